This design comes from an exercise in tuning for small area, a short achievable clock period and few clock cycles per item on the open sky130 flow, not from production work.
At most, simulation tests tie the RTL to the original design; equivalence was not proved.
The runs stand in the order in which they began. Some may have run side by side, so a run need not build on the results above it, and the first need not be the original design.
Some runs may be left out. An edit can pass the tests and still lose a function that they never use.
Function not checked in runs 5 to 12, 14, 15, 17, 27, 28, 36 to 39, 41, 46, 56, 59, 60 and 62: the RTL went through the layout flow alone.
Power is estimated from default activity; no workload was simulated.

==> design/flow/config.mk <==
export PLATFORM = sky130hd
export DESIGN_NAME = priority_semaphore_bank_top
export DESIGN_NICKNAME = priority_semaphore_bank_top
export VERILOG_FILES = /design/flow/design.v
export SDC_FILE = /design/flow/constraint.sdc
export NUM_CORES = 4
export LEC_CHECK = 0
export CAP_MARGIN = 20
export CORE_MARGIN = 2
export CORE_UTILIZATION = 40
export SLEW_MARGIN = 20
==> design/flow/constraint.sdc <==
create_clock -name core_clock -period 5.0 [get_ports {aclk}]
set_input_delay 1.0000 -clock core_clock [delete_from_list [all_inputs] [get_ports {aclk}]]
set_output_delay 1.0000 -clock core_clock [all_outputs]
set_load 0.01 [all_outputs]
==> design/flow/design.v <==
package psb_pkg;
    localparam int NUM_SEMAPHORES_DEF = 8;
    localparam int MAX_TASKS_DEF      = 32;
    localparam int COUNT_WIDTH_DEF    = 16;
    localparam int MODE_W       = 2;
    localparam int SEM_ID_W     = 3;
    localparam int PRIO_W       = 6;
    localparam int TMO_W        = 32;
    localparam int STATUS_W     = 2;
    localparam int SLOT_COUNT   = 8;    
    localparam int INIT_COUNT_W = 8;
    localparam int MASK_CFG_W   = 8;
    localparam int CFG_DATA_W   = 64;
    localparam int CFG_IDX_W    = 1;
    localparam int S_TDATA_W    = 48;
    localparam int M_TDATA_W    = 16;
    typedef enum logic [MODE_W-1:0] {
        MODE_WAIT   = 2'd0,
        MODE_SIGNAL = 2'd1,
        MODE_RESUME = 2'd2
    } mode_t;
    typedef enum logic [STATUS_W-1:0] {
        ST_OK      = 2'd0,
        ST_BLOCKED = 2'd1,
        ST_REFUSED = 2'd2,
        ST_TIMEOUT = 2'd3
    } status_t;
    typedef enum logic [CFG_IDX_W-1:0] {
        CFG_COUNTING_MASK  = 1'd0,
        CFG_INITIAL_COUNTS = 1'd1
    } cfg_idx_t;
    typedef struct packed {
        logic [MODE_W-1:0]   mode;
        logic [SEM_ID_W-1:0] sem_id;
        logic [PRIO_W-1:0]   prio;
        logic                tmo_nz;
    } op_req_t;
    typedef struct packed {
        status_t             status;
        logic                rel_valid;
        logic [PRIO_W-1:0]   rel_prio;
    } op_rsp_t;
    typedef struct packed {
        logic                  wr_mask;
        logic                  wr_counts;
        logic [CFG_DATA_W-1:0] data;
    } cfg_wr_t;
endpackage
module psb_prienc #(
    parameter int WIDTH = psb_pkg::MAX_TASKS_DEF
) (
    input  logic [WIDTH-1:0]          vec,
    output logic                      any,
    output logic [psb_pkg::PRIO_W-1:0] idx
);
    always_comb begin
        idx = '0;
        for (int i = 0; i < WIDTH; i++) begin
            if (vec[i]) begin
                idx = psb_pkg::PRIO_W'(i);
            end
        end
        any = |vec;
    end
endmodule
module psb_core #(
    parameter int NUM_SEMAPHORES = psb_pkg::NUM_SEMAPHORES_DEF,
    parameter int MAX_TASKS      = psb_pkg::MAX_TASKS_DEF,
    parameter int COUNT_WIDTH    = psb_pkg::COUNT_WIDTH_DEF
) (
    input  logic              aclk,
    input  logic              aresetn,
    input  psb_pkg::cfg_wr_t  cfg,
    input  logic              op_fire,
    input  psb_pkg::op_req_t  req,
    output psb_pkg::op_rsp_t  rsp
);
    localparam int NumSlots = (NUM_SEMAPHORES < psb_pkg::SLOT_COUNT) ?
                              NUM_SEMAPHORES : psb_pkg::SLOT_COUNT;
    localparam logic [32:0] CountMaxWide = (33'd1 << COUNT_WIDTH) - 33'd1;
    localparam logic [COUNT_WIDTH-1:0] CountMax = CountMaxWide[COUNT_WIDTH-1:0];
    logic [psb_pkg::MASK_CFG_W-1:0] cmask_reg;
    logic [COUNT_WIDTH-1:0]         cnt_arr  [psb_pkg::SLOT_COUNT];
    logic [MAX_TASKS-1:0]           mask_arr [psb_pkg::SLOT_COUNT];
    logic [COUNT_WIDTH-1:0]     cnt_cur;
    logic [MAX_TASKS-1:0]       mask_cur;
    logic [COUNT_WIDTH-1:0]     cnt_new;
    logic [MAX_TASKS-1:0]       mask_new;
    logic [MAX_TASKS-1:0]       prio_bit;
    logic [MAX_TASKS-1:0]       mask_drop_top;
    logic [psb_pkg::PRIO_W-1:0] prio_m1;
    logic [psb_pkg::PRIO_W-1:0] top_idx;
    logic                       top_any;
    logic                       prio_ok;
    logic                       sem_ok;
    logic                       counting;
    function automatic logic [COUNT_WIDTH-1:0] reload_count(
        input logic [psb_pkg::INIT_COUNT_W-1:0] b,
        input logic                             is_cnt
    );
        logic [32:0] c;
        c = 33'(b);
        if (!is_cnt && c > 33'd1) begin
            c = 33'd1;
        end
        if (c > CountMaxWide) begin
            c = CountMaxWide;
        end
        reload_count = c[COUNT_WIDTH-1:0];
    endfunction
    always_ff @(posedge aclk) begin
        if (!aresetn) begin
            cmask_reg <= '0;
        end else if (cfg.wr_mask) begin
            cmask_reg <= cfg.data[psb_pkg::MASK_CFG_W-1:0];
        end
    end
    for (genvar s = 0; s < psb_pkg::SLOT_COUNT; s++) begin : g_slot
        if (s < NumSlots) begin : g_live
            logic [COUNT_WIDTH-1:0] cnt_reg;
            logic [MAX_TASKS-1:0]   mask_reg;
            always_ff @(posedge aclk) begin
                if (!aresetn) begin
                    cnt_reg  <= '0;
                    mask_reg <= '0;
                end else if (cfg.wr_counts) begin
                    cnt_reg  <= reload_count(
                        cfg.data[psb_pkg::INIT_COUNT_W*s +: psb_pkg::INIT_COUNT_W],
                        cmask_reg[s]);
                    mask_reg <= '0;
                end else if (op_fire && sem_ok &&
                             req.sem_id == psb_pkg::SEM_ID_W'(s)) begin
                    cnt_reg  <= cnt_new;
                    mask_reg <= mask_new;
                end
            end
            assign cnt_arr[s]  = cnt_reg;
            assign mask_arr[s] = mask_reg;
        end else begin : g_none
            assign cnt_arr[s]  = '0;
            assign mask_arr[s] = '0;
        end
    end
    assign sem_ok   = 32'(req.sem_id) < NUM_SEMAPHORES;
    assign cnt_cur  = cnt_arr[req.sem_id];
    assign mask_cur = mask_arr[req.sem_id];
    assign counting = cmask_reg[req.sem_id];
    assign prio_ok = (req.prio != '0) && (32'(req.prio) <= MAX_TASKS);
    assign prio_m1 = req.prio - psb_pkg::PRIO_W'(1);
    psb_prienc #(
        .WIDTH (MAX_TASKS)
    ) u_prienc (
        .vec (mask_cur),
        .any (top_any),
        .idx (top_idx)
    );
    always_comb begin
        for (int i = 0; i < MAX_TASKS; i++) begin
            prio_bit[i]      = prio_ok && (prio_m1 == psb_pkg::PRIO_W'(i));
            mask_drop_top[i] = mask_cur[i] && (top_idx != psb_pkg::PRIO_W'(i));
        end
    end
    always_comb begin
        cnt_new       = cnt_cur;
        mask_new      = mask_cur;
        rsp.status    = psb_pkg::ST_REFUSED;
        rsp.rel_valid = 1'b0;
        rsp.rel_prio  = '0;
        if (sem_ok) begin
            case (req.mode)
                psb_pkg::MODE_WAIT: begin
                    if (cnt_cur != '0) begin
                        cnt_new    = cnt_cur - COUNT_WIDTH'(1);
                        rsp.status = psb_pkg::ST_OK;
                    end else if (req.tmo_nz && prio_ok) begin
                        mask_new   = mask_cur | prio_bit;
                        rsp.status = psb_pkg::ST_BLOCKED;
                    end
                end
                psb_pkg::MODE_SIGNAL: begin
                    if (top_any) begin
                        mask_new      = mask_drop_top;
                        rsp.status    = psb_pkg::ST_OK;
                        rsp.rel_valid = 1'b1;
                        rsp.rel_prio  = top_idx + psb_pkg::PRIO_W'(1);
                    end else if (counting ? (cnt_cur != CountMax) : (cnt_cur == '0)) begin
                        cnt_new    = cnt_cur + COUNT_WIDTH'(1);
                        rsp.status = psb_pkg::ST_OK;
                    end
                end
                psb_pkg::MODE_RESUME: begin
                    if (prio_ok) begin
                        rsp.status = ((mask_cur & prio_bit) == '0) ?
                                     psb_pkg::ST_OK : psb_pkg::ST_TIMEOUT;
                        mask_new   = mask_cur & ~prio_bit;
                    end
                end
                default: begin
                    rsp.status = psb_pkg::ST_REFUSED;
                end
            endcase
        end
    end
endmodule
module priority_semaphore_bank_top #(
    parameter int NUM_SEMAPHORES = psb_pkg::NUM_SEMAPHORES_DEF,
    parameter int MAX_TASKS      = psb_pkg::MAX_TASKS_DEF,
    parameter int COUNT_WIDTH    = psb_pkg::COUNT_WIDTH_DEF
) (
    input  logic                            aclk,
    input  logic                            aresetn,
    input  logic                            s_tvalid,
    output logic                            s_tready,
    input  logic [psb_pkg::S_TDATA_W-1:0]   s_tdata,
    output logic                            m_tvalid,
    input  logic                            m_tready,
    output logic [psb_pkg::M_TDATA_W-1:0]   m_tdata,
    input  logic                            cfg_valid,
    output logic                            cfg_ready,
    input  logic [psb_pkg::CFG_IDX_W-1:0]   cfg_index,
    input  logic [psb_pkg::CFG_DATA_W-1:0]  cfg_data
);
    logic              in_vld_reg;
    logic              in_vld_next;
    psb_pkg::op_req_t  in_req_reg;
    logic              out_vld_reg;
    logic              out_vld_next;
    psb_pkg::op_rsp_t  out_rsp_reg;
    psb_pkg::op_rsp_t  rsp;
    psb_pkg::op_req_t  s_req;
    psb_pkg::cfg_wr_t  cfg;
    logic              advance;
    logic              op_fire;
    logic              s_fire;
    assign s_req.mode   = s_tdata[1:0];
    assign s_req.sem_id = s_tdata[4:2];
    assign s_req.prio   = s_tdata[10:5];
    assign s_req.tmo_nz = |s_tdata[42:11];
    assign cfg_ready     = 1'b1;
    assign cfg.wr_mask   = cfg_valid &&
                           (cfg_index == psb_pkg::CFG_COUNTING_MASK);
    assign cfg.wr_counts = cfg_valid &&
                           (cfg_index == psb_pkg::CFG_INITIAL_COUNTS);
    assign cfg.data      = cfg_data;
    assign advance  = !out_vld_reg || m_tready;
    assign op_fire  = in_vld_reg && advance;
    assign s_tready = !in_vld_reg || advance;
    assign s_fire   = s_tvalid && s_tready;
    assign in_vld_next  = s_fire || (in_vld_reg && !advance);
    assign out_vld_next = op_fire || (out_vld_reg && !m_tready);
    always_ff @(posedge aclk) begin
        if (!aresetn) begin
            in_vld_reg  <= 1'b0;
            out_vld_reg <= 1'b0;
        end else begin
            in_vld_reg  <= in_vld_next;
            out_vld_reg <= out_vld_next;
        end
    end
    always_ff @(posedge aclk) begin
        if (s_fire) begin
            in_req_reg <= s_req;
        end
        if (op_fire) begin
            out_rsp_reg <= rsp;
        end
    end
    psb_core #(
        .NUM_SEMAPHORES (NUM_SEMAPHORES),
        .MAX_TASKS      (MAX_TASKS),
        .COUNT_WIDTH    (COUNT_WIDTH)
    ) u_core (
        .aclk    (aclk),
        .aresetn (aresetn),
        .cfg     (cfg),
        .op_fire (op_fire),
        .req     (in_req_reg),
        .rsp     (rsp)
    );
    assign m_tvalid = out_vld_reg;
    assign m_tdata  = {7'd0, out_rsp_reg.rel_prio, out_rsp_reg.rel_valid,
                       out_rsp_reg.status};
endmodule
==> design/flow/run.sh <==
#!/bin/bash
# synth_recipe.tcl (not shown) runs the flow's synth.tcl, then flattens the netlist and writes it again
# the make line also repeats each setting of config.mk as NAME=value (left out here)
make -C /OpenROAD-flow-scripts/flow DESIGN_CONFIG=/design/flow/config.mk WORK_HOME=/design/flow/orfs CLKGATE_MAP_FILE= SYNTH_SCRIPT=/design/flow/synth_recipe.tcl finish
==> results of run 1 <==
## through the flow
stage / area [um^2] / hold slack (ns)
finish: 26800 / 0.452
global route: 26800 / 0.468
CTS: 26800 / 0.451
detailed placement: 25200 / 0.442
global placement: 25200 / 0.434
floorplan: 21400 / 0.427
## Yosys cell counts, drive strengths merged (7+ instances only)
master / n / share of area, %
o32ai: 36 / 1.6
nor4b: 11 / 0.48
a311oi: 9 / 0.48
a32o: 12 / 0.56
dfxtp: 394 / 37
o22a: 11 / 0.45
o41ai: 7 / 0.32
o21a: 10 / 0.35
o221a: 7 / 0.37
o31ai: 14 / 0.49
and3: 26 / 0.76
buf: 72 / 2.0
mux2i: 92 / 4.3
nand4: 17 / 0.50
a2111oi: 11 / 0.48
o2bb2ai: 8 / 0.33
or3: 7 / 0.20
a211oi: 23 / 0.81
nand3: 115 / 2.7
o22ai: 69 / 2.0
o21ai: 255 / 6.0
nor4: 34 / 1.2
and2: 14 / 0.42
nand3b: 17 / 0.60
or2: 7 / 0.20
a31oi: 33 / 0.97
or4: 8 / 0.28
a21oi: 352 / 8.3
a221oi: 32 / 1.3
nand2: 381 / 6.7
edfxtp: 21 / 2.9
nor2: 153 / 2.7
a22o: 8 / 0.33
o221ai: 20 / 0.82
inv: 39 / 0.68
nand2b: 17 / 0.50
nor3: 53 / 1.3
nor2b: 59 / 1.7
o32a: 11 / 0.57
clkbuf: 149 / 2.6
## worst max-delay path by stage
stage | startpoint | end | cells after the start
after floorplan | in_req_reg[7] | u_core.g_slot[1].g_live.cnt_reg[11] | 19
after global placement | in_req_reg[7] | u_core.g_slot[4].g_live.cnt_reg[12] | 18
after detailed placement | in_req_reg[7] | u_core.g_slot[5].g_live.cnt_reg[15] | 17
after CTS | in_req_reg[7] | u_core.g_slot[4].g_live.cnt_reg[15] | 17
after global routing | in_req_reg[8] | u_core.g_slot[0].g_live.mask_reg[29] | 19
final | in_req_reg[8] | u_core.g_slot[0].g_live.mask_reg[29] | 19
## what timing repair did
action,CTS,global route
endpoints found under the setup margin,0,68
hold endpoints to repair,0,0
resized for setup,0,3
setup buffers,0,2
## critical path, cell delays in order, from the launching register on
cell and delay [ns]:
sky130_fd_sc_hd__edfxtp_1 0.42, sky130_fd_sc_hd__buf_12 0.19, sky130_fd_sc_hd__buf_12 0.22, sky130_fd_sc_hd__nand2_1 0.13, sky130_fd_sc_hd__buf_4 0.27, sky130_fd_sc_hd__nor2_1 0.08
sky130_fd_sc_hd__a311oi_1 0.47, sky130_fd_sc_hd__o21ai_0 0.29, sky130_fd_sc_hd__and4b_1 0.31, sky130_fd_sc_hd__a211oi_1 0.07, sky130_fd_sc_hd__buf_4 0.15, sky130_fd_sc_hd__nor2_1 0.20
sky130_fd_sc_hd__nor2_1 0.07, sky130_fd_sc_hd__o22a_1 0.21, sky130_fd_sc_hd__inv_1 0.07, sky130_fd_sc_hd__ha_1 0.21, sky130_fd_sc_hd__buf_4 0.16, sky130_fd_sc_hd__a221oi_1 0.07
sky130_fd_sc_hd__a31oi_1 0.79, sky130_fd_sc_hd__a211oi_1 0.19
## layout make-up
type                            count  area [um^2]
Fill cell                        5055        26000
Multi-Input combinational cell   2031        11800
Sequential cell                   415         8520
Timing Repair Buffer              436         3820
Clock buffer                       64         1360
Tap cell                          688          861
Clock inverter                     17          244
Inverter                           41          154
## layer usage
metal	share of wire, %	track usage, %	vias to the layer above
met5	0	0	-
met4	3.7	11.6	0
met3	11	6.98	220
met2	43	50.7	1368
met1	42	45.8	11300
li1	-	-	10500
## power breakdown
part	switching [uW]	internal, uW
logic	901	563
clock network	1500	2070
registers	52.6	3410
total	2450	6050
## logic make-up after synthesis
family,Yosys count,share of synthesized area (%)
multiplexers,100,4.83
flip-flops,415,39.8
buffers and inverters,262,5.38
adder cells (fa/ha/maj),6,0.351
other,2,0.0351
AO/OA/AOI/OAI,977,28.4
AND/OR/NAND/NOR,935,20.9
XOR/XNOR,5,0.205
==> report_table.html, run 1 <==
<table>
<tr><th>Metric</th><th>Value</th></tr>
<tr><th colspan="2">Clocking</th></tr>
<tr><td>Total CTS buffers</td><td>47</td></tr>
<tr><td>Number of hold buffers added after CTS</td><td>0</td></tr>
<tr><td>CTS H-tree lvls</td><td>2</td></tr>
<tr><td>CTS tree</td><td>built</td></tr>
<tr><td>Skew-Pair Late Insertion Delay</td><td>0.63 ns</td></tr>
<tr><td>Longest Clk Path Bufs</td><td>3</td></tr>
<tr><td>Clock sink count</td><td>415</td></tr>
<tr><td>Root buffer cell</td><td>sky130_fd_sc_hd__clkbuf_16</td></tr>
<tr><td>Clock input transition at the sequential cells of the worst setup and hold paths</td><td>0.06 ns</td></tr>
<tr><th colspan="2">STA</th></tr>
<tr><td>Highest achievable clock rate</td><td>208 MHz</td></tr>
<tr><td>Hold Fails Final Rpt</td><td>0</td></tr>
<tr><td>Min Tclk post-route</td><td>4.81 ns</td></tr>
<tr><td>Final clock period utilization by the worst path</td><td>96.2%</td></tr>
<tr><td>Accumulated negative setup slack</td><td>0 ns</td></tr>
<tr><td>Worst setup skew after layout</td><td>0.0622 ns</td></tr>
<tr><td>Max-slew headroom</td><td>31.6%</td></tr>
<tr><td>Setup-violating endpoint count in the final report</td><td>0</td></tr>
<tr><td>RSZ-0062 raised after global routing</td><td>false</td></tr>
<tr><td>Measured slew at the worst slew-check pin</td><td>1.02 ns</td></tr>
<tr><td>Fin. max-slew vios</td><td>0</td></tr>
<tr><td>Final critical-path setup slack</td><td>0.190 ns</td></tr>
<tr><th colspan="2">Detailed routing</th></tr>
<tr><td>DR vias</td><td>23.4k</td></tr>
<tr><td>Via count normalized by instance count</td><td>6.33</td></tr>
<tr><td>WL final</td><td>95200 um</td></tr>
<tr><td>Number of nets still failing antenna checks after routing</td><td>0</td></tr>
<tr><td>Number of DRC violations after detailed-routing iteration 0</td><td>2977</td></tr>
<tr><td>Total iterations of the first detailed-routing run</td><td>6</td></tr>
<tr><td>DRC violation count after routing</td><td>0</td></tr>
<tr><td>DR WL/cell</td><td>25.8 um</td></tr>
<tr><th colspan="2">Power and ir drop</th></tr>
<tr><td>Pleak</td><td>0.00964 uW</td></tr>
<tr><td>Worst IR Drop VDD</td><td>272 uV</td></tr>
<tr><td>Total power draw</td><td>8500 uW</td></tr>
<tr><td>Power Density</td><td>317 nW/um^2</td></tr>
<tr><th colspan="2">Global routing</th></tr>
<tr><td>Grt total ovfl</td><td>0</td></tr>
<tr><td>Initial antenna violation count</td><td>0</td></tr>
<tr><td>Wire length of the first global-routing pass</td><td>140000 um</td></tr>
<tr><td>GRT Util Overall</td><td>33.0%</td></tr>
<tr><td>Number of global-route vias before repair</td><td>21.8k</td></tr>
<tr><td>Maximum number of pins on one net before global-route repair</td><td>149</td></tr>
<tr><th colspan="2">Placed design</th></tr>
<tr><td>Port Buffers</td><td>123</td></tr>
<tr><td>Post-placement cell count</td><td>3608</td></tr>
<tr><td>Detailed placement HPWL</td><td>66500 um</td></tr>
<tr><td>Dpl ws</td><td>0.0793 ns</td></tr>
<tr><td>Final weighted congestion in routability-driven placement</td><td>1.01</td></tr>
<tr><th colspan="2">Hold path</th></tr>
<tr><td>Hold path depth</td><td>2</td></tr>
<tr><td>Worst min path class</td><td>register to register</td></tr>
<tr><td>Worst hold start</td><td>u_core.g_slot[3].g_live.mask_reg[7]</td></tr>
<tr><td>Hold-critical path endpoint</td><td>u_core.g_slot[3].g_live.mask_reg[7]</td></tr>
<tr><th colspan="2">Logic synthesis</th></tr>
<tr><td>Post-synth EDFFs</td><td>21</td></tr>
<tr><td>Ys flop type</td><td>sky130_fd_sc_hd__dfxtp_1</td></tr>
<tr><td>FFs w/ async S/R, synth</td><td>0%</td></tr>
<tr><td>Cell Area, Synth</td><td>21400 um^2</td></tr>
<tr><td>Number of instances in the synthesized netlist</td><td>2702</td></tr>
<tr><td>Syn Area/Cell</td><td>7.92 um^2</td></tr>
<tr><td>Count of distinct cell types in the synthesized netlist</td><td>95</td></tr>
<tr><td>#FFs+latches synth</td><td>415</td></tr>
<tr><td>Seq/Total Area, Yosys</td><td>39.8%</td></tr>
<tr><td>Count of synthesis-stage warnings from yosys</td><td>5</td></tr>
<tr><th colspan="2">Cells and area</th></tr>
<tr><td>Relative area change from synthesis to final layout</td><td>25.3%</td></tr>
<tr><td>Non-filler instance count after layout</td><td>3692</td></tr>
<tr><td>Commonest cells after routing, fill and taps aside</td><td>sky130_fd_sc_hd__dfxtp_1 (394), sky130_fd_sc_hd__nand2_1 (379), sky130_fd_sc_hd__a21oi_1 (351)</td></tr>
<tr><td>Number of flip-flops in the largest register</td><td>256</td></tr>
<tr><td>Nets@finish</td><td>3096</td></tr>
<tr><td>Number of diodes added for antenna fixing</td><td>0</td></tr>
<tr><td>Core utilization of the finished layout</td><td>50.8%</td></tr>
<tr><td>Fraction of layout instances using a drive strength above 1</td><td>15.1%</td></tr>
<tr><td>Commonest non-fill, non-tap cell in the layout</td><td>sky130_fd_sc_hd__dfxtp_1</td></tr>
<tr><th colspan="2">Critical path</th></tr>
<tr><td>Largest fanout on the critical path</td><td>41</td></tr>
<tr><td>Reg-to-reg critical path startpoint</td><td>in_req_reg[8]</td></tr>
<tr><td>Worst R2R Setup Slack</td><td>0.19 ns</td></tr>
<tr><td>Worst reg2reg endpoint</td><td>u_core.g_slot[0].g_live.mask_reg[29]</td></tr>
<tr><td>Type of element capturing the critical path</td><td>register</td></tr>
<tr><td>Category of the critical setup timing path</td><td>register to register</td></tr>
<tr><td>Startpoint type of the worst setup path</td><td>register</td></tr>
<tr><td>Critical path arrival</td><td>5.27 ns</td></tr>
<tr><td>Worst path required time</td><td>5.46 ns</td></tr>
<tr><td>R2R depth</td><td>19</td></tr>
<tr><th colspan="2">Floorplanning</th></tr>
<tr><td>Die Width</td><td>235 um</td></tr>
<tr><td>Height of the die</td><td>235 um</td></tr>
<tr><td>Initial standard-cell utilization of the core</td><td>40.5%</td></tr>
<tr><td>Die area</td><td>55300 um^2</td></tr>
<tr><td>Floorplan Core Area</td><td>52800 um^2</td></tr>
<tr><td>Count of standard-cell rows</td><td>84</td></tr>
<tr><td>Top Ports</td><td>137</td></tr>
<tr><th colspan="2">Flow run</th></tr>
<tr><td>Max-cap viol count</td><td>0</td></tr>
<tr><th colspan="2">Run status</th></tr>
<tr><td>Run status</td><td>finished clean</td></tr>
</table>
Testbench counts, summed over its fixed seeds: cycles 19,264, items 19,200.
==> run 2: changes to the inputs <==
==> design/flow/design.v (replaced) <==
package psb_pkg;
    localparam int NUM_SEM    = 8;
    localparam int MAX_TASKS  = 32;
    localparam int CNT_W      = 16;
    localparam int S_TDATA_W  = 48;
    localparam int M_TDATA_W  = 16;
    localparam int CFG_DATA_W = 64;
    localparam logic [1:0] ST_OK      = 2'd0;
    localparam logic [1:0] ST_BLOCKED = 2'd1;
    localparam logic [1:0] ST_REFUSED = 2'd2;
    localparam logic [1:0] ST_TIMEOUT = 2'd3;
endpackage
module psb_prienc (
    input  logic [31:0] vec,
    output logic [31:0] top,
    output logic [5:0]  prio
);
    logic [31:0] above;    
    always_comb begin
        above[31] = 1'b0;
        for (int i = 30; i >= 0; i--) begin
            above[i] = above[i+1] | vec[i+1];
        end
        top = vec & ~above;
        prio = '0;
        for (int i = 0; i < 32; i++) begin
            prio = prio | ({6{top[i]}} & 6'(i + 1));
        end
    end
endmodule
module psb_core (
    input  logic        aclk,
    input  logic        aresetn,
    input  logic        cfg_mask,     
    input  logic        cfg_counts,   
    input  logic [63:0] cfg_data,
    input  logic        op_fire,
    input  logic [2:0]  sem,
    input  logic [4:0]  pidx,
    input  logic        op_wait,      
    input  logic        op_block,     
    input  logic        op_sig,       
    input  logic        op_res,       
    output logic [1:0]  status,
    output logic        rel_valid,
    output logic [5:0]  rel_prio
);
    logic [7:0]  cmask_reg;
    logic [15:0] cnt_reg  [8];
    logic [31:0] mask_reg [8];
    logic [15:0] c;
    logic [31:0] b;
    logic        cm;
    logic        z, full, any;
    logic [31:0] pbit;
    logic [31:0] top;
    logic [5:0]  top_prio;
    logic        dec, inc;
    logic [15:0] x;
    logic [15:0] tog;
    logic [15:0] cnt_new;
    logic [31:0] mask_new;
    logic        keep;         
    logic [15:0] cnt_base;
    logic [31:0] mask_wd;
    always_ff @(posedge aclk) begin
        if (!aresetn) begin
            cmask_reg <= '0;
        end else if (cfg_mask) begin
            cmask_reg <= cfg_data[7:0];
        end
    end
    assign c  = cnt_reg[sem];
    assign b  = mask_reg[sem];
    assign cm = cmask_reg[sem];
    assign z    = (c == 16'd0);
    assign full = (c == 16'hFFFF);
    assign any  = |b;
    always_comb begin
        for (int i = 0; i < 32; i++) pbit[i] = (pidx == 5'(i));
    end
    psb_prienc u_prienc (
        .vec  (b),
        .top  (top),
        .prio (top_prio)
    );
    assign dec = op_wait & ~z;
    assign inc = op_sig & ~any & (cm ? ~full : z);
    assign x   = dec ? ~c : c;
    always_comb begin
        tog[0] = 1'b1;
        for (int i = 1; i < 16; i++) tog[i] = tog[i-1] & x[i-1];
    end
    assign cnt_new = c ^ (tog & {16{dec | inc}});
    assign mask_new = (b & ~((op_sig ? top : '0) | (op_res ? pbit : '0))) |
                      ((op_block & z) ? pbit : '0);
    always_comb begin
        status = psb_pkg::ST_REFUSED;
        if (op_wait) begin
            if (!z)            status = psb_pkg::ST_OK;
            else if (op_block) status = psb_pkg::ST_BLOCKED;
        end else if (op_sig) begin
            if (any | inc)     status = psb_pkg::ST_OK;
        end else if (op_res) begin
            status = ((b & pbit) != '0) ? psb_pkg::ST_TIMEOUT : psb_pkg::ST_OK;
        end
    end
    assign rel_valid = op_sig & any;
    assign rel_prio  = op_sig ? top_prio : 6'd0;
    assign keep     = aresetn & ~cfg_counts;
    assign cnt_base = cnt_new & {16{keep}};
    assign mask_wd  = mask_new & {32{keep}};
    for (genvar s = 0; s < 8; s++) begin : g_sem
        logic        we;
        logic [7:0]  bt;
        logic [15:0] cw;
        assign bt = cfg_data[8*s +: 8];
        assign we = ~aresetn | cfg_counts | (op_fire & (sem == 3'(s)));
        assign cw[15:8] = cnt_base[15:8];
        assign cw[7:0]  = cfg_counts ?
                          {bt[7:1] & {7{cmask_reg[s]}}, cmask_reg[s] ? bt[0] : (bt != 8'd0)} :
                          cnt_base[7:0];
        always_ff @(posedge aclk) begin
            if (we) begin
                cnt_reg[s]  <= cw;
                mask_reg[s] <= mask_wd;
            end
        end
    end
endmodule
module priority_semaphore_bank_top (
    input  logic         aclk,
    input  logic         aresetn,
    input  logic         s_tvalid,
    output logic         s_tready,
    input  logic [47:0]  s_tdata,
    output logic         m_tvalid,
    input  logic         m_tready,
    output logic [15:0]  m_tdata,
    input  logic         cfg_valid,
    output logic         cfg_ready,
    input  logic [0:0]   cfg_index,
    input  logic [63:0]  cfg_data
);
    logic       in_vld_reg;
    logic       out_vld_reg;
    logic [2:0] sem_reg;
    logic [4:0] pidx_reg;
    logic       wait_reg, block_reg, sig_reg, res_reg;
    logic [1:0] st_reg;
    logic       rv_reg;
    logic [5:0] rp_reg;
    logic       advance, op_fire, s_fire;
    logic [1:0] mode;
    logic [5:0] prio;
    logic       prio_ok, tmo_nz;
    logic [1:0] status;
    logic       rel_valid;
    logic [5:0] rel_prio;
    assign mode    = s_tdata[1:0];
    assign prio    = s_tdata[10:5];
    assign tmo_nz  = |s_tdata[42:11];
    assign prio_ok = (prio != 6'd0) && (prio <= 6'd32);
    assign cfg_ready = 1'b1;
    assign advance  = !out_vld_reg || m_tready;
    assign op_fire  = in_vld_reg && advance;
    assign s_tready = !in_vld_reg || advance;
    assign s_fire   = s_tvalid && s_tready;
    always_ff @(posedge aclk) begin
        if (!aresetn) begin
            in_vld_reg  <= 1'b0;
            out_vld_reg <= 1'b0;
        end else begin
            in_vld_reg  <= s_fire || (in_vld_reg && !advance);
            out_vld_reg <= op_fire || (out_vld_reg && !m_tready);
        end
    end
    always_ff @(posedge aclk) begin
        if (s_fire) begin
            sem_reg   <= s_tdata[4:2];
            pidx_reg  <= prio[4:0] - 5'd1;
            wait_reg  <= (mode == 2'd0);
            block_reg <= (mode == 2'd0) && tmo_nz && prio_ok;
            sig_reg   <= (mode == 2'd1);
            res_reg   <= (mode == 2'd2) && prio_ok;
        end
        if (op_fire) begin
            st_reg <= status;
            rv_reg <= rel_valid;
            rp_reg <= rel_prio;
        end
    end
    psb_core u_core (
        .aclk       (aclk),
        .aresetn    (aresetn),
        .cfg_mask   (cfg_valid && (cfg_index == 1'b0)),
        .cfg_counts (cfg_valid && (cfg_index == 1'b1)),
        .cfg_data   (cfg_data),
        .op_fire    (op_fire),
        .sem        (sem_reg),
        .pidx       (pidx_reg),
        .op_wait    (wait_reg),
        .op_block   (block_reg),
        .op_sig     (sig_reg),
        .op_res     (res_reg),
        .status     (status),
        .rel_valid  (rel_valid),
        .rel_prio   (rel_prio)
    );
    assign m_tvalid = out_vld_reg;
    assign m_tdata  = {7'd0, rp_reg, rv_reg, st_reg};
endmodule
==> report_table.html, run 2 <==
<table>
<tr><th>Metric</th><th>Value</th></tr>
<tr><th colspan="2">Detailed routing</th></tr>
<tr><td>DR vias</td><td>14.2k (was 23.4k)</td></tr>
<tr><td>Number of nets still failing antenna checks after routing</td><td>0 (unchanged)</td></tr>
<tr><td>WL final</td><td>62400 um (was 95200 um)</td></tr>
<tr><th colspan="2">Logic synthesis</th></tr>
<tr><td>Top-area cell type share of the netlist area</td><td>60.8% (was 36.9%)</td></tr>
<tr><td>Share of synthesized cell area in full adder, half adder and majority cells</td><td>0.0626% (was 0.351%)</td></tr>
<tr><td>Library cell with the highest instance count after synthesis</td><td>sky130_fd_sc_hd__edfxtp_1 (was sky130_fd_sc_hd__dfxtp_1)</td></tr>
<tr><td>Complex-gate fraction of the synthesized area</td><td>15.2% (was 28.4%)</td></tr>
<tr><td>Cell types with the largest area share after synthesis</td><td>sky130_fd_sc_hd__edfxtp_1 (61%), sky130_fd_sc_hd__mux2i_1 (4.6%), sky130_fd_sc_hd__nand2_1 (2.3%), sky130_fd_sc_hd__a21oi_1 (2.1%), sky130_fd_sc_hd__nor2_1 (1.8%) (was sky130_fd_sc_hd__dfxtp_1 (37%), sky130_fd_sc_hd__a21oi_1 (8.2%), sky130_fd_sc_hd__nand2_1 (6.7%), sky130_fd_sc_hd__o21ai_0 (5.5%), sky130_fd_sc_hd__mux2i_1 (4.3%))</td></tr>
<tr><th colspan="2">Clocking</th></tr>
<tr><td>Total CTS buffers</td><td>46 (was 47)</td></tr>
<tr><td>Number of hold buffers added after CTS</td><td>0 (unchanged)</td></tr>
<tr><td>Longest Clk Path Bufs</td><td>3 (unchanged)</td></tr>
<tr><td>Skew-Pair Late Insertion Delay</td><td>0.59 ns (was 0.63 ns)</td></tr>
<tr><td>CTS tree</td><td>built (unchanged)</td></tr>
<tr><td>Clock input transition at the sequential cells of the worst setup and hold paths</td><td>0.06 ns (about the same)</td></tr>
<tr><th colspan="2">Critical path</th></tr>
<tr><td>Critical path arrival</td><td>4.78 ns (was 5.27 ns)</td></tr>
<tr><td>Category of the critical setup timing path</td><td>register to register (unchanged)</td></tr>
<tr><th colspan="2">Cells and area</th></tr>
<tr><td>Sequential cell area</td><td>12400 um^2 (was 8520 um^2)</td></tr>
<tr><td>Commonest non-fill, non-tap cell in the layout</td><td>sky130_fd_sc_hd__edfxtp_1 (was sky130_fd_sc_hd__dfxtp_1)</td></tr>
<tr><td>Non-filler instance count after layout</td><td>2435 (was 3692)</td></tr>
<tr><td>Nets@finish</td><td>1855 (was 3096)</td></tr>
<tr><td>Fraction of layout instances using a drive strength above 1</td><td>16.7% (was 15.1%)</td></tr>
<tr><th colspan="2">STA</th></tr>
<tr><td>Worst setup skew after layout</td><td>0.0180 ns (was 0.0622 ns)</td></tr>
<tr><td>Final clock period utilization by the worst path</td><td>89.4% (was 96.2%)</td></tr>
<tr><td>Final critical-path setup slack</td><td>0.530 ns (was 0.190 ns)</td></tr>
<tr><td>Measured slew at the worst slew-check pin</td><td>0.998 ns (was 1.02 ns)</td></tr>
<tr><th colspan="2">Global routing</th></tr>
<tr><td>Wire length of the first global-routing pass</td><td>91500 um (was 140000 um)</td></tr>
<tr><td>Initial antenna violation count</td><td>0 (unchanged)</td></tr>
<tr><th colspan="2">Run status</th></tr>
<tr><td>Run status</td><td>finished clean (unchanged)</td></tr>
<tr><th colspan="2">Placed design</th></tr>
<tr><td>Dpl ws</td><td>0.617 ns (was 0.0793 ns)</td></tr>
<tr><td>Port Buffers</td><td>123 (unchanged)</td></tr>
<tr><td>Post-placement cell count</td><td>2352 (was 3608)</td></tr>
<tr><th colspan="2">Floorplanning</th></tr>
<tr><td>Height of the die</td><td>228 um (was 235 um)</td></tr>
<tr><th colspan="2">Power and ir drop</th></tr>
<tr><td>Worst IR Drop VDD</td><td>219 uV (was 272 uV)</td></tr>
<tr><th colspan="2">Hold path</th></tr>
<tr><td>Worst min path class</td><td>register to register (unchanged)</td></tr>
</table>
[run 2: cell type report]
class	instances	area share, %
tap	664	3.45
timing repair buffer	250	9.70
clock buffer	63	5.05
multi-input combinational	990	29.2
clock inverter	20	0.754
sequential	415	51.4
inverter	33	0.525
[run 2: layer usage]
| metal | share of wire, % | vias up | GRT usage (%) |
|---|---|---|---|
| met5 | 0 | - | 0 |
| met4 | 3.2 | 0 | 8.50 |
| met3 | 8.4 | 122 | 5.32 |
| met2 | 46 | 638 | 39.0 |
| met1 | 42 | 7080 | 33.0 |
| li1 | - | 6386 | - |
[run 2: critical path, cell delays in order (launching register included)]
cell,delay [ns]
sky130_fd_sc_hd__edfxtp_1,0.71
sky130_fd_sc_hd__inv_2,0.66
sky130_fd_sc_hd__a211oi_1,0.19
sky130_fd_sc_hd__o32ai_2,0.50
sky130_fd_sc_hd__nand4_1,0.26
sky130_fd_sc_hd__or4_1,0.60
sky130_fd_sc_hd__nor2_1,0.19
sky130_fd_sc_hd__nand2_1,0.26
sky130_fd_sc_hd__nor2_2,0.19
sky130_fd_sc_hd__a22oi_1,0.17
sky130_fd_sc_hd__nor2_1,0.44
[run 2: path summary, 6_finish.rpt]
path,endpoint,slack [ns],from,cells past startpoint
max reg2reg,u_core.mask_reg[5][2],0.53,sem_reg[0],10
max,u_core.mask_reg[5][2],0.53,sem_reg[0],10
min reg2reg,in_vld_reg,0.55,in_vld_reg,2
min,in_vld_reg,0.55,in_vld_reg,2
[run 2: power breakdown]
part / internal (uW) / switching [uW] / total, uW
combinational: 553 / 878 / 1430
sequential: 4250 / 118 / 4370
clock: 1810 / 1380 / 3200
total: 6620 / 2380 / 9000
Testbench counts for the RTL of run 2, summed over its fixed seeds: cycles 19,264, items 19,200.
==> run 3: changes to the inputs <==
--- a/design/flow/config.mk
+++ b/design/flow/config.mk
@@ -8,4 +8,5 @@
 export CAP_MARGIN = 20
 export CORE_MARGIN = 2
 export CORE_UTILIZATION = 40
+export SETUP_SLACK_MARGIN = 2.0
 export SLEW_MARGIN = 20
==> report_table.html, run 3 <==
<table>
<tr><th>Metric</th><th>Value</th></tr>
<tr><th colspan="2">Run status</th></tr>
<tr><td>Run status</td><td>finished clean (unchanged)</td></tr>
<tr><th colspan="2">Logic synthesis</th></tr>
<tr><td>Count of distinct cell types in the synthesized netlist</td><td>102 (unchanged)</td></tr>
<tr><td>#FFs+latches synth</td><td>415 (unchanged)</td></tr>
<tr><th colspan="2">Floorplanning</th></tr>
<tr><td>Initial standard-cell utilization of the core</td><td>40.7% (unchanged)</td></tr>
<tr><td>Floorplan Core Area</td><td>49200 um^2 (unchanged)</td></tr>
<tr><td>Die area</td><td>51800 um^2 (unchanged)</td></tr>
<tr><td>Count of standard-cell rows</td><td>81 (unchanged)</td></tr>
<tr><th colspan="2">Power and ir drop</th></tr>
<tr><td>Pleak</td><td>0.0103 uW (was 0.00885 uW)</td></tr>
<tr><td>Power Density</td><td>343 nW/um^2 (was 374 nW/um^2)</td></tr>
<tr><td>Total power draw</td><td>9470 uW (was 9000 uW)</td></tr>
<tr><th colspan="2">STA</th></tr>
<tr><td>Max-slew headroom</td><td>28.2% (was 33.4%)</td></tr>
<tr><td>Worst setup skew after layout</td><td>0.0227 ns (was 0.0180 ns)</td></tr>
<tr><td>Min Tclk post-route</td><td>3.76 ns (was 4.47 ns)</td></tr>
<tr><td>Hold Fails Final Rpt</td><td>0 (unchanged)</td></tr>
<tr><td>Fin. max-slew vios</td><td>0 (unchanged)</td></tr>
<tr><th colspan="2">Placed design</th></tr>
<tr><td>Port Buffers</td><td>123 (unchanged)</td></tr>
<tr><td>Detailed placement HPWL</td><td>43200 um (was 42100 um)</td></tr>
<tr><th colspan="2">Critical path</th></tr>
<tr><td>Largest incremental delay on the critical path</td><td>0.43 ns (was 0.71 ns)</td></tr>
<tr><td>Buf/Inv on CP</td><td>7 (was 1)</td></tr>
<tr><td>Category of the critical setup timing path</td><td>register to register (unchanged)</td></tr>
<tr><td>Slowest CP cell</td><td>sky130_fd_sc_hd__or3_4 (was sky130_fd_sc_hd__edfxtp_1)</td></tr>
<tr><td>Type of element capturing the critical path</td><td>register (unchanged)</td></tr>
<tr><td>Largest fanout on the critical path</td><td>8 (was 22)</td></tr>
<tr><td>Worst path required time</td><td>5.32 ns (was 5.31 ns)</td></tr>
<tr><th colspan="2">Detailed routing</th></tr>
<tr><td>Number of nets still failing antenna checks after routing</td><td>0 (unchanged)</td></tr>
<tr><td>DR vias</td><td>15.2k (was 14.2k)</td></tr>
<tr><td>Total iterations of the first detailed-routing run</td><td>5 (unchanged)</td></tr>
<tr><th colspan="2">Cells and area</th></tr>
<tr><td>Commonest cells after routing, fill and taps aside</td><td>sky130_fd_sc_hd__edfxtp_1 (405), sky130_fd_sc_hd__buf_4 (152), sky130_fd_sc_hd__clkdlybuf4s50_1 (122) (was sky130_fd_sc_hd__edfxtp_1 (405), sky130_fd_sc_hd__clkdlybuf4s50_1 (123), sky130_fd_sc_hd__nand2_1 (121))</td></tr>
<tr><td>Filler Cells Inserted</td><td>3984 (was 4323)</td></tr>
<tr><td>Number of flip-flops in the largest register</td><td>256 (unchanged)</td></tr>
<tr><th colspan="2">Clocking</th></tr>
<tr><td>Skew-Pair Late Insertion Delay</td><td>0.58 ns (was 0.59 ns)</td></tr>
<tr><th colspan="2">Hold path</th></tr>
<tr><td>Worst min path class</td><td>register to register (unchanged)</td></tr>
<tr><th colspan="2">Global routing</th></tr>
<tr><td>GRT Util Overall</td><td>26.2% (was 24.4%)</td></tr>
<tr><td>Number of global-route vias before repair</td><td>15.0k (was 14.3k)</td></tr>
</table>
==> run 3: area by class of cell <==
class,instances,area (um^2),area share [%]
inverters,33,139,0.503
multi-input cells,993,8710,31.5
repair buffers,383,4210,15.2
clock buffers,58,1240,4.48
flip-flops and latches,415,12400,44.8
clock inverters,20,134,0.485
well taps,664,831,3.01
==> run 3: final timing paths <==
check,from,end,slack (ns),cells past startpoint
hold / removal,u_core.cmask_reg[5],u_core.cmask_reg[5],0.57,2
setup / recovery,sem_reg[2],u_core.cnt_reg[3][10],1.24,16
hold reg to reg,u_core.cmask_reg[5],u_core.cmask_reg[5],0.57,2
setup reg to reg,sem_reg[2],u_core.cnt_reg[3][10],1.24,16
==> run 3: logic make-up (layout without fill, tap and decap cells) <==
kind of cell / count (synthesis) / count (layout) / synth area share, %
other: 2 / 8 / 0.0376
DFF: 415 / 415 / 61.8
adders and majority gates: 1 / 1 / 0.0626
and+or+nand+nor: 462 / 463 / 12.1
buffers and inverters: 131 / 494 / 3.69
muxes: 113 / 113 / 6.37
AOI/OAI and AO/OA: 390 / 392 / 15.2
xor gates and xnor gates: 16 / 16 / 0.738
==> run 3: power by group <==
group | internal [uW] | switching (uW) | total [uW] | leakage [uW]
clock | 1790 | 1340 | 3130 | 0.000662
combinational | 843 | 1110 | 1960 | 0.00523
sequential | 4250 | 127 | 4380 | 0.00437
==> run 3: routing by layer <==
| layer | track usage [%] | vias to the layer above | routed length, um |
|---|---|---|---|
| met2 | 41.8 | 650 | 32800 |
| met4 | 11.1 | 0 | 2640 |
| met3 | 5.33 | 131 | 4920 |
| li1 | - | 6675 | - |
| met5 | 0 | - | 0 |
| met1 | 34.8 | 7745 | 28700 |
==> run 3: per-stage QoR <==
stage                     hold WS, ns  instance area (um^2)
after CTS                       0.575                 26700
final                           0.574                 27600
after floorplan                 0.514                 20500
after global placement          0.550                 23100
after global routing            0.591                 27600
after detailed placement        0.567                 23100
==> run 4: changes to the inputs <==
--- a/design/flow/config.mk
+++ b/design/flow/config.mk
@@ -5,6 +5,7 @@
 export SDC_FILE = /design/flow/constraint.sdc
 export NUM_CORES = 4
 export LEC_CHECK = 0
+export ABC_CLOCK_PERIOD_IN_PS = 2500
 export CAP_MARGIN = 20
 export CORE_MARGIN = 2
 export CORE_UTILIZATION = 40
==> report_table.html, run 4 <==
<table>
<tr><th>Metric</th><th>Value</th></tr>
<tr><th colspan="2">Clocking</th></tr>
<tr><td>Clock sink count</td><td>415 (unchanged)</td></tr>
<tr><td>CTS H-tree lvls</td><td>2 (unchanged)</td></tr>
<tr><td>Longest Clk Path Bufs</td><td>3 (unchanged)</td></tr>
<tr><th colspan="2">Critical path</th></tr>
<tr><td>Top delay family on crit path</td><td>buffers and inverters (unchanged)</td></tr>
<tr><td>Startpoint type of the worst setup path</td><td>register (unchanged)</td></tr>
<tr><td>Critical path arrival</td><td>4.08 ns (about the same)</td></tr>
<tr><td>Slowest CP cell</td><td>sky130_fd_sc_hd__or3_4 (unchanged)</td></tr>
<tr><td>Worst reg2reg endpoint</td><td>u_core.cnt_reg[3][10] (unchanged)</td></tr>
<tr><th colspan="2">Logic synthesis</th></tr>
<tr><td>Count of distinct cell types in the synthesized netlist</td><td>102 (unchanged)</td></tr>
<tr><td>Synth cell count leaders</td><td>sky130_fd_sc_hd__edfxtp_1 (405), sky130_fd_sc_hd__nand2_1 (122), sky130_fd_sc_hd__nor2_1 (98), sky130_fd_sc_hd__mux2i_1 (91), sky130_fd_sc_hd__a21oi_1 (83) (unchanged)</td></tr>
<tr><td>Post-synth EDFFs</td><td>405 (unchanged)</td></tr>
<tr><td>Cell types with the largest area share after synthesis</td><td>sky130_fd_sc_hd__edfxtp_1 (61%), sky130_fd_sc_hd__mux2i_1 (4.6%), sky130_fd_sc_hd__nand2_1 (2.3%), sky130_fd_sc_hd__a21oi_1 (2.1%), sky130_fd_sc_hd__nor2_1 (1.8%) (unchanged)</td></tr>
<tr><th colspan="2">Power and ir drop</th></tr>
<tr><td>Clock power share</td><td>33.1% (about the same)</td></tr>
<tr><td>Switch share</td><td>27.3% (unchanged)</td></tr>
<tr><td>Part of the power in combinational logic</td><td>20.7% (about the same)</td></tr>
<tr><td>Total power draw</td><td>9470 uW (unchanged)</td></tr>
<tr><td>Power Density</td><td>343 nW/um^2 (unchanged)</td></tr>
<tr><th colspan="2">Detailed routing</th></tr>
<tr><td>WL final</td><td>69100 um (unchanged)</td></tr>
<tr><td>Number of DRC violations after detailed-routing iteration 0</td><td>1561 (unchanged)</td></tr>
<tr><td>DRC violation count after routing</td><td>0 (unchanged)</td></tr>
<tr><td>Number of nets still failing antenna checks after routing</td><td>0 (unchanged)</td></tr>
<tr><th colspan="2">Hold path</th></tr>
<tr><td>Hold path depth</td><td>2 (unchanged)</td></tr>
<tr><th colspan="2">Cells and area</th></tr>
<tr><td>Commonest cells after routing, fill and taps aside</td><td>sky130_fd_sc_hd__edfxtp_1 (405), sky130_fd_sc_hd__buf_4 (152), sky130_fd_sc_hd__clkdlybuf4s50_1 (122) (unchanged)</td></tr>
<tr><td>Relative area change from synthesis to final layout</td><td>38.1% (unchanged)</td></tr>
<tr><td>Sequential cell area</td><td>12400 um^2 (unchanged)</td></tr>
<tr><th colspan="2">Floorplanning</th></tr>
<tr><td>Top Ports</td><td>137 (unchanged)</td></tr>
<tr><td>Initial standard-cell utilization of the core</td><td>40.7% (unchanged)</td></tr>
<tr><th colspan="2">Global routing</th></tr>
<tr><td>Number of global-route vias before repair</td><td>15.0k (unchanged)</td></tr>
<tr><td>Maximum number of pins on one net before global-route repair</td><td>43 (unchanged)</td></tr>
<tr><td>Wire length of the first global-routing pass</td><td>98200 um (unchanged)</td></tr>
<tr><th colspan="2">STA</th></tr>
<tr><td>Min Tclk post-route</td><td>3.76 ns (unchanged)</td></tr>
<tr><td>Fin. max-slew vios</td><td>0 (unchanged)</td></tr>
<tr><th colspan="2">Placed design</th></tr>
<tr><td>Dpl ws</td><td>0.622 ns (unchanged)</td></tr>
<tr><th colspan="2">Run status</th></tr>
<tr><td>Run status</td><td>finished clean (unchanged)</td></tr>
</table>
==> run 4: cell counts in the layout (fill, tap and decap cells not counted) <==
Identical to the previous run, type by type.
==> run 4: kinds of logic after synthesis <==
| kind of cell | synth area share, % |
|---|---|
| and+or+nand+nor | 12.1 |
| buffers and inverters | 3.69 |
| adders and majority gates | 0.0626 |
| AOI/OAI and AO/OA | 15.2 |
| other | 0.0376 |
| muxes | 6.37 |
| DFF | 61.8 |
| xor gates and xnor gates | 0.738 |
==> run 4: layout make-up <==
class                      instances  share of cell area (%)
inverter                          33                   0.503
timing repair buffer             383                    15.2
sequential                       415                    44.8
multi-input combinational        993                    31.5
clock inverter                    20                   0.485
tap                              664                    3.01
clock buffer                      58                    4.48
==> run 4: how the worst max path moves through the flow <==
stage / startpoint / to
2_1_floorplan: sem_reg[2] / u_core.cnt_reg[0][1]
3_3_place_gp: sem_reg[1] / u_core.cnt_reg[7][5]
3_5_place_dp: sem_reg[1] / u_core.cnt_reg[0][5]
4_1_cts: sem_reg[2] / u_core.cnt_reg[0][14]
5_1_grt: sem_reg[0] / u_core.cnt_reg[2][3]
6_report: sem_reg[2] / u_core.cnt_reg[3][10]
==> run 4: timing repair <==
action                     4_1_cts  5_1_grt
pin swaps                       48       59
hold buffers                     0        0
gates cloned                    16        3
gates resized for setup        218      151
setup buffers                   90       22
hold endpoints to repair         0        0
setup endpoints to repair      723      550
==> run 4: metal layers <==
layer	global-route usage, %	vias up	share of wire, %
li1	-	6675	-
met1	34.8	7745	42
met2	41.8	650	48
met3	5.33	131	7.1
met4	11.1	0	3.8
met5	0	-	0
==> run 4: through the flow <==
stage	instance area (um^2)	instances	hold WS, ns
4_1_cts	26700	2540	0.575
3_5_place_dp	23100	2356	0.567
5_1_grt	27600	2566	0.591
6_report	27600	2566	0.574
3_3_place_gp	23100	2355	0.550
2_1_floorplan	20500	1536	0.514
==> run 5: changes to the inputs <==
--- a/design/flow/design.v
+++ b/design/flow/design.v
@@ -34,7 +34,9 @@
     input  logic        cfg_mask,     
     input  logic        cfg_counts,   
     input  logic [63:0] cfg_data,
-    input  logic        op_fire,
+    input  logic        rd_load,      
+    input  logic [2:0]  rd_sem,
+    input  logic        ex_fire,
     input  logic [2:0]  sem,
     input  logic [4:0]  pidx,
     input  logic        op_wait,      
@@ -48,21 +50,21 @@
     logic [7:0]  cmask_reg;
     logic [15:0] cnt_reg  [8];
     logic [31:0] mask_reg [8];
-    logic [15:0] c;
-    logic [31:0] b;
+    logic [15:0] c;           
+    logic [31:0] b;           
     logic        cm;
+    logic [16:0] lz, lo;      
     logic        z, full, any;
     logic [31:0] pbit;
     logic [31:0] top;
     logic [5:0]  top_prio;
     logic        dec, inc;
-    logic [15:0] x;
-    logic [15:0] tog;
     logic [15:0] cnt_new;
     logic [31:0] mask_new;
-    logic        keep;         
+    logic        keep;
     logic [15:0] cnt_base;
     logic [31:0] mask_wd;
+    logic        fwd;
     always_ff @(posedge aclk) begin
         if (!aresetn) begin
             cmask_reg <= '0;
@@ -70,11 +72,17 @@
             cmask_reg <= cfg_data[7:0];
         end
     end
-    assign c  = cnt_reg[sem];
-    assign b  = mask_reg[sem];
     assign cm = cmask_reg[sem];
-    assign z    = (c == 16'd0);
-    assign full = (c == 16'hFFFF);
+    always_comb begin
+        lz[0] = 1'b1;
+        lo[0] = 1'b1;
+        for (int i = 0; i < 16; i++) begin
+            lz[i+1] = lz[i] & ~c[i];
+            lo[i+1] = lo[i] & c[i];
+        end
+    end
+    assign z    = lz[16];
+    assign full = lo[16];
     assign any  = |b;
     always_comb begin
         for (int i = 0; i < 32; i++) pbit[i] = (pidx == 5'(i));
@@ -84,14 +92,9 @@
         .top  (top),
         .prio (top_prio)
     );
-    assign dec = op_wait & ~z;
-    assign inc = op_sig & ~any & (cm ? ~full : z);
-    assign x   = dec ? ~c : c;
-    always_comb begin
-        tog[0] = 1'b1;
-        for (int i = 1; i < 16; i++) tog[i] = tog[i-1] & x[i-1];
-    end
-    assign cnt_new = c ^ (tog & {16{dec | inc}});
+    assign dec     = op_wait & ~z;
+    assign inc     = op_sig & ~any & (cm ? ~full : z);
+    assign cnt_new = c ^ (({16{dec}} & lz[15:0]) | ({16{inc}} & lo[15:0]));
     assign mask_new = (b & ~((op_sig ? top : '0) | (op_res ? pbit : '0))) |
                       ((op_block & z) ? pbit : '0);
     always_comb begin
@@ -115,7 +118,7 @@
         logic [7:0]  bt;
         logic [15:0] cw;
         assign bt = cfg_data[8*s +: 8];
-        assign we = ~aresetn | cfg_counts | (op_fire & (sem == 3'(s)));
+        assign we = ~aresetn | cfg_counts | (ex_fire & (sem == 3'(s)));
         assign cw[15:8] = cnt_base[15:8];
         assign cw[7:0]  = cfg_counts ?
                           {bt[7:1] & {7{cmask_reg[s]}}, cmask_reg[s] ? bt[0] : (bt != 8'd0)} :
@@ -125,6 +128,13 @@
                 cnt_reg[s]  <= cw;
                 mask_reg[s] <= mask_wd;
             end
+        end
+    end
+    assign fwd = ex_fire & (rd_sem == sem);
+    always_ff @(posedge aclk) begin
+        if (rd_load) begin
+            c <= fwd ? cnt_new  : cnt_reg[rd_sem];
+            b <= fwd ? mask_new : mask_reg[rd_sem];
         end
     end
 endmodule
@@ -142,15 +152,18 @@
     input  logic [0:0]   cfg_index,
     input  logic [63:0]  cfg_data
 );
-    logic       in_vld_reg;
-    logic       out_vld_reg;
-    logic [2:0] sem_reg;
-    logic [4:0] pidx_reg;
-    logic       wait_reg, block_reg, sig_reg, res_reg;
-    logic [1:0] st_reg;
-    logic       rv_reg;
-    logic [5:0] rp_reg;
-    logic       advance, op_fire, s_fire;
+    typedef struct packed {
+        logic [2:0] sem;
+        logic [4:0] pidx;
+        logic       op_wait;
+        logic       op_block;
+        logic       op_sig;
+        logic       op_res;
+    } req_t;
+    logic       r_vld, x_vld, o0_vld, o1_vld;
+    req_t       r_req, x_req, s_req;
+    logic [8:0] o0, o1, rsp;
+    logic       s_fire, x_fire, r_move, o_pop;
     logic [1:0] mode;
     logic [5:0] prio;
     logic       prio_ok, tmo_nz;
@@ -161,33 +174,43 @@
     assign prio    = s_tdata[10:5];
     assign tmo_nz  = |s_tdata[42:11];
     assign prio_ok = (prio != 6'd0) && (prio <= 6'd32);
+    assign s_req.sem      = s_tdata[4:2];
+    assign s_req.pidx     = prio[4:0] - 5'd1;
+    assign s_req.op_wait  = (mode == 2'd0);
+    assign s_req.op_block = (mode == 2'd0) && tmo_nz && prio_ok;
+    assign s_req.op_sig   = (mode == 2'd1);
+    assign s_req.op_res   = (mode == 2'd2) && prio_ok;
     assign cfg_ready = 1'b1;
-    assign advance  = !out_vld_reg || m_tready;
-    assign op_fire  = in_vld_reg && advance;
-    assign s_tready = !in_vld_reg || advance;
+    assign x_fire   = x_vld && !o1_vld;
+    assign r_move   = r_vld && (!x_vld || x_fire);
+    assign s_tready = !r_vld || !x_vld || x_fire;
     assign s_fire   = s_tvalid && s_tready;
+    assign o_pop    = o0_vld && m_tready;
     always_ff @(posedge aclk) begin
         if (!aresetn) begin
-            in_vld_reg  <= 1'b0;
-            out_vld_reg <= 1'b0;
+            r_vld  <= 1'b0;
+            x_vld  <= 1'b0;
+            o0_vld <= 1'b0;
+            o1_vld <= 1'b0;
         end else begin
-            in_vld_reg  <= s_fire || (in_vld_reg && !advance);
-            out_vld_reg <= op_fire || (out_vld_reg && !m_tready);
-        end
-    end
-    always_ff @(posedge aclk) begin
-        if (s_fire) begin
-            sem_reg   <= s_tdata[4:2];
-            pidx_reg  <= prio[4:0] - 5'd1;
-            wait_reg  <= (mode == 2'd0);
-            block_reg <= (mode == 2'd0) && tmo_nz && prio_ok;
-            sig_reg   <= (mode == 2'd1);
-            res_reg   <= (mode == 2'd2) && prio_ok;
-        end
-        if (op_fire) begin
-            st_reg <= status;
-            rv_reg <= rel_valid;
-            rp_reg <= rel_prio;
+            r_vld <= s_fire || (r_vld && !r_move);
+            x_vld <= r_move || (x_vld && !x_fire);
+            if (!o0_vld || o_pop) begin
+                o0_vld <= o1_vld || x_fire;
+                o1_vld <= 1'b0;
+            end else begin
+                o1_vld <= o1_vld || x_fire;
+            end
+        end
+    end
+    assign rsp = {rel_prio, rel_valid, status};
+    always_ff @(posedge aclk) begin
+        if (s_fire) r_req <= s_req;
+        if (r_move) x_req <= r_req;
+        if (!o0_vld || o_pop) begin
+            o0 <= o1_vld ? o1 : rsp;
+        end else if (!o1_vld) begin
+            o1 <= rsp;
         end
     end
     psb_core u_core (
@@ -196,17 +219,19 @@
         .cfg_mask   (cfg_valid && (cfg_index == 1'b0)),
         .cfg_counts (cfg_valid && (cfg_index == 1'b1)),
         .cfg_data   (cfg_data),
-        .op_fire    (op_fire),
-        .sem        (sem_reg),
-        .pidx       (pidx_reg),
-        .op_wait    (wait_reg),
-        .op_block   (block_reg),
-        .op_sig     (sig_reg),
-        .op_res     (res_reg),
+        .rd_load    (r_move),
+        .rd_sem     (r_req.sem),
+        .ex_fire    (x_fire),
+        .sem        (x_req.sem),
+        .pidx       (x_req.pidx),
+        .op_wait    (x_req.op_wait),
+        .op_block   (x_req.op_block),
+        .op_sig     (x_req.op_sig),
+        .op_res     (x_req.op_res),
         .status     (status),
         .rel_valid  (rel_valid),
         .rel_prio   (rel_prio)
     );
-    assign m_tvalid = out_vld_reg;
-    assign m_tdata  = {7'd0, rp_reg, rv_reg, st_reg};
+    assign m_tvalid = o0_vld;
+    assign m_tdata  = {7'd0, o0};
 endmodule
--- a/design/flow/config.mk
+++ b/design/flow/config.mk
@@ -5,9 +5,8 @@
 export SDC_FILE = /design/flow/constraint.sdc
 export NUM_CORES = 4
 export LEC_CHECK = 0
-export ABC_CLOCK_PERIOD_IN_PS = 2500
 export CAP_MARGIN = 20
 export CORE_MARGIN = 2
 export CORE_UTILIZATION = 40
-export SETUP_SLACK_MARGIN = 2.0
+export SETUP_SLACK_MARGIN = 2.5
 export SLEW_MARGIN = 20
==> report_table.html, run 5 <==
<table>
<tr><th>Metric</th><th>Value</th></tr>
<tr><th colspan="2">Clocking</th></tr>
<tr><td>Total CTS buffers</td><td>52 (was 45)</td></tr>
<tr><th colspan="2">Detailed routing</th></tr>
<tr><td>Met2 WL</td><td>33800 um (was 32800 um)</td></tr>
<tr><td>Highest layer used for signal routing</td><td>met4 (unchanged)</td></tr>
<tr><th colspan="2">Cells and area</th></tr>
<tr><td>Number of flip-flops in the largest register</td><td>256 (unchanged)</td></tr>
<tr><td>Commonest non-fill, non-tap cell in the layout</td><td>sky130_fd_sc_hd__edfxtp_1 (unchanged)</td></tr>
<tr><th colspan="2">Placed design</th></tr>
<tr><td>Port Buffers</td><td>123 (unchanged)</td></tr>
<tr><td>Final weighted congestion in routability-driven placement</td><td>0.929 (was 0.920)</td></tr>
<tr><th colspan="2">Logic synthesis</th></tr>
<tr><td>Cell Area, Synth</td><td>22100 um^2 (was 20000 um^2)</td></tr>
<tr><td>FFs w/ async S/R, synth</td><td>0% (unchanged)</td></tr>
<tr><td>Post-synth EDFFs</td><td>474 (was 405)</td></tr>
<tr><td>Syn Area/Cell</td><td>13.0 um^2 (was 13.1 um^2)</td></tr>
<tr><td>Ys flop type</td><td>sky130_fd_sc_hd__edfxtp_1 (unchanged)</td></tr>
<tr><td>Synth cell count leaders</td><td>sky130_fd_sc_hd__edfxtp_1 (474), sky130_fd_sc_hd__a21oi_1 (124), sky130_fd_sc_hd__nand2_1 (119), sky130_fd_sc_hd__o21ai_0 (108), sky130_fd_sc_hd__nor2_1 (102) (was sky130_fd_sc_hd__edfxtp_1 (405), sky130_fd_sc_hd__nand2_1 (122), sky130_fd_sc_hd__nor2_1 (98), sky130_fd_sc_hd__mux2i_1 (91), sky130_fd_sc_hd__a21oi_1 (83))</td></tr>
<tr><td>Multiplexer area fraction after synthesis</td><td>7.26% (was 6.37%)</td></tr>
<tr><th colspan="2">Critical path</th></tr>
<tr><td>Critical path arrival</td><td>3.41 ns (was 4.08 ns)</td></tr>
<tr><td>Category of the critical setup timing path</td><td>register to register (unchanged)</td></tr>
<tr><th colspan="2">STA</th></tr>
<tr><td>Max-slew headroom</td><td>31.5% (was 28.2%)</td></tr>
<tr><td>Measured slew at the worst slew-check pin</td><td>1.02 ns (was 1.07 ns)</td></tr>
<tr><th colspan="2">Run status</th></tr>
<tr><td>Run status</td><td>finished clean (unchanged)</td></tr>
<tr><th colspan="2">Global routing</th></tr>
<tr><td>Met2 usage in global routing</td><td>39.7% (was 41.8%)</td></tr>
<tr><td>GRT Util Overall</td><td>23.3% (was 26.2%)</td></tr>
<tr><th colspan="2">Power and ir drop</th></tr>
<tr><td>Switching component of the power</td><td>2380 uW (was 2580 uW)</td></tr>
<tr><th colspan="2">Floorplanning</th></tr>
<tr><td>Initial standard-cell utilization of the core</td><td>40.3% (was 40.7%)</td></tr>
</table>
-- run 5: changes by cell type after synthesis, sizes merged, moves of 15 or more --
cell,change
nor3,+21
o22ai,-40
a21oi,+38
mux2i,-45
clkbuf,+49
o32ai,-22
buf,-37
edfxtp,+69
mux2,+15
o21ai,+60
nand3,+31
mux4,+28
-- run 5: worst paths after layout --
check | to | startpoint
worst max-delay path | u_core.cnt_reg[3][1] | u_core.b[6]
worst min-delay path | x_req[6] | r_req[6]
worst max register to register | u_core.cnt_reg[3][1] | u_core.b[6]
worst min register to register | x_req[6] | r_req[6]
-- run 5: cell type report --
cell class | count | area [um^2] | share of cell area (%)
clock buffers | 71 | 1450 | 4.90
clock inverters | 23 | 179 | 0.607
well taps | 704 | 881 | 2.99
inverters | 44 | 165 | 0.560
repair buffers | 332 | 3320 | 11.3
multi-input cells | 1070 | 9010 | 30.6
flip-flops and latches | 486 | 14500 | 49.1
diodes | 1 | 2.50 | 0.00849
-- run 5: through the flow --
step	power (uW)	area, um^2	utilization [%]	hold WS, ns	cells
final	9860	29500	53.7	0.419	2731
after floorplan	5600	22500	-	0.400	1706
after detailed placement	6010	24400	44.4	0.408	2448
after CTS	9820	27900	50.9	0.421	2669
after global placement	5990	24400	44.4	0.412	2448
after global routing	10200	29500	53.7	0.425	2730
-- run 5: timing repair --
item	CTS	global route
gates cloned	4	1
resized for setup	204	221
pin swaps	64	124
setup buffers	123	60
endpoints found under the setup margin	818	585
-- run 5: worst max-delay path, stage by stage (launching register included) --
cell                       delay (ns)
sky130_fd_sc_hd__edfxtp_1        0.50
sky130_fd_sc_hd__nor4_4          0.32
sky130_fd_sc_hd__nand4_1         0.27
sky130_fd_sc_hd__or3_4           0.52
sky130_fd_sc_hd__or4_4           0.58
sky130_fd_sc_hd__a311oi_4        0.35
sky130_fd_sc_hd__buf_12          0.18
sky130_fd_sc_hd__a21o_1          0.11
==> run 6: changes to the inputs <==
--- a/design/flow/config.mk
+++ b/design/flow/config.mk
@@ -8,5 +8,4 @@
 export CAP_MARGIN = 20
 export CORE_MARGIN = 2
 export CORE_UTILIZATION = 40
-export SETUP_SLACK_MARGIN = 2.5
 export SLEW_MARGIN = 20
==> report_table.html, run 6 <==
<table>
<tr><th>Metric</th><th>Value</th></tr>
<tr><th colspan="2">Run status</th></tr>
<tr><td>Run status</td><td>finished clean (unchanged)</td></tr>
<tr><th colspan="2">Critical path</th></tr>
<tr><td>Startpoint type of the worst setup path</td><td>register (unchanged)</td></tr>
<tr><td>Critical path arrival</td><td>4.29 ns (was 3.41 ns)</td></tr>
<tr><td>Category of the critical setup timing path</td><td>register to register (unchanged)</td></tr>
<tr><td>R2R depth</td><td>6 (was 7)</td></tr>
<tr><th colspan="2">Detailed routing</th></tr>
<tr><td>Highest layer used for signal routing</td><td>met4 (unchanged)</td></tr>
<tr><td>Number of DRC violations after detailed-routing iteration 0</td><td>1318 (was 1691)</td></tr>
<tr><td>DRC violation count after routing</td><td>0 (unchanged)</td></tr>
<tr><th colspan="2">Logic synthesis</th></tr>
<tr><td>Seq/Total Area, Yosys</td><td>65.4% (unchanged)</td></tr>
<tr><td>Cell Area, Synth</td><td>22100 um^2 (unchanged)</td></tr>
<tr><td>Ys flop type</td><td>sky130_fd_sc_hd__edfxtp_1 (unchanged)</td></tr>
<tr><td>Yosys top cell by area</td><td>sky130_fd_sc_hd__edfxtp_1 (unchanged)</td></tr>
<tr><td>Synth cell count leaders</td><td>sky130_fd_sc_hd__edfxtp_1 (474), sky130_fd_sc_hd__a21oi_1 (124), sky130_fd_sc_hd__nand2_1 (119), sky130_fd_sc_hd__o21ai_0 (108), sky130_fd_sc_hd__nor2_1 (102) (unchanged)</td></tr>
<tr><th colspan="2">Clocking</th></tr>
<tr><td>CTS tree</td><td>built (unchanged)</td></tr>
<tr><td>Longest Clk Path Bufs</td><td>3 (unchanged)</td></tr>
<tr><td>Clock sink count</td><td>486 (unchanged)</td></tr>
<tr><td>Total CTS buffers</td><td>52 (unchanged)</td></tr>
<tr><td>Number of buffers added for setup after CTS</td><td>0 (was 123)</td></tr>
<tr><th colspan="2">STA</th></tr>
<tr><td>Worst setup skew after layout</td><td>0.0279 ns (was 0.0346 ns)</td></tr>
<tr><td>RSZ-0062 raised after global routing</td><td>false (was true)</td></tr>
<tr><th colspan="2">Cells and area</th></tr>
<tr><td>Core utilization of the finished layout</td><td>47.4% (was 53.7%)</td></tr>
<tr><td>Fraction of layout instances using a drive strength above 1</td><td>11.2% (was 30.1%)</td></tr>
<tr><td>FFs &amp; Latches</td><td>486 (unchanged)</td></tr>
<tr><td>Nets@finish</td><td>1927 (was 2105)</td></tr>
<tr><td>Logic inverters</td><td>44 (unchanged)</td></tr>
<tr><th colspan="2">Hold path</th></tr>
<tr><td>Worst hold start</td><td>r_req[8] (was r_req[6])</td></tr>
<tr><th colspan="2">Placed design</th></tr>
<tr><td>Cell area after placement</td><td>24200 um^2 (was 24400 um^2)</td></tr>
<tr><td>Detailed placement HPWL</td><td>40200 um (was 40400 um)</td></tr>
<tr><td>Port Buffers</td><td>123 (unchanged)</td></tr>
<tr><th colspan="2">Flow run</th></tr>
<tr><td>Max-cap viol count</td><td>0 (unchanged)</td></tr>
<tr><th colspan="2">Floorplanning</th></tr>
<tr><td>Floorplan Core Area</td><td>54900 um^2 (unchanged)</td></tr>
<tr><td>Top Ports</td><td>137 (unchanged)</td></tr>
<tr><td>Initial standard-cell utilization of the core</td><td>40.3% (unchanged)</td></tr>
<tr><th colspan="2">Global routing</th></tr>
<tr><td>Maximum number of pins on one net before global-route repair</td><td>95 (unchanged)</td></tr>
</table>
## run 6: cell types whose count changed in the layout (fill, tap and decap cells not counted), moves of 22 or more
cell / change
sky130_fd_sc_hd__a21oi_1: +38
sky130_fd_sc_hd__a21oi_4: -26
sky130_fd_sc_hd__buf_12: -22
sky130_fd_sc_hd__buf_4: -106
sky130_fd_sc_hd__buf_6: -42
sky130_fd_sc_hd__nand3_1: +36
sky130_fd_sc_hd__nand3_2: -33
sky130_fd_sc_hd__nor2_1: +40
sky130_fd_sc_hd__nor2_4: -29
sky130_fd_sc_hd__o21ai_0: +35
## run 6: report_power, final
| group | leakage (uW) | total [uW] | switching, uW | internal [uW] |
|---|---|---|---|---|
| sequential | 0.00504 | 5000 | 143 | 4850 |
| clock | 0.000853 | 3970 | 1590 | 2380 |
| combinational | 0.00333 | 915 | 543 | 372 |
| total | 0.00923 | 9880 | 2270 | 7600 |
## run 6: critical path: stages (launching register included)
cell,delay (ns)
sky130_fd_sc_hd__edfxtp_1,0.48
sky130_fd_sc_hd__nor4_1,0.74
sky130_fd_sc_hd__nand4_1,0.40
sky130_fd_sc_hd__or3_1,0.56
sky130_fd_sc_hd__or4_1,0.53
sky130_fd_sc_hd__and3b_1,0.21
sky130_fd_sc_hd__nor3_1,0.77
## run 6: kinds of logic after synthesis
group | count (synthesis) | share of synthesized area, %
AOI/OAI and AO/OA | 421 | 12.3
DFF | 486 | 65.4
and+or+nand+nor | 516 | 11.8
buffers and inverters | 154 | 2.84
other | 2 | 0.0339
xor gates and xnor gates | 9 | 0.356
muxes | 111 | 7.26
adders and majority gates | 1 | 0.0565
## run 6: per-layer routing
layer,GRT usage (%),vias to the layer above
li1,-,6846
met1,29.2,7577
met2,36.5,535
met3,2.87,97
met4,6.53,0
met5,0,-
==> run 7: changes to the inputs <==
--- a/design/flow/design.v
+++ b/design/flow/design.v
@@ -12,20 +12,24 @@
 endpackage
 module psb_prienc (
     input  logic [31:0] vec,
-    output logic [31:0] top,
-    output logic [5:0]  prio
+    output logic [31:0] drop,
+    output logic [5:0]  prio,
+    output logic        two
 );
     logic [31:0] above;    
+    logic [31:0] top;
     always_comb begin
         above[31] = 1'b0;
         for (int i = 30; i >= 0; i--) begin
             above[i] = above[i+1] | vec[i+1];
         end
-        top = vec & ~above;
+        drop = vec & above;
+        top  = vec & ~above;
         prio = '0;
         for (int i = 0; i < 32; i++) begin
             prio = prio | ({6{top[i]}} & 6'(i + 1));
         end
+        two = |drop;
     end
 endmodule
 module psb_core (
@@ -50,17 +54,22 @@
     logic [7:0]  cmask_reg;
     logic [15:0] cnt_reg  [8];
     logic [31:0] mask_reg [8];
-    logic [15:0] c;           
-    logic [31:0] b;           
-    logic        cm;
+    logic [15:0] c;
+    logic [31:0] b;
+    logic        z, full, any, cm;
+    logic [15:0] rc;
+    logic [31:0] rb;
     logic [16:0] lz, lo;      
-    logic        z, full, any;
+    logic        eq1, eqfe;
     logic [31:0] pbit;
-    logic [31:0] top;
+    logic        hit;         
+    logic [31:0] drop;
     logic [5:0]  top_prio;
-    logic        dec, inc;
+    logic        two;
+    logic        dec, inc, blk;
     logic [15:0] cnt_new;
     logic [31:0] mask_new;
+    logic        z_new, full_new, any_new;
     logic        keep;
     logic [15:0] cnt_base;
     logic [31:0] mask_wd;
@@ -72,7 +81,6 @@
             cmask_reg <= cfg_data[7:0];
         end
     end
-    assign cm = cmask_reg[sem];
     always_comb begin
         lz[0] = 1'b1;
         lo[0] = 1'b1;
@@ -81,22 +89,33 @@
             lo[i+1] = lo[i] & c[i];
         end
     end
-    assign z    = lz[16];
-    assign full = lo[16];
-    assign any  = |b;
+    assign eq1  = c[0] & (c[15:1] == 15'd0);
+    assign eqfe = ~c[0] & (c[15:1] == 15'h7FFF);
     always_comb begin
         for (int i = 0; i < 32; i++) pbit[i] = (pidx == 5'(i));
     end
+    assign hit = |(b & pbit);
     psb_prienc u_prienc (
         .vec  (b),
-        .top  (top),
-        .prio (top_prio)
+        .drop (drop),
+        .prio (top_prio),
+        .two  (two)
     );
     assign dec     = op_wait & ~z;
     assign inc     = op_sig & ~any & (cm ? ~full : z);
+    assign blk     = op_block & z;
     assign cnt_new = c ^ (({16{dec}} & lz[15:0]) | ({16{inc}} & lo[15:0]));
-    assign mask_new = (b & ~((op_sig ? top : '0) | (op_res ? pbit : '0))) |
-                      ((op_block & z) ? pbit : '0);
+    always_comb begin
+        mask_new = b;
+        if (op_sig)      mask_new = drop;
+        else if (op_res) mask_new = b & ~pbit;
+        else if (blk)    mask_new = b | pbit;
+    end
+    assign z_new    = dec ? eq1 : (z & ~inc);
+    assign full_new = inc ? eqfe : (full & ~dec);
+    assign any_new  = op_sig ? two :
+                      op_res ? (two | (any & ~hit)) :
+                      (any | blk);
     always_comb begin
         status = psb_pkg::ST_REFUSED;
         if (op_wait) begin
@@ -105,7 +124,7 @@
         end else if (op_sig) begin
             if (any | inc)     status = psb_pkg::ST_OK;
         end else if (op_res) begin
-            status = ((b & pbit) != '0) ? psb_pkg::ST_TIMEOUT : psb_pkg::ST_OK;
+            status = hit ? psb_pkg::ST_TIMEOUT : psb_pkg::ST_OK;
         end
     end
     assign rel_valid = op_sig & any;
@@ -131,10 +150,24 @@
         end
     end
     assign fwd = ex_fire & (rd_sem == sem);
+    assign rc  = cnt_reg[rd_sem];
+    assign rb  = mask_reg[rd_sem];
     always_ff @(posedge aclk) begin
         if (rd_load) begin
-            c <= fwd ? cnt_new  : cnt_reg[rd_sem];
-            b <= fwd ? mask_new : mask_reg[rd_sem];
+            if (fwd) begin
+                c    <= cnt_new;
+                b    <= mask_new;
+                z    <= z_new;
+                full <= full_new;
+                any  <= any_new;
+            end else begin
+                c    <= rc;
+                b    <= rb;
+                z    <= (rc == 16'd0);
+                full <= (rc == 16'hFFFF);
+                any  <= (rb != 32'd0);
+            end
+            cm <= cmask_reg[rd_sem];
         end
     end
 endmodule
--- a/design/flow/config.mk
+++ b/design/flow/config.mk
@@ -8,4 +8,5 @@
 export CAP_MARGIN = 20
 export CORE_MARGIN = 2
 export CORE_UTILIZATION = 40
+export SETUP_SLACK_MARGIN = 2.5
 export SLEW_MARGIN = 20
==> report_table.html, run 7 <==
<table>
<tr><th>Metric</th><th>Value</th></tr>
<tr><th colspan="2">Power and ir drop</th></tr>
<tr><td>Part of the power in combinational logic</td><td>12.6% (was 9.3%)</td></tr>
<tr><td>Power Density</td><td>354 nW/um^2 (was 379 nW/um^2)</td></tr>
<tr><th colspan="2">Critical path</th></tr>
<tr><td>Worst path cell trace</td><td>buf_6 -&gt; buf_12 -&gt; buf_16 -&gt; mux4_2 -&gt; mux2_4 -&gt; nor2_4 -&gt; nand4_1 -&gt; a2111oi_4 -&gt; and4_1 -&gt; nor3_1 (was nor4_1 -&gt; nand4_1 -&gt; or3_1 -&gt; or4_1 -&gt; and3b_1 -&gt; nor3_1)</td></tr>
<tr><td>Slowest CP cell</td><td>sky130_fd_sc_hd__mux4_2 (was sky130_fd_sc_hd__nor3_1)</td></tr>
<tr><td>Top delay family on crit path</td><td>multiplexers (was simple AND/OR/NAND/NOR gates)</td></tr>
<tr><th colspan="2">STA</th></tr>
<tr><td>Fin. max-slew vios</td><td>0 (unchanged)</td></tr>
<tr><td>Worst setup skew after layout</td><td>0.0292 ns (was 0.0279 ns)</td></tr>
<tr><th colspan="2">Detailed routing</th></tr>
<tr><td>Via count normalized by instance count</td><td>5.99 (was 5.89)</td></tr>
<tr><td>DR vias</td><td>16.3k (was 15.1k)</td></tr>
<tr><td>DR WL/cell</td><td>27.4 um (was 24.3 um)</td></tr>
<tr><th colspan="2">Cells and area</th></tr>
<tr><td>Number of flip-flops in the largest register</td><td>256 (unchanged)</td></tr>
<tr><th colspan="2">Logic synthesis</th></tr>
<tr><td>FFs w/ async S/R, synth</td><td>0% (unchanged)</td></tr>
<tr><td>Cell types with the largest area share after synthesis</td><td>sky130_fd_sc_hd__edfxtp_1 (63%), sky130_fd_sc_hd__mux4_2 (4.3%), sky130_fd_sc_hd__mux2i_1 (3.0%), sky130_fd_sc_hd__nor2_1 (2.4%), sky130_fd_sc_hd__nand2_1 (2.0%) (was sky130_fd_sc_hd__edfxtp_1 (64%), sky130_fd_sc_hd__mux4_2 (3.8%), sky130_fd_sc_hd__a21oi_1 (2.8%), sky130_fd_sc_hd__o21ai_0 (2.4%), sky130_fd_sc_hd__mux2i_1 (2.2%))</td></tr>
<tr><td>Dominant combinational cell family by area after synthesis</td><td>compound AO/OA/AOI/OAI gates (unchanged)</td></tr>
<tr><th colspan="2">Global routing</th></tr>
<tr><td>Met1 layer usage reported by global route</td><td>33.4% (was 29.2%)</td></tr>
<tr><th colspan="2">Clocking</th></tr>
<tr><td>Total CTS buffers</td><td>53 (was 52)</td></tr>
<tr><td>Clock sink count</td><td>490 (was 486)</td></tr>
<tr><td>Clock input transition at the sequential cells of the worst setup and hold paths</td><td>0.06 ns (about the same)</td></tr>
<tr><th colspan="2">Hold path</th></tr>
<tr><td>Worst min path class</td><td>register to register (unchanged)</td></tr>
<tr><td>Hold path depth</td><td>0 (unchanged)</td></tr>
<tr><th colspan="2">Floorplanning</th></tr>
<tr><td>Height of the die</td><td>242 um (was 239 um)</td></tr>
<tr><td>Initial standard-cell utilization of the core</td><td>40.4% (was 40.3%)</td></tr>
<tr><th colspan="2">Run status</th></tr>
<tr><td>Run status</td><td>finished clean (unchanged)</td></tr>
</table>
==> run 7: worst max path at each step <==
stage                     startpoint                    to  slack (ns)  cells past startpoint
after floorplan                x_vld  u_core.cnt_reg[4][0]        2.51                      3
after global placement     r_req[10]            u_core.any        1.15                      7
after detailed placement   r_req[10]            u_core.any        1.14                      7
after CTS                   r_req[9]            u_core.any        2.28                     10
after global routing        r_req[9]            u_core.any        2.16                     10
final                       r_req[9]            u_core.any        2.22                     10
==> run 7: power groups by stage <==
stage	clock network, uW	registers, uW	logic [uW]
finish	3850	5020	1280
global route	4070	5050	1360
CTS	3910	5020	1220
detailed placement	0	5130	1010
global placement	0	5120	1000
floorplan	0	5040	643
==> run 7: what timing repair did <==
item / CTS / global route
hold buffers: 0 / 0
cloned: 10 / 3
setup endpoints to repair: 786 / 445
setup buffers: 82 / 27
gates resized for setup: 152 / 91
pin swaps: 32 / 26
==> run 7: final cells by class <==
type / count / area [um^2]
fillers: 4780 / 27600
flip-flops and latches: 490 / 14600
multi-input cells: 1069 / 8290
repair buffers: 279 / 3070
clock buffers: 60 / 1370
well taps: 756 / 946
clock inverters: 35 / 314
inverters: 27 / 108
==> run 7: stage by stage <==
| step | hold slack [ns] | power [uW] | instance area, um^2 | worst slack (ns) |
|---|---|---|---|---|
| floorplan | 0.400 | 5690 | 22900 | 2.51 |
| global placement | 0.406 | 6120 | 24800 | 1.15 |
| detailed placement | 0.406 | 6150 | 24800 | 1.14 |
| CTS | 0.420 | 10100 | 28100 | 2.28 |
| global route | 0.438 | 10500 | 28700 | 2.16 |
| finish | 0.420 | 10200 | 28700 | 2.22 |
==> run 7: metal layers <==
| metal | routed length [um] | share of wire [%] |
|---|---|---|
| met2 | 35600 | 48 |
| met3 | 5610 | 7.5 |
| met5 | 13 | 0.017 |
| met4 | 2900 | 3.9 |
| met1 | 30300 | 41 |
==> run 8: changes to the inputs <==
--- a/design/flow/config.mk
+++ b/design/flow/config.mk
@@ -8,5 +8,5 @@
 export CAP_MARGIN = 20
 export CORE_MARGIN = 2
 export CORE_UTILIZATION = 40
-export SETUP_SLACK_MARGIN = 2.5
+export SETUP_SLACK_MARGIN = 3.0
 export SLEW_MARGIN = 20
==> report_table.html, run 8 <==
<table>
<tr><th>Metric</th><th>Value</th></tr>
<tr><th colspan="2">Run status</th></tr>
<tr><td>Run status</td><td>finished clean (unchanged)</td></tr>
<tr><th colspan="2">STA</th></tr>
<tr><td>RSZ-0062 raised after global routing</td><td>true (unchanged)</td></tr>
<tr><td>Worst hold-check slack</td><td>0.422 ns (was 0.420 ns)</td></tr>
<tr><td>Measured slew at the worst slew-check pin</td><td>0.720 ns (was 0.984 ns)</td></tr>
<tr><td>Max-slew headroom</td><td>52.0% (was 34.4%)</td></tr>
<tr><td>Min Tclk post-route</td><td>2.69 ns (was 2.78 ns)</td></tr>
<tr><th colspan="2">Cells and area</th></tr>
<tr><td>Core utilization of the finished layout</td><td>55.4% (was 51.0%)</td></tr>
<tr><td>Nets@finish</td><td>2169 (was 2039)</td></tr>
<tr><th colspan="2">Floorplanning</th></tr>
<tr><td>Count of standard-cell rows</td><td>87 (unchanged)</td></tr>
<tr><td>Height of the die</td><td>242 um (unchanged)</td></tr>
<tr><td>Floorplan Core Area</td><td>56300 um^2 (unchanged)</td></tr>
<tr><td>Top Ports</td><td>137 (unchanged)</td></tr>
<tr><th colspan="2">Logic synthesis</th></tr>
<tr><td>Yosys top cell by area</td><td>sky130_fd_sc_hd__edfxtp_1 (unchanged)</td></tr>
<tr><td>Complex-gate fraction of the synthesized area</td><td>12.6% (unchanged)</td></tr>
<tr><td>Library cell with the highest instance count after synthesis</td><td>sky130_fd_sc_hd__edfxtp_1 (unchanged)</td></tr>
<tr><td>Syn Area/Cell</td><td>13.3 um^2 (unchanged)</td></tr>
<tr><td>FFs w/ async S/R, synth</td><td>0% (unchanged)</td></tr>
<tr><td>#FFs+latches synth</td><td>490 (unchanged)</td></tr>
<tr><th colspan="2">Clocking</th></tr>
<tr><td>Clock sink count</td><td>490 (unchanged)</td></tr>
<tr><td>Longest Clk Path Bufs</td><td>3 (unchanged)</td></tr>
<tr><td>CTS tree</td><td>built (unchanged)</td></tr>
<tr><th colspan="2">Detailed routing</th></tr>
<tr><td>Number of DRC violations after detailed-routing iteration 0</td><td>1671 (was 1719)</td></tr>
<tr><td>DR WL/cell</td><td>27.0 um (was 27.4 um)</td></tr>
<tr><td>DRC violation count after routing</td><td>0 (unchanged)</td></tr>
<tr><td>DR vias</td><td>16.9k (was 16.3k)</td></tr>
<tr><th colspan="2">Placed design</th></tr>
<tr><td>Cell area after placement</td><td>25300 um^2 (was 24800 um^2)</td></tr>
<tr><td>Dpl ws</td><td>1.41 ns (was 1.14 ns)</td></tr>
<tr><td>Post-placement cell count</td><td>2509 (was 2499)</td></tr>
<tr><th colspan="2">Critical path</th></tr>
<tr><td>Slowest CP cell</td><td>sky130_fd_sc_hd__edfxtp_1 (was sky130_fd_sc_hd__mux4_2)</td></tr>
<tr><td>Critical path arrival</td><td>3.04 ns (was 3.14 ns)</td></tr>
<tr><td>Worst path required time</td><td>5.35 ns (was 5.36 ns)</td></tr>
<tr><th colspan="2">Power and ir drop</th></tr>
<tr><td>Power Density</td><td>333 nW/um^2 (was 354 nW/um^2)</td></tr>
<tr><th colspan="2">Global routing</th></tr>
<tr><td>Wire length of the first global-routing pass</td><td>111000 um (was 109000 um)</td></tr>
<tr><td>GRT Util Overall</td><td>25.3% (was 24.8%)</td></tr>
</table>
==> run 8: logic make-up (layout without fill, tap and decap cells) <==
kind of cell | after synthesis | in the layout
muxes | 130 | 130
and+or+nand+nor | 483 | 484
xor gates and xnor gates | 23 | 23
adders and majority gates | 3 | 3
buffers and inverters | 155 | 532
AOI/OAI and AO/OA | 420 | 422
DFF | 490 | 490
other | 2 | 8
==> run 8: worst reg2reg max path, delay by kind of cell, from the launching register on <==
family / cells / cell delay (ns)
simple gates: 5 / 0.99
compound gates: 2 / 0.50
buf+inv: 3 / 0.49
flops: 1 / 0.46
==> run 8: report_power, final <==
group	total (uW)	switching (uW)	internal [uW]
registers	5030	145	4890
clock network	3840	1640	2200
logic	1510	841	667
==> run 8: metal layers <==
layer / global-route usage (%) / vias to the layer above / routed length, um
li1: - / 7363 / -
met1: 34.7 / 8564 / 31800
met2: 40.4 / 825 / 35500
met3: 3.98 / 180 / 6190
met4: 10.4 / 2 / 3300
met5: 0 / - / 18
==> run 8: final timing paths <==
| path | start | endpoint | slack [ns] | cells past startpoint |
|---|---|---|---|---|
| max | r_req[9] | u_core.any | 2.31 | 10 |
| min | r_req[5] | x_req[5] | 0.42 | 0 |
| max reg2reg | r_req[9] | u_core.any | 2.31 | 10 |
| min reg2reg | r_req[5] | x_req[5] | 0.42 | 0 |
==> run 8: cell type report <==
cell class / instances / area [um^2]
multi-input cells: 1070 / 9600
clock inverters: 36 / 325
well taps: 756 / 946
repair buffers: 409 / 4230
inverters: 27 / 114
clock buffers: 60 / 1350
fillers: 4518 / 25100
flip-flops and latches: 490 / 14600
==> run 8: what timing repair did <==
item | CTS | global route
setup buffers | 161 | 70
endpoints found under the setup margin | 910 | 595
pin swaps | 72 | 71
cloned | 10 | 2
resized for setup | 355 | 161
==> run 9: changes to the inputs <==
--- a/design/flow/config.mk
+++ b/design/flow/config.mk
@@ -5,8 +5,9 @@
 export SDC_FILE = /design/flow/constraint.sdc
 export NUM_CORES = 4
 export LEC_CHECK = 0
+export ABC_AREA = 1
 export CAP_MARGIN = 20
 export CORE_MARGIN = 2
 export CORE_UTILIZATION = 40
-export SETUP_SLACK_MARGIN = 3.0
+export SETUP_SLACK_MARGIN = 2.5
 export SLEW_MARGIN = 20
==> report_table.html, run 9 <==
<table>
<tr><th>Metric</th><th>Value</th></tr>
<tr><th colspan="2">Run status</th></tr>
<tr><td>Run status</td><td>finished clean (unchanged)</td></tr>
<tr><th colspan="2">Power and ir drop</th></tr>
<tr><td>Switch share</td><td>25.4% (was 25.3%)</td></tr>
<tr><td>Part of the power in combinational logic</td><td>11.4% (was 14.5%)</td></tr>
<tr><td>P_comb</td><td>1130 uW (was 1510 uW)</td></tr>
<tr><td>Switching component of the power</td><td>2520 uW (was 2630 uW)</td></tr>
<tr><td>Power Density</td><td>352 nW/um^2 (was 333 nW/um^2)</td></tr>
<tr><td>Sequential power share</td><td>50.9% (was 48.5%)</td></tr>
<tr><th colspan="2">Clocking</th></tr>
<tr><td>Number of hold buffers added after CTS</td><td>0 (unchanged)</td></tr>
<tr><td>CTS H-tree lvls</td><td>2 (unchanged)</td></tr>
<tr><th colspan="2">Critical path</th></tr>
<tr><td>Worst path required time</td><td>5.37 ns (was 5.35 ns)</td></tr>
<tr><td>Largest fanout on the critical path</td><td>10 (was 8)</td></tr>
<tr><td>Type of element capturing the critical path</td><td>register (unchanged)</td></tr>
<tr><th colspan="2">Detailed routing</th></tr>
<tr><td>DRC violation count after routing</td><td>0 (unchanged)</td></tr>
<tr><td>Via count normalized by instance count</td><td>5.70 (was 5.95)</td></tr>
<tr><th colspan="2">Placed design</th></tr>
<tr><td>Final weighted congestion in routability-driven placement</td><td>0.981 (was 0.968)</td></tr>
<tr><td>Post-placement cell count</td><td>2762 (was 2509)</td></tr>
<tr><th colspan="2">Floorplanning</th></tr>
<tr><td>Initial standard-cell utilization of the core</td><td>40.6% (was 40.4%)</td></tr>
<tr><td>Top Ports</td><td>137 (unchanged)</td></tr>
<tr><th colspan="2">Global routing</th></tr>
<tr><td>GRT Util Overall</td><td>24.4% (was 25.3%)</td></tr>
<tr><td>Maximum number of pins on one net before global-route repair</td><td>67 (was 49)</td></tr>
<tr><td>Wire length of the first global-routing pass</td><td>103000 um (was 111000 um)</td></tr>
<tr><td>Number of global-route vias before repair</td><td>16.6k (was 16.8k)</td></tr>
<tr><th colspan="2">Cells and area</th></tr>
<tr><td>Sequential cell area</td><td>14600 um^2 (about the same)</td></tr>
<tr><td>Fraction of layout instances using a drive strength above 1</td><td>20.9% (was 35.5%)</td></tr>
<tr><td>Final Cell Area</td><td>28200 um^2 (was 31200 um^2)</td></tr>
<tr><td>Commonest cells after routing, fill and taps aside</td><td>sky130_fd_sc_hd__edfxtp_1 (478), sky130_fd_sc_hd__nand2_1 (353), sky130_fd_sc_hd__inv_1 (174) (was sky130_fd_sc_hd__edfxtp_1 (478), sky130_fd_sc_hd__buf_4 (183), sky130_fd_sc_hd__clkdlybuf4s50_1 (108))</td></tr>
<tr><td>Multi-input gate area in the final layout</td><td>7450 um^2 (was 9600 um^2)</td></tr>
<tr><th colspan="2">Logic synthesis</th></tr>
<tr><td>Post-synth EDFFs</td><td>478 (unchanged)</td></tr>
<tr><td>Library cell with the highest instance count after synthesis</td><td>sky130_fd_sc_hd__edfxtp_1 (unchanged)</td></tr>
<tr><td>FFs w/ async S/R, synth</td><td>0% (unchanged)</td></tr>
<tr><td>Number of instances in the synthesized netlist</td><td>1993 (was 1706)</td></tr>
<tr><th colspan="2">STA</th></tr>
<tr><td>Measured slew at the worst slew-check pin</td><td>0.921 ns (was 0.720 ns)</td></tr>
<tr><td>Highest achievable clock rate</td><td>320 MHz (was 372 MHz)</td></tr>
<tr><td>Max-slew headroom</td><td>38.6% (was 52.0%)</td></tr>
</table>
[run 9: changes by cell type after synthesis, moves of 37 or more]
cell / previous run / this run
sky130_fd_sc_hd__o21ai_0: 71 / 177
sky130_fd_sc_hd__nor2b_1: 37 / 0
sky130_fd_sc_hd__mux4_2: 43 / 0
sky130_fd_sc_hd__inv_1: 25 / 197
sky130_fd_sc_hd__a221oi_1: 23 / 68
sky130_fd_sc_hd__nand3_1: 20 / 87
sky130_fd_sc_hd__mux2i_1: 69 / 0
sky130_fd_sc_hd__nand2_1: 120 / 382
sky130_fd_sc_hd__a21o_1: 57 / 0
[run 9: area by class of cell]
class / instances / share of cell area [%]
clock inverters: 37 / 1.15
repair buffers: 275 / 9.87
multi-input cells: 1224 / 26.4
flip-flops and latches: 490 / 51.8
repair inverters: 3 / 0.0755
clock buffers: 59 / 4.63
well taps: 696 / 3.09
inverters: 204 / 2.94
[run 9: cell families after synthesis]
kind of cell,Yosys count,synth area share (%)
AOI/OAI and AO/OA,424,12.1
xor gates and xnor gates,20,0.798
adders and majority gates,1,0.0570
buffers and inverters,293,5.17
DFF,490,66.5
other,2,0.0342
and+or+nand+nor,763,15.3
[run 9: final timing paths]
path / cells past startpoint / endpoint / slack [ns]
setup / recovery: 11 / u_core.any / 1.87
hold / removal: 0 / x_req[3] / 0.42
setup reg to reg: 11 / u_core.any / 1.87
hold reg to reg: 0 / x_req[3] / 0.42
[run 9: per-layer routing]
layer  wire [um]  track usage [%]  part of all wire, %
met5          11                0                0.015
met3        4920             3.34                  6.9
met1       28800             31.0                   40
met4        2270             8.88                  3.2
met2       35400             42.8                   50
[run 9: metrics by stage]
step | power, uW | util (%) | hold slack [ns]
after floorplan | 5580 | - | 0.400
after global placement | 6000 | 44.8 | 0.403
after detailed placement | 6020 | 44.8 | 0.407
after CTS | 9850 | 50.2 | 0.422
after global routing | 10200 | 52.2 | 0.433
final | 9920 | 52.2 | 0.420
==> run 10: changes to the inputs <==
--- a/design/flow/config.mk
+++ b/design/flow/config.mk
@@ -5,9 +5,10 @@
 export SDC_FILE = /design/flow/constraint.sdc
 export NUM_CORES = 4
 export LEC_CHECK = 0
-export ABC_AREA = 1
 export CAP_MARGIN = 20
 export CORE_MARGIN = 2
 export CORE_UTILIZATION = 40
+export CTS_BUF_LIST = sky130_fd_sc_hd__clkbuf_8
+export CTS_CLUSTER_SIZE = 40
 export SETUP_SLACK_MARGIN = 2.5
 export SLEW_MARGIN = 20
==> report_table.html, run 10 <==
<table>
<tr><th>Metric</th><th>Value</th></tr>
<tr><th colspan="2">STA</th></tr>
<tr><td>Fin. max-slew vios</td><td>0 (unchanged)</td></tr>
<tr><td>Final critical-path setup slack</td><td>2.27 ns (was 1.87 ns)</td></tr>
<tr><td>Hold Fails Final Rpt</td><td>0 (unchanged)</td></tr>
<tr><td>Worst setup skew after layout</td><td>0.0336 ns (was 0.0271 ns)</td></tr>
<tr><th colspan="2">Cells and area</th></tr>
<tr><td>Core utilization of the finished layout</td><td>51.7% (was 52.2%)</td></tr>
<tr><td>Non-filler instance count after layout</td><td>2809 (was 2988)</td></tr>
<tr><th colspan="2">Clocking</th></tr>
<tr><td>Total CTS buffers</td><td>83 (was 51)</td></tr>
<tr><td>Clock input transition at the sequential cells of the worst setup and hold paths</td><td>0.07 ns (about the same)</td></tr>
<tr><td>Skew-Pair Late Insertion Delay</td><td>0.68 ns (was 0.62 ns)</td></tr>
<tr><th colspan="2">Critical path</th></tr>
<tr><td>Top delay family on crit path</td><td>multiplexers (was compound AO/OA/AOI/OAI gates)</td></tr>
<tr><td>Worst path cell trace</td><td>buf_6 -&gt; buf_12 -&gt; buf_12 -&gt; mux4_2 -&gt; mux2_4 -&gt; nor2_4 -&gt; nand4_1 -&gt; a2111oi_4 -&gt; and4_1 -&gt; nor3_1 (was buf_4 -&gt; inv_6 -&gt; nand2_8 -&gt; nor2_4 -&gt; clkinvlp_4 -&gt; buf_4 -&gt; o21ai_0 -&gt; and2_1 -&gt; nand4_1 -&gt; o41ai_2 -&gt; nand2_1)</td></tr>
<tr><td>Critical path arrival</td><td>3.15 ns (was 3.50 ns)</td></tr>
<tr><td>Type of element capturing the critical path</td><td>register (unchanged)</td></tr>
<tr><th colspan="2">Logic synthesis</th></tr>
<tr><td>Library cell with the highest instance count after synthesis</td><td>sky130_fd_sc_hd__edfxtp_1 (unchanged)</td></tr>
<tr><td>Syn Area/Cell</td><td>13.3 um^2 (was 11.0 um^2)</td></tr>
<tr><td>Multiplexer area fraction after synthesis</td><td>8.20% (was 0%)</td></tr>
<tr><td>Count of distinct cell types in the synthesized netlist</td><td>93 (was 53)</td></tr>
<tr><th colspan="2">Detailed routing</th></tr>
<tr><td>DR vias</td><td>16.7k (was 17.0k)</td></tr>
<tr><th colspan="2">Floorplanning</th></tr>
<tr><td>Initial standard-cell utilization of the core</td><td>40.4% (was 40.6%)</td></tr>
<tr><th colspan="2">Hold path</th></tr>
<tr><td>Hold-critical path endpoint</td><td>x_req[3] (unchanged)</td></tr>
<tr><td>Hold path depth</td><td>0 (unchanged)</td></tr>
<tr><th colspan="2">Run status</th></tr>
<tr><td>Run status</td><td>finished clean (unchanged)</td></tr>
<tr><th colspan="2">Placed design</th></tr>
<tr><td>Port Buffers</td><td>123 (unchanged)</td></tr>
</table>
[run 10: cell types whose count changed after synthesis, moves of 27 or more]
| cell | before | now |
|---|---|---|
| sky130_fd_sc_hd__mux4_2 | 0 | 43 |
| sky130_fd_sc_hd__nand2_1 | 382 | 120 |
| sky130_fd_sc_hd__nand3_1 | 87 | 20 |
| sky130_fd_sc_hd__a22oi_1 | 38 | 10 |
| sky130_fd_sc_hd__nor2_1 | 172 | 145 |
| sky130_fd_sc_hd__a221oi_1 | 68 | 23 |
| sky130_fd_sc_hd__mux2i_1 | 0 | 69 |
| sky130_fd_sc_hd__nand4_1 | 45 | 14 |
| sky130_fd_sc_hd__a31oi_1 | 12 | 39 |
| sky130_fd_sc_hd__inv_1 | 197 | 25 |
| sky130_fd_sc_hd__nor2b_1 | 0 | 37 |
| sky130_fd_sc_hd__o21ai_0 | 177 | 71 |
| sky130_fd_sc_hd__a21o_1 | 0 | 57 |
[run 10: area by class of cell]
type	count	area, um^2
antenna	1	2.50
clock buffer	86	1180
clock inverter	68	344
fill	4812	27200
inverter	27	108
multi-input combinational	1069	8480
sequential	490	14600
tap	756	946
timing repair buffer	312	3420
[run 10: power by group]
part	switching [uW]	internal [uW]	total, uW
Sequential	140	4890	5030
Combinational	764	577	1340
Clock	1630	1700	3340
Total	2540	7170	9710
[run 10: cell families after synthesis]
family / after synthesis
adders and majority gates: 3
muxes: 130
and+or+nand+nor: 483
xor gates and xnor gates: 23
DFF: 490
AOI/OAI and AO/OA: 420
other: 2
buffers and inverters: 155
[run 10: metal layers]
metal	part of all wire (%)	routed length, um	global-route usage, %
met5	0.014	11	0
met4	4.2	3190	10.4
met3	7.6	5820	4.95
met2	48	36700	41.2
met1	40	30600	32.9
==> run 11: changes to the inputs <==
--- a/design/flow/design.v
+++ b/design/flow/design.v
@@ -39,9 +39,9 @@
     input  logic        cfg_counts,   
     input  logic [63:0] cfg_data,
     input  logic        rd_load,      
-    input  logic [2:0]  rd_sem,
+    input  logic [7:0]  rd_sel,       
     input  logic        ex_fire,
-    input  logic [2:0]  sem,
+    input  logic [7:0]  sel,          
     input  logic [4:0]  pidx,
     input  logic        op_wait,      
     input  logic        op_block,     
@@ -74,6 +74,7 @@
     logic [15:0] cnt_base;
     logic [31:0] mask_wd;
     logic        fwd;
+    logic        rcm;
     always_ff @(posedge aclk) begin
         if (!aresetn) begin
             cmask_reg <= '0;
@@ -137,7 +138,7 @@
         logic [7:0]  bt;
         logic [15:0] cw;
         assign bt = cfg_data[8*s +: 8];
-        assign we = ~aresetn | cfg_counts | (ex_fire & (sem == 3'(s)));
+        assign we = ~aresetn | cfg_counts | (ex_fire & sel[s]);
         assign cw[15:8] = cnt_base[15:8];
         assign cw[7:0]  = cfg_counts ?
                           {bt[7:1] & {7{cmask_reg[s]}}, cmask_reg[s] ? bt[0] : (bt != 8'd0)} :
@@ -149,9 +150,17 @@
             end
         end
     end
-    assign fwd = ex_fire & (rd_sem == sem);
-    assign rc  = cnt_reg[rd_sem];
-    assign rb  = mask_reg[rd_sem];
+    assign fwd = ex_fire & ((rd_sel & sel) != 8'd0);
+    always_comb begin
+        rc  = '0;
+        rb  = '0;
+        rcm = 1'b0;
+        for (int s = 0; s < 8; s++) begin
+            rc  = rc  | (cnt_reg[s]  & {16{rd_sel[s]}});
+            rb  = rb  | (mask_reg[s] & {32{rd_sel[s]}});
+            rcm = rcm | (cmask_reg[s] & rd_sel[s]);
+        end
+    end
     always_ff @(posedge aclk) begin
         if (rd_load) begin
             if (fwd) begin
@@ -167,7 +176,7 @@
                 full <= (rc == 16'hFFFF);
                 any  <= (rb != 32'd0);
             end
-            cm <= cmask_reg[rd_sem];
+            cm <= rcm;
         end
     end
 endmodule
@@ -186,7 +195,7 @@
     input  logic [63:0]  cfg_data
 );
     typedef struct packed {
-        logic [2:0] sem;
+        logic [7:0] sel;
         logic [4:0] pidx;
         logic       op_wait;
         logic       op_block;
@@ -207,7 +216,7 @@
     assign prio    = s_tdata[10:5];
     assign tmo_nz  = |s_tdata[42:11];
     assign prio_ok = (prio != 6'd0) && (prio <= 6'd32);
-    assign s_req.sem      = s_tdata[4:2];
+    assign s_req.sel      = 8'd1 << s_tdata[4:2];
     assign s_req.pidx     = prio[4:0] - 5'd1;
     assign s_req.op_wait  = (mode == 2'd0);
     assign s_req.op_block = (mode == 2'd0) && tmo_nz && prio_ok;
@@ -253,9 +262,9 @@
         .cfg_counts (cfg_valid && (cfg_index == 1'b1)),
         .cfg_data   (cfg_data),
         .rd_load    (r_move),
-        .rd_sem     (r_req.sem),
+        .rd_sel     (r_req.sel),
         .ex_fire    (x_fire),
-        .sem        (x_req.sem),
+        .sel        (x_req.sel),
         .pidx       (x_req.pidx),
         .op_wait    (x_req.op_wait),
         .op_block   (x_req.op_block),
--- a/design/flow/config.mk
+++ b/design/flow/config.mk
@@ -8,7 +8,5 @@
 export CAP_MARGIN = 20
 export CORE_MARGIN = 2
 export CORE_UTILIZATION = 40
-export CTS_BUF_LIST = sky130_fd_sc_hd__clkbuf_8
-export CTS_CLUSTER_SIZE = 40
-export SETUP_SLACK_MARGIN = 2.5
+export SETUP_SLACK_MARGIN = 3.0
 export SLEW_MARGIN = 20
==> report_table.html, run 11 <==
<table>
<tr><th>Metric</th><th>Value</th></tr>
<tr><th colspan="2">Run status</th></tr>
<tr><td>Run status</td><td>finished clean (unchanged)</td></tr>
<tr><th colspan="2">Critical path</th></tr>
<tr><td>Startpoint type of the worst setup path</td><td>register (unchanged)</td></tr>
<tr><td>Worst path cell trace</td><td>or4_4 -&gt; nor4_4 -&gt; buf_6 -&gt; a31oi_4 -&gt; a2111oi_2 -&gt; nand4_1 -&gt; o41ai_2 -&gt; a21oi_1 (was buf_6 -&gt; buf_12 -&gt; buf_12 -&gt; mux4_2 -&gt; mux2_4 -&gt; nor2_4 -&gt; nand4_1 -&gt; a2111oi_4 -&gt; and4_1 -&gt; nor3_1)</td></tr>
<tr><td>Number of logic stages on the critical path including buffering</td><td>8 (was 10)</td></tr>
<tr><td>Largest fanout on the critical path</td><td>6 (unchanged)</td></tr>
<tr><td>Reg-to-reg critical path startpoint</td><td>u_core.b[11] (was r_req[9])</td></tr>
<tr><td>Worst reg2reg endpoint</td><td>u_core.any (unchanged)</td></tr>
<tr><td>Slowest CP cell</td><td>sky130_fd_sc_hd__edfxtp_1 (was sky130_fd_sc_hd__mux4_2)</td></tr>
<tr><td>Buf/Inv on CP</td><td>1 (was 3)</td></tr>
<tr><td>Worst path required time</td><td>5.36 ns (was 5.42 ns)</td></tr>
<tr><th colspan="2">Power and ir drop</th></tr>
<tr><td>Int Pwr</td><td>7670 uW (was 7170 uW)</td></tr>
<tr><td>Total power draw</td><td>10200 uW (was 9710 uW)</td></tr>
<tr><td>Power Density</td><td>336 nW/um^2 (was 334 nW/um^2)</td></tr>
<tr><td>Worst IR Drop VDD</td><td>289 uV (was 188 uV)</td></tr>
<tr><th colspan="2">Cells and area</th></tr>
<tr><td>Number of flip-flops in the largest register</td><td>256 (unchanged)</td></tr>
<tr><td>Final Cell Area</td><td>30400 um^2 (was 29100 um^2)</td></tr>
<tr><td>Filler Cells Inserted</td><td>4196 (was 4812)</td></tr>
<tr><th colspan="2">Clocking</th></tr>
<tr><td>Clock sink count</td><td>500 (was 490)</td></tr>
<tr><td>CTS tree</td><td>built (unchanged)</td></tr>
<tr><td>CTS H-tree lvls</td><td>2 (was 3)</td></tr>
<tr><td>Number of hold buffers added after CTS</td><td>0 (unchanged)</td></tr>
<tr><th colspan="2">Hold path</th></tr>
<tr><td>Worst hold start</td><td>r_req[1] (was r_req[3])</td></tr>
<tr><td>Hold path depth</td><td>0 (unchanged)</td></tr>
<tr><th colspan="2">Detailed routing</th></tr>
<tr><td>Via count normalized by instance count</td><td>6.40 (was 5.94)</td></tr>
<tr><td>DR vias</td><td>17.5k (was 16.7k)</td></tr>
<tr><td>Number of nets still failing antenna checks after routing</td><td>0 (unchanged)</td></tr>
<tr><th colspan="2">Logic synthesis</th></tr>
<tr><td>Ys flop type</td><td>sky130_fd_sc_hd__edfxtp_1 (unchanged)</td></tr>
<tr><td>Simple logic cell fraction of the synthesized area</td><td>10.5% (was 10.7%)</td></tr>
<tr><td>Multiplexer area fraction after synthesis</td><td>1.15% (was 8.20%)</td></tr>
<tr><td>#FFs+latches synth</td><td>500 (was 490)</td></tr>
<tr><th colspan="2">Floorplanning</th></tr>
<tr><td>Die area</td><td>56300 um^2 (was 58800 um^2)</td></tr>
<tr><td>Top Ports</td><td>137 (unchanged)</td></tr>
<tr><th colspan="2">STA</th></tr>
<tr><td>Measured slew at the worst slew-check pin</td><td>1.02 ns (was 0.988 ns)</td></tr>
<tr><th colspan="2">Global routing</th></tr>
<tr><td>Grt total ovfl</td><td>0 (unchanged)</td></tr>
</table>
## run 11: cell count changes after synthesis, sizes merged, moves of 20 or more
cell	before	now
mux2i	69	16
nand2	120	55
a31oi	39	19
nand4	15	64
clkbuf	70	93
buf	58	26
mux4	43	1
a22oi	11	203
## run 11: cells by family after synthesis
group / after synthesis
buffers and inverters: 142
AOI/OAI and AO/OA: 520
DFF: 500
other: 2
xor gates and xnor gates: 20
adders and majority gates: 6
muxes: 23
and+or+nand+nor: 439
## run 11: cell type report
| cell class | instances | area, um^2 | area share [%] |
|---|---|---|---|
| Inverter | 23 | 86.3 | 0.284 |
| Multi-Input combinational cell | 1042 | 8910 | 29.3 |
| Timing Repair Buffer | 380 | 4000 | 13.1 |
| Tap cell | 696 | 871 | 2.86 |
| Clock inverter | 32 | 323 | 1.06 |
| Antenna cell | 1 | 2.50 | 0.00822 |
| Clock buffer | 61 | 1340 | 4.39 |
| Sequential cell | 500 | 14900 | 49.0 |
## run 11: per-stage QoR
step,util [%],instances,worst slack [ns]
4_1_cts,53.9,2673,2.20
3_5_place_dp,44.4,2385,1.31
5_1_grt,56.5,2734,2.06
2_1_floorplan,-,1658,2.47
6_report,56.5,2735,2.14
3_3_place_gp,44.4,2385,1.37
## run 11: power groups by stage
stage	logic (uW)	clock network [uW]	registers [uW]
after floorplan	499	0	5150
after global placement	797	0	5220
after detailed placement	808	0	5230
after CTS	1120	3860	5130
after global routing	1330	4030	5150
final	1280	3820	5130
## run 11: per-layer routing
| metal | track usage [%] | vias to the layer above | share of wire (%) |
|---|---|---|---|
| met5 | 0 | - | 0 |
| met4 | 14.2 | 0 | 5.8 |
| met3 | 6.85 | 269 | 11 |
| met2 | 42.8 | 1118 | 46 |
| met1 | 36.1 | 8791 | 38 |
| li1 | - | 7322 | - |
==> run 12: changes to the inputs <==
--- a/design/flow/config.mk
+++ b/design/flow/config.mk
@@ -8,5 +8,5 @@
 export CAP_MARGIN = 20
 export CORE_MARGIN = 2
 export CORE_UTILIZATION = 40
-export SETUP_SLACK_MARGIN = 3.0
+export SETUP_SLACK_MARGIN = 2.5
 export SLEW_MARGIN = 20
==> report_table.html, run 12 <==
<table>
<tr><th>Metric</th><th>Value</th></tr>
<tr><th colspan="2">Logic synthesis</th></tr>
<tr><td>Yosys top cell by area</td><td>sky130_fd_sc_hd__edfxtp_1 (unchanged)</td></tr>
<tr><td>Multiplexer area fraction after synthesis</td><td>1.15% (unchanged)</td></tr>
<tr><td>Library cell with the highest instance count after synthesis</td><td>sky130_fd_sc_hd__edfxtp_1 (unchanged)</td></tr>
<tr><td>FFs w/ async S/R, synth</td><td>0% (unchanged)</td></tr>
<tr><td>Share of synthesized cell area in full adder, half adder and majority cells</td><td>0.287% (unchanged)</td></tr>
<tr><th colspan="2">Detailed routing</th></tr>
<tr><td>Number of DRC violations after detailed-routing iteration 0</td><td>1567 (was 2291)</td></tr>
<tr><td>Via count normalized by instance count</td><td>6.04 (was 6.40)</td></tr>
<tr><td>WL final</td><td>66000 um (was 81400 um)</td></tr>
<tr><td>Number of nets still failing antenna checks after routing</td><td>0 (unchanged)</td></tr>
<tr><th colspan="2">Global routing</th></tr>
<tr><td>Initial antenna violation count</td><td>2 (was 0)</td></tr>
<tr><td>Number of global-route vias before repair</td><td>15.5k (was 16.5k)</td></tr>
<tr><th colspan="2">Flow run</th></tr>
<tr><td>Max-cap viol count</td><td>0 (unchanged)</td></tr>
<tr><th colspan="2">Floorplanning</th></tr>
<tr><td>Count of standard-cell rows</td><td>85 (unchanged)</td></tr>
<tr><td>Initial standard-cell utilization of the core</td><td>40.5% (unchanged)</td></tr>
<tr><td>Die area</td><td>56300 um^2 (unchanged)</td></tr>
<tr><th colspan="2">Critical path</th></tr>
<tr><td>Category of the critical setup timing path</td><td>register to register (unchanged)</td></tr>
<tr><td>Reg-to-reg critical path startpoint</td><td>u_core.b[24] (was u_core.b[11])</td></tr>
<tr><td>Slowest CP cell</td><td>sky130_fd_sc_hd__or4_4 (was sky130_fd_sc_hd__edfxtp_1)</td></tr>
<tr><td>Worst path required time</td><td>5.34 ns (was 5.36 ns)</td></tr>
<tr><td>Largest incremental delay on the critical path</td><td>0.56 ns (was 0.59 ns)</td></tr>
<tr><th colspan="2">Clocking</th></tr>
<tr><td>Root buffer cell</td><td>sky130_fd_sc_hd__clkbuf_16 (unchanged)</td></tr>
<tr><th colspan="2">Run status</th></tr>
<tr><td>Run status</td><td>finished clean (unchanged)</td></tr>
<tr><th colspan="2">STA</th></tr>
<tr><td>Highest achievable clock rate</td><td>357 MHz (was 349 MHz)</td></tr>
<tr><td>Final clock period utilization by the worst path</td><td>56.1% (was 57.3%)</td></tr>
<tr><td>Accumulated negative setup slack</td><td>0 ns (unchanged)</td></tr>
<tr><th colspan="2">Cells and area</th></tr>
<tr><td>Relative area change from synthesis to final layout</td><td>22.6% (was 39.8%)</td></tr>
<tr><td>Sequential cell area</td><td>14900 um^2 (about the same)</td></tr>
<tr><td>Dominant kind of cell</td><td>sequential cells (unchanged)</td></tr>
<tr><td>Number of buffers outside the clock class in the layout</td><td>241 (was 380)</td></tr>
<tr><th colspan="2">Power and ir drop</th></tr>
<tr><td>Total power draw</td><td>9830 uW (was 10200 uW)</td></tr>
<tr><th colspan="2">Placed design</th></tr>
<tr><td>Port Buffers</td><td>123 (unchanged)</td></tr>
<tr><th colspan="2">Hold path</th></tr>
<tr><td>Worst min path class</td><td>register to register (unchanged)</td></tr>
<tr><td>Hold path depth</td><td>0 (unchanged)</td></tr>
<tr><td>Worst hold start</td><td>r_req[4] (was r_req[1])</td></tr>
</table>
run 12: metal layers:
metal  vias up  GRT usage [%]  share of wire [%]
met4         2           7.19                3.0
met1      7798           30.4                 41
li1       6941              -                  -
met3       135           4.13                7.8
met2       683           38.5                 48
met5         -              0              0.021
run 12: through the flow:
step	util [%]	cell area (um^2)	cells	worst slack, ns	hold WS [ns]
6_report	49.6	26700	2574	2.20	0.425
5_1_grt	49.6	26700	2574	2.12	0.440
3_3_place_gp	44.0	23700	2382	1.39	0.410
4_1_cts	48.7	26200	2543	2.23	0.419
2_1_floorplan	-	21900	1658	2.24	0.400
3_5_place_dp	44.0	23700	2382	1.32	0.405
run 12: worst reg2reg max path, cell delays in order, from the launching register on:
cell and delay (ns):
sky130_fd_sc_hd__edfxtp_1 0.53, sky130_fd_sc_hd__or4_4 0.56, sky130_fd_sc_hd__nor3_4 0.25, sky130_fd_sc_hd__bufbuf_16 0.29, sky130_fd_sc_hd__a31oi_1 0.08, sky130_fd_sc_hd__a2111oi_2 0.29, sky130_fd_sc_hd__nand4_1 0.19, sky130_fd_sc_hd__o41ai_2 0.25
sky130_fd_sc_hd__a21oi_1 0.11
run 12: where the power goes:
group          internal (uW)  switching [uW]
clock                   2150            1630
sequential              4990             132
combinational            340             586
total                   7480            2350
run 12: how the worst max path moves through the flow:
stage / startpoint / slack, ns / to
2_1_floorplan: cfg_index[0] / 2.24 / u_core.cnt_reg[6][0]
6_report: u_core.b[24] / 2.20 / u_core.any
3_5_place_dp: cfg_index[0] / 1.32 / u_core.mask_reg[7][12]
5_1_grt: u_core.b[26] / 2.12 / u_core.any
4_1_cts: u_core.b[30] / 2.23 / u_core.any
3_3_place_gp: cfg_index[0] / 1.39 / u_core.mask_reg[7][12]
==> run 13: changes to the inputs <==
--- a/design/flow/design.v
+++ b/design/flow/design.v
@@ -16,20 +16,45 @@
     output logic [5:0]  prio,
     output logic        two
 );
+    logic [31:0] s [6];    
     logic [31:0] above;    
     logic [31:0] top;
-    always_comb begin
-        above[31] = 1'b0;
-        for (int i = 30; i >= 0; i--) begin
-            above[i] = above[i+1] | vec[i+1];
-        end
-        drop = vec & above;
-        top  = vec & ~above;
-        prio = '0;
+    logic [15:0] a1, t1;   
+    logic [7:0]  a2, t2;
+    logic [3:0]  a3, t3;
+    logic [1:0]  a4, t4;
+    always_comb begin
+        s[0] = vec;
+        for (int k = 0; k < 5; k++) begin
+            for (int i = 0; i < 32; i++) begin
+                if (((i >> k) & 1) == 0) s[k+1][i] = s[k][i] | s[k][((i >> k) + 1) << k];
+                else                     s[k+1][i] = s[k][i];
+            end
+        end
+        above = {1'b0, s[5][31:1]};
+        drop  = vec & above;
+        top   = vec & ~above;
+        prio  = '0;
         for (int i = 0; i < 32; i++) begin
             prio = prio | ({6{top[i]}} & 6'(i + 1));
         end
-        two = |drop;
+        for (int i = 0; i < 16; i++) begin
+            a1[i] = vec[2*i] | vec[2*i+1];
+            t1[i] = vec[2*i] & vec[2*i+1];
+        end
+        for (int i = 0; i < 8; i++) begin
+            a2[i] = a1[2*i] | a1[2*i+1];
+            t2[i] = t1[2*i] | t1[2*i+1] | (a1[2*i] & a1[2*i+1]);
+        end
+        for (int i = 0; i < 4; i++) begin
+            a3[i] = a2[2*i] | a2[2*i+1];
+            t3[i] = t2[2*i] | t2[2*i+1] | (a2[2*i] & a2[2*i+1]);
+        end
+        for (int i = 0; i < 2; i++) begin
+            a4[i] = a3[2*i] | a3[2*i+1];
+            t4[i] = t3[2*i] | t3[2*i+1] | (a3[2*i] & a3[2*i+1]);
+        end
+        two = t4[0] | t4[1] | (a4[0] & a4[1]);
     end
 endmodule
 module psb_core (
@@ -59,7 +84,9 @@
     logic        z, full, any, cm;
     logic [15:0] rc;
     logic [31:0] rb;
-    logic [16:0] lz, lo;      
+    logic [15:0] pz [5];
+    logic [15:0] po [5];
+    logic [15:0] lz, lo;
     logic        eq1, eqfe;
     logic [31:0] pbit;
     logic        hit;         
@@ -83,19 +110,28 @@
         end
     end
     always_comb begin
-        lz[0] = 1'b1;
-        lo[0] = 1'b1;
-        for (int i = 0; i < 16; i++) begin
-            lz[i+1] = lz[i] & ~c[i];
-            lo[i+1] = lo[i] & c[i];
-        end
+        pz[0] = ~c;
+        po[0] = c;
+        for (int k = 0; k < 4; k++) begin
+            for (int i = 0; i < 16; i++) begin
+                if ((i >> k) & 1) begin
+                    pz[k+1][i] = pz[k][i] & pz[k][((i >> k) << k) - 1];
+                    po[k+1][i] = po[k][i] & po[k][((i >> k) << k) - 1];
+                end else begin
+                    pz[k+1][i] = pz[k][i];
+                    po[k+1][i] = po[k][i];
+                end
+            end
+        end
+        lz = {pz[4][14:0], 1'b1};
+        lo = {po[4][14:0], 1'b1};
     end
     assign eq1  = c[0] & (c[15:1] == 15'd0);
     assign eqfe = ~c[0] & (c[15:1] == 15'h7FFF);
     always_comb begin
         for (int i = 0; i < 32; i++) pbit[i] = (pidx == 5'(i));
     end
-    assign hit = |(b & pbit);
+    assign hit = b[pidx];
     psb_prienc u_prienc (
         .vec  (b),
         .drop (drop),
@@ -105,7 +141,7 @@
     assign dec     = op_wait & ~z;
     assign inc     = op_sig & ~any & (cm ? ~full : z);
     assign blk     = op_block & z;
-    assign cnt_new = c ^ (({16{dec}} & lz[15:0]) | ({16{inc}} & lo[15:0]));
+    assign cnt_new = c ^ (({16{dec}} & lz) | ({16{inc}} & lo));
     always_comb begin
         mask_new = b;
         if (op_sig)      mask_new = drop;
--- a/design/flow/config.mk
+++ b/design/flow/config.mk
@@ -8,5 +8,5 @@
 export CAP_MARGIN = 20
 export CORE_MARGIN = 2
 export CORE_UTILIZATION = 40
-export SETUP_SLACK_MARGIN = 2.5
+export SETUP_SLACK_MARGIN = 3.0
 export SLEW_MARGIN = 20
==> report_table.html, run 13 <==
<table>
<tr><th>Metric</th><th>Value</th></tr>
<tr><th colspan="2">Critical path</th></tr>
<tr><td>Slowest CP cell</td><td>sky130_fd_sc_hd__edfxtp_1 (was sky130_fd_sc_hd__or4_4)</td></tr>
<tr><td>Top delay family on crit path</td><td>simple AND/OR/NAND/NOR gates (unchanged)</td></tr>
<tr><td>R2R depth</td><td>8 (unchanged)</td></tr>
<tr><td>Largest fanout on the critical path</td><td>4 (was 5)</td></tr>
<tr><td>Type of element capturing the critical path</td><td>register (unchanged)</td></tr>
<tr><th colspan="2">STA</th></tr>
<tr><td>Max-slew headroom</td><td>35.1% (was 30.1%)</td></tr>
<tr><td>RSZ-0062 raised after global routing</td><td>true (unchanged)</td></tr>
<tr><th colspan="2">Placed design</th></tr>
<tr><td>Port Buffers</td><td>123 (unchanged)</td></tr>
<tr><th colspan="2">Detailed routing</th></tr>
<tr><td>Via count normalized by instance count</td><td>6.52 (was 6.04)</td></tr>
<tr><td>WL final</td><td>81600 um (was 66000 um)</td></tr>
<tr><td>Total iterations of the first detailed-routing run</td><td>6 (unchanged)</td></tr>
<tr><td>Number of DRC violations after detailed-routing iteration 0</td><td>2586 (was 1567)</td></tr>
<tr><td>DR vias</td><td>17.6k (was 15.6k)</td></tr>
<tr><th colspan="2">Cells and area</th></tr>
<tr><td>Dominant kind of cell</td><td>sequential cells (unchanged)</td></tr>
<tr><td>Commonest non-fill, non-tap cell in the layout</td><td>sky130_fd_sc_hd__edfxtp_1 (unchanged)</td></tr>
<tr><td>Relative area change from synthesis to final layout</td><td>40.1% (was 22.6%)</td></tr>
<tr><td>Clk_buf instances</td><td>62 (was 69)</td></tr>
<tr><td>Multi-Input Combinational</td><td>970 (was 1018)</td></tr>
<tr><th colspan="2">Clocking</th></tr>
<tr><td>Clock input transition at the sequential cells of the worst setup and hold paths</td><td>0.06 ns (was 0.07 ns)</td></tr>
<tr><td>CTS tree</td><td>built (unchanged)</td></tr>
<tr><td>Cells resized by post-CTS repair</td><td>387 (was 92)</td></tr>
<tr><td>Total CTS buffers</td><td>52 (unchanged)</td></tr>
<tr><th colspan="2">Run status</th></tr>
<tr><td>Run status</td><td>finished clean (unchanged)</td></tr>
<tr><th colspan="2">Global routing</th></tr>
<tr><td>Global routing usage on met3</td><td>6.69% (was 4.13%)</td></tr>
<tr><td>Maximum number of pins on one net before global-route repair</td><td>43 (was 56)</td></tr>
<tr><td>Met2 usage in global routing</td><td>40.3% (was 38.5%)</td></tr>
<tr><td>GRT Util Overall</td><td>26.5% (was 23.0%)</td></tr>
<tr><td>Grt total ovfl</td><td>0 (unchanged)</td></tr>
<tr><th colspan="2">Logic synthesis</th></tr>
<tr><td>Count of synthesis-stage warnings from yosys</td><td>8 (was 5)</td></tr>
<tr><th colspan="2">Power and ir drop</th></tr>
<tr><td>Total power draw</td><td>10200 uW (was 9830 uW)</td></tr>
<tr><td>Int Pwr</td><td>7640 uW (was 7480 uW)</td></tr>
<tr><td>P_comb</td><td>1290 uW (was 926 uW)</td></tr>
<tr><th colspan="2">Hold path</th></tr>
<tr><td>Hold path depth</td><td>0 (unchanged)</td></tr>
<tr><th colspan="2">Flow run</th></tr>
<tr><td>Max-cap viol count</td><td>0 (unchanged)</td></tr>
</table>
-- run 13: changes by cell type after synthesis, moves of 8 or more --
cell,delta
sky130_fd_sc_hd__a31oi_1,-16
sky130_fd_sc_hd__inv_1,-8
sky130_fd_sc_hd__o21ai_0,-51
sky130_fd_sc_hd__nor2_1,-31
sky130_fd_sc_hd__a221oi_1,+11
sky130_fd_sc_hd__buf_2,+10
sky130_fd_sc_hd__clkbuf_1,-11
sky130_fd_sc_hd__nand2_1,-12
-- run 13: cells by family (layout without fill, tap and decap cells) --
family,Yosys count,after routing,share of synthesized area (%)
muxes,36,36,2.18
xor gates and xnor gates,20,20,0.805
AOI/OAI and AO/OA,488,508,15.8
adders and majority gates,1,1,0.0575
other,2,8,0.0345
DFF,500,500,68.4
buffers and inverters,132,528,2.54
and+or+nand+nor,394,397,10.1
-- run 13: worst max-delay path by stage --
stage	startpoint	end	slack [ns]	cells past startpoint
4_1_cts	r_req[10]	u_core.any	2.55	8
3_5_place_dp	cfg_index[0]	u_core.cnt_reg[3][3]	1.33	5
6_report	r_req[13]	u_core.any	2.44	8
3_3_place_gp	cfg_index[0]	u_core.mask_reg[7][23]	1.36	4
2_1_floorplan	o1_vld	u_core.any	2.77	3
5_1_grt	r_req[15]	u_core.any	2.40	9
-- run 13: routing by layer --
metal	up-vias	part of all wire, %
met2	1352	45
met4	0	5.2
li1	7172	-
met5	-	0
met3	280	12
met1	8759	38
-- run 13: through the flow --
step | util [%] | setup slack [ns] | instance area, um^2
2_1_floorplan | - | 2.77 | 22300
3_3_place_gp | 44.6 | 1.36 | 24000
6_report | 56.7 | 2.44 | 30500
3_5_place_dp | 44.6 | 1.33 | 24000
5_1_grt | 56.7 | 2.40 | 30500
4_1_cts | 54.0 | 2.55 | 29100
Testbench counts for the RTL of run 13, summed over its fixed seeds: cycles 19,296, items 19,200.
==> run 14: changes to the inputs <==
--- a/design/flow/design.v
+++ b/design/flow/design.v
@@ -102,6 +102,7 @@
     logic [31:0] mask_wd;
     logic        fwd;
     logic        rcm;
+    logic [7:0]  rsel;
     always_ff @(posedge aclk) begin
         if (!aresetn) begin
             cmask_reg <= '0;
@@ -186,34 +187,33 @@
             end
         end
     end
-    assign fwd = ex_fire & ((rd_sel & sel) != 8'd0);
+    assign fwd  = ex_fire & ((rd_sel & sel) != 8'd0);
+    assign rsel = rd_load ? rd_sel : sel;
     always_comb begin
         rc  = '0;
         rb  = '0;
         rcm = 1'b0;
         for (int s = 0; s < 8; s++) begin
-            rc  = rc  | (cnt_reg[s]  & {16{rd_sel[s]}});
-            rb  = rb  | (mask_reg[s] & {32{rd_sel[s]}});
-            rcm = rcm | (cmask_reg[s] & rd_sel[s]);
+            rc  = rc  | (cnt_reg[s]  & {16{rsel[s]}});
+            rb  = rb  | (mask_reg[s] & {32{rsel[s]}});
+            rcm = rcm | (cmask_reg[s] & rsel[s]);
         end
     end
     always_ff @(posedge aclk) begin
-        if (rd_load) begin
-            if (fwd) begin
-                c    <= cnt_new;
-                b    <= mask_new;
-                z    <= z_new;
-                full <= full_new;
-                any  <= any_new;
-            end else begin
-                c    <= rc;
-                b    <= rb;
-                z    <= (rc == 16'd0);
-                full <= (rc == 16'hFFFF);
-                any  <= (rb != 32'd0);
-            end
-            cm <= rcm;
+        if (fwd) begin
+            c    <= cnt_new;
+            b    <= mask_new;
+            z    <= z_new;
+            full <= full_new;
+            any  <= any_new;
+        end else begin
+            c    <= rc;
+            b    <= rb;
+            z    <= (rc == 16'd0);
+            full <= (rc == 16'hFFFF);
+            any  <= (rb != 32'd0);
         end
+        cm <= rcm;
     end
 endmodule
 module priority_semaphore_bank_top (
--- a/design/flow/config.mk
+++ b/design/flow/config.mk
@@ -8,5 +8,5 @@
 export CAP_MARGIN = 20
 export CORE_MARGIN = 2
 export CORE_UTILIZATION = 40
-export SETUP_SLACK_MARGIN = 3.0
+export SETUP_SLACK_MARGIN = 2.5
 export SLEW_MARGIN = 20
==> report_table.html, run 14 <==
<table>
<tr><th>Metric</th><th>Value</th></tr>
<tr><th colspan="2">Detailed routing</th></tr>
<tr><td>Number of DRC violations after detailed-routing iteration 0</td><td>1879 (was 2586)</td></tr>
<tr><td>DR vias</td><td>15.9k (was 17.6k)</td></tr>
<tr><td>Via count normalized by instance count</td><td>6.30 (was 6.52)</td></tr>
<tr><th colspan="2">Cells and area</th></tr>
<tr><td>Number of diodes added for antenna fixing</td><td>0 (unchanged)</td></tr>
<tr><td>Number of flip-flops in the largest register</td><td>256 (unchanged)</td></tr>
<tr><td>Fraction of layout instances using a drive strength above 1</td><td>22.9% (was 35.9%)</td></tr>
<tr><td>Relative area change from synthesis to final layout</td><td>28.2% (was 40.1%)</td></tr>
<tr><td>Commonest non-fill, non-tap cell in the layout</td><td>sky130_fd_sc_hd__edfxtp_1 (unchanged)</td></tr>
<tr><th colspan="2">Hold path</th></tr>
<tr><td>Worst min path class</td><td>register to register (unchanged)</td></tr>
<tr><td>Hold path depth</td><td>0 (unchanged)</td></tr>
<tr><th colspan="2">Logic synthesis</th></tr>
<tr><td>#FFs+latches synth</td><td>500 (unchanged)</td></tr>
<tr><td>Seq/Total Area, Yosys</td><td>67.5% (was 68.4%)</td></tr>
<tr><td>FFs w/ async S/R, synth</td><td>0% (unchanged)</td></tr>
<tr><th colspan="2">Critical path</th></tr>
<tr><td>Type of element capturing the critical path</td><td>register (unchanged)</td></tr>
<tr><td>Critical path arrival</td><td>3.41 ns (was 2.90 ns)</td></tr>
<tr><td>Worst path cell trace</td><td>a21boi_4 -&gt; buf_12 -&gt; buf_12 -&gt; mux2_8 -&gt; buf_12 -&gt; a22o_4 -&gt; a221oi_4 -&gt; and3_4 -&gt; nand4_1 -&gt; or4_1 -&gt; o22ai_1 (was buf_6 -&gt; buf_4 -&gt; a22oi_1 -&gt; nand4_1 -&gt; nor4_4 -&gt; nand4_1 -&gt; nor4_4 -&gt; a21oi_1)</td></tr>
<tr><td>Crit path top cell by count</td><td>sky130_fd_sc_hd__buf_12</td></tr>
<tr><td>Startpoint type of the worst setup path</td><td>register (unchanged)</td></tr>
<tr><td>Top delay family on crit path</td><td>compound AO/OA/AOI/OAI gates (was simple AND/OR/NAND/NOR gates)</td></tr>
<tr><th colspan="2">Placed design</th></tr>
<tr><td>Detailed placement HPWL</td><td>35800 um (was 39900 um)</td></tr>
<tr><td>Dpl ws</td><td>1.30 ns (was 1.33 ns)</td></tr>
<tr><td>Port Buffers</td><td>123 (unchanged)</td></tr>
<tr><th colspan="2">STA</th></tr>
<tr><td>RSZ-0062 raised after global routing</td><td>true (unchanged)</td></tr>
<tr><td>Hold Fails Final Rpt</td><td>0 (unchanged)</td></tr>
<tr><td>Fin. max-slew vios</td><td>0 (unchanged)</td></tr>
<tr><td>Final critical-path setup slack</td><td>2.11 ns (was 2.44 ns)</td></tr>
<tr><th colspan="2">Clocking</th></tr>
<tr><td>Longest Clk Path Bufs</td><td>3 (unchanged)</td></tr>
<tr><td>Skew-Pair Late Insertion Delay</td><td>0.61 ns (about the same)</td></tr>
<tr><td>Number of hold buffers added after CTS</td><td>0 (unchanged)</td></tr>
<tr><th colspan="2">Global routing</th></tr>
<tr><td>Maximum number of pins on one net before global-route repair</td><td>57 (was 43)</td></tr>
<tr><td>GRT Util Overall</td><td>25.6% (was 26.5%)</td></tr>
<tr><td>Grt total ovfl</td><td>0 (unchanged)</td></tr>
<tr><th colspan="2">Floorplanning</th></tr>
<tr><td>Floorplan Core Area</td><td>52600 um^2 (was 53800 um^2)</td></tr>
<tr><th colspan="2">Run status</th></tr>
<tr><td>Run status</td><td>finished clean (unchanged)</td></tr>
</table>
==> run 14: changes by cell type after synthesis, moves of 31 or more <==
cell                       change
sky130_fd_sc_hd__dfxtp_1      +52
sky130_fd_sc_hd__a22oi_1      -75
sky130_fd_sc_hd__a22o_1       +35
sky130_fd_sc_hd__a221oi_1     +38
sky130_fd_sc_hd__nand4_1      -40
sky130_fd_sc_hd__edfxtp_1     -52
sky130_fd_sc_hd__and3_1       +31
==> run 14: worst paths after layout <==
check / slack [ns] / to / start
hold / removal: 0.42 / x_req[1] / r_req[1]
hold reg to reg: 0.42 / x_req[1] / r_req[1]
setup reg to reg: 2.11 / u_core.z / o1_vld
setup / recovery: 2.11 / u_core.z / o1_vld
==> run 14: logic make-up after synthesis <==
group           after synthesis  share of synthesized area (%)
compound gates              453                           15.4
simple gates                418                           10.2
fa+ha+maj                     2                          0.106
other cells                   2                         0.0353
buf+inv                     127                           2.49
xor+xnor                     20                          0.823
mux                          59                           3.43
flops                       500                           67.5
==> run 14: power by group <==
part / switching [uW] / leakage (uW) / internal (uW)
sequential: 388 / 0.00513 / 5190
clock: 1600 / 0.000877 / 2470
combinational: 959 / 0.00432 / 701
==> run 14: metal layers <==
layer  track usage (%)  vias to the layer above  part of all wire, %
met3              5.72                      197                  9.8
met1              34.4                     7972                   40
met2              39.4                      941                   45
met4              12.6                        0                  5.3
li1                  -                     6758                    -
met5                 0                        -                    0
==> run 14: metrics by stage <==
step,area (um^2),hold slack [ns]
after global routing,27300,0.427
final,27300,0.424
after detailed placement,23300,0.407
after CTS,26600,0.419
after global placement,23300,0.411
after floorplan,21600,0.400
==> run 14: final cells by class <==
class,instances,area (um^2),area share (%)
sequential,500,14400,52.9
multi-input combinational,990,7870,28.8
timing repair buffer,237,2290,8.40
clock buffer,61,1380,5.04
tap,688,861,3.15
clock inverter,30,413,1.51
inverter,14,52.6,0.193
==> run 15: changes to the inputs <==
--- a/design/flow/design.v
+++ b/design/flow/design.v
@@ -79,6 +79,7 @@
     logic [7:0]  cmask_reg;
     logic [15:0] cnt_reg  [8];
     logic [31:0] mask_reg [8];
+    logic [7:0]  any_reg;     
     logic [15:0] c;
     logic [31:0] b;
     logic        z, full, any, cm;
@@ -100,6 +101,8 @@
     logic        keep;
     logic [15:0] cnt_base;
     logic [31:0] mask_wd;
+    logic        any_wd;
+    logic        rany;
     logic        fwd;
     logic        rcm;
     logic [7:0]  rsel;
@@ -170,6 +173,7 @@
     assign keep     = aresetn & ~cfg_counts;
     assign cnt_base = cnt_new & {16{keep}};
     assign mask_wd  = mask_new & {32{keep}};
+    assign any_wd   = any_new & keep;
     for (genvar s = 0; s < 8; s++) begin : g_sem
         logic        we;
         logic [7:0]  bt;
@@ -184,6 +188,7 @@
             if (we) begin
                 cnt_reg[s]  <= cw;
                 mask_reg[s] <= mask_wd;
+                any_reg[s]  <= any_wd;
             end
         end
     end
@@ -193,7 +198,9 @@
         rc  = '0;
         rb  = '0;
         rcm = 1'b0;
+        rany = 1'b0;
         for (int s = 0; s < 8; s++) begin
+            rany = rany | (any_reg[s] & rsel[s]);
             rc  = rc  | (cnt_reg[s]  & {16{rsel[s]}});
             rb  = rb  | (mask_reg[s] & {32{rsel[s]}});
             rcm = rcm | (cmask_reg[s] & rsel[s]);
@@ -211,7 +218,7 @@
             b    <= rb;
             z    <= (rc == 16'd0);
             full <= (rc == 16'hFFFF);
-            any  <= (rb != 32'd0);
+            any  <= rany;
         end
         cm <= rcm;
     end
==> report_table.html, run 15 <==
<table>
<tr><th>Metric</th><th>Value</th></tr>
<tr><th colspan="2">Run status</th></tr>
<tr><td>Run status</td><td>finished clean (unchanged)</td></tr>
<tr><th colspan="2">STA</th></tr>
<tr><td>RSZ-0062 raised after global routing</td><td>true (unchanged)</td></tr>
<tr><td>Final clock period utilization by the worst path</td><td>52.9% (was 57.7%)</td></tr>
<tr><td>Fin. max-slew vios</td><td>0 (unchanged)</td></tr>
<tr><td>Setup-violating endpoint count in the final report</td><td>0 (unchanged)</td></tr>
<tr><th colspan="2">Power and ir drop</th></tr>
<tr><td>Switch share</td><td>25.7% (was 26.0%)</td></tr>
<tr><td>Top Consumer</td><td>sequential cells (unchanged)</td></tr>
<tr><td>Clock-net power</td><td>4190 uW (was 4070 uW)</td></tr>
<tr><td>Switching component of the power</td><td>2920 uW (was 2950 uW)</td></tr>
<tr><th colspan="2">Cells and area</th></tr>
<tr><td>Nets@finish</td><td>1941 (was 1912)</td></tr>
<tr><td>Number of diodes added for antenna fixing</td><td>0 (unchanged)</td></tr>
<tr><td>Non-filler instance count after layout</td><td>2562 (was 2520)</td></tr>
<tr><td>Core utilization of the finished layout</td><td>50.8% (was 51.9%)</td></tr>
<tr><td>Fraction of layout instances using a drive strength above 1</td><td>20.1% (was 22.9%)</td></tr>
<tr><th colspan="2">Floorplanning</th></tr>
<tr><td>Count of standard-cell rows</td><td>85 (was 84)</td></tr>
<tr><td>Die Width</td><td>237 um (was 235 um)</td></tr>
<tr><td>Die area</td><td>56300 um^2 (was 55100 um^2)</td></tr>
<tr><th colspan="2">Logic synthesis</th></tr>
<tr><td>Ys flop type</td><td>sky130_fd_sc_hd__edfxtp_1 (unchanged)</td></tr>
<tr><td>FFs w/ async S/R, synth</td><td>0% (unchanged)</td></tr>
<tr><td>Syn Area/Cell</td><td>13.3 um^2 (was 13.5 um^2)</td></tr>
<tr><td>Synth cell count leaders</td><td>sky130_fd_sc_hd__edfxtp_1 (444), sky130_fd_sc_hd__nor2_1 (126), sky130_fd_sc_hd__nand2_1 (111), sky130_fd_sc_hd__a22oi_1 (106), sky130_fd_sc_hd__a21oi_1 (85) (was sky130_fd_sc_hd__edfxtp_1 (436), sky130_fd_sc_hd__a22oi_1 (127), sky130_fd_sc_hd__nor2_1 (113), sky130_fd_sc_hd__clkbuf_1 (78), sky130_fd_sc_hd__nand2_1 (73))</td></tr>
<tr><td>Yosys top cell by area</td><td>sky130_fd_sc_hd__edfxtp_1 (unchanged)</td></tr>
<tr><td>Count of distinct cell types in the synthesized netlist</td><td>75 (was 68)</td></tr>
<tr><td>#FFs+latches synth</td><td>508 (was 500)</td></tr>
<tr><td>Seq/Total Area, Yosys</td><td>67.2% (was 67.5%)</td></tr>
<tr><th colspan="2">Clocking</th></tr>
<tr><td>Root buffer cell</td><td>sky130_fd_sc_hd__clkbuf_16 (unchanged)</td></tr>
<tr><td>Clock input transition at the sequential cells of the worst setup and hold paths</td><td>0.06 ns (about the same)</td></tr>
<tr><td>Total CTS buffers</td><td>53 (was 50)</td></tr>
<tr><td>Skew-Pair Late Insertion Delay</td><td>0.61 ns (about the same)</td></tr>
<tr><th colspan="2">Detailed routing</th></tr>
<tr><td>Via count normalized by instance count</td><td>6.13 (was 6.30)</td></tr>
<tr><td>Number of nets still failing antenna checks after routing</td><td>0 (unchanged)</td></tr>
<tr><th colspan="2">Critical path</th></tr>
<tr><td>Slowest CP cell</td><td>sky130_fd_sc_hd__a2111oi_4 (was sky130_fd_sc_hd__or4_1)</td></tr>
<tr><td>Largest fanout on the critical path</td><td>8 (was 6)</td></tr>
<tr><th colspan="2">Placed design</th></tr>
<tr><td>Detailed placement HPWL</td><td>38000 um (was 35800 um)</td></tr>
</table>
## run 15: cell count changes in the layout (fill, tap and decap cells not counted), sizes merged, moves of 14 or more
| cell | change |
|---|---|
| and3 | -33 |
| a21o | -20 |
| a31oi | +14 |
| nand2 | +35 |
| a22oi | -20 |
## run 15: worst register-to-register path, delay by kind of cell, from the launching register on
kind	cells	cell delay (ns)
buffers and inverters	1	0.17
AOI/OAI and AO/OA	3	1.02
and+or+nand+nor	3	0.56
muxes	1	0.43
DFF	1	0.36
## run 15: kinds of logic after synthesis
group / Yosys count / share of synthesized area [%]
flops: 508 / 67.2
fa+ha+maj: 3 / 0.150
simple gates: 442 / 9.97
mux: 51 / 2.98
compound gates: 479 / 16.2
buf+inv: 129 / 2.64
other cells: 2 / 0.0345
xor+xnor: 20 / 0.805
## run 15: layer usage
layer	track usage (%)	part of all wire, %	routed length, um	vias to the layer above
met1	32.0	41	27900	7874
met2	39.3	48	32800	797
li1	-	-	-	6861
met3	3.97	7.8	5330	163
met5	0	0	0	-
met4	8.98	3.6	2500	0
## run 15: area by class of cell
class                   count  area (um^2)
fillers                  4563        26500
flip-flops and latches    508        14600
multi-input cells        1016         7480
repair buffers            232         2390
clock buffers              71         1510
well taps                 696          871
clock inverters            28          378
inverters                  11         41.3
## run 15: per-stage QoR
step           hold slack, ns  cell area (um^2)  power (uW)
2_1_floorplan           0.400             21800        6430
3_3_place_gp            0.405             23600        6970
3_5_place_dp            0.406             23600        7010
4_1_cts                 0.416             26700       11300
5_1_grt                 0.419             27300       11800
6_report                0.420             27300       11400
## run 15: path summary, 6_finish.rpt
| path | startpoint | endpoint | slack, ns | depth (start not counted) |
|---|---|---|---|---|
| max | x_vld | u_core.z | 2.35 | 8 |
| min | r_req[6] | x_req[6] | 0.42 | 0 |
| max reg2reg | x_vld | u_core.z | 2.35 | 8 |
| min reg2reg | r_req[6] | x_req[6] | 0.42 | 0 |
==> run 16: changes to the inputs <==
==> design/flow/design.v: back to that of run 13 <==
==> report_table.html, run 16 <==
<table>
<tr><th>Metric</th><th>Value</th></tr>
<tr><th colspan="2">Floorplanning</th></tr>
<tr><td>Top Ports</td><td>137 (unchanged)</td></tr>
<tr><td>Count of standard-cell rows</td><td>85 (unchanged)</td></tr>
<tr><th colspan="2">Logic synthesis</th></tr>
<tr><td>FFs w/ async S/R, synth</td><td>0% (unchanged)</td></tr>
<tr><td>Ys flop type</td><td>sky130_fd_sc_hd__edfxtp_1 (unchanged)</td></tr>
<tr><td>Library cell with the highest instance count after synthesis</td><td>sky130_fd_sc_hd__edfxtp_1 (unchanged)</td></tr>
<tr><td>Syn Area/Cell</td><td>13.8 um^2 (was 13.3 um^2)</td></tr>
<tr><td>Count of distinct cell types in the synthesized netlist</td><td>72 (was 75)</td></tr>
<tr><th colspan="2">Critical path</th></tr>
<tr><td>Critical path arrival</td><td>2.95 ns (was 3.15 ns)</td></tr>
<tr><td>Largest fanout on the critical path</td><td>26 (was 8)</td></tr>
<tr><td>Worst path cell trace</td><td>buf_4 -&gt; buf_4 -&gt; a22oi_1 -&gt; nand4_1 -&gt; nor4_1 -&gt; nand4_1 -&gt; nor4_1 -&gt; a21oi_1 (was a21boi_4 -&gt; buf_12 -&gt; mux2_8 -&gt; a2111oi_4 -&gt; nand3_2 -&gt; nor3_4 -&gt; nand4_1 -&gt; o32ai_2)</td></tr>
<tr><td>Reg-to-reg critical path startpoint</td><td>r_req[12] (was x_vld)</td></tr>
<tr><td>Worst reg2reg endpoint</td><td>u_core.any (was u_core.z)</td></tr>
<tr><td>Startpoint of the worst setup timing path</td><td>r_req[12] (was x_vld)</td></tr>
<tr><th colspan="2">Detailed routing</th></tr>
<tr><td>Number of nets still failing antenna checks after routing</td><td>0 (unchanged)</td></tr>
<tr><td>Via count normalized by instance count</td><td>6.20 (was 6.13)</td></tr>
<tr><td>DR vias</td><td>15.7k (about the same)</td></tr>
<tr><td>WL final</td><td>68200 um (was 68500 um)</td></tr>
<tr><td>Number of DRC violations after detailed-routing iteration 0</td><td>1900 (was 1702)</td></tr>
<tr><td>Total iterations of the first detailed-routing run</td><td>5 (unchanged)</td></tr>
<tr><th colspan="2">Clocking</th></tr>
<tr><td>CTS tree</td><td>built (unchanged)</td></tr>
<tr><td>Total CTS buffers</td><td>51 (was 53)</td></tr>
<tr><td>Root buffer cell</td><td>sky130_fd_sc_hd__clkbuf_16 (unchanged)</td></tr>
<tr><th colspan="2">Global routing</th></tr>
<tr><td>GRT Util Overall</td><td>23.7% (was 23.9%)</td></tr>
<tr><td>Number of global-route vias before repair</td><td>15.1k (was 15.6k)</td></tr>
<tr><td>Maximum number of pins on one net before global-route repair</td><td>70 (was 50)</td></tr>
<tr><th colspan="2">Cells and area</th></tr>
<tr><td>Relative area change from synthesis to final layout</td><td>23.5% (was 25.6%)</td></tr>
<tr><td>Multi-input gate area in the final layout</td><td>6820 um^2 (was 7480 um^2)</td></tr>
<tr><td>Commonest cells after routing, fill and taps aside</td><td>sky130_fd_sc_hd__edfxtp_1 (488), sky130_fd_sc_hd__a22oi_1 (202), sky130_fd_sc_hd__buf_4 (119) (was sky130_fd_sc_hd__edfxtp_1 (444), sky130_fd_sc_hd__clkdlybuf4s50_1 (116), sky130_fd_sc_hd__nand2_1 (108))</td></tr>
<tr><th colspan="2">Power and ir drop</th></tr>
<tr><td>Worst IR Drop VDD</td><td>277 uV (was 259 uV)</td></tr>
<tr><th colspan="2">STA</th></tr>
<tr><td>RSZ-0062 raised after global routing</td><td>true (unchanged)</td></tr>
<tr><td>Highest achievable clock rate</td><td>386 MHz (was 378 MHz)</td></tr>
<tr><th colspan="2">Hold path</th></tr>
<tr><td>Hold-critical path endpoint</td><td>x_req[6] (unchanged)</td></tr>
<tr><td>Worst min path class</td><td>register to register (unchanged)</td></tr>
<tr><th colspan="2">Run status</th></tr>
<tr><td>Run status</td><td>finished clean (unchanged)</td></tr>
</table>
## run 16: area by class of cell
type,instances,area share (%)
clock buffer,59,4.86
clock inverter,35,1.36
inverter,15,0.209
multi-input combinational,956,25.4
sequential,500,55.4
tap,696,3.24
timing repair buffer,266,9.54
## run 16: routing by layer
metal  GRT usage, %  routed length (um)
met1           33.5               28800
met2           35.0               29900
met3           6.02                6800
met4           9.13                2700
met5              0                  13
## run 16: critical path, delay by kind of cell (launching register included)
kind,cells,cell delay (ns)
buffers and inverters,2,0.46
AO/OA/AOI/OAI,2,0.30
AND/OR/NAND/NOR,4,1.17
flip-flops,1,0.40
## run 16: stage by stage
step	instances	cell area (um^2)	utilization, %	hold slack, ns
finish	2527	26900	50.0	0.418
global route	2527	26900	50.0	0.438
CTS	2469	26200	48.7	0.419
detailed placement	2311	23800	44.2	0.405
global placement	2311	23800	44.2	0.407
floorplan	1579	21900	-	0.400
## run 16: timing repair
| action | 4_1_cts | 5_1_grt |
|---|---|---|
| hold endpoints to repair | 0 | 0 |
| endpoints found under the setup margin | 773 | 460 |
| cloned | 10 | 0 |
| setup buffers | 54 | 58 |
| gates resized for setup | 34 | 56 |
| pin swaps | 2 | 12 |
## run 16: cell families (layout without fill, tap and decap cells)
| logic type | after synthesis | after routing | synth area share (%) |
|---|---|---|---|
| flip-flops | 500 | 500 | 68.4 |
| AO/OA/AOI/OAI | 488 | 496 | 15.8 |
| AND/OR/NAND/NOR | 394 | 395 | 10.1 |
| buffers and inverters | 132 | 375 | 2.54 |
| multiplexers | 36 | 36 | 2.18 |
| XOR/XNOR | 20 | 20 | 0.805 |
| other | 2 | 8 | 0.0345 |
| adder cells (fa/ha/maj) | 1 | 1 | 0.0575 |
Testbench counts for the RTL of run 16, summed over its fixed seeds: cycles 19,296, items 19,200.
==> run 17: changes to the inputs <==
--- a/design/flow/design.v
+++ b/design/flow/design.v
@@ -63,7 +63,7 @@
     input  logic        cfg_mask,     
     input  logic        cfg_counts,   
     input  logic [63:0] cfg_data,
-    input  logic        rd_load,      
+    input  logic        rd_take,      
     input  logic [7:0]  rd_sel,       
     input  logic        ex_fire,
     input  logic [7:0]  sel,          
@@ -79,6 +79,7 @@
     logic [7:0]  cmask_reg;
     logic [15:0] cnt_reg  [8];
     logic [31:0] mask_reg [8];
+    logic [7:0]  any_reg;     
     logic [15:0] c;
     logic [31:0] b;
     logic        z, full, any, cm;
@@ -100,8 +101,11 @@
     logic        keep;
     logic [15:0] cnt_base;
     logic [31:0] mask_wd;
+    logic        any_wd;
+    logic        rany;
     logic        fwd;
     logic        rcm;
+    logic [7:0]  rsel;
     always_ff @(posedge aclk) begin
         if (!aresetn) begin
             cmask_reg <= '0;
@@ -169,6 +173,7 @@
     assign keep     = aresetn & ~cfg_counts;
     assign cnt_base = cnt_new & {16{keep}};
     assign mask_wd  = mask_new & {32{keep}};
+    assign any_wd   = any_new & keep;
     for (genvar s = 0; s < 8; s++) begin : g_sem
         logic        we;
         logic [7:0]  bt;
@@ -183,37 +188,39 @@
             if (we) begin
                 cnt_reg[s]  <= cw;
                 mask_reg[s] <= mask_wd;
+                any_reg[s]  <= any_wd;
             end
         end
     end
-    assign fwd = ex_fire & ((rd_sel & sel) != 8'd0);
+    assign fwd  = ex_fire & ((rd_sel & sel) != 8'd0);
+    assign rsel = rd_take ? rd_sel : sel;
     always_comb begin
         rc  = '0;
         rb  = '0;
         rcm = 1'b0;
+        rany = 1'b0;
         for (int s = 0; s < 8; s++) begin
-            rc  = rc  | (cnt_reg[s]  & {16{rd_sel[s]}});
-            rb  = rb  | (mask_reg[s] & {32{rd_sel[s]}});
-            rcm = rcm | (cmask_reg[s] & rd_sel[s]);
+            rany = rany | (any_reg[s] & rsel[s]);
+            rc  = rc  | (cnt_reg[s]  & {16{rsel[s]}});
+            rb  = rb  | (mask_reg[s] & {32{rsel[s]}});
+            rcm = rcm | (cmask_reg[s] & rsel[s]);
         end
     end
     always_ff @(posedge aclk) begin
-        if (rd_load) begin
-            if (fwd) begin
-                c    <= cnt_new;
-                b    <= mask_new;
-                z    <= z_new;
-                full <= full_new;
-                any  <= any_new;
-            end else begin
-                c    <= rc;
-                b    <= rb;
-                z    <= (rc == 16'd0);
-                full <= (rc == 16'hFFFF);
-                any  <= (rb != 32'd0);
-            end
-            cm <= rcm;
+        if (fwd) begin
+            c    <= cnt_new;
+            b    <= mask_new;
+            z    <= z_new;
+            full <= full_new;
+            any  <= any_new;
+        end else begin
+            c    <= rc;
+            b    <= rb;
+            z    <= (rc == 16'd0);
+            full <= (rc == 16'hFFFF);
+            any  <= rany;
         end
+        cm <= rcm;
     end
 endmodule
 module priority_semaphore_bank_top (
@@ -238,10 +245,10 @@
         logic       op_sig;
         logic       op_res;
     } req_t;
-    logic       r_vld, x_vld, o0_vld, o1_vld;
-    req_t       r_req, x_req, s_req;
+    logic       x_vld, o0_vld, o1_vld;
+    req_t       x_req, s_req;
     logic [8:0] o0, o1, rsp;
-    logic       s_fire, x_fire, r_move, o_pop;
+    logic       s_fire, x_fire, o_pop;
     logic [1:0] mode;
     logic [5:0] prio;
     logic       prio_ok, tmo_nz;
@@ -260,19 +267,16 @@
     assign s_req.op_res   = (mode == 2'd2) && prio_ok;
     assign cfg_ready = 1'b1;
     assign x_fire   = x_vld && !o1_vld;
-    assign r_move   = r_vld && (!x_vld || x_fire);
-    assign s_tready = !r_vld || !x_vld || x_fire;
+    assign s_tready = !x_vld || !o1_vld;
     assign s_fire   = s_tvalid && s_tready;
     assign o_pop    = o0_vld && m_tready;
     always_ff @(posedge aclk) begin
         if (!aresetn) begin
-            r_vld  <= 1'b0;
             x_vld  <= 1'b0;
             o0_vld <= 1'b0;
             o1_vld <= 1'b0;
         end else begin
-            r_vld <= s_fire || (r_vld && !r_move);
-            x_vld <= r_move || (x_vld && !x_fire);
+            x_vld <= s_fire || (x_vld && !x_fire);
             if (!o0_vld || o_pop) begin
                 o0_vld <= o1_vld || x_fire;
                 o1_vld <= 1'b0;
@@ -283,8 +287,7 @@
     end
     assign rsp = {rel_prio, rel_valid, status};
     always_ff @(posedge aclk) begin
-        if (s_fire) r_req <= s_req;
-        if (r_move) x_req <= r_req;
+        if (s_fire) x_req <= s_req;
         if (!o0_vld || o_pop) begin
             o0 <= o1_vld ? o1 : rsp;
         end else if (!o1_vld) begin
@@ -297,8 +300,8 @@
         .cfg_mask   (cfg_valid && (cfg_index == 1'b0)),
         .cfg_counts (cfg_valid && (cfg_index == 1'b1)),
         .cfg_data   (cfg_data),
-        .rd_load    (r_move),
-        .rd_sel     (r_req.sel),
+        .rd_take    (s_tready),
+        .rd_sel     (s_req.sel),
         .ex_fire    (x_fire),
         .sel        (x_req.sel),
         .pidx       (x_req.pidx),
==> report_table.html, run 17 <==
<table>
<tr><th>Metric</th><th>Value</th></tr>
<tr><th colspan="2">STA</th></tr>
<tr><td>Final clock period utilization by the worst path</td><td>52.7% (was 51.9%)</td></tr>
<tr><td>Min Tclk post-route</td><td>2.63 ns (was 2.59 ns)</td></tr>
<tr><td>Final critical-path setup slack</td><td>2.37 ns (was 2.41 ns)</td></tr>
<tr><th colspan="2">Cells and area</th></tr>
<tr><td>Logic inverters</td><td>18 (was 15)</td></tr>
<tr><td>Non-clock buffer contribution to total cell area</td><td>8.64% (was 9.54%)</td></tr>
<tr><td>Fraction of area in registers</td><td>51.8% (was 55.4%)</td></tr>
<tr><td>Nets@finish</td><td>2023 (was 1909)</td></tr>
<tr><td>Dominant kind of cell</td><td>sequential cells (unchanged)</td></tr>
<tr><td>Non-filler instance count after layout</td><td>2693 (was 2527)</td></tr>
<tr><td>Core utilization of the finished layout</td><td>49.5% (was 50.0%)</td></tr>
<tr><td>Clk_buf instances</td><td>67 (was 59)</td></tr>
<tr><th colspan="2">Run status</th></tr>
<tr><td>Run status</td><td>finished clean (unchanged)</td></tr>
<tr><th colspan="2">Critical path</th></tr>
<tr><td>R2R depth</td><td>6 (was 8)</td></tr>
<tr><td>Reg-to-reg critical path startpoint</td><td>u_core.b[6] (was r_req[12])</td></tr>
<tr><td>Startpoint type of the worst setup path</td><td>register (unchanged)</td></tr>
<tr><td>Worst reg2reg endpoint</td><td>o0[1] (was u_core.any)</td></tr>
<tr><td>Category of the critical setup timing path</td><td>register to primary output (was register to register)</td></tr>
<tr><td>Type of element capturing the critical path</td><td>primary output (was register)</td></tr>
<tr><th colspan="2">Logic synthesis</th></tr>
<tr><td>Post-synth EDFFs</td><td>427 (was 488)</td></tr>
<tr><td>Count of synthesis-stage warnings from yosys</td><td>8 (unchanged)</td></tr>
<tr><td>Count of distinct cell types in the synthesized netlist</td><td>82 (was 72)</td></tr>
<tr><td>Yosys top cell by area</td><td>sky130_fd_sc_hd__edfxtp_1 (unchanged)</td></tr>
<tr><td>Syn Area/Cell</td><td>12.7 um^2 (was 13.8 um^2)</td></tr>
<tr><th colspan="2">Detailed routing</th></tr>
<tr><td>Number of DRC violations after detailed-routing iteration 0</td><td>2297 (was 1900)</td></tr>
<tr><td>Met2 WL</td><td>34000 um (was 29900 um)</td></tr>
<tr><td>DRC violation count after routing</td><td>0 (unchanged)</td></tr>
<tr><th colspan="2">Clocking</th></tr>
<tr><td>Total CTS buffers</td><td>50 (was 51)</td></tr>
<tr><td>Clock input transition at the sequential cells of the worst setup and hold paths</td><td>0.06 ns (about the same)</td></tr>
<tr><th colspan="2">Global routing</th></tr>
<tr><td>Maximum number of pins on one net before global-route repair</td><td>47 (was 70)</td></tr>
<tr><td>GRT Util Overall</td><td>24.9% (was 23.7%)</td></tr>
<tr><th colspan="2">Power and ir drop</th></tr>
<tr><td>Sequential-cell power consumption</td><td>5400 uW (was 5120 uW)</td></tr>
<tr><th colspan="2">Floorplanning</th></tr>
<tr><td>Height of the die</td><td>240 um (was 237 um)</td></tr>
<tr><th colspan="2">Placed design</th></tr>
<tr><td>Post-placement cell count</td><td>2522 (was 2311)</td></tr>
<tr><th colspan="2">Hold path</th></tr>
<tr><td>Worst min path class</td><td>register to register (unchanged)</td></tr>
</table>
## run 17: changes by cell type after synthesis, moves of 11 or more
cell | before | now
sky130_fd_sc_hd__a221oi_1 | 17 | 31
sky130_fd_sc_hd__a31oi_1 | 3 | 16
sky130_fd_sc_hd__buf_2 | 13 | 28
sky130_fd_sc_hd__dfxtp_1 | 12 | 63
sky130_fd_sc_hd__edfxtp_1 | 488 | 427
sky130_fd_sc_hd__mux2_2 | 12 | 23
sky130_fd_sc_hd__mux2i_1 | 16 | 38
sky130_fd_sc_hd__nand2_1 | 43 | 102
sky130_fd_sc_hd__nor2_1 | 109 | 127
## run 17: critical path, cell delays in order, from the launching register on
cell                         delay (ns)
sky130_fd_sc_hd__dfxtp_2           0.35
sky130_fd_sc_hd__buf_12            0.10
sky130_fd_sc_hd__and2_4            0.15
sky130_fd_sc_hd__buf_12            0.10
sky130_fd_sc_hd__clkinvlp_4        0.09
sky130_fd_sc_hd__buf_12            0.14
sky130_fd_sc_hd__buf_6             0.11
## run 17: kinds of logic after synthesis
logic type | synth area share, %
AND/OR/NAND/NOR | 11.1
buffers and inverters | 3.18
AO/OA/AOI/OAI | 16.7
other | 0.0338
multiplexers | 4.71
XOR/XNOR | 0.789
flip-flops | 63.4
adder cells (fa/ha/maj) | 0.101
## run 17: worst max path at each step
stage | startpoint | end | slack, ns | cells past startpoint
after global routing | o1_vld | s_tready | 2.34 | 6
after detailed placement | s_tdata[2] | u_core.full | 1.05 | 8
after floorplan | cfg_index[0] | u_core.any_reg[4] | 2.32 | 4
after CTS | o1_vld | s_tready | 2.34 | 6
final | o1_vld | s_tready | 2.37 | 6
after global placement | s_tdata[2] | u_core.full | 1.07 | 8
## run 17: what timing repair did
item / in CTS / in global routing
pin swaps: 4 / 11
endpoints found under the hold margin: 0 / 0
setup buffers: 46 / 23
cloned: 7 / 2
endpoints found under the setup margin: 848 / 476
resized for setup: 111 / 80
==> run 18: changes to the inputs <==
--- a/design/flow/design.v
+++ b/design/flow/design.v
@@ -63,8 +63,8 @@
     input  logic        cfg_mask,     
     input  logic        cfg_counts,   
     input  logic [63:0] cfg_data,
-    input  logic        rd_take,      
     input  logic [7:0]  rd_sel,       
+    input  logic [7:0]  rd_bank,      
     input  logic        ex_fire,
     input  logic [7:0]  sel,          
     input  logic [4:0]  pidx,
@@ -193,7 +193,7 @@
         end
     end
     assign fwd  = ex_fire & ((rd_sel & sel) != 8'd0);
-    assign rsel = rd_take ? rd_sel : sel;
+    assign rsel = rd_bank;
     always_comb begin
         rc  = '0;
         rb  = '0;
@@ -245,10 +245,12 @@
         logic       op_sig;
         logic       op_res;
     } req_t;
-    logic       x_vld, o0_vld, o1_vld;
-    req_t       x_req, s_req;
+    logic       r_vld, x_vld, o0_vld, o1_vld;
+    req_t       r_req, x_req, s_req;
     logic [8:0] o0, o1, rsp;
-    logic       s_fire, x_fire, o_pop;
+    logic       s_fire, x_fire, r_move, o_pop;
+    logic       r_vld_n, x_vld_n, o0_vld_n, o1_vld_n, r_move_n;
+    logic [7:0] bank_n, bank_sel;
     logic [1:0] mode;
     logic [5:0] prio;
     logic       prio_ok, tmo_nz;
@@ -267,27 +269,42 @@
     assign s_req.op_res   = (mode == 2'd2) && prio_ok;
     assign cfg_ready = 1'b1;
     assign x_fire   = x_vld && !o1_vld;
-    assign s_tready = !x_vld || !o1_vld;
+    assign r_move   = r_vld && (!x_vld || x_fire);
+    assign s_tready = !r_vld || !x_vld || x_fire;
     assign s_fire   = s_tvalid && s_tready;
     assign o_pop    = o0_vld && m_tready;
-    always_ff @(posedge aclk) begin
+    always_comb begin
         if (!aresetn) begin
-            x_vld  <= 1'b0;
-            o0_vld <= 1'b0;
-            o1_vld <= 1'b0;
+            r_vld_n  = 1'b0;
+            x_vld_n  = 1'b0;
+            o0_vld_n = 1'b0;
+            o1_vld_n = 1'b0;
         end else begin
-            x_vld <= s_fire || (x_vld && !x_fire);
+            r_vld_n = s_fire || (r_vld && !r_move);
+            x_vld_n = r_move || (x_vld && !x_fire);
             if (!o0_vld || o_pop) begin
-                o0_vld <= o1_vld || x_fire;
-                o1_vld <= 1'b0;
+                o0_vld_n = o1_vld || x_fire;
+                o1_vld_n = 1'b0;
             end else begin
-                o1_vld <= o1_vld || x_fire;
+                o0_vld_n = o0_vld;
+                o1_vld_n = o1_vld || x_fire;
             end
         end
+        r_move_n = r_vld_n && (!x_vld_n || !o1_vld_n);
+        bank_n   = r_move_n ? (s_fire ? s_req.sel : r_req.sel) :
+                              (r_move ? r_req.sel : x_req.sel);
+    end
+    always_ff @(posedge aclk) begin
+        r_vld    <= r_vld_n;
+        x_vld    <= x_vld_n;
+        o0_vld   <= o0_vld_n;
+        o1_vld   <= o1_vld_n;
+        bank_sel <= bank_n;
     end
     assign rsp = {rel_prio, rel_valid, status};
     always_ff @(posedge aclk) begin
-        if (s_fire) x_req <= s_req;
+        if (s_fire) r_req <= s_req;
+        if (r_move) x_req <= r_req;
         if (!o0_vld || o_pop) begin
             o0 <= o1_vld ? o1 : rsp;
         end else if (!o1_vld) begin
@@ -300,8 +317,8 @@
         .cfg_mask   (cfg_valid && (cfg_index == 1'b0)),
         .cfg_counts (cfg_valid && (cfg_index == 1'b1)),
         .cfg_data   (cfg_data),
-        .rd_take    (s_tready),
-        .rd_sel     (s_req.sel),
+        .rd_sel     (r_req.sel),
+        .rd_bank    (bank_sel),
         .ex_fire    (x_fire),
         .sel        (x_req.sel),
         .pidx       (x_req.pidx),
==> report_table.html, run 18 <==
<table>
<tr><th>Metric</th><th>Value</th></tr>
<tr><th colspan="2">Logic synthesis</th></tr>
<tr><td>Number of instances in the synthesized netlist</td><td>1623 (was 1748)</td></tr>
<tr><td>FFs w/ async S/R, synth</td><td>0% (unchanged)</td></tr>
<tr><td>Top-area cell type share of the netlist area</td><td>61.7% (was 57.7%)</td></tr>
<tr><td>#FFs+latches synth</td><td>516 (was 490)</td></tr>
<tr><td>Count of synthesis-stage warnings from yosys</td><td>8 (unchanged)</td></tr>
<tr><th colspan="2">Detailed routing</th></tr>
<tr><td>Total iterations of the first detailed-routing run</td><td>5 (was 6)</td></tr>
<tr><td>DR WL/cell</td><td>24.8 um (was 27.3 um)</td></tr>
<tr><td>Met2 WL</td><td>29600 um (was 34000 um)</td></tr>
<tr><td>Number of nets still failing antenna checks after routing</td><td>0 (unchanged)</td></tr>
<tr><td>WL final</td><td>61700 um (was 73600 um)</td></tr>
<tr><td>Via count normalized by instance count</td><td>5.99 (was 6.18)</td></tr>
<tr><td>Wire length the detailed router placed on met1</td><td>26900 um (was 30400 um)</td></tr>
<tr><th colspan="2">STA</th></tr>
<tr><td>Min Tclk post-route</td><td>2.57 ns (was 2.63 ns)</td></tr>
<tr><td>RSZ-0062 raised after global routing</td><td>true (unchanged)</td></tr>
<tr><td>Hold Fails Final Rpt</td><td>0 (unchanged)</td></tr>
<tr><td>Fin. max-slew vios</td><td>0 (unchanged)</td></tr>
<tr><th colspan="2">Power and ir drop</th></tr>
<tr><td>Worst IR Drop VDD</td><td>268 uV (was 225 uV)</td></tr>
<tr><td>Pleak</td><td>0.00950 uW (was 0.00998 uW)</td></tr>
<tr><th colspan="2">Global routing</th></tr>
<tr><td>Grt total ovfl</td><td>0 (unchanged)</td></tr>
<tr><td>GRT Util Overall</td><td>21.9% (was 24.9%)</td></tr>
<tr><th colspan="2">Critical path</th></tr>
<tr><td>Worst path required time</td><td>5.42 ns (was 4.00 ns)</td></tr>
<tr><td>Startpoint of the worst setup timing path</td><td>u_core.b[19] (was o1_vld)</td></tr>
<tr><td>Top delay family on crit path</td><td>simple AND/OR/NAND/NOR gates (was buffers and inverters)</td></tr>
<tr><th colspan="2">Placed design</th></tr>
<tr><td>Final weighted congestion in routability-driven placement</td><td>0.900 (was 0.952)</td></tr>
<tr><th colspan="2">Cells and area</th></tr>
<tr><td>Number of diodes added for antenna fixing</td><td>0 (unchanged)</td></tr>
<tr><td>Commonest cells after routing, fill and taps aside</td><td>sky130_fd_sc_hd__edfxtp_1 (444), sky130_fd_sc_hd__a22oi_1 (209), sky130_fd_sc_hd__clkdlybuf4s50_1 (118) (was sky130_fd_sc_hd__edfxtp_1 (427), sky130_fd_sc_hd__a22oi_1 (191), sky130_fd_sc_hd__clkdlybuf4s50_1 (107))</td></tr>
<tr><td>Commonest non-fill, non-tap cell in the layout</td><td>sky130_fd_sc_hd__edfxtp_1 (unchanged)</td></tr>
<tr><th colspan="2">Clocking</th></tr>
<tr><td>Root buffer cell</td><td>sky130_fd_sc_hd__clkbuf_16 (unchanged)</td></tr>
<tr><td>Number of hold buffers added after CTS</td><td>0 (unchanged)</td></tr>
<tr><td>Skew-Pair Late Insertion Delay</td><td>0.60 ns (was 0.59 ns)</td></tr>
<tr><td>CTS tree</td><td>built (unchanged)</td></tr>
<tr><th colspan="2">Run status</th></tr>
<tr><td>Run status</td><td>finished clean (unchanged)</td></tr>
<tr><th colspan="2">Flow run</th></tr>
<tr><td>Max-cap viol count</td><td>0 (unchanged)</td></tr>
<tr><th colspan="2">Floorplanning</th></tr>
<tr><td>Top Ports</td><td>137 (unchanged)</td></tr>
</table>
==> run 18: kinds of logic (layout without fill, tap and decap cells) <==
kind of cell | after synthesis | count (layout) | share of synthesized area [%]
mux | 35 | 35 | 2.11
fa+ha+maj | 2 | 2 | 0.104
other cells | 2 | 8 | 0.0347
compound gates | 493 | 493 | 15.9
xor+xnor | 20 | 20 | 0.810
flops | 516 | 516 | 68.3
simple gates | 420 | 420 | 10.2
buf+inv | 135 | 300 | 2.54
==> run 18: worst min path at each step <==
stage / start / cells past startpoint / slack (ns) / to
global placement: r_req[0] / 0 / 0.41 / x_req[0]
CTS: r_req[8] / 0 / 0.42 / x_req[8]
detailed placement: r_req[8] / 0 / 0.40 / x_req[8]
global route: r_req[8] / 0 / 0.44 / x_req[8]
finish: r_req[8] / 0 / 0.41 / x_req[8]
floorplan: r_req[0] / 0 / 0.40 / x_req[0]
==> run 18: power by group through the flow <==
| stage | registers (uW) | clock network, uW | logic (uW) |
|---|---|---|---|
| 2_1_floorplan | 5730 | 0 | 1120 |
| 3_3_place_gp | 5970 | 0 | 1540 |
| 3_5_place_dp | 5990 | 0 | 1560 |
| 4_1_cts | 5910 | 4120 | 1620 |
| 5_1_grt | 6000 | 4300 | 1830 |
| 6_report | 5930 | 4060 | 1670 |
==> run 18: metrics by stage <==
step | hold slack, ns | utilization, %
6_report | 0.415 | 48.8
5_1_grt | 0.441 | 48.8
3_5_place_dp | 0.405 | 44.1
2_1_floorplan | 0.400 | -
4_1_cts | 0.416 | 48.3
3_3_place_gp | 0.405 | 44.1
==> run 18: area by class of cell <==
class | count | area, um^2
tap | 696 | 871
sequential | 516 | 14800
clock buffer | 70 | 1400
timing repair buffer | 186 | 1880
multi-input combinational | 978 | 6760
inverter | 17 | 67.6
fill | 4705 | 27400
clock inverter | 27 | 383
Testbench counts for the RTL of run 18, summed over its fixed seeds: cycles 19,296, items 19,200.
==> run 19: changes to the inputs <==
--- a/design/flow/config.mk
+++ b/design/flow/config.mk
@@ -8,5 +8,5 @@
 export CAP_MARGIN = 20
 export CORE_MARGIN = 2
 export CORE_UTILIZATION = 40
-export SETUP_SLACK_MARGIN = 2.5
+export SETUP_SLACK_MARGIN = 2.8
 export SLEW_MARGIN = 20
==> report_table.html, run 19 <==
<table>
<tr><th>Metric</th><th>Value</th></tr>
<tr><th colspan="2">Run status</th></tr>
<tr><td>Run status</td><td>finished clean (unchanged)</td></tr>
<tr><th colspan="2">Floorplanning</th></tr>
<tr><td>Initial standard-cell utilization of the core</td><td>40.3% (unchanged)</td></tr>
<tr><td>Height of the die</td><td>236 um (unchanged)</td></tr>
<tr><td>Tap cells</td><td>696 (unchanged)</td></tr>
<tr><td>Count of standard-cell rows</td><td>85 (unchanged)</td></tr>
<tr><th colspan="2">Critical path</th></tr>
<tr><td>Worst path cell trace</td><td>buf_12 -&gt; buf_4 -&gt; mux4_2 -&gt; mux2i_1 -&gt; nand3_1 -&gt; o211ai_1 -&gt; buf_4 -&gt; a311oi_4 -&gt; nor3_4 (was or4_4 -&gt; or4_4 -&gt; or4b_4 -&gt; and3_4 -&gt; a31oi_4)</td></tr>
<tr><td>Buf/Inv on CP</td><td>3 (was 0)</td></tr>
<tr><td>Critical path arrival</td><td>2.97 ns (was 2.98 ns)</td></tr>
<tr><td>Category of the critical setup timing path</td><td>register to register (unchanged)</td></tr>
<tr><td>Worst path required time</td><td>5.39 ns (was 5.42 ns)</td></tr>
<tr><td>Startpoint type of the worst setup path</td><td>register (unchanged)</td></tr>
<tr><td>Startpoint of the worst setup timing path</td><td>x_req[5] (was u_core.b[19])</td></tr>
<tr><th colspan="2">STA</th></tr>
<tr><td>Accumulated negative setup slack</td><td>0 ns (unchanged)</td></tr>
<tr><td>Max-slew headroom</td><td>28.1% (was 37.7%)</td></tr>
<tr><td>Fin. max-slew vios</td><td>0 (unchanged)</td></tr>
<tr><td>RSZ-0062 raised after global routing</td><td>true (unchanged)</td></tr>
<tr><td>Setup-violating endpoint count in the final report</td><td>0 (unchanged)</td></tr>
<tr><td>Highest achievable clock rate</td><td>388 MHz (was 390 MHz)</td></tr>
<tr><td>Final critical-path setup slack</td><td>2.42 ns (was 2.43 ns)</td></tr>
<tr><th colspan="2">Logic synthesis</th></tr>
<tr><td>Count of distinct cell types in the synthesized netlist</td><td>72 (unchanged)</td></tr>
<tr><td>Syn Area/Cell</td><td>13.3 um^2 (unchanged)</td></tr>
<tr><td>Top-area cell type share of the netlist area</td><td>61.7% (unchanged)</td></tr>
<tr><td>Ys flop type</td><td>sky130_fd_sc_hd__edfxtp_1 (unchanged)</td></tr>
<tr><th colspan="2">Clocking</th></tr>
<tr><td>Root buffer cell</td><td>sky130_fd_sc_hd__clkbuf_16 (unchanged)</td></tr>
<tr><td>Number of hold buffers added after CTS</td><td>0 (unchanged)</td></tr>
<tr><td>CTS tree</td><td>built (unchanged)</td></tr>
<tr><th colspan="2">Cells and area</th></tr>
<tr><td>Fraction of area in registers</td><td>53.1% (was 56.6%)</td></tr>
<tr><td>Multi-Input Combinational</td><td>1001 (was 978)</td></tr>
<tr><td>Sequential cell area</td><td>14900 um^2 (was 14800 um^2)</td></tr>
<tr><th colspan="2">Power and ir drop</th></tr>
<tr><td>Worst IR Drop VDD</td><td>318 uV (was 268 uV)</td></tr>
<tr><td>Power Density</td><td>422 nW/um^2 (was 445 nW/um^2)</td></tr>
<tr><th colspan="2">Placed design</th></tr>
<tr><td>Cell area after placement</td><td>23700 um^2 (about the same)</td></tr>
<tr><td>Dpl ws</td><td>1.17 ns (was 1.29 ns)</td></tr>
<tr><th colspan="2">Detailed routing</th></tr>
<tr><td>Via count normalized by instance count</td><td>6.25 (was 5.99)</td></tr>
</table>
run 19: cell types whose count changed in the layout (fill, tap and decap cells not counted), sizes merged, moves of 2 or more:
cell,before,now
dlymetal6s2s,3,0
clkinv,13,9
bufinv,9,2
nand2,57,59
a21o,56,75
clkdlybuf4s50,118,110
buf,63,153
clkbuf,71,91
clkinvlp,4,2
run 19: worst register-to-register path, stage by stage (launching register included):
cell and delay (ns):
sky130_fd_sc_hd__edfxtp_1 0.37, sky130_fd_sc_hd__buf_12 0.13, sky130_fd_sc_hd__buf_4 0.22, sky130_fd_sc_hd__mux4_2 0.52
sky130_fd_sc_hd__mux2i_1 0.25, sky130_fd_sc_hd__nand3_1 0.13, sky130_fd_sc_hd__o211ai_1 0.13, sky130_fd_sc_hd__buf_4 0.16
sky130_fd_sc_hd__a311oi_4 0.14, sky130_fd_sc_hd__nor3_4 0.32
run 19: metal layers:
metal | part of all wire [%] | GRT usage [%]
met5 | 0 | 0
met4 | 3.8 | 9.47
met3 | 9.1 | 4.39
met2 | 47 | 39.7
met1 | 40 | 33.2
run 19: path summary, 6_finish.rpt:
| kind | to | depth (start not counted) | slack [ns] |
|---|---|---|---|
| worst max register to register | u_core.any_reg[1] | 9 | 2.42 |
| worst max-delay path | u_core.any_reg[1] | 9 | 2.42 |
| worst min-delay path | x_req[3] | 0 | 0.42 |
| worst min register to register | x_req[3] | 0 | 0.42 |
run 19: cells by family after synthesis:
logic type      after synthesis  synth area share (%)
mux                          35                  2.11
fa+ha+maj                     2                 0.104
simple gates                420                  10.2
compound gates              493                  15.9
buf+inv                     135                  2.54
other cells                   2                0.0347
flops                       516                  68.3
xor+xnor                     20                 0.810
run 19: power breakdown:
| part | switching [uW] | internal, uW | leakage, uW |
|---|---|---|---|
| sequential | 497 | 5470 | 0.00527 |
| combinational | 1200 | 870 | 0.00425 |
| clock | 1620 | 2160 | 0.000798 |
| total | 3330 | 8500 | 0.0103 |
==> run 20: changes to the inputs <==
--- a/design/flow/config.mk
+++ b/design/flow/config.mk
@@ -7,6 +7,6 @@
 export LEC_CHECK = 0
 export CAP_MARGIN = 20
 export CORE_MARGIN = 2
-export CORE_UTILIZATION = 40
-export SETUP_SLACK_MARGIN = 2.8
+export CORE_UTILIZATION = 55
+export SETUP_SLACK_MARGIN = 2.5
 export SLEW_MARGIN = 20
==> report_table.html, run 20 <==
<table>
<tr><th>Metric</th><th>Value</th></tr>
<tr><th colspan="2">STA</th></tr>
<tr><td>RSZ-0062 raised after global routing</td><td>true (unchanged)</td></tr>
<tr><td>Worst setup skew after layout</td><td>0.0315 ns (was 0.0184 ns)</td></tr>
<tr><td>Fin. max-slew vios</td><td>0 (unchanged)</td></tr>
<tr><td>Highest achievable clock rate</td><td>390 MHz (was 388 MHz)</td></tr>
<tr><th colspan="2">Logic synthesis</th></tr>
<tr><td>Synth cell count leaders</td><td>sky130_fd_sc_hd__edfxtp_1 (444), sky130_fd_sc_hd__a22oi_1 (209), sky130_fd_sc_hd__nor2_1 (121), sky130_fd_sc_hd__a21oi_1 (102), sky130_fd_sc_hd__clkbuf_1 (93) (unchanged)</td></tr>
<tr><td>Cell types with the largest area share after synthesis</td><td>sky130_fd_sc_hd__edfxtp_1 (62%), sky130_fd_sc_hd__a22oi_1 (7.3%), sky130_fd_sc_hd__dfxtp_1 (6.7%), sky130_fd_sc_hd__a21oi_1 (2.4%), sky130_fd_sc_hd__nor2_1 (2.1%) (unchanged)</td></tr>
<tr><td>Count of distinct cell types in the synthesized netlist</td><td>72 (unchanged)</td></tr>
<tr><td>FFs w/ async S/R, synth</td><td>0% (unchanged)</td></tr>
<tr><td>Complex-gate fraction of the synthesized area</td><td>15.9% (unchanged)</td></tr>
<tr><td>Cell Area, Synth</td><td>21600 um^2 (unchanged)</td></tr>
<tr><td>Top-area cell type share of the netlist area</td><td>61.7% (unchanged)</td></tr>
<tr><td>Number of instances in the synthesized netlist</td><td>1623 (unchanged)</td></tr>
<tr><td>Post-synth EDFFs</td><td>444 (unchanged)</td></tr>
<tr><th colspan="2">Critical path</th></tr>
<tr><td>Worst R2R Setup Slack</td><td>2.44 ns (was 2.42 ns)</td></tr>
<tr><td>Largest incremental delay on the critical path</td><td>0.52 ns (about the same)</td></tr>
<tr><td>Slowest CP cell</td><td>sky130_fd_sc_hd__mux4_2 (unchanged)</td></tr>
<tr><td>Critical path arrival</td><td>2.95 ns (was 2.97 ns)</td></tr>
<tr><th colspan="2">Cells and area</th></tr>
<tr><td>Fraction of layout instances using a drive strength above 1</td><td>17.1% (was 25.3%)</td></tr>
<tr><td>Commonest non-fill, non-tap cell in the layout</td><td>sky130_fd_sc_hd__edfxtp_1 (unchanged)</td></tr>
<tr><td>Number of diodes added for antenna fixing</td><td>0 (was 1)</td></tr>
<tr><th colspan="2">Clocking</th></tr>
<tr><td>CTS tree</td><td>built (unchanged)</td></tr>
<tr><th colspan="2">Floorplanning</th></tr>
<tr><td>Height of the die</td><td>202 um (was 236 um)</td></tr>
<tr><td>Count of standard-cell rows</td><td>72 (was 85)</td></tr>
<tr><th colspan="2">Detailed routing</th></tr>
<tr><td>DR WL/cell</td><td>25.9 um (was 27.5 um)</td></tr>
<tr><td>Number of DRC violations after detailed-routing iteration 0</td><td>1468 (was 2202)</td></tr>
<tr><td>Total iterations of the first detailed-routing run</td><td>5 (was 6)</td></tr>
<tr><th colspan="2">Global routing</th></tr>
<tr><td>GRT Util Overall</td><td>29.3% (was 24.6%)</td></tr>
<tr><td>Initial antenna violation count</td><td>0 (was 1)</td></tr>
<tr><td>Number of global-route vias before repair</td><td>15.2k (was 15.8k)</td></tr>
<tr><td>Global routing usage on met3</td><td>3.72% (was 4.39%)</td></tr>
<tr><th colspan="2">Hold path</th></tr>
<tr><td>Worst min path class</td><td>register to register (unchanged)</td></tr>
<tr><th colspan="2">Placed design</th></tr>
<tr><td>Detailed placement HPWL</td><td>37300 um (was 37600 um)</td></tr>
<tr><td>Final weighted congestion in routability-driven placement</td><td>0.975 (was 0.928)</td></tr>
<tr><th colspan="2">Run status</th></tr>
<tr><td>Run status</td><td>finished clean (unchanged)</td></tr>
</table>
[run 20: path summary, 6_finish.rpt]
| path | start | depth (start not counted) | endpoint |
|---|---|---|---|
| max reg2reg | u_core.b[22] | 7 | u_core.any_reg[0] |
| min reg2reg | r_req[5] | 0 | x_req[5] |
| min | r_req[5] | 0 | x_req[5] |
| max | u_core.b[22] | 7 | u_core.any_reg[0] |
[run 20: final cells by class]
type                            instances  area share, %
Clock buffer                           75           5.73
Sequential cell                       516           57.0
Clock inverter                         23           1.01
Tap cell                              518           2.49
Inverter                               17          0.260
Multi-Input combinational cell        978           26.0
Timing Repair Buffer                  200           7.49
[run 20: metal layers]
layer / vias to the layer above / part of all wire [%]
met5: - / 0
met4: 0 / 3.5
met3: 146 / 6.2
met2: 661 / 50
met1: 7651 / 40
li1: 6752 / -
[run 20: cell families (layout without fill, tap and decap cells)]
family / after synthesis / in the layout
simple gates: 420 / 420
fa+ha+maj: 2 / 2
mux: 35 / 35
xor+xnor: 20 / 20
flops: 516 / 516
compound gates: 493 / 493
buf+inv: 135 / 315
other cells: 2 / 8
[run 20: report_power, final]
group / total (uW) / internal (uW) / switching [uW] / leakage (uW)
combinational: 1710 / 712 / 996 / 0.00341
clock: 3960 / 2340 / 1630 / 0.000859
sequential: 5940 / 5460 / 482 / 0.00527
[run 20: through the flow]
step                      instances  utilization (%)  setup WS, ns
after floorplan                1629                -          2.38
after detailed placement       2180             60.2          1.20
final                          2327             67.2          2.44
after CTS                      2311             66.4          2.45
after global routing           2327             67.2          2.38
after global placement         2180             60.2          1.25
[run 20: repair_timing]
action | 4_1_cts | 5_1_grt
hold endpoints to repair | 0 | 0
setup endpoints to repair | 788 | 474
setup buffers | 33 | 16
pin swaps | 9 | 15
cloned | 0 | 0
gates resized for setup | 100 | 53
==> run 21: changes to the inputs <==
--- a/design/flow/config.mk
+++ b/design/flow/config.mk
@@ -7,6 +7,6 @@
 export LEC_CHECK = 0
 export CAP_MARGIN = 20
 export CORE_MARGIN = 2
-export CORE_UTILIZATION = 55
-export SETUP_SLACK_MARGIN = 2.5
+export CORE_UTILIZATION = 40
+export SETUP_SLACK_MARGIN = 2.2
 export SLEW_MARGIN = 20
==> report_table.html, run 21 <==
<table>
<tr><th>Metric</th><th>Value</th></tr>
<tr><th colspan="2">Critical path</th></tr>
<tr><td>Reg-to-reg critical path startpoint</td><td>u_core.b[15] (was u_core.b[22])</td></tr>
<tr><td>Largest fanout on the critical path</td><td>30 (was 10)</td></tr>
<tr><td>Top delay family on crit path</td><td>buffers and inverters (was multiplexers)</td></tr>
<tr><th colspan="2">Logic synthesis</th></tr>
<tr><td>Ys flop type</td><td>sky130_fd_sc_hd__edfxtp_1 (unchanged)</td></tr>
<tr><td>Yosys top cell by area</td><td>sky130_fd_sc_hd__edfxtp_1 (unchanged)</td></tr>
<tr><td>Count of synthesis-stage warnings from yosys</td><td>8 (unchanged)</td></tr>
<tr><td>FFs w/ async S/R, synth</td><td>0% (unchanged)</td></tr>
<tr><td>Complex-gate fraction of the synthesized area</td><td>15.9% (unchanged)</td></tr>
<tr><td>Count of distinct cell types in the synthesized netlist</td><td>72 (unchanged)</td></tr>
<tr><td>#FFs+latches synth</td><td>516 (unchanged)</td></tr>
<tr><td>Dominant combinational cell family by area after synthesis</td><td>compound AO/OA/AOI/OAI gates (unchanged)</td></tr>
<tr><th colspan="2">Floorplanning</th></tr>
<tr><td>Height of the die</td><td>236 um (was 202 um)</td></tr>
<tr><td>Top Ports</td><td>137 (unchanged)</td></tr>
<tr><td>Initial standard-cell utilization of the core</td><td>40.3% (was 55.8%)</td></tr>
<tr><td>Floorplan Core Area</td><td>53600 um^2 (was 38700 um^2)</td></tr>
<tr><td>Die Width</td><td>236 um (was 202 um)</td></tr>
<tr><td>Die area</td><td>55900 um^2 (was 40900 um^2)</td></tr>
<tr><th colspan="2">Placed design</th></tr>
<tr><td>Detailed placement HPWL</td><td>38300 um (was 37300 um)</td></tr>
<tr><td>Final weighted congestion in routability-driven placement</td><td>0.939 (was 0.975)</td></tr>
<tr><td>Port Buffers</td><td>123 (unchanged)</td></tr>
<tr><td>Dpl ws</td><td>1.10 ns (was 1.20 ns)</td></tr>
<tr><th colspan="2">Cells and area</th></tr>
<tr><td>Number of diodes added for antenna fixing</td><td>0 (unchanged)</td></tr>
<tr><td>Final Cell Area</td><td>25700 um^2 (was 26000 um^2)</td></tr>
<tr><td>Non-filler instance count after layout</td><td>2473 (was 2327)</td></tr>
<tr><th colspan="2">Detailed routing</th></tr>
<tr><td>DR WL/cell</td><td>25.1 um (was 25.9 um)</td></tr>
<tr><td>DRC violation count after routing</td><td>0 (unchanged)</td></tr>
<tr><th colspan="2">Hold path</th></tr>
<tr><td>Worst min path class</td><td>register to register (unchanged)</td></tr>
<tr><th colspan="2">Power and ir drop</th></tr>
<tr><td>Int Pwr</td><td>8480 uW (was 8510 uW)</td></tr>
<tr><td>Power Density</td><td>450 nW/um^2 (was 446 nW/um^2)</td></tr>
<tr><th colspan="2">Global routing</th></tr>
<tr><td>Met1 layer usage reported by global route</td><td>29.4% (was 38.8%)</td></tr>
<tr><th colspan="2">Run status</th></tr>
<tr><td>Run status</td><td>finished clean (unchanged)</td></tr>
<tr><th colspan="2">STA</th></tr>
<tr><td>Measured slew at the worst slew-check pin</td><td>0.983 ns (was 0.959 ns)</td></tr>
<tr><th colspan="2">Clocking</th></tr>
<tr><td>Root buffer cell</td><td>sky130_fd_sc_hd__clkbuf_16 (unchanged)</td></tr>
<tr><td>Longest Clk Path Bufs</td><td>3 (unchanged)</td></tr>
</table>
run 21: cell counts after synthesis:
Identical to the previous run, type by type.
run 21: cell type report:
| cell class | instances | area (um^2) |
|---|---|---|
| fill | 4785 | 27900 |
| sequential | 516 | 14800 |
| multi-input combinational | 979 | 6550 |
| timing repair buffer | 169 | 1670 |
| clock buffer | 70 | 1480 |
| tap | 696 | 871 |
| clock inverter | 26 | 293 |
| inverter | 17 | 67.6 |
run 21: worst paths after layout:
check,to,depth (start not counted)
max,u_core.cnt_reg[6][13],5
min,x_req[4],0
max reg2reg,u_core.any_reg[7],6
min reg2reg,x_req[4],0
run 21: logic make-up (layout without fill, tap and decap cells):
family                   Yosys count  in the layout
flip-flops                       516            516
buffers and inverters            135            282
other                              2              8
multiplexers                      35             35
XOR/XNOR                          20             20
adder cells (fa/ha/maj)            2              2
AO/OA/AOI/OAI                    493            494
AND/OR/NAND/NOR                  420            420
run 21: per-stage QoR:
stage                     power (uW)  hold slack (ns)
after global routing           12000            0.431
final                          11600            0.421
after global placement          7510            0.405
after floorplan                 6840            0.400
after CTS                      11600            0.420
after detailed placement        7560            0.406
run 21: power groups by stage:
stage | clock network, uW | registers, uW | logic (uW)
after floorplan | 0 | 5730 | 1120
after global placement | 0 | 6030 | 1490
after detailed placement | 0 | 6050 | 1510
after CTS | 4070 | 5970 | 1540
after global routing | 4240 | 6050 | 1720
final | 4010 | 5990 | 1570
run 21: what timing repair did:
item / CTS / global route
resized for setup: 32 / 40
gates cloned: 1 / 0
setup buffers: 12 / 7
pin swaps: 3 / 4
setup endpoints to repair: 595 / 456
run 21: per-layer routing:
layer  vias up  part of all wire (%)
li1       6677                     -
met4         0                   2.7
met5         -                     0
met3       127                   7.5
met1      7574                    42
met2       646                    47
==> run 22: changes to the inputs <==
--- a/design/flow/config.mk
+++ b/design/flow/config.mk
@@ -8,5 +8,8 @@
 export CAP_MARGIN = 20
 export CORE_MARGIN = 2
 export CORE_UTILIZATION = 40
-export SETUP_SLACK_MARGIN = 2.2
+export CTS_BUF_LIST = sky130_fd_sc_hd__clkbuf_16
+export CTS_CLUSTER_DIAMETER = 100
+export CTS_CLUSTER_SIZE = 30
+export SETUP_SLACK_MARGIN = 2.5
 export SLEW_MARGIN = 20
==> report_table.html, run 22 <==
<table>
<tr><th>Metric</th><th>Value</th></tr>
<tr><th colspan="2">Run status</th></tr>
<tr><td>Run status</td><td>finished clean (unchanged)</td></tr>
<tr><th colspan="2">STA</th></tr>
<tr><td>Worst hold-check slack</td><td>0.433 ns (was 0.421 ns)</td></tr>
<tr><td>Fin. max-slew vios</td><td>0 (unchanged)</td></tr>
<tr><td>Min Tclk post-route</td><td>2.55 ns (was 2.91 ns)</td></tr>
<tr><th colspan="2">Critical path</th></tr>
<tr><td>Top delay family on crit path</td><td>simple AND/OR/NAND/NOR gates (was buffers and inverters)</td></tr>
<tr><td>Startpoint type of the worst setup path</td><td>register (was primary input)</td></tr>
<tr><td>Slowest CP cell</td><td>sky130_fd_sc_hd__or4_4 (was sky130_fd_sc_hd__clkdlybuf4s50_1)</td></tr>
<tr><th colspan="2">Logic synthesis</th></tr>
<tr><td>Complex-gate fraction of the synthesized area</td><td>15.9% (unchanged)</td></tr>
<tr><td>Number of instances in the synthesized netlist</td><td>1623 (unchanged)</td></tr>
<tr><th colspan="2">Detailed routing</th></tr>
<tr><td>DR vias</td><td>14.8k (was 15.0k)</td></tr>
<tr><td>Number of DRC violations after detailed-routing iteration 0</td><td>1622 (was 1464)</td></tr>
<tr><td>Met2 WL</td><td>29900 um (was 29400 um)</td></tr>
<tr><td>Met3 wire length</td><td>3240 um (was 4680 um)</td></tr>
<tr><th colspan="2">Floorplanning</th></tr>
<tr><td>Floorplan Core Area</td><td>53600 um^2 (unchanged)</td></tr>
<tr><td>Die Width</td><td>236 um (unchanged)</td></tr>
<tr><th colspan="2">Clocking</th></tr>
<tr><td>CTS H-tree lvls</td><td>1 (was 2)</td></tr>
<tr><th colspan="2">Global routing</th></tr>
<tr><td>Wire length of the first global-routing pass</td><td>92000 um (was 92800 um)</td></tr>
<tr><td>GRT Util Overall</td><td>21.5% (was 21.8%)</td></tr>
<tr><th colspan="2">Cells and area</th></tr>
<tr><td>Core utilization of the finished layout</td><td>47.1% (was 48.0%)</td></tr>
<tr><th colspan="2">Power and ir drop</th></tr>
<tr><td>Power Density</td><td>393 nW/um^2 (was 450 nW/um^2)</td></tr>
<tr><td>Worst IR Drop VDD</td><td>251 uV (was 235 uV)</td></tr>
<tr><th colspan="2">Placed design</th></tr>
<tr><td>Final weighted congestion in routability-driven placement</td><td>0.900 (was 0.939)</td></tr>
<tr><td>Detailed placement HPWL</td><td>37800 um (was 38300 um)</td></tr>
</table>
[run 22: cell counts after synthesis]
No cell type changed its count.
[run 22: where the power goes]
group / switching, uW / leakage (uW) / internal [uW]
clock: 1330 / 0.000400 / 975
sequential: 470 / 0.00527 / 5450
combinational: 1000 / 0.00342 / 696
total: 2800 / 0.00909 / 7120
[run 22: per-stage QoR]
| stage | std cells | setup slack, ns | power (uW) |
|---|---|---|---|
| after CTS | 2425 | 2.40 | 9870 |
| after global placement | 2358 | 1.36 | 7510 |
| final | 2442 | 2.45 | 9920 |
| after detailed placement | 2358 | 1.29 | 7550 |
| after floorplan | 1629 | 2.38 | 6840 |
| after global routing | 2441 | 2.37 | 10300 |
[run 22: cells by family after synthesis]
kind of cell	count (synthesis)
buffers and inverters	135
DFF	516
muxes	35
other	2
AOI/OAI and AO/OA	493
adders and majority gates	2
xor gates and xnor gates	20
and+or+nand+nor	420
[run 22: final timing paths]
path | start | endpoint | cells past startpoint
worst max-delay path | u_core.b[18] | o1[3] | 5
worst min-delay path | r_req[8] | x_req[8] | 0
worst max register to register | u_core.b[18] | o1[3] | 5
worst min register to register | r_req[8] | x_req[8] | 0
[run 22: final cells by class]
cell class | count | area share, %
Sequential cell | 516 | 58.8
Multi-Input combinational cell | 978 | 26.8
Timing Repair Buffer | 194 | 7.79
Tap cell | 696 | 3.45
Clock buffer | 23 | 2.28
Clock inverter | 17 | 0.610
Inverter | 17 | 0.268
Antenna cell | 1 | 0.00992
[run 22: timing repair]
| item | in CTS | in global routing |
|---|---|---|
| setup buffers | 27 | 15 |
| cloned | 0 | 1 |
| setup endpoints to repair | 823 | 428 |
| gates resized for setup | 73 | 62 |
| pin swaps | 7 | 11 |
| hold endpoints to repair | 0 | 0 |
[run 22: routing by layer]
metal	vias up	track usage, %
met5	-	0
met4	0	5.43
met3	71	2.05
met2	536	36.0
met1	7590	30.2
li1	6633	-
==> run 23: changes to the inputs <==
==> design/flow/flow/run.sh (new file) <==
#!/bin/bash
# Own layout flow: the standard ORFS flow (standard.sh, unchanged synthesis
# script and registers), with two settings added on the make command line:
#  - slow OR / NOR3 / NOR4 cells marked don't-use (on top of the platform's
#    list), so synthesis and repair build the logic from faster gates;
#  - port buffers use sky130_fd_sc_hd__buf_2.
# The make output goes to standard.log in the work folder; ORFS writes each
# tool's log under orfs/logs/.
set -euo pipefail
cd "$(dirname "$0")/.."

PLATFORM_DONT_USE="$(sed -n '/^export DONT_USE_CELLS += /,/^#/p' "$FLOW_HOME/platforms/sky130hd/config.mk" \
  | sed -e 's/export DONT_USE_CELLS += //' -e 's/\\//g' -e 's/^#.*//' | tr -s ' \n' ' ')"

EXTRA=""
for c in or2_0 or2_1 or2_2 or2_4 or2b_1 or2b_2 or2b_4 \
         or3_1 or3_2 or3_4 or3b_1 or3b_2 or3b_4 \
         or4_1 or4_2 or4_4 or4b_1 or4b_2 or4b_4 or4bb_1 or4bb_2 or4bb_4 \
         nor3_1 nor3_2 nor3_4 nor3b_1 nor3b_2 nor3b_4 \
         nor4_1 nor4_2 nor4_4 nor4b_1 nor4b_2 nor4b_4 nor4bb_1 nor4bb_2 nor4bb_4; do
  EXTRA="$EXTRA sky130_fd_sc_hd__$c"
done

echo "DONT_USE_CELLS=$PLATFORM_DONT_USE $EXTRA" > dont_use.txt
bash standard.sh "DONT_USE_CELLS=$PLATFORM_DONT_USE $EXTRA" \
  "BUFFER_PORTS_ARGS=-buffer_cell sky130_fd_sc_hd__buf_2" finish > standard.log 2>&1
==> design/flow/standard.sh (new file) <==
#!/bin/bash
# synth_recipe.tcl (not shown) runs the flow's synth.tcl, then flattens the netlist and writes it again
# the make line also repeats each setting of config.mk as NAME=value (left out here)
make -C /OpenROAD-flow-scripts/flow DESIGN_CONFIG=/design/flow/config.mk WORK_HOME=/design/flow/orfs CLKGATE_MAP_FILE= SYNTH_SCRIPT=/design/flow/synth_recipe.tcl "${@:-finish}"
--- a/design/flow/config.mk
+++ b/design/flow/config.mk
@@ -8,8 +8,5 @@
 export CAP_MARGIN = 20
 export CORE_MARGIN = 2
 export CORE_UTILIZATION = 40
-export CTS_BUF_LIST = sky130_fd_sc_hd__clkbuf_16
-export CTS_CLUSTER_DIAMETER = 100
-export CTS_CLUSTER_SIZE = 30
 export SETUP_SLACK_MARGIN = 2.5
 export SLEW_MARGIN = 20
removed: design/flow/run.sh
==> report_table.html, run 23 <==
<table>
<tr><th>Metric</th><th>Value</th></tr>
<tr><th colspan="2">Cells and area</th></tr>
<tr><td>Sequential cell area</td><td>14800 um^2 (about the same)</td></tr>
<tr><td>Commonest cells after routing, fill and taps aside</td><td>sky130_fd_sc_hd__edfxtp_1 (444), sky130_fd_sc_hd__a22oi_1 (209), sky130_fd_sc_hd__nor2_1 (176) (was sky130_fd_sc_hd__edfxtp_1 (444), sky130_fd_sc_hd__a22oi_1 (209), sky130_fd_sc_hd__clkdlybuf4s50_1 (119))</td></tr>
<tr><td>Non-filler instance count after layout</td><td>2544 (was 2442)</td></tr>
<tr><td>Final Cell Area</td><td>25400 um^2 (was 25200 um^2)</td></tr>
<tr><th colspan="2">Critical path</th></tr>
<tr><td>R2R depth</td><td>8 (was 5)</td></tr>
<tr><td>Worst path required time</td><td>5.45 ns (was 5.40 ns)</td></tr>
<tr><td>Startpoint type of the worst setup path</td><td>register (unchanged)</td></tr>
<tr><td>Reg-to-reg critical path startpoint</td><td>x_req[5] (was u_core.b[18])</td></tr>
<tr><td>Worst reg2reg endpoint</td><td>u_core.any_reg[1] (was o1[3])</td></tr>
<tr><td>Crit path top cell by count</td><td>sky130_fd_sc_hd__mux4_2 (was sky130_fd_sc_hd__or4_4)</td></tr>
<tr><td>Top delay family on crit path</td><td>multiplexers (was simple AND/OR/NAND/NOR gates)</td></tr>
<tr><td>Type of element capturing the critical path</td><td>register (unchanged)</td></tr>
<tr><th colspan="2">STA</th></tr>
<tr><td>Max-slew headroom</td><td>35.2% (was 38.8%)</td></tr>
<tr><td>Accumulated negative setup slack</td><td>0 ns (unchanged)</td></tr>
<tr><td>Final critical-path setup slack</td><td>2.40 ns (was 2.45 ns)</td></tr>
<tr><td>Highest achievable clock rate</td><td>385 MHz (was 393 MHz)</td></tr>
<tr><td>Min Tclk post-route</td><td>2.60 ns (was 2.55 ns)</td></tr>
<tr><th colspan="2">Run status</th></tr>
<tr><td>Run status</td><td>finished clean (unchanged)</td></tr>
<tr><th colspan="2">Logic synthesis</th></tr>
<tr><td>Post-synth EDFFs</td><td>444 (unchanged)</td></tr>
<tr><td>Ys flop type</td><td>sky130_fd_sc_hd__edfxtp_1 (unchanged)</td></tr>
<tr><td>Count of synthesis-stage warnings from yosys</td><td>8 (unchanged)</td></tr>
<tr><td>Seq/Total Area, Yosys</td><td>67.6% (was 68.3%)</td></tr>
<tr><td>FFs w/ async S/R, synth</td><td>0% (unchanged)</td></tr>
<tr><td>Top-area cell type share of the netlist area</td><td>61.0% (was 61.7%)</td></tr>
<tr><th colspan="2">Clocking</th></tr>
<tr><td>CTS tree</td><td>built (unchanged)</td></tr>
<tr><th colspan="2">Flow run</th></tr>
<tr><td>Max-cap viol count</td><td>0 (unchanged)</td></tr>
<tr><th colspan="2">Global routing</th></tr>
<tr><td>Grt total ovfl</td><td>0 (unchanged)</td></tr>
<tr><td>Initial antenna violation count</td><td>0 (unchanged)</td></tr>
<tr><td>Maximum number of pins on one net before global-route repair</td><td>81 (was 89)</td></tr>
<tr><td>Number of global-route vias before repair</td><td>15.2k (was 14.8k)</td></tr>
<tr><th colspan="2">Detailed routing</th></tr>
<tr><td>Met3 wire length</td><td>4240 um (was 3240 um)</td></tr>
<tr><th colspan="2">Placed design</th></tr>
<tr><td>Dpl ws</td><td>1.67 ns (was 1.29 ns)</td></tr>
<tr><th colspan="2">Power and ir drop</th></tr>
<tr><td>Power Density</td><td>450 nW/um^2 (was 393 nW/um^2)</td></tr>
<tr><th colspan="2">Floorplanning</th></tr>
<tr><td>Floorplan Core Area</td><td>53900 um^2 (was 53600 um^2)</td></tr>
</table>
run 23: stage by stage:
stage	power, uW	util [%]
after floorplan	6890	-
after global placement	7510	43.0
after detailed placement	7560	43.0
after CTS	11400	46.9
after global routing	11900	47.1
final	11400	47.1
run 23: how the worst max path moves through the flow:
stage                                         to  slack, ns  cells after the start  startpoint
after CTS                      u_core.any_reg[1]       2.41                      8    x_req[5]
after global placement      u_core.cnt_reg[5][6]       1.73                      6     aresetn
final                          u_core.any_reg[1]       2.40                      8    x_req[5]
after floorplan                u_core.any_reg[0]       2.51                      7    x_req[5]
after detailed placement    u_core.cnt_reg[2][6]       1.67                      6     aresetn
after global routing      u_core.mask_reg[2][15]       2.34                      8    x_req[5]
run 23: cells by family (layout without fill, tap and decap cells):
| kind of cell | after synthesis | count (layout) | synth area share [%] |
|---|---|---|---|
| flip-flops | 516 | 516 | 67.6 |
| buffers and inverters | 137 | 297 | 2.55 |
| adder cells (fa/ha/maj) | 2 | 2 | 0.103 |
| other | 2 | 8 | 0.0344 |
| AO/OA/AOI/OAI | 488 | 488 | 16.0 |
| multiplexers | 41 | 41 | 2.43 |
| AND/OR/NAND/NOR | 477 | 477 | 10.5 |
| XOR/XNOR | 19 | 19 | 0.762 |
run 23: power breakdown:
group          leakage, uW  internal (uW)  switching (uW)
Combinational      0.00354            617             967
Sequential         0.00525           5480             519
Clock             0.000819           2220            1620
Total              0.00961           8320            3110
run 23: cell type report:
| class | count | area share (%) |
|---|---|---|
| clock buffer | 76 | 5.84 |
| inverter | 28 | 0.414 |
| timing repair buffer | 171 | 4.30 |
| tap | 696 | 3.43 |
| clock inverter | 22 | 0.828 |
| multi-input combinational | 1035 | 26.9 |
| sequential | 516 | 58.3 |
run 23: per-layer routing:
layer | vias up | GRT usage, %
li1 | 6807 | -
met1 | 7694 | 30.4
met2 | 633 | 34.6
met3 | 123 | 2.71
met4 | 0 | 7.32
met5 | - | 0
==> run 24: changes to the inputs <==
==> design/flow/run.sh (new file) <==
#!/bin/bash
# synth_recipe.tcl (not shown) runs the flow's synth.tcl, then flattens the netlist and writes it again
# the make line also repeats each setting of config.mk as NAME=value (left out here)
make -C /OpenROAD-flow-scripts/flow DESIGN_CONFIG=/design/flow/config.mk WORK_HOME=/design/flow/orfs CLKGATE_MAP_FILE= SYNTH_SCRIPT=/design/flow/synth_recipe.tcl finish
--- a/design/flow/config.mk
+++ b/design/flow/config.mk
@@ -8,5 +8,8 @@
 export CAP_MARGIN = 20
 export CORE_MARGIN = 2
 export CORE_UTILIZATION = 40
-export SETUP_SLACK_MARGIN = 2.5
+export CTS_BUF_LIST = sky130_fd_sc_hd__clkbuf_8
+export CTS_CLUSTER_DIAMETER = 80
+export CTS_CLUSTER_SIZE = 16
+export SETUP_SLACK_MARGIN = 2.65
 export SLEW_MARGIN = 20
removed: design/flow/flow/run.sh
removed: design/flow/standard.sh
==> report_table.html, run 24 <==
<table>
<tr><th>Metric</th><th>Value</th></tr>
<tr><th colspan="2">Clocking</th></tr>
<tr><td>Clock sink count</td><td>516 (unchanged)</td></tr>
<tr><td>Clock input transition at the sequential cells of the worst setup and hold paths</td><td>0.11 ns (was 0.06 ns)</td></tr>
<tr><td>Root buffer cell</td><td>sky130_fd_sc_hd__clkbuf_8 (was sky130_fd_sc_hd__clkbuf_16)</td></tr>
<tr><th colspan="2">Cells and area</th></tr>
<tr><td>Commonest non-fill, non-tap cell in the layout</td><td>sky130_fd_sc_hd__edfxtp_1 (unchanged)</td></tr>
<tr><td>Number of diodes added for antenna fixing</td><td>0 (unchanged)</td></tr>
<tr><td>Commonest cells after routing, fill and taps aside</td><td>sky130_fd_sc_hd__edfxtp_1 (444), sky130_fd_sc_hd__a22oi_1 (209), sky130_fd_sc_hd__clkdlybuf4s50_1 (109) (was sky130_fd_sc_hd__edfxtp_1 (444), sky130_fd_sc_hd__a22oi_1 (209), sky130_fd_sc_hd__nor2_1 (176))</td></tr>
<tr><th colspan="2">Floorplanning</th></tr>
<tr><td>Die area</td><td>55900 um^2 (was 56500 um^2)</td></tr>
<tr><td>Count of standard-cell rows</td><td>85 (unchanged)</td></tr>
<tr><th colspan="2">Detailed routing</th></tr>
<tr><td>DRC violation count after routing</td><td>0 (unchanged)</td></tr>
<tr><th colspan="2">Power and ir drop</th></tr>
<tr><td>Sequential-cell power consumption</td><td>5950 uW (was 6000 uW)</td></tr>
<tr><td>Int Pwr</td><td>6990 uW (was 8320 uW)</td></tr>
<tr><td>Clock-net power</td><td>2190 uW (was 3850 uW)</td></tr>
<tr><td>Switching component of the power</td><td>2990 uW (was 3110 uW)</td></tr>
<tr><td>P_comb</td><td>1840 uW (was 1580 uW)</td></tr>
<tr><td>Switch share</td><td>30.0% (was 27.2%)</td></tr>
<tr><th colspan="2">Logic synthesis</th></tr>
<tr><td>Syn Area/Cell</td><td>13.3 um^2 (was 13.0 um^2)</td></tr>
<tr><td>Ys flop type</td><td>sky130_fd_sc_hd__edfxtp_1 (unchanged)</td></tr>
<tr><td>Post-synth EDFFs</td><td>444 (unchanged)</td></tr>
<tr><td>Library cell with the highest instance count after synthesis</td><td>sky130_fd_sc_hd__edfxtp_1 (unchanged)</td></tr>
<tr><td>Top-area cell type share of the netlist area</td><td>61.7% (was 61.0%)</td></tr>
<tr><td>Number of instances in the synthesized netlist</td><td>1623 (was 1682)</td></tr>
<tr><th colspan="2">Global routing</th></tr>
<tr><td>GRT Util Overall</td><td>23.3% (was 21.6%)</td></tr>
<tr><td>Grt total ovfl</td><td>0 (unchanged)</td></tr>
<tr><th colspan="2">STA</th></tr>
<tr><td>Worst setup skew after layout</td><td>0.0379 ns (was 0.0213 ns)</td></tr>
<tr><td>Min Tclk post-route</td><td>2.56 ns (was 2.60 ns)</td></tr>
<tr><td>Max-slew headroom</td><td>34.3% (was 35.2%)</td></tr>
<tr><th colspan="2">Placed design</th></tr>
<tr><td>Dpl ws</td><td>1.06 ns (was 1.67 ns)</td></tr>
<tr><td>Final weighted congestion in routability-driven placement</td><td>0.944 (was 0.952)</td></tr>
<tr><th colspan="2">Run status</th></tr>
<tr><td>Run status</td><td>finished clean (unchanged)</td></tr>
<tr><th colspan="2">Critical path</th></tr>
<tr><td>Worst reg2reg endpoint</td><td>u_core.any_reg[5] (was u_core.any_reg[1])</td></tr>
<tr><td>Worst path required time</td><td>5.45 ns (about the same)</td></tr>
<tr><td>Category of the critical setup timing path</td><td>register to register (unchanged)</td></tr>
<tr><td>R2R depth</td><td>8 (unchanged)</td></tr>
<tr><th colspan="2">Hold path</th></tr>
<tr><td>Hold path depth</td><td>0 (unchanged)</td></tr>
</table>
## run 24: final cells by class
cell class | count | area, um^2
Clock buffer | 41 | 564
Clock inverter | 30 | 143
Fill cell | 4751 | 27700
Inverter | 17 | 71.3
Multi-Input combinational cell | 992 | 7240
Sequential cell | 516 | 14900
Tap cell | 696 | 871
Timing Repair Buffer | 208 | 2110
## run 24: cell families after synthesis
logic type / Yosys count / synth area share (%)
other: 2 / 0.0347
buffers and inverters: 135 / 2.54
adder cells (fa/ha/maj): 2 / 0.104
XOR/XNOR: 20 / 0.810
AO/OA/AOI/OAI: 493 / 15.9
flip-flops: 516 / 68.3
multiplexers: 35 / 2.11
AND/OR/NAND/NOR: 420 / 10.2
## run 24: worst max-delay path: stages, from the launching register on
cell                       delay [ns]
sky130_fd_sc_hd__edfxtp_1        0.39
sky130_fd_sc_hd__buf_12          0.13
sky130_fd_sc_hd__mux4_2          0.49
sky130_fd_sc_hd__mux4_2          0.52
sky130_fd_sc_hd__o211ai_1        0.18
sky130_fd_sc_hd__buf_4           0.15
sky130_fd_sc_hd__a311oi_2        0.09
sky130_fd_sc_hd__buf_4           0.18
sky130_fd_sc_hd__nor3_4          0.25
## run 24: timing repair
action	in CTS	in global routing
pin swaps	15	18
setup buffers	47	23
setup endpoints to repair	868	580
gates resized for setup	169	54
cloned	10	4
## run 24: layer usage
metal  share of wire (%)  routed length (um)  GRT usage, %
met4                 2.8                1930          7.46
met3                 8.4                5690          3.44
met5                   0                   0             0
met2                  47               32000          37.7
met1                  42               28200          32.5
## run 24: worst max path at each step
stage	from	to
5_1_grt	x_req[5]	u_core.any_reg[5]
6_report	x_req[5]	u_core.any_reg[5]
4_1_cts	x_vld	s_tready
3_3_place_gp	cfg_index[0]	u_core.cnt_reg[2][12]
2_1_floorplan	cfg_index[0]	u_core.any_reg[0]
3_5_place_dp	cfg_index[0]	u_core.cnt_reg[2][12]
==> run 25: changes to the inputs <==
--- a/design/flow/config.mk
+++ b/design/flow/config.mk
@@ -11,5 +11,5 @@
 export CTS_BUF_LIST = sky130_fd_sc_hd__clkbuf_8
 export CTS_CLUSTER_DIAMETER = 80
 export CTS_CLUSTER_SIZE = 16
-export SETUP_SLACK_MARGIN = 2.65
+export SETUP_SLACK_MARGIN = 2.35
 export SLEW_MARGIN = 20
==> report_table.html, run 25 <==
<table>
<tr><th>Metric</th><th>Value</th></tr>
<tr><th colspan="2">Detailed routing</th></tr>
<tr><td>DR WL/cell</td><td>25.2 um (was 27.1 um)</td></tr>
<tr><td>WL final</td><td>61900 um (was 67900 um)</td></tr>
<tr><td>Total iterations of the first detailed-routing run</td><td>6 (unchanged)</td></tr>
<tr><td>Number of nets still failing antenna checks after routing</td><td>0 (unchanged)</td></tr>
<tr><th colspan="2">STA</th></tr>
<tr><td>Final clock period utilization by the worst path</td><td>52.6% (was 51.2%)</td></tr>
<tr><td>Worst setup skew after layout</td><td>0.0351 ns (was 0.0379 ns)</td></tr>
<tr><td>Accumulated negative setup slack</td><td>0 ns (unchanged)</td></tr>
<tr><td>Max-slew headroom</td><td>38.1% (was 34.3%)</td></tr>
<tr><th colspan="2">Logic synthesis</th></tr>
<tr><td>Ys flop type</td><td>sky130_fd_sc_hd__edfxtp_1 (unchanged)</td></tr>
<tr><td>Yosys top cell by area</td><td>sky130_fd_sc_hd__edfxtp_1 (unchanged)</td></tr>
<tr><td>Seq/Total Area, Yosys</td><td>68.3% (unchanged)</td></tr>
<tr><td>Count of distinct cell types in the synthesized netlist</td><td>72 (unchanged)</td></tr>
<tr><td>FFs w/ async S/R, synth</td><td>0% (unchanged)</td></tr>
<tr><th colspan="2">Run status</th></tr>
<tr><td>Run status</td><td>finished clean (unchanged)</td></tr>
<tr><th colspan="2">Critical path</th></tr>
<tr><td>Category of the critical setup timing path</td><td>register to register (unchanged)</td></tr>
<tr><td>Type of element capturing the critical path</td><td>register (unchanged)</td></tr>
<tr><td>Critical path arrival</td><td>3.00 ns (was 3.01 ns)</td></tr>
<tr><td>Worst path required time</td><td>5.37 ns (was 5.45 ns)</td></tr>
<tr><td>Top delay family on crit path</td><td>simple AND/OR/NAND/NOR gates (was multiplexers)</td></tr>
<tr><th colspan="2">Global routing</th></tr>
<tr><td>Grt total ovfl</td><td>0 (unchanged)</td></tr>
<tr><td>Maximum number of pins on one net before global-route repair</td><td>51 (was 89)</td></tr>
<tr><td>GRT Util Overall</td><td>21.8% (was 23.3%)</td></tr>
<tr><td>Initial antenna violation count</td><td>0 (was 1)</td></tr>
<tr><td>Wire length of the first global-routing pass</td><td>92400 um (was 98000 um)</td></tr>
<tr><th colspan="2">Power and ir drop</th></tr>
<tr><td>Pleak</td><td>0.00901 uW (was 0.00941 uW)</td></tr>
<tr><td>P_comb</td><td>1600 uW (was 1840 uW)</td></tr>
<tr><td>Top Consumer</td><td>sequential cells (unchanged)</td></tr>
<tr><td>Clock-net power</td><td>2210 uW (was 2190 uW)</td></tr>
<tr><td>Switching component of the power</td><td>2850 uW (was 2990 uW)</td></tr>
<tr><th colspan="2">Cells and area</th></tr>
<tr><td>Number of diodes added for antenna fixing</td><td>0 (unchanged)</td></tr>
<tr><td>Relative area change from synthesis to final layout</td><td>15.3% (was 19.6%)</td></tr>
<tr><td>Core utilization of the finished layout</td><td>46.5% (was 48.2%)</td></tr>
<tr><td>Commonest cells after routing, fill and taps aside</td><td>sky130_fd_sc_hd__edfxtp_1 (444), sky130_fd_sc_hd__a22oi_1 (209), sky130_fd_sc_hd__clkdlybuf4s50_1 (120) (was sky130_fd_sc_hd__edfxtp_1 (444), sky130_fd_sc_hd__a22oi_1 (209), sky130_fd_sc_hd__clkdlybuf4s50_1 (109))</td></tr>
<tr><th colspan="2">Clocking</th></tr>
<tr><td>Root buffer cell</td><td>sky130_fd_sc_hd__clkbuf_8 (unchanged)</td></tr>
</table>
[run 25: cell counts after synthesis]
No cell type changed its count.
[run 25: kinds of logic after synthesis]
group | count (synthesis) | share of synthesized area [%]
other cells | 2 | 0.0347
xor+xnor | 20 | 0.810
buf+inv | 135 | 2.54
mux | 35 | 2.11
compound gates | 493 | 15.9
simple gates | 420 | 10.2
fa+ha+maj | 2 | 0.104
flops | 516 | 68.3
[run 25: final timing paths]
path,from,endpoint,slack [ns],cells past startpoint
worst max-delay path,u_core.b[13],u_core.any_reg[3],2.37,7
worst min-delay path,r_req[4],x_req[4],0.43,0
worst max register to register,u_core.b[13],u_core.any_reg[3],2.37,7
worst min register to register,r_req[4],x_req[4],0.43,0
[run 25: cell type report]
class                      instances  area (um^2)
clock buffer                      42          578
sequential                       516        14800
tap                              696          871
inverter                          17         67.6
clock inverter                    29          150
fill                            4879        28700
multi-input combinational        979         6660
timing repair buffer             182         1780
[run 25: metrics by stage]
stage | worst slack [ns] | hold WS (ns) | std cells | area (um^2) | power, uW
4_1_cts | 2.16 | 0.431 | 2444 | 24600 | 9770
5_1_grt | 2.31 | 0.447 | 2461 | 24900 | 10200
3_3_place_gp | 1.16 | 0.405 | 2357 | 23600 | 7510
3_5_place_dp | 1.10 | 0.406 | 2357 | 23600 | 7560
6_report | 2.37 | 0.431 | 2461 | 24900 | 9800
2_1_floorplan | 2.35 | 0.400 | 1629 | 21700 | 6840
[run 25: timing repair]
action,4_1_cts,5_1_grt
setup endpoints to repair,640,389
gates cloned,1,0
resized for setup,58,50
hold buffers,0,0
pin swaps,5,9
setup buffers,15,17
[run 25: per-layer routing]
metal  global-route usage [%]  up-vias  part of all wire (%)
met3                     4.27      112                   7.0
met1                     29.7     7521                    43
met4                     5.47        0                   2.5
met5                        0        -                     0
met2                     36.1      598                    48
li1                         -     6647                     -
==> run 26: changes to the inputs <==
--- a/design/flow/config.mk
+++ b/design/flow/config.mk
@@ -11,5 +11,5 @@
 export CTS_BUF_LIST = sky130_fd_sc_hd__clkbuf_8
 export CTS_CLUSTER_DIAMETER = 80
 export CTS_CLUSTER_SIZE = 16
-export SETUP_SLACK_MARGIN = 2.35
+export SETUP_SLACK_MARGIN = 2.5
 export SLEW_MARGIN = 20
==> report_table.html, run 26 <==
<table>
<tr><th>Metric</th><th>Value</th></tr>
<tr><th colspan="2">Hold path</th></tr>
<tr><td>Worst min path class</td><td>register to register (unchanged)</td></tr>
<tr><th colspan="2">Floorplanning</th></tr>
<tr><td>Floorplan Core Area</td><td>53600 um^2 (unchanged)</td></tr>
<tr><th colspan="2">Clocking</th></tr>
<tr><td>CTS tree</td><td>built (unchanged)</td></tr>
<tr><td>Clock sink count</td><td>516 (unchanged)</td></tr>
<tr><th colspan="2">Global routing</th></tr>
<tr><td>Number of global-route vias before repair</td><td>15.0k (was 14.9k)</td></tr>
<tr><td>Wire length of the first global-routing pass</td><td>92900 um (was 92400 um)</td></tr>
<tr><td>Initial antenna violation count</td><td>1 (was 0)</td></tr>
<tr><td>Maximum number of pins on one net before global-route repair</td><td>89 (was 51)</td></tr>
<tr><th colspan="2">Placed design</th></tr>
<tr><td>Final weighted congestion in routability-driven placement</td><td>0.900 (was 0.939)</td></tr>
<tr><th colspan="2">Detailed routing</th></tr>
<tr><td>Met3 wire length</td><td>3560 um (was 4350 um)</td></tr>
<tr><td>Via count normalized by instance count</td><td>6.04 (was 6.05)</td></tr>
<tr><td>Met2 WL</td><td>30000 um (was 29400 um)</td></tr>
<tr><td>DRC violation count after routing</td><td>0 (unchanged)</td></tr>
<tr><th colspan="2">STA</th></tr>
<tr><td>Setup-violating endpoint count in the final report</td><td>0 (unchanged)</td></tr>
<tr><td>Worst setup skew after layout</td><td>0.0456 ns (was 0.0351 ns)</td></tr>
<tr><td>Hold Fails Final Rpt</td><td>0 (unchanged)</td></tr>
<tr><td>Accumulated negative setup slack</td><td>0 ns (unchanged)</td></tr>
<tr><td>Final clock period utilization by the worst path</td><td>51.5% (was 52.6%)</td></tr>
<tr><td>RSZ-0062 raised after global routing</td><td>true (unchanged)</td></tr>
<tr><th colspan="2">Logic synthesis</th></tr>
<tr><td>Count of distinct cell types in the synthesized netlist</td><td>72 (unchanged)</td></tr>
<tr><td>Library cell with the highest instance count after synthesis</td><td>sky130_fd_sc_hd__edfxtp_1 (unchanged)</td></tr>
<tr><td>Dominant combinational cell family by area after synthesis</td><td>compound AO/OA/AOI/OAI gates (unchanged)</td></tr>
<tr><td>Count of synthesis-stage warnings from yosys</td><td>8 (unchanged)</td></tr>
<tr><td>Top-area cell type share of the netlist area</td><td>61.7% (unchanged)</td></tr>
<tr><td>Ys flop type</td><td>sky130_fd_sc_hd__edfxtp_1 (unchanged)</td></tr>
<tr><th colspan="2">Power and ir drop</th></tr>
<tr><td>Switch share</td><td>29.1% (about the same)</td></tr>
<tr><td>Int Pwr</td><td>6980 uW (was 6950 uW)</td></tr>
<tr><th colspan="2">Cells and area</th></tr>
<tr><td>Core utilization of the finished layout</td><td>47.0% (was 46.5%)</td></tr>
<tr><td>Commonest cells after routing, fill and taps aside</td><td>sky130_fd_sc_hd__edfxtp_1 (444), sky130_fd_sc_hd__a22oi_1 (209), sky130_fd_sc_hd__clkdlybuf4s50_1 (111) (was sky130_fd_sc_hd__edfxtp_1 (444), sky130_fd_sc_hd__a22oi_1 (209), sky130_fd_sc_hd__clkdlybuf4s50_1 (120))</td></tr>
<tr><td>Number of flip-flops in the largest register</td><td>256 (unchanged)</td></tr>
<tr><th colspan="2">Run status</th></tr>
<tr><td>Run status</td><td>finished clean (unchanged)</td></tr>
<tr><th colspan="2">Flow run</th></tr>
<tr><td>Max-cap viol count</td><td>0 (unchanged)</td></tr>
<tr><th colspan="2">Critical path</th></tr>
<tr><td>Crit path top cell by count</td><td>sky130_fd_sc_hd__mux4_2</td></tr>
<tr><td>Category of the critical setup timing path</td><td>register to register (unchanged)</td></tr>
</table>
run 26: cell counts after synthesis:
Identical to the previous run, type by type.
run 26: power groups by stage:
stage	registers [uW]	logic, uW	clock network, uW
after floorplan	5730	1120	0
after global placement	5970	1540	0
after detailed placement	5990	1560	0
after CTS	5890	1640	2250
after global routing	5980	1890	2410
final	5910	1730	2200
run 26: path summary, 6_finish.rpt:
kind              endpoint  startpoint  cells after the start
setup / recovery     o0[1]    x_req[5]                      7
hold / removal    x_req[8]    r_req[8]                      0
setup reg to reg     o0[1]    x_req[5]                      7
hold reg to reg   x_req[8]    r_req[8]                      0
run 26: cell type report:
cell class | instances | area [um^2]
sequential | 516 | 14800
fill | 4821 | 28400
clock buffer | 40 | 551
tap | 696 | 871
antenna | 1 | 2.50
timing repair buffer | 196 | 1950
multi-input combinational | 978 | 6760
clock inverter | 32 | 173
inverter | 17 | 67.6
run 26: layer usage:
layer  vias up  global-route usage [%]
li1       6682                       -
met1      7635                    30.5
met2       542                    36.1
met3        92                    2.31
met4         0                    7.13
met5         -                       0
run 26: what timing repair did:
item                                    CTS  global route
gates resized for setup                  77            69
setup buffers                            34            11
pin swaps                                10            10
hold buffers                              0             0
endpoints found under the setup margin  833           550
run 26: worst max-delay path: cells and delay by family (launching register included):
kind	cells	cell delay, ns
DFF	1	0.35
AOI/OAI and AO/OA	3	0.60
muxes	2	1.02
buffers and inverters	2	0.31
run 26: stage by stage:
step           cell area [um^2]  total power [uW]  hold WS (ns)  setup WS (ns)  cells
6_report                  25200              9850         0.426           2.43   2476
3_5_place_dp              23700              7550         0.405           1.29   2358
3_3_place_gp              23700              7510         0.405           1.36   2358
4_1_cts                   24900              9780         0.432           2.41   2464
5_1_grt                   25200             10300         0.451           2.37   2476
2_1_floorplan             21700              6840         0.400           2.38   1629
==> run 27: changes to the inputs <==
--- a/design/flow/design.v
+++ b/design/flow/design.v
@@ -135,7 +135,7 @@
     always_comb begin
         for (int i = 0; i < 32; i++) pbit[i] = (pidx == 5'(i));
     end
-    assign hit = b[pidx];
+    assign hit = |(b & pbit);
     psb_prienc u_prienc (
         .vec  (b),
         .drop (drop),
@@ -155,7 +155,7 @@
     assign z_new    = dec ? eq1 : (z & ~inc);
     assign full_new = inc ? eqfe : (full & ~dec);
     assign any_new  = op_sig ? two :
-                      op_res ? (two | (any & ~hit)) :
+                      op_res ? ((b & ~pbit) != 32'd0) :
                       (any | blk);
     always_comb begin
         status = psb_pkg::ST_REFUSED;
==> report_table.html, run 27 <==
<table>
<tr><th>Metric</th><th>Value</th></tr>
<tr><th colspan="2">Cells and area</th></tr>
<tr><td>Fraction of layout instances using a drive strength above 1</td><td>15.7% (was 15.0%)</td></tr>
<tr><td>Filler Cells Inserted</td><td>4924 (was 4821)</td></tr>
<tr><td>Core utilization of the finished layout</td><td>47.1% (was 47.0%)</td></tr>
<tr><td>Relative area change from synthesis to final layout</td><td>17.0% (was 16.6%)</td></tr>
<tr><td>Final Cell Area</td><td>25900 um^2 (was 25200 um^2)</td></tr>
<tr><th colspan="2">STA</th></tr>
<tr><td>Worst setup skew after layout</td><td>0.0373 ns (was 0.0456 ns)</td></tr>
<tr><td>Accumulated negative setup slack</td><td>0 ns (unchanged)</td></tr>
<tr><th colspan="2">Critical path</th></tr>
<tr><td>Critical path arrival</td><td>2.91 ns (was 2.93 ns)</td></tr>
<tr><td>Last element of the critical path</td><td>u_core.mask_reg[2][23] (was o0[1])</td></tr>
<tr><td>Startpoint type of the worst setup path</td><td>primary input (was register)</td></tr>
<tr><td>Worst path required time</td><td>5.27 ns (was 5.36 ns)</td></tr>
<tr><td>Worst R2R Setup Slack</td><td>2.45 ns (was 2.43 ns)</td></tr>
<tr><th colspan="2">Logic synthesis</th></tr>
<tr><td>#FFs+latches synth</td><td>516 (unchanged)</td></tr>
<tr><td>Count of synthesis-stage warnings from yosys</td><td>8 (unchanged)</td></tr>
<tr><th colspan="2">Global routing</th></tr>
<tr><td>Met1 layer usage reported by global route</td><td>32.2% (was 30.5%)</td></tr>
<tr><td>Maximum number of pins on one net before global-route repair</td><td>51 (was 89)</td></tr>
<tr><td>GRT Util Overall</td><td>23.9% (was 21.9%)</td></tr>
<tr><th colspan="2">Clocking</th></tr>
<tr><td>Total CTS buffers</td><td>38 (was 39)</td></tr>
<tr><th colspan="2">Run status</th></tr>
<tr><td>Run status</td><td>finished clean (unchanged)</td></tr>
<tr><th colspan="2">Detailed routing</th></tr>
<tr><td>Number of DRC violations after detailed-routing iteration 0</td><td>1779 (was 1480)</td></tr>
<tr><th colspan="2">Floorplanning</th></tr>
<tr><td>Height of the die</td><td>239 um (was 236 um)</td></tr>
<tr><th colspan="2">Flow run</th></tr>
<tr><td>Max-cap viol count</td><td>0 (unchanged)</td></tr>
<tr><th colspan="2">Power and ir drop</th></tr>
<tr><td>Pleak</td><td>0.00937 uW (was 0.00916 uW)</td></tr>
</table>
## run 27: worst min-delay path by stage
stage                to  cells after the start  startpoint
3_3_place_gp   x_req[2]                      0    r_req[2]
3_5_place_dp   x_req[7]                      0    r_req[7]
5_1_grt        x_req[5]                      0    r_req[5]
4_1_cts        x_req[0]                      0    r_req[0]
2_1_floorplan  x_req[0]                      0    r_req[0]
6_report       x_req[5]                      0    r_req[5]
## run 27: layer usage
layer  wire (um)  part of all wire (%)  up-vias
li1            -                     -     7070
met1       29500                    42     8193
met2       33600                    48      737
met3        5030                   7.1      137
met4        2400                   3.4        0
met5           0                     0        -
## run 27: kinds of logic after synthesis
group	synth area share [%]
and+or+nand+nor	11.1
other	0.0339
muxes	1.15
adders and majority gates	0.147
DFF	66.8
xor gates and xnor gates	0.792
AOI/OAI and AO/OA	17.1
buffers and inverters	2.90
## run 27: area by class of cell
class	count	area [um^2]	area share [%]
diodes	1	2.50	0.00967
clock buffers	39	537	2.07
clock inverters	29	119	0.459
inverters	14	60.1	0.232
multi-input cells	1074	7410	28.6
flip-flops and latches	516	14800	57.4
well taps	704	881	3.40
repair buffers	211	2020	7.83
## run 27: worst register-to-register path, delay by kind of cell (launching register included)
family                 cells  cell delay, ns
and+or+nand+nor            1            0.27
AOI/OAI and AO/OA          6            1.36
DFF                        1            0.50
buffers and inverters      1            0.19
## run 27: through the flow
step,instances,total power (uW)
after floorplan,1736,6750
after global placement,2448,7430
after detailed placement,2448,7460
after CTS,2557,9600
after global routing,2587,10100
final,2588,9700
## run 27: repair_timing
action | in CTS | in global routing
gates cloned | 5 | 3
pin swaps | 11 | 16
endpoints found under the setup margin | 856 | 721
hold buffers | 0 | 0
resized for setup | 106 | 81
setup buffers | 36 | 27
## run 27: power by group
group	internal (uW)	switching (uW)	total (uW)
logic	638	954	1590
registers	5390	605	6000
clock network	739	1370	2110
==> run 28: changes to the inputs <==
--- a/design/flow/design.v
+++ b/design/flow/design.v
@@ -63,8 +63,8 @@
     input  logic        cfg_mask,     
     input  logic        cfg_counts,   
     input  logic [63:0] cfg_data,
+    input  logic        rd_take,      
     input  logic [7:0]  rd_sel,       
-    input  logic [7:0]  rd_bank,      
     input  logic        ex_fire,
     input  logic [7:0]  sel,          
     input  logic [4:0]  pidx,
@@ -193,7 +193,7 @@
         end
     end
     assign fwd  = ex_fire & ((rd_sel & sel) != 8'd0);
-    assign rsel = rd_bank;
+    assign rsel = rd_take ? rd_sel : sel;
     always_comb begin
         rc  = '0;
         rb  = '0;
@@ -245,12 +245,11 @@
         logic       op_sig;
         logic       op_res;
     } req_t;
-    logic       r_vld, x_vld, o0_vld, o1_vld;
-    req_t       r_req, x_req, s_req;
+    logic       x_vld, o0_vld, o1_vld;
+    req_t       x_req, s_req;
     logic [8:0] o0, o1, rsp;
-    logic       s_fire, x_fire, r_move, o_pop;
-    logic       r_vld_n, x_vld_n, o0_vld_n, o1_vld_n, r_move_n;
-    logic [7:0] bank_n, bank_sel;
+    logic       s_fire, x_fire, o_pop;
+    logic       x_vld_n, o0_vld_n, o1_vld_n, take;
     logic [1:0] mode;
     logic [5:0] prio;
     logic       prio_ok, tmo_nz;
@@ -269,19 +268,16 @@
     assign s_req.op_res   = (mode == 2'd2) && prio_ok;
     assign cfg_ready = 1'b1;
     assign x_fire   = x_vld && !o1_vld;
-    assign r_move   = r_vld && (!x_vld || x_fire);
-    assign s_tready = !r_vld || !x_vld || x_fire;
-    assign s_fire   = s_tvalid && s_tready;
+    assign s_tready = take;
+    assign s_fire   = s_tvalid && take;
     assign o_pop    = o0_vld && m_tready;
     always_comb begin
         if (!aresetn) begin
-            r_vld_n  = 1'b0;
             x_vld_n  = 1'b0;
             o0_vld_n = 1'b0;
             o1_vld_n = 1'b0;
         end else begin
-            r_vld_n = s_fire || (r_vld && !r_move);
-            x_vld_n = r_move || (x_vld && !x_fire);
+            x_vld_n = s_fire || (x_vld && !x_fire);
             if (!o0_vld || o_pop) begin
                 o0_vld_n = o1_vld || x_fire;
                 o1_vld_n = 1'b0;
@@ -290,21 +286,16 @@
                 o1_vld_n = o1_vld || x_fire;
             end
         end
-        r_move_n = r_vld_n && (!x_vld_n || !o1_vld_n);
-        bank_n   = r_move_n ? (s_fire ? s_req.sel : r_req.sel) :
-                              (r_move ? r_req.sel : x_req.sel);
     end
     always_ff @(posedge aclk) begin
-        r_vld    <= r_vld_n;
-        x_vld    <= x_vld_n;
-        o0_vld   <= o0_vld_n;
-        o1_vld   <= o1_vld_n;
-        bank_sel <= bank_n;
+        x_vld  <= x_vld_n;
+        o0_vld <= o0_vld_n;
+        o1_vld <= o1_vld_n;
+        take   <= !x_vld_n || !o1_vld_n;
     end
     assign rsp = {rel_prio, rel_valid, status};
     always_ff @(posedge aclk) begin
-        if (s_fire) r_req <= s_req;
-        if (r_move) x_req <= r_req;
+        if (s_fire) x_req <= s_req;
         if (!o0_vld || o_pop) begin
             o0 <= o1_vld ? o1 : rsp;
         end else if (!o1_vld) begin
@@ -317,8 +308,8 @@
         .cfg_mask   (cfg_valid && (cfg_index == 1'b0)),
         .cfg_counts (cfg_valid && (cfg_index == 1'b1)),
         .cfg_data   (cfg_data),
-        .rd_sel     (r_req.sel),
-        .rd_bank    (bank_sel),
+        .rd_take    (take),
+        .rd_sel     (s_req.sel),
         .ex_fire    (x_fire),
         .sel        (x_req.sel),
         .pidx       (x_req.pidx),
==> report_table.html, run 28 <==
<table>
<tr><th>Metric</th><th>Value</th></tr>
<tr><th colspan="2">Critical path</th></tr>
<tr><td>Critical path arrival</td><td>3.29 ns (was 2.91 ns)</td></tr>
<tr><td>Startpoint type of the worst setup path</td><td>register (was primary input)</td></tr>
<tr><td>Type of element capturing the critical path</td><td>register (unchanged)</td></tr>
<tr><td>Largest fanout on the critical path</td><td>8 (was 49)</td></tr>
<tr><th colspan="2">Logic synthesis</th></tr>
<tr><td>FFs w/ async S/R, synth</td><td>0% (unchanged)</td></tr>
<tr><td>Syn Area/Cell</td><td>12.4 um^2 (was 12.8 um^2)</td></tr>
<tr><td>Seq/Total Area, Yosys</td><td>65.6% (was 66.8%)</td></tr>
<tr><td>Cell Area, Synth</td><td>21500 um^2 (was 22100 um^2)</td></tr>
<tr><td>Count of distinct cell types in the synthesized netlist</td><td>80 (was 82)</td></tr>
<tr><td>Top-area cell type share of the netlist area</td><td>59.6% (was 60.3%)</td></tr>
<tr><td>#FFs+latches synth</td><td>491 (was 516)</td></tr>
<tr><th colspan="2">Cells and area</th></tr>
<tr><td>Commonest cells after routing, fill and taps aside</td><td>sky130_fd_sc_hd__edfxtp_1 (427), sky130_fd_sc_hd__a22oi_1 (180), sky130_fd_sc_hd__buf_4 (111) (was sky130_fd_sc_hd__edfxtp_1 (444), sky130_fd_sc_hd__a22oi_1 (210), sky130_fd_sc_hd__nor2_1 (111), sky130_fd_sc_hd__clkdlybuf4s50_1 (111), sky130_fd_sc_hd__a21oi_1 (81))</td></tr>
<tr><td>Relative area change from synthesis to final layout</td><td>22.1% (was 17.0%)</td></tr>
<tr><td>Non-filler instance count after layout</td><td>2648 (was 2588)</td></tr>
<tr><td>Number of diodes added for antenna fixing</td><td>0 (was 1)</td></tr>
<tr><td>Number of flip-flops in the largest register</td><td>256 (unchanged)</td></tr>
<tr><th colspan="2">STA</th></tr>
<tr><td>Accumulated negative setup slack</td><td>0 ns (unchanged)</td></tr>
<tr><td>Final critical-path setup slack</td><td>2.25 ns (was 2.36 ns)</td></tr>
<tr><td>Min Tclk post-route</td><td>2.75 ns (was 2.64 ns)</td></tr>
<tr><td>RSZ-0062 raised after global routing</td><td>true (unchanged)</td></tr>
<tr><td>Setup-violating endpoint count in the final report</td><td>0 (unchanged)</td></tr>
<tr><td>Fin. max-slew vios</td><td>0 (unchanged)</td></tr>
<tr><td>Worst setup skew after layout</td><td>0.0493 ns (was 0.0373 ns)</td></tr>
<tr><td>Max-slew headroom</td><td>32.7% (was 33.3%)</td></tr>
<tr><th colspan="2">Flow run</th></tr>
<tr><td>Max-cap viol count</td><td>0 (unchanged)</td></tr>
<tr><th colspan="2">Power and ir drop</th></tr>
<tr><td>Clock power share</td><td>23.0% (was 21.7%)</td></tr>
<tr><td>Sequential-cell power consumption</td><td>5460 uW (was 6000 uW)</td></tr>
<tr><th colspan="2">Placed design</th></tr>
<tr><td>Final weighted congestion in routability-driven placement</td><td>0.980 (was 0.941)</td></tr>
<tr><td>Detailed placement HPWL</td><td>38700 um (was 39500 um)</td></tr>
<tr><th colspan="2">Floorplanning</th></tr>
<tr><td>Top Ports</td><td>137 (unchanged)</td></tr>
<tr><td>Die area</td><td>55600 um^2 (was 57200 um^2)</td></tr>
<tr><th colspan="2">Clocking</th></tr>
<tr><td>Root buffer cell</td><td>sky130_fd_sc_hd__clkbuf_8 (unchanged)</td></tr>
<tr><td>CTS tree</td><td>built (unchanged)</td></tr>
<tr><th colspan="2">Run status</th></tr>
<tr><td>Run status</td><td>finished clean (unchanged)</td></tr>
</table>
run 28: final cells by class:
class | count | area share [%]
multi-input cells | 1122 | 30.7
clock buffers | 39 | 2.04
repair buffers | 262 | 9.15
well taps | 688 | 3.28
inverters | 18 | 0.276
flip-flops and latches | 491 | 53.9
clock inverters | 28 | 0.662
run 28: kinds of logic after synthesis:
family,count (synthesis),synth area share (%)
AO/OA/AOI/OAI,541,17.3
XOR/XNOR,20,0.814
adder cells (fa/ha/maj),3,0.151
buffers and inverters,154,2.93
flip-flops,491,65.6
multiplexers,27,1.27
other,2,0.0349
AND/OR/NAND/NOR,494,11.9
run 28: worst max-delay path, cell delays in order (launching register included):
cell and delay, ns:
sky130_fd_sc_hd__edfxtp_1 0.77, sky130_fd_sc_hd__nor2b_4 0.49, sky130_fd_sc_hd__or2_4 0.34, sky130_fd_sc_hd__a22oi_1 0.10
sky130_fd_sc_hd__and4_1 0.27, sky130_fd_sc_hd__nor2b_2 0.19, sky130_fd_sc_hd__and4_1 0.21, sky130_fd_sc_hd__a32o_2 0.27
run 28: path summary, 6_finish.rpt:
path               to  startpoint  cells after the start  slack (ns)
max          u_core.z   x_req[12]                      7        2.25
min            o0_vld       x_vld                      1        0.55
max reg2reg  u_core.z   x_req[12]                      7        2.25
min reg2reg    o0_vld       x_vld                      1        0.55
run 28: metal layers:
metal / track usage [%] / up-vias / routed length [um]
li1: - / 7203 / -
met1: 37.7 / 8486 / 31900
met2: 40.2 / 1141 / 33600
met3: 4.73 / 220 / 8790
met4: 9.94 / 4 / 4220
met5: 0 / - / 40
run 28: timing repair:
| action | in CTS | in global routing |
|---|---|---|
| hold buffers | 0 | 0 |
| gates cloned | 21 | 8 |
| pin swaps | 26 | 43 |
| setup endpoints to repair | 853 | 507 |
| setup buffers | 70 | 47 |
| endpoints found under the hold margin | 0 | 0 |
| gates resized for setup | 163 | 144 |
==> run 29: changes to the inputs <==
==> design/flow/design.v: back to that of run 18 <==
==> design/flow/flow/run.sh (new file) <==
#!/bin/bash
# Own layout flow: the standard ORFS flow (standard.sh, unchanged synthesis
# script and registers), with two settings added on the make command line:
#  - slow OR / NOR3 / NOR4 cells marked don't-use (on top of the platform's
#    list), so synthesis and repair build the logic from faster gates;
#  - port buffers use sky130_fd_sc_hd__buf_2.
# The make output goes to standard.log in the work folder; ORFS writes each
# tool's log under orfs/logs/.
set -euo pipefail
cd "$(dirname "$0")/.."

PLATFORM_DONT_USE="$(sed -n '/^export DONT_USE_CELLS += /,/^#/p' "$FLOW_HOME/platforms/sky130hd/config.mk" \
  | sed -e 's/export DONT_USE_CELLS += //' -e 's/\\//g' -e 's/^#.*//' | tr -s ' \n' ' ')"

EXTRA=""
for c in or2_0 or2_1 or2_2 or2_4 or2b_1 or2b_2 or2b_4 \
         or3_1 or3_2 or3_4 or3b_1 or3b_2 or3b_4 \
         or4_1 or4_2 or4_4 or4b_1 or4b_2 or4b_4 or4bb_1 or4bb_2 or4bb_4 \
         nor3_1 nor3_2 nor3_4 nor3b_1 nor3b_2 nor3b_4 \
         nor4_1 nor4_2 nor4_4 nor4b_1 nor4b_2 nor4b_4 nor4bb_1 nor4bb_2 nor4bb_4; do
  EXTRA="$EXTRA sky130_fd_sc_hd__$c"
done

echo "DONT_USE_CELLS=$PLATFORM_DONT_USE $EXTRA" > dont_use.txt
bash standard.sh "DONT_USE_CELLS=$PLATFORM_DONT_USE $EXTRA" \
  "BUFFER_PORTS_ARGS=-buffer_cell sky130_fd_sc_hd__buf_2" finish > standard.log 2>&1
==> design/flow/standard.sh (new file) <==
#!/bin/bash
# synth_recipe.tcl (not shown) runs the flow's synth.tcl, then flattens the netlist and writes it again
# the make line also repeats each setting of config.mk as NAME=value (left out here)
make -C /OpenROAD-flow-scripts/flow DESIGN_CONFIG=/design/flow/config.mk WORK_HOME=/design/flow/orfs CLKGATE_MAP_FILE= SYNTH_SCRIPT=/design/flow/synth_recipe.tcl "${@:-finish}"
removed: design/flow/run.sh
==> report_table.html, run 29 <==
<table>
<tr><th>Metric</th><th>Value</th></tr>
<tr><th colspan="2">Run status</th></tr>
<tr><td>Run status</td><td>finished clean (unchanged)</td></tr>
<tr><th colspan="2">Global routing</th></tr>
<tr><td>Met2 usage in global routing</td><td>33.8% (was 40.2%)</td></tr>
<tr><td>Grt total ovfl</td><td>0 (unchanged)</td></tr>
<tr><td>GRT Util Overall</td><td>21.5% (was 26.4%)</td></tr>
<tr><td>Number of global-route vias before repair</td><td>15.0k (was 15.8k)</td></tr>
<tr><th colspan="2">Critical path</th></tr>
<tr><td>R2R depth</td><td>8 (was 7)</td></tr>
<tr><td>Largest fanout on the critical path</td><td>8 (unchanged)</td></tr>
<tr><td>Largest incremental delay on the critical path</td><td>0.53 ns (was 0.77 ns)</td></tr>
<tr><td>Critical path arrival</td><td>3.10 ns (was 3.29 ns)</td></tr>
<tr><th colspan="2">Cells and area</th></tr>
<tr><td>Fraction of layout instances using a drive strength above 1</td><td>17.3% (was 21.5%)</td></tr>
<tr><td>Core utilization of the finished layout</td><td>45.3% (was 49.7%)</td></tr>
<tr><td>Dominant kind of cell</td><td>sequential cells (unchanged)</td></tr>
<tr><td>Relative area change from synthesis to final layout</td><td>11.8% (was 22.1%)</td></tr>
<tr><th colspan="2">Floorplanning</th></tr>
<tr><td>Die area</td><td>56500 um^2 (was 55600 um^2)</td></tr>
<tr><td>Initial standard-cell utilization of the core</td><td>40.5% (was 40.7%)</td></tr>
<tr><td>Floorplan Core Area</td><td>53900 um^2 (was 52900 um^2)</td></tr>
<tr><td>Tap cells</td><td>696 (was 688)</td></tr>
<tr><th colspan="2">Clocking</th></tr>
<tr><td>Number of hold buffers added after CTS</td><td>0 (unchanged)</td></tr>
<tr><td>CTS H-tree lvls</td><td>2 (unchanged)</td></tr>
<tr><td>Skew-Pair Late Insertion Delay</td><td>0.65 ns (about the same)</td></tr>
<tr><th colspan="2">Detailed routing</th></tr>
<tr><td>Highest layer used for signal routing</td><td>met4 (was met5)</td></tr>
<tr><td>Total iterations of the first detailed-routing run</td><td>5 (unchanged)</td></tr>
<tr><th colspan="2">STA</th></tr>
<tr><td>RSZ-0062 raised after global routing</td><td>true (unchanged)</td></tr>
<tr><td>Setup-violating endpoint count in the final report</td><td>0 (unchanged)</td></tr>
<tr><td>Max-slew headroom</td><td>34.8% (was 32.7%)</td></tr>
<tr><th colspan="2">Logic synthesis</th></tr>
<tr><td>Dominant combinational cell family by area after synthesis</td><td>compound AO/OA/AOI/OAI gates (unchanged)</td></tr>
<tr><td>Share of synthesized cell area in full adder, half adder and majority cells</td><td>0.103% (was 0.151%)</td></tr>
<tr><td>Library cell with the highest instance count after synthesis</td><td>sky130_fd_sc_hd__edfxtp_1 (unchanged)</td></tr>
<tr><td>Multiplexer area fraction after synthesis</td><td>2.43% (was 1.27%)</td></tr>
<tr><td>Seq/Total Area, Yosys</td><td>67.6% (was 65.6%)</td></tr>
<tr><td>Syn Area/Cell</td><td>13.0 um^2 (was 12.4 um^2)</td></tr>
<tr><th colspan="2">Placed design</th></tr>
<tr><td>Detailed placement HPWL</td><td>37100 um (was 38700 um)</td></tr>
<tr><th colspan="2">Power and ir drop</th></tr>
<tr><td>Part of the power in combinational logic</td><td>16.3% (was 18.8%)</td></tr>
<tr><td>Int Pwr</td><td>6860 uW (was 6600 uW)</td></tr>
</table>
run 29: cell types whose count changed in the layout (fill, tap and decap cells not counted), moves of 23 or more:
cell                              before  now
sky130_fd_sc_hd__nor2_1               66  184
sky130_fd_sc_hd__nor2_2               42   18
sky130_fd_sc_hd__nand2_1             104   74
sky130_fd_sc_hd__buf_6                25    2
sky130_fd_sc_hd__nor3_1               54    0
sky130_fd_sc_hd__buf_4               111   43
sky130_fd_sc_hd__buf_2                 0  122
sky130_fd_sc_hd__o21ai_0              69   37
sky130_fd_sc_hd__nand4_1              26   66
sky130_fd_sc_hd__a22oi_1             180  209
sky130_fd_sc_hd__clkdlybuf4s50_1     109    0
run 29: critical path: cells and delay by family, from the launching register on:
| family | cells | cell delay [ns] |
|---|---|---|
| buffers and inverters | 2 | 0.31 |
| flip-flops | 1 | 0.40 |
| multiplexers | 2 | 1.02 |
| AO/OA/AOI/OAI | 3 | 0.62 |
| AND/OR/NAND/NOR | 1 | 0.12 |
run 29: timing repair:
action,CTS,global route
gates resized for setup,44,29
pin swaps,7,4
gates cloned,1,0
endpoints found under the hold margin,0,0
setup endpoints to repair,675,534
setup buffers,22,5
run 29: power groups by stage:
stage	clock, uW	combinational, uW	sequential (uW)
floorplan	0	1130	5760
global placement	0	1480	6040
detailed placement	0	1500	6060
CTS	2190	1550	5970
global route	2350	1740	6050
finish	2140	1580	5980
run 29: kinds of logic after synthesis:
kind of cell               count (synthesis)
other                                      2
adders and majority gates                  2
DFF                                      516
muxes                                     41
and+or+nand+nor                          477
buffers and inverters                    137
xor gates and xnor gates                  19
AOI/OAI and AO/OA                        488
run 29: metrics by stage:
step | total power [uW] | hold slack, ns
after CTS | 9710 | 0.438
after global routing | 10100 | 0.443
after detailed placement | 7560 | 0.408
final | 9700 | 0.435
after global placement | 7510 | 0.405
after floorplan | 6890 | 0.400
Testbench counts for the RTL of run 29, summed over its fixed seeds: cycles 19,296, items 19,200.
==> run 30: changes to the inputs <==
==> design/flow/flow/run.sh (replaced) <==
#!/bin/bash
# Own layout flow: the standard ORFS flow (standard.sh: the unchanged
# synthesis script and registers, the design's clock and constraints), with
# one setting added on the make command line: the port buffers that
# buffer_ports inserts on every input and output are sky130_fd_sc_hd__buf_2.
# make's output goes to standard.log in the work folder; ORFS writes each
# step's tool log under orfs/logs/.
set -euo pipefail
cd "$(dirname "$0")/.."
bash standard.sh "BUFFER_PORTS_ARGS=-buffer_cell sky130_fd_sc_hd__buf_2" finish > standard.log 2>&1
==> report_table.html, run 30 <==
<table>
<tr><th>Metric</th><th>Value</th></tr>
<tr><th colspan="2">Global routing</th></tr>
<tr><td>Peak-usage layer in the global routing report</td><td>met2 (unchanged)</td></tr>
<tr><td>Grt total ovfl</td><td>0 (unchanged)</td></tr>
<tr><td>GRT Util Overall</td><td>21.5% (about the same)</td></tr>
<tr><td>Met1 layer usage reported by global route</td><td>30.0% (was 30.1%)</td></tr>
<tr><th colspan="2">Cells and area</th></tr>
<tr><td>Number of flip-flops in the largest register</td><td>256 (unchanged)</td></tr>
<tr><td>Filler Cells Inserted</td><td>4864 (was 4754)</td></tr>
<tr><td>Nets@finish</td><td>1866 (was 1913)</td></tr>
<tr><td>Relative area change from synthesis to final layout</td><td>13.4% (was 11.8%)</td></tr>
<tr><th colspan="2">Critical path</th></tr>
<tr><td>Last element of the critical path</td><td>u_core.mask_reg[0][9] (was u_core.any_reg[0])</td></tr>
<tr><td>Reg-to-reg critical path startpoint</td><td>u_core.b[19] (was x_req[5])</td></tr>
<tr><th colspan="2">Logic synthesis</th></tr>
<tr><td>Count of synthesis-stage warnings from yosys</td><td>8 (unchanged)</td></tr>
<tr><td>Library cell with the highest instance count after synthesis</td><td>sky130_fd_sc_hd__edfxtp_1 (unchanged)</td></tr>
<tr><td>Seq/Total Area, Yosys</td><td>68.3% (was 67.6%)</td></tr>
<tr><td>Syn Area/Cell</td><td>13.3 um^2 (was 13.0 um^2)</td></tr>
<tr><td>Cell types with the largest area share after synthesis</td><td>sky130_fd_sc_hd__edfxtp_1 (62%), sky130_fd_sc_hd__a22oi_1 (7.3%), sky130_fd_sc_hd__dfxtp_1 (6.7%), sky130_fd_sc_hd__a21oi_1 (2.4%), sky130_fd_sc_hd__nor2_1 (2.1%) (was sky130_fd_sc_hd__edfxtp_1 (61%), sky130_fd_sc_hd__a22oi_1 (7.2%), sky130_fd_sc_hd__dfxtp_1 (6.6%), sky130_fd_sc_hd__nor2_1 (3.5%), sky130_fd_sc_hd__a21oi_1 (2.0%))</td></tr>
<tr><td>Top-area cell type share of the netlist area</td><td>61.7% (was 61.0%)</td></tr>
<tr><td>Number of instances in the synthesized netlist</td><td>1623 (was 1682)</td></tr>
<tr><th colspan="2">Detailed routing</th></tr>
<tr><td>Met3 wire length</td><td>4300 um (was 4250 um)</td></tr>
<tr><td>Met2 WL</td><td>29300 um (was 28200 um)</td></tr>
<tr><td>Highest layer used for signal routing</td><td>met4 (unchanged)</td></tr>
<tr><td>DR vias</td><td>14.9k (was 15.1k)</td></tr>
<tr><th colspan="2">Floorplanning</th></tr>
<tr><td>Die area</td><td>55900 um^2 (was 56500 um^2)</td></tr>
<tr><th colspan="2">STA</th></tr>
<tr><td>Fin. max-slew vios</td><td>0 (unchanged)</td></tr>
<tr><td>Final critical-path setup slack</td><td>2.47 ns (was 2.40 ns)</td></tr>
<tr><td>Accumulated negative setup slack</td><td>0 ns (unchanged)</td></tr>
<tr><td>Max-slew headroom</td><td>39.7% (was 34.8%)</td></tr>
<tr><th colspan="2">Power and ir drop</th></tr>
<tr><td>Pleak</td><td>0.00911 uW (was 0.00926 uW)</td></tr>
<tr><td>Power Density</td><td>398 nW/um^2 (was 397 nW/um^2)</td></tr>
<tr><th colspan="2">Hold path</th></tr>
<tr><td>Worst hold start</td><td>r_req[0] (was r_req[8])</td></tr>
<tr><td>Worst min path class</td><td>register to register (unchanged)</td></tr>
<tr><th colspan="2">Run status</th></tr>
<tr><td>Run status</td><td>finished clean (unchanged)</td></tr>
<tr><th colspan="2">Clocking</th></tr>
<tr><td>Clock sink count</td><td>516 (unchanged)</td></tr>
<tr><td>Longest Clk Path Bufs</td><td>3 (unchanged)</td></tr>
<tr><td>CTS tree</td><td>built (unchanged)</td></tr>
</table>
-- run 30: critical path, stage by stage, from the launching register on --
cell and delay, ns:
sky130_fd_sc_hd__dfxtp_4 0.39, sky130_fd_sc_hd__or4_4 0.53, sky130_fd_sc_hd__or4_4 0.58, sky130_fd_sc_hd__buf_12 0.15, sky130_fd_sc_hd__o31ai_1 0.36, sky130_fd_sc_hd__nor2_1 0.21
-- run 30: where the power goes --
| group | leakage (uW) | switching [uW] | total [uW] | internal (uW) |
|---|---|---|---|---|
| sequential | 0.00527 | 513 | 5970 | 5460 |
| combinational | 0.00339 | 1010 | 1680 | 662 |
| clock | 0.000443 | 1360 | 2110 | 746 |
| total | 0.00911 | 2890 | 9750 | 6860 |
-- run 30: cell type report --
class / instances / area, um^2 / share of cell area (%)
clock inverters: 31 / 135 / 0.551
multi-input cells: 978 / 6840 / 27.9
inverters: 17 / 71.3 / 0.291
repair buffers: 196 / 1220 / 5.00
clock buffers: 39 / 537 / 2.19
flip-flops and latches: 516 / 14800 / 60.5
well taps: 696 / 871 / 3.55
-- run 30: cells by family after synthesis --
logic type                 count (synthesis)  share of synthesized area (%)
DFF                                      516                           68.3
AOI/OAI and AO/OA                        493                           15.9
and+or+nand+nor                          420                           10.2
buffers and inverters                    135                           2.54
muxes                                     35                           2.11
xor gates and xnor gates                  20                          0.810
adders and majority gates                  2                          0.104
other                                      2                         0.0347
-- run 30: what timing repair did --
action	CTS	global route
pin swaps	10	14
setup buffers	26	17
endpoints found under the setup margin	674	550
gates cloned	0	0
endpoints found under the hold margin	0	0
resized for setup	89	69
-- run 30: per-stage QoR --
stage               utilization (%)  instance area, um^2  cells
global route                   45.7                24500   2473
CTS                            45.0                24100   2456
floorplan                         -                21700   1629
finish                         45.7                24500   2473
detailed placement             42.8                22900   2360
global placement               42.8                22900   2360
==> run 31: changes to the inputs <==
--- a/design/flow/design.v
+++ b/design/flow/design.v
@@ -63,11 +63,12 @@
     input  logic        cfg_mask,     
     input  logic        cfg_counts,   
     input  logic [63:0] cfg_data,
-    input  logic [7:0]  rd_sel,       
+    input  logic [2:0]  rd_sem,       
     input  logic [7:0]  rd_bank,      
     input  logic        ex_fire,
-    input  logic [7:0]  sel,          
-    input  logic [4:0]  pidx,
+    input  logic [2:0]  sem,          
+    input  logic [3:0]  plo,          
+    input  logic [7:0]  phi,          
     input  logic        op_wait,      
     input  logic        op_block,     
     input  logic        op_sig,       
@@ -133,9 +134,9 @@
     assign eq1  = c[0] & (c[15:1] == 15'd0);
     assign eqfe = ~c[0] & (c[15:1] == 15'h7FFF);
     always_comb begin
-        for (int i = 0; i < 32; i++) pbit[i] = (pidx == 5'(i));
+        for (int i = 0; i < 32; i++) pbit[i] = plo[i % 4] & phi[i / 4];
     end
-    assign hit = b[pidx];
+    assign hit = |(b & pbit);
     psb_prienc u_prienc (
         .vec  (b),
         .drop (drop),
@@ -179,7 +180,7 @@
         logic [7:0]  bt;
         logic [15:0] cw;
         assign bt = cfg_data[8*s +: 8];
-        assign we = ~aresetn | cfg_counts | (ex_fire & sel[s]);
+        assign we = ~aresetn | cfg_counts | (ex_fire & (sem == 3'(s)));
         assign cw[15:8] = cnt_base[15:8];
         assign cw[7:0]  = cfg_counts ?
                           {bt[7:1] & {7{cmask_reg[s]}}, cmask_reg[s] ? bt[0] : (bt != 8'd0)} :
@@ -192,7 +193,7 @@
             end
         end
     end
-    assign fwd  = ex_fire & ((rd_sel & sel) != 8'd0);
+    assign fwd  = ex_fire & (rd_sem == sem);
     assign rsel = rd_bank;
     always_comb begin
         rc  = '0;
@@ -238,7 +239,7 @@
     input  logic [63:0]  cfg_data
 );
     typedef struct packed {
-        logic [7:0] sel;
+        logic [2:0] sem;
         logic [4:0] pidx;
         logic       op_wait;
         logic       op_block;
@@ -251,6 +252,8 @@
     logic       s_fire, x_fire, r_move, o_pop;
     logic       r_vld_n, x_vld_n, o0_vld_n, o1_vld_n, r_move_n;
     logic [7:0] bank_n, bank_sel;
+    logic [3:0] x_plo;            
+    logic [7:0] x_phi;
     logic [1:0] mode;
     logic [5:0] prio;
     logic       prio_ok, tmo_nz;
@@ -261,7 +264,7 @@
     assign prio    = s_tdata[10:5];
     assign tmo_nz  = |s_tdata[42:11];
     assign prio_ok = (prio != 6'd0) && (prio <= 6'd32);
-    assign s_req.sel      = 8'd1 << s_tdata[4:2];
+    assign s_req.sem      = s_tdata[4:2];
     assign s_req.pidx     = prio[4:0] - 5'd1;
     assign s_req.op_wait  = (mode == 2'd0);
     assign s_req.op_block = (mode == 2'd0) && tmo_nz && prio_ok;
@@ -291,8 +294,8 @@
             end
         end
         r_move_n = r_vld_n && (!x_vld_n || !o1_vld_n);
-        bank_n   = r_move_n ? (s_fire ? s_req.sel : r_req.sel) :
-                              (r_move ? r_req.sel : x_req.sel);
+        bank_n   = 8'd1 << (r_move_n ? (s_fire ? s_req.sem : r_req.sem) :
+                                       (r_move ? r_req.sem : x_req.sem));
     end
     always_ff @(posedge aclk) begin
         r_vld    <= r_vld_n;
@@ -304,7 +307,11 @@
     assign rsp = {rel_prio, rel_valid, status};
     always_ff @(posedge aclk) begin
         if (s_fire) r_req <= s_req;
-        if (r_move) x_req <= r_req;
+        if (r_move) begin
+            x_req <= r_req;
+            x_plo <= 4'd1 << r_req.pidx[1:0];
+            x_phi <= 8'd1 << r_req.pidx[4:2];
+        end
         if (!o0_vld || o_pop) begin
             o0 <= o1_vld ? o1 : rsp;
         end else if (!o1_vld) begin
@@ -317,11 +324,12 @@
         .cfg_mask   (cfg_valid && (cfg_index == 1'b0)),
         .cfg_counts (cfg_valid && (cfg_index == 1'b1)),
         .cfg_data   (cfg_data),
-        .rd_sel     (r_req.sel),
+        .rd_sem     (r_req.sem),
         .rd_bank    (bank_sel),
         .ex_fire    (x_fire),
-        .sel        (x_req.sel),
-        .pidx       (x_req.pidx),
+        .sem        (x_req.sem),
+        .plo        (x_plo),
+        .phi        (x_phi),
         .op_wait    (x_req.op_wait),
         .op_block   (x_req.op_block),
         .op_sig     (x_req.op_sig),
==> design/flow/flow/run.sh (replaced) <==
#!/bin/bash
# Own layout flow: the standard ORFS flow (standard.sh, unchanged synthesis
# script and registers), with two settings added on the make command line:
#  - slow OR / NOR3 / NOR4 cells marked don't-use (on top of the platform's
#    list), so synthesis and repair build the logic from faster gates;
#  - port buffers use sky130_fd_sc_hd__buf_2.
# The make output goes to standard.log in the work folder; ORFS writes each
# tool's log under orfs/logs/.
set -euo pipefail
cd "$(dirname "$0")/.."

PLATFORM_DONT_USE="$(sed -n '/^export DONT_USE_CELLS += /,/^#/p' "$FLOW_HOME/platforms/sky130hd/config.mk" \
  | sed -e 's/export DONT_USE_CELLS += //' -e 's/\\//g' -e 's/^#.*//' | tr -s ' \n' ' ')"

EXTRA=""
for c in or2_0 or2_1 or2_2 or2_4 or2b_1 or2b_2 or2b_4 \
         or3_1 or3_2 or3_4 or3b_1 or3b_2 or3b_4 \
         or4_1 or4_2 or4_4 or4b_1 or4b_2 or4b_4 or4bb_1 or4bb_2 or4bb_4 \
         nor3_1 nor3_2 nor3_4 nor3b_1 nor3b_2 nor3b_4 \
         nor4_1 nor4_2 nor4_4 nor4b_1 nor4b_2 nor4b_4 nor4bb_1 nor4bb_2 nor4bb_4; do
  EXTRA="$EXTRA sky130_fd_sc_hd__$c"
done

echo "DONT_USE_CELLS=$PLATFORM_DONT_USE $EXTRA" > dont_use.txt
bash standard.sh "DONT_USE_CELLS=$PLATFORM_DONT_USE $EXTRA" \
  "BUFFER_PORTS_ARGS=-buffer_cell sky130_fd_sc_hd__buf_2" finish > standard.log 2>&1
==> report_table.html, run 31 <==
<table>
<tr><th>Metric</th><th>Value</th></tr>
<tr><th colspan="2">Detailed routing</th></tr>
<tr><td>DR vias</td><td>15.1k (was 14.9k)</td></tr>
<tr><td>WL final</td><td>64900 um (was 61300 um)</td></tr>
<tr><td>Met2 WL</td><td>32200 um (was 29300 um)</td></tr>
<tr><td>DR WL/cell</td><td>25.8 um (was 24.8 um)</td></tr>
<tr><th colspan="2">STA</th></tr>
<tr><td>Accumulated negative setup slack</td><td>0 ns (unchanged)</td></tr>
<tr><td>Final clock period utilization by the worst path</td><td>50.9% (was 50.6%)</td></tr>
<tr><td>Final critical-path setup slack</td><td>2.46 ns (was 2.47 ns)</td></tr>
<tr><td>Measured slew at the worst slew-check pin</td><td>0.927 ns (was 0.902 ns)</td></tr>
<tr><td>Min Tclk post-route</td><td>2.54 ns (was 2.53 ns)</td></tr>
<tr><th colspan="2">Floorplanning</th></tr>
<tr><td>Initial standard-cell utilization of the core</td><td>40.3% (about the same)</td></tr>
<tr><td>Die area</td><td>55900 um^2 (about the same)</td></tr>
<tr><th colspan="2">Power and ir drop</th></tr>
<tr><td>Int Pwr</td><td>6800 uW (was 6860 uW)</td></tr>
<tr><td>Clock power share</td><td>21.4% (was 21.6%)</td></tr>
<tr><td>Part of the power in combinational logic</td><td>18.1% (was 17.2%)</td></tr>
<tr><th colspan="2">Flow run</th></tr>
<tr><td>Max-cap viol count</td><td>0 (unchanged)</td></tr>
<tr><th colspan="2">Logic synthesis</th></tr>
<tr><td>Number of instances in the synthesized netlist</td><td>1699 (was 1623)</td></tr>
<tr><td>Syn Area/Cell</td><td>12.7 um^2 (was 13.3 um^2)</td></tr>
<tr><td>Count of distinct cell types in the synthesized netlist</td><td>78 (was 72)</td></tr>
<tr><th colspan="2">Critical path</th></tr>
<tr><td>Buf/Inv on CP</td><td>2 (was 1)</td></tr>
<tr><td>Worst R2R Setup Slack</td><td>2.46 ns (was 2.47 ns)</td></tr>
<tr><td>Largest fanout on the critical path</td><td>37 (was 8)</td></tr>
<tr><td>Largest incremental delay on the critical path</td><td>0.61 ns (was 0.58 ns)</td></tr>
<tr><td>Slowest CP cell</td><td>sky130_fd_sc_hd__o21ai_4 (was sky130_fd_sc_hd__or4_4)</td></tr>
<tr><td>Top delay family on crit path</td><td>buffers and inverters (was simple AND/OR/NAND/NOR gates)</td></tr>
<tr><th colspan="2">Cells and area</th></tr>
<tr><td>Number of flip-flops in the largest register</td><td>256 (unchanged)</td></tr>
<tr><td>Nets@finish</td><td>1915 (was 1866)</td></tr>
<tr><td>Sequential cell area</td><td>14700 um^2 (was 14800 um^2)</td></tr>
<tr><th colspan="2">Clocking</th></tr>
<tr><td>CTS H-tree lvls</td><td>2 (unchanged)</td></tr>
<tr><td>CTS tree</td><td>built (unchanged)</td></tr>
<tr><td>Clock sink count</td><td>513 (was 516)</td></tr>
<tr><th colspan="2">Global routing</th></tr>
<tr><td>Maximum number of pins on one net before global-route repair</td><td>76 (was 89)</td></tr>
<tr><td>Met1 layer usage reported by global route</td><td>29.1% (was 30.0%)</td></tr>
<tr><th colspan="2">Placed design</th></tr>
<tr><td>Cell area after placement</td><td>22900 um^2 (about the same)</td></tr>
<tr><th colspan="2">Run status</th></tr>
<tr><td>Run status</td><td>finished clean (unchanged)</td></tr>
</table>
[run 31: cell count changes after synthesis, sizes merged, moves of 13 or more]
cell | before | now
nor2 | 121 | 219
nand2 | 57 | 99
nor4 | 35 | 0
nor3 | 31 | 0
inv | 17 | 33
a21o | 56 | 43
buf | 24 | 37
clkbuf | 94 | 81
[run 31: per-stage QoR]
step | instances | util, %
2_1_floorplan | 1705 | -
5_1_grt | 2519 | 44.9
3_3_place_gp | 2425 | 42.8
6_report | 2519 | 44.9
3_5_place_dp | 2425 | 42.8
4_1_cts | 2504 | 44.4
[run 31: final cells by class]
cell class	count	share of cell area [%]
Multi-Input combinational cell	1043	27.5
Sequential cell	513	61.2
Tap cell	696	3.62
Timing Repair Buffer	167	4.38
Inverter	33	0.531
Clock buffer	40	2.29
Clock inverter	27	0.468
[run 31: path summary, 6_finish.rpt]
| kind | startpoint | endpoint | cells past startpoint |
|---|---|---|---|
| setup / recovery | o1_vld | u_core.mask_reg[1][12] | 5 |
| hold reg to reg | r_req[3] | x_req[3] | 0 |
| hold / removal | r_req[3] | x_req[3] | 0 |
| setup reg to reg | o1_vld | u_core.mask_reg[1][12] | 5 |
[run 31: logic make-up (layout without fill, tap and decap cells)]
family,after synthesis,after routing,synth area share [%]
buffers and inverters,151,267,2.90
adders and majority gates,2,2,0.110
muxes,17,17,0.816
and+or+nand+nor,485,487,10.6
AOI/OAI and AO/OA,506,506,16.7
DFF,513,513,67.9
other,2,8,0.0347
xor gates and xnor gates,23,23,0.932
[run 31: power by group through the flow]
| stage | registers [uW] | clock network (uW) | logic [uW] |
|---|---|---|---|
| finish | 5950 | 2110 | 1790 |
| global route | 6010 | 2290 | 1960 |
| CTS | 5940 | 2150 | 1710 |
| detailed placement | 6040 | 0 | 1670 |
| global placement | 6020 | 0 | 1660 |
| floorplan | 5720 | 0 | 1280 |
Testbench counts for the RTL of run 31, summed over its fixed seeds: cycles 19,296, items 19,200.
==> run 32: changes to the inputs <==
--- a/design/flow/design.v
+++ b/design/flow/design.v
@@ -67,8 +67,7 @@
     input  logic [7:0]  rd_bank,      
     input  logic        ex_fire,
     input  logic [2:0]  sem,          
-    input  logic [3:0]  plo,          
-    input  logic [7:0]  phi,          
+    input  logic [4:0]  pidx,
     input  logic        op_wait,      
     input  logic        op_block,     
     input  logic        op_sig,       
@@ -134,9 +133,9 @@
     assign eq1  = c[0] & (c[15:1] == 15'd0);
     assign eqfe = ~c[0] & (c[15:1] == 15'h7FFF);
     always_comb begin
-        for (int i = 0; i < 32; i++) pbit[i] = plo[i % 4] & phi[i / 4];
+        for (int i = 0; i < 32; i++) pbit[i] = (pidx == 5'(i));
     end
-    assign hit = |(b & pbit);
+    assign hit = b[pidx];
     psb_prienc u_prienc (
         .vec  (b),
         .drop (drop),
@@ -252,8 +251,6 @@
     logic       s_fire, x_fire, r_move, o_pop;
     logic       r_vld_n, x_vld_n, o0_vld_n, o1_vld_n, r_move_n;
     logic [7:0] bank_n, bank_sel;
-    logic [3:0] x_plo;            
-    logic [7:0] x_phi;
     logic [1:0] mode;
     logic [5:0] prio;
     logic       prio_ok, tmo_nz;
@@ -307,11 +304,7 @@
     assign rsp = {rel_prio, rel_valid, status};
     always_ff @(posedge aclk) begin
         if (s_fire) r_req <= s_req;
-        if (r_move) begin
-            x_req <= r_req;
-            x_plo <= 4'd1 << r_req.pidx[1:0];
-            x_phi <= 8'd1 << r_req.pidx[4:2];
-        end
+        if (r_move) x_req <= r_req;
         if (!o0_vld || o_pop) begin
             o0 <= o1_vld ? o1 : rsp;
         end else if (!o1_vld) begin
@@ -328,8 +321,7 @@
         .rd_bank    (bank_sel),
         .ex_fire    (x_fire),
         .sem        (x_req.sem),
-        .plo        (x_plo),
-        .phi        (x_phi),
+        .pidx       (x_req.pidx),
         .op_wait    (x_req.op_wait),
         .op_block   (x_req.op_block),
         .op_sig     (x_req.op_sig),
==> design/flow/flow/run.sh (replaced) <==
#!/bin/bash
# Own layout flow: the standard ORFS flow (standard.sh: the unchanged
# synthesis script and registers, the design's clock and constraints), with
# one setting added on the make command line: the port buffers that
# buffer_ports inserts on every input and output are sky130_fd_sc_hd__buf_2.
# make's output goes to standard.log in the work folder; ORFS writes each
# step's tool log under orfs/logs/.
set -euo pipefail
cd "$(dirname "$0")/.."
bash standard.sh "BUFFER_PORTS_ARGS=-buffer_cell sky130_fd_sc_hd__buf_2" finish > standard.log 2>&1
==> report_table.html, run 32 <==
<table>
<tr><th>Metric</th><th>Value</th></tr>
<tr><th colspan="2">Run status</th></tr>
<tr><td>Run status</td><td>finished clean (unchanged)</td></tr>
<tr><th colspan="2">Cells and area</th></tr>
<tr><td>Fraction of layout instances using a drive strength above 1</td><td>20.7% (was 16.3%)</td></tr>
<tr><th colspan="2">Power and ir drop</th></tr>
<tr><td>Power Density</td><td>404 nW/um^2 (was 409 nW/um^2)</td></tr>
<tr><td>Pleak</td><td>0.00883 uW (was 0.00896 uW)</td></tr>
<tr><td>Clock-net power</td><td>2080 uW (was 2110 uW)</td></tr>
<tr><th colspan="2">STA</th></tr>
<tr><td>Accumulated negative setup slack</td><td>0 ns (unchanged)</td></tr>
<tr><td>Final critical-path setup slack</td><td>2.54 ns (was 2.46 ns)</td></tr>
<tr><td>Worst setup skew after layout</td><td>0.0377 ns (was 0.0607 ns)</td></tr>
<tr><th colspan="2">Detailed routing</th></tr>
<tr><td>Number of DRC violations after detailed-routing iteration 0</td><td>1382 (was 1379)</td></tr>
<tr><td>Number of nets still failing antenna checks after routing</td><td>0 (unchanged)</td></tr>
<tr><th colspan="2">Logic synthesis</th></tr>
<tr><td>Count of synthesis-stage warnings from yosys</td><td>8 (unchanged)</td></tr>
<tr><td>Cell types with the largest area share after synthesis</td><td>sky130_fd_sc_hd__edfxtp_1 (61%), sky130_fd_sc_hd__a22oi_1 (7.3%), sky130_fd_sc_hd__dfxtp_1 (6.7%), sky130_fd_sc_hd__a21oi_1 (2.6%), sky130_fd_sc_hd__nor2_1 (2.4%) (was sky130_fd_sc_hd__edfxtp_1 (61%), sky130_fd_sc_hd__a22oi_1 (7.5%), sky130_fd_sc_hd__dfxtp_1 (6.7%), sky130_fd_sc_hd__nor2_1 (3.7%), sky130_fd_sc_hd__a21oi_1 (2.3%))</td></tr>
<tr><th colspan="2">Placed design</th></tr>
<tr><td>Port Buffers</td><td>123 (unchanged)</td></tr>
<tr><td>Post-placement cell count</td><td>2356 (was 2425)</td></tr>
<tr><td>Detailed placement HPWL</td><td>36000 um (was 38900 um)</td></tr>
<tr><th colspan="2">Critical path</th></tr>
<tr><td>Startpoint type of the worst setup path</td><td>register (unchanged)</td></tr>
<tr><th colspan="2">Clocking</th></tr>
<tr><td>CTS H-tree lvls</td><td>2 (unchanged)</td></tr>
<tr><td>Total CTS buffers</td><td>38 (unchanged)</td></tr>
<tr><td>CTS tree</td><td>built (unchanged)</td></tr>
<tr><td>Clock input transition at the sequential cells of the worst setup and hold paths</td><td>0.11 ns (about the same)</td></tr>
<tr><th colspan="2">Floorplanning</th></tr>
<tr><td>Top Ports</td><td>137 (unchanged)</td></tr>
<tr><td>Initial standard-cell utilization of the core</td><td>40.5% (was 40.3%)</td></tr>
<tr><td>Die area</td><td>55300 um^2 (was 55900 um^2)</td></tr>
</table>
-- run 32: layout make-up --
cell class              instances  area (um^2)  area share (%)
flip-flops and latches        506        14500            60.3
multi-input cells             999         6820            28.3
repair buffers                183         1160            4.83
well taps                     688          861            3.57
clock buffers                  39          537            2.23
clock inverters                29          128           0.530
inverters                      16         63.8           0.265
-- run 32: worst min-delay path by stage --
stage                   from        to  slack, ns  cells after the start
floorplan           r_req[0]  x_req[0]       0.40                      0
global placement    r_req[0]  x_req[0]       0.41                      0
detailed placement  r_req[2]  x_req[2]       0.41                      0
CTS                 r_req[2]  x_req[2]       0.43                      0
global route        r_req[8]  x_req[8]       0.44                      0
finish              r_req[8]  x_req[8]       0.43                      0
-- run 32: metal layers --
metal	wire (um)	GRT usage, %
met4	1570	6.20
met2	28900	35.1
met5	0	0
met3	3820	2.99
met1	26900	30.4
-- run 32: cell families (layout without fill, tap and decap cells) --
logic type,count (synthesis),in the layout,share of synthesized area (%)
multiplexers,31,31,1.67
flip-flops,506,506,67.7
XOR/XNOR,23,23,0.942
AO/OA/AOI/OAI,511,511,16.6
AND/OR/NAND/NOR,424,424,10.2
adder cells (fa/ha/maj),2,2,0.105
buffers and inverters,140,267,2.71
other,2,8,0.0351
-- run 32: critical path: stages, from the launching register on --
cell	delay, ns
sky130_fd_sc_hd__edfxtp_1	0.49
sky130_fd_sc_hd__or4b_4	0.53
sky130_fd_sc_hd__or3_4	0.39
sky130_fd_sc_hd__nor4_1	0.27
sky130_fd_sc_hd__a41oi_1	0.09
sky130_fd_sc_hd__xor2_1	0.19
sky130_fd_sc_hd__nor2_2	0.28
-- run 32: timing repair --
action,in CTS,in global routing
setup endpoints to repair,656,444
setup buffers,18,18
endpoints found under the hold margin,0,0
hold buffers,0,0
pin swaps,5,9
cloned,0,0
gates resized for setup,52,66
Testbench counts for the RTL of run 32, summed over its fixed seeds: cycles 19,296, items 19,200.
==> run 33: changes to the inputs <==
--- a/design/flow/design.v
+++ b/design/flow/design.v
@@ -67,7 +67,8 @@
     input  logic [7:0]  rd_bank,      
     input  logic        ex_fire,
     input  logic [2:0]  sem,          
-    input  logic [4:0]  pidx,
+    input  logic [3:0]  plo,          
+    input  logic [7:0]  phi,          
     input  logic        op_wait,      
     input  logic        op_block,     
     input  logic        op_sig,       
@@ -133,9 +134,9 @@
     assign eq1  = c[0] & (c[15:1] == 15'd0);
     assign eqfe = ~c[0] & (c[15:1] == 15'h7FFF);
     always_comb begin
-        for (int i = 0; i < 32; i++) pbit[i] = (pidx == 5'(i));
+        for (int i = 0; i < 32; i++) pbit[i] = plo[i % 4] & phi[i / 4];
     end
-    assign hit = b[pidx];
+    assign hit = |(b & pbit);
     psb_prienc u_prienc (
         .vec  (b),
         .drop (drop),
@@ -251,6 +252,8 @@
     logic       s_fire, x_fire, r_move, o_pop;
     logic       r_vld_n, x_vld_n, o0_vld_n, o1_vld_n, r_move_n;
     logic [7:0] bank_n, bank_sel;
+    logic [3:0] x_plo;            
+    logic [7:0] x_phi;
     logic [1:0] mode;
     logic [5:0] prio;
     logic       prio_ok, tmo_nz;
@@ -304,7 +307,11 @@
     assign rsp = {rel_prio, rel_valid, status};
     always_ff @(posedge aclk) begin
         if (s_fire) r_req <= s_req;
-        if (r_move) x_req <= r_req;
+        if (r_move) begin
+            x_req <= r_req;
+            x_plo <= 4'd1 << r_req.pidx[1:0];
+            x_phi <= 8'd1 << r_req.pidx[4:2];
+        end
         if (!o0_vld || o_pop) begin
             o0 <= o1_vld ? o1 : rsp;
         end else if (!o1_vld) begin
@@ -321,7 +328,8 @@
         .rd_bank    (bank_sel),
         .ex_fire    (x_fire),
         .sem        (x_req.sem),
-        .pidx       (x_req.pidx),
+        .plo        (x_plo),
+        .phi        (x_phi),
         .op_wait    (x_req.op_wait),
         .op_block   (x_req.op_block),
         .op_sig     (x_req.op_sig),
==> report_table.html, run 33 <==
<table>
<tr><th>Metric</th><th>Value</th></tr>
<tr><th colspan="2">Run status</th></tr>
<tr><td>Run status</td><td>finished clean (unchanged)</td></tr>
<tr><th colspan="2">STA</th></tr>
<tr><td>Accumulated negative setup slack</td><td>0 ns (unchanged)</td></tr>
<tr><td>Hold Fails Final Rpt</td><td>0 (unchanged)</td></tr>
<tr><td>Measured slew at the worst slew-check pin</td><td>1.17 ns (was 1.02 ns)</td></tr>
<tr><td>Final clock period utilization by the worst path</td><td>48.7% (was 49.2%)</td></tr>
<tr><td>Final critical-path setup slack</td><td>2.56 ns (was 2.54 ns)</td></tr>
<tr><th colspan="2">Clocking</th></tr>
<tr><td>Root buffer cell</td><td>sky130_fd_sc_hd__clkbuf_8 (unchanged)</td></tr>
<tr><td>Clock sink count</td><td>513 (was 506)</td></tr>
<tr><td>Longest Clk Path Bufs</td><td>3 (unchanged)</td></tr>
<tr><th colspan="2">Critical path</th></tr>
<tr><td>Category of the critical setup timing path</td><td>register to primary output (was register to register)</td></tr>
<tr><td>Type of element capturing the critical path</td><td>primary output (was register)</td></tr>
<tr><td>Number of logic stages on the critical path including buffering</td><td>3 (was 6)</td></tr>
<tr><td>Worst reg2reg endpoint</td><td>u_core.cnt_reg[7][13] (was u_core.cnt_reg[5][14])</td></tr>
<tr><td>Critical path arrival</td><td>1.44 ns (was 2.86 ns)</td></tr>
<tr><td>Reg-to-reg critical path startpoint</td><td>x_req[3] (unchanged)</td></tr>
<tr><th colspan="2">Power and ir drop</th></tr>
<tr><td>Power Density</td><td>412 nW/um^2 (was 404 nW/um^2)</td></tr>
<tr><td>Int Pwr</td><td>6800 uW (was 6740 uW)</td></tr>
<tr><td>Switch share</td><td>31.0% (was 30.7%)</td></tr>
<tr><td>Sequential-cell power consumption</td><td>6010 uW (was 5880 uW)</td></tr>
<tr><th colspan="2">Placed design</th></tr>
<tr><td>Cell area after placement</td><td>22800 um^2 (was 22700 um^2)</td></tr>
<tr><td>Port Buffers</td><td>123 (unchanged)</td></tr>
<tr><th colspan="2">Cells and area</th></tr>
<tr><td>Nets@finish</td><td>1851 (was 1863)</td></tr>
<tr><td>Fraction of layout instances using a drive strength above 1</td><td>18.4% (was 20.7%)</td></tr>
<tr><td>Final Cell Area</td><td>23900 um^2 (was 24100 um^2)</td></tr>
<tr><td>Commonest non-fill, non-tap cell in the layout</td><td>sky130_fd_sc_hd__edfxtp_1 (unchanged)</td></tr>
<tr><th colspan="2">Hold path</th></tr>
<tr><td>Hold-critical path endpoint</td><td>x_req[3] (was x_req[8])</td></tr>
<tr><th colspan="2">Detailed routing</th></tr>
<tr><td>WL final</td><td>62100 um (was 61100 um)</td></tr>
<tr><td>Number of nets still failing antenna checks after routing</td><td>0 (unchanged)</td></tr>
<tr><td>DR vias</td><td>14.9k (about the same)</td></tr>
<tr><th colspan="2">Global routing</th></tr>
<tr><td>Grt total ovfl</td><td>0 (unchanged)</td></tr>
<tr><td>Number of global-route vias before repair</td><td>14.5k (was 15.0k)</td></tr>
<tr><th colspan="2">Floorplanning</th></tr>
<tr><td>Count of standard-cell rows</td><td>85 (was 84)</td></tr>
<tr><td>Top Ports</td><td>137 (unchanged)</td></tr>
<tr><th colspan="2">Flow run</th></tr>
<tr><td>Max-cap viol count</td><td>0 (unchanged)</td></tr>
</table>
run 33: changes by cell type in the layout (fill, tap and decap cells not counted), moves of 7 or more:
cell	before	now
sky130_fd_sc_hd__buf_4	48	40
sky130_fd_sc_hd__mux2_2	17	5
sky130_fd_sc_hd__a21oi_1	113	99
sky130_fd_sc_hd__nor2_1	103	114
sky130_fd_sc_hd__a21o_1	57	49
sky130_fd_sc_hd__a31oi_1	7	15
sky130_fd_sc_hd__edfxtp_1	434	441
sky130_fd_sc_hd__a22oi_1	208	218
sky130_fd_sc_hd__nand2_1	40	68
sky130_fd_sc_hd__nor2_2	32	22
run 33: final cells by class:
type	instances	area [um^2]	share of cell area [%]
clock buffer	38	523	2.18
clock inverter	29	124	0.517
inverter	17	67.6	0.282
multi-input combinational	988	6590	27.5
sequential	513	14700	61.5
tap	696	871	3.64
timing repair buffer	174	1040	4.36
run 33: metal layers:
metal	global-route usage [%]	vias up	part of all wire, %
met5	0	-	0
met4	7.52	0	2.8
met3	2.76	106	6.7
met2	36.3	602	49
met1	29.6	7522	42
li1	-	6621	-
run 33: repair_timing:
item / 4_1_cts / 5_1_grt
gates cloned: 0 / 0
endpoints found under the hold margin: 0 / 0
gates resized for setup: 31 / 57
pin swaps: 3 / 10
endpoints found under the setup margin: 513 / 319
setup buffers: 11 / 15
run 33: cells by family (layout without fill, tap and decap cells):
group                      Yosys count  after routing  synth area share [%]
AOI/OAI and AO/OA                  505            505                  16.5
xor gates and xnor gates            23             23                 0.934
adders and majority gates            2              2                 0.104
buffers and inverters              148            258                  3.10
DFF                                513            513                  68.1
muxes                               15             15                 0.725
other                                2              8                0.0348
and+or+nand+nor                    435            435                  10.6
run 33: worst reg2reg max path, delay by kind of cell, from the launching register on:
kind / cells / cell delay [ns]
xor gates and xnor gates: 1 / 0.29
and+or+nand+nor: 4 / 1.31
AOI/OAI and AO/OA: 1 / 0.08
DFF: 1 / 0.44
Testbench counts for the RTL of run 33, summed over its fixed seeds: cycles 19,296, items 19,200.
==> run 34: changes to the inputs <==
--- a/design/flow/config.mk
+++ b/design/flow/config.mk
@@ -11,5 +11,5 @@
 export CTS_BUF_LIST = sky130_fd_sc_hd__clkbuf_8
 export CTS_CLUSTER_DIAMETER = 80
 export CTS_CLUSTER_SIZE = 16
-export SETUP_SLACK_MARGIN = 2.5
+export SETUP_SLACK_MARGIN = 2.7
 export SLEW_MARGIN = 20
==> report_table.html, run 34 <==
<table>
<tr><th>Metric</th><th>Value</th></tr>
<tr><th colspan="2">Run status</th></tr>
<tr><td>Run status</td><td>finished clean (unchanged)</td></tr>
<tr><th colspan="2">STA</th></tr>
<tr><td>Fin. max-slew vios</td><td>0 (unchanged)</td></tr>
<tr><td>RSZ-0062 raised after global routing</td><td>true (unchanged)</td></tr>
<tr><td>Worst setup skew after layout</td><td>0.0591 ns (was 0.0540 ns)</td></tr>
<tr><td>Measured slew at the worst slew-check pin</td><td>0.914 ns (was 1.17 ns)</td></tr>
<tr><th colspan="2">Clocking</th></tr>
<tr><td>Skew-Pair Late Insertion Delay</td><td>0.66 ns (was 0.64 ns)</td></tr>
<tr><td>CTS tree</td><td>built (unchanged)</td></tr>
<tr><td>Clock input transition at the sequential cells of the worst setup and hold paths</td><td>0.10 ns (about the same)</td></tr>
<tr><td>Root buffer cell</td><td>sky130_fd_sc_hd__clkbuf_8 (unchanged)</td></tr>
<tr><th colspan="2">Cells and area</th></tr>
<tr><td>Commonest cells after routing, fill and taps aside</td><td>sky130_fd_sc_hd__edfxtp_1 (441), sky130_fd_sc_hd__a22oi_1 (218), sky130_fd_sc_hd__buf_2 (122) (was sky130_fd_sc_hd__edfxtp_1 (441), sky130_fd_sc_hd__a22oi_1 (218), sky130_fd_sc_hd__buf_2 (123))</td></tr>
<tr><td>Final Cell Area</td><td>24900 um^2 (was 23900 um^2)</td></tr>
<tr><td>Non-filler instance count after layout</td><td>2506 (was 2455)</td></tr>
<tr><td>Multi-input gate area in the final layout</td><td>6960 um^2 (was 6590 um^2)</td></tr>
<tr><td>Commonest non-fill, non-tap cell in the layout</td><td>sky130_fd_sc_hd__edfxtp_1 (unchanged)</td></tr>
<tr><th colspan="2">Critical path</th></tr>
<tr><td>Last element of the critical path</td><td>s_tready (unchanged)</td></tr>
<tr><td>Largest incremental delay on the critical path</td><td>0.37 ns (was 0.40 ns)</td></tr>
<tr><td>Worst reg2reg endpoint</td><td>u_core.cnt_reg[2][13] (was u_core.cnt_reg[7][13])</td></tr>
<tr><td>Startpoint type of the worst setup path</td><td>register (unchanged)</td></tr>
<tr><td>Critical path arrival</td><td>1.46 ns (was 1.44 ns)</td></tr>
<tr><td>Worst path required time</td><td>4.00 ns (about the same)</td></tr>
<tr><th colspan="2">Logic synthesis</th></tr>
<tr><td>#FFs+latches synth</td><td>513 (unchanged)</td></tr>
<tr><td>Post-synth EDFFs</td><td>441 (unchanged)</td></tr>
<tr><td>Number of instances in the synthesized netlist</td><td>1643 (unchanged)</td></tr>
<tr><td>Seq/Total Area, Yosys</td><td>68.1% (unchanged)</td></tr>
<tr><th colspan="2">Floorplanning</th></tr>
<tr><td>Die area</td><td>55800 um^2 (unchanged)</td></tr>
<tr><th colspan="2">Power and ir drop</th></tr>
<tr><td>Int Pwr</td><td>6990 uW (was 6800 uW)</td></tr>
<tr><th colspan="2">Hold path</th></tr>
<tr><td>Worst min path class</td><td>register to register (unchanged)</td></tr>
<tr><th colspan="2">Placed design</th></tr>
<tr><td>Port Buffers</td><td>123 (unchanged)</td></tr>
<tr><td>Detailed placement HPWL</td><td>37700 um (was 38500 um)</td></tr>
<tr><td>Dpl ws</td><td>1.94 ns (was 1.53 ns)</td></tr>
<tr><th colspan="2">Detailed routing</th></tr>
<tr><td>Total iterations of the first detailed-routing run</td><td>6 (was 8)</td></tr>
<tr><td>DR vias</td><td>15.2k (was 14.9k)</td></tr>
<tr><th colspan="2">Global routing</th></tr>
<tr><td>Maximum number of pins on one net before global-route repair</td><td>65 (was 72)</td></tr>
<tr><td>GRT Util Overall</td><td>22.6% (was 21.8%)</td></tr>
</table>
run 34: worst min path at each step:
stage / startpoint / end / slack [ns]
floorplan: r_req[0] / x_req[0] / 0.40
global placement: r_req[0] / x_req[0] / 0.41
detailed placement: r_req[2] / x_req[2] / 0.42
CTS: r_req[2] / x_req[2] / 0.44
global route: r_req[1] / x_req[1] / 0.45
finish: r_req[2] / x_req[2] / 0.44
run 34: area by class of cell:
class | count | share of cell area, %
flip-flops and latches | 513 | 59.2
multi-input cells | 988 | 27.9
repair buffers | 221 | 6.28
well taps | 696 | 3.49
clock buffers | 40 | 2.21
clock inverters | 31 | 0.612
inverters | 17 | 0.261
run 34: critical path: cells and delay by family, from the launching register on:
family        cells  cell delay [ns]
buf+inv           3             0.26
flops             1             0.37
simple gates      1             0.18
run 34: per-layer routing:
layer | wire, um | up-vias | GRT usage, % | share of wire [%]
met2 | 32000 | 542 | 38.2 | 50
li1 | - | 6731 | - | -
met1 | 27100 | 7862 | 29.9 | 42
met4 | 1640 | 0 | 7.31 | 2.5
met3 | 3880 | 114 | 3.37 | 6.0
met5 | 0 | - | 0 | 0
run 34: through the flow:
stage / utilization [%] / hold WS (ns)
after floorplan: - / 0.400
after global placement: 42.6 / 0.407
after detailed placement: 42.6 / 0.418
after CTS: 45.2 / 0.442
after global routing: 46.5 / 0.454
final: 46.5 / 0.441
run 34: cell families after synthesis:
kind of cell	count (synthesis)	share of synthesized area (%)
AO/OA/AOI/OAI	505	16.5
XOR/XNOR	23	0.934
multiplexers	15	0.725
adder cells (fa/ha/maj)	2	0.104
flip-flops	513	68.1
other	2	0.0348
buffers and inverters	148	3.10
AND/OR/NAND/NOR	435	10.6
run 34: timing repair:
action	CTS	global route
setup buffers	45	29
resized for setup	87	95
setup endpoints to repair	634	345
pin swaps	21	22
gates cloned	1	1
==> run 35: changes to the inputs <==
--- a/design/flow/config.mk
+++ b/design/flow/config.mk
@@ -11,5 +11,5 @@
 export CTS_BUF_LIST = sky130_fd_sc_hd__clkbuf_8
 export CTS_CLUSTER_DIAMETER = 80
 export CTS_CLUSTER_SIZE = 16
-export SETUP_SLACK_MARGIN = 2.7
+export SETUP_SLACK_MARGIN = 2.9
 export SLEW_MARGIN = 20
==> report_table.html, run 35 <==
<table>
<tr><th>Metric</th><th>Value</th></tr>
<tr><th colspan="2">Critical path</th></tr>
<tr><td>R2R depth</td><td>7 (unchanged)</td></tr>
<tr><td>Critical path arrival</td><td>1.47 ns (was 1.46 ns)</td></tr>
<tr><td>Category of the critical setup timing path</td><td>register to primary output (unchanged)</td></tr>
<tr><td>Worst path cell trace</td><td>buf_12 -&gt; and3_4 -&gt; inv_2 -&gt; buf_6 (unchanged)</td></tr>
<tr><td>Worst path required time</td><td>4.00 ns (about the same)</td></tr>
<tr><th colspan="2">Logic synthesis</th></tr>
<tr><td>Cell types with the largest area share after synthesis</td><td>sky130_fd_sc_hd__edfxtp_1 (61%), sky130_fd_sc_hd__a22oi_1 (7.6%), sky130_fd_sc_hd__dfxtp_1 (6.7%), sky130_fd_sc_hd__nor2_1 (2.3%), sky130_fd_sc_hd__a21oi_1 (2.3%) (unchanged)</td></tr>
<tr><td>Count of synthesis-stage warnings from yosys</td><td>8 (unchanged)</td></tr>
<tr><td>Library cell with the highest instance count after synthesis</td><td>sky130_fd_sc_hd__edfxtp_1 (unchanged)</td></tr>
<tr><td>Syn Area/Cell</td><td>13.1 um^2 (unchanged)</td></tr>
<tr><td>Ys flop type</td><td>sky130_fd_sc_hd__edfxtp_1 (unchanged)</td></tr>
<tr><th colspan="2">Cells and area</th></tr>
<tr><td>Relative area change from synthesis to final layout</td><td>25.8% (was 15.5%)</td></tr>
<tr><td>Fraction of area in registers</td><td>54.6% (was 59.2%)</td></tr>
<tr><td>Number of flip-flops in the largest register</td><td>256 (unchanged)</td></tr>
<tr><td>Fraction of area in multi-input gates</td><td>28.7% (was 27.9%)</td></tr>
<tr><td>Number of diodes added for antenna fixing</td><td>0 (unchanged)</td></tr>
<tr><td>Non-filler instance count after layout</td><td>2610 (was 2506)</td></tr>
<tr><td>Non-clock buffer contribution to total cell area</td><td>10.6% (was 6.28%)</td></tr>
<tr><th colspan="2">Floorplanning</th></tr>
<tr><td>Height of the die</td><td>236 um (unchanged)</td></tr>
<tr><td>Tap cells</td><td>696 (unchanged)</td></tr>
<tr><td>Die Width</td><td>236 um (unchanged)</td></tr>
<tr><td>Top Ports</td><td>137 (unchanged)</td></tr>
<tr><td>Initial standard-cell utilization of the core</td><td>40.3% (unchanged)</td></tr>
<tr><td>Count of standard-cell rows</td><td>85 (unchanged)</td></tr>
<tr><th colspan="2">Global routing</th></tr>
<tr><td>Wire length of the first global-routing pass</td><td>97200 um (was 95400 um)</td></tr>
<tr><td>Met1 layer usage reported by global route</td><td>30.5% (was 29.9%)</td></tr>
<tr><td>Initial antenna violation count</td><td>2 (was 0)</td></tr>
<tr><th colspan="2">Run status</th></tr>
<tr><td>Run status</td><td>finished clean (unchanged)</td></tr>
<tr><th colspan="2">Clocking</th></tr>
<tr><td>Longest Clk Path Bufs</td><td>3 (unchanged)</td></tr>
<tr><th colspan="2">Power and ir drop</th></tr>
<tr><td>Power Density</td><td>400 nW/um^2 (was 410 nW/um^2)</td></tr>
<tr><td>Int Pwr</td><td>7340 uW (was 6990 uW)</td></tr>
<tr><th colspan="2">Flow run</th></tr>
<tr><td>Max-cap viol count</td><td>0 (unchanged)</td></tr>
<tr><th colspan="2">Detailed routing</th></tr>
<tr><td>Number of nets still failing antenna checks after routing</td><td>0 (unchanged)</td></tr>
<tr><td>Met3 wire length</td><td>5490 um (was 3880 um)</td></tr>
<tr><td>Via count normalized by instance count</td><td>6.15 (was 6.08)</td></tr>
</table>
run 35: logic make-up (layout without fill, tap and decap cells):
| kind of cell | after synthesis | in the layout | share of synthesized area, % |
|---|---|---|---|
| adders and majority gates | 2 | 2 | 0.104 |
| AOI/OAI and AO/OA | 505 | 506 | 16.5 |
| and+or+nand+nor | 435 | 435 | 10.6 |
| other | 2 | 8 | 0.0348 |
| muxes | 15 | 15 | 0.725 |
| xor gates and xnor gates | 23 | 23 | 0.934 |
| buffers and inverters | 148 | 412 | 3.10 |
| DFF | 513 | 513 | 68.1 |
run 35: worst paths after layout:
path / startpoint / endpoint / slack (ns)
worst max-delay path: o1_vld / s_tready / 2.53
worst min-delay path: r_req[3] / x_req[3] / 0.44
worst max register to register: x_req[3] / u_core.cnt_reg[1][12] / 2.57
worst min register to register: r_req[3] / x_req[3] / 0.44
run 35: critical path: cells and delay by family, from the launching register on:
family	cells	cell delay, ns
buf+inv	3	0.24
flops	1	0.38
simple gates	1	0.18
run 35: power groups by stage:
| stage | clock network, uW | logic [uW] | registers (uW) |
|---|---|---|---|
| floorplan | 0 | 1370 | 5690 |
| global placement | 0 | 1690 | 6040 |
| detailed placement | 0 | 1690 | 6050 |
| CTS | 2290 | 2140 | 5940 |
| global route | 2430 | 2750 | 6040 |
| finish | 2280 | 2580 | 5990 |
run 35: what timing repair did:
item,CTS,global route
hold buffers,0,0
gates resized for setup,202,203
pin swaps,43,60
setup buffers,88,75
endpoints found under the setup margin,746,546
cloned,2,15
run 35: per-stage QoR:
stage | area [um^2] | hold slack (ns) | util (%) | setup slack (ns)
detailed placement | 22900 | 0.412 | 42.8 | 1.91
CTS | 25300 | 0.437 | 47.2 | 2.21
floorplan | 22000 | 0.400 | - | 2.54
global placement | 22900 | 0.407 | 42.8 | 1.92
global route | 27100 | 0.450 | 50.6 | 2.48
finish | 27100 | 0.441 | 50.6 | 2.53
==> run 36: changes to the inputs <==
--- a/design/flow/design.v
+++ b/design/flow/design.v
@@ -252,6 +252,7 @@
     logic       s_fire, x_fire, r_move, o_pop;
     logic       r_vld_n, x_vld_n, o0_vld_n, o1_vld_n, r_move_n;
     logic [7:0] bank_n, bank_sel;
+    logic       take;
     logic [3:0] x_plo;            
     logic [7:0] x_phi;
     logic [1:0] mode;
@@ -273,8 +274,8 @@
     assign cfg_ready = 1'b1;
     assign x_fire   = x_vld && !o1_vld;
     assign r_move   = r_vld && (!x_vld || x_fire);
-    assign s_tready = !r_vld || !x_vld || x_fire;
-    assign s_fire   = s_tvalid && s_tready;
+    assign s_tready = take;
+    assign s_fire   = s_tvalid && take;
     assign o_pop    = o0_vld && m_tready;
     always_comb begin
         if (!aresetn) begin
@@ -303,6 +304,7 @@
         o0_vld   <= o0_vld_n;
         o1_vld   <= o1_vld_n;
         bank_sel <= bank_n;
+        take     <= !r_vld_n || !x_vld_n || !o1_vld_n;
     end
     assign rsp = {rel_prio, rel_valid, status};
     always_ff @(posedge aclk) begin
--- a/design/flow/config.mk
+++ b/design/flow/config.mk
@@ -11,5 +11,5 @@
 export CTS_BUF_LIST = sky130_fd_sc_hd__clkbuf_8
 export CTS_CLUSTER_DIAMETER = 80
 export CTS_CLUSTER_SIZE = 16
-export SETUP_SLACK_MARGIN = 2.9
+export SETUP_SLACK_MARGIN = 2.7
 export SLEW_MARGIN = 20
==> report_table.html, run 36 <==
<table>
<tr><th>Metric</th><th>Value</th></tr>
<tr><th colspan="2">STA</th></tr>
<tr><td>Highest achievable clock rate</td><td>398 MHz (was 404 MHz)</td></tr>
<tr><td>Measured slew at the worst slew-check pin</td><td>0.868 ns (was 0.936 ns)</td></tr>
<tr><td>Accumulated negative setup slack</td><td>0 ns (unchanged)</td></tr>
<tr><td>RSZ-0062 raised after global routing</td><td>true (unchanged)</td></tr>
<tr><td>Setup-violating endpoint count in the final report</td><td>0 (unchanged)</td></tr>
<tr><td>Fin. max-slew vios</td><td>0 (unchanged)</td></tr>
<tr><th colspan="2">Cells and area</th></tr>
<tr><td>Commonest non-fill, non-tap cell in the layout</td><td>sky130_fd_sc_hd__edfxtp_1 (unchanged)</td></tr>
<tr><td>Number of flip-flops in the largest register</td><td>256 (unchanged)</td></tr>
<tr><td>Relative area change from synthesis to final layout</td><td>16.3% (was 25.8%)</td></tr>
<tr><td>Non-filler instance count after layout</td><td>2474 (was 2610)</td></tr>
<tr><td>Filler Cells Inserted</td><td>4729 (was 4576)</td></tr>
<tr><th colspan="2">Detailed routing</th></tr>
<tr><td>DRC violation count after routing</td><td>0 (unchanged)</td></tr>
<tr><td>DR WL/cell</td><td>25.8 um (was 27.4 um)</td></tr>
<tr><th colspan="2">Global routing</th></tr>
<tr><td>Grt total ovfl</td><td>0 (unchanged)</td></tr>
<tr><th colspan="2">Critical path</th></tr>
<tr><td>Reg-to-reg critical path startpoint</td><td>x_req[3] (unchanged)</td></tr>
<tr><td>Worst path required time</td><td>5.39 ns (was 4.00 ns)</td></tr>
<tr><td>Startpoint type of the worst setup path</td><td>register (unchanged)</td></tr>
<tr><td>Startpoint of the worst setup timing path</td><td>x_req[3] (was o1_vld)</td></tr>
<tr><td>Top delay family on crit path</td><td>simple AND/OR/NAND/NOR gates (was flip-flops)</td></tr>
<tr><td>Largest fanout on the critical path</td><td>8 (was 4)</td></tr>
<tr><th colspan="2">Logic synthesis</th></tr>
<tr><td>Top-area cell type share of the netlist area</td><td>61.8% (was 61.4%)</td></tr>
<tr><td>Count of distinct cell types in the synthesized netlist</td><td>75 (was 85)</td></tr>
<tr><td>Syn Area/Cell</td><td>13.2 um^2 (was 13.1 um^2)</td></tr>
<tr><td>FFs w/ async S/R, synth</td><td>0% (unchanged)</td></tr>
<tr><td>Ys flop type</td><td>sky130_fd_sc_hd__edfxtp_1 (unchanged)</td></tr>
<tr><th colspan="2">Power and ir drop</th></tr>
<tr><td>Power Density</td><td>397 nW/um^2 (was 400 nW/um^2)</td></tr>
<tr><td>Pleak</td><td>0.00917 uW (was 0.00998 uW)</td></tr>
<tr><td>Worst IR Drop VDD</td><td>216 uV (was 223 uV)</td></tr>
<tr><th colspan="2">Hold path</th></tr>
<tr><td>Worst min path class</td><td>register to register (unchanged)</td></tr>
<tr><th colspan="2">Clocking</th></tr>
<tr><td>Total CTS buffers</td><td>38 (was 39)</td></tr>
<tr><th colspan="2">Floorplanning</th></tr>
<tr><td>Count of standard-cell rows</td><td>84 (was 85)</td></tr>
<tr><td>Initial standard-cell utilization of the core</td><td>40.6% (was 40.3%)</td></tr>
<tr><th colspan="2">Placed design</th></tr>
<tr><td>Dpl ws</td><td>1.76 ns (was 1.91 ns)</td></tr>
<tr><th colspan="2">Run status</th></tr>
<tr><td>Run status</td><td>finished clean (unchanged)</td></tr>
</table>
==> run 36: cell type report <==
cell class	instances	share of cell area [%]
clock buffer	38	2.10
clock inverter	28	0.572
inverter	20	0.301
multi-input combinational	978	28.6
sequential	514	59.3
tap	688	3.45
timing repair buffer	208	5.66
==> run 36: path summary, 6_finish.rpt <==
| check | slack, ns | endpoint | cells past startpoint |
|---|---|---|---|
| max reg2reg | 2.49 | u_core.cnt_reg[5][5] | 8 |
| min | 0.43 | x_req[2] | 0 |
| max | 2.49 | u_core.cnt_reg[5][5] | 8 |
| min reg2reg | 0.43 | x_req[2] | 0 |
==> run 36: what timing repair did <==
item,in CTS,in global routing
pin swaps,31,35
gates cloned,0,1
hold endpoints to repair,0,0
setup buffers,41,20
gates resized for setup,124,91
setup endpoints to repair,784,495
==> run 36: routing by layer <==
metal | vias to the layer above | wire length, um | track usage (%)
met3 | 152 | 4520 | 3.31
met1 | 7553 | 25600 | 28.8
li1 | 6665 | - | -
met2 | 705 | 31600 | 38.6
met4 | 0 | 2210 | 8.57
met5 | - | 0 | 0
==> run 36: kinds of logic (layout without fill, tap and decap cells) <==
group,after synthesis,in the layout,synth area share [%]
DFF,514,514,68.6
other,2,8,0.0350
buffers and inverters,142,294,2.70
adders and majority gates,2,2,0.105
xor gates and xnor gates,23,23,0.940
AOI/OAI and AO/OA,489,489,16.0
and+or+nand+nor,436,436,10.6
muxes,20,20,0.992
==> run 36: power by group <==
group | switching, uW | internal [uW]
Combinational | 1120 | 753
Clock | 1340 | 773
Sequential | 545 | 5360
Total | 3000 | 6890
==> run 36: metrics by stage <==
step | area [um^2] | utilization (%) | hold WS, ns
after floorplan | 21700 | - | 0.400
after CTS | 24400 | 46.2 | 0.437
final | 24900 | 47.2 | 0.433
after global routing | 24900 | 47.2 | 0.440
after detailed placement | 22900 | 43.3 | 0.412
after global placement | 22900 | 43.3 | 0.408
==> run 37: changes to the inputs <==
--- a/design/flow/config.mk
+++ b/design/flow/config.mk
@@ -11,5 +11,5 @@
 export CTS_BUF_LIST = sky130_fd_sc_hd__clkbuf_8
 export CTS_CLUSTER_DIAMETER = 80
 export CTS_CLUSTER_SIZE = 16
-export SETUP_SLACK_MARGIN = 2.7
+export SETUP_SLACK_MARGIN = 2.5
 export SLEW_MARGIN = 20
==> report_table.html, run 37 <==
<table>
<tr><th>Metric</th><th>Value</th></tr>
<tr><th colspan="2">Clocking</th></tr>
<tr><td>Clock input transition at the sequential cells of the worst setup and hold paths</td><td>0.11 ns (about the same)</td></tr>
<tr><td>Skew-Pair Late Insertion Delay</td><td>0.62 ns (was 0.64 ns)</td></tr>
<tr><td>Total CTS buffers</td><td>39 (was 38)</td></tr>
<tr><td>Number of hold buffers added after CTS</td><td>0 (unchanged)</td></tr>
<tr><td>CTS tree</td><td>built (unchanged)</td></tr>
<tr><td>Number of buffers added for setup after CTS</td><td>19 (was 41)</td></tr>
<tr><td>CTS H-tree lvls</td><td>2 (unchanged)</td></tr>
<tr><th colspan="2">Logic synthesis</th></tr>
<tr><td>FFs w/ async S/R, synth</td><td>0% (unchanged)</td></tr>
<tr><td>Cell types with the largest area share after synthesis</td><td>sky130_fd_sc_hd__edfxtp_1 (62%), sky130_fd_sc_hd__a22oi_1 (7.5%), sky130_fd_sc_hd__dfxtp_1 (6.8%), sky130_fd_sc_hd__nor2_1 (2.3%), sky130_fd_sc_hd__a21oi_1 (2.1%) (unchanged)</td></tr>
<tr><td>Top-area cell type share of the netlist area</td><td>61.8% (unchanged)</td></tr>
<tr><td>Yosys top cell by area</td><td>sky130_fd_sc_hd__edfxtp_1 (unchanged)</td></tr>
<tr><td>Seq/Total Area, Yosys</td><td>68.6% (unchanged)</td></tr>
<tr><td>Library cell with the highest instance count after synthesis</td><td>sky130_fd_sc_hd__edfxtp_1 (unchanged)</td></tr>
<tr><td>Number of instances in the synthesized netlist</td><td>1628 (unchanged)</td></tr>
<tr><td>Ys flop type</td><td>sky130_fd_sc_hd__edfxtp_1 (unchanged)</td></tr>
<tr><th colspan="2">Flow run</th></tr>
<tr><td>Max-cap viol count</td><td>0 (unchanged)</td></tr>
<tr><th colspan="2">Detailed routing</th></tr>
<tr><td>WL final</td><td>61200 um (was 63900 um)</td></tr>
<tr><td>Via count normalized by instance count</td><td>6.04 (was 6.09)</td></tr>
<tr><th colspan="2">Run status</th></tr>
<tr><td>Run status</td><td>finished clean (unchanged)</td></tr>
<tr><th colspan="2">Power and ir drop</th></tr>
<tr><td>Worst IR Drop VDD</td><td>243 uV (was 216 uV)</td></tr>
<tr><td>Power Density</td><td>402 nW/um^2 (was 397 nW/um^2)</td></tr>
<tr><th colspan="2">Global routing</th></tr>
<tr><td>Grt total ovfl</td><td>0 (unchanged)</td></tr>
<tr><td>Initial antenna violation count</td><td>0 (unchanged)</td></tr>
<tr><td>GRT Util Overall</td><td>21.5% (was 22.5%)</td></tr>
<tr><td>Met1 layer usage reported by global route</td><td>29.7% (was 28.8%)</td></tr>
<tr><th colspan="2">Critical path</th></tr>
<tr><td>Reg-to-reg critical path startpoint</td><td>u_core.b[24] (was x_req[3])</td></tr>
<tr><td>Startpoint type of the worst setup path</td><td>register (unchanged)</td></tr>
<tr><td>Startpoint of the worst setup timing path</td><td>u_core.b[24] (was x_req[3])</td></tr>
<tr><td>Critical path arrival</td><td>2.79 ns (was 2.91 ns)</td></tr>
<tr><th colspan="2">Placed design</th></tr>
<tr><td>Cell area after placement</td><td>22800 um^2 (was 22900 um^2)</td></tr>
<tr><td>Port Buffers</td><td>123 (unchanged)</td></tr>
<tr><th colspan="2">Floorplanning</th></tr>
<tr><td>Floorplan Core Area</td><td>52800 um^2 (unchanged)</td></tr>
<tr><th colspan="2">STA</th></tr>
<tr><td>Measured slew at the worst slew-check pin</td><td>0.990 ns (was 0.868 ns)</td></tr>
<tr><th colspan="2">Cells and area</th></tr>
<tr><td>Commonest non-fill, non-tap cell in the layout</td><td>sky130_fd_sc_hd__edfxtp_1 (unchanged)</td></tr>
</table>
run 37: worst paths after layout:
kind	endpoint	slack (ns)
worst max register to register	u_core.mask_reg[6][10]	2.50
worst min-delay path	x_req[3]	0.43
worst max-delay path	u_core.mask_reg[6][10]	2.50
worst min register to register	x_req[3]	0.43
run 37: worst max-delay path, stage by stage (launching register included):
cell                      delay [ns]
sky130_fd_sc_hd__dfxtp_4        0.42
sky130_fd_sc_hd__nor4_4         0.43
sky130_fd_sc_hd__nand4_4        0.17
sky130_fd_sc_hd__buf_12         0.19
sky130_fd_sc_hd__or3_1          0.43
sky130_fd_sc_hd__o21ai_1        0.18
sky130_fd_sc_hd__a22o_1         0.21
sky130_fd_sc_hd__nor2_1         0.14
run 37: report_power, final:
group / internal (uW) / switching (uW)
Combinational: 642 / 1010
Clock: 850 / 1360
Sequential: 5360 / 516
run 37: cell families after synthesis:
kind of cell | count (synthesis) | share of synthesized area (%)
fa+ha+maj | 2 | 0.105
flops | 514 | 68.6
simple gates | 436 | 10.6
mux | 20 | 0.992
xor+xnor | 23 | 0.940
other cells | 2 | 0.0350
compound gates | 489 | 16.0
buf+inv | 142 | 2.70
run 37: cell type report:
type / instances / area, um^2
fill: 4767 / 28500
sequential: 514 / 14800
multi-input combinational: 978 / 6690
timing repair buffer: 190 / 1150
tap: 688 / 861
clock buffer: 39 / 537
clock inverter: 29 / 185
inverter: 20 / 75.1
run 37: per-stage QoR:
step / utilization (%) / hold slack, ns / setup slack [ns] / power (uW) / cells
2_1_floorplan: - / 0.400 / 2.49 / 6760 / 1634
3_3_place_gp: 43.1 / 0.405 / 1.51 / 7370 / 2345
3_5_place_dp: 43.1 / 0.415 / 1.43 / 7390 / 2345
4_1_cts: 45.2 / 0.420 / 2.43 / 9700 / 2432
5_1_grt: 46.0 / 0.443 / 2.43 / 10200 / 2458
6_report: 46.0 / 0.429 / 2.50 / 9740 / 2458
==> run 38: changes to the inputs <==
--- a/design/flow/design.v
+++ b/design/flow/design.v
@@ -100,6 +100,7 @@
     logic [31:0] mask_new;
     logic        z_new, full_new, any_new;
     logic        keep;
+    logic        sd, si, sk, ms_sig, ms_res, ms_oth;
     logic [15:0] cnt_base;
     logic [31:0] mask_wd;
     logic        any_wd;
@@ -146,13 +147,17 @@
     assign dec     = op_wait & ~z;
     assign inc     = op_sig & ~any & (cm ? ~full : z);
     assign blk     = op_block & z;
-    assign cnt_new = c ^ (({16{dec}} & lz) | ({16{inc}} & lo));
-    always_comb begin
-        mask_new = b;
-        if (op_sig)      mask_new = drop;
-        else if (op_res) mask_new = b & ~pbit;
-        else if (blk)    mask_new = b | pbit;
-    end
+    assign keep = aresetn & ~cfg_counts;
+    assign sd   = keep & dec;
+    assign si   = keep & inc;
+    assign sk   = keep & ~dec & ~inc;
+    assign cnt_new = ({16{sd}} & (c ^ lz)) | ({16{si}} & (c ^ lo)) | ({16{sk}} & c);
+    assign ms_sig = keep & op_sig;
+    assign ms_res = keep & op_res;
+    assign ms_oth = keep & ~op_sig & ~op_res;
+    assign mask_new = ({32{ms_sig}} & drop) |
+                      ({32{ms_res}} & b & ~pbit) |
+                      ({32{ms_oth}} & (b | ({32{blk}} & pbit)));
     assign z_new    = dec ? eq1 : (z & ~inc);
     assign full_new = inc ? eqfe : (full & ~dec);
     assign any_new  = op_sig ? two :
@@ -171,9 +176,8 @@
     end
     assign rel_valid = op_sig & any;
     assign rel_prio  = op_sig ? top_prio : 6'd0;
-    assign keep     = aresetn & ~cfg_counts;
-    assign cnt_base = cnt_new & {16{keep}};
-    assign mask_wd  = mask_new & {32{keep}};
+    assign cnt_base = cnt_new;
+    assign mask_wd  = mask_new;
     assign any_wd   = any_new & keep;
     for (genvar s = 0; s < 8; s++) begin : g_sem
         logic        we;
==> report_table.html, run 38 <==
<table>
<tr><th>Metric</th><th>Value</th></tr>
<tr><th colspan="2">Run status</th></tr>
<tr><td>Run status</td><td>finished clean (unchanged)</td></tr>
<tr><th colspan="2">Flow run</th></tr>
<tr><td>Max-cap viol count</td><td>0 (unchanged)</td></tr>
<tr><th colspan="2">Logic synthesis</th></tr>
<tr><td>Syn Area/Cell</td><td>13.3 um^2 (was 13.2 um^2)</td></tr>
<tr><td>Library cell with the highest instance count after synthesis</td><td>sky130_fd_sc_hd__edfxtp_1 (unchanged)</td></tr>
<tr><td>#FFs+latches synth</td><td>514 (unchanged)</td></tr>
<tr><td>Top-area cell type share of the netlist area</td><td>60.4% (was 61.8%)</td></tr>
<tr><th colspan="2">Floorplanning</th></tr>
<tr><td>Count of standard-cell rows</td><td>85 (was 84)</td></tr>
<tr><th colspan="2">Global routing</th></tr>
<tr><td>Number of global-route vias before repair</td><td>15.6k (was 14.8k)</td></tr>
<tr><td>GRT Util Overall</td><td>22.4% (was 21.5%)</td></tr>
<tr><th colspan="2">Critical path</th></tr>
<tr><td>Worst path required time</td><td>5.54 ns (was 5.28 ns)</td></tr>
<tr><td>Critical path arrival</td><td>3.03 ns (was 2.79 ns)</td></tr>
<tr><td>Top delay family on crit path</td><td>simple AND/OR/NAND/NOR gates (unchanged)</td></tr>
<tr><td>Startpoint of the worst setup timing path</td><td>u_core.any (was u_core.b[24])</td></tr>
<tr><th colspan="2">Placed design</th></tr>
<tr><td>Final weighted congestion in routability-driven placement</td><td>0.975 (was 0.960)</td></tr>
<tr><th colspan="2">Clocking</th></tr>
<tr><td>Total CTS buffers</td><td>38 (was 39)</td></tr>
<tr><td>Clock sink count</td><td>514 (unchanged)</td></tr>
<tr><td>Root buffer cell</td><td>sky130_fd_sc_hd__clkbuf_8 (unchanged)</td></tr>
<tr><td>Skew-Pair Late Insertion Delay</td><td>0.65 ns (was 0.62 ns)</td></tr>
<tr><th colspan="2">Cells and area</th></tr>
<tr><td>Number of diodes added for antenna fixing</td><td>0 (unchanged)</td></tr>
<tr><th colspan="2">STA</th></tr>
<tr><td>Worst hold-check slack</td><td>0.443 ns (was 0.429 ns)</td></tr>
<tr><td>Fin. max-slew vios</td><td>0 (unchanged)</td></tr>
<tr><td>Highest achievable clock rate</td><td>402 MHz (was 399 MHz)</td></tr>
<tr><th colspan="2">Power and ir drop</th></tr>
<tr><td>Clock-net power</td><td>2130 uW (was 2210 uW)</td></tr>
</table>
run 38: cell types whose count changed in the layout (fill, tap and decap cells not counted), sizes merged, moves of 9 or more:
cell,previous run,this run
and2,20,6
buf,190,205
a221o,10,0
nor2,138,66
a21o,50,59
nand3,10,22
a211oi,7,17
nor3,32,45
mux2,10,46
run 38: timing repair:
action,in CTS,in global routing
endpoints found under the setup margin,600,350
resized for setup,74,53
pin swaps,18,14
hold buffers,0,0
setup buffers,27,27
cloned,0,2
run 38: metrics by stage:
stage | total power, uW | cells | setup WS (ns)
after floorplan | 6670 | 1651 | 2.24
after global placement | 7230 | 2370 | 1.55
after detailed placement | 7260 | 2370 | 1.49
after CTS | 9470 | 2462 | 2.40
after global routing | 9950 | 2491 | 2.43
final | 9560 | 2491 | 2.51
run 38: final cells by class:
type / instances / area share (%)
Inverter: 26 / 0.389
Tap cell: 696 / 3.47
Sequential cell: 514 / 58.8
Multi-Input combinational cell: 985 / 29.5
Clock buffer: 38 / 2.09
Clock inverter: 27 / 0.589
Timing Repair Buffer: 205 / 5.18
run 38: cell families (layout without fill, tap and decap cells):
group / after synthesis / count (layout) / share of synthesized area, %
muxes: 55 / 55 / 2.79
buffers and inverters: 154 / 296 / 2.89
DFF: 514 / 514 / 67.0
and+or+nand+nor: 381 / 381 / 9.60
adders and majority gates: 10 / 10 / 0.559
xor gates and xnor gates: 8 / 8 / 0.319
other: 2 / 8 / 0.0342
AOI/OAI and AO/OA: 521 / 523 / 16.8
run 38: final timing paths:
kind	to
max	u_core.c[13]
min reg2reg	x_req[0]
max reg2reg	u_core.c[13]
min	x_req[0]
run 38: routing by layer:
layer | vias up | share of wire [%] | GRT usage [%]
met4 | 0 | 2.6 | 6.76
met5 | - | 0 | 0
met3 | 125 | 7.8 | 3.94
met1 | 7899 | 43 | 31.5
met2 | 766 | 47 | 35.6
li1 | 6818 | - | -
==> run 39: changes to the inputs <==
--- a/design/flow/config.mk
+++ b/design/flow/config.mk
@@ -11,5 +11,5 @@
 export CTS_BUF_LIST = sky130_fd_sc_hd__clkbuf_8
 export CTS_CLUSTER_DIAMETER = 80
 export CTS_CLUSTER_SIZE = 16
-export SETUP_SLACK_MARGIN = 2.5
+export SETUP_SLACK_MARGIN = 2.8
 export SLEW_MARGIN = 20
==> report_table.html, run 39 <==
<table>
<tr><th>Metric</th><th>Value</th></tr>
<tr><th colspan="2">STA</th></tr>
<tr><td>Highest achievable clock rate</td><td>402 MHz (about the same)</td></tr>
<tr><td>Worst hold-check slack</td><td>0.425 ns (was 0.443 ns)</td></tr>
<tr><td>Min Tclk post-route</td><td>2.49 ns (about the same)</td></tr>
<tr><th colspan="2">Logic synthesis</th></tr>
<tr><td>Syn Area/Cell</td><td>13.3 um^2 (unchanged)</td></tr>
<tr><td>Count of distinct cell types in the synthesized netlist</td><td>81 (unchanged)</td></tr>
<tr><td>Cell types with the largest area share after synthesis</td><td>sky130_fd_sc_hd__edfxtp_1 (60%), sky130_fd_sc_hd__a22oi_1 (7.3%), sky130_fd_sc_hd__dfxtp_1 (6.7%), sky130_fd_sc_hd__mux2_2 (2.3%), sky130_fd_sc_hd__a21o_1 (2.0%) (unchanged)</td></tr>
<tr><td>Count of synthesis-stage warnings from yosys</td><td>8 (unchanged)</td></tr>
<tr><th colspan="2">Placed design</th></tr>
<tr><td>Final weighted congestion in routability-driven placement</td><td>0.967 (was 0.975)</td></tr>
<tr><th colspan="2">Detailed routing</th></tr>
<tr><td>WL final</td><td>73100 um (was 65000 um)</td></tr>
<tr><td>DRC violation count after routing</td><td>0 (unchanged)</td></tr>
<tr><td>DR WL/cell</td><td>27.6 um (was 26.1 um)</td></tr>
<tr><th colspan="2">Critical path</th></tr>
<tr><td>Slowest CP cell</td><td>sky130_fd_sc_hd__or3b_4 (was sky130_fd_sc_hd__or4_4)</td></tr>
<tr><td>Type of element capturing the critical path</td><td>register (unchanged)</td></tr>
<tr><td>Buf/Inv on CP</td><td>4 (was 0)</td></tr>
<tr><td>Crit path top cell by count</td><td>sky130_fd_sc_hd__buf_4</td></tr>
<tr><th colspan="2">Power and ir drop</th></tr>
<tr><td>Worst IR Drop VDD</td><td>210 uV (was 253 uV)</td></tr>
<tr><th colspan="2">Global routing</th></tr>
<tr><td>Grt total ovfl</td><td>0 (unchanged)</td></tr>
<tr><td>Number of global-route vias before repair</td><td>16.2k (was 15.6k)</td></tr>
<tr><td>Wire length of the first global-routing pass</td><td>104000 um (was 96400 um)</td></tr>
<tr><th colspan="2">Cells and area</th></tr>
<tr><td>Number of diodes added for antenna fixing</td><td>0 (unchanged)</td></tr>
<tr><td>Filler Cells Inserted</td><td>4565 (was 4817)</td></tr>
<tr><th colspan="2">Floorplanning</th></tr>
<tr><td>Count of standard-cell rows</td><td>85 (unchanged)</td></tr>
<tr><th colspan="2">Run status</th></tr>
<tr><td>Run status</td><td>finished clean (unchanged)</td></tr>
</table>
[run 39: per-layer routing]
layer  up-vias  share of wire, %  GRT usage [%]
li1       7174                 -              -
met1      8481                41           33.4
met2       873                46           38.9
met3       180               9.0           4.97
met4         0               3.6           9.66
met5         -                 0              0
[run 39: timing repair]
| action | in CTS | in global routing |
|---|---|---|
| pin swaps | 69 | 72 |
| cloned | 10 | 9 |
| setup buffers | 126 | 65 |
| resized for setup | 183 | 125 |
| hold endpoints to repair | 0 | 0 |
| endpoints found under the setup margin | 728 | 524 |
[run 39: worst paths after layout]
check / to / cells after the start
min reg2reg: x_req[3] / 0
max: u_core.c[14] / 11
max reg2reg: u_core.c[14] / 11
min: x_req[3] / 0
[run 39: logic make-up after synthesis]
group	share of synthesized area, %
fa+ha+maj	0.559
mux	2.79
simple gates	9.60
xor+xnor	0.319
flops	67.0
buf+inv	2.89
compound gates	16.8
other cells	0.0342
[run 39: final cells by class]
class	instances	area (um^2)	area share (%)
clock buffers	42	578	2.08
clock inverters	27	124	0.445
inverters	26	104	0.373
multi-input cells	997	8410	30.2
flip-flops and latches	514	14800	53.2
well taps	696	871	3.13
repair buffers	349	2950	10.6
[run 39: metrics by stage]
stage | cells | worst slack [ns] | utilization (%) | area (um^2)
finish | 2651 | 2.51 | 51.5 | 27800
global route | 2651 | 2.51 | 51.5 | 27800
CTS | 2577 | 2.59 | 49.3 | 26700
detailed placement | 2372 | 1.36 | 44.2 | 23900
global placement | 2372 | 1.38 | 44.2 | 23900
floorplan | 1651 | 2.24 | - | 22800
[run 39: power by group]
group	total [uW]	switching [uW]	internal, uW
Combinational	2290	1280	1010
Sequential	5800	488	5320
Clock	2170	1380	791
==> run 40: changes to the inputs <==
==> design/flow/design.v: back to that of run 31 <==
==> design/flow/flow/run.sh (replaced) <==
#!/bin/bash
# Own layout flow: the standard ORFS flow (standard.sh: the unchanged
# synthesis script and registers, the design's clock and constraints), with
# one setting added on the make command line: the port buffers that
# buffer_ports inserts on every input and output are sky130_fd_sc_hd__buf_1.
# make's output goes to standard.log in the work folder; ORFS writes each
# step's tool log under orfs/logs/.
set -euo pipefail
cd "$(dirname "$0")/.."
bash standard.sh "BUFFER_PORTS_ARGS=-buffer_cell sky130_fd_sc_hd__buf_1" finish > standard.log 2>&1
--- a/design/flow/config.mk
+++ b/design/flow/config.mk
@@ -11,5 +11,5 @@
 export CTS_BUF_LIST = sky130_fd_sc_hd__clkbuf_8
 export CTS_CLUSTER_DIAMETER = 80
 export CTS_CLUSTER_SIZE = 16
-export SETUP_SLACK_MARGIN = 2.8
+export SETUP_SLACK_MARGIN = 2.5
 export SLEW_MARGIN = 20
==> report_table.html, run 40 <==
<table>
<tr><th>Metric</th><th>Value</th></tr>
<tr><th colspan="2">Detailed routing</th></tr>
<tr><td>Total iterations of the first detailed-routing run</td><td>6 (unchanged)</td></tr>
<tr><td>WL final</td><td>62500 um (was 73100 um)</td></tr>
<tr><td>Via count normalized by instance count</td><td>6.06 (was 6.30)</td></tr>
<tr><th colspan="2">Critical path</th></tr>
<tr><td>Buf/Inv on CP</td><td>1 (was 4)</td></tr>
<tr><td>Startpoint type of the worst setup path</td><td>register (unchanged)</td></tr>
<tr><td>Category of the critical setup timing path</td><td>register to register (unchanged)</td></tr>
<tr><td>Slowest CP cell</td><td>sky130_fd_sc_hd__or3_1 (was sky130_fd_sc_hd__or3b_4)</td></tr>
<tr><th colspan="2">Clocking</th></tr>
<tr><td>Root buffer cell</td><td>sky130_fd_sc_hd__clkbuf_8 (unchanged)</td></tr>
<tr><td>Cells resized by post-CTS repair</td><td>27 (was 183)</td></tr>
<tr><th colspan="2">STA</th></tr>
<tr><td>Max-slew headroom</td><td>33.0% (was 40.9%)</td></tr>
<tr><td>Setup-violating endpoint count in the final report</td><td>0 (unchanged)</td></tr>
<tr><td>Highest achievable clock rate</td><td>403 MHz (was 402 MHz)</td></tr>
<tr><td>Hold Fails Final Rpt</td><td>0 (unchanged)</td></tr>
<tr><td>Min Tclk post-route</td><td>2.48 ns (was 2.49 ns)</td></tr>
<tr><td>Final clock period utilization by the worst path</td><td>49.6% (was 49.8%)</td></tr>
<tr><th colspan="2">Floorplanning</th></tr>
<tr><td>Count of standard-cell rows</td><td>85 (unchanged)</td></tr>
<tr><td>Die Width</td><td>236 um (was 238 um)</td></tr>
<tr><td>Height of the die</td><td>236 um (was 238 um)</td></tr>
<tr><td>Initial standard-cell utilization of the core</td><td>40.3% (was 40.6%)</td></tr>
<tr><th colspan="2">Cells and area</th></tr>
<tr><td>Filler Cells Inserted</td><td>5020 (was 4565)</td></tr>
<tr><td>Number of diodes added for antenna fixing</td><td>0 (unchanged)</td></tr>
<tr><td>Number of flip-flops in the largest register</td><td>256 (unchanged)</td></tr>
<tr><th colspan="2">Logic synthesis</th></tr>
<tr><td>Syn Area/Cell</td><td>13.1 um^2 (was 13.3 um^2)</td></tr>
<tr><td>Ys flop type</td><td>sky130_fd_sc_hd__edfxtp_1 (unchanged)</td></tr>
<tr><td>Cell types with the largest area share after synthesis</td><td>sky130_fd_sc_hd__edfxtp_1 (61%), sky130_fd_sc_hd__a22oi_1 (7.6%), sky130_fd_sc_hd__dfxtp_1 (6.7%), sky130_fd_sc_hd__nor2_1 (2.3%), sky130_fd_sc_hd__a21oi_1 (2.3%) (was sky130_fd_sc_hd__edfxtp_1 (60%), sky130_fd_sc_hd__a22oi_1 (7.3%), sky130_fd_sc_hd__dfxtp_1 (6.7%), sky130_fd_sc_hd__mux2_2 (2.3%), sky130_fd_sc_hd__a21o_1 (2.0%))</td></tr>
<tr><th colspan="2">Global routing</th></tr>
<tr><td>Maximum number of pins on one net before global-route repair</td><td>97 (was 57)</td></tr>
<tr><td>GRT Util Overall</td><td>22.0% (was 24.6%)</td></tr>
<tr><th colspan="2">Power and ir drop</th></tr>
<tr><td>Int Pwr</td><td>6810 uW (was 7120 uW)</td></tr>
<tr><td>Clock power share</td><td>21.5% (was 21.1%)</td></tr>
<tr><td>Worst IR Drop VDD</td><td>183 uV (was 210 uV)</td></tr>
<tr><td>Power Density</td><td>411 nW/um^2 (was 369 nW/um^2)</td></tr>
<tr><th colspan="2">Run status</th></tr>
<tr><td>Run status</td><td>finished clean (unchanged)</td></tr>
<tr><th colspan="2">Flow run</th></tr>
<tr><td>Max-cap viol count</td><td>0 (unchanged)</td></tr>
<tr><th colspan="2">Hold path</th></tr>
<tr><td>Worst min path class</td><td>register to register (unchanged)</td></tr>
</table>
==> run 40: cell types whose count changed after synthesis, sizes merged, moves of 10 or more <==
cell and delta:
mux2 -41, a211oi -14, a21oi +18, nor3 -20, xor2 +12, a21o -10
nand3 -12, nor2 +71
==> run 40: logic make-up (layout without fill, tap and decap cells) <==
family | after synthesis | after routing | synth area share (%)
buffers and inverters | 148 | 272 | 3.10
muxes | 15 | 15 | 0.725
other | 2 | 8 | 0.0348
xor gates and xnor gates | 23 | 23 | 0.934
DFF | 513 | 513 | 68.1
AOI/OAI and AO/OA | 505 | 507 | 16.5
and+or+nand+nor | 435 | 435 | 10.6
adders and majority gates | 2 | 2 | 0.104
==> run 40: cell type report <==
type / count / area [um^2] / share of cell area, %
sequential: 513 / 14700 / 61.3
multi-input combinational: 990 / 6540 / 27.3
timing repair buffer: 185 / 1130 / 4.71
tap: 696 / 871 / 3.63
clock buffer: 39 / 537 / 2.24
clock inverter: 31 / 145 / 0.605
inverter: 17 / 63.8 / 0.266
==> run 40: per-stage QoR <==
stage | instances | power (uW)
after floorplan | 1649 | 7020
after global placement | 2365 | 7650
after detailed placement | 2367 | 7690
after CTS | 2447 | 9820
after global routing | 2471 | 10300
final | 2471 | 9870
==> run 40: metal layers <==
layer	global-route usage [%]	share of wire, %
met1	28.9	41
met2	37.3	49
met3	4.01	7.1
met4	6.35	2.8
met5	0	0
==> run 40: final timing paths <==
path	startpoint	to	slack (ns)	depth (start not counted)
setup / recovery	u_core.b[27]	u_core.mask_reg[3][16]	2.52	6
hold / removal	r_req[3]	x_req[3]	0.43	0
setup reg to reg	u_core.b[27]	u_core.mask_reg[3][16]	2.52	6
hold reg to reg	r_req[3]	x_req[3]	0.43	0
Testbench counts for the RTL of run 40, summed over its fixed seeds: cycles 19,296, items 19,200.
==> run 41: changes to the inputs <==
--- a/design/flow/design.v
+++ b/design/flow/design.v
@@ -251,7 +251,7 @@
     logic [8:0] o0, o1, rsp;
     logic       s_fire, x_fire, r_move, o_pop;
     logic       r_vld_n, x_vld_n, o0_vld_n, o1_vld_n, r_move_n;
-    logic [7:0] bank_n, bank_sel;
+    logic [2:0] bank_n, bank_sem;
     logic [3:0] x_plo;            
     logic [7:0] x_phi;
     logic [1:0] mode;
@@ -294,15 +294,15 @@
             end
         end
         r_move_n = r_vld_n && (!x_vld_n || !o1_vld_n);
-        bank_n   = 8'd1 << (r_move_n ? (s_fire ? s_req.sem : r_req.sem) :
-                                       (r_move ? r_req.sem : x_req.sem));
+        bank_n   = r_move_n ? (s_fire ? s_req.sem : r_req.sem) :
+                              (r_move ? r_req.sem : x_req.sem);
     end
     always_ff @(posedge aclk) begin
         r_vld    <= r_vld_n;
         x_vld    <= x_vld_n;
         o0_vld   <= o0_vld_n;
         o1_vld   <= o1_vld_n;
-        bank_sel <= bank_n;
+        bank_sem <= bank_n;
     end
     assign rsp = {rel_prio, rel_valid, status};
     always_ff @(posedge aclk) begin
@@ -325,7 +325,7 @@
         .cfg_counts (cfg_valid && (cfg_index == 1'b1)),
         .cfg_data   (cfg_data),
         .rd_sem     (r_req.sem),
-        .rd_bank    (bank_sel),
+        .rd_bank    (8'd1 << bank_sem),
         .ex_fire    (x_fire),
         .sem        (x_req.sem),
         .plo        (x_plo),
==> design/flow/flow/run.sh (replaced) <==
#!/bin/bash
# Own layout flow: the standard ORFS flow (standard.sh: the unchanged
# synthesis script and registers, the design's clock and constraints), with
# one setting added on the make command line: the port buffers that
# buffer_ports inserts on every input and output are sky130_fd_sc_hd__buf_2.
# make's output goes to standard.log in the work folder; ORFS writes each
# step's tool log under orfs/logs/.
set -euo pipefail
cd "$(dirname "$0")/.."
bash standard.sh "BUFFER_PORTS_ARGS=-buffer_cell sky130_fd_sc_hd__buf_2" finish > standard.log 2>&1
==> report_table.html, run 41 <==
<table>
<tr><th>Metric</th><th>Value</th></tr>
<tr><th colspan="2">Run status</th></tr>
<tr><td>Run status</td><td>finished clean (unchanged)</td></tr>
<tr><th colspan="2">Logic synthesis</th></tr>
<tr><td>Post-synth EDFFs</td><td>441 (unchanged)</td></tr>
<tr><td>Library cell with the highest instance count after synthesis</td><td>sky130_fd_sc_hd__edfxtp_1 (unchanged)</td></tr>
<tr><td>Ys flop type</td><td>sky130_fd_sc_hd__edfxtp_1 (unchanged)</td></tr>
<tr><td>Yosys top cell by area</td><td>sky130_fd_sc_hd__edfxtp_1 (unchanged)</td></tr>
<tr><td>Count of distinct cell types in the synthesized netlist</td><td>85 (unchanged)</td></tr>
<tr><td>Top-area cell type share of the netlist area</td><td>60.7% (was 61.4%)</td></tr>
<tr><th colspan="2">Hold path</th></tr>
<tr><td>Worst min path class</td><td>register to register (unchanged)</td></tr>
<tr><th colspan="2">STA</th></tr>
<tr><td>Hold Fails Final Rpt</td><td>0 (unchanged)</td></tr>
<tr><td>Max-slew headroom</td><td>35.8% (was 33.0%)</td></tr>
<tr><td>Setup-violating endpoint count in the final report</td><td>0 (unchanged)</td></tr>
<tr><th colspan="2">Clocking</th></tr>
<tr><td>Number of buffers added for setup after CTS</td><td>30 (was 7)</td></tr>
<tr><td>Skew-Pair Late Insertion Delay</td><td>0.65 ns (about the same)</td></tr>
<tr><td>Total CTS buffers</td><td>39 (unchanged)</td></tr>
<tr><td>Root buffer cell</td><td>sky130_fd_sc_hd__clkbuf_8 (unchanged)</td></tr>
<tr><th colspan="2">Detailed routing</th></tr>
<tr><td>DRC violation count after routing</td><td>0 (unchanged)</td></tr>
<tr><td>Met3 wire length</td><td>5710 um (was 4420 um)</td></tr>
<tr><td>Number of nets still failing antenna checks after routing</td><td>0 (unchanged)</td></tr>
<tr><td>DR WL/cell</td><td>27.2 um (was 25.3 um)</td></tr>
<tr><th colspan="2">Global routing</th></tr>
<tr><td>Grt total ovfl</td><td>0 (unchanged)</td></tr>
<tr><td>Global routing usage on met3</td><td>3.67% (was 4.01%)</td></tr>
<tr><td>GRT Util Overall</td><td>23.5% (was 22.0%)</td></tr>
<tr><th colspan="2">Floorplanning</th></tr>
<tr><td>Top Ports</td><td>137 (unchanged)</td></tr>
<tr><td>Die Width</td><td>238 um (was 236 um)</td></tr>
<tr><th colspan="2">Power and ir drop</th></tr>
<tr><td>Sequential-cell power consumption</td><td>5680 uW (was 5990 uW)</td></tr>
<tr><th colspan="2">Cells and area</th></tr>
<tr><td>Nets@finish</td><td>1893 (was 1865)</td></tr>
<tr><td>Proportion of cell area spent on the clock network</td><td>2.89% (was 2.84%)</td></tr>
<tr><td>Fraction of area in registers</td><td>59.1% (was 61.3%)</td></tr>
<tr><td>Sequential cell area</td><td>14600 um^2 (was 14700 um^2)</td></tr>
<tr><td>Fraction of layout instances using a drive strength above 1</td><td>21.1% (was 11.3%)</td></tr>
<tr><th colspan="2">Critical path</th></tr>
<tr><td>Largest fanout on the critical path</td><td>8 (was 9)</td></tr>
<tr><td>Worst reg2reg endpoint</td><td>u_core.cnt_reg[7][15] (was u_core.mask_reg[3][16])</td></tr>
<tr><td>Startpoint type of the worst setup path</td><td>register (unchanged)</td></tr>
<tr><th colspan="2">Placed design</th></tr>
<tr><td>Dpl ws</td><td>1.59 ns (was 1.52 ns)</td></tr>
</table>
run 41: changes by cell type after synthesis, moves of 7 or more:
cell / before / now
sky130_fd_sc_hd__mux2i_1: 10 / 26
sky130_fd_sc_hd__nand4_1: 60 / 26
sky130_fd_sc_hd__nor3_1: 25 / 32
sky130_fd_sc_hd__a22o_1: 3 / 33
sky130_fd_sc_hd__a22oi_1: 218 / 111
sky130_fd_sc_hd__a21oi_1: 101 / 92
sky130_fd_sc_hd__buf_1: 13 / 6
sky130_fd_sc_hd__buf_2: 9 / 21
sky130_fd_sc_hd__a221oi_1: 2 / 39
sky130_fd_sc_hd__a31oi_1: 17 / 30
sky130_fd_sc_hd__nand2_1: 73 / 62
sky130_fd_sc_hd__nand3_1: 9 / 32
run 41: cells by family after synthesis:
kind of cell	Yosys count	synth area share (%)
DFF	508	66.8
adders and majority gates	4	0.195
buffers and inverters	146	2.91
other	2	0.0344
AOI/OAI and AO/OA	483	15.9
muxes	41	2.22
and+or+nand+nor	447	11.0
xor gates and xnor gates	23	0.923
run 41: worst max-delay path, stage by stage, from the launching register on:
cell	delay [ns]
sky130_fd_sc_hd__edfxtp_1	0.51
sky130_fd_sc_hd__or4b_4	0.53
sky130_fd_sc_hd__or3b_4	0.45
sky130_fd_sc_hd__nor3_1	0.22
sky130_fd_sc_hd__a41oi_1	0.09
sky130_fd_sc_hd__xor2_1	0.26
sky130_fd_sc_hd__nor2_2	0.06
sky130_fd_sc_hd__buf_4	0.17
run 41: worst max path at each step:
stage / startpoint / to / slack [ns]
6_report: x_req[3] / u_core.cnt_reg[7][15] / 2.48
5_1_grt: bank_sem[0] / u_core.z / 2.36
4_1_cts: bank_sem[2] / u_core.z / 2.25
3_5_place_dp: cfg_index[0] / u_core.mask_reg[7][10] / 1.59
3_3_place_gp: cfg_index[0] / u_core.mask_reg[7][10] / 1.64
2_1_floorplan: x_vld / u_core.any_reg[0] / 2.43
==> run 42: changes to the inputs <==
--- a/design/flow/design.v
+++ b/design/flow/design.v
@@ -251,7 +251,7 @@
     logic [8:0] o0, o1, rsp;
     logic       s_fire, x_fire, r_move, o_pop;
     logic       r_vld_n, x_vld_n, o0_vld_n, o1_vld_n, r_move_n;
-    logic [2:0] bank_n, bank_sem;
+    logic [7:0] bank_n, bank_sel;
     logic [3:0] x_plo;            
     logic [7:0] x_phi;
     logic [1:0] mode;
@@ -294,15 +294,15 @@
             end
         end
         r_move_n = r_vld_n && (!x_vld_n || !o1_vld_n);
-        bank_n   = r_move_n ? (s_fire ? s_req.sem : r_req.sem) :
-                              (r_move ? r_req.sem : x_req.sem);
+        bank_n   = 8'd1 << (r_move_n ? (s_fire ? s_req.sem : r_req.sem) :
+                                       (r_move ? r_req.sem : x_req.sem));
     end
     always_ff @(posedge aclk) begin
         r_vld    <= r_vld_n;
         x_vld    <= x_vld_n;
         o0_vld   <= o0_vld_n;
         o1_vld   <= o1_vld_n;
-        bank_sem <= bank_n;
+        bank_sel <= bank_n;
     end
     assign rsp = {rel_prio, rel_valid, status};
     always_ff @(posedge aclk) begin
@@ -325,7 +325,7 @@
         .cfg_counts (cfg_valid && (cfg_index == 1'b1)),
         .cfg_data   (cfg_data),
         .rd_sem     (r_req.sem),
-        .rd_bank    (8'd1 << bank_sem),
+        .rd_bank    (bank_sel),
         .ex_fire    (x_fire),
         .sem        (x_req.sem),
         .plo        (x_plo),
--- a/design/flow/config.mk
+++ b/design/flow/config.mk
@@ -13,3 +13,4 @@
 export CTS_CLUSTER_SIZE = 16
 export SETUP_SLACK_MARGIN = 2.5
 export SLEW_MARGIN = 20
+export TNS_END_PERCENT = 50
==> report_table.html, run 42 <==
<table>
<tr><th>Metric</th><th>Value</th></tr>
<tr><th colspan="2">STA</th></tr>
<tr><td>Final critical-path setup slack</td><td>2.40 ns (was 2.48 ns)</td></tr>
<tr><td>Setup-violating endpoint count in the final report</td><td>0 (unchanged)</td></tr>
<tr><td>Max-slew headroom</td><td>24.0% (was 35.8%)</td></tr>
<tr><td>RSZ-0062 raised after global routing</td><td>true (unchanged)</td></tr>
<tr><th colspan="2">Detailed routing</th></tr>
<tr><td>Total iterations of the first detailed-routing run</td><td>5 (was 6)</td></tr>
<tr><td>Via count normalized by instance count</td><td>6.05 (was 6.22)</td></tr>
<tr><th colspan="2">Logic synthesis</th></tr>
<tr><td>Cell Area, Synth</td><td>21600 um^2 (was 21800 um^2)</td></tr>
<tr><td>FFs w/ async S/R, synth</td><td>0% (unchanged)</td></tr>
<tr><td>Library cell with the highest instance count after synthesis</td><td>sky130_fd_sc_hd__edfxtp_1 (unchanged)</td></tr>
<tr><td>Synth cell count leaders</td><td>sky130_fd_sc_hd__edfxtp_1 (441), sky130_fd_sc_hd__a22oi_1 (218), sky130_fd_sc_hd__nor2_1 (135), sky130_fd_sc_hd__a21oi_1 (101), sky130_fd_sc_hd__clkbuf_1 (89) (was sky130_fd_sc_hd__edfxtp_1 (441), sky130_fd_sc_hd__nor2_1 (132), sky130_fd_sc_hd__a22oi_1 (111), sky130_fd_sc_hd__a21oi_1 (92), sky130_fd_sc_hd__clkbuf_1 (92))</td></tr>
<tr><td>Post-synth EDFFs</td><td>441 (unchanged)</td></tr>
<tr><td>Number of instances in the synthesized netlist</td><td>1643 (was 1654)</td></tr>
<tr><td>Seq/Total Area, Yosys</td><td>68.1% (was 66.8%)</td></tr>
<tr><th colspan="2">Floorplanning</th></tr>
<tr><td>Count of standard-cell rows</td><td>85 (unchanged)</td></tr>
<tr><td>Top Ports</td><td>137 (unchanged)</td></tr>
<tr><th colspan="2">Power and ir drop</th></tr>
<tr><td>Sequential-cell power consumption</td><td>6010 uW (was 5680 uW)</td></tr>
<tr><td>Int Pwr</td><td>6790 uW (was 6680 uW)</td></tr>
<tr><td>Total power draw</td><td>9840 uW (was 9540 uW)</td></tr>
<tr><td>Clock power share</td><td>21.2% (was 22.7%)</td></tr>
<tr><td>Switch share</td><td>31.0% (was 30.0%)</td></tr>
<tr><th colspan="2">Global routing</th></tr>
<tr><td>Initial antenna violation count</td><td>0 (was 3)</td></tr>
<tr><td>Grt total ovfl</td><td>0 (unchanged)</td></tr>
<tr><td>Number of global-route vias before repair</td><td>14.5k (was 15.2k)</td></tr>
<tr><th colspan="2">Flow run</th></tr>
<tr><td>Max-cap viol count</td><td>0 (unchanged)</td></tr>
<tr><th colspan="2">Cells and area</th></tr>
<tr><td>Number of flip-flops in the largest register</td><td>256 (unchanged)</td></tr>
<tr><td>Number of diodes added for antenna fixing</td><td>0 (was 1)</td></tr>
<tr><td>Relative area change from synthesis to final layout</td><td>10.6% (was 13.2%)</td></tr>
<tr><th colspan="2">Clocking</th></tr>
<tr><td>Number of buffers added for setup after CTS</td><td>7 (was 30)</td></tr>
<tr><td>CTS H-tree lvls</td><td>2 (unchanged)</td></tr>
<tr><th colspan="2">Critical path</th></tr>
<tr><td>Startpoint type of the worst setup path</td><td>register (unchanged)</td></tr>
<tr><th colspan="2">Placed design</th></tr>
<tr><td>Final weighted congestion in routability-driven placement</td><td>0.970 (was 0.934)</td></tr>
<tr><th colspan="2">Hold path</th></tr>
<tr><td>Hold path depth</td><td>0 (unchanged)</td></tr>
<tr><td>Worst min path class</td><td>register to register (unchanged)</td></tr>
<tr><th colspan="2">Run status</th></tr>
<tr><td>Run status</td><td>finished clean (unchanged)</td></tr>
</table>
[run 42: cell count changes in the layout (fill, tap and decap cells not counted), sizes merged, moves of 11 or more]
cell / previous run / this run
buf: 198 / 171
a22o: 33 / 3
mux2i: 26 / 10
nand3: 32 / 10
a22oi: 111 / 218
nand2: 62 / 73
a221oi: 39 / 2
nand4: 26 / 60
a31oi: 30 / 17
[run 42: area by class of cell]
| class | instances | area, um^2 | area share [%] |
|---|---|---|---|
| sequential | 513 | 14700 | 61.7 |
| multi-input combinational | 988 | 6560 | 27.5 |
| timing repair buffer | 171 | 1010 | 4.22 |
| tap | 696 | 871 | 3.65 |
| clock buffer | 38 | 523 | 2.19 |
| clock inverter | 29 | 124 | 0.519 |
| inverter | 17 | 67.6 | 0.283 |
[run 42: worst max path at each step]
stage,start,end,cells after the start
3_5_place_dp,cfg_index[0],u_core.mask_reg[3][16],5
5_1_grt,u_core.b[6],u_core.any_reg[4],6
3_3_place_gp,cfg_index[0],u_core.mask_reg[3][16],5
2_1_floorplan,cfg_index[0],u_core.mask_reg[0][20],6
6_report,u_core.b[6],u_core.any_reg[2],6
4_1_cts,bank_sel[3],u_core.full,6
[run 42: kinds of logic (layout without fill, tap and decap cells)]
kind of cell               count (synthesis)  count (layout)  synth area share (%)
DFF                                      513             513                  68.1
adders and majority gates                  2               2                 0.104
buffers and inverters                    148             255                  3.10
muxes                                     15              15                 0.725
xor gates and xnor gates                  23              23                 0.934
other                                      2               8                0.0348
AOI/OAI and AO/OA                        505             505                  16.5
and+or+nand+nor                          435             435                  10.6
[run 42: per-layer routing]
layer  wire (um)  up-vias  track usage (%)  share of wire, %
li1            -     6629                -                 -
met1       25800     7505             29.5                42
met2       30000      603             36.1                49
met3        4220      109             2.76               6.8
met4        1690        0             7.35               2.7
met5           0        -                0                 0
Testbench counts for the RTL of run 42, summed over its fixed seeds: cycles 19,296, items 19,200.
==> run 43: changes to the inputs <==
--- a/design/flow/config.mk
+++ b/design/flow/config.mk
@@ -13,4 +13,4 @@
 export CTS_CLUSTER_SIZE = 16
 export SETUP_SLACK_MARGIN = 2.5
 export SLEW_MARGIN = 20
-export TNS_END_PERCENT = 50
+export TNS_END_PERCENT = 20
==> report_table.html, run 43 <==
<table>
<tr><th>Metric</th><th>Value</th></tr>
<tr><th colspan="2">Logic synthesis</th></tr>
<tr><td>#FFs+latches synth</td><td>513 (unchanged)</td></tr>
<tr><td>Synth cell count leaders</td><td>sky130_fd_sc_hd__edfxtp_1 (441), sky130_fd_sc_hd__a22oi_1 (218), sky130_fd_sc_hd__nor2_1 (135), sky130_fd_sc_hd__a21oi_1 (101), sky130_fd_sc_hd__clkbuf_1 (89) (unchanged)</td></tr>
<tr><td>Cell Area, Synth</td><td>21600 um^2 (unchanged)</td></tr>
<tr><td>Library cell with the highest instance count after synthesis</td><td>sky130_fd_sc_hd__edfxtp_1 (unchanged)</td></tr>
<tr><td>Count of distinct cell types in the synthesized netlist</td><td>85 (unchanged)</td></tr>
<tr><td>Dominant combinational cell family by area after synthesis</td><td>compound AO/OA/AOI/OAI gates (unchanged)</td></tr>
<tr><th colspan="2">Clocking</th></tr>
<tr><td>Root buffer cell</td><td>sky130_fd_sc_hd__clkbuf_8 (unchanged)</td></tr>
<tr><td>Number of hold buffers added after CTS</td><td>0 (unchanged)</td></tr>
<tr><td>Clock input transition at the sequential cells of the worst setup and hold paths</td><td>0.11 ns (was 0.10 ns)</td></tr>
<tr><td>CTS tree</td><td>built (unchanged)</td></tr>
<tr><th colspan="2">Floorplanning</th></tr>
<tr><td>Floorplan Core Area</td><td>53600 um^2 (unchanged)</td></tr>
<tr><td>Initial standard-cell utilization of the core</td><td>40.3% (unchanged)</td></tr>
<tr><th colspan="2">Power and ir drop</th></tr>
<tr><td>Total power draw</td><td>9820 uW (was 9840 uW)</td></tr>
<tr><td>Power Density</td><td>414 nW/um^2 (was 412 nW/um^2)</td></tr>
<tr><th colspan="2">Critical path</th></tr>
<tr><td>Top delay family on crit path</td><td>compound AO/OA/AOI/OAI gates (unchanged)</td></tr>
<tr><td>Largest incremental delay on the critical path</td><td>0.61 ns (was 0.54 ns)</td></tr>
<tr><td>Type of element capturing the critical path</td><td>register (unchanged)</td></tr>
<tr><td>Startpoint of the worst setup timing path</td><td>x_phi[3] (was u_core.b[6])</td></tr>
<tr><td>Number of logic stages on the critical path including buffering</td><td>6 (unchanged)</td></tr>
<tr><td>Critical path arrival</td><td>2.96 ns (was 2.97 ns)</td></tr>
<tr><td>Category of the critical setup timing path</td><td>register to register (unchanged)</td></tr>
<tr><th colspan="2">Global routing</th></tr>
<tr><td>Maximum number of pins on one net before global-route repair</td><td>72 (unchanged)</td></tr>
<tr><td>GRT Util Overall</td><td>21.7% (unchanged)</td></tr>
<tr><td>Initial antenna violation count</td><td>0 (unchanged)</td></tr>
<tr><th colspan="2">STA</th></tr>
<tr><td>Hold Fails Final Rpt</td><td>0 (unchanged)</td></tr>
<tr><td>Final critical-path setup slack</td><td>2.43 ns (was 2.40 ns)</td></tr>
<tr><td>Setup-violating endpoint count in the final report</td><td>0 (unchanged)</td></tr>
<tr><td>Fin. max-slew vios</td><td>0 (unchanged)</td></tr>
<tr><th colspan="2">Run status</th></tr>
<tr><td>Run status</td><td>finished clean (unchanged)</td></tr>
<tr><th colspan="2">Cells and area</th></tr>
<tr><td>Relative area change from synthesis to final layout</td><td>10.1% (was 10.6%)</td></tr>
<tr><td>Filler Cells Inserted</td><td>4975 (was 4963)</td></tr>
<tr><td>Commonest cells after routing, fill and taps aside</td><td>sky130_fd_sc_hd__edfxtp_1 (441), sky130_fd_sc_hd__a22oi_1 (218), sky130_fd_sc_hd__nor2_1 (126) (was sky130_fd_sc_hd__edfxtp_1 (441), sky130_fd_sc_hd__a22oi_1 (218), sky130_fd_sc_hd__buf_2 (123))</td></tr>
<tr><th colspan="2">Detailed routing</th></tr>
<tr><td>Number of DRC violations after detailed-routing iteration 0</td><td>1590 (was 1413)</td></tr>
<tr><th colspan="2">Placed design</th></tr>
<tr><td>Detailed placement HPWL</td><td>38500 um (unchanged)</td></tr>
</table>
==> run 43: changes by cell type in the layout (fill, tap and decap cells not counted), moves of 2 or more <==
cell / before / now
sky130_fd_sc_hd__and2_1: 11 / 13
sky130_fd_sc_hd__buf_4: 41 / 34
sky130_fd_sc_hd__buf_6: 6 / 2
sky130_fd_sc_hd__dfxtp_2: 9 / 7
sky130_fd_sc_hd__nor2_1: 121 / 126
sky130_fd_sc_hd__nor2_2: 13 / 8
==> run 43: cell type report <==
class	count	area, um^2	area share [%]
Sequential cell	513	14700	62.0
Multi-Input combinational cell	988	6530	27.5
Timing Repair Buffer	161	921	3.88
Tap cell	696	871	3.67
Clock buffer	38	523	2.20
Clock inverter	29	124	0.521
Inverter	17	67.6	0.284
==> run 43: metal layers <==
layer	global-route usage [%]	vias up	part of all wire (%)
met5	0	-	0
met4	7.44	0	2.7
met3	2.77	105	6.8
met2	36.1	613	49
met1	29.5	7471	42
li1	-	6601	-
==> run 43: timing repair <==
item / in CTS / in global routing
resized for setup: 14 / 38
setup buffers: 6 / 7
setup endpoints to repair: 513 / 505
hold endpoints to repair: 0 / 0
pin swaps: 3 / 4
==> run 43: final timing paths <==
kind | slack [ns] | end
worst min register to register | 0.43 | x_req[3]
worst min-delay path | 0.43 | x_req[3]
worst max-delay path | 2.43 | o0[1]
worst max register to register | 2.43 | o0[1]
==> run 43: through the flow <==
step	hold WS [ns]	area, um^2	cells
finish	0.427	23800	2442
global route	0.446	23800	2442
CTS	0.430	23600	2435
detailed placement	0.405	22800	2362
global placement	0.405	22800	2362
floorplan	0.400	21700	1649
==> run 43: power breakdown <==
part	total (uW)	internal [uW]	switching, uW	leakage (uW)
clock network	2090	726	1360	0.000425
logic	1720	645	1080	0.00299
registers	6010	5400	609	0.00525
total	9820	6780	3050	0.00867
==> run 44: changes to the inputs <==
--- a/design/flow/config.mk
+++ b/design/flow/config.mk
@@ -11,6 +11,6 @@
 export CTS_BUF_LIST = sky130_fd_sc_hd__clkbuf_8
 export CTS_CLUSTER_DIAMETER = 80
 export CTS_CLUSTER_SIZE = 16
+export GPL_TIMING_DRIVEN = 0
 export SETUP_SLACK_MARGIN = 2.5
 export SLEW_MARGIN = 20
-export TNS_END_PERCENT = 20
==> report_table.html, run 44 <==
<table>
<tr><th>Metric</th><th>Value</th></tr>
<tr><th colspan="2">Logic synthesis</th></tr>
<tr><td>Ys flop type</td><td>sky130_fd_sc_hd__edfxtp_1 (unchanged)</td></tr>
<tr><td>Seq/Total Area, Yosys</td><td>68.1% (unchanged)</td></tr>
<tr><td>Syn Area/Cell</td><td>13.1 um^2 (unchanged)</td></tr>
<tr><td>Cell Area, Synth</td><td>21600 um^2 (unchanged)</td></tr>
<tr><td>FFs w/ async S/R, synth</td><td>0% (unchanged)</td></tr>
<tr><td>Top-area cell type share of the netlist area</td><td>61.4% (unchanged)</td></tr>
<tr><td>Yosys top cell by area</td><td>sky130_fd_sc_hd__edfxtp_1 (unchanged)</td></tr>
<tr><th colspan="2">Cells and area</th></tr>
<tr><td>Commonest non-fill, non-tap cell in the layout</td><td>sky130_fd_sc_hd__edfxtp_1 (unchanged)</td></tr>
<tr><td>Number of diodes added for antenna fixing</td><td>0 (unchanged)</td></tr>
<tr><th colspan="2">Hold path</th></tr>
<tr><td>Worst min path class</td><td>register to register (unchanged)</td></tr>
<tr><td>Worst hold start</td><td>r_req[1] (was r_req[3])</td></tr>
<tr><th colspan="2">Global routing</th></tr>
<tr><td>Grt total ovfl</td><td>0 (unchanged)</td></tr>
<tr><td>Global routing usage on met3</td><td>3.04% (was 2.77%)</td></tr>
<tr><th colspan="2">Flow run</th></tr>
<tr><td>Max-cap viol count</td><td>0 (unchanged)</td></tr>
<tr><th colspan="2">Floorplanning</th></tr>
<tr><td>Die Width</td><td>236 um (unchanged)</td></tr>
<tr><td>Top Ports</td><td>137 (unchanged)</td></tr>
<tr><td>Initial standard-cell utilization of the core</td><td>40.3% (unchanged)</td></tr>
<tr><td>Height of the die</td><td>236 um (unchanged)</td></tr>
<tr><td>Die area</td><td>55800 um^2 (unchanged)</td></tr>
<tr><th colspan="2">Critical path</th></tr>
<tr><td>Reg-to-reg critical path startpoint</td><td>u_core.b[21] (was x_phi[3])</td></tr>
<tr><td>Type of element capturing the critical path</td><td>register (unchanged)</td></tr>
<tr><th colspan="2">Detailed routing</th></tr>
<tr><td>Number of DRC violations after detailed-routing iteration 0</td><td>1564 (was 1590)</td></tr>
<tr><td>Met2 WL</td><td>32800 um (was 30100 um)</td></tr>
<tr><td>DRC violation count after routing</td><td>0 (unchanged)</td></tr>
<tr><td>Via count normalized by instance count</td><td>6.00 (was 6.06)</td></tr>
<tr><th colspan="2">Clocking</th></tr>
<tr><td>CTS tree</td><td>built (unchanged)</td></tr>
<tr><td>Skew-Pair Late Insertion Delay</td><td>0.64 ns (about the same)</td></tr>
<tr><th colspan="2">STA</th></tr>
<tr><td>Setup-violating endpoint count in the final report</td><td>0 (unchanged)</td></tr>
<tr><td>Measured slew at the worst slew-check pin</td><td>1.00 ns (was 1.13 ns)</td></tr>
<tr><td>Worst setup skew after layout</td><td>0.0192 ns (was 0.0537 ns)</td></tr>
<tr><th colspan="2">Placed design</th></tr>
<tr><td>Detailed placement HPWL</td><td>46700 um (was 38500 um)</td></tr>
<tr><th colspan="2">Power and ir drop</th></tr>
<tr><td>Top Consumer</td><td>sequential cells (unchanged)</td></tr>
<tr><td>Clock-net power</td><td>2080 uW (was 2090 uW)</td></tr>
<tr><th colspan="2">Run status</th></tr>
<tr><td>Run status</td><td>finished clean (unchanged)</td></tr>
</table>
==> run 44: worst min path at each step <==
stage	endpoint	slack, ns	depth (start not counted)
2_1_floorplan	x_req[0]	0.40	0
3_3_place_gp	x_req[2]	0.41	0
3_5_place_dp	x_req[3]	0.41	0
4_1_cts	x_req[1]	0.43	0
5_1_grt	x_req[2]	0.44	0
6_report	x_req[1]	0.43	0
==> run 44: worst register-to-register path, delay by kind of cell, from the launching register on <==
family	cells	cell delay [ns]
flops	1	0.31
simple gates	5	1.24
buf+inv	2	0.40
compound gates	1	0.31
==> run 44: kinds of logic (layout without fill, tap and decap cells) <==
family / count (synthesis) / in the layout / synth area share, %
buffers and inverters: 148 / 383 / 3.10
DFF: 513 / 513 / 68.1
adders and majority gates: 2 / 2 / 0.104
other: 2 / 8 / 0.0348
xor gates and xnor gates: 23 / 23 / 0.934
AOI/OAI and AO/OA: 505 / 506 / 16.5
and+or+nand+nor: 435 / 435 / 10.6
muxes: 15 / 15 / 0.725
==> run 44: stage by stage <==
stage | cell area [um^2] | std cells | power, uW | hold slack (ns) | utilization [%]
finish | 25000 | 2581 | 10100 | 0.426 | 46.7
global placement | 23200 | 2465 | 7820 | 0.406 | 43.3
floorplan | 21700 | 1649 | 7020 | 0.400 | -
global route | 25000 | 2581 | 10500 | 0.445 | 46.7
detailed placement | 23800 | 2494 | 7920 | 0.410 | 44.5
CTS | 24700 | 2564 | 10000 | 0.431 | 46.1
==> run 44: cell type report <==
cell class | count | share of cell area (%)
clock buffer | 38 | 2.09
inverter | 17 | 0.255
multi-input combinational | 989 | 26.6
buffer | 131 | 2.77
sequential | 513 | 58.7
timing repair buffer | 175 | 5.72
clock inverter | 22 | 0.430
tap | 696 | 3.48
==> run 44: timing repair <==
action	in CTS	in global routing
pin swaps	5	9
endpoints found under the setup margin	368	352
resized for setup	63	75
setup buffers	10	16
gates cloned	0	1
==> run 45: changes to the inputs <==
--- a/design/flow/config.mk
+++ b/design/flow/config.mk
@@ -11,6 +11,6 @@
 export CTS_BUF_LIST = sky130_fd_sc_hd__clkbuf_8
 export CTS_CLUSTER_DIAMETER = 80
 export CTS_CLUSTER_SIZE = 16
-export GPL_TIMING_DRIVEN = 0
+export PLACE_DENSITY = 0.75
 export SETUP_SLACK_MARGIN = 2.5
 export SLEW_MARGIN = 20
==> report_table.html, run 45 <==
<table>
<tr><th>Metric</th><th>Value</th></tr>
<tr><th colspan="2">Logic synthesis</th></tr>
<tr><td>Synth cell count leaders</td><td>sky130_fd_sc_hd__edfxtp_1 (441), sky130_fd_sc_hd__a22oi_1 (218), sky130_fd_sc_hd__nor2_1 (135), sky130_fd_sc_hd__a21oi_1 (101), sky130_fd_sc_hd__clkbuf_1 (89) (unchanged)</td></tr>
<tr><td>Seq/Total Area, Yosys</td><td>68.1% (unchanged)</td></tr>
<tr><td>Library cell with the highest instance count after synthesis</td><td>sky130_fd_sc_hd__edfxtp_1 (unchanged)</td></tr>
<tr><th colspan="2">Critical path</th></tr>
<tr><td>Worst path cell trace</td><td>and2_2 -&gt; nor3b_1 -&gt; and2_1 -&gt; nand2_1 -&gt; a21oi_1 (was clkbuf_2 -&gt; nor4_4 -&gt; buf_4 -&gt; nand3_2 -&gt; nor4_4 -&gt; nand2b_1 -&gt; a31oi_1 -&gt; nor2_1)</td></tr>
<tr><td>Type of element capturing the critical path</td><td>register (unchanged)</td></tr>
<tr><th colspan="2">Power and ir drop</th></tr>
<tr><td>Clock power share</td><td>21.1% (was 20.6%)</td></tr>
<tr><td>Switching component of the power</td><td>3030 uW (was 3180 uW)</td></tr>
<tr><td>Worst IR Drop VDD</td><td>179 uV (was 171 uV)</td></tr>
<tr><td>Pleak</td><td>0.00870 uW (was 0.00926 uW)</td></tr>
<tr><td>Switch share</td><td>30.8% (was 31.4%)</td></tr>
<tr><th colspan="2">Clocking</th></tr>
<tr><td>CTS tree</td><td>built (unchanged)</td></tr>
<tr><td>CTS H-tree lvls</td><td>2 (unchanged)</td></tr>
<tr><td>Clock input transition at the sequential cells of the worst setup and hold paths</td><td>0.11 ns (was 0.10 ns)</td></tr>
<tr><th colspan="2">Global routing</th></tr>
<tr><td>Grt total ovfl</td><td>0 (unchanged)</td></tr>
<tr><td>Maximum number of pins on one net before global-route repair</td><td>70 (was 22)</td></tr>
<tr><td>Peak-usage layer in the global routing report</td><td>met2 (unchanged)</td></tr>
<tr><td>GRT Util Overall</td><td>21.1% (was 23.1%)</td></tr>
<tr><td>Number of global-route vias before repair</td><td>14.8k (was 15.4k)</td></tr>
<tr><td>Wire length of the first global-routing pass</td><td>90700 um (was 97100 um)</td></tr>
<tr><th colspan="2">Hold path</th></tr>
<tr><td>Hold path depth</td><td>0 (unchanged)</td></tr>
<tr><th colspan="2">Detailed routing</th></tr>
<tr><td>Via count normalized by instance count</td><td>6.13 (was 6.00)</td></tr>
<tr><td>Number of DRC violations after detailed-routing iteration 0</td><td>1838 (was 1564)</td></tr>
<tr><td>DR vias</td><td>15.0k (was 15.5k)</td></tr>
<tr><td>DRC violation count after routing</td><td>0 (unchanged)</td></tr>
<tr><th colspan="2">STA</th></tr>
<tr><td>Final clock period utilization by the worst path</td><td>48.6% (was 51.4%)</td></tr>
<tr><td>Final critical-path setup slack</td><td>2.57 ns (was 2.43 ns)</td></tr>
<tr><th colspan="2">Run status</th></tr>
<tr><td>Run status</td><td>finished clean (unchanged)</td></tr>
<tr><th colspan="2">Floorplanning</th></tr>
<tr><td>Height of the die</td><td>236 um (unchanged)</td></tr>
<tr><td>Floorplan Core Area</td><td>53600 um^2 (unchanged)</td></tr>
<tr><td>Count of standard-cell rows</td><td>85 (unchanged)</td></tr>
<tr><th colspan="2">Placed design</th></tr>
<tr><td>Port Buffers</td><td>123 (was 120)</td></tr>
<tr><td>Detailed placement HPWL</td><td>35700 um (was 46700 um)</td></tr>
<tr><th colspan="2">Cells and area</th></tr>
<tr><td>Fraction of layout instances using a drive strength above 1</td><td>17.0% (was 20.4%)</td></tr>
<tr><td>Final Cell Area</td><td>23800 um^2 (was 25000 um^2)</td></tr>
</table>
[run 45: layout make-up]
class	count	area [um^2]	share of cell area (%)
Clock inverter	30	126	0.530
Timing Repair Buffer	166	990	4.15
Multi-Input combinational cell	990	6530	27.4
Sequential cell	513	14700	61.8
Clock buffer	39	537	2.25
Inverter	17	63.8	0.268
Tap cell	696	871	3.65
[run 45: cell families (layout without fill, tap and decap cells)]
family | Yosys count | count (layout) | share of synthesized area (%)
DFF | 513 | 513 | 68.1
xor gates and xnor gates | 23 | 23 | 0.934
muxes | 15 | 15 | 0.725
adders and majority gates | 2 | 2 | 0.104
buffers and inverters | 148 | 252 | 3.10
AOI/OAI and AO/OA | 505 | 507 | 16.5
other | 2 | 8 | 0.0348
and+or+nand+nor | 435 | 435 | 10.6
[run 45: stage by stage]
step / power [uW] / std cells / hold WS [ns] / util [%]
detailed placement: 7680 / 2354 / 0.405 / 42.4
global route: 10200 / 2451 / 0.453 / 44.5
global placement: 7630 / 2354 / 0.401 / 42.4
floorplan: 7020 / 1649 / 0.400 / -
finish: 9830 / 2451 / 0.440 / 44.5
CTS: 9760 / 2433 / 0.440 / 44.0
[run 45: critical path: cells and delay by family (launching register included)]
kind,cells,cell delay (ns)
compound gates,1,0.50
simple gates,4,1.13
flops,1,0.51
[run 45: power groups by stage]
stage / Sequential (uW) / Combinational, uW / Clock [uW]
4_1_cts: 6010 / 1650 / 2100
2_1_floorplan: 5690 / 1330 / 0
6_report: 6040 / 1720 / 2080
3_3_place_gp: 6070 / 1570 / 0
3_5_place_dp: 6090 / 1590 / 0
5_1_grt: 6090 / 1870 / 2270
[run 45: final timing paths]
path	slack, ns	from	to
setup / recovery	2.57	u_core.z	u_core.mask_reg[4][24]
setup reg to reg	2.57	u_core.z	u_core.mask_reg[4][24]
hold / removal	0.44	r_req[1]	x_req[1]
hold reg to reg	0.44	r_req[1]	x_req[1]
==> run 46: changes to the inputs <==
--- a/design/flow/design.v
+++ b/design/flow/design.v
@@ -63,8 +63,8 @@
     input  logic        cfg_mask,     
     input  logic        cfg_counts,   
     input  logic [63:0] cfg_data,
+    input  logic        rd_take,      
     input  logic [2:0]  rd_sem,       
-    input  logic [7:0]  rd_bank,      
     input  logic        ex_fire,
     input  logic [2:0]  sem,          
     input  logic [3:0]  plo,          
@@ -194,7 +194,7 @@
         end
     end
     assign fwd  = ex_fire & (rd_sem == sem);
-    assign rsel = rd_bank;
+    assign rsel = 8'd1 << (rd_take ? rd_sem : sem);
     always_comb begin
         rc  = '0;
         rb  = '0;
@@ -246,14 +246,13 @@
         logic       op_sig;
         logic       op_res;
     } req_t;
-    logic       r_vld, x_vld, o0_vld, o1_vld;
-    req_t       r_req, x_req, s_req;
-    logic [8:0] o0, o1, rsp;
-    logic       s_fire, x_fire, r_move, o_pop;
-    logic       r_vld_n, x_vld_n, o0_vld_n, o1_vld_n, r_move_n;
-    logic [7:0] bank_n, bank_sel;
+    logic       x_vld, o0_vld, o1_vld;
+    req_t       x_req, s_req;
     logic [3:0] x_plo;            
     logic [7:0] x_phi;
+    logic [8:0] o0, o1, rsp;
+    logic       s_fire, x_fire, o_pop;
+    logic       x_vld_n, o0_vld_n, o1_vld_n, take;
     logic [1:0] mode;
     logic [5:0] prio;
     logic       prio_ok, tmo_nz;
@@ -272,19 +271,16 @@
     assign s_req.op_res   = (mode == 2'd2) && prio_ok;
     assign cfg_ready = 1'b1;
     assign x_fire   = x_vld && !o1_vld;
-    assign r_move   = r_vld && (!x_vld || x_fire);
-    assign s_tready = !r_vld || !x_vld || x_fire;
-    assign s_fire   = s_tvalid && s_tready;
+    assign s_tready = take;
+    assign s_fire   = s_tvalid && take;
     assign o_pop    = o0_vld && m_tready;
     always_comb begin
         if (!aresetn) begin
-            r_vld_n  = 1'b0;
             x_vld_n  = 1'b0;
             o0_vld_n = 1'b0;
             o1_vld_n = 1'b0;
         end else begin
-            r_vld_n = s_fire || (r_vld && !r_move);
-            x_vld_n = r_move || (x_vld && !x_fire);
+            x_vld_n = s_fire || (x_vld && !x_fire);
             if (!o0_vld || o_pop) begin
                 o0_vld_n = o1_vld || x_fire;
                 o1_vld_n = 1'b0;
@@ -293,24 +289,19 @@
                 o1_vld_n = o1_vld || x_fire;
             end
         end
-        r_move_n = r_vld_n && (!x_vld_n || !o1_vld_n);
-        bank_n   = 8'd1 << (r_move_n ? (s_fire ? s_req.sem : r_req.sem) :
-                                       (r_move ? r_req.sem : x_req.sem));
     end
     always_ff @(posedge aclk) begin
-        r_vld    <= r_vld_n;
-        x_vld    <= x_vld_n;
-        o0_vld   <= o0_vld_n;
-        o1_vld   <= o1_vld_n;
-        bank_sel <= bank_n;
+        x_vld  <= x_vld_n;
+        o0_vld <= o0_vld_n;
+        o1_vld <= o1_vld_n;
+        take   <= !x_vld_n || !o1_vld_n;
     end
     assign rsp = {rel_prio, rel_valid, status};
     always_ff @(posedge aclk) begin
-        if (s_fire) r_req <= s_req;
-        if (r_move) begin
-            x_req <= r_req;
-            x_plo <= 4'd1 << r_req.pidx[1:0];
-            x_phi <= 8'd1 << r_req.pidx[4:2];
+        if (s_fire) begin
+            x_req <= s_req;
+            x_plo <= 4'd1 << s_req.pidx[1:0];
+            x_phi <= 8'd1 << s_req.pidx[4:2];
         end
         if (!o0_vld || o_pop) begin
             o0 <= o1_vld ? o1 : rsp;
@@ -324,8 +315,8 @@
         .cfg_mask   (cfg_valid && (cfg_index == 1'b0)),
         .cfg_counts (cfg_valid && (cfg_index == 1'b1)),
         .cfg_data   (cfg_data),
-        .rd_sem     (r_req.sem),
-        .rd_bank    (bank_sel),
+        .rd_take    (take),
+        .rd_sem     (s_req.sem),
         .ex_fire    (x_fire),
         .sem        (x_req.sem),
         .plo        (x_plo),
--- a/design/flow/config.mk
+++ b/design/flow/config.mk
@@ -11,6 +11,5 @@
 export CTS_BUF_LIST = sky130_fd_sc_hd__clkbuf_8
 export CTS_CLUSTER_DIAMETER = 80
 export CTS_CLUSTER_SIZE = 16
-export PLACE_DENSITY = 0.75
 export SETUP_SLACK_MARGIN = 2.5
 export SLEW_MARGIN = 20
==> report_table.html, run 46 <==
<table>
<tr><th>Metric</th><th>Value</th></tr>
<tr><th colspan="2">Run status</th></tr>
<tr><td>Run status</td><td>finished clean (unchanged)</td></tr>
<tr><th colspan="2">Power and ir drop</th></tr>
<tr><td>Total power draw</td><td>8900 uW (was 9830 uW)</td></tr>
<tr><td>Switching component of the power</td><td>2590 uW (was 3030 uW)</td></tr>
<tr><td>Sequential-cell power consumption</td><td>5330 uW (was 6040 uW)</td></tr>
<tr><td>P_comb</td><td>1470 uW (was 1720 uW)</td></tr>
<tr><td>Part of the power in combinational logic</td><td>16.5% (was 17.5%)</td></tr>
<tr><th colspan="2">STA</th></tr>
<tr><td>Min Tclk post-route</td><td>2.88 ns (was 2.43 ns)</td></tr>
<tr><td>Setup-violating endpoint count in the final report</td><td>0 (unchanged)</td></tr>
<tr><td>Fin. max-slew vios</td><td>0 (unchanged)</td></tr>
<tr><th colspan="2">Cells and area</th></tr>
<tr><td>Nets@finish</td><td>2135 (was 1845)</td></tr>
<tr><td>Multi-input gate area in the final layout</td><td>7970 um^2 (was 6530 um^2)</td></tr>
<tr><td>Clk_buf instances</td><td>40 (was 39)</td></tr>
<tr><td>Sequential cell area</td><td>14200 um^2 (was 14700 um^2)</td></tr>
<tr><td>Logic inverters</td><td>16 (was 17)</td></tr>
<tr><th colspan="2">Detailed routing</th></tr>
<tr><td>DR WL/cell</td><td>27.1 um (was 24.8 um)</td></tr>
<tr><td>DR vias</td><td>16.8k (was 15.0k)</td></tr>
<tr><td>Number of nets still failing antenna checks after routing</td><td>0 (unchanged)</td></tr>
<tr><th colspan="2">Critical path</th></tr>
<tr><td>Top delay family on crit path</td><td>compound AO/OA/AOI/OAI gates (was simple AND/OR/NAND/NOR gates)</td></tr>
<tr><td>Largest incremental delay on the critical path</td><td>0.47 ns (was 0.51 ns)</td></tr>
<tr><td>Crit path top cell by count</td><td>sky130_fd_sc_hd__buf_4</td></tr>
<tr><td>R2R depth</td><td>9 (was 5)</td></tr>
<tr><td>Startpoint type of the worst setup path</td><td>primary input (was register)</td></tr>
<tr><td>Type of element capturing the critical path</td><td>register (unchanged)</td></tr>
<tr><th colspan="2">Floorplanning</th></tr>
<tr><td>Initial standard-cell utilization of the core</td><td>40.6% (was 40.3%)</td></tr>
<tr><td>Die Width</td><td>238 um (was 236 um)</td></tr>
<tr><td>Floorplan Core Area</td><td>53900 um^2 (was 53600 um^2)</td></tr>
<tr><th colspan="2">Clocking</th></tr>
<tr><td>Number of hold buffers added after CTS</td><td>0 (unchanged)</td></tr>
<tr><td>Total CTS buffers</td><td>37 (was 38)</td></tr>
<tr><td>Number of buffers added for setup after CTS</td><td>75 (was 8)</td></tr>
<tr><td>CTS H-tree lvls</td><td>2 (unchanged)</td></tr>
<tr><th colspan="2">Logic synthesis</th></tr>
<tr><td>Ys flop type</td><td>sky130_fd_sc_hd__edfxtp_1 (unchanged)</td></tr>
<tr><td>Syn Area/Cell</td><td>12.0 um^2 (was 13.1 um^2)</td></tr>
<tr><td>Yosys top cell by area</td><td>sky130_fd_sc_hd__edfxtp_1 (unchanged)</td></tr>
<tr><th colspan="2">Placed design</th></tr>
<tr><td>Detailed placement HPWL</td><td>42900 um (was 35700 um)</td></tr>
</table>
==> run 46: cell count changes in the layout (fill, tap and decap cells not counted), moves of 28 or more <==
cell	before	now
sky130_fd_sc_hd__nand2_1	69	221
sky130_fd_sc_hd__a22oi_1	218	29
sky130_fd_sc_hd__a211oi_1	3	31
sky130_fd_sc_hd__nand4_1	60	10
sky130_fd_sc_hd__a21oi_1	100	161
sky130_fd_sc_hd__buf_4	32	115
==> run 46: routing by layer <==
metal | vias up | wire length [um] | global-route usage (%)
li1 | 7375 | - | -
met1 | 8427 | 30100 | 34.9
met2 | 844 | 35000 | 41.6
met3 | 138 | 6430 | 3.90
met4 | 0 | 2740 | 10.0
met5 | - | 0 | 0
==> run 46: cell families (layout without fill, tap and decap cells) <==
logic type	after synthesis	in the layout	synth area share, %
AOI/OAI and AO/OA	527	527	16.4
xor gates and xnor gates	21	21	0.841
adders and majority gates	3	3	0.149
buffers and inverters	158	369	3.02
DFF	493	493	64.7
muxes	56	59	3.01
other	2	10	0.0343
and+or+nand+nor	564	564	11.9
==> run 46: stage by stage <==
| step | utilization, % | cells | cell area, um^2 | hold WS, ns |
|---|---|---|---|---|
| 4_1_cts | 47.0 | 2704 | 25400 | 0.531 |
| 3_5_place_dp | 43.4 | 2556 | 23400 | 0.506 |
| 3_3_place_gp | 43.4 | 2555 | 23400 | 0.504 |
| 6_report | 48.4 | 2742 | 26100 | 0.526 |
| 5_1_grt | 48.4 | 2741 | 26100 | 0.572 |
| 2_1_floorplan | - | 1830 | 22200 | 0.482 |
==> run 46: path summary, 6_finish.rpt <==
path | from | endpoint | slack [ns]
max | s_tdata[2] | u_core.z | 2.12
min | u_core.mask_reg[3][14] | u_core.b[14] | 0.53
max reg2reg | take | u_core.z | 2.16
min reg2reg | u_core.mask_reg[3][14] | u_core.b[14] | 0.53
==> run 47: changes to the inputs <==
--- a/design/flow/design.v
+++ b/design/flow/design.v
@@ -63,9 +63,10 @@
     input  logic        cfg_mask,     
     input  logic        cfg_counts,   
     input  logic [63:0] cfg_data,
-    input  logic        rd_take,      
     input  logic [2:0]  rd_sem,       
+    input  logic [7:0]  rd_bank,      
     input  logic        ex_fire,
+    input  logic [7:0]  ex_we,        
     input  logic [2:0]  sem,          
     input  logic [3:0]  plo,          
     input  logic [7:0]  phi,          
@@ -180,7 +181,7 @@
         logic [7:0]  bt;
         logic [15:0] cw;
         assign bt = cfg_data[8*s +: 8];
-        assign we = ~aresetn | cfg_counts | (ex_fire & (sem == 3'(s)));
+        assign we = ~aresetn | cfg_counts | ex_we[s];
         assign cw[15:8] = cnt_base[15:8];
         assign cw[7:0]  = cfg_counts ?
                           {bt[7:1] & {7{cmask_reg[s]}}, cmask_reg[s] ? bt[0] : (bt != 8'd0)} :
@@ -194,7 +195,7 @@
         end
     end
     assign fwd  = ex_fire & (rd_sem == sem);
-    assign rsel = 8'd1 << (rd_take ? rd_sem : sem);
+    assign rsel = rd_bank;
     always_comb begin
         rc  = '0;
         rb  = '0;
@@ -246,13 +247,16 @@
         logic       op_sig;
         logic       op_res;
     } req_t;
-    logic       x_vld, o0_vld, o1_vld;
-    req_t       x_req, s_req;
+    logic       r_vld, x_vld, o0_vld, o1_vld;
+    req_t       r_req, x_req, s_req;
+    logic [8:0] o0, o1, rsp;
+    logic       s_fire, x_fire, r_move, o_pop;
+    logic       r_vld_n, x_vld_n, o0_vld_n, o1_vld_n, r_move_n;
+    logic [7:0] bank_n, bank_sel;
+    logic       take;
+    logic [7:0] ex_we;            
     logic [3:0] x_plo;            
     logic [7:0] x_phi;
-    logic [8:0] o0, o1, rsp;
-    logic       s_fire, x_fire, o_pop;
-    logic       x_vld_n, o0_vld_n, o1_vld_n, take;
     logic [1:0] mode;
     logic [5:0] prio;
     logic       prio_ok, tmo_nz;
@@ -271,16 +275,19 @@
     assign s_req.op_res   = (mode == 2'd2) && prio_ok;
     assign cfg_ready = 1'b1;
     assign x_fire   = x_vld && !o1_vld;
+    assign r_move   = r_vld && (!x_vld || x_fire);
     assign s_tready = take;
     assign s_fire   = s_tvalid && take;
     assign o_pop    = o0_vld && m_tready;
     always_comb begin
         if (!aresetn) begin
+            r_vld_n  = 1'b0;
             x_vld_n  = 1'b0;
             o0_vld_n = 1'b0;
             o1_vld_n = 1'b0;
         end else begin
-            x_vld_n = s_fire || (x_vld && !x_fire);
+            r_vld_n = s_fire || (r_vld && !r_move);
+            x_vld_n = r_move || (x_vld && !x_fire);
             if (!o0_vld || o_pop) begin
                 o0_vld_n = o1_vld || x_fire;
                 o1_vld_n = 1'b0;
@@ -289,19 +296,27 @@
                 o1_vld_n = o1_vld || x_fire;
             end
         end
+        r_move_n = r_vld_n && (!x_vld_n || !o1_vld_n);
+        bank_n   = 8'd1 << (r_move_n ? (s_fire ? s_req.sem : r_req.sem) :
+                                       (r_move ? r_req.sem : x_req.sem));
     end
     always_ff @(posedge aclk) begin
-        x_vld  <= x_vld_n;
-        o0_vld <= o0_vld_n;
-        o1_vld <= o1_vld_n;
-        take   <= !x_vld_n || !o1_vld_n;
+        r_vld    <= r_vld_n;
+        x_vld    <= x_vld_n;
+        o0_vld   <= o0_vld_n;
+        o1_vld   <= o1_vld_n;
+        bank_sel <= bank_n;
+        take     <= !r_vld_n || !x_vld_n || !o1_vld_n;
+        ex_we    <= (x_vld_n && !o1_vld_n) ?
+                    (8'd1 << (r_move ? r_req.sem : x_req.sem)) : 8'd0;
     end
     assign rsp = {rel_prio, rel_valid, status};
     always_ff @(posedge aclk) begin
-        if (s_fire) begin
-            x_req <= s_req;
-            x_plo <= 4'd1 << s_req.pidx[1:0];
-            x_phi <= 8'd1 << s_req.pidx[4:2];
+        if (s_fire) r_req <= s_req;
+        if (r_move) begin
+            x_req <= r_req;
+            x_plo <= 4'd1 << r_req.pidx[1:0];
+            x_phi <= 8'd1 << r_req.pidx[4:2];
         end
         if (!o0_vld || o_pop) begin
             o0 <= o1_vld ? o1 : rsp;
@@ -315,9 +330,10 @@
         .cfg_mask   (cfg_valid && (cfg_index == 1'b0)),
         .cfg_counts (cfg_valid && (cfg_index == 1'b1)),
         .cfg_data   (cfg_data),
-        .rd_take    (take),
-        .rd_sem     (s_req.sem),
+        .rd_sem     (r_req.sem),
+        .rd_bank    (bank_sel),
         .ex_fire    (x_fire),
+        .ex_we      (ex_we),
         .sem        (x_req.sem),
         .plo        (x_plo),
         .phi        (x_phi),
==> report_table.html, run 47 <==
<table>
<tr><th>Metric</th><th>Value</th></tr>
<tr><th colspan="2">Run status</th></tr>
<tr><td>Run status</td><td>finished clean (unchanged)</td></tr>
<tr><th colspan="2">Critical path</th></tr>
<tr><td>Worst path cell trace</td><td>a22oi_2 -&gt; nand4_1 -&gt; a222oi_1 -&gt; nor3b_4 -&gt; a2111oi_1 -&gt; a211o_1 (was buf_4 -&gt; mux2_8 -&gt; buf_4 -&gt; mux2_2 -&gt; a221oi_1 -&gt; o21a_1 -&gt; nand4_1 -&gt; or4_1 -&gt; o41ai_2)</td></tr>
<tr><td>Largest incremental delay on the critical path</td><td>0.54 ns (was 0.47 ns)</td></tr>
<tr><td>Startpoint type of the worst setup path</td><td>register (was primary input)</td></tr>
<tr><td>Category of the critical setup timing path</td><td>register to register (was primary input to register)</td></tr>
<tr><td>Largest fanout on the critical path</td><td>5 (was 7)</td></tr>
<tr><td>Buf/Inv on CP</td><td>0 (was 2)</td></tr>
<tr><td>Type of element capturing the critical path</td><td>register (unchanged)</td></tr>
<tr><th colspan="2">Detailed routing</th></tr>
<tr><td>Total iterations of the first detailed-routing run</td><td>7 (was 6)</td></tr>
<tr><td>DR vias</td><td>14.9k (was 16.8k)</td></tr>
<tr><td>Number of DRC violations after detailed-routing iteration 0</td><td>1552 (was 1949)</td></tr>
<tr><td>Via count normalized by instance count</td><td>6.04 (was 6.12)</td></tr>
<tr><td>WL final</td><td>62600 um (was 74300 um)</td></tr>
<tr><td>DR WL/cell</td><td>25.3 um (was 27.1 um)</td></tr>
<tr><th colspan="2">Power and ir drop</th></tr>
<tr><td>Power Density</td><td>393 nW/um^2 (was 341 nW/um^2)</td></tr>
<tr><td>Pleak</td><td>0.00893 uW (was 0.00997 uW)</td></tr>
<tr><td>Sequential power share</td><td>61.2% (was 59.9%)</td></tr>
<tr><td>Switching component of the power</td><td>2770 uW (was 2590 uW)</td></tr>
<tr><td>Top Consumer</td><td>sequential cells (unchanged)</td></tr>
<tr><td>Clock power share</td><td>23.4% (was 23.6%)</td></tr>
<tr><th colspan="2">Clocking</th></tr>
<tr><td>Longest Clk Path Bufs</td><td>3 (unchanged)</td></tr>
<tr><td>Number of hold buffers added after CTS</td><td>0 (unchanged)</td></tr>
<tr><td>CTS H-tree lvls</td><td>2 (unchanged)</td></tr>
<tr><td>CTS tree</td><td>built (unchanged)</td></tr>
<tr><td>Clock input transition at the sequential cells of the worst setup and hold paths</td><td>0.10 ns (was 0.11 ns)</td></tr>
<tr><th colspan="2">Logic synthesis</th></tr>
<tr><td>Seq/Total Area, Yosys</td><td>68.7% (was 64.7%)</td></tr>
<tr><td>Number of instances in the synthesized netlist</td><td>1642 (was 1824)</td></tr>
<tr><th colspan="2">Hold path</th></tr>
<tr><td>Worst min path class</td><td>register to register (unchanged)</td></tr>
<tr><th colspan="2">STA</th></tr>
<tr><td>Max-slew headroom</td><td>36.0% (was 35.5%)</td></tr>
<tr><td>Setup-violating endpoint count in the final report</td><td>0 (unchanged)</td></tr>
<tr><td>Worst hold-check slack</td><td>0.426 ns (was 0.526 ns)</td></tr>
<tr><th colspan="2">Global routing</th></tr>
<tr><td>GRT Util Overall</td><td>21.9% (was 25.7%)</td></tr>
<tr><td>Number of global-route vias before repair</td><td>14.9k (was 16.3k)</td></tr>
<tr><th colspan="2">Cells and area</th></tr>
<tr><td>Fraction of layout instances using a drive strength above 1</td><td>19.7% (was 24.5%)</td></tr>
</table>
[run 47: cell count changes after synthesis, sizes merged, moves of 27 or more]
cell and change:
nand2 -164, o21ai -27, nand4 +54, a221oi -39, a22oi +189, a21oi -77
[run 47: repair_timing]
| item | in CTS | in global routing |
|---|---|---|
| pin swaps | 5 | 11 |
| gates cloned | 1 | 0 |
| gates resized for setup | 49 | 64 |
| setup endpoints to repair | 584 | 696 |
| setup buffers | 18 | 11 |
[run 47: per-layer routing]
layer	part of all wire, %	global-route usage (%)
met3	6.1	2.76
met1	44	30.2
met2	48	36.5
met5	0	0
met4	2.4	6.46
[run 47: through the flow]
step	area, um^2	util [%]	cells	total power [uW]	setup WS (ns)
6_report	24300	45.3	2471	9540	2.51
5_1_grt	24300	45.3	2471	9920	2.41
4_1_cts	24000	44.7	2460	9500	2.47
3_5_place_dp	22900	42.7	2372	7220	1.60
3_3_place_gp	22900	42.7	2372	7190	1.64
2_1_floorplan	21700	-	1648	6630	2.38
[run 47: kinds of logic after synthesis]
family                   share of synthesized area [%]
flip-flops                                        68.7
AO/OA/AOI/OAI                                     15.6
AND/OR/NAND/NOR                                   10.4
buffers and inverters                             2.75
multiplexers                                      1.51
XOR/XNOR                                         0.931
other                                           0.0347
adder cells (fa/ha/maj)                         0.0578
[run 47: path summary, 6_finish.rpt]
path / startpoint / to / slack (ns) / cells past startpoint
worst min-delay path: r_req[3] / x_req[3] / 0.43 / 0
worst min register to register: r_req[3] / x_req[3] / 0.43 / 0
worst max-delay path: x_phi[6] / o0[1] / 2.51 / 6
worst max register to register: x_phi[6] / o0[1] / 2.51 / 6
[run 47: final cells by class]
cell class                      instances  area, um^2  area share, %
Sequential cell                       522       14900           61.3
Tap cell                              696         871           3.58
Clock inverter                         30         181          0.746
Timing Repair Buffer                  181        1110           4.57
Clock buffer                           39         537           2.21
Inverter                               20        75.1          0.309
Multi-Input combinational cell        983        6620           27.2
Testbench counts for the RTL of run 47, summed over its fixed seeds: cycles 19,296, items 19,200.
==> run 48: changes to the inputs <==
==> design/flow/flow/run.sh (replaced) <==
#!/bin/bash
# Own layout flow: the standard ORFS flow (standard.sh: the unchanged
# synthesis script and registers, the design's clock and constraints), with
# two settings added on the make command line:
#  - the slow OR3 / OR4 cells are marked don't-use, on top of the platform's
#    own list, so synthesis and repair build wide ORs from faster gates;
#  - the port buffers that buffer_ports inserts on every input and output are
#    sky130_fd_sc_hd__buf_2.
# make's output goes to standard.log in the work folder; ORFS writes each
# step's tool log under orfs/logs/.
set -euo pipefail
cd "$(dirname "$0")/.."

PLATFORM_DONT_USE="$(sed -n '/^export DONT_USE_CELLS += /,/^#/p' "$FLOW_HOME/platforms/sky130hd/config.mk" \
  | sed -e 's/export DONT_USE_CELLS += //' -e 's/\\//g' -e 's/^#.*//' | tr -s ' \n' ' ')"

EXTRA=""
for c in or3_1 or3_2 or3_4 or3b_1 or3b_2 or3b_4 \
         or4_1 or4_2 or4_4 or4b_1 or4b_2 or4b_4 or4bb_1 or4bb_2 or4bb_4; do
  EXTRA="$EXTRA sky130_fd_sc_hd__$c"
done

echo "DONT_USE_CELLS=$PLATFORM_DONT_USE $EXTRA" > dont_use.txt
bash standard.sh "DONT_USE_CELLS=$PLATFORM_DONT_USE $EXTRA" \
  "BUFFER_PORTS_ARGS=-buffer_cell sky130_fd_sc_hd__buf_2" finish > standard.log 2>&1
--- a/design/flow/config.mk
+++ b/design/flow/config.mk
@@ -11,5 +11,5 @@
 export CTS_BUF_LIST = sky130_fd_sc_hd__clkbuf_8
 export CTS_CLUSTER_DIAMETER = 80
 export CTS_CLUSTER_SIZE = 16
-export SETUP_SLACK_MARGIN = 2.5
+export SETUP_SLACK_MARGIN = 2.9
 export SLEW_MARGIN = 20
==> report_table.html, run 48 <==
<table>
<tr><th>Metric</th><th>Value</th></tr>
<tr><th colspan="2">Critical path</th></tr>
<tr><td>Worst R2R Setup Slack</td><td>2.68 ns (was 2.51 ns)</td></tr>
<tr><td>R2R depth</td><td>8 (was 6)</td></tr>
<tr><td>Critical path arrival</td><td>2.73 ns (was 2.87 ns)</td></tr>
<tr><th colspan="2">STA</th></tr>
<tr><td>RSZ-0062 raised after global routing</td><td>true (unchanged)</td></tr>
<tr><td>Final clock period utilization by the worst path</td><td>46.4% (was 49.7%)</td></tr>
<tr><td>Max-slew headroom</td><td>40.4% (was 36.0%)</td></tr>
<tr><td>Setup-violating endpoint count in the final report</td><td>0 (unchanged)</td></tr>
<tr><th colspan="2">Detailed routing</th></tr>
<tr><td>WL final</td><td>67800 um (was 62600 um)</td></tr>
<tr><td>Total iterations of the first detailed-routing run</td><td>5 (was 7)</td></tr>
<tr><th colspan="2">Floorplanning</th></tr>
<tr><td>Die area</td><td>56100 um^2 (was 56000 um^2)</td></tr>
<tr><td>Die Width</td><td>237 um (about the same)</td></tr>
<tr><td>Height of the die</td><td>237 um (about the same)</td></tr>
<tr><th colspan="2">Global routing</th></tr>
<tr><td>Maximum number of pins on one net before global-route repair</td><td>95 (was 96)</td></tr>
<tr><td>Grt total ovfl</td><td>0 (unchanged)</td></tr>
<tr><td>Wire length of the first global-routing pass</td><td>98200 um (was 93000 um)</td></tr>
<tr><th colspan="2">Cells and area</th></tr>
<tr><td>Relative area change from synthesis to final layout</td><td>17.0% (was 12.3%)</td></tr>
<tr><td>Commonest non-fill, non-tap cell in the layout</td><td>sky130_fd_sc_hd__edfxtp_1 (unchanged)</td></tr>
<tr><td>Non-filler instance count after layout</td><td>2539 (was 2471)</td></tr>
<tr><th colspan="2">Hold path</th></tr>
<tr><td>Hold path depth</td><td>0 (unchanged)</td></tr>
<tr><td>Worst hold start</td><td>r_req[3] (unchanged)</td></tr>
<tr><th colspan="2">Logic synthesis</th></tr>
<tr><td>Library cell with the highest instance count after synthesis</td><td>sky130_fd_sc_hd__edfxtp_1 (unchanged)</td></tr>
<tr><td>Count of synthesis-stage warnings from yosys</td><td>8 (unchanged)</td></tr>
<tr><th colspan="2">Run status</th></tr>
<tr><td>Run status</td><td>finished clean (unchanged)</td></tr>
</table>
-- run 48: logic make-up (layout without fill, tap and decap cells) --
group                      count (synthesis)  count (layout)  synth area share [%]
AOI/OAI and AO/OA                        482             482                  15.5
other                                      2               8                0.0347
and+or+nand+nor                          435             450                  10.7
buffers and inverters                    146             327                  2.80
muxes                                     30              30                  1.47
adders and majority gates                  1               1                0.0577
DFF                                      522             522                  68.6
xor gates and xnor gates                  23              23                 0.929
-- run 48: report_power, final --
part | internal [uW] | leakage (uW) | switching (uW)
registers | 5380 | 0.00535 | 448
clock network | 841 | 0.000461 | 1430
logic | 688 | 0.00357 | 1040
-- run 48: cell type report --
cell class / instances / area [um^2] / share of cell area, %
flip-flops and latches: 522 / 15000 / 59.0
well taps: 696 / 871 / 3.43
clock inverters: 31 / 180 / 0.710
inverters: 24 / 90.1 / 0.355
repair buffers: 231 / 1650 / 6.52
clock buffers: 41 / 564 / 2.22
multi-input cells: 994 / 7050 / 27.8
-- run 48: routing by layer --
metal,GRT usage [%],up-vias,wire (um)
met4,9.40,0,2690
met3,3.23,149,4920
li1,-,6806,-
met2,37.9,723,31600
met1,32.1,7855,28600
met5,0,-,0
-- run 48: worst max-delay path: stages, from the launching register on --
cell and delay (ns):
sky130_fd_sc_hd__edfxtp_1 0.41, sky130_fd_sc_hd__buf_6 0.15, sky130_fd_sc_hd__nand2b_4 0.07, sky130_fd_sc_hd__a2111o_1 0.44, sky130_fd_sc_hd__buf_4 0.21, sky130_fd_sc_hd__nor2_4 0.13
sky130_fd_sc_hd__a31oi_1 0.11, sky130_fd_sc_hd__xor2_1 0.17, sky130_fd_sc_hd__nor2_1 0.38
-- run 48: worst min path at each step --
stage | end | slack (ns)
after detailed placement | x_req[3] | 0.42
after floorplan | x_req[0] | 0.40
final | x_req[3] | 0.44
after global placement | x_req[3] | 0.41
after global routing | x_req[2] | 0.45
after CTS | x_req[3] | 0.44
==> run 49: changes to the inputs <==
--- a/design/flow/design.v
+++ b/design/flow/design.v
@@ -66,7 +66,6 @@
     input  logic [2:0]  rd_sem,       
     input  logic [7:0]  rd_bank,      
     input  logic        ex_fire,
-    input  logic [7:0]  ex_we,        
     input  logic [2:0]  sem,          
     input  logic [3:0]  plo,          
     input  logic [7:0]  phi,          
@@ -181,7 +180,7 @@
         logic [7:0]  bt;
         logic [15:0] cw;
         assign bt = cfg_data[8*s +: 8];
-        assign we = ~aresetn | cfg_counts | ex_we[s];
+        assign we = ~aresetn | cfg_counts | (ex_fire & (sem == 3'(s)));
         assign cw[15:8] = cnt_base[15:8];
         assign cw[7:0]  = cfg_counts ?
                           {bt[7:1] & {7{cmask_reg[s]}}, cmask_reg[s] ? bt[0] : (bt != 8'd0)} :
@@ -253,8 +252,6 @@
     logic       s_fire, x_fire, r_move, o_pop;
     logic       r_vld_n, x_vld_n, o0_vld_n, o1_vld_n, r_move_n;
     logic [7:0] bank_n, bank_sel;
-    logic       take;
-    logic [7:0] ex_we;            
     logic [3:0] x_plo;            
     logic [7:0] x_phi;
     logic [1:0] mode;
@@ -276,8 +273,8 @@
     assign cfg_ready = 1'b1;
     assign x_fire   = x_vld && !o1_vld;
     assign r_move   = r_vld && (!x_vld || x_fire);
-    assign s_tready = take;
-    assign s_fire   = s_tvalid && take;
+    assign s_tready = !r_vld || !x_vld || x_fire;
+    assign s_fire   = s_tvalid && s_tready;
     assign o_pop    = o0_vld && m_tready;
     always_comb begin
         if (!aresetn) begin
@@ -306,9 +303,6 @@
         o0_vld   <= o0_vld_n;
         o1_vld   <= o1_vld_n;
         bank_sel <= bank_n;
-        take     <= !r_vld_n || !x_vld_n || !o1_vld_n;
-        ex_we    <= (x_vld_n && !o1_vld_n) ?
-                    (8'd1 << (r_move ? r_req.sem : x_req.sem)) : 8'd0;
     end
     assign rsp = {rel_prio, rel_valid, status};
     always_ff @(posedge aclk) begin
@@ -333,7 +327,6 @@
         .rd_sem     (r_req.sem),
         .rd_bank    (bank_sel),
         .ex_fire    (x_fire),
-        .ex_we      (ex_we),
         .sem        (x_req.sem),
         .plo        (x_plo),
         .phi        (x_phi),
--- a/design/flow/config.mk
+++ b/design/flow/config.mk
@@ -11,5 +11,5 @@
 export CTS_BUF_LIST = sky130_fd_sc_hd__clkbuf_8
 export CTS_CLUSTER_DIAMETER = 80
 export CTS_CLUSTER_SIZE = 16
-export SETUP_SLACK_MARGIN = 2.9
+export SETUP_SLACK_MARGIN = 2.7
 export SLEW_MARGIN = 20
==> report_table.html, run 49 <==
<table>
<tr><th>Metric</th><th>Value</th></tr>
<tr><th colspan="2">Run status</th></tr>
<tr><td>Run status</td><td>finished clean (unchanged)</td></tr>
<tr><th colspan="2">Cells and area</th></tr>
<tr><td>Number of diodes added for antenna fixing</td><td>0 (unchanged)</td></tr>
<tr><td>Relative area change from synthesis to final layout</td><td>13.2% (was 17.0%)</td></tr>
<tr><th colspan="2">Logic synthesis</th></tr>
<tr><td>Syn Area/Cell</td><td>13.1 um^2 (was 13.2 um^2)</td></tr>
<tr><td>Seq/Total Area, Yosys</td><td>68.2% (was 68.6%)</td></tr>
<tr><td>Ys flop type</td><td>sky130_fd_sc_hd__edfxtp_1 (unchanged)</td></tr>
<tr><td>Top-area cell type share of the netlist area</td><td>61.5% (was 61.1%)</td></tr>
<tr><th colspan="2">Detailed routing</th></tr>
<tr><td>Via count normalized by instance count</td><td>6.00 (was 6.12)</td></tr>
<tr><td>Met2 WL</td><td>30600 um (was 31600 um)</td></tr>
<tr><td>Total iterations of the first detailed-routing run</td><td>5 (unchanged)</td></tr>
<tr><td>Wire length the detailed router placed on met1</td><td>26700 um (was 28600 um)</td></tr>
<tr><th colspan="2">Critical path</th></tr>
<tr><td>R2R depth</td><td>6 (was 8)</td></tr>
<tr><td>Type of element capturing the critical path</td><td>primary output (was register)</td></tr>
<tr><td>Worst reg2reg endpoint</td><td>o1[1] (was u_core.cnt_reg[0][11])</td></tr>
<tr><td>Worst path required time</td><td>4.00 ns (was 5.41 ns)</td></tr>
<tr><td>Startpoint of the worst setup timing path</td><td>o1_vld (was x_req[1])</td></tr>
<tr><td>Worst path cell trace</td><td>and3_4 -&gt; inv_1 -&gt; buf_2 (was buf_6 -&gt; nand2b_4 -&gt; a2111o_1 -&gt; buf_4 -&gt; nor2_4 -&gt; a31oi_1 -&gt; xor2_1 -&gt; nor2_1)</td></tr>
<tr><td>Number of logic stages on the critical path including buffering</td><td>3 (was 8)</td></tr>
<tr><th colspan="2">Clocking</th></tr>
<tr><td>Root buffer cell</td><td>sky130_fd_sc_hd__clkbuf_8 (unchanged)</td></tr>
<tr><td>Number of hold buffers added after CTS</td><td>0 (unchanged)</td></tr>
<tr><td>Longest Clk Path Bufs</td><td>3 (unchanged)</td></tr>
<tr><th colspan="2">Global routing</th></tr>
<tr><td>Maximum number of pins on one net before global-route repair</td><td>57 (was 95)</td></tr>
<tr><td>Peak-usage layer in the global routing report</td><td>met2 (unchanged)</td></tr>
<tr><td>Met1 layer usage reported by global route</td><td>29.8% (was 32.1%)</td></tr>
<tr><td>GRT Util Overall</td><td>22.1% (was 23.5%)</td></tr>
<tr><th colspan="2">STA</th></tr>
<tr><td>Final critical-path setup slack</td><td>2.62 ns (was 2.68 ns)</td></tr>
<tr><th colspan="2">Floorplanning</th></tr>
<tr><td>Die Width</td><td>236 um (was 237 um)</td></tr>
<tr><td>Top Ports</td><td>137 (unchanged)</td></tr>
<tr><th colspan="2">Power and ir drop</th></tr>
<tr><td>Power Density</td><td>410 nW/um^2 (was 387 nW/um^2)</td></tr>
<tr><th colspan="2">Placed design</th></tr>
<tr><td>Cell area after placement</td><td>22800 um^2 (was 22900 um^2)</td></tr>
<tr><td>Detailed placement HPWL</td><td>39200 um (was 35500 um)</td></tr>
<tr><td>Post-placement cell count</td><td>2373 (was 2357)</td></tr>
<tr><th colspan="2">Hold path</th></tr>
<tr><td>Hold path depth</td><td>0 (unchanged)</td></tr>
<tr><td>Worst min path class</td><td>register to register (unchanged)</td></tr>
</table>
-- run 49: cell count changes after synthesis, moves of 5 or more --
cell                       previous run  this run
sky130_fd_sc_hd__nand3_1             21        15
sky130_fd_sc_hd__a21oi_1             91       111
sky130_fd_sc_hd__mux2i_1             18         9
sky130_fd_sc_hd__and2_1               7        14
sky130_fd_sc_hd__nand2_1             59        73
sky130_fd_sc_hd__a211oi_1             6         0
sky130_fd_sc_hd__and3_1              14        22
sky130_fd_sc_hd__o22ai_1             13         8
sky130_fd_sc_hd__or2_2                9         0
sky130_fd_sc_hd__dfxtp_1             81        72
sky130_fd_sc_hd__nor3_1              37        24
sky130_fd_sc_hd__o21ai_0             23        43
sky130_fd_sc_hd__nor2b_1             26        21
sky130_fd_sc_hd__o31ai_1              5        11
-- run 49: cell families after synthesis --
kind of cell	after synthesis	synth area share (%)
flops	513	68.2
simple gates	428	10.4
mux	17	0.837
buf+inv	149	2.96
xor+xnor	23	0.936
other cells	2	0.0349
compound gates	514	16.5
fa+ha+maj	2	0.110
-- run 49: what timing repair did --
item                                    CTS  global route
endpoints found under the setup margin  812           382
pin swaps                                16            18
resized for setup                        64            65
gates cloned                              0             0
setup buffers                            31            19
-- run 49: power breakdown --
group          internal, uW  switching [uW]  leakage [uW]
sequential             5410             562       0.00525
clock                   756            1370      0.000432
combinational           723            1180       0.00328
total                  6890            3110       0.00896
-- run 49: stage by stage --
step,hold WS (ns),util (%)
after floorplan,0.400,-
after global routing,0.448,45.5
final,0.430,45.5
after global placement,0.403,42.7
after detailed placement,0.408,42.7
after CTS,0.430,44.8
-- run 49: area by class of cell --
type / instances / area share, %
clock buffers: 39 / 2.20
clock inverters: 31 / 0.627
inverters: 23 / 0.370
multi-input cells: 992 / 27.5
flip-flops and latches: 513 / 60.5
well taps: 696 / 3.58
repair buffers: 199 / 5.21
Testbench counts for the RTL of run 49, summed over its fixed seeds: cycles 19,296, items 19,200.
==> run 50: changes to the inputs <==
--- a/design/flow/design.v
+++ b/design/flow/design.v
@@ -66,6 +66,7 @@
     input  logic [2:0]  rd_sem,       
     input  logic [7:0]  rd_bank,      
     input  logic        ex_fire,
+    input  logic [7:0]  ex_we,        
     input  logic [2:0]  sem,          
     input  logic [3:0]  plo,          
     input  logic [7:0]  phi,          
@@ -180,7 +181,7 @@
         logic [7:0]  bt;
         logic [15:0] cw;
         assign bt = cfg_data[8*s +: 8];
-        assign we = ~aresetn | cfg_counts | (ex_fire & (sem == 3'(s)));
+        assign we = ~aresetn | cfg_counts | ex_we[s];
         assign cw[15:8] = cnt_base[15:8];
         assign cw[7:0]  = cfg_counts ?
                           {bt[7:1] & {7{cmask_reg[s]}}, cmask_reg[s] ? bt[0] : (bt != 8'd0)} :
@@ -252,6 +253,8 @@
     logic       s_fire, x_fire, r_move, o_pop;
     logic       r_vld_n, x_vld_n, o0_vld_n, o1_vld_n, r_move_n;
     logic [7:0] bank_n, bank_sel;
+    logic       take;
+    logic [7:0] ex_we;            
     logic [3:0] x_plo;            
     logic [7:0] x_phi;
     logic [1:0] mode;
@@ -273,8 +276,8 @@
     assign cfg_ready = 1'b1;
     assign x_fire   = x_vld && !o1_vld;
     assign r_move   = r_vld && (!x_vld || x_fire);
-    assign s_tready = !r_vld || !x_vld || x_fire;
-    assign s_fire   = s_tvalid && s_tready;
+    assign s_tready = take;
+    assign s_fire   = s_tvalid && take;
     assign o_pop    = o0_vld && m_tready;
     always_comb begin
         if (!aresetn) begin
@@ -303,6 +306,9 @@
         o0_vld   <= o0_vld_n;
         o1_vld   <= o1_vld_n;
         bank_sel <= bank_n;
+        take     <= !r_vld_n || !x_vld_n || !o1_vld_n;
+        ex_we    <= (x_vld_n && !o1_vld_n) ?
+                    (8'd1 << (r_move ? r_req.sem : x_req.sem)) : 8'd0;
     end
     assign rsp = {rel_prio, rel_valid, status};
     always_ff @(posedge aclk) begin
@@ -327,6 +333,7 @@
         .rd_sem     (r_req.sem),
         .rd_bank    (bank_sel),
         .ex_fire    (x_fire),
+        .ex_we      (ex_we),
         .sem        (x_req.sem),
         .plo        (x_plo),
         .phi        (x_phi),
==> report_table.html, run 50 <==
<table>
<tr><th>Metric</th><th>Value</th></tr>
<tr><th colspan="2">Run status</th></tr>
<tr><td>Run status</td><td>finished clean (unchanged)</td></tr>
<tr><th colspan="2">Cells and area</th></tr>
<tr><td>Fraction of layout instances using a drive strength above 1</td><td>21.2% (was 20.9%)</td></tr>
<tr><td>Non-filler instance count after layout</td><td>2490 (was 2493)</td></tr>
<tr><td>Commonest cells after routing, fill and taps aside</td><td>sky130_fd_sc_hd__edfxtp_1 (441), sky130_fd_sc_hd__a22oi_1 (218), sky130_fd_sc_hd__buf_2 (123) (was sky130_fd_sc_hd__edfxtp_1 (441), sky130_fd_sc_hd__a22oi_1 (220), sky130_fd_sc_hd__buf_2 (123))</td></tr>
<tr><th colspan="2">Power and ir drop</th></tr>
<tr><td>Part of the power in combinational logic</td><td>16.5% (was 19.0%)</td></tr>
<tr><td>Clock power share</td><td>22.3% (was 21.3%)</td></tr>
<tr><td>P_comb</td><td>1570 uW (was 1900 uW)</td></tr>
<tr><td>Worst IR Drop VDD</td><td>171 uV (was 227 uV)</td></tr>
<tr><th colspan="2">Logic synthesis</th></tr>
<tr><td>#FFs+latches synth</td><td>522 (was 513)</td></tr>
<tr><td>Count of distinct cell types in the synthesized netlist</td><td>76 (was 77)</td></tr>
<tr><th colspan="2">STA</th></tr>
<tr><td>Measured slew at the worst slew-check pin</td><td>0.870 ns (was 0.887 ns)</td></tr>
<tr><td>Max-slew headroom</td><td>41.9% (was 40.7%)</td></tr>
<tr><td>Worst hold-check slack</td><td>0.441 ns (was 0.430 ns)</td></tr>
<tr><td>Hold Fails Final Rpt</td><td>0 (unchanged)</td></tr>
<tr><td>Final clock period utilization by the worst path</td><td>46.6% (was 47.6%)</td></tr>
<tr><th colspan="2">Clocking</th></tr>
<tr><td>Skew-Pair Late Insertion Delay</td><td>0.64 ns (about the same)</td></tr>
<tr><th colspan="2">Hold path</th></tr>
<tr><td>Hold-critical path endpoint</td><td>x_req[3] (was x_req[1])</td></tr>
<tr><th colspan="2">Floorplanning</th></tr>
<tr><td>Height of the die</td><td>237 um (was 236 um)</td></tr>
<tr><th colspan="2">Global routing</th></tr>
<tr><td>Initial antenna violation count</td><td>0 (was 1)</td></tr>
<tr><th colspan="2">Critical path</th></tr>
<tr><td>R2R depth</td><td>7 (was 6)</td></tr>
<tr><td>Worst path cell trace</td><td>nor4_4 -&gt; nand4_4 -&gt; buf_12 -&gt; nor4b_4 -&gt; o21ai_1 -&gt; and3_1 -&gt; o31ai_2 (was and3_4 -&gt; inv_1 -&gt; buf_2)</td></tr>
<tr><th colspan="2">Detailed routing</th></tr>
<tr><td>WL final</td><td>64800 um (was 63200 um)</td></tr>
<tr><td>DR vias</td><td>15.1k (was 15.0k)</td></tr>
</table>
## run 50: cells by family (layout without fill, tap and decap cells)
family | count (synthesis) | after routing | synth area share, %
compound gates | 482 | 482 | 15.5
xor+xnor | 23 | 23 | 0.929
fa+ha+maj | 1 | 1 | 0.0577
buf+inv | 146 | 284 | 2.80
flops | 522 | 522 | 68.6
mux | 30 | 30 | 1.47
other cells | 2 | 8 | 0.0347
simple gates | 435 | 444 | 10.7
## run 50: worst max-delay path by stage
stage,to,slack (ns),from,cells past startpoint
2_1_floorplan,bank_sel[2],2.61,m_tready,6
3_3_place_gp,u_core.mask_reg[6][8],1.62,cfg_index[0],4
3_5_place_dp,u_core.any_reg[7],1.60,cfg_index[0],5
4_1_cts,u_core.mask_reg[3][18],2.57,x_req[1],6
5_1_grt,u_core.any_reg[4],2.58,x_phi[1],7
6_report,o0[4],2.67,u_core.b[31],7
## run 50: critical path, delay by kind of cell, from the launching register on
kind,cells,cell delay [ns]
AND/OR/NAND/NOR,4,1.10
flip-flops,1,0.44
AO/OA/AOI/OAI,2,0.41
buffers and inverters,1,0.19
## run 50: repair_timing
action | CTS | global route
endpoints found under the setup margin | 827 | 301
hold endpoints to repair | 0 | 0
setup buffers | 28 | 21
gates cloned | 9 | 1
gates resized for setup | 68 | 82
pin swaps | 18 | 18
## run 50: routing by layer
layer  global-route usage, %  share of wire (%)
met1                    29.9                 41
met5                       0                  0
met3                    3.24                7.0
met4                    9.11                3.6
met2                    37.7                 48
## run 50: through the flow
stage | power (uW) | setup WS, ns
finish | 9510 | 2.67
global placement | 7180 | 1.62
global route | 9870 | 2.58
detailed placement | 7210 | 1.60
CTS | 9430 | 2.57
floorplan | 6660 | 2.61
## run 50: final cells by class
class                      instances  area (um^2)
multi-input combinational        988         6810
tap                              696          871
clock buffer                      39          537
fill                            4826        29100
inverter                          24         91.3
timing repair buffer             192         1210
sequential                       522        14900
clock inverter                    29          129
Testbench counts for the RTL of run 50, summed over its fixed seeds: cycles 19,296, items 19,200.
==> run 51: changes to the inputs <==
--- a/design/flow/flow/run.sh
+++ b/design/flow/flow/run.sh
@@ -2,7 +2,7 @@
 # Own layout flow: the standard ORFS flow (standard.sh: the unchanged
 # synthesis script and registers, the design's clock and constraints), with
 # two settings added on the make command line:
-#  - the slow OR3 / OR4 cells are marked don't-use, on top of the platform's
+#  - the slow OR3 / OR4 / NOR4 cells are marked don't-use, on top of the platform's
 #    own list, so synthesis and repair build wide ORs from faster gates;
 #  - the port buffers that buffer_ports inserts on every input and output are
 #    sky130_fd_sc_hd__buf_2.
@@ -16,7 +16,8 @@
 
 EXTRA=""
 for c in or3_1 or3_2 or3_4 or3b_1 or3b_2 or3b_4 \
-         or4_1 or4_2 or4_4 or4b_1 or4b_2 or4b_4 or4bb_1 or4bb_2 or4bb_4; do
+         or4_1 or4_2 or4_4 or4b_1 or4b_2 or4b_4 or4bb_1 or4bb_2 or4bb_4 \
+         nor4_1 nor4_2 nor4_4 nor4b_1 nor4b_2 nor4b_4 nor4bb_1 nor4bb_2 nor4bb_4; do
   EXTRA="$EXTRA sky130_fd_sc_hd__$c"
 done
 
==> report_table.html, run 51 <==
<table>
<tr><th>Metric</th><th>Value</th></tr>
<tr><th colspan="2">Run status</th></tr>
<tr><td>Run status</td><td>finished clean (unchanged)</td></tr>
<tr><th colspan="2">STA</th></tr>
<tr><td>RSZ-0062 raised after global routing</td><td>true (unchanged)</td></tr>
<tr><td>Final clock period utilization by the worst path</td><td>47.9% (was 46.6%)</td></tr>
<tr><td>Measured slew at the worst slew-check pin</td><td>1.05 ns (was 0.870 ns)</td></tr>
<tr><td>Setup-violating endpoint count in the final report</td><td>0 (unchanged)</td></tr>
<tr><td>Accumulated negative setup slack</td><td>0 ns (unchanged)</td></tr>
<tr><th colspan="2">Floorplanning</th></tr>
<tr><td>Height of the die</td><td>238 um (was 237 um)</td></tr>
<tr><td>Initial standard-cell utilization of the core</td><td>40.5% (was 40.4%)</td></tr>
<tr><td>Floorplan Core Area</td><td>53800 um^2 (was 53700 um^2)</td></tr>
<tr><th colspan="2">Global routing</th></tr>
<tr><td>Grt total ovfl</td><td>0 (unchanged)</td></tr>
<tr><td>Maximum number of pins on one net before global-route repair</td><td>101 (was 95)</td></tr>
<tr><td>Wire length of the first global-routing pass</td><td>94700 um (was 95000 um)</td></tr>
<tr><th colspan="2">Power and ir drop</th></tr>
<tr><td>Switch share</td><td>29.4% (about the same)</td></tr>
<tr><td>Int Pwr</td><td>6720 uW (about the same)</td></tr>
<tr><th colspan="2">Critical path</th></tr>
<tr><td>Largest fanout on the critical path</td><td>24 (was 12)</td></tr>
<tr><td>Top delay family on crit path</td><td>simple AND/OR/NAND/NOR gates (unchanged)</td></tr>
<tr><td>Buf/Inv on CP</td><td>1 (unchanged)</td></tr>
<tr><td>Category of the critical setup timing path</td><td>primary input to register (was register to register)</td></tr>
<tr><td>Largest incremental delay on the critical path</td><td>0.71 ns (was 0.44 ns)</td></tr>
<tr><td>Startpoint of the worst setup timing path</td><td>aresetn (was u_core.b[31])</td></tr>
<tr><th colspan="2">Flow run</th></tr>
<tr><td>Max-cap viol count</td><td>0 (unchanged)</td></tr>
<tr><th colspan="2">Cells and area</th></tr>
<tr><td>Core utilization of the finished layout</td><td>45.7% (about the same)</td></tr>
<tr><td>Nets@finish</td><td>1907 (was 1886)</td></tr>
<tr><th colspan="2">Logic synthesis</th></tr>
<tr><td>Count of synthesis-stage warnings from yosys</td><td>8 (unchanged)</td></tr>
<tr><td>Number of instances in the synthesized netlist</td><td>1663 (was 1641)</td></tr>
<tr><td>Area share of xor/xnor cells in the synthesized design</td><td>0.958% (was 0.929%)</td></tr>
<tr><td>Cell types with the largest area share after synthesis</td><td>sky130_fd_sc_hd__edfxtp_1 (61%), sky130_fd_sc_hd__dfxtp_1 (7.4%), sky130_fd_sc_hd__a22oi_1 (7.4%), sky130_fd_sc_hd__nor2_1 (3.2%), sky130_fd_sc_hd__a21oi_1 (2.0%) (was sky130_fd_sc_hd__edfxtp_1 (61%), sky130_fd_sc_hd__a22oi_1 (7.6%), sky130_fd_sc_hd__dfxtp_1 (7.5%), sky130_fd_sc_hd__nor2_1 (2.2%), sky130_fd_sc_hd__a21oi_1 (2.1%))</td></tr>
<tr><th colspan="2">Detailed routing</th></tr>
<tr><td>Number of DRC violations after detailed-routing iteration 0</td><td>1370 (was 1475)</td></tr>
<tr><td>WL final</td><td>64400 um (was 64800 um)</td></tr>
<tr><td>DR vias</td><td>15.1k (about the same)</td></tr>
<tr><th colspan="2">Clocking</th></tr>
<tr><td>CTS H-tree lvls</td><td>2 (unchanged)</td></tr>
<tr><td>Longest Clk Path Bufs</td><td>3 (unchanged)</td></tr>
<tr><td>Number of hold buffers added after CTS</td><td>0 (unchanged)</td></tr>
<tr><td>Root buffer cell</td><td>sky130_fd_sc_hd__clkbuf_8 (unchanged)</td></tr>
</table>
==> run 51: cell families after synthesis <==
| family | Yosys count |
|---|---|
| AOI/OAI and AO/OA | 504 |
| xor gates and xnor gates | 23 |
| adders and majority gates | 2 |
| buffers and inverters | 135 |
| DFF | 522 |
| muxes | 23 |
| other | 2 |
| and+or+nand+nor | 452 |
==> run 51: cell type report <==
class	count	share of cell area, %
Clock buffer	38	2.13
Inverter	23	0.351
Multi-Input combinational cell	1015	27.9
Clock inverter	30	0.585
Tap cell	696	3.54
Timing Repair Buffer	188	4.93
Sequential cell	522	60.6
==> run 51: power groups by stage <==
stage	Sequential (uW)	Combinational (uW)	Clock (uW)
after detailed placement	5880	1410	0
after floorplan	5640	1050	0
after CTS	5770	1510	2190
after global placement	5860	1400	0
final	5800	1580	2140
after global routing	5850	1720	2350
==> run 51: routing by layer <==
layer  vias up  track usage, %  wire, um
met5         -               0         0
met4         0            7.26      1870
met3       127            3.41      3810
met2       570            38.1     31500
met1      7701            29.6     27200
li1       6748               -         -
==> run 51: what timing repair did <==
item	4_1_cts	5_1_grt
setup endpoints to repair	480	616
setup buffers	35	16
gates resized for setup	59	60
cloned	4	0
pin swaps	10	16
==> run 51: how the worst min path moves through the flow <==
stage,endpoint,slack [ns],cells past startpoint
final,x_req[0],0.43,0
after global routing,x_req[3],0.46,0
after CTS,x_req[0],0.43,0
after detailed placement,x_req[0],0.41,0
after global placement,x_req[0],0.42,0
after floorplan,x_req[0],0.40,0
==> run 51: per-stage QoR <==
step	setup slack, ns	total power, uW	cell area [um^2]	hold WS (ns)
5_1_grt	2.55	9920	24600	0.455
2_1_floorplan	2.60	6690	22000	0.400
3_5_place_dp	1.82	7290	23000	0.406
6_report	2.61	9520	24600	0.435
3_3_place_gp	1.85	7260	23000	0.417
4_1_cts	2.62	9470	24200	0.432
==> run 52: changes to the inputs <==
--- a/design/flow/flow/run.sh
+++ b/design/flow/flow/run.sh
@@ -2,7 +2,7 @@
 # Own layout flow: the standard ORFS flow (standard.sh: the unchanged
 # synthesis script and registers, the design's clock and constraints), with
 # two settings added on the make command line:
-#  - the slow OR3 / OR4 / NOR4 cells are marked don't-use, on top of the platform's
+#  - the slow OR3 / OR4 cells are marked don't-use, on top of the platform's
 #    own list, so synthesis and repair build wide ORs from faster gates;
 #  - the port buffers that buffer_ports inserts on every input and output are
 #    sky130_fd_sc_hd__buf_2.
@@ -16,8 +16,7 @@
 
 EXTRA=""
 for c in or3_1 or3_2 or3_4 or3b_1 or3b_2 or3b_4 \
-         or4_1 or4_2 or4_4 or4b_1 or4b_2 or4b_4 or4bb_1 or4bb_2 or4bb_4 \
-         nor4_1 nor4_2 nor4_4 nor4b_1 nor4b_2 nor4b_4 nor4bb_1 nor4bb_2 nor4bb_4; do
+         or4_1 or4_2 or4_4 or4b_1 or4b_2 or4b_4 or4bb_1 or4bb_2 or4bb_4; do
   EXTRA="$EXTRA sky130_fd_sc_hd__$c"
 done
 
--- a/design/flow/config.mk
+++ b/design/flow/config.mk
@@ -11,5 +11,5 @@
 export CTS_BUF_LIST = sky130_fd_sc_hd__clkbuf_8
 export CTS_CLUSTER_DIAMETER = 80
 export CTS_CLUSTER_SIZE = 16
-export SETUP_SLACK_MARGIN = 2.7
+export SETUP_SLACK_MARGIN = 2.6
 export SLEW_MARGIN = 20
==> report_table.html, run 52 <==
<table>
<tr><th>Metric</th><th>Value</th></tr>
<tr><th colspan="2">Run status</th></tr>
<tr><td>Run status</td><td>finished clean (unchanged)</td></tr>
<tr><th colspan="2">Logic synthesis</th></tr>
<tr><td>Library cell with the highest instance count after synthesis</td><td>sky130_fd_sc_hd__edfxtp_1 (unchanged)</td></tr>
<tr><td>Synth cell count leaders</td><td>sky130_fd_sc_hd__edfxtp_1 (441), sky130_fd_sc_hd__a22oi_1 (220), sky130_fd_sc_hd__nor2_1 (127), sky130_fd_sc_hd__a21oi_1 (91), sky130_fd_sc_hd__clkbuf_1 (91) (was sky130_fd_sc_hd__edfxtp_1 (441), sky130_fd_sc_hd__a22oi_1 (215), sky130_fd_sc_hd__nor2_1 (185), sky130_fd_sc_hd__a21oi_1 (86), sky130_fd_sc_hd__dfxtp_1 (81))</td></tr>
<tr><td>Multiplexer area fraction after synthesis</td><td>1.47% (was 1.14%)</td></tr>
<tr><td>Cell Area, Synth</td><td>21700 um^2 (was 21800 um^2)</td></tr>
<tr><th colspan="2">STA</th></tr>
<tr><td>Worst hold-check slack</td><td>0.434 ns (was 0.435 ns)</td></tr>
<tr><td>Final critical-path setup slack</td><td>2.48 ns (was 2.61 ns)</td></tr>
<tr><td>Hold Fails Final Rpt</td><td>0 (unchanged)</td></tr>
<tr><td>Measured slew at the worst slew-check pin</td><td>0.981 ns (was 1.05 ns)</td></tr>
<tr><th colspan="2">Cells and area</th></tr>
<tr><td>Number of diodes added for antenna fixing</td><td>0 (unchanged)</td></tr>
<tr><td>Sequential cell area</td><td>14900 um^2 (about the same)</td></tr>
<tr><td>Logic inverters</td><td>24 (was 23)</td></tr>
<tr><td>Proportion of cell area spent on the clock network</td><td>2.68% (was 2.71%)</td></tr>
<tr><td>Clk_buf instances</td><td>38 (unchanged)</td></tr>
<tr><td>Nets@finish</td><td>1893 (was 1907)</td></tr>
<tr><td>Commonest cells after routing, fill and taps aside</td><td>sky130_fd_sc_hd__edfxtp_1 (441), sky130_fd_sc_hd__a22oi_1 (218), sky130_fd_sc_hd__buf_2 (123) (was sky130_fd_sc_hd__edfxtp_1 (441), sky130_fd_sc_hd__a22oi_1 (215), sky130_fd_sc_hd__nor2_1 (152))</td></tr>
<tr><td>Number of flip-flops in the largest register</td><td>256 (unchanged)</td></tr>
<tr><td>Non-clock buffer contribution to total cell area</td><td>5.56% (was 4.93%)</td></tr>
<tr><th colspan="2">Flow run</th></tr>
<tr><td>Max-cap viol count</td><td>0 (unchanged)</td></tr>
<tr><th colspan="2">Power and ir drop</th></tr>
<tr><td>Sequential power share</td><td>61.2% (was 60.9%)</td></tr>
<tr><td>Clock power share</td><td>22.1% (was 22.5%)</td></tr>
<tr><td>Int Pwr</td><td>6700 uW (was 6720 uW)</td></tr>
<tr><td>Total power draw</td><td>9500 uW (was 9520 uW)</td></tr>
<tr><td>Part of the power in combinational logic</td><td>16.6% (about the same)</td></tr>
<tr><th colspan="2">Detailed routing</th></tr>
<tr><td>DR vias</td><td>15.0k (was 15.1k)</td></tr>
<tr><td>DR WL/cell</td><td>25.3 um (was 25.6 um)</td></tr>
<tr><th colspan="2">Placed design</th></tr>
<tr><td>Port Buffers</td><td>123 (unchanged)</td></tr>
<tr><td>Dpl ws</td><td>1.58 ns (was 1.82 ns)</td></tr>
<tr><td>Final weighted congestion in routability-driven placement</td><td>0.981 (was 0.955)</td></tr>
<tr><th colspan="2">Global routing</th></tr>
<tr><td>Maximum number of pins on one net before global-route repair</td><td>95 (was 101)</td></tr>
<tr><td>Grt total ovfl</td><td>0 (unchanged)</td></tr>
<tr><th colspan="2">Clocking</th></tr>
<tr><td>Total CTS buffers</td><td>38 (unchanged)</td></tr>
<tr><th colspan="2">Critical path</th></tr>
<tr><td>Largest incremental delay on the critical path</td><td>0.53 ns (was 0.71 ns)</td></tr>
<tr><td>Worst path required time</td><td>5.38 ns (was 5.15 ns)</td></tr>
</table>
[run 52: cell types whose count changed in the layout (fill, tap and decap cells not counted), moves of 5 or more]
| cell | before | now |
|---|---|---|
| sky130_fd_sc_hd__a31oi_1 | 26 | 21 |
| sky130_fd_sc_hd__or2_4 | 0 | 8 |
| sky130_fd_sc_hd__nor2_4 | 16 | 3 |
| sky130_fd_sc_hd__buf_4 | 53 | 70 |
| sky130_fd_sc_hd__nand2_1 | 50 | 58 |
| sky130_fd_sc_hd__nor2_2 | 23 | 18 |
| sky130_fd_sc_hd__nor2_1 | 152 | 107 |
| sky130_fd_sc_hd__mux2_2 | 5 | 11 |
| sky130_fd_sc_hd__nand3_1 | 10 | 21 |
| sky130_fd_sc_hd__a22o_1 | 13 | 2 |
| sky130_fd_sc_hd__nand2b_4 | 10 | 0 |
| sky130_fd_sc_hd__nor4_4 | 0 | 7 |
| sky130_fd_sc_hd__nor4_1 | 0 | 31 |
[run 52: worst paths after layout]
path	from	to	slack, ns	cells past startpoint
max	x_phi[6]	o0[1]	2.48	7
min	r_req[2]	x_req[2]	0.43	0
max reg2reg	x_phi[6]	o0[1]	2.48	7
min reg2reg	r_req[2]	x_req[2]	0.43	0
[run 52: metal layers]
layer / global-route usage [%] / up-vias / share of wire, %
met5: 0 / - / 0
met4: 6.52 / 0 / 2.6
li1: - / 6718 / -
met1: 29.9 / 7598 / 43
met3: 2.73 / 98 / 5.9
met2: 37.1 / 595 / 48
[run 52: repair_timing]
| action | 4_1_cts | 5_1_grt |
|---|---|---|
| cloned | 3 | 0 |
| setup buffers | 32 | 24 |
| gates resized for setup | 61 | 50 |
| endpoints found under the setup margin | 672 | 661 |
| pin swaps | 8 | 15 |
| hold buffers | 0 | 0 |
==> run 53: changes to the inputs <==
--- a/design/flow/flow/run.sh
+++ b/design/flow/flow/run.sh
@@ -2,7 +2,7 @@
 # Own layout flow: the standard ORFS flow (standard.sh: the unchanged
 # synthesis script and registers, the design's clock and constraints), with
 # two settings added on the make command line:
-#  - the slow OR3 / OR4 cells are marked don't-use, on top of the platform's
+#  - the slow OR2 / OR3 / OR4 cells are marked don't-use, on top of the platform's
 #    own list, so synthesis and repair build wide ORs from faster gates;
 #  - the port buffers that buffer_ports inserts on every input and output are
 #    sky130_fd_sc_hd__buf_2.
@@ -15,7 +15,8 @@
   | sed -e 's/export DONT_USE_CELLS += //' -e 's/\\//g' -e 's/^#.*//' | tr -s ' \n' ' ')"
 
 EXTRA=""
-for c in or3_1 or3_2 or3_4 or3b_1 or3b_2 or3b_4 \
+for c in or2_0 or2_1 or2_2 or2_4 or2b_1 or2b_2 or2b_4 \
+         or3_1 or3_2 or3_4 or3b_1 or3b_2 or3b_4 \
          or4_1 or4_2 or4_4 or4b_1 or4b_2 or4b_4 or4bb_1 or4bb_2 or4bb_4; do
   EXTRA="$EXTRA sky130_fd_sc_hd__$c"
 done
--- a/design/flow/config.mk
+++ b/design/flow/config.mk
@@ -11,5 +11,5 @@
 export CTS_BUF_LIST = sky130_fd_sc_hd__clkbuf_8
 export CTS_CLUSTER_DIAMETER = 80
 export CTS_CLUSTER_SIZE = 16
-export SETUP_SLACK_MARGIN = 2.6
+export SETUP_SLACK_MARGIN = 2.7
 export SLEW_MARGIN = 20
==> report_table.html, run 53 <==
<table>
<tr><th>Metric</th><th>Value</th></tr>
<tr><th colspan="2">Critical path</th></tr>
<tr><td>R2R depth</td><td>7 (unchanged)</td></tr>
<tr><td>Worst reg2reg endpoint</td><td>o0[1] (unchanged)</td></tr>
<tr><td>Category of the critical setup timing path</td><td>primary input to register (was register to register)</td></tr>
<tr><td>Reg-to-reg critical path startpoint</td><td>x_phi[2] (was x_phi[6])</td></tr>
<tr><td>Worst path cell trace</td><td>buf_2 -&gt; nand2_4 -&gt; and2_4 -&gt; nand2b_2 (was a222oi_1 -&gt; nand2_1 -&gt; a222oi_1 -&gt; nor3b_4 -&gt; buf_4 -&gt; a2111oi_2 -&gt; a211o_1)</td></tr>
<tr><td>Startpoint type of the worst setup path</td><td>primary input (was register)</td></tr>
<tr><td>Slowest CP cell</td><td>sky130_fd_sc_hd__nand2b_2 (was sky130_fd_sc_hd__edfxtp_1)</td></tr>
<tr><th colspan="2">Logic synthesis</th></tr>
<tr><td>Syn Area/Cell</td><td>13.2 um^2 (about the same)</td></tr>
<tr><td>Seq/Total Area, Yosys</td><td>68.6% (about the same)</td></tr>
<tr><td>Count of distinct cell types in the synthesized netlist</td><td>68 (was 76)</td></tr>
<tr><th colspan="2">Flow run</th></tr>
<tr><td>Max-cap viol count</td><td>0 (unchanged)</td></tr>
<tr><th colspan="2">Global routing</th></tr>
<tr><td>Wire length of the first global-routing pass</td><td>94100 um (was 93100 um)</td></tr>
<tr><td>Met1 layer usage reported by global route</td><td>30.2% (was 29.9%)</td></tr>
<tr><td>Met2 usage in global routing</td><td>36.9% (was 37.1%)</td></tr>
<tr><td>GRT Util Overall</td><td>22.1% (was 22.0%)</td></tr>
<tr><td>Global routing usage on met3</td><td>3.35% (was 2.73%)</td></tr>
<tr><td>Initial antenna violation count</td><td>1 (unchanged)</td></tr>
<tr><th colspan="2">Cells and area</th></tr>
<tr><td>Relative area change from synthesis to final layout</td><td>12.6% (was 13.1%)</td></tr>
<tr><td>Dominant kind of cell</td><td>sequential cells (unchanged)</td></tr>
<tr><td>Commonest non-fill, non-tap cell in the layout</td><td>sky130_fd_sc_hd__edfxtp_1 (unchanged)</td></tr>
<tr><td>Multi-input gate area in the final layout</td><td>6690 um^2 (was 6630 um^2)</td></tr>
<tr><td>Filler Cells Inserted</td><td>4812 (was 4837)</td></tr>
<tr><th colspan="2">Detailed routing</th></tr>
<tr><td>DR vias</td><td>15.1k (was 15.0k)</td></tr>
<tr><td>Total iterations of the first detailed-routing run</td><td>5 (was 7)</td></tr>
<tr><th colspan="2">Hold path</th></tr>
<tr><td>Worst min path class</td><td>register to register (unchanged)</td></tr>
<tr><th colspan="2">Power and ir drop</th></tr>
<tr><td>P_comb</td><td>1500 uW (was 1580 uW)</td></tr>
<tr><td>Power Density</td><td>388 nW/um^2 (was 387 nW/um^2)</td></tr>
<tr><th colspan="2">Floorplanning</th></tr>
<tr><td>Count of standard-cell rows</td><td>85 (unchanged)</td></tr>
<tr><td>Initial standard-cell utilization of the core</td><td>40.4% (about the same)</td></tr>
<tr><td>Die area</td><td>56100 um^2 (about the same)</td></tr>
<tr><th colspan="2">Run status</th></tr>
<tr><td>Run status</td><td>finished clean (unchanged)</td></tr>
<tr><th colspan="2">STA</th></tr>
<tr><td>Min Tclk post-route</td><td>2.39 ns (was 2.52 ns)</td></tr>
<tr><td>Final clock period utilization by the worst path</td><td>47.9% (was 50.5%)</td></tr>
<tr><th colspan="2">Clocking</th></tr>
<tr><td>Longest Clk Path Bufs</td><td>3 (unchanged)</td></tr>
</table>
[run 53: cell types whose count changed after synthesis, sizes merged, moves of 3 or more]
cell	change
nand3	-6
a31oi	-5
nor2b	-8
nand2	+22
nand2b	+11
mux2	+3
a21oi	-3
nor4	-4
a21o	-5
and2	+15
buf	-3
or2	-10
[run 53: logic make-up (layout without fill, tap and decap cells)]
logic type               Yosys count  after routing  synth area share [%]
flip-flops                       522            522                  68.6
other                              2              8                0.0346
buffers and inverters            144            279                  2.70
multiplexers                      32             32                  1.58
adder cells (fa/ha/maj)            1              1                0.0577
AND/OR/NAND/NOR                  454            455                  11.0
XOR/XNOR                          23             23                 0.929
AO/OA/AOI/OAI                    468            468                  15.1
[run 53: worst max-delay path, delay by kind of cell]
family | cells | cell delay [ns]
AND/OR/NAND/NOR | 3 | 1.33
buffers and inverters | 1 | 0.16
[run 53: how the worst max path moves through the flow]
stage	startpoint	end	slack, ns	cells after the start
after floorplan	m_tready	bank_sel[2]	2.65	6
after global routing	cfg_index[0]	u_core.mask_reg[7][3]	2.56	4
final	cfg_index[0]	u_core.mask_reg[6][21]	2.61	4
after global placement	cfg_index[0]	u_core.cnt_reg[2][13]	1.90	5
after detailed placement	cfg_index[0]	u_core.cnt_reg[2][13]	1.81	5
after CTS	cfg_index[0]	u_core.mask_reg[2][3]	2.61	4
[run 53: through the flow]
stage | total power, uW | cells | hold WS (ns) | util (%) | setup slack (ns)
detailed placement | 7230 | 2362 | 0.414 | 42.6 | 1.81
floorplan | 6660 | 1652 | 0.400 | - | 2.65
finish | 9470 | 2484 | 0.430 | 45.4 | 2.61
global placement | 7200 | 2362 | 0.413 | 42.6 | 1.90
global route | 9860 | 2484 | 0.452 | 45.4 | 2.56
CTS | 9430 | 2461 | 0.441 | 44.8 | 2.61
[run 53: repair_timing]
item	CTS	global route
pin swaps	12	6
cloned	0	1
setup buffers	29	22
gates resized for setup	70	47
setup endpoints to repair	635	697
==> run 54: changes to the inputs <==
--- a/design/flow/flow/run.sh
+++ b/design/flow/flow/run.sh
@@ -2,7 +2,7 @@
 # Own layout flow: the standard ORFS flow (standard.sh: the unchanged
 # synthesis script and registers, the design's clock and constraints), with
 # two settings added on the make command line:
-#  - the slow OR2 / OR3 / OR4 cells are marked don't-use, on top of the platform's
+#  - the slow OR3 / OR4 cells are marked don't-use, on top of the platform's
 #    own list, so synthesis and repair build wide ORs from faster gates;
 #  - the port buffers that buffer_ports inserts on every input and output are
 #    sky130_fd_sc_hd__buf_2.
@@ -15,8 +15,7 @@
   | sed -e 's/export DONT_USE_CELLS += //' -e 's/\\//g' -e 's/^#.*//' | tr -s ' \n' ' ')"
 
 EXTRA=""
-for c in or2_0 or2_1 or2_2 or2_4 or2b_1 or2b_2 or2b_4 \
-         or3_1 or3_2 or3_4 or3b_1 or3b_2 or3b_4 \
+for c in or3_1 or3_2 or3_4 or3b_1 or3b_2 or3b_4 \
          or4_1 or4_2 or4_4 or4b_1 or4b_2 or4b_4 or4bb_1 or4bb_2 or4bb_4; do
   EXTRA="$EXTRA sky130_fd_sc_hd__$c"
 done
--- a/design/flow/config.mk
+++ b/design/flow/config.mk
@@ -11,5 +11,5 @@
 export CTS_BUF_LIST = sky130_fd_sc_hd__clkbuf_8
 export CTS_CLUSTER_DIAMETER = 80
 export CTS_CLUSTER_SIZE = 16
-export SETUP_SLACK_MARGIN = 2.7
+export SETUP_SLACK_MARGIN = 2.75
 export SLEW_MARGIN = 20
==> report_table.html, run 54 <==
<table>
<tr><th>Metric</th><th>Value</th></tr>
<tr><th colspan="2">Cells and area</th></tr>
<tr><td>Commonest cells after routing, fill and taps aside</td><td>sky130_fd_sc_hd__edfxtp_1 (441), sky130_fd_sc_hd__a22oi_1 (216), sky130_fd_sc_hd__buf_2 (123) (unchanged)</td></tr>
<tr><td>Sequential cell area</td><td>14900 um^2 (about the same)</td></tr>
<tr><td>Relative area change from synthesis to final layout</td><td>14.4% (was 12.6%)</td></tr>
<tr><td>Commonest non-fill, non-tap cell in the layout</td><td>sky130_fd_sc_hd__edfxtp_1 (unchanged)</td></tr>
<tr><td>Number of flip-flops in the largest register</td><td>256 (unchanged)</td></tr>
<tr><td>Non-filler instance count after layout</td><td>2506 (was 2484)</td></tr>
<tr><th colspan="2">Hold path</th></tr>
<tr><td>Worst min path class</td><td>register to register (unchanged)</td></tr>
<tr><td>Hold path depth</td><td>0 (unchanged)</td></tr>
<tr><th colspan="2">Logic synthesis</th></tr>
<tr><td>Yosys top cell by area</td><td>sky130_fd_sc_hd__edfxtp_1 (unchanged)</td></tr>
<tr><td>Ys flop type</td><td>sky130_fd_sc_hd__edfxtp_1 (unchanged)</td></tr>
<tr><td>Syn Area/Cell</td><td>13.2 um^2 (about the same)</td></tr>
<tr><th colspan="2">Placed design</th></tr>
<tr><td>Detailed placement HPWL</td><td>37200 um (was 36000 um)</td></tr>
<tr><td>Cell area after placement</td><td>22900 um^2 (about the same)</td></tr>
<tr><td>Final weighted congestion in routability-driven placement</td><td>0.973 (was 0.941)</td></tr>
<tr><th colspan="2">Floorplanning</th></tr>
<tr><td>Height of the die</td><td>237 um (about the same)</td></tr>
<tr><td>Die area</td><td>56100 um^2 (about the same)</td></tr>
<tr><th colspan="2">Critical path</th></tr>
<tr><td>Type of element capturing the critical path</td><td>register (unchanged)</td></tr>
<tr><td>R2R depth</td><td>6 (was 7)</td></tr>
<tr><td>Worst path required time</td><td>5.36 ns (was 5.14 ns)</td></tr>
<tr><td>Top delay family on crit path</td><td>compound AO/OA/AOI/OAI gates (was simple AND/OR/NAND/NOR gates)</td></tr>
<tr><td>Largest fanout on the critical path</td><td>3 (was 24)</td></tr>
<tr><td>Startpoint of the worst setup timing path</td><td>x_phi[2] (was cfg_index[0])</td></tr>
<tr><td>Largest incremental delay on the critical path</td><td>0.54 ns (was 0.71 ns)</td></tr>
<tr><th colspan="2">Power and ir drop</th></tr>
<tr><td>Sequential power share</td><td>60.7% (was 61.7%)</td></tr>
<tr><td>Top Consumer</td><td>sequential cells (unchanged)</td></tr>
<tr><td>Clock-net power</td><td>2140 uW (was 2130 uW)</td></tr>
<tr><th colspan="2">Clocking</th></tr>
<tr><td>Clock sink count</td><td>522 (unchanged)</td></tr>
<tr><th colspan="2">Detailed routing</th></tr>
<tr><td>DRC violation count after routing</td><td>0 (unchanged)</td></tr>
<tr><td>Total iterations of the first detailed-routing run</td><td>6 (was 5)</td></tr>
<tr><th colspan="2">STA</th></tr>
<tr><td>Max-slew headroom</td><td>37.0% (was 27.2%)</td></tr>
<tr><td>Accumulated negative setup slack</td><td>0 ns (unchanged)</td></tr>
<tr><td>Min Tclk post-route</td><td>2.43 ns (was 2.39 ns)</td></tr>
<tr><th colspan="2">Run status</th></tr>
<tr><td>Run status</td><td>finished clean (unchanged)</td></tr>
<tr><th colspan="2">Global routing</th></tr>
<tr><td>Maximum number of pins on one net before global-route repair</td><td>95 (was 92)</td></tr>
</table>
-- run 54: cell count changes after synthesis, sizes merged, moves of 4 or more --
cell    before  now
or2          0   10
nand3       15   21
a21o        44   49
and2        22    7
nand2b      20    9
nand2       82   60
nor4        37   41
a31oi       16   21
nor2b       18   26
-- run 54: path summary, 6_finish.rpt --
check / slack [ns] / to
hold reg to reg: 0.45 / x_req[0]
setup reg to reg: 2.57 / o0[1]
setup / recovery: 2.57 / o0[1]
hold / removal: 0.45 / x_req[0]
-- run 54: logic make-up after synthesis --
kind of cell,Yosys count,share of synthesized area [%]
and+or+nand+nor,435,10.7
muxes,30,1.47
DFF,522,68.6
xor gates and xnor gates,23,0.929
buffers and inverters,146,2.80
other,2,0.0347
AOI/OAI and AO/OA,482,15.5
adders and majority gates,1,0.0577
-- run 54: metal layers --
layer  global-route usage, %  up-vias  part of all wire, %
met3                    3.91      128                  7.6
met1                    30.4     7643                   41
met2                    38.4      703                   49
met5                       0        -                    0
met4                    7.46        0                  2.7
li1                        -     6732                    -
-- run 54: timing repair --
action,4_1_cts,5_1_grt
gates cloned,10,0
setup endpoints to repair,826,371
gates resized for setup,96,82
pin swaps,22,26
endpoints found under the hold margin,0,0
setup buffers,38,26
-- run 54: metrics by stage --
step | util [%] | setup slack, ns
2_1_floorplan | - | 2.61
3_3_place_gp | 42.6 | 1.34
4_1_cts | 45.2 | 2.66
6_report | 46.2 | 2.57
5_1_grt | 46.2 | 2.55
3_5_place_dp | 42.6 | 1.31
-- run 54: layout make-up --
| cell class | instances | area share, % |
|---|---|---|
| clock buffers | 39 | 2.16 |
| clock inverters | 31 | 0.535 |
| well taps | 696 | 3.51 |
| inverters | 24 | 0.368 |
| repair buffers | 206 | 5.40 |
| flip-flops and latches | 522 | 60.2 |
| multi-input cells | 988 | 27.8 |
==> run 55: changes to the inputs <==
==> design/flow/design.v: back to that of run 32 <==
--- a/design/flow/config.mk
+++ b/design/flow/config.mk
@@ -11,5 +11,5 @@
 export CTS_BUF_LIST = sky130_fd_sc_hd__clkbuf_8
 export CTS_CLUSTER_DIAMETER = 80
 export CTS_CLUSTER_SIZE = 16
-export SETUP_SLACK_MARGIN = 2.75
+export SETUP_SLACK_MARGIN = 2.7
 export SLEW_MARGIN = 20
==> report_table.html, run 55 <==
<table>
<tr><th>Metric</th><th>Value</th></tr>
<tr><th colspan="2">Global routing</th></tr>
<tr><td>Number of global-route vias before repair</td><td>14.7k (was 15.2k)</td></tr>
<tr><td>Met2 usage in global routing</td><td>36.4% (was 38.4%)</td></tr>
<tr><th colspan="2">Critical path</th></tr>
<tr><td>Reg-to-reg critical path startpoint</td><td>u_core.b[31] (was x_phi[2])</td></tr>
<tr><td>Number of logic stages on the critical path including buffering</td><td>4 (was 6)</td></tr>
<tr><td>R2R depth</td><td>7 (was 6)</td></tr>
<tr><td>Worst path cell trace</td><td>buf_12 -&gt; and3_4 -&gt; inv_2 -&gt; buf_6 (was a22oi_2 -&gt; nand4_1 -&gt; a222oi_1 -&gt; nor3b_4 -&gt; a2111oi_2 -&gt; a211o_1)</td></tr>
<tr><th colspan="2">Logic synthesis</th></tr>
<tr><td>FFs w/ async S/R, synth</td><td>0% (unchanged)</td></tr>
<tr><td>Dominant combinational cell family by area after synthesis</td><td>compound AO/OA/AOI/OAI gates (unchanged)</td></tr>
<tr><td>Synth cell count leaders</td><td>sky130_fd_sc_hd__edfxtp_1 (434), sky130_fd_sc_hd__a22oi_1 (209), sky130_fd_sc_hd__nor2_1 (123), sky130_fd_sc_hd__a21oi_1 (106), sky130_fd_sc_hd__clkbuf_1 (84) (was sky130_fd_sc_hd__edfxtp_1 (441), sky130_fd_sc_hd__a22oi_1 (220), sky130_fd_sc_hd__nor2_1 (127), sky130_fd_sc_hd__a21oi_1 (91), sky130_fd_sc_hd__clkbuf_1 (91))</td></tr>
<tr><td>Post-synth EDFFs</td><td>434 (was 441)</td></tr>
<tr><td>Count of distinct cell types in the synthesized netlist</td><td>77 (was 76)</td></tr>
<tr><td>Cell Area, Synth</td><td>21400 um^2 (was 21700 um^2)</td></tr>
<tr><th colspan="2">Flow run</th></tr>
<tr><td>Max-cap viol count</td><td>0 (unchanged)</td></tr>
<tr><th colspan="2">Power and ir drop</th></tr>
<tr><td>Pleak</td><td>0.00909 uW (was 0.00913 uW)</td></tr>
<tr><td>Sequential power share</td><td>58.5% (was 60.7%)</td></tr>
<tr><th colspan="2">Run status</th></tr>
<tr><td>Run status</td><td>finished clean (unchanged)</td></tr>
<tr><th colspan="2">Clocking</th></tr>
<tr><td>Root buffer cell</td><td>sky130_fd_sc_hd__clkbuf_8 (unchanged)</td></tr>
<tr><td>Skew-Pair Late Insertion Delay</td><td>0.65 ns (was 0.66 ns)</td></tr>
<tr><th colspan="2">Detailed routing</th></tr>
<tr><td>DR vias</td><td>15.1k (was 15.2k)</td></tr>
<tr><th colspan="2">Floorplanning</th></tr>
<tr><td>Initial standard-cell utilization of the core</td><td>40.6% (was 40.4%)</td></tr>
<tr><th colspan="2">STA</th></tr>
<tr><td>Highest achievable clock rate</td><td>414 MHz (was 411 MHz)</td></tr>
<tr><td>Hold Fails Final Rpt</td><td>0 (unchanged)</td></tr>
<tr><th colspan="2">Cells and area</th></tr>
<tr><td>Fraction of layout instances using a drive strength above 1</td><td>24.6% (was 22.9%)</td></tr>
</table>
-- run 55: kinds of logic after synthesis --
kind of cell | count (synthesis)
fa+ha+maj | 2
flops | 506
mux | 37
compound gates | 515
xor+xnor | 23
other cells | 2
simple gates | 399
buf+inv | 138
-- run 55: worst min path at each step --
stage | start | slack [ns] | end | cells past startpoint
3_5_place_dp | r_req[4] | 0.41 | x_req[4] | 0
3_3_place_gp | r_req[7] | 0.41 | x_req[7] | 0
5_1_grt | r_req[7] | 0.43 | x_req[7] | 0
2_1_floorplan | r_req[0] | 0.40 | x_req[0] | 0
4_1_cts | r_req[4] | 0.43 | x_req[4] | 0
6_report | r_req[7] | 0.43 | x_req[7] | 0
-- run 55: per-layer routing --
metal / routed length, um / vias up
li1: - / 6715
met1: 25600 / 7641
met2: 30300 / 613
met3: 3850 / 118
met4: 1710 / 0
met5: 0 / -
-- run 55: through the flow --
stage	instance area, um^2	cells	hold slack [ns]	setup WS, ns	util (%)
finish	24700	2484	0.428	2.59	46.9
global route	24700	2484	0.427	2.53	46.9
global placement	22800	2346	0.406	1.83	43.1
floorplan	21600	1628	0.400	2.57	-
CTS	24200	2462	0.431	2.53	45.9
detailed placement	22800	2347	0.407	1.83	43.2
-- run 55: timing repair --
item | 4_1_cts | 5_1_grt
setup endpoints to repair | 719 | 441
setup buffers | 44 | 22
cloned | 2 | 0
endpoints found under the hold margin | 0 | 0
pin swaps | 20 | 14
resized for setup | 108 | 82
-- run 55: cell type report --
| class | count | area (um^2) | area share, % |
|---|---|---|---|
| multi-input combinational | 985 | 7060 | 28.5 |
| inverter | 20 | 78.8 | 0.319 |
| clock buffer | 38 | 523 | 2.11 |
| clock inverter | 31 | 169 | 0.683 |
| timing repair buffer | 216 | 1510 | 6.11 |
| tap | 688 | 861 | 3.48 |
| sequential | 506 | 14500 | 58.8 |
Testbench counts for the RTL of run 55, summed over its fixed seeds: cycles 19,296, items 19,200.
==> run 56: changes to the inputs <==
==> design/flow/design.v: back to that of run 36 <==
==> report_table.html, run 56 <==
<table>
<tr><th>Metric</th><th>Value</th></tr>
<tr><th colspan="2">Detailed routing</th></tr>
<tr><td>Via count normalized by instance count</td><td>6.08 (was 6.07)</td></tr>
<tr><td>Number of nets still failing antenna checks after routing</td><td>0 (unchanged)</td></tr>
<tr><th colspan="2">Floorplanning</th></tr>
<tr><td>Count of standard-cell rows</td><td>84 (unchanged)</td></tr>
<tr><td>Height of the die</td><td>236 um (was 235 um)</td></tr>
<tr><th colspan="2">Global routing</th></tr>
<tr><td>Grt total ovfl</td><td>0 (unchanged)</td></tr>
<tr><td>Wire length of the first global-routing pass</td><td>93300 um (was 90700 um)</td></tr>
<tr><td>GRT Util Overall</td><td>22.2% (was 21.3%)</td></tr>
<tr><td>Number of global-route vias before repair</td><td>15.1k (was 14.7k)</td></tr>
<tr><th colspan="2">Logic synthesis</th></tr>
<tr><td>Syn Area/Cell</td><td>13.2 um^2 (about the same)</td></tr>
<tr><td>#FFs+latches synth</td><td>514 (was 506)</td></tr>
<tr><td>Ys flop type</td><td>sky130_fd_sc_hd__edfxtp_1 (unchanged)</td></tr>
<tr><td>FFs w/ async S/R, synth</td><td>0% (unchanged)</td></tr>
<tr><td>Count of distinct cell types in the synthesized netlist</td><td>77 (unchanged)</td></tr>
<tr><th colspan="2">Critical path</th></tr>
<tr><td>Last element of the critical path</td><td>u_core.any_reg[7] (was s_tready)</td></tr>
<tr><td>Buf/Inv on CP</td><td>3 (unchanged)</td></tr>
<tr><td>Largest incremental delay on the critical path</td><td>0.40 ns (was 0.36 ns)</td></tr>
<tr><td>Reg-to-reg critical path startpoint</td><td>u_core.b[28] (was u_core.b[31])</td></tr>
<tr><td>Category of the critical setup timing path</td><td>register to register (was register to primary output)</td></tr>
<tr><td>Startpoint type of the worst setup path</td><td>register (unchanged)</td></tr>
<tr><td>Slowest CP cell</td><td>sky130_fd_sc_hd__dfxtp_4 (was sky130_fd_sc_hd__dfxtp_2)</td></tr>
<tr><th colspan="2">STA</th></tr>
<tr><td>RSZ-0062 raised after global routing</td><td>true (unchanged)</td></tr>
<tr><td>Final clock period utilization by the worst path</td><td>46.8% (was 48.3%)</td></tr>
<tr><td>Highest achievable clock rate</td><td>427 MHz (was 414 MHz)</td></tr>
<tr><th colspan="2">Run status</th></tr>
<tr><td>Run status</td><td>finished clean (unchanged)</td></tr>
<tr><th colspan="2">Placed design</th></tr>
<tr><td>Post-placement cell count</td><td>2349 (was 2347)</td></tr>
<tr><td>Final weighted congestion in routability-driven placement</td><td>0.964 (was 0.946)</td></tr>
<tr><th colspan="2">Flow run</th></tr>
<tr><td>Max-cap viol count</td><td>0 (unchanged)</td></tr>
<tr><th colspan="2">Cells and area</th></tr>
<tr><td>Core utilization of the finished layout</td><td>46.3% (was 46.9%)</td></tr>
<tr><td>Fraction of layout instances using a drive strength above 1</td><td>21.1% (was 24.6%)</td></tr>
<tr><th colspan="2">Clocking</th></tr>
<tr><td>Root buffer cell</td><td>sky130_fd_sc_hd__clkbuf_8 (unchanged)</td></tr>
<tr><td>Total CTS buffers</td><td>38 (unchanged)</td></tr>
<tr><td>Skew-Pair Late Insertion Delay</td><td>0.63 ns (was 0.65 ns)</td></tr>
<tr><th colspan="2">Hold path</th></tr>
<tr><td>Worst hold start</td><td>r_req[3] (was r_req[7])</td></tr>
<tr><th colspan="2">Power and ir drop</th></tr>
<tr><td>Pleak</td><td>0.00911 uW (was 0.00909 uW)</td></tr>
</table>
[run 56: cell types whose count changed in the layout (fill, tap and decap cells not counted), sizes merged, moves of 7 or more]
cell and change:
edfxtp +7, nand2 +22, a22oi +7, a31oi +12, a21oi -19, mux2 -11
o31ai -11, a221oi -13, o21ai -9, nor2b -13, a21o -9, and3 +10
nor2 +27
[run 56: cells by family after synthesis]
group / Yosys count / synth area share (%)
fa+ha+maj: 2 / 0.105
xor+xnor: 23 / 0.938
buf+inv: 136 / 2.63
simple gates: 444 / 10.9
mux: 21 / 1.05
flops: 514 / 68.4
other cells: 2 / 0.0350
compound gates: 483 / 15.9
[run 56: repair_timing]
item | 4_1_cts | 5_1_grt
gates cloned | 1 | 1
setup buffers | 42 | 19
resized for setup | 60 | 63
hold endpoints to repair | 0 | 0
pin swaps | 14 | 16
endpoints found under the setup margin | 810 | 468
[run 56: where the power goes]
part | leakage (uW) | switching [uW] | internal [uW]
Combinational | 0.00339 | 1050 | 674
Clock | 0.000428 | 1340 | 774
Sequential | 0.00529 | 522 | 5370
Total | 0.00911 | 2920 | 6810
[run 56: layout make-up]
class,count,area [um^2],share of cell area [%]
sequential,514,14800,60.3
multi-input combinational,982,6730,27.5
timing repair buffer,208,1400,5.70
tap,688,861,3.51
clock buffer,38,523,2.14
clock inverter,28,143,0.582
inverter,20,75.1,0.306
[run 56: routing by layer]
layer / part of all wire (%) / vias up / wire (um) / global-route usage, %
li1: - / 6673 / - / -
met1: 42 / 7598 / 27000 / 29.7
met2: 48 / 644 / 30700 / 36.7
met3: 6.9 / 142 / 4410 / 3.71
met4: 3.2 / 2 / 2070 / 7.59
met5: 0.011 / - / 7 / 0
==> run 57: changes to the inputs <==
--- a/design/flow/design.v
+++ b/design/flow/design.v
@@ -66,6 +66,7 @@
     input  logic [2:0]  rd_sem,       
     input  logic [7:0]  rd_bank,      
     input  logic        ex_fire,
+    input  logic [7:0]  ex_we,        
     input  logic [2:0]  sem,          
     input  logic [3:0]  plo,          
     input  logic [7:0]  phi,          
@@ -180,7 +181,7 @@
         logic [7:0]  bt;
         logic [15:0] cw;
         assign bt = cfg_data[8*s +: 8];
-        assign we = ~aresetn | cfg_counts | (ex_fire & (sem == 3'(s)));
+        assign we = ~aresetn | cfg_counts | ex_we[s];
         assign cw[15:8] = cnt_base[15:8];
         assign cw[7:0]  = cfg_counts ?
                           {bt[7:1] & {7{cmask_reg[s]}}, cmask_reg[s] ? bt[0] : (bt != 8'd0)} :
@@ -253,6 +254,7 @@
     logic       r_vld_n, x_vld_n, o0_vld_n, o1_vld_n, r_move_n;
     logic [7:0] bank_n, bank_sel;
     logic       take;
+    logic [7:0] ex_we;            
     logic [3:0] x_plo;            
     logic [7:0] x_phi;
     logic [1:0] mode;
@@ -305,6 +307,8 @@
         o1_vld   <= o1_vld_n;
         bank_sel <= bank_n;
         take     <= !r_vld_n || !x_vld_n || !o1_vld_n;
+        ex_we    <= (x_vld_n && !o1_vld_n) ?
+                    (8'd1 << (r_move ? r_req.sem : x_req.sem)) : 8'd0;
     end
     assign rsp = {rel_prio, rel_valid, status};
     always_ff @(posedge aclk) begin
@@ -329,6 +333,7 @@
         .rd_sem     (r_req.sem),
         .rd_bank    (bank_sel),
         .ex_fire    (x_fire),
+        .ex_we      (ex_we),
         .sem        (x_req.sem),
         .plo        (x_plo),
         .phi        (x_phi),
--- a/design/flow/config.mk
+++ b/design/flow/config.mk
@@ -11,5 +11,6 @@
 export CTS_BUF_LIST = sky130_fd_sc_hd__clkbuf_8
 export CTS_CLUSTER_DIAMETER = 80
 export CTS_CLUSTER_SIZE = 16
+export PLACE_DENSITY = 0.7
 export SETUP_SLACK_MARGIN = 2.7
 export SLEW_MARGIN = 20
==> report_table.html, run 57 <==
<table>
<tr><th>Metric</th><th>Value</th></tr>
<tr><th colspan="2">Critical path</th></tr>
<tr><td>Top delay family on crit path</td><td>compound AO/OA/AOI/OAI gates (unchanged)</td></tr>
<tr><th colspan="2">Detailed routing</th></tr>
<tr><td>Number of DRC violations after detailed-routing iteration 0</td><td>1970 (was 1529)</td></tr>
<tr><td>Wire length the detailed router placed on met1</td><td>25700 um (was 27000 um)</td></tr>
<tr><th colspan="2">Floorplanning</th></tr>
<tr><td>Floorplan Core Area</td><td>53700 um^2 (was 52900 um^2)</td></tr>
<tr><th colspan="2">Cells and area</th></tr>
<tr><td>Nets@finish</td><td>1899 (was 1883)</td></tr>
<tr><td>Number of diodes added for antenna fixing</td><td>0 (unchanged)</td></tr>
<tr><td>Number of flip-flops in the largest register</td><td>256 (unchanged)</td></tr>
<tr><td>Commonest cells after routing, fill and taps aside</td><td>sky130_fd_sc_hd__edfxtp_1 (441), sky130_fd_sc_hd__a22oi_1 (219), sky130_fd_sc_hd__buf_2 (123) (was sky130_fd_sc_hd__edfxtp_1 (441), sky130_fd_sc_hd__a22oi_1 (216), sky130_fd_sc_hd__nor2_1 (127))</td></tr>
<tr><td>Filler Cells Inserted</td><td>4752 (was 4790)</td></tr>
<tr><th colspan="2">Logic synthesis</th></tr>
<tr><td>Post-synth EDFFs</td><td>441 (unchanged)</td></tr>
<tr><td>Number of instances in the synthesized netlist</td><td>1641 (was 1625)</td></tr>
<tr><td>FFs w/ async S/R, synth</td><td>0% (unchanged)</td></tr>
<tr><th colspan="2">Hold path</th></tr>
<tr><td>Worst min path class</td><td>register to register (unchanged)</td></tr>
<tr><th colspan="2">Power and ir drop</th></tr>
<tr><td>Total power draw</td><td>9530 uW (was 9730 uW)</td></tr>
<tr><th colspan="2">Global routing</th></tr>
<tr><td>Initial antenna violation count</td><td>1 (unchanged)</td></tr>
<tr><td>GRT Util Overall</td><td>22.4% (was 22.2%)</td></tr>
<tr><th colspan="2">Clocking</th></tr>
<tr><td>Number of hold buffers added after CTS</td><td>0 (unchanged)</td></tr>
<tr><td>Clock input transition at the sequential cells of the worst setup and hold paths</td><td>0.11 ns (was 0.10 ns)</td></tr>
<tr><td>Skew-Pair Late Insertion Delay</td><td>0.62 ns (was 0.63 ns)</td></tr>
<tr><th colspan="2">Run status</th></tr>
<tr><td>Run status</td><td>finished clean (unchanged)</td></tr>
<tr><th colspan="2">STA</th></tr>
<tr><td>Worst hold-check slack</td><td>0.438 ns (was 0.434 ns)</td></tr>
<tr><td>Max-slew headroom</td><td>41.3% (was 36.9%)</td></tr>
<tr><td>RSZ-0062 raised after global routing</td><td>true (unchanged)</td></tr>
</table>
-- run 57: cell types whose count changed after synthesis, moves of 10 or more --
cell,before,now
sky130_fd_sc_hd__o21ai_0,33,23
sky130_fd_sc_hd__nor2b_1,11,26
sky130_fd_sc_hd__clkbuf_1,80,91
sky130_fd_sc_hd__and2_1,17,7
sky130_fd_sc_hd__nor2_1,147,127
-- run 57: layout make-up --
cell class / count / area [um^2] / area share [%]
flip-flops and latches: 522 / 14900 / 60.1
multi-input cells: 984 / 6770 / 27.2
clock inverters: 30 / 120 / 0.484
inverters: 24 / 90.1 / 0.363
clock buffers: 39 / 537 / 2.16
repair buffers: 210 / 1520 / 6.12
well taps: 696 / 871 / 3.51
-- run 57: path summary, 6_finish.rpt --
path / end / slack [ns] / cells past startpoint
min: x_req[3] / 0.44 / 0
min reg2reg: x_req[3] / 0.44 / 0
max: o0[1] / 2.47 / 6
max reg2reg: o0[1] / 2.47 / 6
-- run 57: per-stage QoR --
stage / cell area [um^2] / std cells
floorplan: 21700 / 1647
global placement: 23000 / 2362
detailed placement: 23000 / 2362
CTS: 24300 / 2478
global route: 24800 / 2505
finish: 24800 / 2505
-- run 57: where the power goes --
group | total (uW) | switching (uW) | internal (uW) | leakage, uW
Clock | 2080 | 1350 | 736 | 0.000430
Sequential | 5850 | 481 | 5370 | 0.00535
Combinational | 1600 | 971 | 625 | 0.00336
-- run 57: logic make-up (layout without fill, tap and decap cells) --
group	after synthesis	count (layout)	synth area share (%)
flip-flops	522	522	68.6
AND/OR/NAND/NOR	435	440	10.7
adder cells (fa/ha/maj)	1	1	0.0577
buffers and inverters	146	303	2.80
multiplexers	30	30	1.47
AO/OA/AOI/OAI	482	482	15.5
XOR/XNOR	23	23	0.929
other	2	8	0.0347
-- run 57: repair_timing --
action	in CTS	in global routing
setup buffers	42	26
setup endpoints to repair	704	495
gates resized for setup	54	87
pin swaps	20	24
cloned	5	1
Testbench counts for the RTL of run 57, summed over its fixed seeds: cycles 19,296, items 19,200.
==> run 58: changes to the inputs <==
--- a/design/flow/flow/run.sh
+++ b/design/flow/flow/run.sh
@@ -2,7 +2,7 @@
 # Own layout flow: the standard ORFS flow (standard.sh: the unchanged
 # synthesis script and registers, the design's clock and constraints), with
 # two settings added on the make command line:
-#  - the slow OR3 / OR4 cells are marked don't-use, on top of the platform's
+#  - the slow OR3 / OR4 / AND4 / MUX4 cells are marked don't-use, on top of the platform's
 #    own list, so synthesis and repair build wide ORs from faster gates;
 #  - the port buffers that buffer_ports inserts on every input and output are
 #    sky130_fd_sc_hd__buf_2.
@@ -16,7 +16,8 @@
 
 EXTRA=""
 for c in or3_1 or3_2 or3_4 or3b_1 or3b_2 or3b_4 \
-         or4_1 or4_2 or4_4 or4b_1 or4b_2 or4b_4 or4bb_1 or4bb_2 or4bb_4; do
+         or4_1 or4_2 or4_4 or4b_1 or4b_2 or4b_4 or4bb_1 or4bb_2 or4bb_4 \
+         mux4_1 mux4_2 mux4_4 and4_1 and4_2 and4_4 and4b_1 and4b_2 and4b_4 and4bb_1 and4bb_2 and4bb_4; do
   EXTRA="$EXTRA sky130_fd_sc_hd__$c"
 done
 
--- a/design/flow/config.mk
+++ b/design/flow/config.mk
@@ -11,6 +11,5 @@
 export CTS_BUF_LIST = sky130_fd_sc_hd__clkbuf_8
 export CTS_CLUSTER_DIAMETER = 80
 export CTS_CLUSTER_SIZE = 16
-export PLACE_DENSITY = 0.7
 export SETUP_SLACK_MARGIN = 2.7
 export SLEW_MARGIN = 20
==> report_table.html, run 58 <==
<table>
<tr><th>Metric</th><th>Value</th></tr>
<tr><th colspan="2">Run status</th></tr>
<tr><td>Run status</td><td>finished clean (unchanged)</td></tr>
<tr><th colspan="2">Cells and area</th></tr>
<tr><td>FFs &amp; Latches</td><td>522 (unchanged)</td></tr>
<tr><td>Relative area change from synthesis to final layout</td><td>13.4% (was 14.6%)</td></tr>
<tr><td>Number of flip-flops in the largest register</td><td>256 (unchanged)</td></tr>
<tr><td>Filler Cells Inserted</td><td>4862 (was 4752)</td></tr>
<tr><td>Dominant kind of cell</td><td>sequential cells (unchanged)</td></tr>
<tr><td>Multi-Input Combinational</td><td>982 (was 984)</td></tr>
<tr><td>Clk_buf instances</td><td>40 (was 39)</td></tr>
<tr><td>Non-clock buffer contribution to total cell area</td><td>5.11% (was 6.12%)</td></tr>
<tr><td>Fraction of area in registers</td><td>60.7% (was 60.1%)</td></tr>
<tr><th colspan="2">Logic synthesis</th></tr>
<tr><td>Library cell with the highest instance count after synthesis</td><td>sky130_fd_sc_hd__edfxtp_1 (unchanged)</td></tr>
<tr><td>#FFs+latches synth</td><td>522 (unchanged)</td></tr>
<tr><td>Ys flop type</td><td>sky130_fd_sc_hd__edfxtp_1 (unchanged)</td></tr>
<tr><th colspan="2">Detailed routing</th></tr>
<tr><td>Total iterations of the first detailed-routing run</td><td>6 (unchanged)</td></tr>
<tr><td>Wire length the detailed router placed on met1</td><td>27000 um (was 25700 um)</td></tr>
<tr><th colspan="2">Placed design</th></tr>
<tr><td>Port Buffers</td><td>123 (unchanged)</td></tr>
<tr><th colspan="2">Power and ir drop</th></tr>
<tr><td>Clock power share</td><td>22.4% (was 21.9%)</td></tr>
<tr><td>Switch share</td><td>29.5% (was 29.4%)</td></tr>
<tr><th colspan="2">Clocking</th></tr>
<tr><td>Clock input transition at the sequential cells of the worst setup and hold paths</td><td>0.11 ns (about the same)</td></tr>
<tr><th colspan="2">Floorplanning</th></tr>
<tr><td>Height of the die</td><td>237 um (about the same)</td></tr>
<tr><td>Count of standard-cell rows</td><td>85 (unchanged)</td></tr>
<tr><th colspan="2">STA</th></tr>
<tr><td>Setup-violating endpoint count in the final report</td><td>0 (unchanged)</td></tr>
<tr><th colspan="2">Global routing</th></tr>
<tr><td>Initial antenna violation count</td><td>1 (unchanged)</td></tr>
</table>
-- run 58: cell count changes after synthesis, moves of 4 or more --
cell / before / now
sky130_fd_sc_hd__nor3_1: 37 / 32
sky130_fd_sc_hd__nand3_1: 21 / 25
sky130_fd_sc_hd__nor2_1: 127 / 120
sky130_fd_sc_hd__a221oi_1: 2 / 9
sky130_fd_sc_hd__clkbuf_1: 91 / 79
sky130_fd_sc_hd__a211oi_1: 6 / 2
sky130_fd_sc_hd__a22oi_1: 220 / 213
sky130_fd_sc_hd__a21oi_1: 91 / 78
sky130_fd_sc_hd__buf_1: 12 / 17
sky130_fd_sc_hd__nand2_1: 59 / 64
sky130_fd_sc_hd__nor4_1: 35 / 31
sky130_fd_sc_hd__a31oi_1: 21 / 32
-- run 58: repair_timing --
item / in CTS / in global routing
setup endpoints to repair: 790 / 357
setup buffers: 34 / 18
gates cloned: 8 / 1
pin swaps: 13 / 18
hold buffers: 0 / 0
endpoints found under the hold margin: 0 / 0
gates resized for setup: 69 / 66
-- run 58: stage by stage --
step | worst slack (ns) | total power [uW] | instances | utilization, % | area [um^2]
floorplan | 2.61 | 6660 | 1634 | - | 21800
global placement | 1.69 | 7240 | 2362 | 42.7 | 22900
detailed placement | 1.69 | 7270 | 2362 | 42.7 | 22900
CTS | 2.58 | 9500 | 2473 | 45.1 | 24200
global route | 2.56 | 9940 | 2492 | 45.8 | 24600
finish | 2.60 | 9570 | 2493 | 45.8 | 24600
-- run 58: final timing paths --
| check | start | end | slack (ns) | depth (start not counted) |
|---|---|---|---|---|
| worst max-delay path | x_phi[4] | u_core.any_reg[3] | 2.60 | 7 |
| worst min-delay path | r_req[1] | x_req[1] | 0.43 | 0 |
| worst max register to register | x_phi[4] | u_core.any_reg[3] | 2.60 | 7 |
| worst min register to register | r_req[1] | x_req[1] | 0.43 | 0 |
==> run 59: changes to the inputs <==
--- a/design/flow/design.v
+++ b/design/flow/design.v
@@ -18,7 +18,6 @@
 );
     logic [31:0] s [6];    
     logic [31:0] above;    
-    logic [31:0] top;
     logic [15:0] a1, t1;   
     logic [7:0]  a2, t2;
     logic [3:0]  a3, t3;
@@ -33,10 +32,14 @@
         end
         above = {1'b0, s[5][31:1]};
         drop  = vec & above;
-        top   = vec & ~above;
         prio  = '0;
-        for (int i = 0; i < 32; i++) begin
-            prio = prio | ({6{top[i]}} & 6'(i + 1));
+        for (int k = 0; k < 6; k++) begin
+            for (int lo = 0; lo < 32; lo++) begin
+                if ((((lo + 1) >> k) & 1) == 1 && (lo == 0 || ((lo >> k) & 1) == 0)) begin
+                    if (lo + (1 << k) > 31) prio[k] = prio[k] | s[5][lo];
+                    else prio[k] = prio[k] | (s[5][lo] & ~s[5][lo + (1 << k)]);
+                end
+            end
         end
         for (int i = 0; i < 16; i++) begin
             a1[i] = vec[2*i] | vec[2*i+1];
--- a/design/flow/flow/run.sh
+++ b/design/flow/flow/run.sh
@@ -2,7 +2,7 @@
 # Own layout flow: the standard ORFS flow (standard.sh: the unchanged
 # synthesis script and registers, the design's clock and constraints), with
 # two settings added on the make command line:
-#  - the slow OR3 / OR4 / AND4 / MUX4 cells are marked don't-use, on top of the platform's
+#  - the slow OR3 / OR4 cells are marked don't-use, on top of the platform's
 #    own list, so synthesis and repair build wide ORs from faster gates;
 #  - the port buffers that buffer_ports inserts on every input and output are
 #    sky130_fd_sc_hd__buf_2.
@@ -16,8 +16,7 @@
 
 EXTRA=""
 for c in or3_1 or3_2 or3_4 or3b_1 or3b_2 or3b_4 \
-         or4_1 or4_2 or4_4 or4b_1 or4b_2 or4b_4 or4bb_1 or4bb_2 or4bb_4 \
-         mux4_1 mux4_2 mux4_4 and4_1 and4_2 and4_4 and4b_1 and4b_2 and4b_4 and4bb_1 and4bb_2 and4bb_4; do
+         or4_1 or4_2 or4_4 or4b_1 or4b_2 or4b_4 or4bb_1 or4bb_2 or4bb_4; do
   EXTRA="$EXTRA sky130_fd_sc_hd__$c"
 done
 
==> report_table.html, run 59 <==
<table>
<tr><th>Metric</th><th>Value</th></tr>
<tr><th colspan="2">Critical path</th></tr>
<tr><td>Worst R2R Setup Slack</td><td>2.74 ns (was 2.60 ns)</td></tr>
<tr><td>Worst path required time</td><td>5.14 ns (was 5.41 ns)</td></tr>
<tr><td>Type of element capturing the critical path</td><td>register (unchanged)</td></tr>
<tr><td>Slowest CP cell</td><td>sky130_fd_sc_hd__nand2b_4 (was sky130_fd_sc_hd__edfxtp_1)</td></tr>
<tr><td>Buf/Inv on CP</td><td>1 (unchanged)</td></tr>
<tr><th colspan="2">Clocking</th></tr>
<tr><td>Number of hold buffers added after CTS</td><td>0 (unchanged)</td></tr>
<tr><td>Skew-Pair Late Insertion Delay</td><td>0.64 ns (was 0.63 ns)</td></tr>
<tr><th colspan="2">Power and ir drop</th></tr>
<tr><td>Pleak</td><td>0.00903 uW (was 0.00908 uW)</td></tr>
<tr><td>Switching component of the power</td><td>2920 uW (was 2820 uW)</td></tr>
<tr><td>Power Density</td><td>397 nW/um^2 (was 389 nW/um^2)</td></tr>
<tr><td>Int Pwr</td><td>6810 uW (was 6740 uW)</td></tr>
<tr><td>Sequential power share</td><td>60.9% (about the same)</td></tr>
<tr><th colspan="2">Logic synthesis</th></tr>
<tr><td>FFs w/ async S/R, synth</td><td>0% (unchanged)</td></tr>
<tr><td>#FFs+latches synth</td><td>522 (unchanged)</td></tr>
<tr><td>Count of distinct cell types in the synthesized netlist</td><td>79 (was 70)</td></tr>
<tr><td>Syn Area/Cell</td><td>13.3 um^2 (about the same)</td></tr>
<tr><td>Post-synth EDFFs</td><td>441 (unchanged)</td></tr>
<tr><td>Number of instances in the synthesized netlist</td><td>1634 (was 1628)</td></tr>
<tr><td>Synth cell count leaders</td><td>sky130_fd_sc_hd__edfxtp_1 (441), sky130_fd_sc_hd__a22oi_1 (215), sky130_fd_sc_hd__nor2_1 (118), sky130_fd_sc_hd__clkbuf_1 (91), sky130_fd_sc_hd__dfxtp_1 (81) (was sky130_fd_sc_hd__edfxtp_1 (441), sky130_fd_sc_hd__a22oi_1 (213), sky130_fd_sc_hd__nor2_1 (120), sky130_fd_sc_hd__dfxtp_1 (81), sky130_fd_sc_hd__clkbuf_1 (79))</td></tr>
<tr><th colspan="2">Floorplanning</th></tr>
<tr><td>Top Ports</td><td>137 (unchanged)</td></tr>
<tr><td>Height of the die</td><td>237 um (about the same)</td></tr>
<tr><td>Floorplan Core Area</td><td>53800 um^2 (was 53700 um^2)</td></tr>
<tr><th colspan="2">STA</th></tr>
<tr><td>Min Tclk post-route</td><td>2.45 ns (was 2.40 ns)</td></tr>
<tr><td>Accumulated negative setup slack</td><td>0 ns (unchanged)</td></tr>
<tr><td>RSZ-0062 raised after global routing</td><td>true (unchanged)</td></tr>
<tr><td>Final clock period utilization by the worst path</td><td>48.9% (was 48.1%)</td></tr>
<tr><td>Worst setup skew after layout</td><td>0.0460 ns (was 0.0235 ns)</td></tr>
<tr><td>Highest achievable clock rate</td><td>409 MHz (was 416 MHz)</td></tr>
<tr><th colspan="2">Cells and area</th></tr>
<tr><td>Commonest non-fill, non-tap cell in the layout</td><td>sky130_fd_sc_hd__edfxtp_1 (unchanged)</td></tr>
<tr><td>Fraction of layout instances using a drive strength above 1</td><td>20.1% (was 21.4%)</td></tr>
<tr><th colspan="2">Detailed routing</th></tr>
<tr><td>Number of DRC violations after detailed-routing iteration 0</td><td>1615 (was 1634)</td></tr>
<tr><th colspan="2">Placed design</th></tr>
<tr><td>Post-placement cell count</td><td>2347 (was 2362)</td></tr>
<tr><th colspan="2">Run status</th></tr>
<tr><td>Run status</td><td>finished clean (unchanged)</td></tr>
<tr><th colspan="2">Global routing</th></tr>
<tr><td>Number of global-route vias before repair</td><td>14.7k (was 15.4k)</td></tr>
</table>
-- run 59: cell count changes after synthesis, sizes merged, moves of 9 or more --
cell,change
a31oi,-17
clkbuf,+14
a22o,+13
and2,+13
nor3,-11
or2,-10
nand2b,+9
nand3,-9
-- run 59: layer usage --
metal | global-route usage [%] | vias up
met3 | 3.24 | 114
met5 | 0 | -
met2 | 36.0 | 687
met4 | 7.87 | 0
met1 | 30.3 | 7534
li1 | - | 6624
-- run 59: layout make-up --
type | count | share of cell area, %
Timing Repair Buffer | 187 | 5.05
Clock inverter | 31 | 0.562
Sequential cell | 522 | 60.9
Antenna cell | 1 | 0.0102
Clock buffer | 39 | 2.19
Multi-Input combinational cell | 975 | 27.5
Inverter | 18 | 0.276
Tap cell | 696 | 3.55
-- run 59: logic make-up after synthesis --
family / synth area share [%]
simple gates: 10.9
buf+inv: 2.69
compound gates: 15.4
other cells: 0.0345
xor+xnor: 0.960
fa+ha+maj: 0.161
flops: 68.3
mux: 1.60
-- run 59: repair_timing --
| action | in CTS | in global routing |
|---|---|---|
| cloned | 0 | 3 |
| resized for setup | 55 | 50 |
| setup buffers | 35 | 13 |
| endpoints found under the setup margin | 648 | 678 |
| pin swaps | 15 | 10 |
-- run 59: power groups by stage --
| stage | Combinational (uW) | Clock (uW) | Sequential [uW] |
|---|---|---|---|
| floorplan | 1130 | 0 | 5660 |
| global placement | 1430 | 0 | 5980 |
| detailed placement | 1440 | 0 | 6000 |
| CTS | 1560 | 2180 | 5920 |
| global route | 1810 | 2330 | 5980 |
| finish | 1670 | 2130 | 5930 |
-- run 59: stage by stage --
step,worst slack (ns),power (uW),util [%],hold WS [ns]
after global placement,1.97,7420,42.7,0.407
after floorplan,2.70,6790,-,0.400
after CTS,2.63,9670,44.9,0.438
after detailed placement,1.97,7440,42.7,0.408
final,2.55,9730,45.5,0.440
after global routing,2.52,10100,45.5,0.458
==> run 60: changes to the inputs <==
--- a/design/flow/config.mk
+++ b/design/flow/config.mk
@@ -11,5 +11,5 @@
 export CTS_BUF_LIST = sky130_fd_sc_hd__clkbuf_8
 export CTS_CLUSTER_DIAMETER = 80
 export CTS_CLUSTER_SIZE = 16
-export SETUP_SLACK_MARGIN = 2.7
+export SETUP_SLACK_MARGIN = 2.75
 export SLEW_MARGIN = 20
==> report_table.html, run 60 <==
<table>
<tr><th>Metric</th><th>Value</th></tr>
<tr><th colspan="2">Run status</th></tr>
<tr><td>Run status</td><td>finished clean (unchanged)</td></tr>
<tr><th colspan="2">Floorplanning</th></tr>
<tr><td>Die area</td><td>56300 um^2 (unchanged)</td></tr>
<tr><td>Count of standard-cell rows</td><td>85 (unchanged)</td></tr>
<tr><th colspan="2">Detailed routing</th></tr>
<tr><td>Met2 WL</td><td>30500 um (about the same)</td></tr>
<tr><td>Number of DRC violations after detailed-routing iteration 0</td><td>1558 (was 1615)</td></tr>
<tr><td>Via count normalized by instance count</td><td>6.06 (about the same)</td></tr>
<tr><td>Met3 wire length</td><td>4160 um (was 4960 um)</td></tr>
<tr><th colspan="2">Global routing</th></tr>
<tr><td>Maximum number of pins on one net before global-route repair</td><td>76 (unchanged)</td></tr>
<tr><td>Wire length of the first global-routing pass</td><td>94000 um (was 93600 um)</td></tr>
<tr><td>GRT Util Overall</td><td>22.1% (about the same)</td></tr>
<tr><th colspan="2">Logic synthesis</th></tr>
<tr><td>Seq/Total Area, Yosys</td><td>68.3% (unchanged)</td></tr>
<tr><td>Synth cell count leaders</td><td>sky130_fd_sc_hd__edfxtp_1 (441), sky130_fd_sc_hd__a22oi_1 (215), sky130_fd_sc_hd__nor2_1 (118), sky130_fd_sc_hd__clkbuf_1 (91), sky130_fd_sc_hd__dfxtp_1 (81) (unchanged)</td></tr>
<tr><td>Ys flop type</td><td>sky130_fd_sc_hd__edfxtp_1 (unchanged)</td></tr>
<tr><td>Count of synthesis-stage warnings from yosys</td><td>8 (unchanged)</td></tr>
<tr><td>Cell types with the largest area share after synthesis</td><td>sky130_fd_sc_hd__edfxtp_1 (61%), sky130_fd_sc_hd__dfxtp_1 (7.4%), sky130_fd_sc_hd__a22oi_1 (7.4%), sky130_fd_sc_hd__nor2_1 (2.0%), sky130_fd_sc_hd__a21oi_1 (1.8%) (unchanged)</td></tr>
<tr><th colspan="2">Critical path</th></tr>
<tr><td>Largest incremental delay on the critical path</td><td>0.63 ns (was 0.66 ns)</td></tr>
<tr><td>Startpoint type of the worst setup path</td><td>primary input (unchanged)</td></tr>
<tr><td>Buf/Inv on CP</td><td>1 (unchanged)</td></tr>
<tr><td>Critical path arrival</td><td>2.52 ns (was 2.58 ns)</td></tr>
<tr><th colspan="2">Power and ir drop</th></tr>
<tr><td>Worst IR Drop VDD</td><td>180 uV (was 184 uV)</td></tr>
<tr><td>Pleak</td><td>0.00905 uW (was 0.00903 uW)</td></tr>
<tr><th colspan="2">Placed design</th></tr>
<tr><td>Cell area after placement</td><td>23000 um^2 (about the same)</td></tr>
<tr><td>Port Buffers</td><td>123 (unchanged)</td></tr>
<tr><td>Detailed placement HPWL</td><td>37200 um (was 38400 um)</td></tr>
<tr><th colspan="2">STA</th></tr>
<tr><td>Max-slew headroom</td><td>34.6% (was 33.5%)</td></tr>
<tr><td>Fin. max-slew vios</td><td>0 (unchanged)</td></tr>
<tr><td>Accumulated negative setup slack</td><td>0 ns (unchanged)</td></tr>
<tr><th colspan="2">Clocking</th></tr>
<tr><td>Root buffer cell</td><td>sky130_fd_sc_hd__clkbuf_8 (unchanged)</td></tr>
<tr><td>Clock sink count</td><td>522 (unchanged)</td></tr>
<tr><td>Longest Clk Path Bufs</td><td>3 (unchanged)</td></tr>
<tr><td>Number of hold buffers added after CTS</td><td>0 (unchanged)</td></tr>
<tr><th colspan="2">Hold path</th></tr>
<tr><td>Worst min path class</td><td>register to register (unchanged)</td></tr>
<tr><th colspan="2">Cells and area</th></tr>
<tr><td>Commonest cells after routing, fill and taps aside</td><td>sky130_fd_sc_hd__edfxtp_1 (441), sky130_fd_sc_hd__a22oi_1 (215), sky130_fd_sc_hd__buf_2 (123) (unchanged)</td></tr>
<tr><td>Final Cell Area</td><td>24600 um^2 (was 24500 um^2)</td></tr>
</table>
run 60: cell count changes in the layout (fill, tap and decap cells not counted), sizes merged:
cell and delta:
nand2b -1, clkbuf -1, inv -1, clkinv +1, bufbuf +1, clkinvlp -1, buf -2
run 60: final cells by class:
class,count,area [um^2]
fillers,4837,29200
repair buffers,185,1240
flip-flops and latches,522,14900
well taps,696,871
multi-input cells,974,6820
clock buffers,39,537
inverters,18,67.6
diodes,1,2.50
clock inverters,30,124
run 60: per-layer routing:
layer / global-route usage [%] / up-vias
li1: - / 6616
met1: 30.6 / 7542
met2: 35.7 / 636
met3: 2.82 / 140
met4: 8.56 / 0
met5: 0 / -
run 60: where the power goes:
part           switching (uW)  total, uW  internal (uW)
clock network            1360       2100            740
registers                 516       5930           5410
logic                    1040       1720            679
total                    2910       9740           6830
run 60: how the worst max path moves through the flow:
stage,to,slack (ns),cells after the start
4_1_cts,u_core.mask_reg[6][12],2.65,3
6_report,u_core.mask_reg[1][29],2.63,4
2_1_floorplan,u_core.any_reg[0],2.75,5
3_5_place_dp,u_core.mask_reg[1][24],1.91,4
5_1_grt,u_core.mask_reg[1][24],2.58,3
3_3_place_gp,u_core.mask_reg[6][29],1.98,3
run 60: logic make-up after synthesis:
logic type                 Yosys count  share of synthesized area [%]
buffers and inverters              144                           2.69
AOI/OAI and AO/OA                  470                           15.4
xor gates and xnor gates            23                          0.960
DFF                                522                           68.3
other                                2                         0.0345
and+or+nand+nor                    437                           10.9
adders and majority gates            3                          0.161
muxes                               33                           1.60
run 60: timing repair:
| action | in CTS | in global routing |
|---|---|---|
| pin swaps | 13 | 14 |
| gates resized for setup | 58 | 68 |
| hold endpoints to repair | 0 | 0 |
| endpoints found under the setup margin | 836 | 706 |
| gates cloned | 1 | 2 |
| setup buffers | 28 | 21 |
==> run 61: changes to the inputs <==
--- a/design/flow/design.v
+++ b/design/flow/design.v
@@ -18,6 +18,7 @@
 );
     logic [31:0] s [6];    
     logic [31:0] above;    
+    logic [31:0] top;
     logic [15:0] a1, t1;   
     logic [7:0]  a2, t2;
     logic [3:0]  a3, t3;
@@ -32,14 +33,10 @@
         end
         above = {1'b0, s[5][31:1]};
         drop  = vec & above;
+        top   = vec & ~above;
         prio  = '0;
-        for (int k = 0; k < 6; k++) begin
-            for (int lo = 0; lo < 32; lo++) begin
-                if ((((lo + 1) >> k) & 1) == 1 && (lo == 0 || ((lo >> k) & 1) == 0)) begin
-                    if (lo + (1 << k) > 31) prio[k] = prio[k] | s[5][lo];
-                    else prio[k] = prio[k] | (s[5][lo] & ~s[5][lo + (1 << k)]);
-                end
-            end
+        for (int i = 0; i < 32; i++) begin
+            prio = prio | ({6{top[i]}} & 6'(i + 1));
         end
         for (int i = 0; i < 16; i++) begin
             a1[i] = vec[2*i] | vec[2*i+1];
--- a/design/flow/config.mk
+++ b/design/flow/config.mk
@@ -5,11 +5,12 @@
 export SDC_FILE = /design/flow/constraint.sdc
 export NUM_CORES = 4
 export LEC_CHECK = 0
+export ABC_AREA = 1
 export CAP_MARGIN = 20
 export CORE_MARGIN = 2
 export CORE_UTILIZATION = 40
 export CTS_BUF_LIST = sky130_fd_sc_hd__clkbuf_8
 export CTS_CLUSTER_DIAMETER = 80
 export CTS_CLUSTER_SIZE = 16
-export SETUP_SLACK_MARGIN = 2.75
+export SETUP_SLACK_MARGIN = 2.7
 export SLEW_MARGIN = 20
==> report_table.html, run 61 <==
<table>
<tr><th>Metric</th><th>Value</th></tr>
<tr><th colspan="2">Floorplanning</th></tr>
<tr><td>Initial standard-cell utilization of the core</td><td>40.4% (was 40.5%)</td></tr>
<tr><td>Die area</td><td>58900 um^2 (was 56300 um^2)</td></tr>
<tr><td>Count of standard-cell rows</td><td>87 (was 85)</td></tr>
<tr><td>Height of the die</td><td>243 um (was 237 um)</td></tr>
<tr><th colspan="2">Critical path</th></tr>
<tr><td>Startpoint of the worst setup timing path</td><td>aresetn (was cfg_index[0])</td></tr>
<tr><td>Reg-to-reg critical path startpoint</td><td>x_req[2] (was x_phi[1])</td></tr>
<tr><td>Worst reg2reg endpoint</td><td>u_core.mask_reg[1][27] (was u_core.any_reg[7])</td></tr>
<tr><td>Category of the critical setup timing path</td><td>primary input to register (unchanged)</td></tr>
<tr><td>Top delay family on crit path</td><td>buffers and inverters (was simple AND/OR/NAND/NOR gates)</td></tr>
<tr><td>Worst path required time</td><td>5.34 ns (was 5.16 ns)</td></tr>
<tr><th colspan="2">Placed design</th></tr>
<tr><td>Detailed placement HPWL</td><td>40700 um (was 37200 um)</td></tr>
<tr><td>Cell area after placement</td><td>24200 um^2 (was 23000 um^2)</td></tr>
<tr><th colspan="2">Run status</th></tr>
<tr><td>Run status</td><td>finished clean (unchanged)</td></tr>
<tr><th colspan="2">Logic synthesis</th></tr>
<tr><td>Cell Area, Synth</td><td>22800 um^2 (was 21800 um^2)</td></tr>
<tr><td>Number of instances in the synthesized netlist</td><td>2207 (was 1634)</td></tr>
<tr><td>Top-area cell type share of the netlist area</td><td>58.1% (was 60.8%)</td></tr>
<tr><td>Ys flop type</td><td>sky130_fd_sc_hd__edfxtp_1 (unchanged)</td></tr>
<tr><td>Library cell with the highest instance count after synthesis</td><td>sky130_fd_sc_hd__nand2_1 (was sky130_fd_sc_hd__edfxtp_1)</td></tr>
<tr><th colspan="2">Clocking</th></tr>
<tr><td>Cells resized by post-CTS repair</td><td>23 (was 58)</td></tr>
<tr><td>Number of hold buffers added after CTS</td><td>0 (unchanged)</td></tr>
<tr><td>Clock sink count</td><td>522 (unchanged)</td></tr>
<tr><th colspan="2">Power and ir drop</th></tr>
<tr><td>Power Density</td><td>379 nW/um^2 (was 396 nW/um^2)</td></tr>
<tr><th colspan="2">Hold path</th></tr>
<tr><td>Worst min path class</td><td>register to register (unchanged)</td></tr>
<tr><td>Hold path depth</td><td>0 (unchanged)</td></tr>
<tr><th colspan="2">STA</th></tr>
<tr><td>Fin. max-slew vios</td><td>0 (unchanged)</td></tr>
<tr><td>Min Tclk post-route</td><td>2.30 ns (was 2.37 ns)</td></tr>
<tr><td>Hold Fails Final Rpt</td><td>0 (unchanged)</td></tr>
<tr><td>Highest achievable clock rate</td><td>435 MHz (was 422 MHz)</td></tr>
<tr><td>Setup-violating endpoint count in the final report</td><td>0 (unchanged)</td></tr>
<tr><td>Final clock period utilization by the worst path</td><td>46.0% (was 47.4%)</td></tr>
<tr><th colspan="2">Flow run</th></tr>
<tr><td>Max-cap viol count</td><td>0 (unchanged)</td></tr>
<tr><th colspan="2">Detailed routing</th></tr>
<tr><td>Number of DRC violations after detailed-routing iteration 0</td><td>1726 (was 1558)</td></tr>
<tr><th colspan="2">Cells and area</th></tr>
<tr><td>Commonest cells after routing, fill and taps aside</td><td>sky130_fd_sc_hd__nand2_1 (623), sky130_fd_sc_hd__edfxtp_1 (441), sky130_fd_sc_hd__inv_1 (188) (was sky130_fd_sc_hd__edfxtp_1 (441), sky130_fd_sc_hd__a22oi_1 (215), sky130_fd_sc_hd__buf_2 (123))</td></tr>
<tr><td>Number of flip-flops in the largest register</td><td>256 (unchanged)</td></tr>
</table>
## run 61: report_power, final
part / internal [uW] / switching (uW)
clock: 789 / 1420
combinational: 517 / 1160
sequential: 5380 / 333
## run 61: area by class of cell
cell class / count / area [um^2]
fill: 5400 / 31100
sequential: 522 / 14900
multi-input combinational: 1434 / 7000
timing repair buffer: 171 / 1070
tap: 756 / 946
inverter: 175 / 683
clock buffer: 41 / 564
clock inverter: 32 / 158
antenna: 1 / 2.50
## run 61: cells by family after synthesis
group | count (synthesis) | share of synthesized area [%]
buffers and inverters | 262 | 4.88
flip-flops | 522 | 65.2
AO/OA/AOI/OAI | 309 | 8.51
multiplexers | 3 | 0.132
adder cells (fa/ha/maj) | 1 | 0.0549
other | 2 | 0.0329
XOR/XNOR | 10 | 0.384
AND/OR/NAND/NOR | 1098 | 20.8
## run 61: per-layer routing
layer / vias up / track usage [%] / wire length [um]
met5: - / 0 / 0
met4: 0 / 5.94 / 1340
met3: 74 / 2.71 / 4030
met2: 571 / 35.0 / 29800
met1: 8146 / 30.2 / 28800
li1: 7911 / - / -
## run 61: worst min-delay path by stage
stage	start	endpoint	slack [ns]
5_1_grt	r_req[0]	x_req[0]	0.45
3_5_place_dp	r_req[0]	x_req[0]	0.41
3_3_place_gp	r_req[0]	x_req[0]	0.41
6_report	r_req[0]	x_req[0]	0.44
2_1_floorplan	r_req[0]	x_req[0]	0.40
4_1_cts	r_req[0]	x_req[0]	0.44
## run 61: through the flow
stage | instances | hold WS [ns] | utilization, % | worst slack, ns
floorplan | 2213 | 0.400 | - | 2.64
global placement | 3029 | 0.407 | 43.0 | 1.73
detailed placement | 3029 | 0.415 | 43.0 | 1.69
CTS | 3115 | 0.439 | 44.6 | 2.67
global route | 3132 | 0.448 | 44.9 | 2.58
finish | 3132 | 0.435 | 44.9 | 2.70
Testbench counts for the RTL of run 61, summed over its fixed seeds: cycles 19,296, items 19,200.
==> run 62: changes to the inputs <==
--- a/design/flow/design.v
+++ b/design/flow/design.v
@@ -63,8 +63,8 @@
     input  logic        cfg_mask,     
     input  logic        cfg_counts,   
     input  logic [63:0] cfg_data,
-    input  logic [2:0]  rd_sem,       
     input  logic [7:0]  rd_bank,      
+    input  logic        rd_fwd,       
     input  logic        ex_fire,
     input  logic [7:0]  ex_we,        
     input  logic [2:0]  sem,          
@@ -194,11 +194,11 @@
             end
         end
     end
-    assign fwd  = ex_fire & (rd_sem == sem);
+    assign fwd  = rd_fwd;
     assign rsel = rd_bank;
     always_comb begin
-        rc  = '0;
-        rb  = '0;
+        rc  = cnt_new  & {16{fwd}};
+        rb  = mask_new & {32{fwd}};
         rcm = 1'b0;
         rany = 1'b0;
         for (int s = 0; s < 8; s++) begin
@@ -209,20 +209,18 @@
         end
     end
     always_ff @(posedge aclk) begin
+        c <= rc;
+        b <= rb;
         if (fwd) begin
-            c    <= cnt_new;
-            b    <= mask_new;
             z    <= z_new;
             full <= full_new;
             any  <= any_new;
         end else begin
-            c    <= rc;
-            b    <= rb;
             z    <= (rc == 16'd0);
             full <= (rc == 16'hFFFF);
             any  <= rany;
+            cm   <= rcm;
         end
-        cm <= rcm;
     end
 endmodule
 module priority_semaphore_bank_top (
@@ -253,6 +251,8 @@
     logic       s_fire, x_fire, r_move, o_pop;
     logic       r_vld_n, x_vld_n, o0_vld_n, o1_vld_n, r_move_n;
     logic [7:0] bank_n, bank_sel;
+    logic [2:0] r_sem_n, x_sem_n;
+    logic       fwd_n, rd_fwd;
     logic       take;
     logic [7:0] ex_we;            
     logic [3:0] x_plo;            
@@ -297,8 +297,10 @@
             end
         end
         r_move_n = r_vld_n && (!x_vld_n || !o1_vld_n);
-        bank_n   = 8'd1 << (r_move_n ? (s_fire ? s_req.sem : r_req.sem) :
-                                       (r_move ? r_req.sem : x_req.sem));
+        r_sem_n  = s_fire ? s_req.sem : r_req.sem;
+        x_sem_n  = r_move ? r_req.sem : x_req.sem;
+        fwd_n    = x_vld_n && !o1_vld_n && (r_sem_n == x_sem_n);
+        bank_n   = fwd_n ? 8'd0 : (8'd1 << (r_move_n ? r_sem_n : x_sem_n));
     end
     always_ff @(posedge aclk) begin
         r_vld    <= r_vld_n;
@@ -306,6 +308,7 @@
         o0_vld   <= o0_vld_n;
         o1_vld   <= o1_vld_n;
         bank_sel <= bank_n;
+        rd_fwd   <= fwd_n;
         take     <= !r_vld_n || !x_vld_n || !o1_vld_n;
         ex_we    <= (x_vld_n && !o1_vld_n) ?
                     (8'd1 << (r_move ? r_req.sem : x_req.sem)) : 8'd0;
@@ -330,8 +333,8 @@
         .cfg_mask   (cfg_valid && (cfg_index == 1'b0)),
         .cfg_counts (cfg_valid && (cfg_index == 1'b1)),
         .cfg_data   (cfg_data),
-        .rd_sem     (r_req.sem),
         .rd_bank    (bank_sel),
+        .rd_fwd     (rd_fwd),
         .ex_fire    (x_fire),
         .ex_we      (ex_we),
         .sem        (x_req.sem),
--- a/design/flow/config.mk
+++ b/design/flow/config.mk
@@ -5,7 +5,6 @@
 export SDC_FILE = /design/flow/constraint.sdc
 export NUM_CORES = 4
 export LEC_CHECK = 0
-export ABC_AREA = 1
 export CAP_MARGIN = 20
 export CORE_MARGIN = 2
 export CORE_UTILIZATION = 40
==> report_table.html, run 62 <==
<table>
<tr><th>Metric</th><th>Value</th></tr>
<tr><th colspan="2">Logic synthesis</th></tr>
<tr><td>Count of distinct cell types in the synthesized netlist</td><td>79 (was 56)</td></tr>
<tr><td>Cell types with the largest area share after synthesis</td><td>sky130_fd_sc_hd__edfxtp_1 (60%), sky130_fd_sc_hd__dfxtp_1 (7.4%), sky130_fd_sc_hd__a22oi_1 (5.3%), sky130_fd_sc_hd__a21o_1 (2.0%), sky130_fd_sc_hd__a221oi_1 (2.0%) (was sky130_fd_sc_hd__edfxtp_1 (58%), sky130_fd_sc_hd__nand2_1 (10%), sky130_fd_sc_hd__dfxtp_1 (7.1%), sky130_fd_sc_hd__nor2_1 (3.1%), sky130_fd_sc_hd__nand3_1 (2.7%))</td></tr>
<tr><td>Multiplexer area fraction after synthesis</td><td>1.08% (was 0.132%)</td></tr>
<tr><td>Share of synthesized cell area in full adder, half adder and majority cells</td><td>0.148% (was 0.0549%)</td></tr>
<tr><td>FFs w/ async S/R, synth</td><td>0% (unchanged)</td></tr>
<tr><td>Area share of xor/xnor cells in the synthesized design</td><td>0.917% (was 0.384%)</td></tr>
<tr><td>Count of synthesis-stage warnings from yosys</td><td>8 (unchanged)</td></tr>
<tr><th colspan="2">Detailed routing</th></tr>
<tr><td>Total iterations of the first detailed-routing run</td><td>6 (unchanged)</td></tr>
<tr><td>DR vias</td><td>15.1k (was 16.7k)</td></tr>
<tr><td>Number of DRC violations after detailed-routing iteration 0</td><td>1522 (was 1726)</td></tr>
<tr><th colspan="2">Global routing</th></tr>
<tr><td>Grt total ovfl</td><td>0 (unchanged)</td></tr>
<tr><td>Peak-usage layer in the global routing report</td><td>met2 (unchanged)</td></tr>
<tr><td>Wire length of the first global-routing pass</td><td>95400 um (was 96200 um)</td></tr>
<tr><td>Initial antenna violation count</td><td>1 (unchanged)</td></tr>
<tr><td>GRT Util Overall</td><td>22.5% (was 21.4%)</td></tr>
<tr><th colspan="2">Cells and area</th></tr>
<tr><td>Sequential cell area</td><td>15000 um^2 (was 14900 um^2)</td></tr>
<tr><td>Commonest cells after routing, fill and taps aside</td><td>sky130_fd_sc_hd__edfxtp_1 (442), sky130_fd_sc_hd__a22oi_1 (152), sky130_fd_sc_hd__buf_2 (123) (was sky130_fd_sc_hd__nand2_1 (623), sky130_fd_sc_hd__edfxtp_1 (441), sky130_fd_sc_hd__inv_1 (188))</td></tr>
<tr><td>Filler Cells Inserted</td><td>4875 (was 5400)</td></tr>
<tr><td>Nets@finish</td><td>1878 (was 2463)</td></tr>
<tr><th colspan="2">Critical path</th></tr>
<tr><td>Largest incremental delay on the critical path</td><td>0.89 ns (was 0.52 ns)</td></tr>
<tr><td>Worst R2R Setup Slack</td><td>2.60 ns (was 2.73 ns)</td></tr>
<tr><td>Slowest CP cell</td><td>sky130_fd_sc_hd__or2_4 (unchanged)</td></tr>
<tr><td>Worst path required time</td><td>5.23 ns (was 5.34 ns)</td></tr>
<tr><td>Startpoint type of the worst setup path</td><td>primary input (unchanged)</td></tr>
<tr><th colspan="2">STA</th></tr>
<tr><td>Max-slew headroom</td><td>26.2% (was 43.1%)</td></tr>
<tr><td>Hold Fails Final Rpt</td><td>0 (unchanged)</td></tr>
<tr><td>Min Tclk post-route</td><td>2.52 ns (was 2.30 ns)</td></tr>
<tr><th colspan="2">Power and ir drop</th></tr>
<tr><td>Total power draw</td><td>9590 uW (was 9600 uW)</td></tr>
<tr><th colspan="2">Floorplanning</th></tr>
<tr><td>Floorplan Core Area</td><td>54000 um^2 (was 56400 um^2)</td></tr>
<tr><td>Die area</td><td>56800 um^2 (was 58900 um^2)</td></tr>
<tr><td>Initial standard-cell utilization of the core</td><td>40.7% (was 40.4%)</td></tr>
<tr><th colspan="2">Run status</th></tr>
<tr><td>Run status</td><td>finished clean (unchanged)</td></tr>
<tr><th colspan="2">Clocking</th></tr>
<tr><td>Number of hold buffers added after CTS</td><td>0 (unchanged)</td></tr>
<tr><td>Root buffer cell</td><td>sky130_fd_sc_hd__clkbuf_8 (unchanged)</td></tr>
</table>
## run 62: metal layers
layer | vias to the layer above | wire length, um
met5 | - | 0
met4 | 0 | 1900
met3 | 109 | 4190
met2 | 628 | 31600
met1 | 7646 | 27600
li1 | 6708 | -
## run 62: power breakdown
part | switching [uW] | internal [uW]
clock network | 1390 | 746
logic | 977 | 664
registers | 456 | 5360
total | 2820 | 6770
## run 62: area by class of cell
class | instances | share of cell area, %
Clock buffer | 39 | 2.15
Multi-Input combinational cell | 964 | 28.0
Timing Repair Buffer | 206 | 5.44
Sequential cell | 523 | 60.0
Clock inverter | 31 | 0.537
Tap cell | 696 | 3.49
Inverter | 25 | 0.377
## run 62: logic make-up (layout without fill, tap and decap cells)
group                      count (synthesis)  count (layout)
AOI/OAI and AO/OA                        476             476
and+or+nand+nor                          430             431
xor gates and xnor gates                  23              23
other                                      2               8
buffers and inverters                    155             301
muxes                                     23              23
adders and majority gates                  3               3
DFF                                      523             523
## run 62: timing repair
item                       4_1_cts  5_1_grt
setup buffers                   42       21
gates cloned                     1        2
gates resized for setup         97       86
setup endpoints to repair      786      678
pin swaps                       19       30
## run 62: through the flow
step	setup WS [ns]	utilization [%]	instance area, um^2
final	2.48	46.1	24900
after global routing	2.42	46.1	24900
after CTS	2.53	45.2	24400
after detailed placement	1.85	42.7	23100
after global placement	1.87	42.7	23100
after floorplan	2.71	-	22000
## run 62: final timing paths
check	cells after the start	to	startpoint
max	4	u_core.mask_reg[2][21]	cfg_index[0]
min	0	x_req[3]	r_req[3]
max reg2reg	7	o1[4]	u_core.b[31]
min reg2reg	0	x_req[3]	r_req[3]
==> run 63: changes to the inputs <==
==> design/flow/design.v: back to that of run 47 <==
--- a/design/flow/config.mk
+++ b/design/flow/config.mk
@@ -8,8 +8,8 @@
 export CAP_MARGIN = 20
 export CORE_MARGIN = 2
 export CORE_UTILIZATION = 40
-export CTS_BUF_LIST = sky130_fd_sc_hd__clkbuf_8
+export CTS_BUF_LIST = sky130_fd_sc_hd__clkbuf_16
 export CTS_CLUSTER_DIAMETER = 80
-export CTS_CLUSTER_SIZE = 16
+export CTS_CLUSTER_SIZE = 24
 export SETUP_SLACK_MARGIN = 2.7
 export SLEW_MARGIN = 20
==> report_table.html, run 63 <==
<table>
<tr><th>Metric</th><th>Value</th></tr>
<tr><th colspan="2">Run status</th></tr>
<tr><td>Run status</td><td>finished clean (unchanged)</td></tr>
<tr><th colspan="2">Logic synthesis</th></tr>
<tr><td>Syn Area/Cell</td><td>13.2 um^2 (was 13.4 um^2)</td></tr>
<tr><td>Synth cell count leaders</td><td>sky130_fd_sc_hd__edfxtp_1 (441), sky130_fd_sc_hd__a22oi_1 (220), sky130_fd_sc_hd__nor2_1 (127), sky130_fd_sc_hd__a21oi_1 (91), sky130_fd_sc_hd__clkbuf_1 (91) (was sky130_fd_sc_hd__edfxtp_1 (442), sky130_fd_sc_hd__a22oi_1 (156), sky130_fd_sc_hd__clkbuf_1 (93), sky130_fd_sc_hd__nand2_1 (91), sky130_fd_sc_hd__nor2_1 (91))</td></tr>
<tr><td>Post-synth EDFFs</td><td>441 (was 442)</td></tr>
<tr><td>Top-area cell type share of the netlist area</td><td>61.1% (was 60.4%)</td></tr>
<tr><td>Number of instances in the synthesized netlist</td><td>1641 (was 1635)</td></tr>
<tr><th colspan="2">Clocking</th></tr>
<tr><td>Number of buffers added for setup after CTS</td><td>29 (was 42)</td></tr>
<tr><td>CTS H-tree lvls</td><td>1 (was 2)</td></tr>
<tr><td>Number of hold buffers added after CTS</td><td>0 (unchanged)</td></tr>
<tr><td>Cells resized by post-CTS repair</td><td>77 (was 97)</td></tr>
<tr><td>Clock sink count</td><td>522 (was 523)</td></tr>
<tr><th colspan="2">Cells and area</th></tr>
<tr><td>Core utilization of the finished layout</td><td>45.8% (was 46.1%)</td></tr>
<tr><td>Number of diodes added for antenna fixing</td><td>0 (unchanged)</td></tr>
<tr><td>Fraction of layout instances using a drive strength above 1</td><td>20.2% (was 23.0%)</td></tr>
<tr><th colspan="2">STA</th></tr>
<tr><td>RSZ-0062 raised after global routing</td><td>true (unchanged)</td></tr>
<tr><td>Max-slew headroom</td><td>41.7% (was 26.2%)</td></tr>
<tr><td>Setup-violating endpoint count in the final report</td><td>0 (unchanged)</td></tr>
<tr><td>Min Tclk post-route</td><td>2.34 ns (was 2.52 ns)</td></tr>
<tr><th colspan="2">Critical path</th></tr>
<tr><td>Startpoint type of the worst setup path</td><td>register (was primary input)</td></tr>
<tr><td>Worst path required time</td><td>5.38 ns (was 5.23 ns)</td></tr>
<tr><td>Top delay family on crit path</td><td>compound AO/OA/AOI/OAI gates (was simple AND/OR/NAND/NOR gates)</td></tr>
<tr><td>Category of the critical setup timing path</td><td>register to register (was primary input to register)</td></tr>
<tr><td>Buf/Inv on CP</td><td>1 (unchanged)</td></tr>
<tr><td>Slowest CP cell</td><td>sky130_fd_sc_hd__edfxtp_1 (was sky130_fd_sc_hd__or2_4)</td></tr>
<tr><td>Largest incremental delay on the critical path</td><td>0.51 ns (was 0.89 ns)</td></tr>
<tr><td>Crit path top cell by count</td><td>sky130_fd_sc_hd__a222oi_1</td></tr>
<tr><td>Critical path arrival</td><td>2.72 ns (was 2.76 ns)</td></tr>
<tr><th colspan="2">Placed design</th></tr>
<tr><td>Detailed placement HPWL</td><td>36400 um (was 38600 um)</td></tr>
<tr><th colspan="2">Floorplanning</th></tr>
<tr><td>Initial standard-cell utilization of the core</td><td>40.4% (was 40.7%)</td></tr>
<tr><th colspan="2">Detailed routing</th></tr>
<tr><td>Wire length the detailed router placed on met1</td><td>26000 um (was 27600 um)</td></tr>
<tr><td>Total iterations of the first detailed-routing run</td><td>5 (was 6)</td></tr>
<tr><td>DR vias</td><td>15.1k (about the same)</td></tr>
<tr><th colspan="2">Global routing</th></tr>
<tr><td>Grt total ovfl</td><td>0 (unchanged)</td></tr>
<tr><th colspan="2">Power and ir drop</th></tr>
<tr><td>Clock power share</td><td>24.8% (was 22.3%)</td></tr>
</table>
[run 63: cell types whose count changed in the layout (fill, tap and decap cells not counted), moves of 27 or more]
cell / before / now
sky130_fd_sc_hd__a22o_1: 39 / 2
sky130_fd_sc_hd__clkbuf_8: 40 / 0
sky130_fd_sc_hd__a21oi_1: 43 / 86
sky130_fd_sc_hd__clkbuf_16: 1 / 28
sky130_fd_sc_hd__a22oi_1: 152 / 219
sky130_fd_sc_hd__a221oi_1: 45 / 2
sky130_fd_sc_hd__nand2_1: 89 / 57
sky130_fd_sc_hd__nor2_1: 80 / 108
[run 63: cell type report]
class	instances	area (um^2)
fillers	4799	29100
flip-flops and latches	522	14900
multi-input cells	988	6760
repair buffers	185	1140
well taps	696	871
clock buffers	27	676
clock inverters	22	126
inverters	24	91.3
[run 63: through the flow]
stage / hold WS [ns] / total power [uW] / area, um^2 / setup slack (ns) / cells
4_1_cts: 0.434 / 9730 / 24200 / 2.62 / 2450
6_report: 0.444 / 9800 / 24600 / 2.66 / 2464
2_1_floorplan: 0.400 / 6660 / 21700 / 2.61 / 1647
5_1_grt: 0.450 / 10200 / 24600 / 2.57 / 2464
3_3_place_gp: 0.410 / 7180 / 22900 / 1.62 / 2363
3_5_place_dp: 0.420 / 7210 / 22900 / 1.60 / 2363
[run 63: logic make-up after synthesis]
kind of cell / after synthesis
AOI/OAI and AO/OA: 482
xor gates and xnor gates: 23
adders and majority gates: 1
buffers and inverters: 146
DFF: 522
muxes: 30
other: 2
and+or+nand+nor: 435
[run 63: path summary, 6_finish.rpt]
| kind | to | slack, ns | cells past startpoint |
|---|---|---|---|
| setup / recovery | u_core.any_reg[7] | 2.66 | 7 |
| setup reg to reg | u_core.any_reg[7] | 2.66 | 7 |
| hold / removal | x_req[3] | 0.44 | 0 |
| hold reg to reg | x_req[3] | 0.44 | 0 |
Testbench counts for the RTL of run 63, summed over its fixed seeds: cycles 19,296, items 19,200.

-- re-timing with driven ports --
The results above use ideal ports. As a check the final layouts listed here were re-extracted and re-timed, cells and wires unchanged. Step 1: set_driving_cell puts a clkbuf_16 on aclk and a buf_2 on each other input, an assumption about the parent block. Step 2, shift: input delay + t, output delay - t, t = (earliest + latest rising clock arrival at the registers) / 2. This alone moves slack from input paths to output paths. a / b / c = ideal / step 1 / step 2; a / b = the first two.
run	t, ns	setup WS [ns]	worst setup path after step 2	worst register clock-pin slew, ns	worst data-port slew with drivers (ns)
run 1	0.666	0.190 / 0.190 / 0.190	register to register	0.07 / 0.07	0.05
run 2	0.634	0.530 / 0.530 / 0.530	register to register	0.06 / 0.06	0.05
run 3	0.625	1.244 / 1.244 / 1.063	input to register	0.07 / 0.07	0.05
run 4	0.625	1.244 / 1.244 / 1.063	input to register	0.07 / 0.07	0.05
run 5	0.638	2.039 / 2.039 / 1.850	input to register	0.06 / 0.06	0.05
run 6	0.653	0.960 / 0.960 / 0.960	register to register	0.06 / 0.06	0.05
run 7	0.655	2.218 / 2.218 / 1.938	input to register	0.07 / 0.07	0.06
run 8	0.663	2.311 / 2.311 / 2.311	register to register	0.07 / 0.07	0.05
run 9	0.665	1.874 / 1.874 / 1.854	input to register	0.07 / 0.07	0.06
run 10	0.716	2.267 / 2.267 / 1.838	input to register	0.07 / 0.07	0.07
run 11	0.661	2.135 / 2.135 / 2.135	register to register	0.07 / 0.07	0.06
run 12	0.661	2.196 / 2.196 / 1.959	input to register	0.07 / 0.07	0.05
run 13	0.657	2.439 / 2.439 / 2.315	input to register	0.07 / 0.07	0.08
run 14	0.652	2.113 / 2.113 / 1.791	input to register	0.07 / 0.07	0.05
run 15	0.659	2.353 / 2.353 / 1.943	input to register	0.07 / 0.07	0.05
run 16	0.660	2.407 / 2.407 / 2.035	input to register	0.07 / 0.07	0.11
run 17	0.639	2.366 / 2.307 / 1.847	input to register	0.07 / 0.07	0.08
run 18	0.651	2.434 / 2.434 / 2.139	input to register	0.06 / 0.06	0.05
run 19	0.655	2.421 / 2.421 / 2.119	input to register	0.06 / 0.06	0.07
run 20	0.647	2.438 / 2.438 / 2.024	input to register	0.07 / 0.07	0.06
run 21	0.647	2.087 / 2.122 / 1.475	input to register	0.07 / 0.07	0.07
run 22	0.627	2.454 / 2.454 / 1.884	input to register	0.12 / 0.12	0.05
run 23	0.651	2.402 / 2.402 / 1.942	input to register	0.06 / 0.06	0.04
run 24	0.684	2.438 / 2.438 / 1.995	input to register	0.11 / 0.11	0.06
run 25	0.681	2.369 / 2.369 / 1.718	input to register	0.11 / 0.11	0.07
run 26	0.685	2.427 / 2.427 / 1.854	input to register	0.11 / 0.11	0.05
run 27	0.706	2.357 / 2.382 / 1.675	input to register	0.11 / 0.11	0.05
run 28	0.680	2.245 / 2.245 / 1.719	input to register	0.12 / 0.12	0.05
run 29	0.683	2.405 / 2.405 / 1.878	input to register	0.11 / 0.11	0.04
run 30	0.683	2.471 / 2.471 / 1.912	input to register	0.11 / 0.11	0.05
run 31	0.681	2.457 / 2.457 / 1.951	input to register	0.11 / 0.11	0.05
run 32	0.635	2.539 / 2.539 / 2.001	input to register	0.11 / 0.11	0.04
run 33	0.672	2.563 / 2.509 / 2.003	input to register	0.11 / 0.11	0.04
run 34	0.688	2.544 / 2.488 / 2.032	input to register	0.11 / 0.11	0.04
run 35	0.697	2.527 / 2.473 / 2.140	input to register	0.12 / 0.12	0.04
run 36	0.678	2.488 / 2.488 / 1.948	input to register	0.11 / 0.11	0.04
run 37	0.650	2.495 / 2.495 / 1.980	input to register	0.11 / 0.11	0.05
run 38	0.693	2.512 / 2.512 / 1.862	input to register	0.11 / 0.11	0.04
run 39	0.691	2.512 / 2.512 / 1.951	input to register	0.11 / 0.11	0.04
run 40	0.675	2.519 / 2.491 / 1.916	input to register	0.12 / 0.12	0.04
run 41	0.673	2.480 / 2.458 / 1.873	input to register	0.11 / 0.11	0.04
run 42	0.674	2.396 / 2.396 / 1.981	input to register	0.12 / 0.12	0.04
run 43	0.672	2.426 / 2.426 / 1.816	input to register	0.12 / 0.12	0.04
run 44	0.686	2.431 / 2.431 / 1.869	input to register	0.11 / 0.11	0.04
run 45	0.637	2.570 / 2.551 / 1.976	input to register	0.11 / 0.11	0.05
run 46	0.694	2.125 / 2.157 / 1.463	input to register	0.11 / 0.11	0.04
run 47	0.679	2.514 / 2.514 / 1.936	input to register	0.11 / 0.11	0.05
run 48	0.692	2.679 / 2.679 / 2.068	input to register	0.11 / 0.11	0.05
run 49	0.675	2.619 / 2.566 / 2.157	input to register	0.11 / 0.11	0.04
run 50	0.679	2.672 / 2.672 / 2.186	input to register	0.11 / 0.11	0.04
run 51	0.673	2.607 / 2.635 / 1.962	input to register	0.11 / 0.11	0.04
run 52	0.687	2.477 / 2.477 / 2.027	input to register	0.11 / 0.11	0.06
run 53	0.681	2.605 / 2.639 / 1.958	input to register	0.11 / 0.11	0.04
run 54	0.689	2.570 / 2.570 / 2.005	input to register	0.12 / 0.12	0.04
run 55	0.689	2.585 / 2.530 / 2.067	input to register	0.11 / 0.11	0.04
run 56	0.668	2.659 / 2.659 / 2.104	input to register	0.11 / 0.11	0.04
run 57	0.651	2.466 / 2.466 / 2.163	input to register	0.12 / 0.12	0.05
run 58	0.675	2.597 / 2.597 / 2.033	input to register	0.11 / 0.11	0.04
run 59	0.667	2.554 / 2.585 / 1.918	input to register	0.11 / 0.11	0.04
run 60	0.685	2.632 / 2.664 / 1.979	input to register	0.11 / 0.11	0.04
run 61	0.694	2.700 / 2.732 / 2.038	input to register	0.11 / 0.11	0.06
run 62	0.677	2.478 / 2.508 / 1.831	input to register	0.12 / 0.12	0.04
run 63	0.645	2.665 / 2.665 / 2.182	input to register	0.11 / 0.11	0.04
After both steps every run listed still meets setup and hold. The setup slack of run 27, which loses most, moves by +0.025 ns with the drivers and by -0.682 ns with both steps.
